Background: an optimization exercise with open tools, aiming at small area, a short achievable clock period and few clock cycles per item. Do not read the settings as production practice.
Where RTL was checked, it was by simulation tests only, not by an equivalence proof against the original.
The runs stand in the order in which they began. Some may have run side by side, so a run need not build on the results above it, and the first need not be the original design.
The series may have gaps, and a smaller design here may also do less where the tests do not look.
For runs 2 to 5, 9 to 12, 17 and 22, only the layout was checked, not whether the RTL still works.

<file path="design/flow/design.v">
package fft_pkg;
   localparam int DW       = 16;
   localparam int TW       = 16;
   localparam int OW       = 18;
   localparam int TW_FRAC  = 14;
   localparam int TW_ROUND = 8192;
   typedef struct packed {
      logic signed [DW-1:0] re;
      logic signed [DW-1:0] im;
   } cplx_t;
endpackage
module cmult_conj #(
   parameter int DIFF_W = 17,
   parameter int TWID_W = 16,
   parameter int OUT_W  = 18
) (
   input  logic                     clk,
   input  logic                     rst,
   input  logic                     adv_i,
   input  logic signed [DIFF_W-1:0] dr_i,
   input  logic signed [DIFF_W-1:0] di_i,
   input  logic signed [TWID_W-1:0] wr_i,
   input  logic signed [TWID_W-1:0] wi_i,
   output logic signed [OUT_W-1:0]  re_o,
   output logic signed [OUT_W-1:0]  im_o,
   output logic                     clip_o
);
   localparam int PW = DIFF_W + TWID_W;
   localparam int AW = PW + 1;
   localparam logic signed [AW-1:0] OMAX = AW'((1 << (OUT_W - 1)) - 1);
   localparam logic signed [AW-1:0] OMIN = ~OMAX;
   logic signed [PW-1:0]    rr_q, ii_q, ir_q, ri_q;
   logic signed [AW-1:0]    prSum, piSum, prRnd, piRnd;
   logic signed [OUT_W-1:0] reSat, imSat, re_d, im_d, re_q, im_q;
   logic                    reClip, imClip;
   always_ff @(posedge clk or posedge rst) begin
      if (rst) begin
         rr_q <= '0;
         ii_q <= '0;
         ir_q <= '0;
         ri_q <= '0;
         re_q <= '0;
         im_q <= '0;
      end else if (adv_i) begin
         rr_q <= PW'(dr_i) * PW'(wr_i);
         ii_q <= PW'(di_i) * PW'(wi_i);
         ir_q <= PW'(di_i) * PW'(wr_i);
         ri_q <= PW'(dr_i) * PW'(wi_i);
         re_q <= re_d;
         im_q <= im_d;
      end
   end
   always_comb begin
      prSum  = AW'(rr_q) + AW'(ii_q);
      piSum  = AW'(ir_q) - AW'(ri_q);
      prRnd  = (prSum + AW'(fft_pkg::TW_ROUND)) >>> fft_pkg::TW_FRAC;
      piRnd  = (piSum + AW'(fft_pkg::TW_ROUND)) >>> fft_pkg::TW_FRAC;
      reClip = (prRnd > OMAX) || (prRnd < OMIN);
      imClip = (piRnd > OMAX) || (piRnd < OMIN);
      reSat  = reClip ? (prRnd[AW-1] ? OMIN[OUT_W-1:0] : OMAX[OUT_W-1:0]) : prRnd[OUT_W-1:0];
      imSat  = imClip ? (piRnd[AW-1] ? OMIN[OUT_W-1:0] : OMAX[OUT_W-1:0]) : piRnd[OUT_W-1:0];
      re_d   = reSat;
      im_d   = imSat;
      clip_o = reClip | imClip;
   end
   assign re_o = re_q;
   assign im_o = im_q;
endmodule
module ifft_butterfly_stage #(
   parameter int DW = 16,
   parameter int TW = 16,
   parameter int OW = 18
) (
   input  logic                 clk,
   input  logic                 rst,
   input  logic                 in_valid,
   output logic                 in_ready,
   input  logic signed [DW-1:0] in1_real,
   input  logic signed [DW-1:0] in1_imag,
   input  logic signed [DW-1:0] in2_real,
   input  logic signed [DW-1:0] in2_imag,
   input  logic signed [TW-1:0] twiddle_real,
   input  logic signed [TW-1:0] twiddle_imag,
   output logic                 out_valid,
   input  logic                 out_ready,
   output logic signed [OW-1:0] out1_real,
   output logic signed [OW-1:0] out1_imag,
   output logic signed [OW-1:0] out2_real,
   output logic signed [OW-1:0] out2_imag,
   output logic                 sat
);
   localparam int SW = DW + 1;
   logic                 adv, clip;
   logic                 v1_q, v2_q, v3_q;
   logic                 sat_d, sat_q;
   logic signed [SW-1:0] sr_d, si_d, dr_d, di_d;
   logic signed [SW-1:0] sr_q, si_q, dr_q, di_q, s2r_q, s2i_q;
   logic signed [TW-1:0] wr_q, wi_q;
   logic signed [OW-1:0] o1r_d, o1i_d, o1r_q, o1i_q;
   assign adv      = !v3_q || out_ready;
   assign in_ready = adv;
   always_comb begin
      sr_d  = SW'(in1_real) + SW'(in2_real);
      si_d  = SW'(in1_imag) + SW'(in2_imag);
      dr_d  = SW'(in1_real) - SW'(in2_real);
      di_d  = SW'(in1_imag) - SW'(in2_imag);
      o1r_d   = OW'(s2r_q);
      o1i_d   = OW'(s2i_q);
      sat_d = sat_q | (adv & v2_q & clip);
   end
   always_ff @(posedge clk or posedge rst) begin
      if (rst) begin
         v1_q  <= 1'b0;
         v2_q  <= 1'b0;
         v3_q  <= 1'b0;
         sat_q <= 1'b0;
         sr_q  <= '0;
         si_q  <= '0;
         dr_q  <= '0;
         di_q  <= '0;
         wr_q  <= '0;
         wi_q  <= '0;
         s2r_q <= '0;
         s2i_q <= '0;
         o1r_q <= '0;
         o1i_q <= '0;
      end else begin
         sat_q <= sat_d;
         if (adv) begin
            v1_q  <= in_valid;
            v2_q  <= v1_q;
            v3_q  <= v2_q;
            sr_q  <= sr_d;
            si_q  <= si_d;
            dr_q  <= dr_d;
            di_q  <= di_d;
            wr_q  <= twiddle_real;
            wi_q  <= twiddle_imag;
            s2r_q <= sr_q;
            s2i_q <= si_q;
            o1r_q <= o1r_d;
            o1i_q <= o1i_d;
         end
      end
   end
   cmult_conj #(
      .DIFF_W (SW),
      .TWID_W (TW),
      .OUT_W  (OW)
   ) uMult (
      .clk    (clk),
      .rst    (rst),
      .adv_i  (adv),
      .dr_i   (dr_q),
      .di_i   (di_q),
      .wr_i   (wr_q),
      .wi_i   (wi_q),
      .re_o   (out2_real),
      .im_o   (out2_imag),
      .clip_o (clip)
   );
   assign out_valid = v3_q;
   assign out1_real = o1r_q;
   assign out1_imag = o1i_q;
   assign sat       = sat_q;
endmodule
</file>
<file path="design/flow/run.sh">
#!/bin/bash
# synth_recipe.tcl (not shown) runs the flow's synth.tcl, then flattens the netlist and writes it again
# the make line also repeats each setting of config.mk as NAME=value (left out here)
make -C /OpenROAD-flow-scripts/flow DESIGN_CONFIG=/design/flow/config.mk WORK_HOME=/design/flow/orfs CLKGATE_MAP_FILE= SYNTH_SCRIPT=/design/flow/synth_recipe.tcl finish
</file>
<file path="design/flow/config.mk">
export PLATFORM = sky130hd
export DESIGN_NAME = ifft_butterfly_stage
export DESIGN_NICKNAME = ifft_butterfly_stage
export VERILOG_FILES = /design/flow/design.v
export SDC_FILE = /design/flow/constraint.sdc
export NUM_CORES = 4
export LEC_CHECK = 0
export CAP_MARGIN = 20
export CORE_MARGIN = 2
export CORE_UTILIZATION = 40
export SLEW_MARGIN = 20
</file>
<file path="design/flow/constraint.sdc">
create_clock -name core_clock -period 7.5 [get_ports {clk}]
set_input_delay 1.5000 -clock core_clock [delete_from_list [all_inputs] [get_ports {clk}]]
set_output_delay 1.5000 -clock core_clock [all_outputs]
set_load 0.01 [all_outputs]
</file>
==> metrics.md, run 1 <==
| Metric | Value |
|---|---|
| DRC Markers | `0` |
| Clk_skew | `0.05721 ns` |
| Synth async-reset ratio | `100.0%` |
| Clk slew on worst S/H paths | `0.06 ns` |
| F_max | `138.9 MHz` |
| Max_cap viols | `0` |
| Port-buffer cells | `174` |
| Wire per inst | `18.53 um` |
| Row count | `141` |
| Cell count of the worst hold path | `2` |
| Worst path slowest cell | `or4b_2` |
| Cells on worst reg2reg path | `23` |
| Synth Warn # | `2` |
| Clk buf depth | `3` |
| Drt pass-1 iters | `5` |
| P&R area growth vs syn | `11.00%` |
| TritonCTS clock tree | `built` |
| Final setup fails | `0` |
| Maximum fanout along the worst path | `17` |
| Synth area leaders | `fa_1 (37%), dfrtp_1 (14%), ha_1 (11%)` |
| Syn_area_per_cell | `9.021 um2` |
| Period utilisation layout | `96.00%` |
| #FFs+latches synth | `338` |
| Fraction of layout cells with a size suffix above 1 | `5.403%` |
| Critical path depth | `23` |
| Overflow after GRT | `0` |
| Fin util | `44.66%` |
| WL met1 | `70930 um` |
| Setup Buffers After CTS | `0` |
| Seq/Total Area, Yosys | `14.24%` |
| Final non-filler cell total | `8687` |
| Vert. Die Dim | `389.4 um` |
| Synth Net Count | `8320` |
| Setup TNS | `0 ns` |
| Worst path bufs/invs | `4` |
| Via density | `5.000` |
| CP delay by family, top | `adder cells` |
| Largest net degree at the start of global routing | `171` |
| Slew margin rel. | `28.46%` |
| Most common cell after layout, fill and taps aside | `inv_1` |
| Worst path arrival time | `7.73 ns` |
| Gpl congestion | `0.8624` |
| Fin nets | `8452` |
| Total Wirelength | `161000 um` |
| Worst-path cell chain | `and2_1 -> fa_1 -> inv_1 -> fa_1 -> inv_1 -> fa_1 -> fa_1 -> fa_1 -> inv_1 -> fa_1 -> inv_1 -> ha_1 -> and3_1 -> nand4_1 -> or4b_2 -> a31oi_1 -> a311o_1 -> a21oi_1 -> o21a_1 -> a21oi_1 -> a21oi_1 -> xnor2_1 -> a21oi_1` |
| DR iter-0 viols | `2354` |
| Highest Signal Layer | `met5` |
| CP most frequent cell | `fa_1` |
| Gr usage total | `21.85%` |
| Commonest non-fill, non-tap cells in the layout | `inv_1 (1340), fa_1 (1108), nand2_1 (1031)` |
| Slew Viols, Final | `0` |
| Global-route wire length before repair | `259800 um` |
| I/O pin count | `175` |
| Hold Vio Cnt, Final | `0` |
| CTS Sinks | `338` |
| Netlist Area Pre-Place | `0.05941 mm2` |
| Status | `complete, no violations` |
| Remaining antenna violation count | `0` |
| Crit-path max cell delay | `0.74 ns` |
| Critical path required time | `8.03 ns` |
| Via count | `43440` |
| Crit path capture type | `register` |
| Htree depth | `2` |
| Area fraction of the dominant cell type after synthesis | `37.33%` |
| Worst-margin pin slew | `1.064 ns` |
| Die area | `0.1516 mm2` |
| Post-Synthesis Cells | `6586` |
| Met2 Routed Length | `76160 um` |
| Initial Utilization | `40.24%` |
| Cts bufs inserted | `48` |
| Setup Crit Path Kind | `reg -> reg` |
| Post-synth top flop | `dfrtp_1` |
| CORE AREA | `0.1477 mm2` |
| Initial antenna violation count | `4` |
| Crit path time final | `7.200 ns` |
| Inst Count DP | `8598` |
| CTS root buffer | `clkbuf_16` |
| Cell variety after synth | `89` |
| Wire length on met3 | `8992 um` |
| Worst Setup Start Kind | `register` |
| Clk Latency, worst-skew pair | `0.68 ns` |
| Die Width | `389.4 um` |
| HPWL Detailed | `131300 um` |
| Post-CTS Hold Buffers | `0` |
| Tightest Hold Check Type | `reg -> reg` |
| Post-synth EDFFs | `0` |
| Vias in the first global route | `46510` |
| Unrepaired setup endpoints after global routing | `false` |
| Biggest area consumer among synthesized cells | `fa_1` |
| # resized after CTS | `0` |
==> flip-flops by register name (all words and copies together) (netlist names), 18 cells and up <==
register	cells
uMult.im_q	18
uMult.ir_q	33
uMult.re_q	18
uMult.ri_q	33
uMult.ii_q	33
uMult.rr_q	33
==> metal layers <==
layer	GRT usage, %	up-vias
li1	-	20160
met1	29.86	21980
met2	36.26	1090
met3	3.050	205
met4	6.089	4
met5	0	-
==> metrics by stage <==
step | hold slack [ns] | setup slack (ns) | instance area [um2]
after floorplan | 0.4309 | 0.8605 | 59420
after global placement | 0.4506 | 0.3623 | 64250
after detailed placement | 0.4558 | 0.2414 | 64250
after CTS | 0.4703 | 0.2141 | 65920
after global routing | 0.4857 | 0.007094 | 65950
final | 0.4668 | 0.2996 | 65950
==> logic make-up (layout without fill, tap and decap cells) <==
group	Yosys count	in the layout	synth area share [%]
other cells	0	1	0
compound gates	684	684	7.280
simple gates	2072	2072	16.47
fa+ha+maj	1634	1634	48.41
buf+inv	1647	1817	10.49
xor+xnor	208	208	3.066
mux	3	3	0.05054
flops	338	338	14.24
==> synth_stat cells (7+ instances only) <==
cell type and count:
a21o_1 52, ha_1 526, clkbuf_1 285, a211oi_1 13, o21a_1 19, and3_1 22, xor2_1 68, o21bai_1 40
o31ai_1 19, a21oi_1 232, nand2b_1 50, buf_1 8, o21ai_0 161, a31o_2 7, xnor2_1 140, a31oi_1 20
a211o_1 11, nand3_1 68, nor2b_1 26, dfrtp_1 338, inv_1 1341, a311oi_1 15, or3_1 15, o211ai_1 12
or2_2 9, nor2_1 230, nor3_1 28, a21boi_0 9, and2_1 531, nor3b_1 10, o2111ai_1 7, nand4_1 15
fa_1 1108, nand2_1 1031
==> final cells by class <==
cell class / instances / area (um2)
clock buffer: 61 / 1330
multi-input combinational: 4601 / 44730
antenna: 1 / 2.502
clock inverter: 27 / 342.8
fill: 14200 / 81710
inverter: 1344 / 5056
timing repair buffer: 385 / 3588
tap: 1930 / 2415
sequential: 338 / 8483
==> worst paths after layout <==
check	startpoint	endpoint	slack, ns
max	wi_q[10]	uMult.ri_q[32]	0.30
min	sr_q[5]	sr_q[5]	0.47
max reg2reg	wi_q[10]	uMult.ri_q[32]	0.30
min reg2reg	sr_q[5]	sr_q[5]	0.47
max in group asynchronous	rst	uMult.ii_q[8]	4.61
min in group asynchronous	rst	uMult.im_q[17]	1.31
==> worst reg2reg max path: stages, from the launching register on <==
cell and delay [ns]:
dfrtp_1 0.70, and2_1 0.35, fa_1 0.53, inv_1 0.05, fa_1 0.52, inv_1 0.05, fa_1 0.49, fa_1 0.44
fa_1 0.49, inv_1 0.04, fa_1 0.47, inv_1 0.04, ha_1 0.37, and3_1 0.23, nand4_1 0.13, or4b_2 0.74
a31oi_1 0.29, a311o_1 0.26, a21oi_1 0.10, o21a_1 0.26, a21oi_1 0.17, a21oi_1 0.10, xnor2_1 0.15, a21oi_1 0.08
Testbench counts, summed over its fixed seeds: cycles 16,024, items 16,000.
Power of run 1 is left out: the tool's default activity adds up to more than one toggle a clock period on the data nets, which glitch-free logic cannot reach.
## Run 2: large edit since run 1, in outline
design/flow/design.v: 166 -> 3972 lines; modules unchanged: 0
  cmult_conj: edited, 57 -> 3855 lines, shown in part
  ifft_butterfly_stage: edited, 98 -> 106 lines
==> module cmult_conj, changes in run 2, first 51 of 3909 lines <==
@@ -1,57 +1,3855 @@
-module cmult_conj #(
-   parameter int DIFF_W = 17,
-   parameter int TWID_W = 16,
-   parameter int OUT_W  = 18
-) (
-   input  logic                     clk,
-   input  logic                     rst,
-   input  logic                     adv_i,
-   input  logic signed [DIFF_W-1:0] dr_i,
-   input  logic signed [DIFF_W-1:0] di_i,
-   input  logic signed [TWID_W-1:0] wr_i,
-   input  logic signed [TWID_W-1:0] wi_i,
-   output logic signed [OUT_W-1:0]  re_o,
-   output logic signed [OUT_W-1:0]  im_o,
-   output logic                     clip_o
+module cmult_conj (
+   input  logic        clk,
+   input  logic        adv_i,
+   input  logic [16:0] dr,
+   input  logic [16:0] di,
+   input  logic [7:0]  one_r,
+   input  logic [7:0]  two_r,
+   input  logic [7:0]  neg_r,
+   input  logic [7:0]  one_i,
+   input  logic [7:0]  two_i,
+   input  logic [7:0]  neg_i,
+   output logic [17:0] re_o,
+   output logic [17:0] im_o,
+   output logic        clip_o
 );
-   localparam int PW = DIFF_W + TWID_W;
-   localparam int AW = PW + 1;
-   localparam logic signed [AW-1:0] OMAX = AW'((1 << (OUT_W - 1)) - 1);
-   localparam logic signed [AW-1:0] OMIN = ~OMAX;
-   logic signed [PW-1:0]    rr_q, ii_q, ir_q, ri_q;
-   logic signed [AW-1:0]    prSum, piSum, prRnd, piRnd;
-   logic signed [OUT_W-1:0] reSat, imSat, re_d, im_d, re_q, im_q;
-   logic                    reClip, imClip;
-   always_ff @(posedge clk or posedge rst) begin
-      if (rst) begin
-         rr_q <= '0;
-         ii_q <= '0;
-         ir_q <= '0;
-         ri_q <= '0;
-         re_q <= '0;
-         im_q <= '0;
-      end else if (adv_i) begin
-         rr_q <= PW'(dr_i) * PW'(wr_i);
-         ii_q <= PW'(di_i) * PW'(wi_i);
-         ir_q <= PW'(di_i) * PW'(wr_i);
==> module ifft_butterfly_stage as of run 2 <==
module ifft_butterfly_stage #(
   parameter int DW = 16,
   parameter int TW = 16,
   parameter int OW = 18
) (
   input  logic                 clk,
   input  logic                 rst,
   input  logic                 in_valid,
   output logic                 in_ready,
   input  logic signed [DW-1:0] in1_real,
   input  logic signed [DW-1:0] in1_imag,
   input  logic signed [DW-1:0] in2_real,
   input  logic signed [DW-1:0] in2_imag,
   input  logic signed [TW-1:0] twiddle_real,
   input  logic signed [TW-1:0] twiddle_imag,
   output logic                 out_valid,
   input  logic                 out_ready,
   output logic signed [OW-1:0] out1_real,
   output logic signed [OW-1:0] out1_imag,
   output logic signed [OW-1:0] out2_real,
   output logic signed [OW-1:0] out2_imag,
   output logic                 sat
);
   logic        adv, clip;
   logic        v1_q, v2_q, v3_q, sat_q;
   logic [16:0] sr1_q, si1_q, sr2_q, si2_q, sr3_q, si3_q;
   logic [16:0] dr1_q, di1_q;
   logic [7:0]  one_r, two_r, neg_r, one_i, two_i, neg_i;
   logic [7:0]  oner_q, twor_q, negr_q, onei_q, twoi_q, negi_q;
   logic [17:0] re_d, im_d, o2r_q, o2i_q;
   assign adv      = !v3_q || out_ready;
   assign in_ready = adv;
   always_comb begin
      for (int j = 0; j < 8; j++) begin
         logic rb2, rb1, rb0, ib2, ib1, ib0;
         rb2 = twiddle_real[2*j+1];
         rb1 = twiddle_real[2*j];
         rb0 = (j == 0) ? 1'b0 : twiddle_real[2*j-1];
         ib2 = twiddle_imag[2*j+1];
         ib1 = twiddle_imag[2*j];
         ib0 = (j == 0) ? 1'b0 : twiddle_imag[2*j-1];
         one_r[j] = rb1 ^ rb0;
         two_r[j] = (rb2 & ~rb1 & ~rb0) | (~rb2 & rb1 & rb0);
         neg_r[j] = rb2;
         one_i[j] = ib1 ^ ib0;
         two_i[j] = (ib2 & ~ib1 & ~ib0) | (~ib2 & ib1 & ib0);
         neg_i[j] = ib2;
      end
   end
   always_ff @(posedge clk or posedge rst) begin
      if (rst) begin
         v1_q  <= 1'b0;
         v2_q  <= 1'b0;
         v3_q  <= 1'b0;
         sat_q <= 1'b0;
      end else begin
         sat_q <= sat_q | (adv & v2_q & clip);
         if (adv) begin
            v1_q <= in_valid;
            v2_q <= v1_q;
            v3_q <= v2_q;
         end
      end
   end
   always_ff @(posedge clk) begin
      if (adv) begin
         sr1_q  <= {in1_real[15], in1_real} + {in2_real[15], in2_real};
         si1_q  <= {in1_imag[15], in1_imag} + {in2_imag[15], in2_imag};
         dr1_q  <= {in1_real[15], in1_real} - {in2_real[15], in2_real};
         di1_q  <= {in1_imag[15], in1_imag} - {in2_imag[15], in2_imag};
         oner_q <= one_r;
         twor_q <= two_r;
         negr_q <= neg_r;
         onei_q <= one_i;
         twoi_q <= two_i;
         negi_q <= neg_i;
         sr2_q  <= sr1_q;
         si2_q  <= si1_q;
         sr3_q  <= sr2_q;
         si3_q  <= si2_q;
         o2r_q  <= re_d;
         o2i_q  <= im_d;
      end
   end
   cmult_conj uMult (
      .clk    (clk),
      .adv_i  (adv),
      .dr     (dr1_q),
      .di     (di1_q),
      .one_r  (oner_q),
      .two_r  (twor_q),
      .neg_r  (negr_q),
      .one_i  (onei_q),
      .two_i  (twoi_q),
      .neg_i  (negi_q),
      .re_o   (re_d),
      .im_o   (im_d),
      .clip_o (clip)
   );
   assign out_valid = v3_q;
   assign out1_real = {sr3_q[16], sr3_q};
   assign out1_imag = {si3_q[16], si3_q};
   assign out2_real = o2r_q;
   assign out2_imag = o2i_q;
   assign sat       = sat_q;
endmodule
==> metrics.md, run 2 <==
| Metric | Value |
|---|---|
| P&R area growth vs syn | `11.91%` |
| Global-route wire length before repair | `188100 um` |
| CTS root buffer | `clkbuf_16` |
| Filler cell count | `9448` |
| Unrepaired setup endpoints after global routing | `false` |
| Ant diodes | `0` |
| DR iter-0 viols | `2690` |
| F_max | `199.7 MHz` |
| CORE AREA | `0.1032 mm2` |
| Synth Net Count | `4334` |
| Crit path time final | `5.007 ns` |
| Total Wirelength | `124000 um` |
| Worst Setup Start Kind | `register` |
| Setup Crit Path Kind | `reg -> reg` |
| Critical path required time | `7.85 ns` |
| Count leader, synth | `a22oi_1` |
| FF+latch area | `0.01406 mm2` |
| Crit path capture type | `register` |
| Wire length on met3 | `12590 um` |
| Tightest Hold Check Type | `reg -> reg` |
| Remaining antenna violation count | `0` |
| Fraction of layout cells with a size suffix above 1 | `5.753%` |
| Row count | `118` |
| Post-CTS Hold Buffers | `0` |
| Drt pass-1 iters | `6` |
| Top cells by count, synth | `a22oi_1 (516), fa_1 (468), edfxtp_1 (465)` |
| Wire per inst | `24.73 um` |
| Worst path arrival time | `5.36 ns` |
| Port-buffer cells | `174` |
| Initial Utilization | `40.17%` |
| Cell variety after synth | `71` |
| Via density | `5.670` |
| I/O pin count | `175` |
| Clk buf depth | `3` |
| Most common cell after layout, fill and taps aside | `a22oi_1` |
| Gr usage total | `23.32%` |
| Fin nets | `4347` |
| Hold Vio Cnt, Final | `0` |
| Highest Signal Layer | `met4` |
| # resized after CTS | `0` |
| Die Width | `325.9 um` |
| Synth async-reset ratio | `0.8529%` |
| Synth Warn # | `2` |
| Setup Buffers After CTS | `0` |
| Clk Latency, worst-skew pair | `0.64 ns` |
| Met2 Routed Length | `56930 um` |
| Overflow after GRT | `0` |
| Max_cap viols | `0` |
| WL met1 | `48970 um` |
| Slew margin rel. | `24.16%` |
| Area fraction of the dominant cell type after synthesis | `33.68%` |
| Post-synth top flop | `edfxtp_1` |
| Slew Viols, Final | `0` |
| Htree depth | `2` |
| Biggest area consumer among synthesized cells | `edfxtp_1` |
| Die area | `0.1062 mm2` |
| Area of the multi-input gates | `0.02476 mm2` |
| Via count | `28430` |
| Clk_skew | `0.04081 ns` |
| Vert. Die Dim | `325.9 um` |
| Seq/Total Area, Yosys | `33.92%` |
| Status | `complete, no violations` |
| Fin util | `44.95%` |
| Synth area leaders | `edfxtp_1 (34%), fa_1 (23%), a22oi_1 (9.3%)` |
| Clk slew on worst S/H paths | `0.06 ns` |
| Syn_area_per_cell | `11.59 um2` |
| Largest net degree at the start of global routing | `158` |
| Post-Synthesis Cells | `3578` |
| Period utilisation layout | `66.75%` |
| Worst-margin pin slew | `1.138 ns` |
| Setup TNS | `0 ns` |
| Netlist Area Pre-Place | `0.04145 mm2` |
| Cts bufs inserted | `53` |
| #FFs+latches synth | `469` |
| Post-synth EDFFs | `465` |
| Vias in the first global route | `29930` |
| Commonest non-fill, non-tap cells in the layout | `a22oi_1 (516), fa_1 (468), edfxtp_1 (465)` |
| HPWL Detailed | `74710 um` |
| Maximum fanout along the worst path | `16` |
| Initial antenna violation count | `0` |
| CTS Sinks | `469` |
| Largest regs | `o2i_q: 18 flops, o2r_q: 18 flops` |
| Gpl congestion | `0.8450` |
| Final setup fails | `0` |
| DRC Markers | `0` |
| TritonCTS clock tree | `built` |
run 2: cell types whose count changed in the layout (fill, tap and decap cells not counted), sizes merged, moves of 287 or more:
cell | before | now
ha | 526 | 188
nand2 | 1031 | 73
xnor2 | 140 | 427
inv | 1346 | 396
edfxtp | 0 | 465
and2 | 533 | 3
fa | 1108 | 468
dfrtp | 338 | 4
a22oi | 3 | 516
run 2: routing by layer:
layer	global-route usage (%)	vias up
met2	37.78	1579
met3	5.566	368
met5	0	-
li1	-	12280
met4	9.547	0
met1	30.06	14200
run 2: layout make-up:
class | instances | area share (%)
Clock buffer | 61 | 2.988
Multi-Input combinational cell | 2406 | 53.36
Tap cell | 1380 | 3.722
Clock inverter | 36 | 1.041
Timing Repair Buffer | 265 | 5.367
Inverter | 396 | 3.204
Sequential cell | 469 | 30.31
run 2: per-stage QoR:
step                setup WS [ns]  cell area (um2)  hold WS, ns  instances
global placement            2.625            44480       0.4030       4914
finish                      2.493            46390       0.4179       5013
CTS                         2.497            46350       0.4168       5011
detailed placement          2.532            44480       0.4045       4914
global route                2.241            46390       0.4249       5013
floorplan                   1.269            41460       0.4003       3578
run 2: final timing paths:
path | start | end | slack, ns | depth (start not counted)
max | uMult.re_q12_1 | o2r_q[15] | 2.49 | 12
min | sr1_q[12] | sr2_q[12] | 0.42 | 0
max reg2reg | uMult.re_q12_1 | o2r_q[15] | 2.49 | 12
min reg2reg | sr1_q[12] | sr2_q[12] | 0.42 | 0
max in group asynchronous | rst | v2_q | 6.25 | 2
min in group asynchronous | rst | sat_q | 1.08 | 2
run 2: logic make-up after synthesis:
logic type               after synthesis  synth area share (%)
AND/OR/NAND/NOR                      256                 3.109
AO/OA/AOI/OAI                        804                 13.65
multiplexers                          14                0.3622
XOR/XNOR                             674                 14.24
adder cells (fa/ha/maj)              658                 28.32
buffers and inverters                703                 6.393
flip-flops                           469                 33.92
run 2: critical path, cell delays in order, from the launching register on:
cell and delay (ns):
edfxtp_1 0.41, fa_1 0.54, fa_1 0.50, ha_1 0.32, a211oi_2 0.22, o21ai_1 0.13, a41oi_2 0.23, a31oi_2 0.25
a311oi_2 0.62, o21ai_2 0.22, a21oi_4 0.22, mux2i_2 0.85, o21ai_0 0.21
Power of run 2 is left out for the same reason.
==> inputs of run 3 (changes only) <==
--- a/design/flow/config.mk
+++ b/design/flow/config.mk
@@ -6,6 +6,8 @@
 export NUM_CORES = 4
 export LEC_CHECK = 0
+export ABC_CLOCK_PERIOD_IN_PS = 2800
 export CAP_MARGIN = 20
 export CORE_MARGIN = 2
-export CORE_UTILIZATION = 40
+export CORE_UTILIZATION = 50
+export SETUP_SLACK_MARGIN = 4.5
 export SLEW_MARGIN = 20
==> metrics.md, run 3 <==
| Metric | Value |
|---|---|
| Crit path capture type | `register` |
| Cts bufs inserted | `53` |
| Design area | `0.05380 mm2` |
| Largest net degree at the start of global routing | `81` |
| I/O pin count | `175` |
| Setup TNS | `0 ns` |
| Vias in the first global route | `33790` |
| Post-Synthesis Cells | `3578` |
| Clk slew on worst S/H paths | `0.06 ns` |
| DR iter-0 viols | `3561` |
| Post-synth EDFFs | `465` |
| Post-synth top flop | `edfxtp_1` |
| Slew Viols, Final | `0` |
| Global-route wire length before repair | `218500 um` |
| Largest regs | `o2i_q: 18 flops, o2r_q: 18 flops` |
| Worst path arrival time | `4.48 ns` |
| Gr usage total | `34.78%` |
| Top cells by count, synth | `a22oi_1 (516), fa_1 (468), edfxtp_1 (465)` |
| HPWL Detailed | `76200 um` |
| Flop-to-flop setup slack | `3.40 ns` |
| Synth Warn # | `2` |
| Cell variety after synth | `71` |
| Synth Net Count | `4334` |
| Netlist Area Pre-Place | `0.04145 mm2` |
| Row count | `105` |
| F_max | `243.7 MHz` |
| Hold Vio Cnt, Final | `0` |
| Most common cell after layout, fill and taps aside | `edfxtp_1` |
| Clk_skew | `0.02169 ns` |
| Initial Utilization | `50.49%` |
| Overflow after GRT | `0` |
| Synth area leaders | `edfxtp_1 (34%), fa_1 (23%), a22oi_1 (9.3%)` |
| Commonest non-fill, non-tap cells in the layout | `edfxtp_1 (465), xnor2_1 (404), a22oi_1 (369)` |
| #FFs+latches synth | `469` |
| Final setup fails | `0` |
| Htree depth | `2` |
| Placed cell areas | `0.04482 mm2` |
| Remaining antenna violation count | `0` |
| Via count | `31930` |
| Via density | `6.337` |
| Die area | `0.08523 mm2` |
| Slew margin rel. | `42.34%` |
| Crit path time final | `4.103 ns` |
| Clk Latency, worst-skew pair | `0.64 ns` |
| CORE AREA | `0.08211 mm2` |
| DRC Markers | `0` |
| Worst Setup Start Kind | `register` |
| Gpl congestion | `0.8717` |
| Wire length on met3 | `20040 um` |
| Initial antenna violation count | `5` |
| Period utilisation layout | `54.70%` |
| Maximum fanout along the worst path | `5` |
| Max_cap viols | `0` |
| Area fraction of the dominant cell type after synthesis | `33.68%` |
| Setup Crit Path Kind | `reg -> reg` |
| Biggest area consumer among synthesized cells | `edfxtp_1` |
| Fraction of layout cells with a size suffix above 1 | `28.75%` |
| Total Wirelength | `149000 um` |
| Highest Signal Layer | `met5` |
| Fin nets | `4680` |
| Wire per inst | `29.56 um` |
| Clk buf depth | `3` |
| Count leader, synth | `a22oi_1` |
| Critical path required time | `7.88 ns` |
| TritonCTS clock tree | `built` |
| CTS root buffer | `clkbuf_16` |
| Vert. Die Dim | `291.9 um` |
| Die Width | `291.9 um` |
| Status | `complete, no violations` |
| Synth async-reset ratio | `0.8529%` |
| CTS Sinks | `469` |
| Post-CTS Hold Buffers | `0` |
| Met2 Routed Length | `65330 um` |
| Worst-margin pin slew | `0.8649 ns` |
| Unrepaired setup endpoints after global routing | `true` |
| Syn_area_per_cell | `11.59 um2` |
| Port-buffer cells | `174` |
| Tightest Hold Check Type | `reg -> reg` |
| P&R area growth vs syn | `29.79%` |
| Drt pass-1 iters | `7` |
| WL met1 | `53360 um` |
| Seq/Total Area, Yosys | `33.92%` |
[run 3: cells by family after synthesis]
kind of cell / count (synthesis) / share of synthesized area (%)
buf+inv: 703 / 6.393
xor+xnor: 674 / 14.24
simple gates: 256 / 3.109
mux: 14 / 0.3622
flops: 469 / 33.92
compound gates: 804 / 13.65
fa+ha+maj: 658 / 28.32
[run 3: timing repair]
item                                    CTS  global route
endpoints found under the setup margin  607           216
resized for setup                       840           195
pin swaps                               343           222
gates cloned                             48             4
setup buffers                           220            66
[run 3: routing by layer]
metal / track usage [%] / vias to the layer above
li1: - / 13000
met1: 43.31 / 15930
met2: 52.83 / 2290
met3: 12.23 / 702
met4: 19.64 / 4
met5: 0 / -
[run 3: stage by stage]
stage	util [%]	cells	hold slack, ns	worst slack (ns)
2_1_floorplan	-	3578	0.4003	1.269
4_1_cts	63.75	4965	0.4177	3.399
6_report	65.53	5039	0.4161	3.397
3_3_place_gp	54.59	4601	0.4034	2.837
3_5_place_dp	54.59	4601	0.4051	2.783
5_1_grt	65.51	5035	0.4237	3.246
[run 3: layout make-up]
class | instances | area, um2
inverters | 396 | 1568
flip-flops and latches | 469 | 14060
repair buffers | 597 | 7423
clock buffers | 68 | 1383
clock inverters | 28 | 366.6
diodes | 4 | 10.01
multi-input cells | 2407 | 27650
fillers | 5983 | 28310
well taps | 1070 | 1339
[run 3: path summary, 6_finish.rpt]
check	start	end	cells past startpoint
max	uMult.re_q12_0	o2r_q[3]	14
min	sr1_q[3]	sr2_q[3]	0
max reg2reg	uMult.re_q12_0	o2r_q[3]	14
min reg2reg	sr1_q[3]	sr2_q[3]	0
max in group asynchronous	rst	v3_q	2
min in group asynchronous	rst	v2_q	2
[run 3: critical path, stage by stage (launching register included)]
cell       delay (ns)
edfxtp_1         0.39
fa_1             0.57
fa_1             0.45
ha_4             0.24
a211oi_2         0.23
o21ai_2          0.10
a41oi_2          0.26
a31oi_4          0.18
a311oi_4         0.43
o21ai_4          0.13
a21oi_4          0.23
mux2i_4          0.31
buf_12           0.15
clkbuf_16        0.14
a21oi_2          0.03
Power of run 3 is left out for the same reason.
## Run 4: large edit since run 3, in outline
design/flow/design.v: 3972 -> 3882 lines; modules unchanged: 0
  cmult_conj: edited, 3855 -> 3743 lines, shown in part
  ifft_butterfly_stage: edited, 106 -> 128 lines
==> module cmult_conj, changes in run 4, first 91 of 1219 lines <==
@@ -1677,249 +1677,193 @@
    logic re_q0_1;
    logic re_q0_2;
-   logic re_q0_3;
    logic re_q1_0;
    logic re_q1_1;
+   logic re_q1_2;
    logic re_q2_0;
    logic re_q2_1;
    logic re_q2_2;
-   logic re_q2_3;
    logic re_q3_0;
    logic re_q3_1;
    logic re_q3_2;
-   logic re_q3_3;
    logic re_q4_0;
    logic re_q4_1;
    logic re_q4_2;
-   logic re_q4_3;
    logic re_q5_0;
    logic re_q5_1;
    logic re_q5_2;
-   logic re_q5_3;
    logic re_q6_0;
    logic re_q6_1;
    logic re_q6_2;
-   logic re_q6_3;
    logic re_q7_0;
    logic re_q7_1;
    logic re_q7_2;
-   logic re_q7_3;
    logic re_q8_0;
    logic re_q8_1;
    logic re_q8_2;
-   logic re_q8_3;
    logic re_q9_0;
    logic re_q9_1;
    logic re_q9_2;
-   logic re_q9_3;
    logic re_q10_0;
    logic re_q10_1;
    logic re_q10_2;
-   logic re_q10_3;
    logic re_q11_0;
    logic re_q11_1;
    logic re_q11_2;
-   logic re_q11_3;
    logic re_q12_0;
    logic re_q12_1;
    logic re_q12_2;
-   logic re_q12_3;
    logic re_q13_0;
    logic re_q13_1;
    logic re_q13_2;
-   logic re_q13_3;
    logic re_q14_0;
    logic re_q14_1;
    logic re_q14_2;
-   logic re_q14_3;
    logic re_q15_0;
    logic re_q15_1;
    logic re_q15_2;
-   logic re_q15_3;
    logic re_q16_0;
    logic re_q16_1;
    logic re_q16_2;
-   logic re_q16_3;
    logic re_q17_0;
    logic re_q17_1;
    logic re_q17_2;
-   logic re_q17_3;
    logic re_q18_0;
    logic re_q18_1;
    logic re_q18_2;
-   logic re_q18_3;
    logic re_q19_0;
    logic re_q19_1;
    logic re_q19_2;
-   logic re_q19_3;
    logic re_q20_0;
    logic re_q20_1;
    logic re_q20_2;
-   logic re_q20_3;
    logic re_q21_0;
    logic re_q21_1;
    logic re_q21_2;
-   logic re_q21_3;
    logic re_q22_0;
    logic re_q22_1;
    logic re_q22_2;
-   logic re_q22_3;
==> module ifft_butterfly_stage, changes in run 4 <==
@@ -22,6 +22,9 @@
    output logic                 sat
 );
-   logic        adv, clip;
-   logic        v1_q, v2_q, v3_q, sat_q;
+   logic        adv, clip, ld3, fire3;
+   logic        v1_q, v2_q, v3_q, vs_q, sat_q;
+   logic        clips_q;
+   logic [16:0] srs_q, sis_q;
+   logic [17:0] o2rs_q, o2is_q;
    logic [16:0] sr1_q, si1_q, sr2_q, si2_q, sr3_q, si3_q;
    logic [16:0] dr1_q, di1_q;
@@ -29,6 +32,8 @@
    logic [7:0]  oner_q, twor_q, negr_q, onei_q, twoi_q, negi_q;
    logic [17:0] re_d, im_d, o2r_q, o2i_q;
-   assign adv      = !v3_q || out_ready;
+   assign adv      = !vs_q;
    assign in_ready = adv;
+   assign fire3    = v3_q && out_ready;
+   assign ld3      = !v3_q || out_ready;
    always_comb begin
       for (int j = 0; j < 8; j++) begin
@@ -53,11 +58,19 @@
          v2_q  <= 1'b0;
          v3_q  <= 1'b0;
+         vs_q  <= 1'b0;
          sat_q <= 1'b0;
       end else begin
-         sat_q <= sat_q | (adv & v2_q & clip);
          if (adv) begin
             v1_q <= in_valid;
             v2_q <= v1_q;
-            v3_q <= v2_q;
+         end
+         if (ld3) begin
+            v3_q  <= vs_q | v2_q;
+            sat_q <= sat_q | (vs_q ? clips_q : (v2_q & clip));
+         end
+         if (vs_q) begin
+            if (ld3) vs_q <= 1'b0;
+         end else if (!ld3) begin
+            vs_q <= v2_q;
          end
       end
@@ -77,8 +90,17 @@
          sr2_q  <= sr1_q;
          si2_q  <= si1_q;
-         sr3_q  <= sr2_q;
-         si3_q  <= si2_q;
-         o2r_q  <= re_d;
-         o2i_q  <= im_d;
+      end
+      if (!vs_q && !ld3) begin
+         srs_q   <= sr2_q;
+         sis_q   <= si2_q;
+         o2rs_q  <= re_d;
+         o2is_q  <= im_d;
+         clips_q <= clip;
+      end
+      if (ld3) begin
+         sr3_q <= vs_q ? srs_q  : sr2_q;
+         si3_q <= vs_q ? sis_q  : si2_q;
+         o2r_q <= vs_q ? o2rs_q : re_d;
+         o2i_q <= vs_q ? o2is_q : im_d;
       end
    end
--- a/design/flow/config.mk
+++ b/design/flow/config.mk
@@ -6,8 +6,9 @@
 export NUM_CORES = 4
 export LEC_CHECK = 0
-export ABC_CLOCK_PERIOD_IN_PS = 2800
+export ABC_CLOCK_PERIOD_IN_PS = 3000
 export CAP_MARGIN = 20
 export CORE_MARGIN = 2
-export CORE_UTILIZATION = 50
-export SETUP_SLACK_MARGIN = 4.5
+export CORE_UTILIZATION = 55
+export SETUP_SLACK_MARGIN = 4.3
 export SLEW_MARGIN = 20
+export TNS_END_PERCENT = 30
==> metrics.md, run 4 <==
| Metric | Value |
|---|---|
| Row count | `103` |
| Clk buf depth | `3` |
| Worst-margin pin slew | `0.9274 ns` |
| Die area | `0.08237 mm2` |
| Seq/Total Area, Yosys | `33.07%` |
| Initial antenna violation count | `4` |
| Max_cap viols | `0` |
| Worst r2r src | `twor_q[2]` |
| Worst path arrival time | `4.43 ns` |
| Area fraction of the dominant cell type after synthesis | `32.79%` |
| Post-CTS Hold Buffers | `0` |
| CTS Sinks | `486` |
| Unrepaired setup endpoints after global routing | `true` |
| CP most frequent cell | `fa_1` |
| Count leader, synth | `inv_1` |
| Clk_skew | `0.03450 ns` |
| Overflow after GRT | `0` |
| Remaining antenna violation count | `0` |
| Port-buffer cells | `174` |
| Synth area leaders | `edfxtp_1 (33%), fa_1 (21%), a22oi_1 (8.8%)` |
| Post-synth EDFFs | `481` |
| CTS root buffer | `clkbuf_16` |
| Synth Net Count | `4736` |
| Worst path slowest cell | `fa_1` |
| Total Wirelength | `146100 um` |
| Period utilisation layout | `54.22%` |
| Die Width | `287 um` |
| Crit-path max cell delay | `0.54 ns` |
| Maximum fanout along the worst path | `6` |
| Wire per inst | `27.52 um` |
| Reg-to-reg critical path endpoint | `uMult.re_q15_0` |
| Gr usage total | `34.91%` |
| Netlist Area Pre-Place | `0.04405 mm2` |
| Largest net degree at the start of global routing | `161` |
| Clk slew on worst S/H paths | `0.06 ns` |
| Vert. Die Dim | `287 um` |
| Via density | `6.224` |
| Fin nets | `4967` |
| Slew Viols, Final | `0` |
| Critical path endpoint | `uMult.re_q15_0` |
| Fraction of layout cells with a size suffix above 1 | `23.08%` |
| Inst Count DP | `4987` |
| Biggest area consumer among synthesized cells | `edfxtp_1` |
| Design area | `0.05448 mm2` |
| #FFs+latches synth | `486` |
| Flop-to-flop setup slack | `3.43 ns` |
| Cts bufs inserted | `56` |
| Crit path time final | `4.066 ns` |
| Ant diodes | `0` |
| TritonCTS clock tree | `built` |
| Tightest Hold Check Type | `reg -> reg` |
| Final non-filler cell total | `5310` |
| Htree depth | `2` |
| Hold Vio Cnt, Final | `0` |
| Setup Crit Path Kind | `reg -> reg` |
| Filler cell count | `5838` |
| Placed cell areas | `0.04730 mm2` |
| Synth Warn # | `2` |
| Clk Latency, worst-skew pair | `0.64 ns` |
| Syn_area_per_cell | `11.06 um2` |
| F_max | `245.9 MHz` |
| Cells on worst reg2reg path | `12` |
| Critical path required time | `7.86 ns` |
| CORE AREA | `0.07913 mm2` |
| Post-synth top flop | `edfxtp_1` |
| Via count | `33050` |
| Hold slack | `0.4187 ns` |
| DRC Markers | `0` |
| Cell variety after synth | `76` |
| Final setup fails | `0` |
| HPWL Detailed | `86500 um` |
| Setup TNS | `0 ns` |
| Status | `complete, no violations` |
| Worst Setup Start Kind | `register` |
| Most common cell after layout, fill and taps aside | `inv_1` |
| Post-Synthesis Cells | `3982` |
| Initial Utilization | `55.67%` |
| Slew margin rel. | `38.17%` |
| Drt pass-1 iters | `6` |
| CP startpoint | `twor_q[2]` |
| Top cells by count, synth | `inv_1 (667), a22oi_1 (515), edfxtp_1 (481)` |
| Vias in the first global route | `35040` |
| Synth async-reset ratio | `1.029%` |
| DR iter-0 viols | `3344` |
| Global-route wire length before repair | `215200 um` |
| Worst-path cell chain | `buf_6 -> buf_16 -> a22oi_2 -> xor2_1 -> fa_1 -> fa_1 -> inv_2 -> fa_1 -> inv_2 -> fa_1 -> inv_2 -> fa_2` |
| Gpl congestion | `0.8852` |
| Commonest non-fill, non-tap cells in the layout | `inv_1 (592), edfxtp_1 (481), fa_1 (423)` |
| P&R area growth vs syn | `23.69%` |
| Crit path capture type | `register` |
| I/O pin count | `175` |
[run 4: final cells by class]
| cell class | count | area (um2) | area share, % |
|---|---|---|---|
| multi-input cells | 2508 | 28470 | 52.26 |
| flip-flops and latches | 486 | 14570 | 26.74 |
| well taps | 1050 | 1314 | 2.411 |
| repair buffers | 489 | 5597 | 10.27 |
| clock buffers | 58 | 1409 | 2.586 |
| inverters | 672 | 2570 | 4.717 |
| clock inverters | 47 | 549.3 | 1.008 |
[run 4: cell families after synthesis]
| group | synth area share, % |
|---|---|
| fa+ha+maj | 26.60 |
| buf+inv | 8.470 |
| simple gates | 3.258 |
| compound gates | 13.33 |
| xor+xnor | 13.30 |
| flops | 33.07 |
| mux | 1.971 |
[run 4: worst min-delay path by stage]
stage               depth (start not counted)  slack (ns)       from         to
global route                                0        0.42   si1_q[3]   si2_q[3]
detailed placement                          0        0.40   si1_q[3]   si2_q[3]
finish                                      0        0.42   si1_q[1]   si2_q[1]
floorplan                                   0        0.40  si1_q[10]  si2_q[10]
global placement                            0        0.40   si1_q[5]   si2_q[5]
CTS                                         0        0.42   sr1_q[4]   sr2_q[4]
[run 4: timing repair]
| action | CTS | global route |
|---|---|---|
| cloned | 15 | 6 |
| gates resized for setup | 447 | 309 |
| setup endpoints to repair | 284 | 267 |
| pin swaps | 191 | 164 |
| setup buffers | 130 | 66 |
[run 4: critical path, delay by kind of cell, from the launching register on]
kind | cells | cell delay [ns]
buffers and inverters | 5 | 0.46
xor gates and xnor gates | 1 | 0.24
AOI/OAI and AO/OA | 1 | 0.19
DFF | 1 | 0.47
adders and majority gates | 5 | 2.44
[run 4: per-layer routing]
layer | wire length [um] | vias up | GRT usage (%)
met5 | 56 | - | 0.05814
met4 | 9052 | 8 | 17.57
met3 | 16790 | 586 | 8.817
met2 | 66050 | 2001 | 55.43
met1 | 54160 | 16650 | 44.56
li1 | - | 13810 | -
[run 4: metrics by stage]
step	util, %	setup WS [ns]
2_1_floorplan	-	3.632
5_1_grt	68.85	3.301
4_1_cts	66.74	3.472
6_report	68.85	3.434
3_3_place_gp	59.77	2.592
3_5_place_dp	59.77	2.517
Power of run 4 is left out for the same reason.
--- run 5: outline of the changes from run 4 ---
design/flow/design.v: 3882 -> 3994 lines; modules unchanged: 1
  cmult_conj: edited, 3743 -> 3855 lines, shown in part
==> module cmult_conj, changes in run 5, first 91 of 1219 lines <==
@@ -1677,193 +1677,249 @@
    logic re_q0_1;
    logic re_q0_2;
+   logic re_q0_3;
    logic re_q1_0;
    logic re_q1_1;
-   logic re_q1_2;
    logic re_q2_0;
    logic re_q2_1;
    logic re_q2_2;
+   logic re_q2_3;
    logic re_q3_0;
    logic re_q3_1;
    logic re_q3_2;
+   logic re_q3_3;
    logic re_q4_0;
    logic re_q4_1;
    logic re_q4_2;
+   logic re_q4_3;
    logic re_q5_0;
    logic re_q5_1;
    logic re_q5_2;
+   logic re_q5_3;
    logic re_q6_0;
    logic re_q6_1;
    logic re_q6_2;
+   logic re_q6_3;
    logic re_q7_0;
    logic re_q7_1;
    logic re_q7_2;
+   logic re_q7_3;
    logic re_q8_0;
    logic re_q8_1;
    logic re_q8_2;
+   logic re_q8_3;
    logic re_q9_0;
    logic re_q9_1;
    logic re_q9_2;
+   logic re_q9_3;
    logic re_q10_0;
    logic re_q10_1;
    logic re_q10_2;
+   logic re_q10_3;
    logic re_q11_0;
    logic re_q11_1;
    logic re_q11_2;
+   logic re_q11_3;
    logic re_q12_0;
    logic re_q12_1;
    logic re_q12_2;
+   logic re_q12_3;
    logic re_q13_0;
    logic re_q13_1;
    logic re_q13_2;
+   logic re_q13_3;
    logic re_q14_0;
    logic re_q14_1;
    logic re_q14_2;
+   logic re_q14_3;
    logic re_q15_0;
    logic re_q15_1;
    logic re_q15_2;
+   logic re_q15_3;
    logic re_q16_0;
    logic re_q16_1;
    logic re_q16_2;
+   logic re_q16_3;
    logic re_q17_0;
    logic re_q17_1;
    logic re_q17_2;
+   logic re_q17_3;
    logic re_q18_0;
    logic re_q18_1;
    logic re_q18_2;
+   logic re_q18_3;
    logic re_q19_0;
    logic re_q19_1;
    logic re_q19_2;
+   logic re_q19_3;
    logic re_q20_0;
    logic re_q20_1;
    logic re_q20_2;
+   logic re_q20_3;
    logic re_q21_0;
    logic re_q21_1;
    logic re_q21_2;
+   logic re_q21_3;
    logic re_q22_0;
    logic re_q22_1;
    logic re_q22_2;
+   logic re_q22_3;
==> metrics.md, run 5 <==
| Metric | Value |
|---|---|
| Final setup fails | `0` |
| Via count | `32560` |
| Syn_area_per_cell | `11.83 um2` |
| Gr usage total | `34.73%` |
| CTS root buffer | `clkbuf_16` |
| Commonest non-fill, non-tap cells in the layout | `edfxtp_1 (536), a22oi_1 (437), xnor2_1 (422)` |
| DR iter-0 viols | `3554` |
| Xor and xnor area share after synthesis | `13.15%` |
| Overflow after GRT | `0` |
| Mux share of post-synthesis cell area | `1.907%` |
| Cts bufs inserted | `60` |
| Via density | `6.351` |
| Top cells by count, synth | `edfxtp_1 (536), a22oi_1 (514), fa_1 (468)` |
| Die area | `0.08328 mm2` |
| Global-route wire length before repair | `215300 um` |
| Critical path required time | `8.03 ns` |
| Clk Latency, worst-skew pair | `0.67 ns` |
| Initial antenna violation count | `3` |
| Worst Setup Start Kind | `register` |
| Most common cell after layout, fill and taps aside | `edfxtp_1` |
| F_max | `227.8 MHz` |
| Unrepaired setup endpoints after global routing | `true` |
| Netlist Area Pre-Place | `0.04454 mm2` |
| Initial Utilization | `55.39%` |
| Worst-margin pin slew | `1.068 ns` |
| Vias in the first global route | `34970` |
| Crit path time final | `4.390 ns` |
| Clk slew on worst S/H paths | `0.06 ns` |
| Synth Warn # | `2` |
| Hold Vio Cnt, Final | `0` |
| Synth async-reset ratio | `0.9242%` |
| Drt pass-1 iters | `6` |
| Largest net degree at the start of global routing | `86` |
| Fraction of layout cells with a size suffix above 1 | `21.40%` |
| Port-buffer cells | `174` |
| Met1 GRT Util | `44.66%` |
| Setup Crit Path Kind | `reg -> reg` |
| Post-synth top flop | `edfxtp_1` |
| Max_cap viols | `0` |
| Status | `complete, no violations` |
| Maximum fanout along the worst path | `8` |
| HPWL Detailed | `82460 um` |
| Synth area leaders | `edfxtp_1 (36%), fa_1 (21%), a22oi_1 (8.7%)` |
| CORE AREA | `0.08042 mm2` |
| M3 GR Usage | `8.942%` |
| Wire per inst | `28.09 um` |
| Biggest area consumer among synthesized cells | `edfxtp_1` |
| TritonCTS clock tree | `built` |
| Die Width | `288.6 um` |
| Crit path capture type | `register` |
| Clk_skew | `0.04146 ns` |
| Gpl congestion | `0.8541` |
| Worst path arrival time | `4.92 ns` |
| #FFs+latches synth | `541` |
| Area fraction of the dominant cell type after synthesis | `36.13%` |
| Remaining antenna violation count | `0` |
| Post-Synthesis Cells | `3765` |
| Synthesized-area fraction occupied by adder cells | `26.36%` |
| Synth Net Count | `4521` |
| P&R area growth vs syn | `23.08%` |
| Total Wirelength | `144000 um` |
| Slew margin rel. | `28.82%` |
| Count leader, synth | `edfxtp_1` |
| I/O pin count | `175` |
| Post-synthesis compound-gate area fraction | `12.95%` |
| Htree depth | `2` |
| Cell variety after synth | `70` |
| CTS Sinks | `541` |
| Largest family of logic cells by synthesized area | `adder cells` |
| Post-synth EDFFs | `536` |
| Vert. Die Dim | `288.6 um` |
| Setup TNS | `0 ns` |
| Seq/Total Area, Yosys | `36.41%` |
| Met2 usage | `54.43%` |
| Slew Viols, Final | `0` |
| Clk buf depth | `3` |
| DRC Markers | `0` |
| Hold slack | `0.4157 ns` |
| GR peak layer | `met2` |
| Period utilisation layout | `58.54%` |
| Tightest Hold Check Type | `reg -> reg` |
| Row count | `104` |
| Fin nets | `4771` |
| Simple-Gate Fraction of Synth Area | `3.101%` |
## run 5: cell types whose count changed in the layout (fill, tap and decap cells not counted), sizes merged, moves of 8 or more
cell	change
nor3	-8
xnor2	+22
clkinv	+12
a21boi	-9
o21ai	+8
buf	+8
inv	-275
edfxtp	+55
nor2	+14
xor2	-19
dlygate4sd2	+12
bufbuf	+15
## run 5: cells by family (layout without fill, tap and decap cells)
| logic type | after synthesis | count (layout) |
|---|---|---|
| XOR/XNOR | 669 | 669 |
| AO/OA/AOI/OAI | 817 | 817 |
| multiplexers | 76 | 78 |
| AND/OR/NAND/NOR | 285 | 286 |
| adder cells (fa/ha/maj) | 658 | 658 |
| buffers and inverters | 719 | 1017 |
| other | 0 | 1 |
| flip-flops | 541 | 541 |
## run 5: layout make-up
type / instances / area [um2]
clock inverters: 49 / 508.0
repair buffers: 503 / 6033
flip-flops and latches: 541 / 16220
well taps: 1060 / 1326
inverters: 401 / 1593
multi-input cells: 2508 / 27620
diodes: 1 / 2.502
fillers: 5820 / 25590
clock buffers: 64 / 1516
## run 5: worst paths after layout
kind | from | to | slack, ns | cells after the start
max | uMult.im_q15_0 | o2i_q[2] | 3.11 | 14
min | sr1_q[1] | sr2_q[1] | 0.42 | 0
max reg2reg | uMult.im_q15_0 | o2i_q[2] | 3.11 | 14
min reg2reg | sr1_q[1] | sr2_q[1] | 0.42 | 0
max in group asynchronous | rst | vs_q | 6.27 | 2
min in group asynchronous | rst | v1_q | 1.04 | 2
## run 5: timing repair
action,CTS,global route
endpoints found under the setup margin,392,350
cloned,35,0
gates resized for setup,630,165
hold buffers,0,0
setup buffers,158,43
pin swaps,239,101
## run 5: critical path, stage by stage (launching register included)
cell	delay, ns
edfxtp_1	0.40
fa_1	0.58
fa_1	0.46
ha_4	0.25
a21o_4	0.24
a21o_1	0.19
a2111oi_4	0.36
o31ai_2	0.15
a2111o_1	0.43
a31oi_4	0.21
o21ai_4	0.10
mux2_4	0.41
buf_12	0.15
o31ai_4	0.18
mux2_4	0.18
## run 5: metrics by stage
stage | cell area [um2] | cells | setup WS, ns | utilization, %
3_5_place_dp | 47210 | 4776 | 2.486 | 58.70
4_1_cts | 53710 | 5082 | 3.055 | 66.78
6_report | 54830 | 5127 | 3.110 | 68.18
2_1_floorplan | 44670 | 3765 | 3.356 | -
5_1_grt | 54820 | 5126 | 2.969 | 68.17
3_3_place_gp | 47210 | 4776 | 2.652 | 58.70
## run 5: metal layers
metal / wire (um) / vias up
li1: - / 13510
met2: 66080 / 2035
met1: 53860 / 16500
met4: 8300 / 4
met3: 15730 / 517
met5: 29 / -
Power of run 5 is left out for the same reason.
==> inputs of run 6 (changes only) <==
--- a/design/flow/design.v
+++ b/design/flow/design.v
@@ -21,7 +21,6 @@
    input  logic [7:0]  two_i,
    input  logic [7:0]  neg_i,
-   output logic [17:0] re_o,
-   output logic [17:0] im_o,
-   output logic        clip_o
+   output logic [18:0] re_o,
+   output logic [18:0] im_o
 );
    logic re_pp1;
@@ -1934,9 +1933,7 @@
    logic im_q31_1;
    logic [32:0] re_a, re_b, re_v;
-   logic re_clip;
-   logic [17:0] re_res;
+   logic [18:0] re_res;
    logic [32:0] im_a, im_b, im_v;
-   logic im_clip;
-   logic [17:0] im_res;
+   logic [18:0] im_res;
    always_ff @(posedge clk) begin
       if (adv_i) begin
@@ -3024,6 +3021,5 @@
    assign re_b = {re_c830, re_c828, re_c826, re_c824, re_c822, re_c820, re_c818, re_c816, re_c814, re_c812, re_c810, re_c808, re_c806, re_c804, re_c802, re_c800, re_c798, re_c796, re_c794, re_c792, re_c790, re_c788, re_c786, re_c784, re_c782, re_c780, re_c778, re_c776, re_c774, re_c772, re_c770, re_c768, re_q0_3};
    assign re_v = re_a + re_b;
-   assign re_clip = re_v[32] ^ re_v[31];
-   assign re_res = re_clip ? {re_v[32], {17{~re_v[32]}}} : re_v[31:14];
+   assign re_res = re_v[32:14];
    assign im_pp831 = ((one_r[0] & di[0]) ^ neg_r[0]);
    assign im_pp832 = (((one_r[0] & di[1]) | (two_r[0] & di[0])) ^ neg_r[0]);
@@ -3859,9 +3855,7 @@
    assign im_b = {im_c1660, im_c1658, im_c1656, im_c1654, im_c1652, im_c1650, im_c1648, im_c1646, im_c1644, im_c1642, im_c1640, im_c1638, im_c1636, im_c1634, im_c1632, im_c1630, im_c1628, im_c1626, im_c1624, im_c1622, im_c1620, im_c1618, im_c1616, im_c1614, im_c1612, im_c1610, im_c1608, im_c1606, im_c1604, im_c1602, im_c1600, im_c1598, im_q0_3};
    assign im_v = im_a + im_b;
-   assign im_clip = im_v[32] ^ im_v[31];
-   assign im_res = im_clip ? {im_v[32], {17{~im_v[32]}}} : im_v[31:14];
+   assign im_res = im_v[32:14];
    assign re_o   = re_res;
    assign im_o   = im_res;
-   assign clip_o = re_clip | im_clip;
 endmodule
 module ifft_butterfly_stage #(
@@ -3888,18 +3882,13 @@
    output logic                 sat
 );
-   logic        adv, clip, ld3, fire3;
-   logic        v1_q, v2_q, v3_q, vs_q, sat_q;
-   logic        clips_q;
-   logic [16:0] srs_q, sis_q;
-   logic [17:0] o2rs_q, o2is_q;
+   logic        adv, clipr, clipi, clip3;
+   logic        v1_q, v2_q, v3_q, sat_q;
    logic [16:0] sr1_q, si1_q, sr2_q, si2_q, sr3_q, si3_q;
    logic [16:0] dr1_q, di1_q;
    logic [7:0]  one_r, two_r, neg_r, one_i, two_i, neg_i;
    logic [7:0]  oner_q, twor_q, negr_q, onei_q, twoi_q, negi_q;
-   logic [17:0] re_d, im_d, o2r_q, o2i_q;
-   assign adv      = !vs_q;
+   logic [18:0] re_d, im_d, pr3_q, pi3_q;
+   assign adv      = !v3_q || out_ready;
    assign in_ready = adv;
-   assign fire3    = v3_q && out_ready;
-   assign ld3      = !v3_q || out_ready;
    always_comb begin
       for (int j = 0; j < 8; j++) begin
@@ -3919,4 +3908,7 @@
       end
    end
+   assign clipr = pr3_q[18] ^ pr3_q[17];
+   assign clipi = pi3_q[18] ^ pi3_q[17];
+   assign clip3 = v3_q & (clipr | clipi);
    always_ff @(posedge clk or posedge rst) begin
       if (rst) begin
@@ -3924,19 +3916,11 @@
          v2_q  <= 1'b0;
          v3_q  <= 1'b0;
-         vs_q  <= 1'b0;
          sat_q <= 1'b0;
       end else begin
+         sat_q <= sat_q | clip3;
          if (adv) begin
             v1_q <= in_valid;
             v2_q <= v1_q;
-         end
-         if (ld3) begin
-            v3_q  <= vs_q | v2_q;
-            sat_q <= sat_q | (vs_q ? clips_q : (v2_q & clip));
-         end
-         if (vs_q) begin
-            if (ld3) vs_q <= 1'b0;
-         end else if (!ld3) begin
-            vs_q <= v2_q;
+            v3_q <= v2_q;
          end
       end
@@ -3956,17 +3940,8 @@
          sr2_q  <= sr1_q;
          si2_q  <= si1_q;
-      end
-      if (!vs_q && !ld3) begin
-         srs_q   <= sr2_q;
-         sis_q   <= si2_q;
-         o2rs_q  <= re_d;
-         o2is_q  <= im_d;
-         clips_q <= clip;
-      end
-      if (ld3) begin
-         sr3_q <= vs_q ? srs_q  : sr2_q;
-         si3_q <= vs_q ? sis_q  : si2_q;
-         o2r_q <= vs_q ? o2rs_q : re_d;
-         o2i_q <= vs_q ? o2is_q : im_d;
+         sr3_q  <= sr2_q;
+         si3_q  <= si2_q;
+         pr3_q  <= re_d;
+         pi3_q  <= im_d;
       end
    end
@@ -3983,12 +3958,11 @@
       .neg_i  (negi_q),
       .re_o   (re_d),
-      .im_o   (im_d),
-      .clip_o (clip)
+      .im_o   (im_d)
    );
    assign out_valid = v3_q;
    assign out1_real = {sr3_q[16], sr3_q};
    assign out1_imag = {si3_q[16], si3_q};
-   assign out2_real = o2r_q;
-   assign out2_imag = o2i_q;
-   assign sat       = sat_q;
+   assign out2_real = clipr ? {pr3_q[18], {17{~pr3_q[18]}}} : pr3_q[17:0];
+   assign out2_imag = clipi ? {pi3_q[18], {17{~pi3_q[18]}}} : pi3_q[17:0];
+   assign sat       = sat_q | clip3;
 endmodule
--- a/design/flow/config.mk
+++ b/design/flow/config.mk
@@ -6,9 +6,9 @@
 export NUM_CORES = 4
 export LEC_CHECK = 0
-export ABC_CLOCK_PERIOD_IN_PS = 3000
+export ABC_CLOCK_PERIOD_IN_PS = 2000
 export CAP_MARGIN = 20
 export CORE_MARGIN = 2
 export CORE_UTILIZATION = 55
-export SETUP_SLACK_MARGIN = 4.3
+export SETUP_SLACK_MARGIN = 3.9
 export SLEW_MARGIN = 20
-export TNS_END_PERCENT = 30
+export TNS_END_PERCENT = 20
==> metrics.md, run 6 <==
| Metric | Value |
|---|---|
| Status | `complete, no violations` |
| Cts bufs inserted | `54` |
| Largest net degree at the start of global routing | `151` |
| WL met1 | `50460 um` |
| Synth Warn # | `2` |
| Wire length on met3 | `14530 um` |
| Setup TNS | `0 ns` |
| Most common cell after layout, fill and taps aside | `a22oi_1` |
| Period utilisation layout | `49.68%` |
| Port-buffer cells | `174` |
| Commonest non-fill, non-tap cells in the layout | `a22oi_1 (502), edfxtp_1 (467), fa_1 (463)` |
| Wire per inst | `27.18 um` |
| Synthesized-area fraction occupied by adder cells | `28.06%` |
| Tightest Hold Check Type | `reg -> reg` |
| Die Width | `280.2 um` |
| Post-synthesis compound-gate area fraction | `13.54%` |
| Htree depth | `2` |
| Count leader, synth | `a22oi_1` |
| DRC Markers | `0` |
| Vert. Die Dim | `280.2 um` |
| Post-synth EDFFs | `467` |
| Via density | `6.307` |
| Setup WS pre-CTS | `2.754 ns` |
| Clk slew on worst S/H paths | `0.06 ns` |
| Flop-to-flop setup slack | `3.77 ns` |
| Final setup fails | `0` |
| Xor and xnor area share after synthesis | `13.97%` |
| Post-Synthesis Cells | `3680` |
| Placed cell areas | `0.04445 mm2` |
| F_max | `268.4 MHz` |
| Setup Crit Path Kind | `reg -> reg` |
| Vias in the first global route | `31670` |
| Clk Latency, worst-skew pair | `0.65 ns` |
| Initial antenna violation count | `1` |
| Largest regs | `pi3_q: 19 flops, pr3_q: 19 flops` |
| Global-route wire length before repair | `194500 um` |
| Area of the multi-input gates | `0.02579 mm2` |
| Critical path required time | `7.87 ns` |
| Post-synth top flop | `edfxtp_1` |
| Slew Viols, Final | `0` |
| Max_cap viols | `0` |
| Overflow after GRT | `0` |
| Hold Vio Cnt, Final | `0` |
| Fraction of layout cells with a size suffix above 1 | `10.70%` |
| Remaining antenna violation count | `0` |
| Post-CTS Hold Buffers | `0` |
| Simple-Gate Fraction of Synth Area | `3.687%` |
| Fin worst setup slack | `3.774 ns` |
| Area fraction of the dominant cell type after synthesis | `33.43%` |
| Crit path time final | `3.726 ns` |
| Filler cell count | `5883` |
| Worst Setup Start Kind | `register` |
| Initial Utilization | `55.41%` |
| CTS root buffer | `clkbuf_16` |
| Gr usage total | `33.07%` |
| Fin nets | `4519` |
| Biggest area consumer among synthesized cells | `edfxtp_1` |
| Netlist Area Pre-Place | `0.04195 mm2` |
| Row count | `101` |
| Highest Signal Layer | `met5` |
| HPWL Detailed | `76640 um` |
| Syn_area_per_cell | `11.40 um2` |
| Design area | `0.04821 mm2` |
| Maximum fanout along the worst path | `6` |
| I/O pin count | `175` |
| Crit path capture type | `register` |
| Total Wirelength | `130000 um` |
| Unrepaired setup endpoints after global routing | `true` |
| P&R area growth vs syn | `14.93%` |
| Slew margin rel. | `35.61%` |
| #FFs+latches synth | `471` |
| CTS Sinks | `471` |
| Worst-margin pin slew | `0.9658 ns` |
| Clk_skew | `0.04261 ns` |
| Seq/Total Area, Yosys | `33.67%` |
| Synth area leaders | `edfxtp_1 (33%), fa_1 (22%), xnor2_1 (9.2%)` |
| Gpl congestion | `0.8816` |
| TritonCTS clock tree | `built` |
| Die area | `0.07849 mm2` |
| Hold slack | `0.4148 ns` |
| DR iter-0 viols | `3486` |
| Mux share of post-synthesis cell area | `0.3609%` |
| Met2 Routed Length | `58760 um` |
| Synth async-reset ratio | `0.8493%` |
| Via count | `30160` |
| Worst path arrival time | `4.09 ns` |
| Top cells by count, synth | `a22oi_1 (514), fa_1 (468), edfxtp_1 (467)` |
| Cell variety after synth | `68` |
| Synth Net Count | `4440` |
| Largest family of logic cells by synthesized area | `adder cells` |
| CORE AREA | `0.07570 mm2` |
| FF+latch area | `0.01412 mm2` |
| Drt pass-1 iters | `6` |
| Clk buf depth | `3` |
## run 6: cell count changes after synthesis, moves of 11 or more
cell / previous run / this run
a21o_1: 21 / 51
xnor2_1: 430 / 441
xor2_1: 239 / 228
inv_1: 397 / 429
mux2_2: 66 / 9
nor3_1: 12 / 34
o21ai_1: 15 / 2
a21oi_1: 91 / 67
edfxtp_1: 536 / 467
## run 6: stage by stage
| stage | instances | utilization, % |
|---|---|---|
| after floorplan | 3680 | - |
| after global placement | 4606 | 58.70 |
| after detailed placement | 4607 | 58.72 |
| after CTS | 4757 | 62.67 |
| after global routing | 4781 | 63.68 |
| final | 4782 | 63.69 |
## run 6: timing repair
item	CTS	global route
setup buffers	45	20
endpoints found under the setup margin	331	262
pin swaps	33	63
gates resized for setup	193	198
endpoints found under the hold margin	0	0
gates cloned	5	4
## run 6: final timing paths
path	from	end	cells after the start
setup / recovery	uMult.im_q17_0	pi3_q[13]	11
hold / removal	sr1_q[16]	sr2_q[16]	0
setup reg to reg	uMult.im_q17_0	pi3_q[13]	11
hold reg to reg	sr1_q[16]	sr2_q[16]	0
max in group asynchronous	rst	sat_q	2
min in group asynchronous	rst	v3_q	2
## run 6: final cells by class
class	instances	share of cell area [%]
diodes	1	0.005191
clock buffers	66	2.941
clock inverters	34	0.9603
inverters	433	3.413
multi-input cells	2463	53.51
flip-flops and latches	471	29.30
well taps	978	2.538
repair buffers	336	7.340
## run 6: cells by family (layout without fill, tap and decap cells)
logic type      Yosys count  count (layout)
other cells               0               1
buf+inv                 748             869
xor+xnor                669             669
simple gates            318             320
fa+ha+maj               660             660
compound gates          800             800
mux                      14              14
flops                   471             471
## run 6: layer usage
| layer | vias up | GRT usage [%] |
|---|---|---|
| met5 | - | 0 |
| met4 | 2 | 14.71 |
| met3 | 444 | 8.527 |
| met2 | 1927 | 51.83 |
| met1 | 15080 | 43.49 |
| li1 | 12710 | - |
## run 6: worst max-delay path, cell delays in order (launching register included)
cell,delay (ns)
edfxtp_1,0.40
fa_1,0.51
fa_1,0.59
ha_4,0.24
a21oi_4,0.15
o21ai_1,0.10
a2111oi_2,0.41
o21bai_1,0.13
o21a_1,0.22
or2_4,0.24
a311o_1,0.34
xor2_1,0.15
Testbench counts for the RTL of run 6, summed over its fixed seeds: cycles 16,024, items 16,000.
Power of run 6 is left out for the same reason.
==> inputs of run 7 (changes only) <==
==> design/flow/flow/run.sh (new file) <==
#!/bin/bash
# Layout flow: the standard flow, with two changes between synthesis and floorplan/placement.
#  1. After the standard synthesis, flow/fixpol.py removes inverters around full-adder cells by
#     complementing full adders (all three inputs and both outputs) and swapping xor2/xnor2
#     cells. Registers, ports and the logic function are unchanged.
#  2. Ports are buffered with buf_4 cells instead of the default delay-buffer cells.
# Each tool's output goes to a log file of its own in this folder.
set -euo pipefail
R=orfs/results/sky130hd/ifft_butterfly_stage/base
bash standard.sh synth > log_synth.txt 2>&1
cp "$R/1_2_yosys.v" synth_standard.v
python3 flow/fixpol.py synth_standard.v "$R/1_2_yosys.v" > log_fixpol.txt 2>&1
export BUFFER_PORTS_ARGS="-buffer_cell sky130_fd_sc_hd__buf_4"
bash standard.sh finish > log_finish.txt 2>&1
==> design/flow/flow/fixpol.py (new file) <==
#!/usr/bin/env python3
"""Remove inverters around full-adder cells in a flat Yosys netlist of sky130_fd_sc_hd cells.

A full adder with every input complemented computes the complement of both outputs, so each
fa cell may be "flipped": fed the complements of its inputs, its outputs then carry the
complements of its logical sum and carry. xor2 and xnor2 cells may likewise swap type to
complement their output. This picks flips by local search to need as few inverters as possible,
then rewrites the netlist: every inverter (inv_N) in the netlist is removed and one inv_1 is
made for each signal that some pin needs in the polarity its driver does not give.
Registers, ports and all other cells keep exactly the logic values they had.

usage: fixpol.py IN.v OUT.v
"""
import re
import sys

src = open(sys.argv[1]).read()

m = re.search(r"\bmodule\s+(\w+)\s*\((.*?)\);", src, re.S)
modname = m.group(1)
body_start = m.end()
endm = src.rindex("endmodule")
body = src[body_start:endm]

# statements of the module body
stmts = [s.strip() for s in body.split(";")]
decls = []
cells = []  # (type, name, [(pin, net)])
inst_re = re.compile(r"^(\S+)\s+(\S+)\s*\((.*)\)$", re.S)
pin_re = re.compile(r"\.(\w+)\s*\(\s*([^()]*?)\s*\)")
ports_out = set()
ports_in = set()
for s in stmts:
    if not s:
        continue
    if re.match(r"^(input|output|wire|inout)\b", s):
        decls.append(s)
        mm = re.match(r"^(input|output)\s+(\[(\d+):(\d+)\]\s+)?(\S+)$", s)
        if mm:
            kind, _, hi, lo, name = mm.groups()
            names = [name] if hi is None else [f"{name}[{i}]" for i in range(int(lo), int(hi) + 1)]
            (ports_out if kind == "output" else ports_in).update(names)
        continue
    if s.startswith("assign"):
        sys.exit("fixpol: assign statements are not handled")
    mm = inst_re.match(s)
    if not mm:
        sys.exit(f"fixpol: cannot parse statement: {s[:80]}")
    typ, name, pins = mm.groups()
    cells.append([typ, name, pin_re.findall(pins)])

OUTPINS = {"X", "Y", "Q", "Q_N", "SUM", "COUT", "HI", "LO"}


def short(t):
    return t.replace("sky130_fd_sc_hd__", "")


def is_inv(t):
    return re.fullmatch(r"inv_\d+", short(t)) is not None


def is_fa(t):
    return re.fullmatch(r"fa_\d+", short(t)) is not None


def is_x2(t):
    return re.fullmatch(r"x(n?)or2_\d+", short(t)) is not None


driver = {}  # net -> (cell index, pin)
for ci, (t, n, pins) in enumerate(cells):
    for p, net in pins:
        if p in OUTPINS:
            driver[net] = (ci, p)

inv_of = {}  # inverter output net -> input net
for ci, (t, n, pins) in enumerate(cells):
    if is_inv(t):
        d = dict(pins)
        inv_of[d["Y"]] = d["A"]


def lit(net):
    pol = 0
    while net in inv_of:
        net = inv_of[net]
        pol ^= 1
    return net, pol


# Inverters whose output is a port stay as they are (the port keeps its own driver).
keep_inv = set()
for ci, (t, n, pins) in enumerate(cells):
    if is_inv(t) and dict(pins)["Y"] in ports_out:
        keep_inv.add(ci)

# Flippable objects: fa cells (inputs and outputs), xor2/xnor2 cells (output only).
flip_id = {}
for ci, (t, n, pins) in enumerate(cells):
    if is_fa(t) or is_x2(t):
        flip_id[ci] = len(flip_id)
x = [0] * len(flip_id)

# consumers: list of (root, base_pol, flipper or None)
# a consumer of a fa input pin needs root^base_pol^x[fa]; a fixed consumer needs root^base_pol.
uses = {}  # root -> list of (base_pol, flipper)
pin_lit = {}  # (ci, pin) -> (root, pol)
for ci, (t, n, pins) in enumerate(cells):
    if is_inv(t) and ci not in keep_inv:
        continue
    for p, net in pins:
        if p in OUTPINS:
            continue
        if net.startswith("1'") or net == "":
            continue
        r, pol = lit(net)
        pin_lit[(ci, p)] = (r, pol)
        f = flip_id[ci] if is_fa(t) else None
        uses.setdefault(r, []).append((pol, f))
# output ports that are driven through an inverter chain without a kept inverter are not
# possible (the chain ends at a kept inverter); ports driven directly count as a fixed use
for pnet in ports_out:
    if pnet in driver and not is_inv(cells[driver[pnet][0]][0]):
        uses.setdefault(pnet, []).append((0, None))


def avail(root):
    """Polarity the physical net of root carries (0: the logical value)."""
    d = driver.get(root)
    if d is None:
        return 0
    ci = d[0]
    if ci in flip_id:
        return x[flip_id[ci]]
    return 0


def root_cost(root):
    a = avail(root)
    for pol, f in uses.get(root, []):
        need = pol ^ (x[f] if f is not None else 0)
        if need != a:
            return 1
    return 0


# roots each flipper touches: its output roots and its input roots
touch = [set() for _ in flip_id]
for ci, fi in flip_id.items():
    for p, net in cells[ci][2]:
        if p in OUTPINS:
            touch[fi].add(net)
        elif (ci, p) in pin_lit and is_fa(cells[ci][0]):
            touch[fi].add(pin_lit[(ci, p)][0])

roots_all = set(uses)
before = sum(root_cost(r) for r in roots_all)
n_inv_before = sum(1 for t, n, p in cells if is_inv(t))
improved = True
passes = 0
while improved and passes < 50:
    improved = False
    passes += 1
    for fi in range(len(x)):
        rs = touch[fi]
        c0 = sum(root_cost(r) for r in rs)
        x[fi] ^= 1
        c1 = sum(root_cost(r) for r in rs)
        if c1 < c0:
            improved = True
        else:
            x[fi] ^= 1
# simulated annealing on top of the greedy result (deterministic seed)
import math, random
rng = random.Random(12345)
cur = sum(root_cost(r) for r in roots_all)
best = cur
best_x = list(x)
n = len(x)
if n:
    steps = 3000000
    for k in range(steps):
        T = 0.6 * (1 - k / steps) + 0.01
        fi = rng.randrange(n)
        rs = touch[fi]
        c0 = sum(root_cost(r) for r in rs)
        x[fi] ^= 1
        c1 = sum(root_cost(r) for r in rs)
        dlt = c1 - c0
        if dlt <= 0 or rng.random() < math.exp(-dlt / T):
            cur += dlt
            if cur < best:
                best = cur
                best_x = list(x)
        else:
            x[fi] ^= 1
    x[:] = best_x
after = sum(root_cost(r) for r in roots_all)

# Rewrite.
new_cells = []
new_wires = []
inv_net = {}  # root -> net carrying the complement of the physical net of root


def phys(root, need):
    """Net carrying logical value root^need."""
    if need == avail(root):
        return root
    if root not in inv_net:
        nn = f"_fixpol_{len(inv_net)}_"
        inv_net[root] = nn
        new_wires.append(nn)
    return inv_net[root]


for ci, (t, n, pins) in enumerate(cells):
    if is_inv(t) and ci not in keep_inv:
        continue
    newpins = []
    for p, net in pins:
        if p in OUTPINS or (ci, p) not in pin_lit:
            newpins.append((p, net))
            continue
        r, pol = pin_lit[(ci, p)]
        need = pol ^ (x[flip_id[ci]] if is_fa(t) else 0)
        newpins.append((p, phys(r, need)))
    if is_x2(t) and x[flip_id[ci]]:
        if "__xor2_" in t:
            t = t.replace("__xor2_", "__xnor2_")
            newpins = [("Y" if p == "X" else p, net) for p, net in newpins]
        else:
            t = t.replace("__xnor2_", "__xor2_")
            newpins = [("X" if p == "Y" else p, net) for p, net in newpins]
    new_cells.append((t, n, newpins))

for pnet in ports_out:
    d = driver.get(pnet)
    if d is not None and not is_inv(cells[d[0]][0]) and avail(pnet) != 0:
        sys.exit(f"fixpol: port {pnet} would change polarity")

for i, (root, nn) in enumerate(sorted(inv_net.items(), key=lambda kv: kv[1])):
    new_cells.append(("sky130_fd_sc_hd__inv_1", f"_fixpol_inv_{i}_", [("A", root), ("Y", nn)]))

out = [src[:body_start], "\n"]
for d in decls:
    out.append(f"  {d} ;\n")
for w in new_wires:
    out.append(f"  wire {w};\n")
for t, n, pins in new_cells:
    pl = ",\n".join(f"    .{p}({net}{' ' if net.startswith(chr(92)) else ''})" for p, net in pins)
    out.append(f"  {t} {n} (\n{pl}\n  );\n")
out.append("endmodule\n")
open(sys.argv[2], "w").write("".join(out))
flipped = sum(x)
sys.stderr.write(
    f"fixpol: {len(flip_id)} flippable cells, {flipped} flipped, {passes} passes; "
    f"inverters {n_inv_before} -> {len(inv_net) + len(keep_inv)} "
    f"(needed-complement roots {before} -> {after})\n"
)
==> design/flow/standard.sh (new file) <==
#!/bin/bash
# synth_recipe.tcl (not shown) runs the flow's synth.tcl, then flattens the netlist and writes it again
# the make line also repeats each setting of config.mk as NAME=value (left out here)
make -C /OpenROAD-flow-scripts/flow DESIGN_CONFIG=/design/flow/config.mk WORK_HOME=/design/flow/orfs CLKGATE_MAP_FILE= SYNTH_SCRIPT=/design/flow/synth_recipe.tcl "${@:-finish}"
--- a/design/flow/config.mk
+++ b/design/flow/config.mk
@@ -6,9 +6,8 @@
 export NUM_CORES = 4
 export LEC_CHECK = 0
-export ABC_CLOCK_PERIOD_IN_PS = 2000
 export CAP_MARGIN = 20
 export CORE_MARGIN = 2
 export CORE_UTILIZATION = 55
-export SETUP_SLACK_MARGIN = 3.9
+export SETUP_SLACK_MARGIN = 4.0
 export SLEW_MARGIN = 20
 export TNS_END_PERCENT = 20
removed: design/flow/run.sh
==> metrics.md, run 7 <==
| Metric | Value |
|---|---|
| Netlist Area Pre-Place | `0.04091 mm2` |
| Critical path required time | `7.86 ns` |
| Drt pass-1 iters | `6` |
| Die area | `0.07657 mm2` |
| Fraction of layout cells with a size suffix above 1 | `16.39%` |
| Clk_skew | `0.03687 ns` |
| Worst-margin pin slew | `0.9984 ns` |
| Max_cap viols | `0` |
| Post-CTS Hold Buffers | `0` |
| Gr usage total | `33.41%` |
| Period utilisation layout | `49.65%` |
| Clk Latency, worst-skew pair | `0.65 ns` |
| HPWL Detailed | `74530 um` |
| Slew Viols, Final | `0` |
| Clk slew on worst S/H paths | `0.06 ns` |
| Wire per inst | `28.45 um` |
| CTS root buffer | `clkbuf_16` |
| Cts bufs inserted | `53` |
| Htree depth | `2` |
| Hold Vio Cnt, Final | `0` |
| Crit path time final | `3.724 ns` |
| Vert. Die Dim | `276.7 um` |
| Worst Setup Start Kind | `register` |
| Total Wirelength | `127700 um` |
| F_max | `268.5 MHz` |
| Post-Synthesis Cells | `3403` |
| Worst path arrival time | `4.09 ns` |
| Via density | `6.485` |
| Remaining antenna violation count | `0` |
| Most common cell after layout, fill and taps aside | `a22oi_1` |
| Unrepaired setup endpoints after global routing | `true` |
| Syn_area_per_cell | `12.02 um2` |
| CORE AREA | `0.07407 mm2` |
| Commonest non-fill, non-tap cells in the layout | `a22oi_1 (488), xnor2_1 (472), edfxtp_1 (467)` |
| Fin nets | `4236` |
| I/O pin count | `175` |
| Synth Net Count | `4163` |
| Cell count of the worst hold path | `0` |
| Ant diodes | `0` |
| Tightest Hold Check Type | `reg -> reg` |
| Port-buffer cells | `174` |
| Maximum fanout along the worst path | `4` |
| Slew margin rel. | `33.44%` |
| DRC Markers | `0` |
| Row count | `100` |
| Via count | `29120` |
| Gpl congestion | `0.9195` |
| Cells on worst reg2reg path | `13` |
| Final setup fails | `0` |
| Overflow after GRT | `0` |
| Setup Crit Path Kind | `reg -> reg` |
| Crit path capture type | `register` |
| Initial antenna violation count | `2` |
| Global-route wire length before repair | `193300 um` |
| Largest regs | `pi3_q: 19 flops, pr3_q: 19 flops` |
| Largest net degree at the start of global routing | `170` |
| Status | `complete, no violations` |
| Vias in the first global route | `31680` |
| Initial Utilization | `55.23%` |
| Synth Warn # | `2` |
| DR iter-0 viols | `3099` |
| Setup TNS | `0 ns` |
| P&R area growth vs syn | `14.78%` |
| CTS Sinks | `471` |
| TritonCTS clock tree | `built` |
| Clk buf depth | `3` |
| Die Width | `276.7 um` |
==> run 7: cell types whose count changed in the layout (fill, tap and decap cells not counted), sizes merged, moves of 2 or more <==
cell,change
clkdlybuf4s50,-132
dlymetal6s2s,-5
clkinvlp,-2
buf,+158
xnor2,+39
clkbuf,-13
dlygate4sd2,-17
clkinv,+9
inv,-279
xor2,-39
==> run 7: area by class of cell <==
cell class                      instances  area, um2
Timing Repair Buffer                  331       3178
Tap cell                              969       1212
Sequential cell                       471      14120
Fill cell                            5762      27120
Inverter                              156      593.1
Multi-Input combinational cell       2463      26020
Clock inverter                         38      442.9
Clock buffer                           62       1381
==> run 7: metal layers <==
metal  up-vias  part of all wire, %  GRT usage (%)
met4         4                  4.7          14.92
met3       468                   12          10.45
li1      12140                    -              -
met2      1972                   46          52.61
met1     14530                   37          42.56
met5         -                0.059         0.6879
==> run 7: timing repair <==
item,4_1_cts,5_1_grt
setup buffers,43,20
cloned,3,1
pin swaps,42,80
setup endpoints to repair,238,205
gates resized for setup,109,264
==> run 7: worst max-delay path, stage by stage, from the launching register on <==
cell	delay, ns
edfxtp_1	0.41
fa_1	0.57
fa_2	0.46
ha_4	0.29
nand4_1	0.14
buf_6	0.17
nor2_2	0.12
o32a_1	0.21
a221oi_4	0.05
buf_12	0.14
or4_4	0.47
a21oi_4	0.22
or3_1	0.13
nand3_1	0.07
==> run 7: through the flow <==
| step | utilization [%] | setup slack [ns] | cells | hold slack, ns | area [um2] |
|---|---|---|---|---|---|
| global route | 63.39 | 3.681 | 4490 | 0.4207 | 46950 |
| finish | 63.39 | 3.776 | 4490 | 0.4181 | 46950 |
| global placement | 57.98 | 3.400 | 4323 | 0.4007 | 42940 |
| CTS | 61.76 | 3.800 | 4469 | 0.4185 | 45740 |
| floorplan | - | 1.260 | 3403 | 0.4003 | 40910 |
| detailed placement | 57.98 | 3.312 | 4323 | 0.4045 | 42940 |
==> run 7: path summary, 6_finish.rpt <==
kind / startpoint / slack (ns) / to
max: uMult.im_q12_0 / 3.78 / pi3_q[18]
min: si2_q[14] / 0.42 / si3_q[14]
max reg2reg: uMult.im_q12_0 / 3.78 / pi3_q[18]
min reg2reg: si2_q[14] / 0.42 / si3_q[14]
max in group asynchronous: rst / 6.59 / v1_q
min in group asynchronous: rst / 0.76 / v3_q
Power of run 7 is left out for the same reason.
==> inputs of run 8 (changes only) <==
==> design/flow/run.sh (new file) <==
#!/bin/bash
# synth_recipe.tcl (not shown) runs the flow's synth.tcl, then flattens the netlist and writes it again
# the make line also repeats each setting of config.mk as NAME=value (left out here)
make -C /OpenROAD-flow-scripts/flow DESIGN_CONFIG=/design/flow/config.mk WORK_HOME=/design/flow/orfs CLKGATE_MAP_FILE= SYNTH_SCRIPT=/design/flow/synth_recipe.tcl finish
--- a/design/flow/config.mk
+++ b/design/flow/config.mk
@@ -9,5 +9,5 @@
 export CORE_MARGIN = 2
 export CORE_UTILIZATION = 55
-export SETUP_SLACK_MARGIN = 4.0
+export SETUP_SLACK_MARGIN = 3.9
 export SLEW_MARGIN = 20
 export TNS_END_PERCENT = 20
removed: design/flow/flow/run.sh
removed: design/flow/flow/fixpol.py
removed: design/flow/standard.sh
==> metrics.md, run 8 <==
| Metric | Value |
|---|---|
| Vert. Die Dim | `280.2 um` |
| Worst path slowest cell | `fa_1` |
| Synth area leaders | `edfxtp_1 (33%), fa_1 (22%), xnor2_1 (9.2%)` |
| CTS root buffer | `clkbuf_16` |
| Largest regs | `pi3_q: 19 flops, pr3_q: 19 flops` |
| Cell count of the worst hold path | `0` |
| Worst path bufs/invs | `0` |
| Worst Setup Start Kind | `register` |
| Cell variety after synth | `68` |
| Fin nets | `4519` |
| Seq/Total Area, Yosys | `33.67%` |
| Crit-path max cell delay | `0.59 ns` |
| Synth Warn # | `2` |
| Initial antenna violation count | `1` |
| Via count | `30160` |
| CORE AREA | `0.07570 mm2` |
| I/O pin count | `175` |
| Worst-path cell chain | `fa_1 -> fa_1 -> ha_4 -> a21oi_4 -> o21ai_1 -> a2111oi_2 -> o21bai_1 -> o21a_1 -> or2_4 -> a311o_1 -> xor2_1` |
| Unrepaired setup endpoints after global routing | `true` |
| CP most frequent cell | `fa_1` |
| Final setup fails | `0` |
| Cts bufs inserted | `54` |
| Hold_sp | `sr1_q[16]` |
| Crit path capture type | `register` |
| Area fraction of the dominant cell type after synthesis | `33.43%` |
| Post-CTS Hold Buffers | `0` |
| Worst path arrival time | `4.09 ns` |
| Fraction of layout cells with a size suffix above 1 | `10.70%` |
| Critical path required time | `7.87 ns` |
| Total Wirelength | `130000 um` |
| Overflow after GRT | `0` |
| Htree depth | `2` |
| Wire per inst | `27.18 um` |
| Maximum fanout along the worst path | `6` |
| Post-synth EDFFs | `467` |
| Syn_area_per_cell | `11.40 um2` |
| Slew Viols, Final | `0` |
| Synth async-reset ratio | `0.8493%` |
| DRC Markers | `0` |
| Worst-margin pin slew | `0.9658 ns` |
| Slew margin rel. | `35.61%` |
| #FFs+latches synth | `471` |
| TritonCTS clock tree | `built` |
| Die area | `0.07849 mm2` |
| Max_cap viols | `0` |
| Initial Utilization | `55.41%` |
| Clk buf depth | `3` |
| Biggest area consumer among synthesized cells | `edfxtp_1` |
| Filler cell count | `5883` |
| Synth Net Count | `4440` |
| Commonest non-fill, non-tap cells in the layout | `a22oi_1 (502), edfxtp_1 (467), fa_1 (463)` |
| Row count | `101` |
| Via density | `6.307` |
| Flop-to-flop setup slack | `3.77 ns` |
| CTS Sinks | `471` |
| Clk_skew | `0.04261 ns` |
| HPWL Detailed | `76640 um` |
| CP delay by family, top | `compound AO/OA/AOI/OAI gates` |
| Vias in the first global route | `31670` |
| Worst r2r src | `uMult.im_q17_0` |
| F_max | `268.4 MHz` |
| Cells on worst reg2reg path | `11` |
| Gr usage total | `33.07%` |
| Remaining antenna violation count | `0` |
| Most common cell after layout, fill and taps aside | `a22oi_1` |
| Largest net degree at the start of global routing | `151` |
| Hold EP | `sr2_q[16]` |
| Setup Crit Path Kind | `reg -> reg` |
| Port-buffer cells | `174` |
| Global-route wire length before repair | `194500 um` |
| Clk slew on worst S/H paths | `0.06 ns` |
| Top cells by count, synth | `a22oi_1 (514), fa_1 (468), edfxtp_1 (467)` |
| Count leader, synth | `a22oi_1` |
| Reg-to-reg critical path endpoint | `pi3_q[13]` |
| Crit path time final | `3.726 ns` |
| Hold Vio Cnt, Final | `0` |
| Period utilisation layout | `49.68%` |
| Clk Latency, worst-skew pair | `0.65 ns` |
| Gpl congestion | `0.8816` |
| Post-Synthesis Cells | `3680` |
| Netlist Area Pre-Place | `0.04195 mm2` |
| DR iter-0 viols | `3486` |
| P&R area growth vs syn | `14.93%` |
| Status | `complete, no violations` |
| Drt pass-1 iters | `6` |
| Tightest Hold Check Type | `reg -> reg` |
| Die Width | `280.2 um` |
| Post-synth top flop | `edfxtp_1` |
| Setup TNS | `0 ns` |
-- run 8: worst reg2reg max path, cell delays in order (launching register included) --
cell and delay (ns):
edfxtp_1 0.40, fa_1 0.51, fa_1 0.59, ha_4 0.24
a21oi_4 0.15, o21ai_1 0.10, a2111oi_2 0.41, o21bai_1 0.13
o21a_1 0.22, or2_4 0.24, a311o_1 0.34, xor2_1 0.15
-- run 8: worst max path at each step --
stage | to | slack (ns) | startpoint | depth (start not counted)
2_1_floorplan | in_ready | 1.26 | out_ready | 1
3_3_place_gp | si1_q[16] | 2.76 | in2_imag[0] | 12
3_5_place_dp | si1_q[16] | 2.75 | in2_imag[0] | 12
4_1_cts | di1_q[16] | 3.62 | in1_imag[0] | 12
5_1_grt | pi3_q[18] | 3.62 | uMult.im_q12_0 | 13
6_report | pi3_q[13] | 3.77 | uMult.im_q17_0 | 11
-- run 8: routing by layer --
metal | track usage [%] | vias to the layer above | routed length, um
met5 | 0 | - | 11
met4 | 14.71 | 2 | 6210
met1 | 43.49 | 15080 | 50460
met3 | 8.527 | 444 | 14530
met2 | 51.83 | 1927 | 58760
li1 | - | 12710 | -
-- run 8: kinds of logic (layout without fill, tap and decap cells) --
| family | count (synthesis) | count (layout) | share of synthesized area, % |
|---|---|---|---|
| AO/OA/AOI/OAI | 800 | 800 | 13.54 |
| AND/OR/NAND/NOR | 318 | 320 | 3.687 |
| other | 0 | 1 | 0 |
| flip-flops | 471 | 471 | 33.67 |
| adder cells (fa/ha/maj) | 660 | 660 | 28.06 |
| XOR/XNOR | 669 | 669 | 13.97 |
| multiplexers | 14 | 14 | 0.3609 |
| buffers and inverters | 748 | 869 | 6.714 |
-- run 8: area by class of cell --
type,count,area [um2],area share (%)
Timing Repair Buffer,336,3538,7.340
Multi-Input combinational cell,2463,25790,53.51
Inverter,433,1645,3.413
Clock buffer,66,1418,2.941
Antenna cell,1,2.502,0.005191
Clock inverter,34,462.9,0.9603
Tap cell,978,1224,2.538
Sequential cell,471,14120,29.30
-- run 8: what timing repair did --
item                                    in CTS  in global routing
pin swaps                                   33                 63
setup buffers                               45                 20
endpoints found under the setup margin     331                262
gates cloned                                 5                  4
resized for setup                          193                198
-- run 8: metrics by stage --
stage	worst slack, ns	util (%)	hold WS, ns	cells	instance area, um2
detailed placement	2.754	58.72	0.4045	4607	44450
finish	3.774	63.69	0.4148	4782	48210
CTS	3.624	62.67	0.4155	4757	47440
global placement	2.759	58.70	0.4009	4606	44430
floorplan	1.260	-	0.4003	3680	41950
global route	3.621	63.68	0.4199	4781	48210
Power of run 8 is left out for the same reason.
==> inputs of run 9 (changes only) <==
--- a/design/flow/design.v
+++ b/design/flow/design.v
@@ -3020,5 +3020,6 @@
    assign re_a = {re_c766, re_s829, re_s827, re_s825, re_s823, re_s821, re_s819, re_s817, re_s815, re_s813, re_s811, re_s809, re_s807, re_s805, re_s803, re_s801, re_s799, re_s797, re_s795, re_s793, re_s791, re_s789, re_s787, re_s785, re_s783, re_s781, re_s779, re_s777, re_s775, re_s773, re_s771, re_s769, re_s767};
    assign re_b = {re_c830, re_c828, re_c826, re_c824, re_c822, re_c820, re_c818, re_c816, re_c814, re_c812, re_c810, re_c808, re_c806, re_c804, re_c802, re_c800, re_c798, re_c796, re_c794, re_c792, re_c790, re_c788, re_c786, re_c784, re_c782, re_c780, re_c778, re_c776, re_c774, re_c772, re_c770, re_c768, re_q0_3};
-   assign re_v = re_a + re_b;
+   ks_add_hi #(.W(33), .LO(14)) u_re_add (.a(re_a), .b(re_b), .s(re_v[32:14]));
+   assign re_v[13:0] = '0;
    assign re_res = re_v[32:14];
    assign im_pp831 = ((one_r[0] & di[0]) ^ neg_r[0]);
@@ -3854,9 +3855,92 @@
    assign im_a = {im_c1596, im_s1659, im_s1657, im_s1655, im_s1653, im_s1651, im_s1649, im_s1647, im_s1645, im_s1643, im_s1641, im_s1639, im_s1637, im_s1635, im_s1633, im_s1631, im_s1629, im_s1627, im_s1625, im_s1623, im_s1621, im_s1619, im_s1617, im_s1615, im_s1613, im_s1611, im_s1609, im_s1607, im_s1605, im_s1603, im_s1601, im_s1599, im_s1597};
    assign im_b = {im_c1660, im_c1658, im_c1656, im_c1654, im_c1652, im_c1650, im_c1648, im_c1646, im_c1644, im_c1642, im_c1640, im_c1638, im_c1636, im_c1634, im_c1632, im_c1630, im_c1628, im_c1626, im_c1624, im_c1622, im_c1620, im_c1618, im_c1616, im_c1614, im_c1612, im_c1610, im_c1608, im_c1606, im_c1604, im_c1602, im_c1600, im_c1598, im_q0_3};
-   assign im_v = im_a + im_b;
+   ks_add_hi #(.W(33), .LO(14)) u_im_add (.a(im_a), .b(im_b), .s(im_v[32:14]));
+   assign im_v[13:0] = '0;
    assign im_res = im_v[32:14];
    assign re_o   = re_res;
    assign im_o   = im_res;
 endmodule
+module ks_add #(
+   parameter int W = 17
+) (
+   input  logic [W-1:0] a,
+   input  logic [W-1:0] b,
+   input  logic         cin,
+   output logic [W-1:0] s
+);
+   localparam int L = $clog2(W + 1);
+   logic [L:0][W:0] g, p;
+   always_comb begin
+      g[0][0] = cin;
+      p[0][0] = 1'b0;
+      for (int i = 0; i < W; i++) begin
+         g[0][i+1] = a[i] & b[i];
+         p[0][i+1] = a[i] ^ b[i];
+      end
+      for (int l = 0; l < L; l++) begin
+         for (int i = 0; i <= W; i++) begin
+            if (i >= (1 << l)) begin
+               g[l+1][i] = g[l][i] | (p[l][i] & g[l][i-(1<<l)]);
+               p[l+1][i] = p[l][i] & p[l][i-(1<<l)];
+            end else begin
+               g[l+1][i] = g[l][i];
+               p[l+1][i] = p[l][i];
+            end
+         end
+      end
+      for (int i = 0; i < W; i++) s[i] = p[0][i+1] ^ g[L][i];
+   end
+endmodule
+module ks_add_hi #(
+   parameter int W  = 33,
+   parameter int LO = 14
+) (
+   input  logic [W-1:0]    a,
+   input  logic [W-1:0]    b,
+   output logic [W-1:LO]   s
+);
+   localparam int H  = W - LO;
+   localparam int LL = $clog2(LO);
+   localparam int LH = $clog2(H);
+   logic [LL:0][LO-1:0] gl, pl;
+   logic [LH:0][H-1:0]  gh, ph;
+   logic                c;
+   always_comb begin
+      for (int i = 0; i < LO; i++) begin
+         gl[0][i] = a[i] & b[i];
+         pl[0][i] = a[i] ^ b[i];
+      end
+      for (int l = 0; l < LL; l++) begin
+         for (int i = 0; i < LO; i++) begin
+            if (i >= (1 << l)) begin
+               gl[l+1][i] = gl[l][i] | (pl[l][i] & gl[l][i-(1<<l)]);
+               pl[l+1][i] = pl[l][i] & pl[l][i-(1<<l)];
+            end else begin
+               gl[l+1][i] = gl[l][i];
+               pl[l+1][i] = pl[l][i];
+            end
+         end
+      end
+      c = gl[LL][LO-1];
+      for (int i = 0; i < H; i++) begin
+         gh[0][i] = a[LO+i] & b[LO+i];
+         ph[0][i] = a[LO+i] ^ b[LO+i];
+      end
+      for (int l = 0; l < LH; l++) begin
+         for (int i = 0; i < H; i++) begin
+            if (i >= (1 << l)) begin
+               gh[l+1][i] = gh[l][i] | (ph[l][i] & gh[l][i-(1<<l)]);
+               ph[l+1][i] = ph[l][i] & ph[l][i-(1<<l)];
+            end else begin
+               gh[l+1][i] = gh[l][i];
+               ph[l+1][i] = ph[l][i];
+            end
+         end
+      end
+      s[LO] = ph[0][0] ^ c;
+      for (int i = 1; i < H; i++)
+         s[LO+i] = ph[0][i] ^ (gh[LH][i-1] | (ph[LH][i-1] & c));
+   end
+endmodule
 module ifft_butterfly_stage #(
    parameter int DW = 16,
@@ -3885,5 +3969,5 @@
    logic        v1_q, v2_q, v3_q, sat_q;
    logic [16:0] sr1_q, si1_q, sr2_q, si2_q, sr3_q, si3_q;
-   logic [16:0] dr1_q, di1_q;
+   logic [16:0] dr1_q, di1_q, sr_d, si_d, dr_d, di_d;
    logic [7:0]  one_r, two_r, neg_r, one_i, two_i, neg_i;
    logic [7:0]  oner_q, twor_q, negr_q, onei_q, twoi_q, negi_q;
@@ -3928,8 +4012,8 @@
    always_ff @(posedge clk) begin
       if (adv) begin
-         sr1_q  <= {in1_real[15], in1_real} + {in2_real[15], in2_real};
-         si1_q  <= {in1_imag[15], in1_imag} + {in2_imag[15], in2_imag};
-         dr1_q  <= {in1_real[15], in1_real} - {in2_real[15], in2_real};
-         di1_q  <= {in1_imag[15], in1_imag} - {in2_imag[15], in2_imag};
+         sr1_q  <= sr_d;
+         si1_q  <= si_d;
+         dr1_q  <= dr_d;
+         di1_q  <= di_d;
          oner_q <= one_r;
          twor_q <= two_r;
@@ -3946,4 +4030,8 @@
       end
    end
+   ks_add #(.W(17)) uSr (.a({in1_real[15], in1_real}), .b({in2_real[15], in2_real}), .cin(1'b0), .s(sr_d));
+   ks_add #(.W(17)) uSi (.a({in1_imag[15], in1_imag}), .b({in2_imag[15], in2_imag}), .cin(1'b0), .s(si_d));
+   ks_add #(.W(17)) uDr (.a({in1_real[15], in1_real}), .b(~{in2_real[15], in2_real}), .cin(1'b1), .s(dr_d));
+   ks_add #(.W(17)) uDi (.a({in1_imag[15], in1_imag}), .b(~{in2_imag[15], in2_imag}), .cin(1'b1), .s(di_d));
    cmult_conj uMult (
       .clk    (clk),
==> design/flow/flow/run.sh (new file) <==
#!/bin/bash
# Layout flow: the standard flow, with two changes between synthesis and floorplan/placement.
#  1. After the standard synthesis, flow/fixpol.py removes inverters around full-adder cells by
#     complementing full adders (all three inputs and both outputs) and swapping xor2/xnor2
#     cells. Registers, ports and the logic function are unchanged.
#  2. Ports are buffered with buf_4 cells instead of the default delay-buffer cells.
# Each tool's output goes to a log file of its own in this folder.
set -euo pipefail
R=orfs/results/sky130hd/ifft_butterfly_stage/base
bash standard.sh synth > log_synth.txt 2>&1
cp "$R/1_2_yosys.v" synth_standard.v
python3 flow/fixpol.py synth_standard.v "$R/1_2_yosys.v" > log_fixpol.txt 2>&1
export BUFFER_PORTS_ARGS="-buffer_cell sky130_fd_sc_hd__buf_4"
bash standard.sh finish > log_finish.txt 2>&1
==> design/flow/flow/fixpol.py: back to that of run 7 <==
==> design/flow/standard.sh (new file) <==
#!/bin/bash
# synth_recipe.tcl (not shown) runs the flow's synth.tcl, then flattens the netlist and writes it again
# the make line also repeats each setting of config.mk as NAME=value (left out here)
make -C /OpenROAD-flow-scripts/flow DESIGN_CONFIG=/design/flow/config.mk WORK_HOME=/design/flow/orfs CLKGATE_MAP_FILE= SYNTH_SCRIPT=/design/flow/synth_recipe.tcl "${@:-finish}"
--- a/design/flow/config.mk
+++ b/design/flow/config.mk
@@ -9,5 +9,5 @@
 export CORE_MARGIN = 2
 export CORE_UTILIZATION = 55
-export SETUP_SLACK_MARGIN = 3.9
+export SETUP_SLACK_MARGIN = 4.0
 export SLEW_MARGIN = 20
 export TNS_END_PERCENT = 20
removed: design/flow/run.sh
==> metrics.md, run 9 <==
| Metric | Value |
|---|---|
| Commonest non-fill, non-tap cells in the layout | `a22oi_1 (488), edfxtp_1 (467), fa_1 (460)` |
| Clk buf depth | `3` |
| Inst Count DP | `4382` |
| CTS root buffer | `clkbuf_16` |
| Htree depth | `2` |
| Gpl congestion | `0.8849` |
| Hold slack | `0.4093 ns` |
| Worst Setup Start Kind | `register` |
| Clk slew on worst S/H paths | `0.06 ns` |
| Period utilisation layout | `48.10%` |
| Crit-path max cell delay | `0.59 ns` |
| Die Width | `278.2 um` |
| Post-Synthesis Cells | `3467` |
| Worst-path cell chain | `fa_1 -> fa_1 -> ha_1 -> a21o_1 -> a21o_1 -> a21oi_2 -> nand2_1 -> or4_4 -> a21oi_2 -> and3b_1` |
| Die area | `0.07738 mm2` |
| Status | `complete, no violations` |
| Worst path slowest cell | `fa_1` |
| I/O pin count | `175` |
| Fraction of layout cells with a size suffix above 1 | `14.99%` |
| F_max | `277.2 MHz` |
| Final non-filler cell total | `4559` |
| Hold Vio Cnt, Final | `0` |
| Tightest Hold Check Type | `reg -> reg` |
| Crit path capture type | `register` |
| Remaining antenna violation count | `0` |
| Total Wirelength | `127600 um` |
| Wire per inst | `27.99 um` |
| Slew margin rel. | `24.57%` |
| Ant diodes | `0` |
| Fin nets | `4307` |
| DR iter-0 viols | `3461` |
| Worst path arrival time | `3.99 ns` |
| Initial Utilization | `55.53%` |
| P&R area growth vs syn | `14.18%` |
| Largest net degree at the start of global routing | `165` |
| Initial antenna violation count | `1` |
| Most common cell after layout, fill and taps aside | `a22oi_1` |
| CTS Sinks | `471` |
| Worst r2r src | `uMult.re_q25_2` |
| CORE AREA | `0.07445 mm2` |
| Port-buffer cells | `174` |
| Via density | `6.523` |
| Max_cap viols | `0` |
| Unrepaired setup endpoints after global routing | `true` |
| Clk Latency, worst-skew pair | `0.68 ns` |
| Via count | `29740` |
| Hold_sp | `sr2_q[16]` |
| Synth Warn # | `4` |
| Cts bufs inserted | `55` |
| Worst-margin pin slew | `1.131 ns` |
| Slew Viols, Final | `0` |
| Final setup fails | `0` |
| Drt pass-1 iters | `7` |
| Vias in the first global route | `31740` |
| Global-route wire length before repair | `192100 um` |
| Largest regs | `pi3_q: 19 flops, pr3_q: 19 flops` |
| TritonCTS clock tree | `built` |
| Overflow after GRT | `0` |
| Gr usage total | `32.78%` |
| Setup TNS | `0 ns` |
| Netlist Area Pre-Place | `0.04134 mm2` |
| Setup Crit Path Kind | `reg -> reg` |
| Clk_skew | `0.04979 ns` |
| Maximum fanout along the worst path | `4` |
| Critical path required time | `7.89 ns` |
| Vert. Die Dim | `278.2 um` |
| Row count | `100` |
| Syn_area_per_cell | `11.92 um2` |
| HPWL Detailed | `75510 um` |
| Crit path time final | `3.607 ns` |
| DRC Markers | `0` |
| Post-CTS Hold Buffers | `0` |
| Synth Net Count | `4229` |
| CP startpoint | `uMult.re_q25_2` |
-- run 9: metal layers --
metal | up-vias | share of wire [%] | global-route usage, % | routed length (um)
met5 | - | 0 | 0 | 0
met3 | 420 | 10 | 7.043 | 12930
li1 | 12400 | - | - | -
met1 | 15100 | 38 | 43.19 | 49110
met4 | 0 | 5.1 | 15.33 | 6462
met2 | 1819 | 46 | 52.12 | 59130
-- run 9: stage by stage --
step	utilization, %	setup slack (ns)	cell area, um2
floorplan	-	1.260	41350
global placement	58.26	3.130	43380
detailed placement	58.27	3.133	43380
CTS	62.04	3.840	46190
global route	63.41	3.798	47210
finish	63.41	3.893	47210
-- run 9: repair_timing --
action / 4_1_cts / 5_1_grt
gates resized for setup: 91 / 181
setup buffers: 40 / 25
hold endpoints to repair: 0 / 0
cloned: 4 / 6
pin swaps: 15 / 60
endpoints found under the setup margin: 243 / 185
-- run 9: worst paths after layout --
kind                             endpoint  slack [ns]  depth (start not counted)
worst max-delay path            pr3_q[18]        3.89                         10
worst min-delay path            sr3_q[16]        0.41                          0
worst max register to register  pr3_q[18]        3.89                         10
worst min register to register  sr3_q[16]        0.41                          0
max in group asynchronous            v3_q        6.61                          2
min in group asynchronous            v2_q        0.74                          2
-- run 9: critical path, delay by kind of cell (launching register included) --
family / cells / cell delay, ns
AO/OA/AOI/OAI: 4 / 0.72
adder cells (fa/ha/maj): 3 / 1.43
flip-flops: 1 / 0.41
AND/OR/NAND/NOR: 3 / 0.80
-- run 9: layout make-up --
| type | instances | area (um2) |
|---|---|---|
| sequential | 471 | 14120 |
| multi-input combinational | 2525 | 26010 |
| inverter | 153 | 578.1 |
| fill | 5705 | 27240 |
| clock inverter | 35 | 503.0 |
| tap | 969 | 1212 |
| clock buffer | 67 | 1421 |
| timing repair buffer | 339 | 3353 |
Power of run 9 is left out for the same reason.
## Run 10: large edit since run 9, in outline
design/flow/design.v: 4056 -> 3912 lines; modules unchanged: 3
  cmult_conj: edited, 3851 -> 3707 lines, shown in part
==> module cmult_conj, changes in run 10, first 91 of 3406 lines <==
@@ -841,6 +841,6 @@
    logic re_s827;
    logic re_c828;
-   logic re_s829;
-   logic re_c830;
+   logic im_pp829;
+   logic im_pp830;
    logic im_pp831;
    logic im_pp832;
@@ -1129,6 +1129,6 @@
    logic im_pp1115;
    logic im_pp1116;
-   logic im_pp1117;
-   logic im_pp1118;
+   logic im_s1117;
+   logic im_c1118;
    logic im_s1119;
    logic im_c1120;
@@ -1669,46 +1669,22 @@
    logic im_s1655;
    logic im_c1656;
-   logic im_s1657;
-   logic im_c1658;
-   logic im_s1659;
-   logic im_c1660;
    logic re_q0_0;
    logic re_q0_1;
-   logic re_q0_2;
-   logic re_q0_3;
    logic re_q1_0;
-   logic re_q1_1;
    logic re_q2_0;
-   logic re_q2_1;
-   logic re_q2_2;
-   logic re_q2_3;
    logic re_q3_0;
-   logic re_q3_1;
-   logic re_q3_2;
-   logic re_q3_3;
    logic re_q4_0;
    logic re_q4_1;
    logic re_q4_2;
-   logic re_q4_3;
    logic re_q5_0;
    logic re_q5_1;
-   logic re_q5_2;
-   logic re_q5_3;
    logic re_q6_0;
    logic re_q6_1;
-   logic re_q6_2;
-   logic re_q6_3;
    logic re_q7_0;
    logic re_q7_1;
-   logic re_q7_2;
-   logic re_q7_3;
    logic re_q8_0;
    logic re_q8_1;
-   logic re_q8_2;
-   logic re_q8_3;
    logic re_q9_0;
    logic re_q9_1;
-   logic re_q9_2;
-   logic re_q9_3;
    logic re_q10_0;
    logic re_q10_1;
@@ -1718,9 +1694,7 @@
    logic re_q11_1;
    logic re_q11_2;
-   logic re_q11_3;
    logic re_q12_0;
    logic re_q12_1;
    logic re_q12_2;
-   logic re_q12_3;
    logic re_q13_0;
    logic re_q13_1;
@@ -1730,5 +1704,4 @@
    logic re_q14_1;
    logic re_q14_2;
-   logic re_q14_3;
    logic re_q15_0;
    logic re_q15_1;
@@ -1758,5 +1731,4 @@
    logic re_q21_1;
    logic re_q21_2;
-   logic re_q21_3;
    logic re_q22_0;
    logic re_q22_1;
@@ -1766,5 +1738,4 @@
    logic re_q23_1;
    logic re_q23_2;
-   logic re_q23_3;
==> metrics.md, run 10 <==
| Metric | Value |
|---|---|
| Status | `complete, no violations` |
| Gr usage total | `33.57%` |
| Worst path arrival time | `4.18 ns` |
| Hold Vio Cnt, Final | `0` |
| Most common cell after layout, fill and taps aside | `a22oi_1` |
| Total Wirelength | `120400 um` |
| Worst path slowest cell | `fa_1` |
| Setup TNS | `0 ns` |
| Via count | `27530` |
| Die area | `0.07196 mm2` |
| CP startpoint | `uMult.im_q17_1` |
| Synth Warn # | `4` |
| CTS Sinks | `404` |
| Largest regs | `pi3_q: 19 flops, pr3_q: 19 flops` |
| Crit path time final | `3.821 ns` |
| Vias in the first global route | `29330` |
| DR iter-0 viols | `3332` |
| Slew margin rel. | `25.99%` |
| Hold_sp | `si2_q[9]` |
| Crit path capture type | `register` |
| I/O pin count | `175` |
| Cts bufs inserted | `48` |
| Flop-to-flop setup slack | `3.68 ns` |
| Port-buffer cells | `174` |
| Hold EP | `si3_q[9]` |
| Gpl congestion | `0.8989` |
| Unrepaired setup endpoints after global routing | `true` |
| Largest net degree at the start of global routing | `167` |
| HPWL Detailed | `69610 um` |
| Critical path required time | `7.86 ns` |
| Commonest non-fill, non-tap cells in the layout | `a22oi_1 (494), xnor2_1 (472), fa_1 (459)` |
| Syn_area_per_cell | `11.86 um2` |
| Drt pass-1 iters | `7` |
| Remaining antenna violation count | `0` |
| Crit-path max cell delay | `0.60 ns` |
| Reg-to-reg critical path endpoint | `pi3_q[18]` |
| Maximum fanout along the worst path | `5` |
| Post-CTS Hold Buffers | `0` |
| DRC Markers | `0` |
| Slew Viols, Final | `0` |
| Clk buf depth | `3` |
| Worst path bufs/invs | `0` |
| Clk Latency, worst-skew pair | `0.62 ns` |
| Initial Utilization | `55.80%` |
| Placed cell areas | `0.04038 mm2` |
| Cells on worst reg2reg path | `12` |
| Worst-margin pin slew | `1.110 ns` |
| P&R area growth vs syn | `14.05%` |
| Hold slack | `0.4153 ns` |
| Vert. Die Dim | `268.2 um` |
| Filler cell count | `5351` |
| CORE AREA | `0.06883 mm2` |
| Fraction of layout cells with a size suffix above 1 | `15.24%` |
| Fin nets | `4039` |
| Max_cap viols | `0` |
| Clk slew on worst S/H paths | `0.06 ns` |
| Clk_skew | `0.02061 ns` |
| Initial antenna violation count | `1` |
| Wire per inst | `28.27 um` |
| Die Width | `268.2 um` |
| Post-Synthesis Cells | `3237` |
| Synth Net Count | `3987` |
| Worst Setup Start Kind | `register` |
| Ant diodes | `0` |
| Setup Crit Path Kind | `reg -> reg` |
| Row count | `96` |
| TritonCTS clock tree | `built` |
| Worst-path cell chain | `fa_2 -> fa_1 -> ha_4 -> a211oi_2 -> o211ai_1 -> o31a_1 -> a311oi_2 -> nand2b_1 -> a211o_1 -> a21o_1 -> a21oi_2 -> xnor2_1` |
| Cell count of the worst hold path | `0` |
| CP delay by family, top | `compound AO/OA/AOI/OAI gates` |
| CTS root buffer | `clkbuf_16` |
| Design area | `0.04380 mm2` |
| Overflow after GRT | `0` |
| Tightest Hold Check Type | `reg -> reg` |
| F_max | `261.7 MHz` |
| Final setup fails | `0` |
| Period utilisation layout | `50.95%` |
| Via density | `6.466` |
| Htree depth | `2` |
| Worst r2r src | `uMult.im_q17_1` |
| Netlist Area Pre-Place | `0.03840 mm2` |
| Global-route wire length before repair | `179200 um` |
==> run 10: worst max-delay path by stage <==
stage / end / slack [ns] / depth (start not counted)
floorplan: in_ready / 1.71 / 1
global placement: sr1_q[14] / 3.21 / 13
detailed placement: sr1_q[14] / 3.20 / 13
CTS: pi3_q[18] / 3.67 / 12
global route: pi3_q[18] / 3.58 / 12
finish: pi3_q[18] / 3.68 / 12
==> run 10: metrics by stage <==
step / std cells / setup WS, ns / utilization [%]
2_1_floorplan: 3237 / 1.707 / -
3_3_place_gp: 4118 / 3.215 / 58.67
3_5_place_dp: 4118 / 3.199 / 58.67
4_1_cts: 4233 / 3.669 / 62.14
5_1_grt: 4258 / 3.584 / 63.64
6_report: 4258 / 3.679 / 63.64
==> run 10: cell type report <==
| cell class | instances | area (um2) | share of cell area (%) |
|---|---|---|---|
| clock inverter | 35 | 429.2 | 0.9798 |
| tap | 931 | 1165 | 2.659 |
| clock buffer | 53 | 1220 | 2.785 |
| inverter | 137 | 521.8 | 1.191 |
| sequential | 404 | 12110 | 27.65 |
| multi-input combinational | 2385 | 25220 | 57.59 |
| timing repair buffer | 313 | 3131 | 7.147 |
==> run 10: routing by layer <==
| layer | vias up | part of all wire (%) | track usage [%] |
|---|---|---|---|
| met5 | - | 0.099 | 0.6757 |
| met4 | 4 | 4.5 | 14.80 |
| met3 | 411 | 12 | 9.658 |
| met2 | 1824 | 45 | 52.05 |
| met1 | 13810 | 38 | 43.99 |
| li1 | 11480 | - | - |
==> run 10: repair_timing <==
action | 4_1_cts | 5_1_grt
setup buffers | 24 | 23
gates cloned | 3 | 2
endpoints found under the setup margin | 312 | 148
pin swaps | 15 | 65
gates resized for setup | 106 | 221
Power of run 10 is left out for the same reason.
==> inputs of run 11 (changes only) <==
--- a/design/flow/config.mk
+++ b/design/flow/config.mk
@@ -9,5 +9,5 @@
 export CORE_MARGIN = 2
 export CORE_UTILIZATION = 55
-export SETUP_SLACK_MARGIN = 4.0
+export SETUP_SLACK_MARGIN = 4.1
 export SLEW_MARGIN = 20
-export TNS_END_PERCENT = 20
+export TNS_END_PERCENT = 100
==> metrics.md, run 11 <==
| Metric | Value |
|---|---|
| Status | `complete, no violations` |
| Worst path bufs/invs | `0` |
| F_max | `261.8 MHz` |
| Clk_skew | `0.01736 ns` |
| Via count | `28720` |
| Worst path slowest cell | `fa_1` |
| DRC Markers | `0` |
| Crit path time final | `3.819 ns` |
| Final setup fails | `0` |
| Gr usage total | `35.19%` |
| Drt pass-1 iters | `7` |
| Vert. Die Dim | `268.2 um` |
| Period utilisation layout | `50.92%` |
| Slew margin rel. | `47.56%` |
| Initial Utilization | `55.80%` |
| Crit-path max cell delay | `0.53 ns` |
| DR iter-0 viols | `3191` |
| Commonest non-fill, non-tap cells in the layout | `xnor2_1 (439), edfxtp_1 (400), fa_1 (376)` |
| Die Width | `268.2 um` |
| Critical path required time | `7.86 ns` |
| Via density | `6.611` |
| Initial antenna violation count | `3` |
| Post-Synthesis Cells | `3237` |
| Clk buf depth | `3` |
| Global-route wire length before repair | `186900 um` |
| Row count | `96` |
| Fraction of layout cells with a size suffix above 1 | `26.73%` |
| Die area | `0.07196 mm2` |
| Unrepaired setup endpoints after global routing | `true` |
| Remaining antenna violation count | `0` |
| Setup Crit Path Kind | `reg -> reg` |
| Most common cell after layout, fill and taps aside | `xnor2_1` |
| Largest regs | `pi3_q: 19 flops, pr3_q: 19 flops` |
| Worst-path cell chain | `fa_1 -> fa_1 -> ha_1 -> a21oi_2 -> o211ai_1 -> o31a_1 -> a311oi_2 -> nand2b_1 -> a211o_1 -> a21o_1 -> a21oi_2 -> xnor2_1` |
| Cts bufs inserted | `48` |
| Total Wirelength | `130500 um` |
| I/O pin count | `175` |
| Syn_area_per_cell | `11.86 um2` |
| Synth Net Count | `3987` |
| Max_cap viols | `0` |
| Inst Count DP | `4118` |
| Slew Viols, Final | `0` |
| Worst path arrival time | `4.18 ns` |
| TritonCTS clock tree | `built` |
| HPWL Detailed | `70670 um` |
| Worst Setup Start Kind | `register` |
| Setup TNS | `0 ns` |
| Tightest Hold Check Type | `reg -> reg` |
| Overflow after GRT | `0` |
| Largest net degree at the start of global routing | `143` |
| Final non-filler cell total | `4344` |
| P&R area growth vs syn | `22.63%` |
| Fin nets | `4124` |
| Clk slew on worst S/H paths | `0.07 ns` |
| Wire per inst | `30.05 um` |
| Vias in the first global route | `30090` |
| CTS Sinks | `404` |
| Crit path capture type | `register` |
| Port-buffer cells | `174` |
| CTS root buffer | `clkbuf_16` |
| Worst-margin pin slew | `0.7866 ns` |
| Filler cell count | `5049` |
| CP delay by family, top | `compound AO/OA/AOI/OAI gates` |
| Maximum fanout along the worst path | `3` |
| Post-CTS Hold Buffers | `0` |
| CORE AREA | `0.06883 mm2` |
| Clk Latency, worst-skew pair | `0.62 ns` |
| Synth Warn # | `4` |
| Gpl congestion | `0.8795` |
| Netlist Area Pre-Place | `0.03840 mm2` |
| Htree depth | `2` |
| Hold Vio Cnt, Final | `0` |
[run 11: worst register-to-register path: stages, from the launching register on]
cell      delay [ns]
edfxtp_1        0.41
fa_1            0.52
fa_1            0.53
ha_1            0.27
a21oi_2         0.20
o211ai_1        0.12
o31a_1          0.32
a311oi_2        0.32
nand2b_1        0.14
a211o_1         0.30
a21o_1          0.22
a21oi_2         0.15
xnor2_1         0.07
[run 11: final timing paths]
kind                                      from        end  slack [ns]  cells past startpoint
max in group asynchronous                  rst       v1_q        6.58                      2
worst min-delay path                  sr2_q[4]   sr3_q[4]        0.40                      0
worst max-delay path            uMult.im_q20_2  pi3_q[18]        3.68                     12
worst min register to register        sr2_q[4]   sr3_q[4]        0.40                      0
min in group asynchronous                  rst      sat_q        0.77                      2
worst max register to register  uMult.im_q20_2  pi3_q[18]        3.68                     12
[run 11: repair_timing]
action / 4_1_cts / 5_1_grt
resized for setup: 366 / 342
pin swaps: 207 / 251
setup buffers: 67 / 36
setup endpoints to repair: 201 / 171
gates cloned: 15 / 19
[run 11: final cells by class]
type	instances	area (um2)	share of cell area (%)
tap	931	1165	2.474
clock inverter	34	415.4	0.8821
inverter	137	521.8	1.108
timing repair buffer	399	4786	10.16
multi-input combinational	2384	26870	57.05
sequential	404	12110	25.72
clock buffer	54	1224	2.598
antenna	1	2.502	0.005314
[run 11: layer usage]
metal	part of all wire (%)	up-vias	GRT usage [%]	wire, um
li1	-	11650	-	-
met1	36	14420	45.64	47300
met3	13	593	11.43	17350
met2	44	2045	53.45	57280
met5	0.13	-	0	169
met4	6.5	6	17.12	8448
[run 11: metrics by stage]
| step | util [%] | hold slack [ns] | worst slack [ns] | cell area [um2] |
|---|---|---|---|---|
| floorplan | - | 0.4003 | 1.707 | 38700 |
| finish | 68.42 | 0.4040 | 3.681 | 47090 |
| global placement | 58.97 | 0.4005 | 3.438 | 40590 |
| CTS | 65.23 | 0.4129 | 3.677 | 44900 |
| detailed placement | 58.98 | 0.4045 | 3.347 | 40590 |
| global route | 68.42 | 0.4236 | 3.562 | 47090 |
Power of run 11 is left out for the same reason.
==> inputs of run 12 (changes only) <==
--- a/design/flow/config.mk
+++ b/design/flow/config.mk
@@ -8,6 +8,6 @@
 export CAP_MARGIN = 20
 export CORE_MARGIN = 2
-export CORE_UTILIZATION = 55
-export SETUP_SLACK_MARGIN = 4.1
+export CORE_UTILIZATION = 65
+export SETUP_SLACK_MARGIN = 4.0
 export SLEW_MARGIN = 20
-export TNS_END_PERCENT = 100
+export TNS_END_PERCENT = 50
==> metrics.md, run 12 <==
| Metric | Value |
|---|---|
| Crit path time final | `3.926 ns` |
| Global-route wire length before repair | `175500 um` |
| Hold slack | `0.4107 ns` |
| I/O pin count | `175` |
| Critical path required time | `7.84 ns` |
| CORE AREA | `0.05869 mm2` |
| Initial antenna violation count | `1` |
| Via density | `6.853` |
| Largest regs | `pi3_q: 19 flops, pr3_q: 19 flops` |
| Crit path capture type | `register` |
| Netlist Area Pre-Place | `0.03840 mm2` |
| Final setup fails | `0` |
| Wire per inst | `28.55 um` |
| Setup Crit Path Kind | `reg -> reg` |
| Worst-margin pin slew | `1.036 ns` |
| Commonest non-fill, non-tap cells in the layout | `a22oi_1 (463), xnor2_1 (462), fa_1 (455)` |
| Die area | `0.06104 mm2` |
| Maximum fanout along the worst path | `3` |
| Ant diodes | `0` |
| Vias in the first global route | `29850` |
| Cts bufs inserted | `45` |
| Slew Viols, Final | `0` |
| Port-buffer cells | `174` |
| Drt pass-1 iters | `8` |
| Fin nets | `4059` |
| Worst path slowest cell | `fa_1` |
| Vert. Die Dim | `247.1 um` |
| Met1 GRT Util | `48.44%` |
| Clk buf depth | `3` |
| Overflow after GRT | `0` |
| Remaining antenna violation count | `0` |
| Clk Latency, worst-skew pair | `0.61 ns` |
| Setup TNS | `0 ns` |
| Initial Utilization | `65.44%` |
| Status | `complete, no violations` |
| Gr usage total | `38.46%` |
| Most common cell after layout, fill and taps aside | `a22oi_1` |
| DRC Markers | `0` |
| Syn_area_per_cell | `11.86 um2` |
| Worst-path cell chain | `fa_1 -> fa_1 -> ha_4 -> a211oi_4 -> o211ai_1 -> o31a_1 -> a311oi_2 -> nand2b_1 -> a211o_1 -> a21o_1 -> a21oi_2 -> xnor2_1` |
| Synth Warn # | `4` |
| GR peak layer | `met2` |
| Clk slew on worst S/H paths | `0.06 ns` |
| Unrepaired setup endpoints after global routing | `true` |
| CP delay by family, top | `compound AO/OA/AOI/OAI gates` |
| CTS root buffer | `clkbuf_16` |
| CP most frequent cell | `fa_1` |
| Worst Setup Start Kind | `register` |
| Post-Synthesis Cells | `3237` |
| Synth Net Count | `3987` |
| Die Width | `247.1 um` |
| TritonCTS clock tree | `built` |
| Via count | `28220` |
| Tightest Hold Check Type | `reg -> reg` |
| HPWL Detailed | `67410 um` |
| Period utilisation layout | `52.34%` |
| F_max | `254.7 MHz` |
| Row count | `89` |
| Hold Vio Cnt, Final | `0` |
| P&R area growth vs syn | `14.56%` |
| Total Wirelength | `117500 um` |
| Fraction of layout cells with a size suffix above 1 | `16.90%` |
| Crit-path max cell delay | `0.57 ns` |
| CTS Sinks | `404` |
| DR iter-0 viols | `4015` |
| M3 GR Usage | `13.67%` |
| Met2 usage | `59.23%` |
| Htree depth | `2` |
| Max_cap viols | `0` |
| Worst path arrival time | `4.26 ns` |
| Gpl congestion | `0.8981` |
| Slew margin rel. | `30.96%` |
| Largest net degree at the start of global routing | `174` |
| Clk_skew | `0.02776 ns` |
| Worst path bufs/invs | `0` |
[run 12: path summary, 6_finish.rpt]
kind | from | endpoint | slack, ns | cells after the start
setup / recovery | uMult.im_q17_0 | pi3_q[18] | 3.57 | 12
hold / removal | si2_q[2] | si3_q[2] | 0.41 | 0
setup reg to reg | uMult.im_q17_0 | pi3_q[18] | 3.57 | 12
hold reg to reg | si2_q[2] | si3_q[2] | 0.41 | 0
max in group asynchronous | rst | v2_q | 6.57 | 2
min in group asynchronous | rst | sat_q | 0.77 | 2
[run 12: worst register-to-register path, delay by kind of cell, from the launching register on]
family | cells | cell delay, ns
DFF | 1 | 0.44
and+or+nand+nor | 1 | 0.15
AOI/OAI and AO/OA | 7 | 1.66
adders and majority gates | 3 | 1.34
xor gates and xnor gates | 1 | 0.08
[run 12: what timing repair did]
| item | in CTS | in global routing |
|---|---|---|
| resized for setup | 115 | 289 |
| endpoints found under the setup margin | 179 | 123 |
| hold buffers | 0 | 0 |
| cloned | 3 | 8 |
| pin swaps | 16 | 162 |
| setup buffers | 23 | 42 |
[run 12: per-stage QoR]
step | util (%) | cell area, um2 | setup slack [ns] | std cells
6_report | 74.97 | 44000 | 3.574 | 4117
5_1_grt | 74.97 | 44000 | 3.507 | 4117
4_1_cts | 72.22 | 42380 | 3.640 | 4067
3_5_place_dp | 68.48 | 40190 | 3.113 | 3959
3_3_place_gp | 68.48 | 40190 | 3.223 | 3959
2_1_floorplan | - | 38410 | 1.707 | 3237
[run 12: layout make-up]
cell class	count	area (um2)
tap	773	967.2
clock inverter	27	271.5
timing repair buffer	336	3448
sequential	404	12110
inverter	137	521.8
clock buffer	55	1164
multi-input combinational	2385	25510
fill	3866	14690
[run 12: layer usage]
| metal | up-vias | part of all wire (%) |
|---|---|---|
| met5 | - | 0 |
| met4 | 0 | 5.7 |
| met3 | 606 | 14 |
| met2 | 2143 | 45 |
| met1 | 13950 | 36 |
| li1 | 11510 | - |
Power of run 12 is left out for the same reason.
==> inputs of run 13 (changes only) <==
--- a/design/flow/design.v
+++ b/design/flow/design.v
@@ -3718,5 +3718,6 @@
 endmodule
 module ks_add #(
-   parameter int W = 17
+   parameter int W = 17,
+   parameter int L = 5      
 ) (
    input  logic [W-1:0] a,
@@ -3725,5 +3726,4 @@
    output logic [W-1:0] s
 );
-   localparam int L = $clog2(W + 1);
    logic [L:0][W:0] g, p;
    always_comb begin
@@ -3750,5 +3750,7 @@
 module ks_add_hi #(
    parameter int W  = 33,
-   parameter int LO = 14
+   parameter int LO = 14,
+   parameter int LL = 4,    
+   parameter int LH = 5     
 ) (
    input  logic [W-1:0]    a,
@@ -3757,6 +3759,4 @@
 );
    localparam int H  = W - LO;
-   localparam int LL = $clog2(LO);
-   localparam int LH = $clog2(H);
    logic [LL:0][LO-1:0] gl, pl;
    logic [LH:0][H-1:0]  gh, ph;
--- a/design/flow/config.mk
+++ b/design/flow/config.mk
@@ -8,6 +8,6 @@
 export CAP_MARGIN = 20
 export CORE_MARGIN = 2
-export CORE_UTILIZATION = 65
+export CORE_UTILIZATION = 55
 export SETUP_SLACK_MARGIN = 4.0
 export SLEW_MARGIN = 20
-export TNS_END_PERCENT = 50
+export TNS_END_PERCENT = 20
==> metrics.md, run 13 <==
| Metric | Value |
|---|---|
| Clk_skew | `0.02061 ns` |
| Syn_area_per_cell | `11.86 um2` |
| Tightest Hold Check Type | `reg -> reg` |
| I/O pin count | `175` |
| Commonest non-fill, non-tap cells in the layout | `a22oi_1 (494), xnor2_1 (472), fa_1 (459)` |
| Drt pass-1 iters | `7` |
| Fin nets | `4039` |
| Synth Net Count | `3987` |
| Crit path time final | `3.821 ns` |
| Worst-margin pin slew | `1.110 ns` |
| Via density | `6.466` |
| Most common cell after layout, fill and taps aside | `a22oi_1` |
| Gpl congestion | `0.8989` |
| DR iter-0 viols | `3332` |
| F_max | `261.7 MHz` |
| Htree depth | `2` |
| CORE AREA | `0.06883 mm2` |
| Period utilisation layout | `50.95%` |
| Vert. Die Dim | `268.2 um` |
| Setup Crit Path Kind | `reg -> reg` |
| Row count | `96` |
| Ant diodes | `0` |
| Die Width | `268.2 um` |
| Synth Warn # | `4` |
| Hold Vio Cnt, Final | `0` |
| Via count | `27530` |
| TritonCTS clock tree | `built` |
| Worst path slowest cell | `fa_1` |
| Overflow after GRT | `0` |
| Die area | `0.07196 mm2` |
| CP delay by family, top | `compound AO/OA/AOI/OAI gates` |
| Cts bufs inserted | `48` |
| Post-Synthesis Cells | `3237` |
| Initial antenna violation count | `1` |
| Maximum fanout along the worst path | `5` |
| Remaining antenna violation count | `0` |
| Unrepaired setup endpoints after global routing | `true` |
| Worst path bufs/invs | `0` |
| Setup TNS | `0 ns` |
| Netlist Area Pre-Place | `0.03840 mm2` |
| Clk buf depth | `3` |
| Final setup fails | `0` |
| Initial Utilization | `55.80%` |
| Clk slew on worst S/H paths | `0.06 ns` |
| Largest regs | `pi3_q: 19 flops, pr3_q: 19 flops` |
| Max_cap viols | `0` |
| Total Wirelength | `120400 um` |
| Clk Latency, worst-skew pair | `0.62 ns` |
| Critical path required time | `7.86 ns` |
| Status | `complete, no violations` |
| Wire per inst | `28.27 um` |
| Vias in the first global route | `29330` |
| Port-buffer cells | `174` |
| Largest net degree at the start of global routing | `167` |
| CTS root buffer | `clkbuf_16` |
| Worst Setup Start Kind | `register` |
| DRC Markers | `0` |
| Crit path capture type | `register` |
| Fin util | `63.64%` |
| CTS Sinks | `404` |
| Fraction of layout cells with a size suffix above 1 | `15.24%` |
| Crit-path max cell delay | `0.60 ns` |
| Slew margin rel. | `25.99%` |
| Worst path arrival time | `4.18 ns` |
| P&R area growth vs syn | `14.05%` |
| Slew Viols, Final | `0` |
| HPWL Detailed | `69610 um` |
| Worst-path cell chain | `fa_2 -> fa_1 -> ha_4 -> a211oi_2 -> o211ai_1 -> o31a_1 -> a311oi_2 -> nand2b_1 -> a211o_1 -> a21o_1 -> a21oi_2 -> xnor2_1` |
| Gr usage total | `33.57%` |
| Global-route wire length before repair | `179200 um` |
-- run 13: area by class of cell --
| cell class | instances | area, um2 |
|---|---|---|
| fillers | 5351 | 25030 |
| flip-flops and latches | 404 | 12110 |
| clock buffers | 53 | 1220 |
| well taps | 931 | 1165 |
| repair buffers | 313 | 3131 |
| clock inverters | 35 | 429.2 |
| multi-input cells | 2385 | 25220 |
| inverters | 137 | 521.8 |
-- run 13: repair_timing --
action	CTS	global route
setup endpoints to repair	312	148
gates resized for setup	106	221
hold endpoints to repair	0	0
setup buffers	24	23
cloned	3	2
hold buffers	0	0
pin swaps	15	65
-- run 13: routing by layer --
layer | vias up | global-route usage, % | part of all wire [%]
li1 | 11480 | - | -
met5 | - | 0.6757 | 0.099
met3 | 411 | 9.658 | 12
met4 | 4 | 14.80 | 4.5
met2 | 1824 | 52.05 | 45
met1 | 13810 | 43.99 | 38
-- run 13: path summary, 6_finish.rpt --
path	depth (start not counted)	slack (ns)	from	end
setup / recovery	12	3.68	uMult.im_q17_1	pi3_q[18]
hold / removal	0	0.42	si2_q[9]	si3_q[9]
setup reg to reg	12	3.68	uMult.im_q17_1	pi3_q[18]
hold reg to reg	0	0.42	si2_q[9]	si3_q[9]
max in group asynchronous	2	6.58	rst	sat_q
min in group asynchronous	2	0.77	rst	v2_q
-- run 13: per-stage QoR --
stage	area, um2	setup slack (ns)	hold WS (ns)	cells
final	43800	3.679	0.4153	4258
after global routing	43800	3.584	0.4249	4258
after CTS	42770	3.669	0.4154	4233
after detailed placement	40380	3.199	0.4045	4118
after global placement	40380	3.215	0.4008	4118
after floorplan	38410	1.707	0.4003	3237
Testbench counts for the RTL of run 13, summed over its fixed seeds: cycles 16,024, items 16,000.
Power of run 13 is left out for the same reason.
==> inputs of run 14 (changes only) <==
--- a/design/flow/config.mk
+++ b/design/flow/config.mk
@@ -9,4 +9,5 @@
 export CORE_MARGIN = 2
 export CORE_UTILIZATION = 55
+export CTS_BUF_LIST = sky130_fd_sc_hd__clkbuf_8
 export SETUP_SLACK_MARGIN = 4.0
 export SLEW_MARGIN = 20
==> metrics.md, run 14 <==
| Metric | Value |
|---|---|
| Initial Utilization | `55.80%` |
| Final non-filler cell total | `4306` |
| Hold Vio Cnt, Final | `0` |
| Syn_area_per_cell | `11.86 um2` |
| DRC Markers | `0` |
| Vias in the first global route | `29640` |
| Worst-path cell chain | `fa_1 -> fa_1 -> ha_4 -> a211oi_2 -> o211ai_1 -> o31a_1 -> a311oi_2 -> nand2b_1 -> a211o_1 -> a21o_1 -> a21oi_2 -> xnor2_1` |
| F_max | `261.0 MHz` |
| Setup TNS | `0 ns` |
| Inst Count DP | `4118` |
| Die area | `0.07196 mm2` |
| Most common cell after layout, fill and taps aside | `a22oi_1` |
| Global-route wire length before repair | `179300 um` |
| TritonCTS clock tree | `built` |
| Worst path arrival time | `4.26 ns` |
| CORE AREA | `0.06883 mm2` |
| Crit path time final | `3.831 ns` |
| Largest net degree at the start of global routing | `167` |
| CP delay by family, top | `compound AO/OA/AOI/OAI gates` |
| Largest regs | `pi3_q: 19 flops, pr3_q: 19 flops` |
| I/O pin count | `175` |
| Post-Synthesis Cells | `3237` |
| Period utilisation layout | `51.08%` |
| Remaining antenna violation count | `0` |
| Worst Setup Start Kind | `register` |
| Clk buf depth | `3` |
| Fin worst setup slack | `3.669 ns` |
| CTS root buffer | `clkbuf_8` |
| Final setup fails | `0` |
| Netlist Area Pre-Place | `0.03840 mm2` |
| Setup WS pre-CTS | `3.199 ns` |
| Initial antenna violation count | `1` |
| Tightest Hold Check Type | `reg -> reg` |
| Clk_skew | `0.06346 ns` |
| Cts bufs inserted | `74` |
| CP most frequent cell | `fa_1` |
| Setup Crit Path Kind | `reg -> reg` |
| Die Width | `268.2 um` |
| Status | `complete, no violations` |
| Drt pass-1 iters | `8` |
| Synth Warn # | `4` |
| Slew margin rel. | `26.96%` |
| Clk Latency, worst-skew pair | `0.73 ns` |
| Worst-margin pin slew | `1.096 ns` |
| Gpl congestion | `0.8989` |
| P&R area growth vs syn | `13.42%` |
| Max_cap viols | `0` |
| Crit path capture type | `register` |
| Wire per inst | `27.84 um` |
| Vert. Die Dim | `268.2 um` |
| HPWL Detailed | `69610 um` |
| Commonest non-fill, non-tap cells in the layout | `a22oi_1 (500), xnor2_1 (469), fa_1 (461)` |
| DR iter-0 viols | `3350` |
| Clk slew on worst S/H paths | `0.06 ns` |
| Row count | `96` |
| Slew Viols, Final | `0` |
| Overflow after GRT | `0` |
| Via count | `27730` |
| Htree depth | `3` |
| Fraction of layout cells with a size suffix above 1 | `15.62%` |
| Port-buffer cells | `174` |
| Synth Net Count | `3987` |
| Maximum fanout along the worst path | `5` |
| Worst path slowest cell | `fa_1` |
| Worst path bufs/invs | `0` |
| Crit-path max cell delay | `0.60 ns` |
| Gr usage total | `33.55%` |
| Unrepaired setup endpoints after global routing | `true` |
| Filler cell count | `5412` |
| Post-CTS Hold Buffers | `0` |
| Fin nets | `4065` |
| CTS Sinks | `404` |
| Critical path required time | `7.93 ns` |
| Via density | `6.440` |
| Total Wirelength | `119900 um` |
==> run 14: worst register-to-register path: cells and delay by family, from the launching register on <==
family	cells	cell delay [ns]
AO/OA/AOI/OAI	7	1.64
AND/OR/NAND/NOR	1	0.14
flip-flops	1	0.40
adder cells (fa/ha/maj)	3	1.35
XOR/XNOR	1	0.07
==> run 14: final cells by class <==
class,instances,area (um2),share of cell area [%]
Clock buffer,78,1074,2.465
Sequential cell,404,12110,27.81
Tap cell,931,1165,2.674
Timing Repair Buffer,313,2973,6.825
Inverter,137,521.8,1.198
Clock inverter,57,600.6,1.379
Multi-Input combinational cell,2385,25110,57.65
Antenna cell,1,2.502,0.005745
==> run 14: path summary, 6_finish.rpt <==
kind                        endpoint  depth (start not counted)           start  slack, ns
setup / recovery           pi3_q[18]                         12  uMult.im_q17_2       3.67
hold / removal             si2_q[11]                          0       si1_q[11]       0.42
setup reg to reg           pi3_q[18]                         12  uMult.im_q17_2       3.67
hold reg to reg            si2_q[11]                          0       si1_q[11]       0.42
max in group asynchronous       v2_q                          2             rst       6.65
min in group asynchronous       v3_q                          2             rst       0.70
==> run 14: stage by stage <==
stage	hold WS, ns	instance area (um2)	utilization, %
global placement	0.4008	40380	58.67
global route	0.4247	43560	63.29
detailed placement	0.4045	40380	58.67
finish	0.4165	43560	63.29
CTS	0.4183	42730	62.08
floorplan	0.4003	38410	-
==> run 14: what timing repair did <==
item / 4_1_cts / 5_1_grt
setup buffers: 21 / 27
gates cloned: 2 / 2
resized for setup: 104 / 160
endpoints found under the setup margin: 230 / 153
pin swaps: 15 / 41
==> run 14: layer usage <==
metal  GRT usage [%]  wire [um]
met5               0          0
met4           15.67       5100
met3           8.769      14160
met2           52.27      54790
met1           44.06      45820
Power of run 14 is left out for the same reason.
==> inputs of run 15 (changes only) <==
==> design/flow/flow/run.sh (replaced) <==
#!/bin/bash
# Layout flow: the standard flow, with changes between synthesis and placement.
#  1. After the standard synthesis, flow/fixpol.py removes inverters around full-adder cells by
#     complementing full adders (all three inputs and both outputs) and swapping xor2/xnor2
#     cells. Registers, ports and the logic function are unchanged.
#  2. flow/fadec.py replaces the full-adder cells on the slowest paths (by a rough delay model)
#     with xor2/xor2/mux2 so that the latest input is one gate from the outputs, and gives the
#     in_ready port its own copy of its driving gate. Registers, ports and function unchanged.
#  3. Ports are buffered with buf_4 cells instead of the default delay-buffer cells.
# Each tool's output goes to a log file of its own in this folder.
set -euo pipefail
R=orfs/results/sky130hd/ifft_butterfly_stage/base
bash standard.sh synth > log_synth.txt 2>&1
cp "$R/1_2_yosys.v" synth_standard.v
python3 flow/fixpol.py synth_standard.v synth_fixpol.v > log_fixpol.txt 2>&1
python3 flow/fadec.py synth_fixpol.v "$R/1_2_yosys.v" 3.4 > log_fadec.txt 2>&1
export BUFFER_PORTS_ARGS="-buffer_cell sky130_fd_sc_hd__buf_4"
bash standard.sh finish > log_finish.txt 2>&1
==> design/flow/flow/fadec.py (new file) <==
#!/usr/bin/env python3
"""Speed up timing-critical full adders in a flat Yosys netlist of sky130_fd_sc_hd cells.

A fa cell's sum and carry take about 0.55 ns and 0.44 ns from any input. For each fa cell on a
path that a rough delay model finds too slow for the target period, the cell is replaced by
    t    = xor2(x, y)          (x, y: the two inputs that arrive first)
    sum  = xor2(t, z)          (z: the input that arrives last)
    cout = mux2(t ? z : x)
which computes the same sum and carry, with z only one gate from either output.
It also gives the in_ready port a driver of its own (a copy of the gate that drives it), so the
port does not wait on the high-fanout enable net that the same gate drives.
Registers, ports and the logic function are unchanged.

usage: fadec.py IN.v OUT.v TARGET_NS
"""
import re
import sys

src = open(sys.argv[1]).read()
target = float(sys.argv[3])

m = re.search(r"\bmodule\s+(\w+)\s*\((.*?)\);", src, re.S)
body_start = m.end()
endm = src.rindex("endmodule")
body = src[body_start:endm]
stmts = [s.strip() for s in body.split(";")]
decls = []
cells = []
inst_re = re.compile(r"^(\S+)\s+(\S+)\s*\((.*)\)$", re.S)
pin_re = re.compile(r"\.(\w+)\s*\(\s*([^()]*?)\s*\)")
ports_out = set()
ports_in = set()
for s in stmts:
    if not s:
        continue
    if re.match(r"^(input|output|wire|inout)\b", s):
        decls.append(s)
        mm = re.match(r"^(input|output)\s+(\[(\d+):(\d+)\]\s+)?(\S+)$", s)
        if mm:
            kind, _, hi, lo, name = mm.groups()
            names = [name] if hi is None else [f"{name}[{i}]" for i in range(int(lo), int(hi) + 1)]
            (ports_out if kind == "output" else ports_in).update(names)
        continue
    if s.startswith("assign"):
        sys.exit("fadec: assign statements are not handled")
    mm = inst_re.match(s)
    if not mm:
        sys.exit(f"fadec: cannot parse statement: {s[:80]}")
    typ, name, pins = mm.groups()
    cells.append([typ, name, pin_re.findall(pins)])

OUTPINS = {"X", "Y", "Q", "Q_N", "SUM", "COUT", "HI", "LO"}
SEQ = re.compile(r"__(e?dfx|dfr|dfs|sdf|edf|dlx|dfb)")


def short(t):
    return t.replace("sky130_fd_sc_hd__", "")


def delay(t, pin):
    s = short(t)
    if s.startswith("fa_"):
        return 0.55 if pin == "SUM" else 0.44
    if s.startswith("ha_"):
        return 0.35 if pin == "SUM" else 0.28
    if s.startswith(("xor2", "xnor2")):
        return 0.22
    if s.startswith("mux2"):
        return 0.30
    if s.startswith(("inv", "buf", "clkbuf")):
        return 0.08
    return 0.18


driver = {}
loads = {}
for ci, (t, n, pins) in enumerate(cells):
    for p, net in pins:
        if p in OUTPINS:
            driver[net] = (ci, p)
        else:
            loads.setdefault(net, []).append((ci, p))

is_seq = [bool(SEQ.search(t)) for t, n, p in cells]
CLK2Q = 0.40
IN_ARR = 0.95      # input delay less clock latency
SETUP = 0.28
OUT_REQ = -0.9     # output delay plus clock latency, taken off the period

split = {}   # cell index -> (x, y, z) ordering


def cell_arcs(ci):
    """[(out_net, out_delay_fn)] for timing: returns list of (in_net, out_net, delay)."""
    t, n, pins = cells[ci]
    d = dict(pins)
    if ci in split:
        x, y, z = split[ci]
        arcs = []
        for a in (x, y):
            arcs.append((a, d["SUM"], 0.44))
            arcs.append((a, d["COUT"], 0.52))
        arcs.append((z, d["SUM"], 0.22))
        arcs.append((z, d["COUT"], 0.30))
        return arcs
    arcs = []
    for p, net in pins:
        if p in OUTPINS:
            for pp, nn in pins:
                if pp not in OUTPINS:
                    arcs.append((nn, net, delay(t, p)))
    return arcs


def timing():
    arr = {}
    order = []
    seen = set()
    # iterative DFS topological order over combinational cells
    fanin = {}
    for ci in range(len(cells)):
        if is_seq[ci]:
            continue
        for a, o, dl in cell_arcs(ci):
            fanin.setdefault(o, []).append((a, dl))
    memo = {}

    def arrv(net):
        stack = [(net, 0)]
        while stack:
            nn, st = stack.pop()
            if nn in memo:
                continue
            d = driver.get(nn)
            if d is None or is_seq[d[0]]:
                memo[nn] = IN_ARR if (d is None and nn in ports_in) else (CLK2Q if d else 0.0)
                continue
            fi = fanin.get(nn, [])
            if st == 0:
                stack.append((nn, 1))
                for a, dl in fi:
                    if a not in memo:
                        stack.append((a, 0))
            else:
                memo[nn] = max([memo.get(a, 0.0) + dl for a, dl in fi] or [0.0])
        return memo[net]

    for net in driver:
        arrv(net)
    # required times, reverse topological: process nets by decreasing arrival
    req = {}
    fanout = {}
    for o, lst in fanin.items():
        for a, dl in lst:
            fanout.setdefault(a, []).append((o, dl))
    ends = {}
    for net, ls in loads.items():
        r = float("inf")
        for ci, p in ls:
            if is_seq[ci]:
                r = min(r, target - SETUP)
        if net in ports_out:
            r = min(r, target + OUT_REQ)
        ends[net] = r
    for net in ports_out:
        ends[net] = min(ends.get(net, float("inf")), target + OUT_REQ)
    for net in sorted(memo, key=lambda k: -memo[k]):
        r = ends.get(net, float("inf"))
        for o, dl in fanout.get(net, []):
            r = min(r, req.get(o, float("inf")) - dl)
        req[net] = r
    return memo, req


arr, req = timing()
worst0 = min(req[n] - arr[n] for n in arr)
for it in range(400):
    cand = []
    for ci, (t, n, pins) in enumerate(cells):
        if short(t).startswith("fa_") and ci not in split:
            d = dict(pins)
            sl = min(req[d["SUM"]] - arr[d["SUM"]], req[d["COUT"]] - arr[d["COUT"]])
            if sl < 0:
                cand.append((sl, ci))
    if not cand:
        break
    cand.sort()
    for sl, ci in cand[:8]:
        d = dict(cells[ci][2])
        ins = sorted([d["A"], d["B"], d["CIN"]], key=lambda nn: arr.get(nn, 0.0))
        split[ci] = tuple(ins)
    arr, req = timing()
worst1 = min(req[n] - arr[n] for n in arr)

new_cells = []
new_wires = []
ndec = 0
for ci, (t, n, pins) in enumerate(cells):
    if ci in split:
        d = dict(pins)
        x, y, z = split[ci]
        tn = f"_fadec_t{ndec}_"
        new_wires.append(tn)
        new_cells.append(("sky130_fd_sc_hd__xor2_1", f"_fadec_x{ndec}_", [("A", x), ("B", y), ("X", tn)]))
        new_cells.append(("sky130_fd_sc_hd__xor2_1", f"_fadec_s{ndec}_", [("A", tn), ("B", z), ("X", d["SUM"])]))
        new_cells.append(("sky130_fd_sc_hd__mux2_1", f"_fadec_c{ndec}_", [("A0", x), ("A1", z), ("S", tn), ("X", d["COUT"])]))
        ndec += 1
        continue
    new_cells.append((t, n, pins))

# in_ready gets a driver of its own
dup = 0
for pnet in ("in_ready",):
    if pnet in driver and loads.get(pnet):
        ci, p = driver[pnet]
        t, n, pins = cells[ci]
        if not is_seq[ci]:
            inner = "_fadec_inready_"
            new_wires.append(inner)
            # the original gate now drives the internal loads on a new net
            for k, (tt, nn, pp) in enumerate(new_cells):
                if nn == n:
                    new_cells[k] = (tt, nn, [(q, inner if (q in OUTPINS and net == pnet) else net) for q, net in pp])
                else:
                    new_cells[k] = (tt, nn, [(q, inner if (q not in OUTPINS and net == pnet) else net) for q, net in pp])
            new_cells.append((t, "_fadec_inready_drv_", list(pins)))
            dup = 1

out = [src[:body_start], "\n"]
for dcl in decls:
    out.append(f"  {dcl} ;\n")
for w in new_wires:
    out.append(f"  wire {w};\n")


def fmt(net):
    return net + (" " if net.startswith("\\") else "")


for t, n, pins in new_cells:
    pl = ",\n".join(f"    .{p}({fmt(net)})" for p, net in pins)
    out.append(f"  {t} {n} (\n{pl}\n  );\n")
out.append("endmodule\n")
open(sys.argv[2], "w").write("".join(out))
nfa = sum(1 for t, n, p in cells if short(t).startswith("fa_"))
sys.stderr.write(f"fadec: target {target} ns, model worst slack {worst0:.2f} ns before, {worst1:.2f} after; "
                 f"{ndec} of {nfa} fa cells split; in_ready driver copied: {dup}\n")
--- a/design/flow/config.mk
+++ b/design/flow/config.mk
@@ -9,5 +9,4 @@
 export CORE_MARGIN = 2
 export CORE_UTILIZATION = 55
-export CTS_BUF_LIST = sky130_fd_sc_hd__clkbuf_8
 export SETUP_SLACK_MARGIN = 4.0
 export SLEW_MARGIN = 20
==> metrics.md, run 15 <==
| Metric | Value |
|---|---|
| Clk buf depth | `3` |
| Clk slew on worst S/H paths | `0.06 ns` |
| Maximum fanout along the worst path | `5` |
| Initial Utilization | `55.65%` |
| Fin worst setup slack | `3.711 ns` |
| Worst Setup Start Kind | `register` |
| Slew Viols, Final | `0` |
| CORE AREA | `0.07161 mm2` |
| Cell count of the worst hold path | `0` |
| Vias in the first global route | `30820` |
| Filler cell count | `5685` |
| Setup Crit Path Kind | `reg -> reg` |
| TritonCTS clock tree | `built` |
| Cts bufs inserted | `46` |
| Unrepaired setup endpoints after global routing | `true` |
| Tightest Hold Check Type | `reg -> reg` |
| Commonest non-fill, non-tap cells in the layout | `a22oi_1 (496), xor2_1 (496), xnor2_1 (469)` |
| Remaining antenna violation count | `0` |
| Port-buffer cells | `174` |
| Status | `complete, no violations` |
| Synth Net Count | `4152` |
| Die area | `0.07462 mm2` |
| Syn_area_per_cell | `11.17 um2` |
| Setup TNS | `0 ns` |
| Setup WS pre-CTS | `3.148 ns` |
| Wire per inst | `26.25 um` |
| F_max | `263.9 MHz` |
| CP most frequent cell | `xor2_1` |
| Largest net degree at the start of global routing | `173` |
| Initial antenna violation count | `6` |
| Overflow after GRT | `0` |
| Global-route wire length before repair | `183700 um` |
| Hold Vio Cnt, Final | `0` |
| Final setup fails | `0` |
| Via count | `29590` |
| Via density | `6.335` |
| Row count | `98` |
| Largest regs | `pi3_q: 19 flops, pr3_q: 19 flops` |
| Die Width | `273.2 um` |
| Gr usage total | `32.37%` |
| CTS root buffer | `clkbuf_16` |
| Max_cap viols | `0` |
| Fraction of layout cells with a size suffix above 1 | `16.38%` |
| Post-CTS Hold Buffers | `0` |
| Worst-path cell chain | `xor2_2 -> xor2_1 -> xor2_1 -> mux2_4 -> ha_4 -> a211oi_4 -> o211ai_1 -> o31a_1 -> a311oi_2 -> nand2b_1 -> a211o_1 -> a21o_1 -> a21oi_2 -> xnor2_1` |
| P&R area growth vs syn | `15.34%` |
| Cells on worst reg2reg path | `14` |
| Total Wirelength | `122600 um` |
| Critical path required time | `7.87 ns` |
| Htree depth | `2` |
| DRC Markers | `0` |
| Vert. Die Dim | `273.2 um` |
| I/O pin count | `175` |
| Fin nets | `4266` |
| Netlist Area Pre-Place | `0.03985 mm2` |
| Crit path time final | `3.789 ns` |
| Worst path arrival time | `4.16 ns` |
| Gpl congestion | `0.8668` |
| Clk Latency, worst-skew pair | `0.62 ns` |
| Clk_skew | `0.02653 ns` |
| Period utilisation layout | `50.52%` |
| Drt pass-1 iters | `9` |
| Crit-path max cell delay | `0.43 ns` |
| Slew margin rel. | `33.09%` |
| Crit path capture type | `register` |
| CTS Sinks | `404` |
| Worst-margin pin slew | `1.004 ns` |
| Post-Synthesis Cells | `3566` |
| HPWL Detailed | `73920 um` |
| DR iter-0 viols | `2831` |
| Synth Warn # | `4` |
| Worst path slowest cell | `edfxtp_1` |
-- run 15: layout make-up --
cell class / count / area (um2) / share of cell area [%]
antenna: 3 / 7.507 / 0.01633
clock buffer: 46 / 1151 / 2.505
clock inverter: 40 / 500.5 / 1.089
inverter: 137 / 518.0 / 1.127
multi-input combinational: 2712 / 26860 / 58.44
sequential: 404 / 12110 / 26.35
tap: 950 / 1189 / 2.586
timing repair buffer: 379 / 3623 / 7.884
-- run 15: path summary, 6_finish.rpt --
| check | start | endpoint | slack (ns) |
|---|---|---|---|
| setup / recovery | uMult.im_q16_2 | pi3_q[18] | 3.71 |
| hold / removal | si2_q[9] | si3_q[9] | 0.41 |
| setup reg to reg | uMult.im_q16_2 | pi3_q[18] | 3.71 |
| hold reg to reg | si2_q[9] | si3_q[9] | 0.41 |
| max in group asynchronous | rst | v3_q | 6.59 |
| min in group asynchronous | rst | v1_q | 0.76 |
-- run 15: critical path: cells and delay by family, from the launching register on --
kind / cells / cell delay, ns
compound gates: 7 / 1.59
mux: 1 / 0.34
xor+xnor: 4 / 0.77
simple gates: 1 / 0.16
flops: 1 / 0.43
fa+ha+maj: 1 / 0.25
-- run 15: repair_timing --
item | 4_1_cts | 5_1_grt
setup endpoints to repair | 215 | 134
hold endpoints to repair | 0 | 0
setup buffers | 68 | 43
pin swaps | 43 | 86
resized for setup | 153 | 169
cloned | 2 | 3
-- run 15: per-stage QoR --
| stage | hold WS, ns | instances | utilization, % | cell area [um2] |
|---|---|---|---|---|
| after floorplan | 0.4003 | 3566 | - | 39850 |
| after global placement | 0.4010 | 4466 | 58.46 | 41860 |
| after detailed placement | 0.4045 | 4466 | 58.46 | 41860 |
| after CTS | 0.4146 | 4622 | 62.62 | 44840 |
| after global routing | 0.4166 | 4668 | 64.17 | 45950 |
| final | 0.4135 | 4671 | 64.18 | 45960 |
-- run 15: routing by layer --
layer	GRT usage (%)	share of wire, %	vias to the layer above	routed length [um]
met2	51.90	46	1683	56220
met3	7.864	11	438	13070
met1	40.90	38	14720	47050
met5	0	0.022	-	27
li1	-	-	12740	-
met4	16.35	5.1	4	6253
Power of run 15 is left out for the same reason.
==> inputs of run 16 (changes only) <==
==> design/flow/flow/run.sh (replaced) <==
#!/bin/bash
# Layout flow: the standard flow with three changes.
#  1. Synthesis is the standard flow's synthesis script (synth_recipe.tcl, ORFS synth.tcl) with one change:
#     the final ABC technology mapping uses flow/abc_map.script (the classic delay-targeted
#     mapper) instead of ORFS's abc_speed.script. Registers are mapped before ABC runs, so they
#     are the same as the standard synthesis's.
#  2. flow/fixpol.py then removes inverters around full-adder cells by complementing full adders
#     (all three inputs and both outputs) and swapping xor2/xnor2 cells. Registers, ports and
#     the logic function are unchanged.
#  3. Ports are buffered with buf_4 cells instead of the default delay-buffer cells.
# Each tool's output goes to a log file of its own in this folder.
set -euo pipefail
R=orfs/results/sky130hd/ifft_butterfly_stage/base
rm -rf synth_scripts
cp -r "$FLOW_HOME/scripts" synth_scripts
chmod -R u+w synth_scripts
cp flow/abc_map.script synth_scripts/abc_speed.script
bash standard.sh SCRIPTS_DIR="$PWD/synth_scripts" synth > log_synth.txt 2>&1
cp "$R/1_2_yosys.v" synth_abc.v
python3 flow/fixpol.py synth_abc.v "$R/1_2_yosys.v" > log_fixpol.txt 2>&1
export BUFFER_PORTS_ARGS="-buffer_cell sky130_fd_sc_hd__buf_4"
bash standard.sh finish > log_finish.txt 2>&1
==> design/flow/flow/abc_map.script (new file) <==
strash
dch -f
map -D 1200
topo
stime -c
buffer -c
upsize -c
dnsize -c
removed: design/flow/flow/fadec.py
==> metrics.md, run 16 <==
| Metric | Value |
|---|---|
| Status | `complete, no violations` |
| Clk buf depth | `3` |
| F_max | `274.2 MHz` |
| Via count | `31680` |
| Remaining antenna violation count | `0` |
| Hold EP | `si2_q[16]` |
| Critical path depth | `9` |
| Clk Latency, worst-skew pair | `0.64 ns` |
| Netlist Area Pre-Place | `0.03910 mm2` |
| Clk_skew | `0.03814 ns` |
| Final setup fails | `0` |
| Fin util | `65.39%` |
| Gpl congestion | `0.9304` |
| Fin nets | `4471` |
| CP most frequent cell | `fa_1` |
| Vias in the first global route | `32760` |
| Clk slew on worst S/H paths | `0.06 ns` |
| CP delay by family, top | `adder cells` |
| Wire per inst | `30.83 um` |
| Fraction of layout cells with a size suffix above 1 | `16.56%` |
| Cells on worst reg2reg path | `9` |
| Syn_area_per_cell | `10.90 um2` |
| Largest regs | `pi3_q: 19 flops, pr3_q: 19 flops` |
| I/O pin count | `175` |
| Row count | `97` |
| Commonest non-fill, non-tap cells in the layout | `o22ai_1 (498), fa_1 (459), edfxtp_1 (400)` |
| Die area | `0.07324 mm2` |
| Filler cell count | `5488` |
| Tightest Hold Check Type | `reg -> reg` |
| Hold Vio Cnt, Final | `0` |
| FF+latch area | `0.01211 mm2` |
| Post-CTS Hold Buffers | `0` |
| Vert. Die Dim | `270.6 um` |
| Htree depth | `2` |
| Worst r2r src | `di1_q[15]` |
| Crit path capture type | `register` |
| P&R area growth vs syn | `17.32%` |
| Worst-path cell chain | `inv_1 -> buf_6 -> o22ai_1 -> xor2_1 -> fa_1 -> inv_1 -> fa_1 -> fa_1 -> fa_1` |
| Unrepaired setup endpoints after global routing | `true` |
| Drt pass-1 iters | `10` |
| Max_cap viols | `0` |
| Maximum fanout along the worst path | `32` |
| Initial Utilization | `55.74%` |
| Setup Crit Path Kind | `reg -> reg` |
| Slew margin rel. | `36.34%` |
| Slew Viols, Final | `0` |
| CORE AREA | `0.07015 mm2` |
| Die Width | `270.6 um` |
| Largest net degree at the start of global routing | `168` |
| Worst path bufs/invs | `3` |
| Hold_sp | `si1_q[16]` |
| Initial antenna violation count | `1` |
| Most common cell after layout, fill and taps aside | `o22ai_1` |
| Gr usage total | `38.77%` |
| HPWL Detailed | `85510 um` |
| Synth Net Count | `4338` |
| Period utilisation layout | `48.63%` |
| Crit path time final | `3.647 ns` |
| CTS Sinks | `404` |
| Worst path arrival time | `4.02 ns` |
| Flop-to-flop setup slack | `3.85 ns` |
| Critical path required time | `7.87 ns` |
| TritonCTS clock tree | `built` |
| Global-route wire length before repair | `209300 um` |
| Worst Setup Start Kind | `register` |
| Cell count of the worst hold path | `0` |
| Synth Warn # | `4` |
| Port-buffer cells | `174` |
| DR iter-0 viols | `4491` |
| Post-Synthesis Cells | `3588` |
| Hold slack | `0.4141 ns` |
| Overflow after GRT | `0` |
| Worst path slowest cell | `fa_1` |
| Crit-path max cell delay | `0.67 ns` |
| CTS root buffer | `clkbuf_16` |
| Cts bufs inserted | `49` |
| Ant diodes | `0` |
| Worst-margin pin slew | `0.9549 ns` |
| Via density | `6.736` |
| Reg-to-reg critical path endpoint | `uMult.re_q21_0` |
| Total Wirelength | `145000 um` |
| Area of the multi-input gates | `0.02540 mm2` |
| DRC Markers | `0` |
-- run 16: routing by layer --
metal | track usage [%] | part of all wire [%] | vias up
met5 | 0 | 0.074 | -
met4 | 22.80 | 7.7 | 4
met3 | 15.73 | 15 | 850
met2 | 58.30 | 43 | 2693
met1 | 47.06 | 34 | 15400
li1 | - | - | 12730
-- run 16: layout make-up --
class / instances / area share, %
timing repair buffer: 359 / 8.657
timing repair inverter: 4 / 0.1036
clock buffer: 62 / 2.779
sequential: 404 / 26.40
clock inverter: 30 / 0.7692
tap: 940 / 2.564
multi-input combinational: 2603 / 55.37
inverter: 300 / 3.355
-- run 16: worst max-delay path by stage --
stage / startpoint / end
final: di1_q[15] / uMult.re_q21_0
after detailed placement: negr_q[2] / uMult.re_q19_0
after floorplan: out_ready / di1_q[10]
after global routing: dr1_q[16] / uMult.re_q21_0
after CTS: uMult.im_q24_2 / pi3_q[17]
after global placement: negr_q[2] / uMult.re_q19_0
-- run 16: timing repair --
item / 4_1_cts / 5_1_grt
pin swaps: 31 / 47
gates resized for setup: 286 / 148
cloned: 15 / 5
setup buffers: 65 / 28
endpoints found under the setup margin: 223 / 158
-- run 16: metrics by stage --
step / setup slack (ns) / setup TNS, ns / cells / cell area, um2
2_1_floorplan: -0.5368 / -214.71 / 3588 / 39110
3_3_place_gp: 2.871 / 0 / 4496 / 41060
3_5_place_dp: 2.851 / 0 / 4497 / 41080
4_1_cts: 3.898 / 0 / 4669 / 44880
5_1_grt: 3.788 / 0 / 4702 / 45870
6_report: 3.853 / 0 / 4702 / 45870
Power of run 16 is left out for the same reason.
==> inputs of run 17 (changes only) <==
--- a/design/flow/design.v
+++ b/design/flow/design.v
@@ -15,4 +15,6 @@
    input  logic [16:0] dr,
    input  logic [16:0] di,
+   input  logic [16:0] drn,
+   input  logic [16:0] din,
    input  logic [7:0]  one_r,
    input  logic [7:0]  two_r,
@@ -2881,292 +2883,292 @@
    assign re_v[13:0] = '0;
    assign re_res = re_v[32:14];
-   assign im_pp829 = ((one_r[0] & di[0]) ^ neg_r[0]);
-   assign im_pp830 = (((one_r[0] & di[1]) | (two_r[0] & di[0])) ^ neg_r[0]);
-   assign im_pp831 = (((one_r[0] & di[2]) | (two_r[0] & di[1])) ^ neg_r[0]);
-   assign im_pp832 = (((one_r[0] & di[3]) | (two_r[0] & di[2])) ^ neg_r[0]);
-   assign im_pp833 = (((one_r[0] & di[4]) | (two_r[0] & di[3])) ^ neg_r[0]);
-   assign im_pp834 = (((one_r[0] & di[5]) | (two_r[0] & di[4])) ^ neg_r[0]);
-   assign im_pp835 = (((one_r[0] & di[6]) | (two_r[0] & di[5])) ^ neg_r[0]);
-   assign im_pp836 = (((one_r[0] & di[7]) | (two_r[0] & di[6])) ^ neg_r[0]);
-   assign im_pp837 = (((one_r[0] & di[8]) | (two_r[0] & di[7])) ^ neg_r[0]);
-   assign im_pp838 = (((one_r[0] & di[9]) | (two_r[0] & di[8])) ^ neg_r[0]);
-   assign im_pp839 = (((one_r[0] & di[10]) | (two_r[0] & di[9])) ^ neg_r[0]);
-   assign im_pp840 = (((one_r[0] & di[11]) | (two_r[0] & di[10])) ^ neg_r[0]);
-   assign im_pp841 = (((one_r[0] & di[12]) | (two_r[0] & di[11])) ^ neg_r[0]);
-   assign im_pp842 = (((one_r[0] & di[13]) | (two_r[0] & di[12])) ^ neg_r[0]);
-   assign im_pp843 = (((one_r[0] & di[14]) | (two_r[0] & di[13])) ^ neg_r[0]);
-   assign im_pp844 = (((one_r[0] & di[15]) | (two_r[0] & di[14])) ^ neg_r[0]);
-   assign im_pp845 = (((one_r[0] & di[16]) | (two_r[0] & di[15])) ^ neg_r[0]);
-   assign im_pp846 = ~(((one_r[0] & di[16]) | (two_r[0] & di[16])) ^ neg_r[0]);
-   assign im_pp847 = ((one_r[1] & di[0]) ^ neg_r[1]);
-   assign im_pp848 = (((one_r[1] & di[1]) | (two_r[1] & di[0])) ^ neg_r[1]);
-   assign im_pp849 = (((one_r[1] & di[2]) | (two_r[1] & di[1])) ^ neg_r[1]);
-   assign im_pp850 = (((one_r[1] & di[3]) | (two_r[1] & di[2])) ^ neg_r[1]);
-   assign im_pp851 = (((one_r[1] & di[4]) | (two_r[1] & di[3])) ^ neg_r[1]);
-   assign im_pp852 = (((one_r[1] & di[5]) | (two_r[1] & di[4])) ^ neg_r[1]);
-   assign im_pp853 = (((one_r[1] & di[6]) | (two_r[1] & di[5])) ^ neg_r[1]);
-   assign im_pp854 = (((one_r[1] & di[7]) | (two_r[1] & di[6])) ^ neg_r[1]);
-   assign im_pp855 = (((one_r[1] & di[8]) | (two_r[1] & di[7])) ^ neg_r[1]);
-   assign im_pp856 = (((one_r[1] & di[9]) | (two_r[1] & di[8])) ^ neg_r[1]);
-   assign im_pp857 = (((one_r[1] & di[10]) | (two_r[1] & di[9])) ^ neg_r[1]);
-   assign im_pp858 = (((one_r[1] & di[11]) | (two_r[1] & di[10])) ^ neg_r[1]);
-   assign im_pp859 = (((one_r[1] & di[12]) | (two_r[1] & di[11])) ^ neg_r[1]);
-   assign im_pp860 = (((one_r[1] & di[13]) | (two_r[1] & di[12])) ^ neg_r[1]);
-   assign im_pp861 = (((one_r[1] & di[14]) | (two_r[1] & di[13])) ^ neg_r[1]);
-   assign im_pp862 = (((one_r[1] & di[15]) | (two_r[1] & di[14])) ^ neg_r[1]);
-   assign im_pp863 = (((one_r[1] & di[16]) | (two_r[1] & di[15])) ^ neg_r[1]);
-   assign im_pp864 = ~(((one_r[1] & di[16]) | (two_r[1] & di[16])) ^ neg_r[1]);
-   assign im_pp865 = ((one_r[2] & di[0]) ^ neg_r[2]);
-   assign im_pp866 = (((one_r[2] & di[1]) | (two_r[2] & di[0])) ^ neg_r[2]);
-   assign im_pp867 = (((one_r[2] & di[2]) | (two_r[2] & di[1])) ^ neg_r[2]);
-   assign im_pp868 = (((one_r[2] & di[3]) | (two_r[2] & di[2])) ^ neg_r[2]);
-   assign im_pp869 = (((one_r[2] & di[4]) | (two_r[2] & di[3])) ^ neg_r[2]);
-   assign im_pp870 = (((one_r[2] & di[5]) | (two_r[2] & di[4])) ^ neg_r[2]);
-   assign im_pp871 = (((one_r[2] & di[6]) | (two_r[2] & di[5])) ^ neg_r[2]);
-   assign im_pp872 = (((one_r[2] & di[7]) | (two_r[2] & di[6])) ^ neg_r[2]);
-   assign im_pp873 = (((one_r[2] & di[8]) | (two_r[2] & di[7])) ^ neg_r[2]);
-   assign im_pp874 = (((one_r[2] & di[9]) | (two_r[2] & di[8])) ^ neg_r[2]);
-   assign im_pp875 = (((one_r[2] & di[10]) | (two_r[2] & di[9])) ^ neg_r[2]);
-   assign im_pp876 = (((one_r[2] & di[11]) | (two_r[2] & di[10])) ^ neg_r[2]);
-   assign im_pp877 = (((one_r[2] & di[12]) | (two_r[2] & di[11])) ^ neg_r[2]);
-   assign im_pp878 = (((one_r[2] & di[13]) | (two_r[2] & di[12])) ^ neg_r[2]);
-   assign im_pp879 = (((one_r[2] & di[14]) | (two_r[2] & di[13])) ^ neg_r[2]);
-   assign im_pp880 = (((one_r[2] & di[15]) | (two_r[2] & di[14])) ^ neg_r[2]);
-   assign im_pp881 = (((one_r[2] & di[16]) | (two_r[2] & di[15])) ^ neg_r[2]);
-   assign im_pp882 = ~(((one_r[2] & di[16]) | (two_r[2] & di[16])) ^ neg_r[2]);
-   assign im_pp883 = ((one_r[3] & di[0]) ^ neg_r[3]);
-   assign im_pp884 = (((one_r[3] & di[1]) | (two_r[3] & di[0])) ^ neg_r[3]);
-   assign im_pp885 = (((one_r[3] & di[2]) | (two_r[3] & di[1])) ^ neg_r[3]);
-   assign im_pp886 = (((one_r[3] & di[3]) | (two_r[3] & di[2])) ^ neg_r[3]);
-   assign im_pp887 = (((one_r[3] & di[4]) | (two_r[3] & di[3])) ^ neg_r[3]);
-   assign im_pp888 = (((one_r[3] & di[5]) | (two_r[3] & di[4])) ^ neg_r[3]);
-   assign im_pp889 = (((one_r[3] & di[6]) | (two_r[3] & di[5])) ^ neg_r[3]);
-   assign im_pp890 = (((one_r[3] & di[7]) | (two_r[3] & di[6])) ^ neg_r[3]);
-   assign im_pp891 = (((one_r[3] & di[8]) | (two_r[3] & di[7])) ^ neg_r[3]);
-   assign im_pp892 = (((one_r[3] & di[9]) | (two_r[3] & di[8])) ^ neg_r[3]);
-   assign im_pp893 = (((one_r[3] & di[10]) | (two_r[3] & di[9])) ^ neg_r[3]);
-   assign im_pp894 = (((one_r[3] & di[11]) | (two_r[3] & di[10])) ^ neg_r[3]);
-   assign im_pp895 = (((one_r[3] & di[12]) | (two_r[3] & di[11])) ^ neg_r[3]);
-   assign im_pp896 = (((one_r[3] & di[13]) | (two_r[3] & di[12])) ^ neg_r[3]);
-   assign im_pp897 = (((one_r[3] & di[14]) | (two_r[3] & di[13])) ^ neg_r[3]);
-   assign im_pp898 = (((one_r[3] & di[15]) | (two_r[3] & di[14])) ^ neg_r[3]);
-   assign im_pp899 = (((one_r[3] & di[16]) | (two_r[3] & di[15])) ^ neg_r[3]);
-   assign im_pp900 = ~(((one_r[3] & di[16]) | (two_r[3] & di[16])) ^ neg_r[3]);
-   assign im_pp901 = ((one_r[4] & di[0]) ^ neg_r[4]);
-   assign im_pp902 = (((one_r[4] & di[1]) | (two_r[4] & di[0])) ^ neg_r[4]);
-   assign im_pp903 = (((one_r[4] & di[2]) | (two_r[4] & di[1])) ^ neg_r[4]);
-   assign im_pp904 = (((one_r[4] & di[3]) | (two_r[4] & di[2])) ^ neg_r[4]);
-   assign im_pp905 = (((one_r[4] & di[4]) | (two_r[4] & di[3])) ^ neg_r[4]);
-   assign im_pp906 = (((one_r[4] & di[5]) | (two_r[4] & di[4])) ^ neg_r[4]);
-   assign im_pp907 = (((one_r[4] & di[6]) | (two_r[4] & di[5])) ^ neg_r[4]);
-   assign im_pp908 = (((one_r[4] & di[7]) | (two_r[4] & di[6])) ^ neg_r[4]);
-   assign im_pp909 = (((one_r[4] & di[8]) | (two_r[4] & di[7])) ^ neg_r[4]);
-   assign im_pp910 = (((one_r[4] & di[9]) | (two_r[4] & di[8])) ^ neg_r[4]);
-   assign im_pp911 = (((one_r[4] & di[10]) | (two_r[4] & di[9])) ^ neg_r[4]);
-   assign im_pp912 = (((one_r[4] & di[11]) | (two_r[4] & di[10])) ^ neg_r[4]);
-   assign im_pp913 = (((one_r[4] & di[12]) | (two_r[4] & di[11])) ^ neg_r[4]);
-   assign im_pp914 = (((one_r[4] & di[13]) | (two_r[4] & di[12])) ^ neg_r[4]);
-   assign im_pp915 = (((one_r[4] & di[14]) | (two_r[4] & di[13])) ^ neg_r[4]);
-   assign im_pp916 = (((one_r[4] & di[15]) | (two_r[4] & di[14])) ^ neg_r[4]);
-   assign im_pp917 = (((one_r[4] & di[16]) | (two_r[4] & di[15])) ^ neg_r[4]);
-   assign im_pp918 = ~(((one_r[4] & di[16]) | (two_r[4] & di[16])) ^ neg_r[4]);
-   assign im_pp919 = ((one_r[5] & di[0]) ^ neg_r[5]);
-   assign im_pp920 = (((one_r[5] & di[1]) | (two_r[5] & di[0])) ^ neg_r[5]);
-   assign im_pp921 = (((one_r[5] & di[2]) | (two_r[5] & di[1])) ^ neg_r[5]);
-   assign im_pp922 = (((one_r[5] & di[3]) | (two_r[5] & di[2])) ^ neg_r[5]);
-   assign im_pp923 = (((one_r[5] & di[4]) | (two_r[5] & di[3])) ^ neg_r[5]);
-   assign im_pp924 = (((one_r[5] & di[5]) | (two_r[5] & di[4])) ^ neg_r[5]);
-   assign im_pp925 = (((one_r[5] & di[6]) | (two_r[5] & di[5])) ^ neg_r[5]);
-   assign im_pp926 = (((one_r[5] & di[7]) | (two_r[5] & di[6])) ^ neg_r[5]);
-   assign im_pp927 = (((one_r[5] & di[8]) | (two_r[5] & di[7])) ^ neg_r[5]);
-   assign im_pp928 = (((one_r[5] & di[9]) | (two_r[5] & di[8])) ^ neg_r[5]);
-   assign im_pp929 = (((one_r[5] & di[10]) | (two_r[5] & di[9])) ^ neg_r[5]);
-   assign im_pp930 = (((one_r[5] & di[11]) | (two_r[5] & di[10])) ^ neg_r[5]);
-   assign im_pp931 = (((one_r[5] & di[12]) | (two_r[5] & di[11])) ^ neg_r[5]);
-   assign im_pp932 = (((one_r[5] & di[13]) | (two_r[5] & di[12])) ^ neg_r[5]);
-   assign im_pp933 = (((one_r[5] & di[14]) | (two_r[5] & di[13])) ^ neg_r[5]);
-   assign im_pp934 = (((one_r[5] & di[15]) | (two_r[5] & di[14])) ^ neg_r[5]);
-   assign im_pp935 = (((one_r[5] & di[16]) | (two_r[5] & di[15])) ^ neg_r[5]);
-   assign im_pp936 = ~(((one_r[5] & di[16]) | (two_r[5] & di[16])) ^ neg_r[5]);
-   assign im_pp937 = ((one_r[6] & di[0]) ^ neg_r[6]);
-   assign im_pp938 = (((one_r[6] & di[1]) | (two_r[6] & di[0])) ^ neg_r[6]);
-   assign im_pp939 = (((one_r[6] & di[2]) | (two_r[6] & di[1])) ^ neg_r[6]);
-   assign im_pp940 = (((one_r[6] & di[3]) | (two_r[6] & di[2])) ^ neg_r[6]);
-   assign im_pp941 = (((one_r[6] & di[4]) | (two_r[6] & di[3])) ^ neg_r[6]);
-   assign im_pp942 = (((one_r[6] & di[5]) | (two_r[6] & di[4])) ^ neg_r[6]);
-   assign im_pp943 = (((one_r[6] & di[6]) | (two_r[6] & di[5])) ^ neg_r[6]);
-   assign im_pp944 = (((one_r[6] & di[7]) | (two_r[6] & di[6])) ^ neg_r[6]);
-   assign im_pp945 = (((one_r[6] & di[8]) | (two_r[6] & di[7])) ^ neg_r[6]);
-   assign im_pp946 = (((one_r[6] & di[9]) | (two_r[6] & di[8])) ^ neg_r[6]);
-   assign im_pp947 = (((one_r[6] & di[10]) | (two_r[6] & di[9])) ^ neg_r[6]);
-   assign im_pp948 = (((one_r[6] & di[11]) | (two_r[6] & di[10])) ^ neg_r[6]);
-   assign im_pp949 = (((one_r[6] & di[12]) | (two_r[6] & di[11])) ^ neg_r[6]);
-   assign im_pp950 = (((one_r[6] & di[13]) | (two_r[6] & di[12])) ^ neg_r[6]);
-   assign im_pp951 = (((one_r[6] & di[14]) | (two_r[6] & di[13])) ^ neg_r[6]);
-   assign im_pp952 = (((one_r[6] & di[15]) | (two_r[6] & di[14])) ^ neg_r[6]);
-   assign im_pp953 = (((one_r[6] & di[16]) | (two_r[6] & di[15])) ^ neg_r[6]);
-   assign im_pp954 = ~(((one_r[6] & di[16]) | (two_r[6] & di[16])) ^ neg_r[6]);
-   assign im_pp955 = ((one_r[7] & di[0]) ^ neg_r[7]);
-   assign im_pp956 = (((one_r[7] & di[1]) | (two_r[7] & di[0])) ^ neg_r[7]);
-   assign im_pp957 = (((one_r[7] & di[2]) | (two_r[7] & di[1])) ^ neg_r[7]);
-   assign im_pp958 = (((one_r[7] & di[3]) | (two_r[7] & di[2])) ^ neg_r[7]);
-   assign im_pp959 = (((one_r[7] & di[4]) | (two_r[7] & di[3])) ^ neg_r[7]);
-   assign im_pp960 = (((one_r[7] & di[5]) | (two_r[7] & di[4])) ^ neg_r[7]);
-   assign im_pp961 = (((one_r[7] & di[6]) | (two_r[7] & di[5])) ^ neg_r[7]);
-   assign im_pp962 = (((one_r[7] & di[7]) | (two_r[7] & di[6])) ^ neg_r[7]);
-   assign im_pp963 = (((one_r[7] & di[8]) | (two_r[7] & di[7])) ^ neg_r[7]);
-   assign im_pp964 = (((one_r[7] & di[9]) | (two_r[7] & di[8])) ^ neg_r[7]);
-   assign im_pp965 = (((one_r[7] & di[10]) | (two_r[7] & di[9])) ^ neg_r[7]);
-   assign im_pp966 = (((one_r[7] & di[11]) | (two_r[7] & di[10])) ^ neg_r[7]);
-   assign im_pp967 = (((one_r[7] & di[12]) | (two_r[7] & di[11])) ^ neg_r[7]);
-   assign im_pp968 = (((one_r[7] & di[13]) | (two_r[7] & di[12])) ^ neg_r[7]);
-   assign im_pp969 = (((one_r[7] & di[14]) | (two_r[7] & di[13])) ^ neg_r[7]);
-   assign im_pp970 = (((one_r[7] & di[15]) | (two_r[7] & di[14])) ^ neg_r[7]);
-   assign im_pp971 = (((one_r[7] & di[16]) | (two_r[7] & di[15])) ^ neg_r[7]);
-   assign im_pp972 = ~(((one_r[7] & di[16]) | (two_r[7] & di[16])) ^ neg_r[7]);
-   assign im_pp973 = ((one_i[0] & dr[0]) ^ ~neg_i[0]);
-   assign im_pp974 = (((one_i[0] & dr[1]) | (two_i[0] & dr[0])) ^ ~neg_i[0]);
-   assign im_pp975 = (((one_i[0] & dr[2]) | (two_i[0] & dr[1])) ^ ~neg_i[0]);
-   assign im_pp976 = (((one_i[0] & dr[3]) | (two_i[0] & dr[2])) ^ ~neg_i[0]);
-   assign im_pp977 = (((one_i[0] & dr[4]) | (two_i[0] & dr[3])) ^ ~neg_i[0]);
-   assign im_pp978 = (((one_i[0] & dr[5]) | (two_i[0] & dr[4])) ^ ~neg_i[0]);
-   assign im_pp979 = (((one_i[0] & dr[6]) | (two_i[0] & dr[5])) ^ ~neg_i[0]);
-   assign im_pp980 = (((one_i[0] & dr[7]) | (two_i[0] & dr[6])) ^ ~neg_i[0]);
-   assign im_pp981 = (((one_i[0] & dr[8]) | (two_i[0] & dr[7])) ^ ~neg_i[0]);
-   assign im_pp982 = (((one_i[0] & dr[9]) | (two_i[0] & dr[8])) ^ ~neg_i[0]);
-   assign im_pp983 = (((one_i[0] & dr[10]) | (two_i[0] & dr[9])) ^ ~neg_i[0]);
-   assign im_pp984 = (((one_i[0] & dr[11]) | (two_i[0] & dr[10])) ^ ~neg_i[0]);
-   assign im_pp985 = (((one_i[0] & dr[12]) | (two_i[0] & dr[11])) ^ ~neg_i[0]);
-   assign im_pp986 = (((one_i[0] & dr[13]) | (two_i[0] & dr[12])) ^ ~neg_i[0]);
-   assign im_pp987 = (((one_i[0] & dr[14]) | (two_i[0] & dr[13])) ^ ~neg_i[0]);
-   assign im_pp988 = (((one_i[0] & dr[15]) | (two_i[0] & dr[14])) ^ ~neg_i[0]);
-   assign im_pp989 = (((one_i[0] & dr[16]) | (two_i[0] & dr[15])) ^ ~neg_i[0]);
-   assign im_pp990 = ~(((one_i[0] & dr[16]) | (two_i[0] & dr[16])) ^ ~neg_i[0]);
-   assign im_pp991 = ((one_i[1] & dr[0]) ^ ~neg_i[1]);
-   assign im_pp992 = (((one_i[1] & dr[1]) | (two_i[1] & dr[0])) ^ ~neg_i[1]);
-   assign im_pp993 = (((one_i[1] & dr[2]) | (two_i[1] & dr[1])) ^ ~neg_i[1]);
-   assign im_pp994 = (((one_i[1] & dr[3]) | (two_i[1] & dr[2])) ^ ~neg_i[1]);
-   assign im_pp995 = (((one_i[1] & dr[4]) | (two_i[1] & dr[3])) ^ ~neg_i[1]);
-   assign im_pp996 = (((one_i[1] & dr[5]) | (two_i[1] & dr[4])) ^ ~neg_i[1]);
-   assign im_pp997 = (((one_i[1] & dr[6]) | (two_i[1] & dr[5])) ^ ~neg_i[1]);
-   assign im_pp998 = (((one_i[1] & dr[7]) | (two_i[1] & dr[6])) ^ ~neg_i[1]);
-   assign im_pp999 = (((one_i[1] & dr[8]) | (two_i[1] & dr[7])) ^ ~neg_i[1]);
-   assign im_pp1000 = (((one_i[1] & dr[9]) | (two_i[1] & dr[8])) ^ ~neg_i[1]);
-   assign im_pp1001 = (((one_i[1] & dr[10]) | (two_i[1] & dr[9])) ^ ~neg_i[1]);
-   assign im_pp1002 = (((one_i[1] & dr[11]) | (two_i[1] & dr[10])) ^ ~neg_i[1]);
-   assign im_pp1003 = (((one_i[1] & dr[12]) | (two_i[1] & dr[11])) ^ ~neg_i[1]);
-   assign im_pp1004 = (((one_i[1] & dr[13]) | (two_i[1] & dr[12])) ^ ~neg_i[1]);
-   assign im_pp1005 = (((one_i[1] & dr[14]) | (two_i[1] & dr[13])) ^ ~neg_i[1]);
-   assign im_pp1006 = (((one_i[1] & dr[15]) | (two_i[1] & dr[14])) ^ ~neg_i[1]);
-   assign im_pp1007 = (((one_i[1] & dr[16]) | (two_i[1] & dr[15])) ^ ~neg_i[1]);
-   assign im_pp1008 = ~(((one_i[1] & dr[16]) | (two_i[1] & dr[16])) ^ ~neg_i[1]);
-   assign im_pp1009 = ((one_i[2] & dr[0]) ^ ~neg_i[2]);
-   assign im_pp1010 = (((one_i[2] & dr[1]) | (two_i[2] & dr[0])) ^ ~neg_i[2]);
-   assign im_pp1011 = (((one_i[2] & dr[2]) | (two_i[2] & dr[1])) ^ ~neg_i[2]);
-   assign im_pp1012 = (((one_i[2] & dr[3]) | (two_i[2] & dr[2])) ^ ~neg_i[2]);
-   assign im_pp1013 = (((one_i[2] & dr[4]) | (two_i[2] & dr[3])) ^ ~neg_i[2]);
-   assign im_pp1014 = (((one_i[2] & dr[5]) | (two_i[2] & dr[4])) ^ ~neg_i[2]);
-   assign im_pp1015 = (((one_i[2] & dr[6]) | (two_i[2] & dr[5])) ^ ~neg_i[2]);
-   assign im_pp1016 = (((one_i[2] & dr[7]) | (two_i[2] & dr[6])) ^ ~neg_i[2]);
-   assign im_pp1017 = (((one_i[2] & dr[8]) | (two_i[2] & dr[7])) ^ ~neg_i[2]);
-   assign im_pp1018 = (((one_i[2] & dr[9]) | (two_i[2] & dr[8])) ^ ~neg_i[2]);
-   assign im_pp1019 = (((one_i[2] & dr[10]) | (two_i[2] & dr[9])) ^ ~neg_i[2]);
-   assign im_pp1020 = (((one_i[2] & dr[11]) | (two_i[2] & dr[10])) ^ ~neg_i[2]);
-   assign im_pp1021 = (((one_i[2] & dr[12]) | (two_i[2] & dr[11])) ^ ~neg_i[2]);
-   assign im_pp1022 = (((one_i[2] & dr[13]) | (two_i[2] & dr[12])) ^ ~neg_i[2]);
-   assign im_pp1023 = (((one_i[2] & dr[14]) | (two_i[2] & dr[13])) ^ ~neg_i[2]);
-   assign im_pp1024 = (((one_i[2] & dr[15]) | (two_i[2] & dr[14])) ^ ~neg_i[2]);
-   assign im_pp1025 = (((one_i[2] & dr[16]) | (two_i[2] & dr[15])) ^ ~neg_i[2]);
-   assign im_pp1026 = ~(((one_i[2] & dr[16]) | (two_i[2] & dr[16])) ^ ~neg_i[2]);
-   assign im_pp1027 = ((one_i[3] & dr[0]) ^ ~neg_i[3]);
-   assign im_pp1028 = (((one_i[3] & dr[1]) | (two_i[3] & dr[0])) ^ ~neg_i[3]);
-   assign im_pp1029 = (((one_i[3] & dr[2]) | (two_i[3] & dr[1])) ^ ~neg_i[3]);
-   assign im_pp1030 = (((one_i[3] & dr[3]) | (two_i[3] & dr[2])) ^ ~neg_i[3]);
-   assign im_pp1031 = (((one_i[3] & dr[4]) | (two_i[3] & dr[3])) ^ ~neg_i[3]);
-   assign im_pp1032 = (((one_i[3] & dr[5]) | (two_i[3] & dr[4])) ^ ~neg_i[3]);
-   assign im_pp1033 = (((one_i[3] & dr[6]) | (two_i[3] & dr[5])) ^ ~neg_i[3]);
-   assign im_pp1034 = (((one_i[3] & dr[7]) | (two_i[3] & dr[6])) ^ ~neg_i[3]);
-   assign im_pp1035 = (((one_i[3] & dr[8]) | (two_i[3] & dr[7])) ^ ~neg_i[3]);
-   assign im_pp1036 = (((one_i[3] & dr[9]) | (two_i[3] & dr[8])) ^ ~neg_i[3]);
-   assign im_pp1037 = (((one_i[3] & dr[10]) | (two_i[3] & dr[9])) ^ ~neg_i[3]);
-   assign im_pp1038 = (((one_i[3] & dr[11]) | (two_i[3] & dr[10])) ^ ~neg_i[3]);
-   assign im_pp1039 = (((one_i[3] & dr[12]) | (two_i[3] & dr[11])) ^ ~neg_i[3]);
-   assign im_pp1040 = (((one_i[3] & dr[13]) | (two_i[3] & dr[12])) ^ ~neg_i[3]);
-   assign im_pp1041 = (((one_i[3] & dr[14]) | (two_i[3] & dr[13])) ^ ~neg_i[3]);
-   assign im_pp1042 = (((one_i[3] & dr[15]) | (two_i[3] & dr[14])) ^ ~neg_i[3]);
-   assign im_pp1043 = (((one_i[3] & dr[16]) | (two_i[3] & dr[15])) ^ ~neg_i[3]);
-   assign im_pp1044 = ~(((one_i[3] & dr[16]) | (two_i[3] & dr[16])) ^ ~neg_i[3]);
-   assign im_pp1045 = ((one_i[4] & dr[0]) ^ ~neg_i[4]);
-   assign im_pp1046 = (((one_i[4] & dr[1]) | (two_i[4] & dr[0])) ^ ~neg_i[4]);
-   assign im_pp1047 = (((one_i[4] & dr[2]) | (two_i[4] & dr[1])) ^ ~neg_i[4]);
-   assign im_pp1048 = (((one_i[4] & dr[3]) | (two_i[4] & dr[2])) ^ ~neg_i[4]);
-   assign im_pp1049 = (((one_i[4] & dr[4]) | (two_i[4] & dr[3])) ^ ~neg_i[4]);
-   assign im_pp1050 = (((one_i[4] & dr[5]) | (two_i[4] & dr[4])) ^ ~neg_i[4]);
-   assign im_pp1051 = (((one_i[4] & dr[6]) | (two_i[4] & dr[5])) ^ ~neg_i[4]);
-   assign im_pp1052 = (((one_i[4] & dr[7]) | (two_i[4] & dr[6])) ^ ~neg_i[4]);
-   assign im_pp1053 = (((one_i[4] & dr[8]) | (two_i[4] & dr[7])) ^ ~neg_i[4]);
-   assign im_pp1054 = (((one_i[4] & dr[9]) | (two_i[4] & dr[8])) ^ ~neg_i[4]);
-   assign im_pp1055 = (((one_i[4] & dr[10]) | (two_i[4] & dr[9])) ^ ~neg_i[4]);
-   assign im_pp1056 = (((one_i[4] & dr[11]) | (two_i[4] & dr[10])) ^ ~neg_i[4]);
-   assign im_pp1057 = (((one_i[4] & dr[12]) | (two_i[4] & dr[11])) ^ ~neg_i[4]);
-   assign im_pp1058 = (((one_i[4] & dr[13]) | (two_i[4] & dr[12])) ^ ~neg_i[4]);
-   assign im_pp1059 = (((one_i[4] & dr[14]) | (two_i[4] & dr[13])) ^ ~neg_i[4]);
-   assign im_pp1060 = (((one_i[4] & dr[15]) | (two_i[4] & dr[14])) ^ ~neg_i[4]);
-   assign im_pp1061 = (((one_i[4] & dr[16]) | (two_i[4] & dr[15])) ^ ~neg_i[4]);
-   assign im_pp1062 = ~(((one_i[4] & dr[16]) | (two_i[4] & dr[16])) ^ ~neg_i[4]);
-   assign im_pp1063 = ((one_i[5] & dr[0]) ^ ~neg_i[5]);
-   assign im_pp1064 = (((one_i[5] & dr[1]) | (two_i[5] & dr[0])) ^ ~neg_i[5]);
-   assign im_pp1065 = (((one_i[5] & dr[2]) | (two_i[5] & dr[1])) ^ ~neg_i[5]);
-   assign im_pp1066 = (((one_i[5] & dr[3]) | (two_i[5] & dr[2])) ^ ~neg_i[5]);
-   assign im_pp1067 = (((one_i[5] & dr[4]) | (two_i[5] & dr[3])) ^ ~neg_i[5]);
-   assign im_pp1068 = (((one_i[5] & dr[5]) | (two_i[5] & dr[4])) ^ ~neg_i[5]);
-   assign im_pp1069 = (((one_i[5] & dr[6]) | (two_i[5] & dr[5])) ^ ~neg_i[5]);
-   assign im_pp1070 = (((one_i[5] & dr[7]) | (two_i[5] & dr[6])) ^ ~neg_i[5]);
-   assign im_pp1071 = (((one_i[5] & dr[8]) | (two_i[5] & dr[7])) ^ ~neg_i[5]);
-   assign im_pp1072 = (((one_i[5] & dr[9]) | (two_i[5] & dr[8])) ^ ~neg_i[5]);
-   assign im_pp1073 = (((one_i[5] & dr[10]) | (two_i[5] & dr[9])) ^ ~neg_i[5]);
-   assign im_pp1074 = (((one_i[5] & dr[11]) | (two_i[5] & dr[10])) ^ ~neg_i[5]);
-   assign im_pp1075 = (((one_i[5] & dr[12]) | (two_i[5] & dr[11])) ^ ~neg_i[5]);
-   assign im_pp1076 = (((one_i[5] & dr[13]) | (two_i[5] & dr[12])) ^ ~neg_i[5]);
-   assign im_pp1077 = (((one_i[5] & dr[14]) | (two_i[5] & dr[13])) ^ ~neg_i[5]);
-   assign im_pp1078 = (((one_i[5] & dr[15]) | (two_i[5] & dr[14])) ^ ~neg_i[5]);
-   assign im_pp1079 = (((one_i[5] & dr[16]) | (two_i[5] & dr[15])) ^ ~neg_i[5]);
-   assign im_pp1080 = ~(((one_i[5] & dr[16]) | (two_i[5] & dr[16])) ^ ~neg_i[5]);
-   assign im_pp1081 = ((one_i[6] & dr[0]) ^ ~neg_i[6]);
-   assign im_pp1082 = (((one_i[6] & dr[1]) | (two_i[6] & dr[0])) ^ ~neg_i[6]);
-   assign im_pp1083 = (((one_i[6] & dr[2]) | (two_i[6] & dr[1])) ^ ~neg_i[6]);
-   assign im_pp1084 = (((one_i[6] & dr[3]) | (two_i[6] & dr[2])) ^ ~neg_i[6]);
-   assign im_pp1085 = (((one_i[6] & dr[4]) | (two_i[6] & dr[3])) ^ ~neg_i[6]);
-   assign im_pp1086 = (((one_i[6] & dr[5]) | (two_i[6] & dr[4])) ^ ~neg_i[6]);
-   assign im_pp1087 = (((one_i[6] & dr[6]) | (two_i[6] & dr[5])) ^ ~neg_i[6]);
-   assign im_pp1088 = (((one_i[6] & dr[7]) | (two_i[6] & dr[6])) ^ ~neg_i[6]);
-   assign im_pp1089 = (((one_i[6] & dr[8]) | (two_i[6] & dr[7])) ^ ~neg_i[6]);
-   assign im_pp1090 = (((one_i[6] & dr[9]) | (two_i[6] & dr[8])) ^ ~neg_i[6]);
-   assign im_pp1091 = (((one_i[6] & dr[10]) | (two_i[6] & dr[9])) ^ ~neg_i[6]);
-   assign im_pp1092 = (((one_i[6] & dr[11]) | (two_i[6] & dr[10])) ^ ~neg_i[6]);
-   assign im_pp1093 = (((one_i[6] & dr[12]) | (two_i[6] & dr[11])) ^ ~neg_i[6]);
-   assign im_pp1094 = (((one_i[6] & dr[13]) | (two_i[6] & dr[12])) ^ ~neg_i[6]);
-   assign im_pp1095 = (((one_i[6] & dr[14]) | (two_i[6] & dr[13])) ^ ~neg_i[6]);
-   assign im_pp1096 = (((one_i[6] & dr[15]) | (two_i[6] & dr[14])) ^ ~neg_i[6]);
-   assign im_pp1097 = (((one_i[6] & dr[16]) | (two_i[6] & dr[15])) ^ ~neg_i[6]);
-   assign im_pp1098 = ~(((one_i[6] & dr[16]) | (two_i[6] & dr[16])) ^ ~neg_i[6]);
-   assign im_pp1099 = ((one_i[7] & dr[0]) ^ ~neg_i[7]);
-   assign im_pp1100 = (((one_i[7] & dr[1]) | (two_i[7] & dr[0])) ^ ~neg_i[7]);
-   assign im_pp1101 = (((one_i[7] & dr[2]) | (two_i[7] & dr[1])) ^ ~neg_i[7]);
-   assign im_pp1102 = (((one_i[7] & dr[3]) | (two_i[7] & dr[2])) ^ ~neg_i[7]);
-   assign im_pp1103 = (((one_i[7] & dr[4]) | (two_i[7] & dr[3])) ^ ~neg_i[7]);
-   assign im_pp1104 = (((one_i[7] & dr[5]) | (two_i[7] & dr[4])) ^ ~neg_i[7]);
-   assign im_pp1105 = (((one_i[7] & dr[6]) | (two_i[7] & dr[5])) ^ ~neg_i[7]);
-   assign im_pp1106 = (((one_i[7] & dr[7]) | (two_i[7] & dr[6])) ^ ~neg_i[7]);
-   assign im_pp1107 = (((one_i[7] & dr[8]) | (two_i[7] & dr[7])) ^ ~neg_i[7]);
-   assign im_pp1108 = (((one_i[7] & dr[9]) | (two_i[7] & dr[8])) ^ ~neg_i[7]);
-   assign im_pp1109 = (((one_i[7] & dr[10]) | (two_i[7] & dr[9])) ^ ~neg_i[7]);
-   assign im_pp1110 = (((one_i[7] & dr[11]) | (two_i[7] & dr[10])) ^ ~neg_i[7]);
-   assign im_pp1111 = (((one_i[7] & dr[12]) | (two_i[7] & dr[11])) ^ ~neg_i[7]);
-   assign im_pp1112 = (((one_i[7] & dr[13]) | (two_i[7] & dr[12])) ^ ~neg_i[7]);
-   assign im_pp1113 = (((one_i[7] & dr[14]) | (two_i[7] & dr[13])) ^ ~neg_i[7]);
-   assign im_pp1114 = (((one_i[7] & dr[15]) | (two_i[7] & dr[14])) ^ ~neg_i[7]);
-   assign im_pp1115 = (((one_i[7] & dr[16]) | (two_i[7] & dr[15])) ^ ~neg_i[7]);
-   assign im_pp1116 = ~(((one_i[7] & dr[16]) | (two_i[7] & dr[16])) ^ ~neg_i[7]);
+   assign im_pp829 = ((one_r[0] & ~din[0]) ^ neg_r[0]);
+   assign im_pp830 = (((one_r[0] & ~din[1]) | (two_r[0] & ~din[0])) ^ neg_r[0]);
+   assign im_pp831 = (((one_r[0] & ~din[2]) | (two_r[0] & ~din[1])) ^ neg_r[0]);
+   assign im_pp832 = (((one_r[0] & ~din[3]) | (two_r[0] & ~din[2])) ^ neg_r[0]);
+   assign im_pp833 = (((one_r[0] & ~din[4]) | (two_r[0] & ~din[3])) ^ neg_r[0]);
+   assign im_pp834 = (((one_r[0] & ~din[5]) | (two_r[0] & ~din[4])) ^ neg_r[0]);
+   assign im_pp835 = (((one_r[0] & ~din[6]) | (two_r[0] & ~din[5])) ^ neg_r[0]);
+   assign im_pp836 = (((one_r[0] & ~din[7]) | (two_r[0] & ~din[6])) ^ neg_r[0]);
+   assign im_pp837 = (((one_r[0] & ~din[8]) | (two_r[0] & ~din[7])) ^ neg_r[0]);
+   assign im_pp838 = (((one_r[0] & ~din[9]) | (two_r[0] & ~din[8])) ^ neg_r[0]);
+   assign im_pp839 = (((one_r[0] & ~din[10]) | (two_r[0] & ~din[9])) ^ neg_r[0]);
+   assign im_pp840 = (((one_r[0] & ~din[11]) | (two_r[0] & ~din[10])) ^ neg_r[0]);
+   assign im_pp841 = (((one_r[0] & ~din[12]) | (two_r[0] & ~din[11])) ^ neg_r[0]);
+   assign im_pp842 = (((one_r[0] & ~din[13]) | (two_r[0] & ~din[12])) ^ neg_r[0]);
+   assign im_pp843 = (((one_r[0] & ~din[14]) | (two_r[0] & ~din[13])) ^ neg_r[0]);
+   assign im_pp844 = (((one_r[0] & ~din[15]) | (two_r[0] & ~din[14])) ^ neg_r[0]);
+   assign im_pp845 = (((one_r[0] & ~din[16]) | (two_r[0] & ~din[15])) ^ neg_r[0]);
+   assign im_pp846 = ~(((one_r[0] & ~din[16]) | (two_r[0] & ~din[16])) ^ neg_r[0]);
+   assign im_pp847 = ((one_r[1] & ~din[0]) ^ neg_r[1]);
+   assign im_pp848 = (((one_r[1] & ~din[1]) | (two_r[1] & ~din[0])) ^ neg_r[1]);
+   assign im_pp849 = (((one_r[1] & ~din[2]) | (two_r[1] & ~din[1])) ^ neg_r[1]);
+   assign im_pp850 = (((one_r[1] & ~din[3]) | (two_r[1] & ~din[2])) ^ neg_r[1]);
+   assign im_pp851 = (((one_r[1] & ~din[4]) | (two_r[1] & ~din[3])) ^ neg_r[1]);
+   assign im_pp852 = (((one_r[1] & ~din[5]) | (two_r[1] & ~din[4])) ^ neg_r[1]);
+   assign im_pp853 = (((one_r[1] & ~din[6]) | (two_r[1] & ~din[5])) ^ neg_r[1]);
+   assign im_pp854 = (((one_r[1] & ~din[7]) | (two_r[1] & ~din[6])) ^ neg_r[1]);
+   assign im_pp855 = (((one_r[1] & ~din[8]) | (two_r[1] & ~din[7])) ^ neg_r[1]);
+   assign im_pp856 = (((one_r[1] & ~din[9]) | (two_r[1] & ~din[8])) ^ neg_r[1]);
+   assign im_pp857 = (((one_r[1] & ~din[10]) | (two_r[1] & ~din[9])) ^ neg_r[1]);
+   assign im_pp858 = (((one_r[1] & ~din[11]) | (two_r[1] & ~din[10])) ^ neg_r[1]);
+   assign im_pp859 = (((one_r[1] & ~din[12]) | (two_r[1] & ~din[11])) ^ neg_r[1]);
+   assign im_pp860 = (((one_r[1] & ~din[13]) | (two_r[1] & ~din[12])) ^ neg_r[1]);
+   assign im_pp861 = (((one_r[1] & ~din[14]) | (two_r[1] & ~din[13])) ^ neg_r[1]);
+   assign im_pp862 = (((one_r[1] & ~din[15]) | (two_r[1] & ~din[14])) ^ neg_r[1]);
+   assign im_pp863 = (((one_r[1] & ~din[16]) | (two_r[1] & ~din[15])) ^ neg_r[1]);
+   assign im_pp864 = ~(((one_r[1] & ~din[16]) | (two_r[1] & ~din[16])) ^ neg_r[1]);
+   assign im_pp865 = ((one_r[2] & ~din[0]) ^ neg_r[2]);
+   assign im_pp866 = (((one_r[2] & ~din[1]) | (two_r[2] & ~din[0])) ^ neg_r[2]);
+   assign im_pp867 = (((one_r[2] & ~din[2]) | (two_r[2] & ~din[1])) ^ neg_r[2]);
+   assign im_pp868 = (((one_r[2] & ~din[3]) | (two_r[2] & ~din[2])) ^ neg_r[2]);
+   assign im_pp869 = (((one_r[2] & ~din[4]) | (two_r[2] & ~din[3])) ^ neg_r[2]);
+   assign im_pp870 = (((one_r[2] & ~din[5]) | (two_r[2] & ~din[4])) ^ neg_r[2]);
+   assign im_pp871 = (((one_r[2] & ~din[6]) | (two_r[2] & ~din[5])) ^ neg_r[2]);
+   assign im_pp872 = (((one_r[2] & ~din[7]) | (two_r[2] & ~din[6])) ^ neg_r[2]);
+   assign im_pp873 = (((one_r[2] & ~din[8]) | (two_r[2] & ~din[7])) ^ neg_r[2]);
+   assign im_pp874 = (((one_r[2] & ~din[9]) | (two_r[2] & ~din[8])) ^ neg_r[2]);
+   assign im_pp875 = (((one_r[2] & ~din[10]) | (two_r[2] & ~din[9])) ^ neg_r[2]);
+   assign im_pp876 = (((one_r[2] & ~din[11]) | (two_r[2] & ~din[10])) ^ neg_r[2]);
+   assign im_pp877 = (((one_r[2] & ~din[12]) | (two_r[2] & ~din[11])) ^ neg_r[2]);
+   assign im_pp878 = (((one_r[2] & ~din[13]) | (two_r[2] & ~din[12])) ^ neg_r[2]);
+   assign im_pp879 = (((one_r[2] & ~din[14]) | (two_r[2] & ~din[13])) ^ neg_r[2]);
+   assign im_pp880 = (((one_r[2] & ~din[15]) | (two_r[2] & ~din[14])) ^ neg_r[2]);
+   assign im_pp881 = (((one_r[2] & ~din[16]) | (two_r[2] & ~din[15])) ^ neg_r[2]);
+   assign im_pp882 = ~(((one_r[2] & ~din[16]) | (two_r[2] & ~din[16])) ^ neg_r[2]);
+   assign im_pp883 = ((one_r[3] & ~din[0]) ^ neg_r[3]);
+   assign im_pp884 = (((one_r[3] & ~din[1]) | (two_r[3] & ~din[0])) ^ neg_r[3]);
+   assign im_pp885 = (((one_r[3] & ~din[2]) | (two_r[3] & ~din[1])) ^ neg_r[3]);
+   assign im_pp886 = (((one_r[3] & ~din[3]) | (two_r[3] & ~din[2])) ^ neg_r[3]);
+   assign im_pp887 = (((one_r[3] & ~din[4]) | (two_r[3] & ~din[3])) ^ neg_r[3]);
+   assign im_pp888 = (((one_r[3] & ~din[5]) | (two_r[3] & ~din[4])) ^ neg_r[3]);
+   assign im_pp889 = (((one_r[3] & ~din[6]) | (two_r[3] & ~din[5])) ^ neg_r[3]);
+   assign im_pp890 = (((one_r[3] & ~din[7]) | (two_r[3] & ~din[6])) ^ neg_r[3]);
+   assign im_pp891 = (((one_r[3] & ~din[8]) | (two_r[3] & ~din[7])) ^ neg_r[3]);
+   assign im_pp892 = (((one_r[3] & ~din[9]) | (two_r[3] & ~din[8])) ^ neg_r[3]);
+   assign im_pp893 = (((one_r[3] & ~din[10]) | (two_r[3] & ~din[9])) ^ neg_r[3]);
+   assign im_pp894 = (((one_r[3] & ~din[11]) | (two_r[3] & ~din[10])) ^ neg_r[3]);
+   assign im_pp895 = (((one_r[3] & ~din[12]) | (two_r[3] & ~din[11])) ^ neg_r[3]);
+   assign im_pp896 = (((one_r[3] & ~din[13]) | (two_r[3] & ~din[12])) ^ neg_r[3]);
+   assign im_pp897 = (((one_r[3] & ~din[14]) | (two_r[3] & ~din[13])) ^ neg_r[3]);
+   assign im_pp898 = (((one_r[3] & ~din[15]) | (two_r[3] & ~din[14])) ^ neg_r[3]);
+   assign im_pp899 = (((one_r[3] & ~din[16]) | (two_r[3] & ~din[15])) ^ neg_r[3]);
+   assign im_pp900 = ~(((one_r[3] & ~din[16]) | (two_r[3] & ~din[16])) ^ neg_r[3]);
+   assign im_pp901 = ((one_r[4] & ~din[0]) ^ neg_r[4]);
+   assign im_pp902 = (((one_r[4] & ~din[1]) | (two_r[4] & ~din[0])) ^ neg_r[4]);
+   assign im_pp903 = (((one_r[4] & ~din[2]) | (two_r[4] & ~din[1])) ^ neg_r[4]);
+   assign im_pp904 = (((one_r[4] & ~din[3]) | (two_r[4] & ~din[2])) ^ neg_r[4]);
+   assign im_pp905 = (((one_r[4] & ~din[4]) | (two_r[4] & ~din[3])) ^ neg_r[4]);
+   assign im_pp906 = (((one_r[4] & ~din[5]) | (two_r[4] & ~din[4])) ^ neg_r[4]);
+   assign im_pp907 = (((one_r[4] & ~din[6]) | (two_r[4] & ~din[5])) ^ neg_r[4]);
+   assign im_pp908 = (((one_r[4] & ~din[7]) | (two_r[4] & ~din[6])) ^ neg_r[4]);
+   assign im_pp909 = (((one_r[4] & ~din[8]) | (two_r[4] & ~din[7])) ^ neg_r[4]);
+   assign im_pp910 = (((one_r[4] & ~din[9]) | (two_r[4] & ~din[8])) ^ neg_r[4]);
+   assign im_pp911 = (((one_r[4] & ~din[10]) | (two_r[4] & ~din[9])) ^ neg_r[4]);
+   assign im_pp912 = (((one_r[4] & ~din[11]) | (two_r[4] & ~din[10])) ^ neg_r[4]);
+   assign im_pp913 = (((one_r[4] & ~din[12]) | (two_r[4] & ~din[11])) ^ neg_r[4]);
+   assign im_pp914 = (((one_r[4] & ~din[13]) | (two_r[4] & ~din[12])) ^ neg_r[4]);
+   assign im_pp915 = (((one_r[4] & ~din[14]) | (two_r[4] & ~din[13])) ^ neg_r[4]);
+   assign im_pp916 = (((one_r[4] & ~din[15]) | (two_r[4] & ~din[14])) ^ neg_r[4]);
+   assign im_pp917 = (((one_r[4] & ~din[16]) | (two_r[4] & ~din[15])) ^ neg_r[4]);
+   assign im_pp918 = ~(((one_r[4] & ~din[16]) | (two_r[4] & ~din[16])) ^ neg_r[4]);
+   assign im_pp919 = ((one_r[5] & ~din[0]) ^ neg_r[5]);
+   assign im_pp920 = (((one_r[5] & ~din[1]) | (two_r[5] & ~din[0])) ^ neg_r[5]);
+   assign im_pp921 = (((one_r[5] & ~din[2]) | (two_r[5] & ~din[1])) ^ neg_r[5]);
+   assign im_pp922 = (((one_r[5] & ~din[3]) | (two_r[5] & ~din[2])) ^ neg_r[5]);
+   assign im_pp923 = (((one_r[5] & ~din[4]) | (two_r[5] & ~din[3])) ^ neg_r[5]);
+   assign im_pp924 = (((one_r[5] & ~din[5]) | (two_r[5] & ~din[4])) ^ neg_r[5]);
+   assign im_pp925 = (((one_r[5] & ~din[6]) | (two_r[5] & ~din[5])) ^ neg_r[5]);
+   assign im_pp926 = (((one_r[5] & ~din[7]) | (two_r[5] & ~din[6])) ^ neg_r[5]);
+   assign im_pp927 = (((one_r[5] & ~din[8]) | (two_r[5] & ~din[7])) ^ neg_r[5]);
+   assign im_pp928 = (((one_r[5] & ~din[9]) | (two_r[5] & ~din[8])) ^ neg_r[5]);
+   assign im_pp929 = (((one_r[5] & ~din[10]) | (two_r[5] & ~din[9])) ^ neg_r[5]);
+   assign im_pp930 = (((one_r[5] & ~din[11]) | (two_r[5] & ~din[10])) ^ neg_r[5]);
+   assign im_pp931 = (((one_r[5] & ~din[12]) | (two_r[5] & ~din[11])) ^ neg_r[5]);
+   assign im_pp932 = (((one_r[5] & ~din[13]) | (two_r[5] & ~din[12])) ^ neg_r[5]);
+   assign im_pp933 = (((one_r[5] & ~din[14]) | (two_r[5] & ~din[13])) ^ neg_r[5]);
+   assign im_pp934 = (((one_r[5] & ~din[15]) | (two_r[5] & ~din[14])) ^ neg_r[5]);
+   assign im_pp935 = (((one_r[5] & ~din[16]) | (two_r[5] & ~din[15])) ^ neg_r[5]);
+   assign im_pp936 = ~(((one_r[5] & ~din[16]) | (two_r[5] & ~din[16])) ^ neg_r[5]);
+   assign im_pp937 = ((one_r[6] & ~din[0]) ^ neg_r[6]);
+   assign im_pp938 = (((one_r[6] & ~din[1]) | (two_r[6] & ~din[0])) ^ neg_r[6]);
+   assign im_pp939 = (((one_r[6] & ~din[2]) | (two_r[6] & ~din[1])) ^ neg_r[6]);
+   assign im_pp940 = (((one_r[6] & ~din[3]) | (two_r[6] & ~din[2])) ^ neg_r[6]);
+   assign im_pp941 = (((one_r[6] & ~din[4]) | (two_r[6] & ~din[3])) ^ neg_r[6]);
+   assign im_pp942 = (((one_r[6] & ~din[5]) | (two_r[6] & ~din[4])) ^ neg_r[6]);
+   assign im_pp943 = (((one_r[6] & ~din[6]) | (two_r[6] & ~din[5])) ^ neg_r[6]);
+   assign im_pp944 = (((one_r[6] & ~din[7]) | (two_r[6] & ~din[6])) ^ neg_r[6]);
+   assign im_pp945 = (((one_r[6] & ~din[8]) | (two_r[6] & ~din[7])) ^ neg_r[6]);
+   assign im_pp946 = (((one_r[6] & ~din[9]) | (two_r[6] & ~din[8])) ^ neg_r[6]);
+   assign im_pp947 = (((one_r[6] & ~din[10]) | (two_r[6] & ~din[9])) ^ neg_r[6]);
+   assign im_pp948 = (((one_r[6] & ~din[11]) | (two_r[6] & ~din[10])) ^ neg_r[6]);
+   assign im_pp949 = (((one_r[6] & ~din[12]) | (two_r[6] & ~din[11])) ^ neg_r[6]);
+   assign im_pp950 = (((one_r[6] & ~din[13]) | (two_r[6] & ~din[12])) ^ neg_r[6]);
+   assign im_pp951 = (((one_r[6] & ~din[14]) | (two_r[6] & ~din[13])) ^ neg_r[6]);
+   assign im_pp952 = (((one_r[6] & ~din[15]) | (two_r[6] & ~din[14])) ^ neg_r[6]);
+   assign im_pp953 = (((one_r[6] & ~din[16]) | (two_r[6] & ~din[15])) ^ neg_r[6]);
+   assign im_pp954 = ~(((one_r[6] & ~din[16]) | (two_r[6] & ~din[16])) ^ neg_r[6]);
+   assign im_pp955 = ((one_r[7] & ~din[0]) ^ neg_r[7]);
+   assign im_pp956 = (((one_r[7] & ~din[1]) | (two_r[7] & ~din[0])) ^ neg_r[7]);
+   assign im_pp957 = (((one_r[7] & ~din[2]) | (two_r[7] & ~din[1])) ^ neg_r[7]);
+   assign im_pp958 = (((one_r[7] & ~din[3]) | (two_r[7] & ~din[2])) ^ neg_r[7]);
+   assign im_pp959 = (((one_r[7] & ~din[4]) | (two_r[7] & ~din[3])) ^ neg_r[7]);
+   assign im_pp960 = (((one_r[7] & ~din[5]) | (two_r[7] & ~din[4])) ^ neg_r[7]);
+   assign im_pp961 = (((one_r[7] & ~din[6]) | (two_r[7] & ~din[5])) ^ neg_r[7]);
+   assign im_pp962 = (((one_r[7] & ~din[7]) | (two_r[7] & ~din[6])) ^ neg_r[7]);
+   assign im_pp963 = (((one_r[7] & ~din[8]) | (two_r[7] & ~din[7])) ^ neg_r[7]);
+   assign im_pp964 = (((one_r[7] & ~din[9]) | (two_r[7] & ~din[8])) ^ neg_r[7]);
+   assign im_pp965 = (((one_r[7] & ~din[10]) | (two_r[7] & ~din[9])) ^ neg_r[7]);
+   assign im_pp966 = (((one_r[7] & ~din[11]) | (two_r[7] & ~din[10])) ^ neg_r[7]);
+   assign im_pp967 = (((one_r[7] & ~din[12]) | (two_r[7] & ~din[11])) ^ neg_r[7]);
+   assign im_pp968 = (((one_r[7] & ~din[13]) | (two_r[7] & ~din[12])) ^ neg_r[7]);
+   assign im_pp969 = (((one_r[7] & ~din[14]) | (two_r[7] & ~din[13])) ^ neg_r[7]);
+   assign im_pp970 = (((one_r[7] & ~din[15]) | (two_r[7] & ~din[14])) ^ neg_r[7]);
+   assign im_pp971 = (((one_r[7] & ~din[16]) | (two_r[7] & ~din[15])) ^ neg_r[7]);
+   assign im_pp972 = ~(((one_r[7] & ~din[16]) | (two_r[7] & ~din[16])) ^ neg_r[7]);
+   assign im_pp973 = ((one_i[0] & ~drn[0]) ^ ~neg_i[0]);
+   assign im_pp974 = (((one_i[0] & ~drn[1]) | (two_i[0] & ~drn[0])) ^ ~neg_i[0]);
+   assign im_pp975 = (((one_i[0] & ~drn[2]) | (two_i[0] & ~drn[1])) ^ ~neg_i[0]);
+   assign im_pp976 = (((one_i[0] & ~drn[3]) | (two_i[0] & ~drn[2])) ^ ~neg_i[0]);
+   assign im_pp977 = (((one_i[0] & ~drn[4]) | (two_i[0] & ~drn[3])) ^ ~neg_i[0]);
+   assign im_pp978 = (((one_i[0] & ~drn[5]) | (two_i[0] & ~drn[4])) ^ ~neg_i[0]);
+   assign im_pp979 = (((one_i[0] & ~drn[6]) | (two_i[0] & ~drn[5])) ^ ~neg_i[0]);
+   assign im_pp980 = (((one_i[0] & ~drn[7]) | (two_i[0] & ~drn[6])) ^ ~neg_i[0]);
+   assign im_pp981 = (((one_i[0] & ~drn[8]) | (two_i[0] & ~drn[7])) ^ ~neg_i[0]);
+   assign im_pp982 = (((one_i[0] & ~drn[9]) | (two_i[0] & ~drn[8])) ^ ~neg_i[0]);
+   assign im_pp983 = (((one_i[0] & ~drn[10]) | (two_i[0] & ~drn[9])) ^ ~neg_i[0]);
+   assign im_pp984 = (((one_i[0] & ~drn[11]) | (two_i[0] & ~drn[10])) ^ ~neg_i[0]);
+   assign im_pp985 = (((one_i[0] & ~drn[12]) | (two_i[0] & ~drn[11])) ^ ~neg_i[0]);
+   assign im_pp986 = (((one_i[0] & ~drn[13]) | (two_i[0] & ~drn[12])) ^ ~neg_i[0]);
+   assign im_pp987 = (((one_i[0] & ~drn[14]) | (two_i[0] & ~drn[13])) ^ ~neg_i[0]);
+   assign im_pp988 = (((one_i[0] & ~drn[15]) | (two_i[0] & ~drn[14])) ^ ~neg_i[0]);
+   assign im_pp989 = (((one_i[0] & ~drn[16]) | (two_i[0] & ~drn[15])) ^ ~neg_i[0]);
+   assign im_pp990 = ~(((one_i[0] & ~drn[16]) | (two_i[0] & ~drn[16])) ^ ~neg_i[0]);
+   assign im_pp991 = ((one_i[1] & ~drn[0]) ^ ~neg_i[1]);
+   assign im_pp992 = (((one_i[1] & ~drn[1]) | (two_i[1] & ~drn[0])) ^ ~neg_i[1]);
+   assign im_pp993 = (((one_i[1] & ~drn[2]) | (two_i[1] & ~drn[1])) ^ ~neg_i[1]);
+   assign im_pp994 = (((one_i[1] & ~drn[3]) | (two_i[1] & ~drn[2])) ^ ~neg_i[1]);
+   assign im_pp995 = (((one_i[1] & ~drn[4]) | (two_i[1] & ~drn[3])) ^ ~neg_i[1]);
+   assign im_pp996 = (((one_i[1] & ~drn[5]) | (two_i[1] & ~drn[4])) ^ ~neg_i[1]);
+   assign im_pp997 = (((one_i[1] & ~drn[6]) | (two_i[1] & ~drn[5])) ^ ~neg_i[1]);
+   assign im_pp998 = (((one_i[1] & ~drn[7]) | (two_i[1] & ~drn[6])) ^ ~neg_i[1]);
+   assign im_pp999 = (((one_i[1] & ~drn[8]) | (two_i[1] & ~drn[7])) ^ ~neg_i[1]);
+   assign im_pp1000 = (((one_i[1] & ~drn[9]) | (two_i[1] & ~drn[8])) ^ ~neg_i[1]);
+   assign im_pp1001 = (((one_i[1] & ~drn[10]) | (two_i[1] & ~drn[9])) ^ ~neg_i[1]);
+   assign im_pp1002 = (((one_i[1] & ~drn[11]) | (two_i[1] & ~drn[10])) ^ ~neg_i[1]);
+   assign im_pp1003 = (((one_i[1] & ~drn[12]) | (two_i[1] & ~drn[11])) ^ ~neg_i[1]);
+   assign im_pp1004 = (((one_i[1] & ~drn[13]) | (two_i[1] & ~drn[12])) ^ ~neg_i[1]);
+   assign im_pp1005 = (((one_i[1] & ~drn[14]) | (two_i[1] & ~drn[13])) ^ ~neg_i[1]);
+   assign im_pp1006 = (((one_i[1] & ~drn[15]) | (two_i[1] & ~drn[14])) ^ ~neg_i[1]);
+   assign im_pp1007 = (((one_i[1] & ~drn[16]) | (two_i[1] & ~drn[15])) ^ ~neg_i[1]);
+   assign im_pp1008 = ~(((one_i[1] & ~drn[16]) | (two_i[1] & ~drn[16])) ^ ~neg_i[1]);
+   assign im_pp1009 = ((one_i[2] & ~drn[0]) ^ ~neg_i[2]);
+   assign im_pp1010 = (((one_i[2] & ~drn[1]) | (two_i[2] & ~drn[0])) ^ ~neg_i[2]);
+   assign im_pp1011 = (((one_i[2] & ~drn[2]) | (two_i[2] & ~drn[1])) ^ ~neg_i[2]);
+   assign im_pp1012 = (((one_i[2] & ~drn[3]) | (two_i[2] & ~drn[2])) ^ ~neg_i[2]);
+   assign im_pp1013 = (((one_i[2] & ~drn[4]) | (two_i[2] & ~drn[3])) ^ ~neg_i[2]);
+   assign im_pp1014 = (((one_i[2] & ~drn[5]) | (two_i[2] & ~drn[4])) ^ ~neg_i[2]);
+   assign im_pp1015 = (((one_i[2] & ~drn[6]) | (two_i[2] & ~drn[5])) ^ ~neg_i[2]);
+   assign im_pp1016 = (((one_i[2] & ~drn[7]) | (two_i[2] & ~drn[6])) ^ ~neg_i[2]);
+   assign im_pp1017 = (((one_i[2] & ~drn[8]) | (two_i[2] & ~drn[7])) ^ ~neg_i[2]);
+   assign im_pp1018 = (((one_i[2] & ~drn[9]) | (two_i[2] & ~drn[8])) ^ ~neg_i[2]);
+   assign im_pp1019 = (((one_i[2] & ~drn[10]) | (two_i[2] & ~drn[9])) ^ ~neg_i[2]);
+   assign im_pp1020 = (((one_i[2] & ~drn[11]) | (two_i[2] & ~drn[10])) ^ ~neg_i[2]);
+   assign im_pp1021 = (((one_i[2] & ~drn[12]) | (two_i[2] & ~drn[11])) ^ ~neg_i[2]);
+   assign im_pp1022 = (((one_i[2] & ~drn[13]) | (two_i[2] & ~drn[12])) ^ ~neg_i[2]);
+   assign im_pp1023 = (((one_i[2] & ~drn[14]) | (two_i[2] & ~drn[13])) ^ ~neg_i[2]);
+   assign im_pp1024 = (((one_i[2] & ~drn[15]) | (two_i[2] & ~drn[14])) ^ ~neg_i[2]);
+   assign im_pp1025 = (((one_i[2] & ~drn[16]) | (two_i[2] & ~drn[15])) ^ ~neg_i[2]);
+   assign im_pp1026 = ~(((one_i[2] & ~drn[16]) | (two_i[2] & ~drn[16])) ^ ~neg_i[2]);
+   assign im_pp1027 = ((one_i[3] & ~drn[0]) ^ ~neg_i[3]);
+   assign im_pp1028 = (((one_i[3] & ~drn[1]) | (two_i[3] & ~drn[0])) ^ ~neg_i[3]);
+   assign im_pp1029 = (((one_i[3] & ~drn[2]) | (two_i[3] & ~drn[1])) ^ ~neg_i[3]);
+   assign im_pp1030 = (((one_i[3] & ~drn[3]) | (two_i[3] & ~drn[2])) ^ ~neg_i[3]);
+   assign im_pp1031 = (((one_i[3] & ~drn[4]) | (two_i[3] & ~drn[3])) ^ ~neg_i[3]);
+   assign im_pp1032 = (((one_i[3] & ~drn[5]) | (two_i[3] & ~drn[4])) ^ ~neg_i[3]);
+   assign im_pp1033 = (((one_i[3] & ~drn[6]) | (two_i[3] & ~drn[5])) ^ ~neg_i[3]);
+   assign im_pp1034 = (((one_i[3] & ~drn[7]) | (two_i[3] & ~drn[6])) ^ ~neg_i[3]);
+   assign im_pp1035 = (((one_i[3] & ~drn[8]) | (two_i[3] & ~drn[7])) ^ ~neg_i[3]);
+   assign im_pp1036 = (((one_i[3] & ~drn[9]) | (two_i[3] & ~drn[8])) ^ ~neg_i[3]);
+   assign im_pp1037 = (((one_i[3] & ~drn[10]) | (two_i[3] & ~drn[9])) ^ ~neg_i[3]);
+   assign im_pp1038 = (((one_i[3] & ~drn[11]) | (two_i[3] & ~drn[10])) ^ ~neg_i[3]);
+   assign im_pp1039 = (((one_i[3] & ~drn[12]) | (two_i[3] & ~drn[11])) ^ ~neg_i[3]);
+   assign im_pp1040 = (((one_i[3] & ~drn[13]) | (two_i[3] & ~drn[12])) ^ ~neg_i[3]);
+   assign im_pp1041 = (((one_i[3] & ~drn[14]) | (two_i[3] & ~drn[13])) ^ ~neg_i[3]);
+   assign im_pp1042 = (((one_i[3] & ~drn[15]) | (two_i[3] & ~drn[14])) ^ ~neg_i[3]);
+   assign im_pp1043 = (((one_i[3] & ~drn[16]) | (two_i[3] & ~drn[15])) ^ ~neg_i[3]);
+   assign im_pp1044 = ~(((one_i[3] & ~drn[16]) | (two_i[3] & ~drn[16])) ^ ~neg_i[3]);
+   assign im_pp1045 = ((one_i[4] & ~drn[0]) ^ ~neg_i[4]);
+   assign im_pp1046 = (((one_i[4] & ~drn[1]) | (two_i[4] & ~drn[0])) ^ ~neg_i[4]);
+   assign im_pp1047 = (((one_i[4] & ~drn[2]) | (two_i[4] & ~drn[1])) ^ ~neg_i[4]);
+   assign im_pp1048 = (((one_i[4] & ~drn[3]) | (two_i[4] & ~drn[2])) ^ ~neg_i[4]);
+   assign im_pp1049 = (((one_i[4] & ~drn[4]) | (two_i[4] & ~drn[3])) ^ ~neg_i[4]);
+   assign im_pp1050 = (((one_i[4] & ~drn[5]) | (two_i[4] & ~drn[4])) ^ ~neg_i[4]);
+   assign im_pp1051 = (((one_i[4] & ~drn[6]) | (two_i[4] & ~drn[5])) ^ ~neg_i[4]);
+   assign im_pp1052 = (((one_i[4] & ~drn[7]) | (two_i[4] & ~drn[6])) ^ ~neg_i[4]);
+   assign im_pp1053 = (((one_i[4] & ~drn[8]) | (two_i[4] & ~drn[7])) ^ ~neg_i[4]);
+   assign im_pp1054 = (((one_i[4] & ~drn[9]) | (two_i[4] & ~drn[8])) ^ ~neg_i[4]);
+   assign im_pp1055 = (((one_i[4] & ~drn[10]) | (two_i[4] & ~drn[9])) ^ ~neg_i[4]);
+   assign im_pp1056 = (((one_i[4] & ~drn[11]) | (two_i[4] & ~drn[10])) ^ ~neg_i[4]);
+   assign im_pp1057 = (((one_i[4] & ~drn[12]) | (two_i[4] & ~drn[11])) ^ ~neg_i[4]);
+   assign im_pp1058 = (((one_i[4] & ~drn[13]) | (two_i[4] & ~drn[12])) ^ ~neg_i[4]);
+   assign im_pp1059 = (((one_i[4] & ~drn[14]) | (two_i[4] & ~drn[13])) ^ ~neg_i[4]);
+   assign im_pp1060 = (((one_i[4] & ~drn[15]) | (two_i[4] & ~drn[14])) ^ ~neg_i[4]);
+   assign im_pp1061 = (((one_i[4] & ~drn[16]) | (two_i[4] & ~drn[15])) ^ ~neg_i[4]);
+   assign im_pp1062 = ~(((one_i[4] & ~drn[16]) | (two_i[4] & ~drn[16])) ^ ~neg_i[4]);
+   assign im_pp1063 = ((one_i[5] & ~drn[0]) ^ ~neg_i[5]);
+   assign im_pp1064 = (((one_i[5] & ~drn[1]) | (two_i[5] & ~drn[0])) ^ ~neg_i[5]);
+   assign im_pp1065 = (((one_i[5] & ~drn[2]) | (two_i[5] & ~drn[1])) ^ ~neg_i[5]);
+   assign im_pp1066 = (((one_i[5] & ~drn[3]) | (two_i[5] & ~drn[2])) ^ ~neg_i[5]);
+   assign im_pp1067 = (((one_i[5] & ~drn[4]) | (two_i[5] & ~drn[3])) ^ ~neg_i[5]);
+   assign im_pp1068 = (((one_i[5] & ~drn[5]) | (two_i[5] & ~drn[4])) ^ ~neg_i[5]);
+   assign im_pp1069 = (((one_i[5] & ~drn[6]) | (two_i[5] & ~drn[5])) ^ ~neg_i[5]);
+   assign im_pp1070 = (((one_i[5] & ~drn[7]) | (two_i[5] & ~drn[6])) ^ ~neg_i[5]);
+   assign im_pp1071 = (((one_i[5] & ~drn[8]) | (two_i[5] & ~drn[7])) ^ ~neg_i[5]);
+   assign im_pp1072 = (((one_i[5] & ~drn[9]) | (two_i[5] & ~drn[8])) ^ ~neg_i[5]);
+   assign im_pp1073 = (((one_i[5] & ~drn[10]) | (two_i[5] & ~drn[9])) ^ ~neg_i[5]);
+   assign im_pp1074 = (((one_i[5] & ~drn[11]) | (two_i[5] & ~drn[10])) ^ ~neg_i[5]);
+   assign im_pp1075 = (((one_i[5] & ~drn[12]) | (two_i[5] & ~drn[11])) ^ ~neg_i[5]);
+   assign im_pp1076 = (((one_i[5] & ~drn[13]) | (two_i[5] & ~drn[12])) ^ ~neg_i[5]);
+   assign im_pp1077 = (((one_i[5] & ~drn[14]) | (two_i[5] & ~drn[13])) ^ ~neg_i[5]);
+   assign im_pp1078 = (((one_i[5] & ~drn[15]) | (two_i[5] & ~drn[14])) ^ ~neg_i[5]);
+   assign im_pp1079 = (((one_i[5] & ~drn[16]) | (two_i[5] & ~drn[15])) ^ ~neg_i[5]);
+   assign im_pp1080 = ~(((one_i[5] & ~drn[16]) | (two_i[5] & ~drn[16])) ^ ~neg_i[5]);
+   assign im_pp1081 = ((one_i[6] & ~drn[0]) ^ ~neg_i[6]);
+   assign im_pp1082 = (((one_i[6] & ~drn[1]) | (two_i[6] & ~drn[0])) ^ ~neg_i[6]);
+   assign im_pp1083 = (((one_i[6] & ~drn[2]) | (two_i[6] & ~drn[1])) ^ ~neg_i[6]);
+   assign im_pp1084 = (((one_i[6] & ~drn[3]) | (two_i[6] & ~drn[2])) ^ ~neg_i[6]);
+   assign im_pp1085 = (((one_i[6] & ~drn[4]) | (two_i[6] & ~drn[3])) ^ ~neg_i[6]);
+   assign im_pp1086 = (((one_i[6] & ~drn[5]) | (two_i[6] & ~drn[4])) ^ ~neg_i[6]);
+   assign im_pp1087 = (((one_i[6] & ~drn[6]) | (two_i[6] & ~drn[5])) ^ ~neg_i[6]);
+   assign im_pp1088 = (((one_i[6] & ~drn[7]) | (two_i[6] & ~drn[6])) ^ ~neg_i[6]);
+   assign im_pp1089 = (((one_i[6] & ~drn[8]) | (two_i[6] & ~drn[7])) ^ ~neg_i[6]);
+   assign im_pp1090 = (((one_i[6] & ~drn[9]) | (two_i[6] & ~drn[8])) ^ ~neg_i[6]);
+   assign im_pp1091 = (((one_i[6] & ~drn[10]) | (two_i[6] & ~drn[9])) ^ ~neg_i[6]);
+   assign im_pp1092 = (((one_i[6] & ~drn[11]) | (two_i[6] & ~drn[10])) ^ ~neg_i[6]);
+   assign im_pp1093 = (((one_i[6] & ~drn[12]) | (two_i[6] & ~drn[11])) ^ ~neg_i[6]);
+   assign im_pp1094 = (((one_i[6] & ~drn[13]) | (two_i[6] & ~drn[12])) ^ ~neg_i[6]);
+   assign im_pp1095 = (((one_i[6] & ~drn[14]) | (two_i[6] & ~drn[13])) ^ ~neg_i[6]);
+   assign im_pp1096 = (((one_i[6] & ~drn[15]) | (two_i[6] & ~drn[14])) ^ ~neg_i[6]);
+   assign im_pp1097 = (((one_i[6] & ~drn[16]) | (two_i[6] & ~drn[15])) ^ ~neg_i[6]);
+   assign im_pp1098 = ~(((one_i[6] & ~drn[16]) | (two_i[6] & ~drn[16])) ^ ~neg_i[6]);
+   assign im_pp1099 = ((one_i[7] & ~drn[0]) ^ ~neg_i[7]);
+   assign im_pp1100 = (((one_i[7] & ~drn[1]) | (two_i[7] & ~drn[0])) ^ ~neg_i[7]);
+   assign im_pp1101 = (((one_i[7] & ~drn[2]) | (two_i[7] & ~drn[1])) ^ ~neg_i[7]);
+   assign im_pp1102 = (((one_i[7] & ~drn[3]) | (two_i[7] & ~drn[2])) ^ ~neg_i[7]);
+   assign im_pp1103 = (((one_i[7] & ~drn[4]) | (two_i[7] & ~drn[3])) ^ ~neg_i[7]);
+   assign im_pp1104 = (((one_i[7] & ~drn[5]) | (two_i[7] & ~drn[4])) ^ ~neg_i[7]);
+   assign im_pp1105 = (((one_i[7] & ~drn[6]) | (two_i[7] & ~drn[5])) ^ ~neg_i[7]);
+   assign im_pp1106 = (((one_i[7] & ~drn[7]) | (two_i[7] & ~drn[6])) ^ ~neg_i[7]);
+   assign im_pp1107 = (((one_i[7] & ~drn[8]) | (two_i[7] & ~drn[7])) ^ ~neg_i[7]);
+   assign im_pp1108 = (((one_i[7] & ~drn[9]) | (two_i[7] & ~drn[8])) ^ ~neg_i[7]);
+   assign im_pp1109 = (((one_i[7] & ~drn[10]) | (two_i[7] & ~drn[9])) ^ ~neg_i[7]);
+   assign im_pp1110 = (((one_i[7] & ~drn[11]) | (two_i[7] & ~drn[10])) ^ ~neg_i[7]);
+   assign im_pp1111 = (((one_i[7] & ~drn[12]) | (two_i[7] & ~drn[11])) ^ ~neg_i[7]);
+   assign im_pp1112 = (((one_i[7] & ~drn[13]) | (two_i[7] & ~drn[12])) ^ ~neg_i[7]);
+   assign im_pp1113 = (((one_i[7] & ~drn[14]) | (two_i[7] & ~drn[13])) ^ ~neg_i[7]);
+   assign im_pp1114 = (((one_i[7] & ~drn[15]) | (two_i[7] & ~drn[14])) ^ ~neg_i[7]);
+   assign im_pp1115 = (((one_i[7] & ~drn[16]) | (two_i[7] & ~drn[15])) ^ ~neg_i[7]);
+   assign im_pp1116 = ~(((one_i[7] & ~drn[16]) | (two_i[7] & ~drn[16])) ^ ~neg_i[7]);
    assign im_s1117 = im_pp829 ^ neg_r[0] ^ im_pp973;
    assign im_c1118 = (im_pp829 & neg_r[0]) | (im_pp829 & im_pp973) | (neg_r[0] & im_pp973);
@@ -3825,5 +3827,5 @@
    logic        v1_q, v2_q, v3_q, sat_q;
    logic [16:0] sr1_q, si1_q, sr2_q, si2_q, sr3_q, si3_q;
-   logic [16:0] dr1_q, di1_q, sr_d, si_d, dr_d, di_d;
+   logic [16:0] dr1_q, di1_q, drn1_q, din1_q, sr_d, si_d, dr_d, di_d;
    logic [7:0]  one_r, two_r, neg_r, one_i, two_i, neg_i;
    logic [7:0]  oner_q, twor_q, negr_q, onei_q, twoi_q, negi_q;
@@ -3872,4 +3874,6 @@
          dr1_q  <= dr_d;
          di1_q  <= di_d;
+         drn1_q <= ~dr_d;
+         din1_q <= ~di_d;
          oner_q <= one_r;
          twor_q <= two_r;
@@ -3895,4 +3899,6 @@
       .dr     (dr1_q),
       .di     (di1_q),
+      .drn    (drn1_q),
+      .din    (din1_q),
       .one_r  (oner_q),
       .two_r  (twor_q),
==> design/flow/flow/run.sh (replaced) <==
#!/bin/bash
# Layout flow: the standard flow, with two changes between synthesis and floorplan/placement.
#  1. After the standard synthesis, flow/fixpol.py removes inverters around full-adder cells by
#     complementing full adders (all three inputs and both outputs) and swapping xor2/xnor2
#     cells. Registers, ports and the logic function are unchanged.
#  2. Ports are buffered with buf_4 cells instead of the default delay-buffer cells.
# Each tool's output goes to a log file of its own in this folder.
set -euo pipefail
R=orfs/results/sky130hd/ifft_butterfly_stage/base
bash standard.sh synth > log_synth.txt 2>&1
cp "$R/1_2_yosys.v" synth_standard.v
python3 flow/fixpol.py synth_standard.v "$R/1_2_yosys.v" > log_fixpol.txt 2>&1
export BUFFER_PORTS_ARGS="-buffer_cell sky130_fd_sc_hd__buf_4"
bash standard.sh finish > log_finish.txt 2>&1
removed: design/flow/flow/abc_map.script
==> metrics.md, run 17 <==
| Metric | Value |
|---|---|
| Maximum fanout along the worst path | `4` |
| Setup Crit Path Kind | `reg -> reg` |
| Gr usage total | `32.49%` |
| Crit path time final | `3.748 ns` |
| Cells on worst reg2reg path | `13` |
| Worst path arrival time | `4.11 ns` |
| Hold_sp | `sr1_q[13]` |
| Largest regs | `pi3_q: 19 flops, pr3_q: 19 flops` |
| DR iter-0 viols | `3190` |
| F_max | `266.8 MHz` |
| Crit path capture type | `register` |
| Post-CTS Hold Buffers | `0` |
| Die Width | `272.1 um` |
| Cts bufs inserted | `51` |
| Worst-path cell chain | `fa_1 -> fa_1 -> ha_4 -> a21oi_2 -> o21ai_2 -> a22oi_2 -> a21oi_2 -> o31a_1 -> o21ai_4 -> buf_4 -> nor4_4 -> a2111oi_2 -> xnor2_1` |
| Total Wirelength | `120300 um` |
| Final setup fails | `0` |
| Remaining antenna violation count | `0` |
| Initial antenna violation count | `2` |
| Via density | `6.269` |
| Fin worst setup slack | `3.752 ns` |
| Largest net degree at the start of global routing | `174` |
| Filler cell count | `5523` |
| Fin util | `64.91%` |
| Worst path slowest cell | `fa_1` |
| P&R area growth vs syn | `17.18%` |
| Fin nets | `4256` |
| Flop-to-flop setup slack | `3.75 ns` |
| Fraction of layout cells with a size suffix above 1 | `17.97%` |
| Port-buffer cells | `174` |
| Hold Vio Cnt, Final | `0` |
| Worst Setup Start Kind | `register` |
| Initial Utilization | `55.39%` |
| Drt pass-1 iters | `7` |
| Netlist Area Pre-Place | `0.03953 mm2` |
| Hold EP | `sr2_q[13]` |
| Cell count of the worst hold path | `0` |
| Htree depth | `2` |
| TritonCTS clock tree | `built` |
| Clk slew on worst S/H paths | `0.06 ns` |
| Worst r2r src | `uMult.im_q13_0` |
| Overflow after GRT | `0` |
| Vert. Die Dim | `272.1 um` |
| Most common cell after layout, fill and taps aside | `fa_1` |
| Unrepaired setup endpoints after global routing | `true` |
| Die area | `0.07404 mm2` |
| Reg-to-reg critical path endpoint | `pi3_q[18]` |
| Period utilisation layout | `49.97%` |
| Slew Viols, Final | `0` |
| Vias in the first global route | `29020` |
| Commonest non-fill, non-tap cells in the layout | `fa_1 (461), edfxtp_1 (434), xnor2_1 (426)` |
| Crit-path max cell delay | `0.60 ns` |
| Setup TNS | `0 ns` |
| Wire per inst | `26.74 um` |
| CTS Sinks | `438` |
| Clk_skew | `0.02338 ns` |
| Slew margin rel. | `37.90%` |
| DRC Markers | `0` |
| Synth Net Count | `4096` |
| CORE AREA | `0.07136 mm2` |
| Critical path required time | `7.86 ns` |
| Status | `complete, no violations` |
| I/O pin count | `175` |
| Hold slack | `0.4165 ns` |
| Post-Synthesis Cells | `3346` |
| Gpl congestion | `0.9370` |
| Setup WS pre-CTS | `2.433 ns` |
| Row count | `98` |
| Via count | `28200` |
| Worst-margin pin slew | `0.9316 ns` |
| CTS root buffer | `clkbuf_16` |
| Clk Latency, worst-skew pair | `0.62 ns` |
| Max_cap viols | `0` |
| Synth Warn # | `4` |
| Global-route wire length before repair | `180900 um` |
| Syn_area_per_cell | `11.81 um2` |
| Clk buf depth | `3` |
| HPWL Detailed | `82470 um` |
| Tightest Hold Check Type | `reg -> reg` |
==> run 17: layout make-up <==
class / instances / area (um2) / share of cell area (%)
antenna: 4 / 10.01 / 0.02161
clock buffer: 60 / 1320 / 2.850
clock inverter: 32 / 366.6 / 0.7914
inverter: 198 / 974.7 / 2.104
multi-input combinational: 2396 / 25050 / 54.08
sequential: 438 / 13130 / 28.35
tap: 950 / 1189 / 2.566
timing repair buffer: 418 / 4258 / 9.191
timing repair inverter: 3 / 20.02 / 0.04322
==> run 17: worst max path at each step <==
stage,start,endpoint,slack (ns),depth (start not counted)
after floorplan,out_ready,in_ready,1.48,1
after global placement,negi_q[0],uMult.im_q14_0,2.44,7
after detailed placement,negi_q[0],uMult.im_q14_0,2.43,7
after CTS,uMult.re_q17_0,pr3_q[18],3.74,12
after global routing,uMult.im_q13_0,pi3_q[15],3.60,13
final,uMult.im_q13_0,pi3_q[18],3.75,13
==> run 17: metal layers <==
metal  routed length (um)  part of all wire (%)  track usage, %
met5                    0                     0               0
met4                 4847                   4.0           12.83
met3                14360                    12           9.733
met2                52150                    43           47.37
met1                48950                    41           45.75
==> run 17: metrics by stage <==
stage	std cells	instance area [um2]
finish	4499	46320
global placement	4191	41150
floorplan	3346	39540
global route	4497	46320
CTS	4453	45420
detailed placement	4192	41180
==> run 17: timing repair <==
item,CTS,global route
endpoints found under the setup margin,220,166
hold endpoints to repair,0,0
cloned,1,3
gates resized for setup,128,120
setup buffers,168,39
pin swaps,27,47
==> run 17: worst max-delay path, delay by kind of cell (launching register included) <==
family	cells	cell delay, ns
AO/OA/AOI/OAI	7	1.46
adder cells (fa/ha/maj)	3	1.35
flip-flops	1	0.39
buffers and inverters	1	0.16
XOR/XNOR	1	0.10
AND/OR/NAND/NOR	1	0.03
Power of run 17 is left out for the same reason.
==> inputs of run 18 (changes only) <==
==> design/flow/design.v: back to that of run 13 <==
==> design/flow/flow/run.sh (replaced) <==
#!/bin/bash
# Layout flow: the standard flow with three changes.
#  1. Synthesis is the standard flow's synthesis script (synth_recipe.tcl, ORFS synth.tcl) with one change:
#     the final ABC technology mapping uses flow/abc_map.script (ORFS's own mapping passes, then
#     the classic delay-targeted mapper) instead of ORFS's abc_speed.script. Registers are mapped
#     before ABC runs, so they are the same as the standard synthesis's.
#  2. flow/fixpol.py then removes inverters around full-adder cells by complementing full adders
#     (all three inputs and both outputs) and swapping xor2/xnor2 cells. Registers, ports and
#     the logic function are unchanged.
#  3. Ports are buffered with buf_4 cells instead of the default delay-buffer cells.
# Each tool's output goes to a log file of its own in this folder.
set -euo pipefail
R=orfs/results/sky130hd/ifft_butterfly_stage/base
rm -rf synth_scripts
cp -r "$FLOW_HOME/scripts" synth_scripts
chmod -R u+w synth_scripts
cp flow/abc_map.script synth_scripts/abc_speed.script
bash standard.sh SCRIPTS_DIR="$PWD/synth_scripts" synth > log_synth.txt 2>&1
cp "$R/1_2_yosys.v" synth_abc.v
python3 flow/fixpol.py synth_abc.v "$R/1_2_yosys.v" > log_fixpol.txt 2>&1
export BUFFER_PORTS_ARGS="-buffer_cell sky130_fd_sc_hd__buf_4"
bash standard.sh finish > log_finish.txt 2>&1
==> design/flow/flow/abc_map.script (new file) <==
&get -n
&st
&dch
&nf
&st
&syn2
&if -g -K 6
&synch2
&nf
&put
strash
dch -f
map -D 1200
topo
stime -c
buffer -c
upsize -c
dnsize -c
==> metrics.md, run 18 <==
| Metric | Value |
|---|---|
| Status | `complete, no violations` |
| Initial Utilization | `55.69%` |
| Via density | `6.518` |
| CORE AREA | `0.06871 mm2` |
| Design area | `0.04464 mm2` |
| Gpl congestion | `1.007` |
| Fin util | `64.97%` |
| Initial antenna violation count | `1` |
| Port-buffer cells | `174` |
| Synth Warn # | `4` |
| Most common cell after layout, fill and taps aside | `o22ai_1` |
| Hold_sp | `si1_q[4]` |
| Die Width | `267.8 um` |
| F_max | `267.9 MHz` |
| CTS Sinks | `404` |
| Netlist Area Pre-Place | `0.03827 mm2` |
| Syn_area_per_cell | `11.00 um2` |
| Synth Net Count | `4230` |
| Crit path time final | `3.732 ns` |
| Period utilisation layout | `49.77%` |
| Post-Synthesis Cells | `3480` |
| TritonCTS clock tree | `built` |
| Drt pass-1 iters | `10` |
| Clk Latency, worst-skew pair | `0.62 ns` |
| P&R area growth vs syn | `16.66%` |
| Htree depth | `2` |
| Vias in the first global route | `31060` |
| Die area | `0.07170 mm2` |
| Cell count of the worst hold path | `0` |
| Overflow after GRT | `0` |
| Vert. Die Dim | `267.8 um` |
| Via count | `29950` |
| Commonest non-fill, non-tap cells in the layout | `o22ai_1 (474), fa_1 (442), edfxtp_1 (400)` |
| Cells on worst reg2reg path | `9` |
| HPWL Detailed | `81140 um` |
| Tightest Hold Check Type | `reg -> reg` |
| Largest net degree at the start of global routing | `136` |
| Setup TNS | `0 ns` |
| Fraction of layout cells with a size suffix above 1 | `16.44%` |
| Gr usage total | `36.64%` |
| Critical path required time | `7.86 ns` |
| Slew margin rel. | `33.16%` |
| Worst Setup Start Kind | `register` |
| Worst r2r src | `twor_q[2]` |
| Fin nets | `4374` |
| Max_cap viols | `0` |
| Global-route wire length before repair | `193400 um` |
| Largest regs | `pi3_q: 19 flops, pr3_q: 19 flops` |
| Final setup fails | `0` |
| Worst-margin pin slew | `1.003 ns` |
| Placed cell areas | `0.04041 mm2` |
| Clk buf depth | `3` |
| Remaining antenna violation count | `0` |
| Worst path arrival time | `4.09 ns` |
| Total Wirelength | `131500 um` |
| DR iter-0 viols | `3880` |
| Wire per inst | `28.63 um` |
| Hold EP | `si2_q[4]` |
| DRC Markers | `0` |
| Flop-to-flop setup slack | `3.77 ns` |
| Row count | `96` |
| Cts bufs inserted | `48` |
| Reg-to-reg critical path endpoint | `uMult.re_q20_0` |
| CTS root buffer | `clkbuf_16` |
| Crit path capture type | `register` |
| Clk slew on worst S/H paths | `0.06 ns` |
| Hold Vio Cnt, Final | `0` |
| Clk_skew | `0.02439 ns` |
| Unrepaired setup endpoints after global routing | `true` |
| Slew Viols, Final | `0` |
| Setup Crit Path Kind | `reg -> reg` |
| I/O pin count | `175` |
| Maximum fanout along the worst path | `9` |
-- run 18: repair_timing --
action / 4_1_cts / 5_1_grt
gates cloned: 3 / 6
endpoints found under the setup margin: 223 / 154
gates resized for setup: 232 / 143
setup buffers: 60 / 27
hold buffers: 0 / 0
pin swaps: 69 / 114
-- run 18: final cells by class --
type	instances	area, um2
multi-input cells	2511	24840
fillers	5420	24060
flip-flops and latches	404	12110
repair buffers	357	3533
inverters	302	1276
clock buffers	57	1235
well taps	931	1165
clock inverters	31	479.2
diodes	1	2.502
-- run 18: how the worst max path moves through the flow --
stage | startpoint | end | slack, ns | depth (start not counted)
after global placement | negr_q[4] | uMult.re_q24_0 | 2.90 | 7
after CTS | onei_q[3] | uMult.re_q15_0 | 3.89 | 8
after floorplan | out_ready | di1_q[10] | -0.54 | 2
after global routing | twor_q[2] | uMult.im_q9_0 | 3.75 | 9
final | twor_q[2] | uMult.re_q20_0 | 3.77 | 9
after detailed placement | negr_q[4] | uMult.re_q24_0 | 2.77 | 7
-- run 18: critical path, stage by stage, from the launching register on --
cell and delay, ns:
edfxtp_1 0.53, clkinvlp_4 0.15, buf_4 0.16, buf_6 0.16, o22ai_2 0.13, xor2_1 0.21, fa_1 0.49, fa_1 0.55
fa_2 0.68, fa_1 0.41
-- run 18: per-stage QoR --
| stage | hold WS, ns | setup slack (ns) | instances |
|---|---|---|---|
| final | 0.4097 | 3.768 | 4594 |
| after global routing | 0.4262 | 3.748 | 4593 |
| after detailed placement | 0.4052 | 2.770 | 4409 |
| after CTS | 0.4139 | 3.891 | 4560 |
| after global placement | 0.4025 | 2.905 | 4409 |
| after floorplan | 0.4003 | -0.5368 | 3480 |
-- run 18: layer usage --
layer	wire [um]	share of wire (%)	track usage, %	vias to the layer above
met3	18100	14	11.71	670
met2	56490	43	55.18	2321
met4	9501	7.2	20.53	4
met1	47390	36	47.04	14650
met5	29	0.022	0	-
li1	-	-	-	12300
Testbench counts for the RTL of run 18, summed over its fixed seeds: cycles 16,024, items 16,000.
Power of run 18 is left out for the same reason.
==> inputs of run 19 (changes only) <==
--- a/design/flow/config.mk
+++ b/design/flow/config.mk
@@ -9,5 +9,5 @@
 export CORE_MARGIN = 2
 export CORE_UTILIZATION = 55
-export SETUP_SLACK_MARGIN = 4.0
+export SETUP_SLACK_MARGIN = 4.1
 export SLEW_MARGIN = 20
-export TNS_END_PERCENT = 20
+export TNS_END_PERCENT = 100
==> metrics.md, run 19 <==
| Metric | Value |
|---|---|
| Status | `complete, no violations` |
| Commonest non-fill, non-tap cells in the layout | `fa_1 (424), o22ai_1 (417), edfxtp_1 (400)` |
| Design area | `0.04753 mm2` |
| Critical path required time | `7.87 ns` |
| Worst path arrival time | `4.21 ns` |
| Hold Vio Cnt, Final | `0` |
| Row count | `96` |
| Total Wirelength | `143500 um` |
| Worst path slowest cell | `fa_2` |
| Setup Crit Path Kind | `reg -> reg` |
| Reg-to-reg critical path endpoint | `uMult.re_q21_0` |
| Fin util | `69.17%` |
| Cell count of the worst hold path | `0` |
| Crit path capture type | `register` |
| Crit path time final | `3.834 ns` |
| Overflow after GRT | `0` |
| Htree depth | `2` |
| FF+latch area | `0.01211 mm2` |
| Post-Synthesis Cells | `3480` |
| DRC Markers | `0` |
| Vert. Die Dim | `267.8 um` |
| Hold_sp | `si1_q[15]` |
| Clk Latency, worst-skew pair | `0.63 ns` |
| Largest net degree at the start of global routing | `146` |
| Flop-to-flop setup slack | `3.67 ns` |
| Largest regs | `pi3_q: 19 flops, pr3_q: 19 flops` |
| Setup WS pre-CTS | `2.898 ns` |
| Cells on worst reg2reg path | `7` |
| Worst path bufs/invs | `1` |
| Max_cap viols | `0` |
| CTS root buffer | `clkbuf_16` |
| Fin worst setup slack | `3.666 ns` |
| Vias in the first global route | `31670` |
| TritonCTS clock tree | `built` |
| Synth Warn # | `4` |
| Period utilisation layout | `51.12%` |
| Tightest Hold Check Type | `reg -> reg` |
| I/O pin count | `175` |
| Drt pass-1 iters | `11` |
| Cts bufs inserted | `46` |
| Global-route wire length before repair | `202100 um` |
| Clk buf depth | `3` |
| Post-CTS Hold Buffers | `0` |
| Die area | `0.07170 mm2` |
| CORE AREA | `0.06871 mm2` |
| Gpl congestion | `0.9489` |
| Critical path depth | `7` |
| CP most frequent cell | `fa_1` |
| Via density | `6.707` |
| Worst r2r src | `oner_q[2]` |
| CP delay by family, top | `adder cells` |
| Placed cell areas | `0.04037 mm2` |
| DR iter-0 viols | `4670` |
| Inst Count DP | `4399` |
| Final setup fails | `0` |
| Unrepaired setup endpoints after global routing | `true` |
| Maximum fanout along the worst path | `3` |
| Fraction of layout cells with a size suffix above 1 | `24.33%` |
| Hold EP | `si2_q[15]` |
| Initial Utilization | `55.69%` |
| Area of the multi-input gates | `0.02623 mm2` |
| Slew margin rel. | `30.08%` |
| F_max | `260.8 MHz` |
| Worst-margin pin slew | `1.049 ns` |
| Clk_skew | `0.03965 ns` |
| Worst-path cell chain | `buf_6 -> o21ai_1 -> xor2_2 -> fa_1 -> fa_2 -> fa_1 -> fa_1` |
| Gr usage total | `38.69%` |
| Syn_area_per_cell | `11.00 um2` |
| Most common cell after layout, fill and taps aside | `fa_1` |
| CTS Sinks | `404` |
| Initial antenna violation count | `1` |
| Synth Net Count | `4230` |
| Worst Setup Start Kind | `register` |
| Crit-path max cell delay | `0.59 ns` |
| Port-buffer cells | `174` |
| Die Width | `267.8 um` |
| Via count | `31440` |
| Fin nets | `4468` |
| Wire per inst | `30.62 um` |
| P&R area growth vs syn | `24.20%` |
| Remaining antenna violation count | `0` |
| Filler cell count | `5011` |
| Netlist Area Pre-Place | `0.03827 mm2` |
| HPWL Detailed | `81660 um` |
| Final non-filler cell total | `4687` |
| Clk slew on worst S/H paths | `0.07 ns` |
| Slew Viols, Final | `0` |
## run 19: per-layer routing
layer / part of all wire, % / global-route usage (%) / wire, um
met5: 0.13 / 1.554 / 183
met4: 8.1 / 22.66 / 11680
met3: 16 / 16.55 / 22320
met2: 41 / 56.17 / 59130
met1: 35 / 48.16 / 50200
## run 19: per-stage QoR
| step | TNS [ns] | hold WS (ns) |
|---|---|---|
| after floorplan | -214.58 | 0.4003 |
| after global placement | 0 | 0.4011 |
| after detailed placement | 0 | 0.4054 |
| after CTS | 0 | 0.4144 |
| after global routing | 0 | 0.4275 |
| final | 0 | 0.4164 |
## run 19: worst max path at each step
stage / start / to / slack [ns]
2_1_floorplan: out_ready / di1_q[10] / -0.54
3_3_place_gp: negr_q[4] / uMult.re_q22_0 / 2.99
3_5_place_dp: negr_q[4] / uMult.re_q17_0 / 2.90
4_1_cts: onei_q[3] / uMult.re_q14_0 / 3.91
5_1_grt: oner_q[2] / uMult.re_q21_0 / 3.68
6_report: oner_q[2] / uMult.re_q21_0 / 3.67
## run 19: area by class of cell
class	instances	area share [%]
diodes	3	0.01580
clock buffers	55	2.535
clock inverters	28	0.5529
inverters	302	3.128
multi-input cells	2514	55.19
flip-flops and latches	404	25.48
well taps	931	2.451
repair buffers	442	10.43
repair inverters	8	0.2211
## run 19: timing repair
| action | in CTS | in global routing |
|---|---|---|
| endpoints found under the setup margin | 233 | 163 |
| resized for setup | 401 | 362 |
| cloned | 18 | 22 |
| endpoints found under the hold margin | 0 | 0 |
| setup buffers | 114 | 48 |
| pin swaps | 129 | 214 |
## run 19: worst reg2reg max path, delay by kind of cell (launching register included)
| family | cells | cell delay, ns |
|---|---|---|
| AOI/OAI and AO/OA | 1 | 0.21 |
| xor gates and xnor gates | 1 | 0.53 |
| adders and majority gates | 4 | 2.08 |
| buffers and inverters | 1 | 0.21 |
| DFF | 1 | 0.57 |
Power of run 19 is left out for the same reason.
==> inputs of run 20 (changes only) <==
==> design/flow/flow/run.sh (replaced) <==
#!/bin/bash
# Layout flow: the standard flow, with two changes between synthesis and floorplan/placement.
#  1. After the standard synthesis, flow/fixpol.py removes inverters around full-adder cells by
#     complementing full adders (all three inputs and both outputs) and swapping xor2/xnor2
#     cells. Registers, ports and the logic function are unchanged.
#  2. Ports are buffered with buf_4 cells instead of the default delay-buffer cells.
# Each tool's output goes to a log file of its own in this folder.
set -euo pipefail
R=orfs/results/sky130hd/ifft_butterfly_stage/base
bash standard.sh synth > log_synth.txt 2>&1
cp "$R/1_2_yosys.v" synth_standard.v
python3 flow/fixpol.py synth_standard.v "$R/1_2_yosys.v" > log_fixpol.txt 2>&1
export BUFFER_PORTS_ARGS="-buffer_cell sky130_fd_sc_hd__buf_4"
bash standard.sh finish > log_finish.txt 2>&1
--- a/design/flow/config.mk
+++ b/design/flow/config.mk
@@ -8,6 +8,6 @@
 export CAP_MARGIN = 20
 export CORE_MARGIN = 2
-export CORE_UTILIZATION = 55
-export SETUP_SLACK_MARGIN = 4.1
+export CORE_UTILIZATION = 65
+export SETUP_SLACK_MARGIN = 4.0
 export SLEW_MARGIN = 20
-export TNS_END_PERCENT = 100
+export TNS_END_PERCENT = 20
removed: design/flow/flow/abc_map.script
==> metrics.md, run 20 <==
| Metric | Value |
|---|---|
| Largest net degree at the start of global routing | `174` |
| CP startpoint | `uMult.im_q15_2` |
| Total Wirelength | `115000 um` |
| Area of the multi-input gates | `0.02507 mm2` |
| Setup Crit Path Kind | `reg -> reg` |
| Fin worst setup slack | `3.622 ns` |
| Maximum fanout along the worst path | `4` |
| Via density | `6.819` |
| Netlist Area Pre-Place | `0.03840 mm2` |
| Unrepaired setup endpoints after global routing | `true` |
| TritonCTS clock tree | `built` |
| Clk slew on worst S/H paths | `0.06 ns` |
| Worst Setup Start Kind | `register` |
| Clk_skew | `0.02741 ns` |
| Status | `complete, no violations` |
| Synth Net Count | `3987` |
| CTS root buffer | `clkbuf_16` |
| Max_cap viols | `0` |
| Most common cell after layout, fill and taps aside | `a22oi_1` |
| Gpl congestion | `0.8981` |
| Setup WS pre-CTS | `3.113 ns` |
| Clk buf depth | `3` |
| Final setup fails | `0` |
| Final non-filler cell total | `4090` |
| CORE AREA | `0.05869 mm2` |
| Drt pass-1 iters | `7` |
| DRC Markers | `0` |
| Fraction of layout cells with a size suffix above 1 | `13.90%` |
| Fin util | `73.34%` |
| P&R area growth vs syn | `12.07%` |
| Critical path endpoint | `pi3_q[18]` |
| Row count | `89` |
| Die Width | `247.1 um` |
| Critical path required time | `7.84 ns` |
| Global-route wire length before repair | `174700 um` |
| Port-buffer cells | `174` |
| F_max | `257.9 MHz` |
| Worst r2r src | `uMult.im_q15_2` |
| Flop-to-flop setup slack | `3.62 ns` |
| Slew margin rel. | `33.41%` |
| Setup TNS | `0 ns` |
| Largest regs | `pi3_q: 19 flops, pr3_q: 19 flops` |
| Tightest Hold Check Type | `reg -> reg` |
| Initial antenna violation count | `1` |
| Clk Latency, worst-skew pair | `0.61 ns` |
| Post-Synthesis Cells | `3237` |
| Wire per inst | `28.12 um` |
| Gr usage total | `38.25%` |
| FF+latch area | `0.01211 mm2` |
| Inst Count DP | `3959` |
| Syn_area_per_cell | `11.86 um2` |
| HPWL Detailed | `67410 um` |
| Overflow after GRT | `0` |
| Remaining antenna violation count | `0` |
| I/O pin count | `175` |
| Via count | `27890` |
| Commonest non-fill, non-tap cells in the layout | `a22oi_1 (501), xnor2_1 (471), fa_1 (464)` |
| CTS Sinks | `404` |
| Reg-to-reg critical path endpoint | `pi3_q[18]` |
| Worst-margin pin slew | `0.9989 ns` |
| Synth Warn # | `4` |
| Slew Viols, Final | `0` |
| Vert. Die Dim | `247.1 um` |
| Cts bufs inserted | `45` |
| Vias in the first global route | `29770` |
| Htree depth | `2` |
| Fin nets | `4031` |
| Die area | `0.06104 mm2` |
| Crit path time final | `3.878 ns` |
| Crit path capture type | `register` |
| Worst path arrival time | `4.22 ns` |
| Period utilisation layout | `51.70%` |
| Cells on worst reg2reg path | `12` |
| Initial Utilization | `65.44%` |
| Filler cell count | `4004` |
| DR iter-0 viols | `3902` |
| Hold Vio Cnt, Final | `0` |
run 20: final cells by class:
type,instances,share of cell area (%)
multi-input combinational,2384,58.24
tap,773,2.247
sequential,404,28.14
antenna,1,0.005814
inverter,137,1.212
clock inverter,27,0.6308
clock buffer,55,2.703
timing repair buffer,309,6.817
run 20: timing repair:
action	in CTS	in global routing
endpoints found under the setup margin	179	144
gates resized for setup	76	164
setup buffers	16	28
pin swaps	8	49
gates cloned	2	2
hold buffers	0	0
run 20: routing by layer:
metal	wire length, um	part of all wire [%]	GRT usage, %	vias to the layer above
met1	41600	36	48.94	13750
met4	6293	5.5	18.66	0
li1	-	-	-	11460
met2	51620	45	58.92	2130
met3	15510	13	12.47	550
met5	0	0	0	-
run 20: through the flow:
step | cell area, um2 | hold slack, ns
after CTS | 42130 | 0.4146
after detailed placement | 40190 | 0.4052
final | 43040 | 0.4118
after global placement | 40190 | 0.4006
after floorplan | 38410 | 0.4003
after global routing | 43040 | 0.4148
run 20: how the worst min path moves through the flow:
stage / start / endpoint / slack [ns] / cells past startpoint
after global routing: si2_q[2] / si3_q[2] / 0.41 / 0
final: si2_q[2] / si3_q[2] / 0.41 / 0
after floorplan: si1_q[10] / si2_q[10] / 0.40 / 0
after detailed placement: si2_q[2] / si3_q[2] / 0.41 / 0
after global placement: si2_q[1] / si3_q[1] / 0.40 / 0
after CTS: si2_q[2] / si3_q[2] / 0.41 / 0
run 20: critical path: stages, from the launching register on:
cell      delay [ns]
edfxtp_1        0.41
fa_1            0.52
fa_1            0.53
ha_1            0.38
a21oi_2         0.17
nor3b_1         0.08
o31a_1          0.34
a311oi_2        0.32
nand2b_1        0.15
a211o_1         0.29
a21o_1          0.21
a21oi_2         0.14
xnor2_1         0.07
Power of run 20 is left out for the same reason.
==> inputs of run 21 (changes only) <==
--- a/design/flow/config.mk
+++ b/design/flow/config.mk
@@ -8,5 +8,6 @@
 export CAP_MARGIN = 20
 export CORE_MARGIN = 2
-export CORE_UTILIZATION = 65
+export CORE_UTILIZATION = 55
+export CTS_BUF_LIST = sky130_fd_sc_hd__clkbuf_4 sky130_fd_sc_hd__clkbuf_8
 export SETUP_SLACK_MARGIN = 4.0
 export SLEW_MARGIN = 20
==> metrics.md, run 21 <==
| Metric | Value |
|---|---|
| Setup Crit Path Kind | `reg -> reg` |
| Initial Utilization | `55.80%` |
| Commonest non-fill, non-tap cells in the layout | `a22oi_1 (501), xnor2_1 (469), fa_1 (461)` |
| DR iter-0 viols | `3156` |
| Syn_area_per_cell | `11.86 um2` |
| Fraction of layout cells with a size suffix above 1 | `15.83%` |
| DRC Markers | `0` |
| Die area | `0.07196 mm2` |
| Crit path capture type | `register` |
| Max_cap viols | `0` |
| Critical path required time | `7.93 ns` |
| Final setup fails | `0` |
| Drt pass-1 iters | `6` |
| Unrepaired setup endpoints after global routing | `true` |
| CTS root buffer | `clkbuf_8` |
| Fin worst setup slack | `3.671 ns` |
| P&R area growth vs syn | `13.51%` |
| Synth Net Count | `3987` |
| Worst-margin pin slew | `1.111 ns` |
| Vias in the first global route | `29650` |
| Most common cell after layout, fill and taps aside | `a22oi_1` |
| Cells on worst reg2reg path | `12` |
| Crit path time final | `3.829 ns` |
| Wire per inst | `27.81 um` |
| Worst path arrival time | `4.26 ns` |
| Slew Viols, Final | `0` |
| Fin nets | `4065` |
| Synth Warn # | `4` |
| Gpl congestion | `0.8989` |
| Flop-to-flop setup slack | `3.67 ns` |
| Worst Setup Start Kind | `register` |
| Global-route wire length before repair | `179300 um` |
| F_max | `261.2 MHz` |
| Maximum fanout along the worst path | `5` |
| Clk slew on worst S/H paths | `0.06 ns` |
| I/O pin count | `175` |
| Clk_skew | `0.06390 ns` |
| Hold Vio Cnt, Final | `0` |
| Gr usage total | `33.55%` |
| Htree depth | `3` |
| Clk Latency, worst-skew pair | `0.73 ns` |
| Worst r2r src | `uMult.im_q17_2` |
| Overflow after GRT | `0` |
| Vert. Die Dim | `268.2 um` |
| Setup WS pre-CTS | `3.199 ns` |
| Period utilisation layout | `51.05%` |
| Post-Synthesis Cells | `3237` |
| CP startpoint | `uMult.im_q17_2` |
| Slew margin rel. | `25.92%` |
| Largest regs | `pi3_q: 19 flops, pr3_q: 19 flops` |
| Remaining antenna violation count | `0` |
| Netlist Area Pre-Place | `0.03840 mm2` |
| TritonCTS clock tree | `built` |
| Filler cell count | `5406` |
| Status | `complete, no violations` |
| HPWL Detailed | `69610 um` |
| CTS Sinks | `404` |
| Reg-to-reg critical path endpoint | `pi3_q[18]` |
| Initial antenna violation count | `1` |
| Largest net degree at the start of global routing | `167` |
| Clk buf depth | `3` |
| Tightest Hold Check Type | `reg -> reg` |
| Cts bufs inserted | `74` |
| Post-CTS Hold Buffers | `0` |
| Via density | `6.458` |
| Via count | `27810` |
| Critical path endpoint | `pi3_q[18]` |
| CORE AREA | `0.06883 mm2` |
| Row count | `96` |
| Die Width | `268.2 um` |
| Port-buffer cells | `174` |
| Total Wirelength | `119800 um` |
| Setup TNS | `0 ns` |
-- run 21: metrics by stage --
stage	hold WS [ns]	cell area, um2	instances	util [%]
3_3_place_gp	0.4008	40380	4118	58.67
2_1_floorplan	0.4003	38410	3237	-
3_5_place_dp	0.4045	40380	4118	58.67
5_1_grt	0.4247	43590	4306	63.34
4_1_cts	0.4183	42760	4276	62.13
6_report	0.4165	43590	4306	63.34
-- run 21: worst max-delay path, stage by stage (launching register included) --
cell	delay, ns
edfxtp_1	0.40
fa_1	0.60
fa_1	0.47
ha_4	0.28
a211oi_2	0.20
o211ai_1	0.12
o31a_1	0.34
a311oi_2	0.30
nand2b_1	0.14
a211o_1	0.30
a21o_1	0.22
a21oi_2	0.14
xnor2_1	0.07
-- run 21: how the worst min path moves through the flow --
| stage | startpoint | endpoint | slack, ns | cells after the start |
|---|---|---|---|---|
| 3_3_place_gp | si1_q[4] | si2_q[4] | 0.40 | 0 |
| 2_1_floorplan | si1_q[10] | si2_q[10] | 0.40 | 0 |
| 5_1_grt | si2_q[7] | si3_q[7] | 0.42 | 0 |
| 3_5_place_dp | si1_q[11] | si2_q[11] | 0.40 | 0 |
| 4_1_cts | si1_q[11] | si2_q[11] | 0.42 | 0 |
| 6_report | si1_q[11] | si2_q[11] | 0.42 | 0 |
-- run 21: layout make-up --
type | instances | area, um2 | area share [%]
clock buffer | 86 | 1134 | 2.600
sequential | 404 | 12110 | 27.78
tap | 931 | 1165 | 2.672
clock inverter | 49 | 570.5 | 1.309
inverter | 137 | 521.8 | 1.197
multi-input combinational | 2385 | 25110 | 57.61
timing repair buffer | 313 | 2973 | 6.820
antenna | 1 | 2.502 | 0.005741
-- run 21: what timing repair did --
action | 4_1_cts | 5_1_grt
cloned | 2 | 2
endpoints found under the setup margin | 230 | 153
setup buffers | 21 | 27
resized for setup | 104 | 160
pin swaps | 15 | 44
-- run 21: metal layers --
metal	part of all wire, %	global-route usage, %	vias up	routed length [um]
li1	-	-	11550	-
met1	38	44.04	14030	46080
met2	46	52.29	1811	54580
met3	12	8.769	423	13940
met4	4.3	15.67	0	5166
met5	0	0	-	0
Power of run 21 is left out for the same reason.
==> run 22: too many edits to list; what changed since run 21 <==
design/flow/design.v: 3912 -> 4012 lines; modules unchanged: 3
  cmult_conj: edited, 3707 -> 3807 lines, shown in part
==> module cmult_conj, changes in run 22, first 90 of 1196 lines <==
@@ -1674,7 +1674,8 @@
    logic re_q2_0;
    logic re_q3_0;
+   logic re_q3_1;
+   logic re_q3_2;
    logic re_q4_0;
    logic re_q4_1;
-   logic re_q4_2;
    logic re_q5_0;
    logic re_q5_1;
@@ -1683,45 +1684,63 @@
    logic re_q7_0;
    logic re_q7_1;
+   logic re_q7_2;
+   logic re_q7_3;
    logic re_q8_0;
    logic re_q8_1;
+   logic re_q8_2;
    logic re_q9_0;
    logic re_q9_1;
+   logic re_q9_2;
    logic re_q10_0;
    logic re_q10_1;
    logic re_q10_2;
    logic re_q10_3;
+   logic re_q10_4;
    logic re_q11_0;
    logic re_q11_1;
    logic re_q11_2;
+   logic re_q11_3;
    logic re_q12_0;
    logic re_q12_1;
    logic re_q12_2;
+   logic re_q12_3;
    logic re_q13_0;
    logic re_q13_1;
    logic re_q13_2;
    logic re_q13_3;
+   logic re_q13_4;
    logic re_q14_0;
    logic re_q14_1;
    logic re_q14_2;
+   logic re_q14_3;
+   logic re_q14_4;
+   logic re_q14_5;
    logic re_q15_0;
    logic re_q15_1;
    logic re_q15_2;
    logic re_q15_3;
+   logic re_q15_4;
    logic re_q16_0;
    logic re_q16_1;
    logic re_q16_2;
    logic re_q16_3;
+   logic re_q16_4;
    logic re_q17_0;
    logic re_q17_1;
    logic re_q17_2;
    logic re_q17_3;
+   logic re_q17_4;
+   logic re_q17_5;
    logic re_q18_0;
    logic re_q18_1;
    logic re_q18_2;
    logic re_q18_3;
+   logic re_q18_4;
+   logic re_q18_5;
    logic re_q19_0;
    logic re_q19_1;
    logic re_q19_2;
    logic re_q19_3;
+   logic re_q19_4;
    logic re_q20_0;
    logic re_q20_1;
@@ -1731,31 +1750,37 @@
    logic re_q21_1;
    logic re_q21_2;
+   logic re_q21_3;
    logic re_q22_0;
    logic re_q22_1;
    logic re_q22_2;
    logic re_q22_3;
+   logic re_q22_4;
    logic re_q23_0;
    logic re_q23_1;
    logic re_q23_2;
+   logic re_q23_3;
    logic re_q24_0;
    logic re_q24_1;
    logic re_q24_2;
==> design/flow/flow/run.sh (replaced) <==
#!/bin/bash
# Layout flow: the standard flow with three changes.
#  1. Synthesis is the standard flow's synthesis script (synth_recipe.tcl, ORFS synth.tcl) with one change:
#     the final ABC technology mapping uses flow/abc_map.script (ORFS's own mapping passes, then
#     the classic delay-targeted mapper) instead of ORFS's abc_speed.script. Registers are mapped
#     before ABC runs, so they are the same as the standard synthesis's.
#  2. flow/fixpol.py then removes inverters around full-adder cells by complementing full adders
#     (all three inputs and both outputs) and swapping xor2/xnor2 cells. Registers, ports and
#     the logic function are unchanged.
#  3. Ports are buffered with buf_4 cells instead of the default delay-buffer cells.
# Each tool's output goes to a log file of its own in this folder.
set -euo pipefail
R=orfs/results/sky130hd/ifft_butterfly_stage/base
rm -rf synth_scripts
cp -r "$FLOW_HOME/scripts" synth_scripts
chmod -R u+w synth_scripts
cp flow/abc_map.script synth_scripts/abc_speed.script
bash standard.sh SCRIPTS_DIR="$PWD/synth_scripts" synth > log_synth.txt 2>&1
cp "$R/1_2_yosys.v" synth_abc.v
python3 flow/fixpol.py synth_abc.v "$R/1_2_yosys.v" > log_fixpol.txt 2>&1
export BUFFER_PORTS_ARGS="-buffer_cell sky130_fd_sc_hd__buf_4"
bash standard.sh finish > log_finish.txt 2>&1
==> design/flow/flow/abc_map.script (new file) <==
&get -n
&st
&dch
&nf
&st
&syn2
&if -g -K 6
&synch2
&nf
&put
strash
dch -f
map -D 1200
topo
stime -c
buffer -c
upsize -c
dnsize -c
--- a/design/flow/config.mk
+++ b/design/flow/config.mk
@@ -9,5 +9,4 @@
 export CORE_MARGIN = 2
 export CORE_UTILIZATION = 55
-export CTS_BUF_LIST = sky130_fd_sc_hd__clkbuf_4 sky130_fd_sc_hd__clkbuf_8
 export SETUP_SLACK_MARGIN = 4.0
 export SLEW_MARGIN = 20
==> metrics.md, run 22 <==
| Metric | Value |
|---|---|
| Gr usage total | `34.94%` |
| Via density | `6.409` |
| Htree depth | `2` |
| Total Wirelength | `129700 um` |
| Vert. Die Dim | `273.6 um` |
| Initial Utilization | `55.75%` |
| CP startpoint | `uMult.re_q13_0` |
| Crit path capture type | `register` |
| Row count | `98` |
| TritonCTS clock tree | `built` |
| Wire per inst | `27.70 um` |
| Worst-margin pin slew | `0.9298 ns` |
| Clk slew on worst S/H paths | `0.06 ns` |
| CTS Sinks | `454` |
| Flop-to-flop setup slack | `3.57 ns` |
| Post-Synthesis Cells | `3551` |
| Critical path endpoint | `pr3_q[14]` |
| F_max | `254.8 MHz` |
| Largest net degree at the start of global routing | `146` |
| Worst r2r src | `uMult.re_q13_0` |
| Worst Setup Start Kind | `register` |
| I/O pin count | `175` |
| Initial antenna violation count | `0` |
| Slew margin rel. | `37.80%` |
| Tightest Hold Check Type | `reg -> reg` |
| Status | `complete, no violations` |
| Area of the multi-input gates | `0.02457 mm2` |
| Fin util | `62.90%` |
| Via count | `30010` |
| Reg-to-reg critical path endpoint | `pr3_q[14]` |
| HPWL Detailed | `85090 um` |
| Hold Vio Cnt, Final | `0` |
| FF+latch area | `0.01361 mm2` |
| Filler cell count | `5858` |
| Hold_sp | `sr1_q[4]` |
| Global-route wire length before repair | `194900 um` |
| Cells on worst reg2reg path | `12` |
| Syn_area_per_cell | `11.26 um2` |
| P&R area growth vs syn | `12.83%` |
| Fraction of layout cells with a size suffix above 1 | `14.63%` |
| Die Width | `273.6 um` |
| Fin nets | `4445` |
| Slew Viols, Final | `0` |
| Clk Latency, worst-skew pair | `0.62 ns` |
| Gpl congestion | `0.9347` |
| Netlist Area Pre-Place | `0.03999 mm2` |
| Final setup fails | `0` |
| Commonest non-fill, non-tap cells in the layout | `o22ai_1 (515), fa_1 (461), edfxtp_1 (450)` |
| Critical path required time | `7.87 ns` |
| Largest regs | `pi3_q: 19 flops, pr3_q: 19 flops` |
| Most common cell after layout, fill and taps aside | `o22ai_1` |
| Synth Warn # | `4` |
| Maximum fanout along the worst path | `3` |
| Setup Crit Path Kind | `reg -> reg` |
| Die area | `0.07488 mm2` |
| CTS root buffer | `clkbuf_16` |
| DRC Markers | `0` |
| Remaining antenna violation count | `0` |
| CORE AREA | `0.07173 mm2` |
| Unrepaired setup endpoints after global routing | `true` |
| Period utilisation layout | `52.34%` |
| Crit path time final | `3.925 ns` |
| Clk_skew | `0.01924 ns` |
| Clk buf depth | `3` |
| Synth Net Count | `4303` |
| Max_cap viols | `0` |
| DR iter-0 viols | `3596` |
| Port-buffer cells | `174` |
| Cts bufs inserted | `52` |
| Overflow after GRT | `0` |
| Drt pass-1 iters | `6` |
| Setup TNS | `0 ns` |
| Worst path arrival time | `4.29 ns` |
| Vias in the first global route | `31060` |
==> run 22: cell types whose count changed in the layout (fill, tap and decap cells not counted), moves of 105 or more <==
cell     delta
o22ai_1   +514
a22oi_1   -500
inv_1     +120
nand2_1   +118
xor2_1    +118
buf_4     +113
xnor2_1   -105
==> run 22: what timing repair did <==
item / in CTS / in global routing
hold buffers: 0 / 0
gates resized for setup: 53 / 62
pin swaps: 21 / 20
setup buffers: 21 / 65
setup endpoints to repair: 220 / 201
==> run 22: worst min-delay path by stage <==
stage               cells after the start  slack [ns]        end
CTS                                     0        0.42   sr2_q[4]
floorplan                               0        0.40  si2_q[10]
finish                                  0        0.42   sr2_q[4]
global placement                        0        0.40   sr3_q[4]
global route                            0        0.42   sr2_q[4]
detailed placement                      0        0.40   si2_q[2]
==> run 22: worst max-delay path, cell delays in order, from the launching register on <==
cell      delay (ns)
edfxtp_1        0.41
fa_1            0.58
fa_1            0.44
fa_1            0.51
ha_4            0.31
nand4_1         0.13
a31o_1          0.25
nand3_4         0.12
nand4_4         0.12
o41a_1          0.45
buf_4           0.18
o21ai_2         0.11
xor2_1          0.07
==> run 22: through the flow <==
step | setup WS (ns) | cell area [um2] | std cells | hold WS, ns
detailed placement | 3.407 | 42210 | 4502 | 0.4045
floorplan | -1.290 | 40000 | 3551 | 0.4003
CTS | 3.459 | 44310 | 4615 | 0.4177
finish | 3.575 | 45120 | 4682 | 0.4164
global route | 3.419 | 45120 | 4681 | 0.4220
global placement | 3.407 | 42210 | 4502 | 0.4008
==> run 22: routing by layer <==
metal  wire length, um  up-vias  global-route usage [%]
met2             57800     2073                   53.12
met3             15670      511                   10.66
met5                 0        -                       0
li1                  -    12580                       -
met1             48420    14840                   45.61
met4              7821        0                   17.23
==> run 22: final cells by class <==
class | count | share of cell area, %
Sequential cell | 454 | 30.17
Inverter | 304 | 2.751
Timing Repair Buffer | 357 | 6.281
Clock inverter | 34 | 0.7682
Multi-Input combinational cell | 2524 | 54.45
Antenna cell | 1 | 0.005546
Clock buffer | 58 | 2.934
Tap cell | 950 | 2.634
Power of run 22 is left out for the same reason.
==> inputs of run 23 (changes only) <==
==> design/flow/design.v: back to that of run 13 <==
--- a/design/flow/flow/run.sh
+++ b/design/flow/flow/run.sh
@@ -8,5 +8,5 @@
 #     (all three inputs and both outputs) and swapping xor2/xnor2 cells. Registers, ports and
 #     the logic function are unchanged.
-#  3. Ports are buffered with buf_4 cells instead of the default delay-buffer cells.
+#  3. Ports are buffered with buf_2 cells instead of the default delay-buffer cells.
 # Each tool's output goes to a log file of its own in this folder.
 set -euo pipefail
@@ -19,4 +19,4 @@
 cp "$R/1_2_yosys.v" synth_abc.v
 python3 flow/fixpol.py synth_abc.v "$R/1_2_yosys.v" > log_fixpol.txt 2>&1
-export BUFFER_PORTS_ARGS="-buffer_cell sky130_fd_sc_hd__buf_4"
+export BUFFER_PORTS_ARGS="-buffer_cell sky130_fd_sc_hd__buf_2"
 bash standard.sh finish > log_finish.txt 2>&1
--- a/design/flow/config.mk
+++ b/design/flow/config.mk
@@ -8,5 +8,5 @@
 export CAP_MARGIN = 20
 export CORE_MARGIN = 2
-export CORE_UTILIZATION = 55
+export CORE_UTILIZATION = 62
 export SETUP_SLACK_MARGIN = 4.0
 export SLEW_MARGIN = 20
==> metrics.md, run 23 <==
| Metric | Value |
|---|---|
| Flop-to-flop setup slack | `3.71 ns` |
| Total Wirelength | `134200 um` |
| Initial Utilization | `62.35%` |
| Hold_sp | `sr2_q[15]` |
| Overflow after GRT | `0` |
| Setup TNS | `0 ns` |
| Period utilisation layout | `50.59%` |
| CP delay by family, top | `adder cells` |
| Die Width | `252.4 um` |
| Cells on worst reg2reg path | `7` |
| Commonest non-fill, non-tap cells in the layout | `o22ai_1 (447), fa_1 (439), edfxtp_1 (400)` |
| Fraction of layout cells with a size suffix above 1 | `19.32%` |
| HPWL Detailed | `79250 um` |
| DR iter-0 viols | `4152` |
| Remaining antenna violation count | `0` |
| Crit-path max cell delay | `0.63 ns` |
| Maximum fanout along the worst path | `3` |
| CORE AREA | `0.06137 mm2` |
| Vert. Die Dim | `252.4 um` |
| Post-Synthesis Cells | `3480` |
| Cts bufs inserted | `46` |
| Vias in the first global route | `31520` |
| Clk Latency, worst-skew pair | `0.63 ns` |
| Crit path capture type | `register` |
| FF+latch area | `0.01211 mm2` |
| Largest net degree at the start of global routing | `189` |
| Gpl congestion | `0.9811` |
| Synth Warn # | `4` |
| Global-route wire length before repair | `193900 um` |
| Die area | `0.06372 mm2` |
| Syn_area_per_cell | `11.00 um2` |
| Status | `complete, no violations` |
| Critical path required time | `7.84 ns` |
| Max_cap viols | `0` |
| Clk_skew | `0.03664 ns` |
| I/O pin count | `175` |
| Hold EP | `sr3_q[15]` |
| Tightest Hold Check Type | `reg -> reg` |
| Hold Vio Cnt, Final | `0` |
| Worst path arrival time | `4.13 ns` |
| Worst path slowest cell | `fa_1` |
| Final setup fails | `0` |
| Filler cell count | `4223` |
| Reg-to-reg critical path endpoint | `uMult.im_q21_0` |
| Synth Net Count | `4230` |
| Row count | `91` |
| Worst-path cell chain | `buf_4 -> o21ai_2 -> xor2_4 -> fa_1 -> fa_1 -> fa_1 -> fa_1` |
| Htree depth | `2` |
| Clk slew on worst S/H paths | `0.06 ns` |
| Gr usage total | `41.43%` |
| Worst r2r src | `onei_q[2]` |
| Worst Setup Start Kind | `register` |
| Port-buffer cells | `174` |
| F_max | `263.6 MHz` |
| Fin nets | `4434` |
| CP most frequent cell | `fa_1` |
| Wire per inst | `29.75 um` |
| Initial antenna violation count | `4` |
| CTS Sinks | `404` |
| DRC Markers | `0` |
| Clk buf depth | `3` |
| Area of the multi-input gates | `0.02526 mm2` |
| Largest regs | `pi3_q: 19 flops, pr3_q: 19 flops` |
| Most common cell after layout, fill and taps aside | `o22ai_1` |
| Cell count of the worst hold path | `0` |
| Worst-margin pin slew | `0.9691 ns` |
| Unrepaired setup endpoints after global routing | `true` |
| Worst path bufs/invs | `1` |
| Via density | `6.894` |
| Crit path time final | `3.794 ns` |
| Netlist Area Pre-Place | `0.03827 mm2` |
| CTS root buffer | `clkbuf_16` |
| TritonCTS clock tree | `built` |
| Slew Viols, Final | `0` |
| Via count | `31080` |
| Slew margin rel. | `35.40%` |
| Drt pass-1 iters | `10` |
| P&R area growth vs syn | `18.05%` |
| Setup Crit Path Kind | `reg -> reg` |
## run 23: cell type report
type                    count  area share [%]
diodes                      3         0.01662
flip-flops and latches    404           26.81
well taps                 790           2.188
clock buffers              57           2.687
repair inverters            7          0.1357
inverters                 302           3.050
repair buffers            412           8.575
multi-input cells        2511           55.91
clock inverters            23          0.6232
## run 23: metal layers
layer / up-vias / global-route usage (%) / routed length, um
li1: 12410 / - / -
met1: 15100 / 50.77 / 45220
met2: 2652 / 60.80 / 56180
met3: 910 / 18.04 / 21650
met4: 8 / 24.75 / 11040
met5: - / 0 / 69
## run 23: how the worst max path moves through the flow
stage | from | endpoint | slack [ns] | cells past startpoint
3_5_place_dp | negr_q[2] | uMult.re_q19_0 | 2.97 | 7
4_1_cts | twor_q[3] | uMult.im_q17_0 | 3.92 | 10
3_3_place_gp | negr_q[2] | uMult.re_q19_0 | 3.01 | 7
5_1_grt | onei_q[2] | uMult.im_q21_0 | 3.71 | 7
6_report | onei_q[2] | uMult.im_q21_0 | 3.71 | 7
2_1_floorplan | out_ready | di1_q[10] | -0.54 | 2
## run 23: timing repair
action / CTS / global route
pin swaps: 119 / 139
setup endpoints to repair: 215 / 274
endpoints found under the hold margin: 0 / 0
setup buffers: 105 / 30
gates resized for setup: 284 / 210
hold buffers: 0 / 0
cloned: 13 / 10
## run 23: through the flow
stage / setup WS (ns) / cells / area, um2 / util (%) / hold WS [ns]
after global routing: 3.709 / 4506 / 45160 / 73.59 / 0.4198
after detailed placement: 2.966 / 4267 / 39790 / 64.83 / 0.4045
after CTS: 3.917 / 4465 / 43660 / 71.14 / 0.4156
final: 3.706 / 4509 / 45170 / 73.61 / 0.4135
after floorplan: -0.5368 / 3480 / 38280 / - / 0.4003
after global placement: 3.012 / 4267 / 39790 / 64.83 / 0.4005
## run 23: worst reg2reg max path: stages, from the launching register on
cell and delay, ns:
edfxtp_1 0.51, buf_4 0.20, o21ai_2 0.60, xor2_4 0.19
fa_1 0.63, fa_1 0.45, fa_1 0.47, fa_1 0.47
Testbench counts for the RTL of run 23, summed over its fixed seeds: cycles 16,024, items 16,000.
Power of run 23 is left out for the same reason.
==> inputs of run 24 (changes only) <==
--- a/design/flow/design.v
+++ b/design/flow/design.v
@@ -21,4 +21,5 @@
    input  logic [7:0]  two_i,
    input  logic [7:0]  neg_i,
+   input  logic [7:0]  negn_i,
    output logic [18:0] re_o,
    output logic [18:0] im_o
@@ -1957,5 +1958,5 @@
          re_q32_0 <= re_c478;
          im_q0_0 <= im_s1117;
-         im_q0_1 <= (~neg_i[0]);
+         im_q0_1 <= (negn_i[0]);
          im_q1_0 <= im_s1307;
          im_q2_0 <= im_s1427;
@@ -3025,154 +3026,154 @@
    assign im_pp971 = (((one_r[7] & di[16]) | (two_r[7] & di[15])) ^ neg_r[7]);
    assign im_pp972 = ~(((one_r[7] & di[16]) | (two_r[7] & di[16])) ^ neg_r[7]);
-   assign im_pp973 = ((one_i[0] & dr[0]) ^ ~neg_i[0]);
-   assign im_pp974 = (((one_i[0] & dr[1]) | (two_i[0] & dr[0])) ^ ~neg_i[0]);
-   assign im_pp975 = (((one_i[0] & dr[2]) | (two_i[0] & dr[1])) ^ ~neg_i[0]);
-   assign im_pp976 = (((one_i[0] & dr[3]) | (two_i[0] & dr[2])) ^ ~neg_i[0]);
-   assign im_pp977 = (((one_i[0] & dr[4]) | (two_i[0] & dr[3])) ^ ~neg_i[0]);
-   assign im_pp978 = (((one_i[0] & dr[5]) | (two_i[0] & dr[4])) ^ ~neg_i[0]);
-   assign im_pp979 = (((one_i[0] & dr[6]) | (two_i[0] & dr[5])) ^ ~neg_i[0]);
-   assign im_pp980 = (((one_i[0] & dr[7]) | (two_i[0] & dr[6])) ^ ~neg_i[0]);
-   assign im_pp981 = (((one_i[0] & dr[8]) | (two_i[0] & dr[7])) ^ ~neg_i[0]);
-   assign im_pp982 = (((one_i[0] & dr[9]) | (two_i[0] & dr[8])) ^ ~neg_i[0]);
-   assign im_pp983 = (((one_i[0] & dr[10]) | (two_i[0] & dr[9])) ^ ~neg_i[0]);
-   assign im_pp984 = (((one_i[0] & dr[11]) | (two_i[0] & dr[10])) ^ ~neg_i[0]);
-   assign im_pp985 = (((one_i[0] & dr[12]) | (two_i[0] & dr[11])) ^ ~neg_i[0]);
-   assign im_pp986 = (((one_i[0] & dr[13]) | (two_i[0] & dr[12])) ^ ~neg_i[0]);
-   assign im_pp987 = (((one_i[0] & dr[14]) | (two_i[0] & dr[13])) ^ ~neg_i[0]);
-   assign im_pp988 = (((one_i[0] & dr[15]) | (two_i[0] & dr[14])) ^ ~neg_i[0]);
-   assign im_pp989 = (((one_i[0] & dr[16]) | (two_i[0] & dr[15])) ^ ~neg_i[0]);
-   assign im_pp990 = ~(((one_i[0] & dr[16]) | (two_i[0] & dr[16])) ^ ~neg_i[0]);
-   assign im_pp991 = ((one_i[1] & dr[0]) ^ ~neg_i[1]);
-   assign im_pp992 = (((one_i[1] & dr[1]) | (two_i[1] & dr[0])) ^ ~neg_i[1]);
-   assign im_pp993 = (((one_i[1] & dr[2]) | (two_i[1] & dr[1])) ^ ~neg_i[1]);
-   assign im_pp994 = (((one_i[1] & dr[3]) | (two_i[1] & dr[2])) ^ ~neg_i[1]);
-   assign im_pp995 = (((one_i[1] & dr[4]) | (two_i[1] & dr[3])) ^ ~neg_i[1]);
-   assign im_pp996 = (((one_i[1] & dr[5]) | (two_i[1] & dr[4])) ^ ~neg_i[1]);
-   assign im_pp997 = (((one_i[1] & dr[6]) | (two_i[1] & dr[5])) ^ ~neg_i[1]);
-   assign im_pp998 = (((one_i[1] & dr[7]) | (two_i[1] & dr[6])) ^ ~neg_i[1]);
-   assign im_pp999 = (((one_i[1] & dr[8]) | (two_i[1] & dr[7])) ^ ~neg_i[1]);
-   assign im_pp1000 = (((one_i[1] & dr[9]) | (two_i[1] & dr[8])) ^ ~neg_i[1]);
-   assign im_pp1001 = (((one_i[1] & dr[10]) | (two_i[1] & dr[9])) ^ ~neg_i[1]);
-   assign im_pp1002 = (((one_i[1] & dr[11]) | (two_i[1] & dr[10])) ^ ~neg_i[1]);
-   assign im_pp1003 = (((one_i[1] & dr[12]) | (two_i[1] & dr[11])) ^ ~neg_i[1]);
-   assign im_pp1004 = (((one_i[1] & dr[13]) | (two_i[1] & dr[12])) ^ ~neg_i[1]);
-   assign im_pp1005 = (((one_i[1] & dr[14]) | (two_i[1] & dr[13])) ^ ~neg_i[1]);
-   assign im_pp1006 = (((one_i[1] & dr[15]) | (two_i[1] & dr[14])) ^ ~neg_i[1]);
-   assign im_pp1007 = (((one_i[1] & dr[16]) | (two_i[1] & dr[15])) ^ ~neg_i[1]);
-   assign im_pp1008 = ~(((one_i[1] & dr[16]) | (two_i[1] & dr[16])) ^ ~neg_i[1]);
-   assign im_pp1009 = ((one_i[2] & dr[0]) ^ ~neg_i[2]);
-   assign im_pp1010 = (((one_i[2] & dr[1]) | (two_i[2] & dr[0])) ^ ~neg_i[2]);
-   assign im_pp1011 = (((one_i[2] & dr[2]) | (two_i[2] & dr[1])) ^ ~neg_i[2]);
-   assign im_pp1012 = (((one_i[2] & dr[3]) | (two_i[2] & dr[2])) ^ ~neg_i[2]);
-   assign im_pp1013 = (((one_i[2] & dr[4]) | (two_i[2] & dr[3])) ^ ~neg_i[2]);
-   assign im_pp1014 = (((one_i[2] & dr[5]) | (two_i[2] & dr[4])) ^ ~neg_i[2]);
-   assign im_pp1015 = (((one_i[2] & dr[6]) | (two_i[2] & dr[5])) ^ ~neg_i[2]);
-   assign im_pp1016 = (((one_i[2] & dr[7]) | (two_i[2] & dr[6])) ^ ~neg_i[2]);
-   assign im_pp1017 = (((one_i[2] & dr[8]) | (two_i[2] & dr[7])) ^ ~neg_i[2]);
-   assign im_pp1018 = (((one_i[2] & dr[9]) | (two_i[2] & dr[8])) ^ ~neg_i[2]);
-   assign im_pp1019 = (((one_i[2] & dr[10]) | (two_i[2] & dr[9])) ^ ~neg_i[2]);
-   assign im_pp1020 = (((one_i[2] & dr[11]) | (two_i[2] & dr[10])) ^ ~neg_i[2]);
-   assign im_pp1021 = (((one_i[2] & dr[12]) | (two_i[2] & dr[11])) ^ ~neg_i[2]);
-   assign im_pp1022 = (((one_i[2] & dr[13]) | (two_i[2] & dr[12])) ^ ~neg_i[2]);
-   assign im_pp1023 = (((one_i[2] & dr[14]) | (two_i[2] & dr[13])) ^ ~neg_i[2]);
-   assign im_pp1024 = (((one_i[2] & dr[15]) | (two_i[2] & dr[14])) ^ ~neg_i[2]);
-   assign im_pp1025 = (((one_i[2] & dr[16]) | (two_i[2] & dr[15])) ^ ~neg_i[2]);
-   assign im_pp1026 = ~(((one_i[2] & dr[16]) | (two_i[2] & dr[16])) ^ ~neg_i[2]);
-   assign im_pp1027 = ((one_i[3] & dr[0]) ^ ~neg_i[3]);
-   assign im_pp1028 = (((one_i[3] & dr[1]) | (two_i[3] & dr[0])) ^ ~neg_i[3]);
-   assign im_pp1029 = (((one_i[3] & dr[2]) | (two_i[3] & dr[1])) ^ ~neg_i[3]);
-   assign im_pp1030 = (((one_i[3] & dr[3]) | (two_i[3] & dr[2])) ^ ~neg_i[3]);
-   assign im_pp1031 = (((one_i[3] & dr[4]) | (two_i[3] & dr[3])) ^ ~neg_i[3]);
-   assign im_pp1032 = (((one_i[3] & dr[5]) | (two_i[3] & dr[4])) ^ ~neg_i[3]);
-   assign im_pp1033 = (((one_i[3] & dr[6]) | (two_i[3] & dr[5])) ^ ~neg_i[3]);
-   assign im_pp1034 = (((one_i[3] & dr[7]) | (two_i[3] & dr[6])) ^ ~neg_i[3]);
-   assign im_pp1035 = (((one_i[3] & dr[8]) | (two_i[3] & dr[7])) ^ ~neg_i[3]);
-   assign im_pp1036 = (((one_i[3] & dr[9]) | (two_i[3] & dr[8])) ^ ~neg_i[3]);
-   assign im_pp1037 = (((one_i[3] & dr[10]) | (two_i[3] & dr[9])) ^ ~neg_i[3]);
-   assign im_pp1038 = (((one_i[3] & dr[11]) | (two_i[3] & dr[10])) ^ ~neg_i[3]);
-   assign im_pp1039 = (((one_i[3] & dr[12]) | (two_i[3] & dr[11])) ^ ~neg_i[3]);
-   assign im_pp1040 = (((one_i[3] & dr[13]) | (two_i[3] & dr[12])) ^ ~neg_i[3]);
-   assign im_pp1041 = (((one_i[3] & dr[14]) | (two_i[3] & dr[13])) ^ ~neg_i[3]);
-   assign im_pp1042 = (((one_i[3] & dr[15]) | (two_i[3] & dr[14])) ^ ~neg_i[3]);
-   assign im_pp1043 = (((one_i[3] & dr[16]) | (two_i[3] & dr[15])) ^ ~neg_i[3]);
-   assign im_pp1044 = ~(((one_i[3] & dr[16]) | (two_i[3] & dr[16])) ^ ~neg_i[3]);
-   assign im_pp1045 = ((one_i[4] & dr[0]) ^ ~neg_i[4]);
-   assign im_pp1046 = (((one_i[4] & dr[1]) | (two_i[4] & dr[0])) ^ ~neg_i[4]);
-   assign im_pp1047 = (((one_i[4] & dr[2]) | (two_i[4] & dr[1])) ^ ~neg_i[4]);
-   assign im_pp1048 = (((one_i[4] & dr[3]) | (two_i[4] & dr[2])) ^ ~neg_i[4]);
-   assign im_pp1049 = (((one_i[4] & dr[4]) | (two_i[4] & dr[3])) ^ ~neg_i[4]);
-   assign im_pp1050 = (((one_i[4] & dr[5]) | (two_i[4] & dr[4])) ^ ~neg_i[4]);
-   assign im_pp1051 = (((one_i[4] & dr[6]) | (two_i[4] & dr[5])) ^ ~neg_i[4]);
-   assign im_pp1052 = (((one_i[4] & dr[7]) | (two_i[4] & dr[6])) ^ ~neg_i[4]);
-   assign im_pp1053 = (((one_i[4] & dr[8]) | (two_i[4] & dr[7])) ^ ~neg_i[4]);
-   assign im_pp1054 = (((one_i[4] & dr[9]) | (two_i[4] & dr[8])) ^ ~neg_i[4]);
-   assign im_pp1055 = (((one_i[4] & dr[10]) | (two_i[4] & dr[9])) ^ ~neg_i[4]);
-   assign im_pp1056 = (((one_i[4] & dr[11]) | (two_i[4] & dr[10])) ^ ~neg_i[4]);
-   assign im_pp1057 = (((one_i[4] & dr[12]) | (two_i[4] & dr[11])) ^ ~neg_i[4]);
-   assign im_pp1058 = (((one_i[4] & dr[13]) | (two_i[4] & dr[12])) ^ ~neg_i[4]);
-   assign im_pp1059 = (((one_i[4] & dr[14]) | (two_i[4] & dr[13])) ^ ~neg_i[4]);
-   assign im_pp1060 = (((one_i[4] & dr[15]) | (two_i[4] & dr[14])) ^ ~neg_i[4]);
-   assign im_pp1061 = (((one_i[4] & dr[16]) | (two_i[4] & dr[15])) ^ ~neg_i[4]);
-   assign im_pp1062 = ~(((one_i[4] & dr[16]) | (two_i[4] & dr[16])) ^ ~neg_i[4]);
-   assign im_pp1063 = ((one_i[5] & dr[0]) ^ ~neg_i[5]);
-   assign im_pp1064 = (((one_i[5] & dr[1]) | (two_i[5] & dr[0])) ^ ~neg_i[5]);
-   assign im_pp1065 = (((one_i[5] & dr[2]) | (two_i[5] & dr[1])) ^ ~neg_i[5]);
-   assign im_pp1066 = (((one_i[5] & dr[3]) | (two_i[5] & dr[2])) ^ ~neg_i[5]);
-   assign im_pp1067 = (((one_i[5] & dr[4]) | (two_i[5] & dr[3])) ^ ~neg_i[5]);
-   assign im_pp1068 = (((one_i[5] & dr[5]) | (two_i[5] & dr[4])) ^ ~neg_i[5]);
-   assign im_pp1069 = (((one_i[5] & dr[6]) | (two_i[5] & dr[5])) ^ ~neg_i[5]);
-   assign im_pp1070 = (((one_i[5] & dr[7]) | (two_i[5] & dr[6])) ^ ~neg_i[5]);
-   assign im_pp1071 = (((one_i[5] & dr[8]) | (two_i[5] & dr[7])) ^ ~neg_i[5]);
-   assign im_pp1072 = (((one_i[5] & dr[9]) | (two_i[5] & dr[8])) ^ ~neg_i[5]);
-   assign im_pp1073 = (((one_i[5] & dr[10]) | (two_i[5] & dr[9])) ^ ~neg_i[5]);
-   assign im_pp1074 = (((one_i[5] & dr[11]) | (two_i[5] & dr[10])) ^ ~neg_i[5]);
-   assign im_pp1075 = (((one_i[5] & dr[12]) | (two_i[5] & dr[11])) ^ ~neg_i[5]);
-   assign im_pp1076 = (((one_i[5] & dr[13]) | (two_i[5] & dr[12])) ^ ~neg_i[5]);
-   assign im_pp1077 = (((one_i[5] & dr[14]) | (two_i[5] & dr[13])) ^ ~neg_i[5]);
-   assign im_pp1078 = (((one_i[5] & dr[15]) | (two_i[5] & dr[14])) ^ ~neg_i[5]);
-   assign im_pp1079 = (((one_i[5] & dr[16]) | (two_i[5] & dr[15])) ^ ~neg_i[5]);
-   assign im_pp1080 = ~(((one_i[5] & dr[16]) | (two_i[5] & dr[16])) ^ ~neg_i[5]);
-   assign im_pp1081 = ((one_i[6] & dr[0]) ^ ~neg_i[6]);
-   assign im_pp1082 = (((one_i[6] & dr[1]) | (two_i[6] & dr[0])) ^ ~neg_i[6]);
-   assign im_pp1083 = (((one_i[6] & dr[2]) | (two_i[6] & dr[1])) ^ ~neg_i[6]);
-   assign im_pp1084 = (((one_i[6] & dr[3]) | (two_i[6] & dr[2])) ^ ~neg_i[6]);
-   assign im_pp1085 = (((one_i[6] & dr[4]) | (two_i[6] & dr[3])) ^ ~neg_i[6]);
-   assign im_pp1086 = (((one_i[6] & dr[5]) | (two_i[6] & dr[4])) ^ ~neg_i[6]);
-   assign im_pp1087 = (((one_i[6] & dr[6]) | (two_i[6] & dr[5])) ^ ~neg_i[6]);
-   assign im_pp1088 = (((one_i[6] & dr[7]) | (two_i[6] & dr[6])) ^ ~neg_i[6]);
-   assign im_pp1089 = (((one_i[6] & dr[8]) | (two_i[6] & dr[7])) ^ ~neg_i[6]);
-   assign im_pp1090 = (((one_i[6] & dr[9]) | (two_i[6] & dr[8])) ^ ~neg_i[6]);
-   assign im_pp1091 = (((one_i[6] & dr[10]) | (two_i[6] & dr[9])) ^ ~neg_i[6]);
-   assign im_pp1092 = (((one_i[6] & dr[11]) | (two_i[6] & dr[10])) ^ ~neg_i[6]);
-   assign im_pp1093 = (((one_i[6] & dr[12]) | (two_i[6] & dr[11])) ^ ~neg_i[6]);
-   assign im_pp1094 = (((one_i[6] & dr[13]) | (two_i[6] & dr[12])) ^ ~neg_i[6]);
-   assign im_pp1095 = (((one_i[6] & dr[14]) | (two_i[6] & dr[13])) ^ ~neg_i[6]);
-   assign im_pp1096 = (((one_i[6] & dr[15]) | (two_i[6] & dr[14])) ^ ~neg_i[6]);
-   assign im_pp1097 = (((one_i[6] & dr[16]) | (two_i[6] & dr[15])) ^ ~neg_i[6]);
-   assign im_pp1098 = ~(((one_i[6] & dr[16]) | (two_i[6] & dr[16])) ^ ~neg_i[6]);
-   assign im_pp1099 = ((one_i[7] & dr[0]) ^ ~neg_i[7]);
-   assign im_pp1100 = (((one_i[7] & dr[1]) | (two_i[7] & dr[0])) ^ ~neg_i[7]);
-   assign im_pp1101 = (((one_i[7] & dr[2]) | (two_i[7] & dr[1])) ^ ~neg_i[7]);
-   assign im_pp1102 = (((one_i[7] & dr[3]) | (two_i[7] & dr[2])) ^ ~neg_i[7]);
-   assign im_pp1103 = (((one_i[7] & dr[4]) | (two_i[7] & dr[3])) ^ ~neg_i[7]);
-   assign im_pp1104 = (((one_i[7] & dr[5]) | (two_i[7] & dr[4])) ^ ~neg_i[7]);
-   assign im_pp1105 = (((one_i[7] & dr[6]) | (two_i[7] & dr[5])) ^ ~neg_i[7]);
-   assign im_pp1106 = (((one_i[7] & dr[7]) | (two_i[7] & dr[6])) ^ ~neg_i[7]);
-   assign im_pp1107 = (((one_i[7] & dr[8]) | (two_i[7] & dr[7])) ^ ~neg_i[7]);
-   assign im_pp1108 = (((one_i[7] & dr[9]) | (two_i[7] & dr[8])) ^ ~neg_i[7]);
-   assign im_pp1109 = (((one_i[7] & dr[10]) | (two_i[7] & dr[9])) ^ ~neg_i[7]);
-   assign im_pp1110 = (((one_i[7] & dr[11]) | (two_i[7] & dr[10])) ^ ~neg_i[7]);
-   assign im_pp1111 = (((one_i[7] & dr[12]) | (two_i[7] & dr[11])) ^ ~neg_i[7]);
-   assign im_pp1112 = (((one_i[7] & dr[13]) | (two_i[7] & dr[12])) ^ ~neg_i[7]);
-   assign im_pp1113 = (((one_i[7] & dr[14]) | (two_i[7] & dr[13])) ^ ~neg_i[7]);
-   assign im_pp1114 = (((one_i[7] & dr[15]) | (two_i[7] & dr[14])) ^ ~neg_i[7]);
-   assign im_pp1115 = (((one_i[7] & dr[16]) | (two_i[7] & dr[15])) ^ ~neg_i[7]);
-   assign im_pp1116 = ~(((one_i[7] & dr[16]) | (two_i[7] & dr[16])) ^ ~neg_i[7]);
+   assign im_pp973 = ((one_i[0] & dr[0]) ^ negn_i[0]);
+   assign im_pp974 = (((one_i[0] & dr[1]) | (two_i[0] & dr[0])) ^ negn_i[0]);
+   assign im_pp975 = (((one_i[0] & dr[2]) | (two_i[0] & dr[1])) ^ negn_i[0]);
+   assign im_pp976 = (((one_i[0] & dr[3]) | (two_i[0] & dr[2])) ^ negn_i[0]);
+   assign im_pp977 = (((one_i[0] & dr[4]) | (two_i[0] & dr[3])) ^ negn_i[0]);
+   assign im_pp978 = (((one_i[0] & dr[5]) | (two_i[0] & dr[4])) ^ negn_i[0]);
+   assign im_pp979 = (((one_i[0] & dr[6]) | (two_i[0] & dr[5])) ^ negn_i[0]);
+   assign im_pp980 = (((one_i[0] & dr[7]) | (two_i[0] & dr[6])) ^ negn_i[0]);
+   assign im_pp981 = (((one_i[0] & dr[8]) | (two_i[0] & dr[7])) ^ negn_i[0]);
+   assign im_pp982 = (((one_i[0] & dr[9]) | (two_i[0] & dr[8])) ^ negn_i[0]);
+   assign im_pp983 = (((one_i[0] & dr[10]) | (two_i[0] & dr[9])) ^ negn_i[0]);
+   assign im_pp984 = (((one_i[0] & dr[11]) | (two_i[0] & dr[10])) ^ negn_i[0]);
+   assign im_pp985 = (((one_i[0] & dr[12]) | (two_i[0] & dr[11])) ^ negn_i[0]);
+   assign im_pp986 = (((one_i[0] & dr[13]) | (two_i[0] & dr[12])) ^ negn_i[0]);
+   assign im_pp987 = (((one_i[0] & dr[14]) | (two_i[0] & dr[13])) ^ negn_i[0]);
+   assign im_pp988 = (((one_i[0] & dr[15]) | (two_i[0] & dr[14])) ^ negn_i[0]);
+   assign im_pp989 = (((one_i[0] & dr[16]) | (two_i[0] & dr[15])) ^ negn_i[0]);
+   assign im_pp990 = ~(((one_i[0] & dr[16]) | (two_i[0] & dr[16])) ^ negn_i[0]);
+   assign im_pp991 = ((one_i[1] & dr[0]) ^ negn_i[1]);
+   assign im_pp992 = (((one_i[1] & dr[1]) | (two_i[1] & dr[0])) ^ negn_i[1]);
+   assign im_pp993 = (((one_i[1] & dr[2]) | (two_i[1] & dr[1])) ^ negn_i[1]);
+   assign im_pp994 = (((one_i[1] & dr[3]) | (two_i[1] & dr[2])) ^ negn_i[1]);
+   assign im_pp995 = (((one_i[1] & dr[4]) | (two_i[1] & dr[3])) ^ negn_i[1]);
+   assign im_pp996 = (((one_i[1] & dr[5]) | (two_i[1] & dr[4])) ^ negn_i[1]);
+   assign im_pp997 = (((one_i[1] & dr[6]) | (two_i[1] & dr[5])) ^ negn_i[1]);
+   assign im_pp998 = (((one_i[1] & dr[7]) | (two_i[1] & dr[6])) ^ negn_i[1]);
+   assign im_pp999 = (((one_i[1] & dr[8]) | (two_i[1] & dr[7])) ^ negn_i[1]);
+   assign im_pp1000 = (((one_i[1] & dr[9]) | (two_i[1] & dr[8])) ^ negn_i[1]);
+   assign im_pp1001 = (((one_i[1] & dr[10]) | (two_i[1] & dr[9])) ^ negn_i[1]);
+   assign im_pp1002 = (((one_i[1] & dr[11]) | (two_i[1] & dr[10])) ^ negn_i[1]);
+   assign im_pp1003 = (((one_i[1] & dr[12]) | (two_i[1] & dr[11])) ^ negn_i[1]);
+   assign im_pp1004 = (((one_i[1] & dr[13]) | (two_i[1] & dr[12])) ^ negn_i[1]);
+   assign im_pp1005 = (((one_i[1] & dr[14]) | (two_i[1] & dr[13])) ^ negn_i[1]);
+   assign im_pp1006 = (((one_i[1] & dr[15]) | (two_i[1] & dr[14])) ^ negn_i[1]);
+   assign im_pp1007 = (((one_i[1] & dr[16]) | (two_i[1] & dr[15])) ^ negn_i[1]);
+   assign im_pp1008 = ~(((one_i[1] & dr[16]) | (two_i[1] & dr[16])) ^ negn_i[1]);
+   assign im_pp1009 = ((one_i[2] & dr[0]) ^ negn_i[2]);
+   assign im_pp1010 = (((one_i[2] & dr[1]) | (two_i[2] & dr[0])) ^ negn_i[2]);
+   assign im_pp1011 = (((one_i[2] & dr[2]) | (two_i[2] & dr[1])) ^ negn_i[2]);
+   assign im_pp1012 = (((one_i[2] & dr[3]) | (two_i[2] & dr[2])) ^ negn_i[2]);
+   assign im_pp1013 = (((one_i[2] & dr[4]) | (two_i[2] & dr[3])) ^ negn_i[2]);
+   assign im_pp1014 = (((one_i[2] & dr[5]) | (two_i[2] & dr[4])) ^ negn_i[2]);
+   assign im_pp1015 = (((one_i[2] & dr[6]) | (two_i[2] & dr[5])) ^ negn_i[2]);
+   assign im_pp1016 = (((one_i[2] & dr[7]) | (two_i[2] & dr[6])) ^ negn_i[2]);
+   assign im_pp1017 = (((one_i[2] & dr[8]) | (two_i[2] & dr[7])) ^ negn_i[2]);
+   assign im_pp1018 = (((one_i[2] & dr[9]) | (two_i[2] & dr[8])) ^ negn_i[2]);
+   assign im_pp1019 = (((one_i[2] & dr[10]) | (two_i[2] & dr[9])) ^ negn_i[2]);
+   assign im_pp1020 = (((one_i[2] & dr[11]) | (two_i[2] & dr[10])) ^ negn_i[2]);
+   assign im_pp1021 = (((one_i[2] & dr[12]) | (two_i[2] & dr[11])) ^ negn_i[2]);
+   assign im_pp1022 = (((one_i[2] & dr[13]) | (two_i[2] & dr[12])) ^ negn_i[2]);
+   assign im_pp1023 = (((one_i[2] & dr[14]) | (two_i[2] & dr[13])) ^ negn_i[2]);
+   assign im_pp1024 = (((one_i[2] & dr[15]) | (two_i[2] & dr[14])) ^ negn_i[2]);
+   assign im_pp1025 = (((one_i[2] & dr[16]) | (two_i[2] & dr[15])) ^ negn_i[2]);
+   assign im_pp1026 = ~(((one_i[2] & dr[16]) | (two_i[2] & dr[16])) ^ negn_i[2]);
+   assign im_pp1027 = ((one_i[3] & dr[0]) ^ negn_i[3]);
+   assign im_pp1028 = (((one_i[3] & dr[1]) | (two_i[3] & dr[0])) ^ negn_i[3]);
+   assign im_pp1029 = (((one_i[3] & dr[2]) | (two_i[3] & dr[1])) ^ negn_i[3]);
+   assign im_pp1030 = (((one_i[3] & dr[3]) | (two_i[3] & dr[2])) ^ negn_i[3]);
+   assign im_pp1031 = (((one_i[3] & dr[4]) | (two_i[3] & dr[3])) ^ negn_i[3]);
+   assign im_pp1032 = (((one_i[3] & dr[5]) | (two_i[3] & dr[4])) ^ negn_i[3]);
+   assign im_pp1033 = (((one_i[3] & dr[6]) | (two_i[3] & dr[5])) ^ negn_i[3]);
+   assign im_pp1034 = (((one_i[3] & dr[7]) | (two_i[3] & dr[6])) ^ negn_i[3]);
+   assign im_pp1035 = (((one_i[3] & dr[8]) | (two_i[3] & dr[7])) ^ negn_i[3]);
+   assign im_pp1036 = (((one_i[3] & dr[9]) | (two_i[3] & dr[8])) ^ negn_i[3]);
+   assign im_pp1037 = (((one_i[3] & dr[10]) | (two_i[3] & dr[9])) ^ negn_i[3]);
+   assign im_pp1038 = (((one_i[3] & dr[11]) | (two_i[3] & dr[10])) ^ negn_i[3]);
+   assign im_pp1039 = (((one_i[3] & dr[12]) | (two_i[3] & dr[11])) ^ negn_i[3]);
+   assign im_pp1040 = (((one_i[3] & dr[13]) | (two_i[3] & dr[12])) ^ negn_i[3]);
+   assign im_pp1041 = (((one_i[3] & dr[14]) | (two_i[3] & dr[13])) ^ negn_i[3]);
+   assign im_pp1042 = (((one_i[3] & dr[15]) | (two_i[3] & dr[14])) ^ negn_i[3]);
+   assign im_pp1043 = (((one_i[3] & dr[16]) | (two_i[3] & dr[15])) ^ negn_i[3]);
+   assign im_pp1044 = ~(((one_i[3] & dr[16]) | (two_i[3] & dr[16])) ^ negn_i[3]);
+   assign im_pp1045 = ((one_i[4] & dr[0]) ^ negn_i[4]);
+   assign im_pp1046 = (((one_i[4] & dr[1]) | (two_i[4] & dr[0])) ^ negn_i[4]);
+   assign im_pp1047 = (((one_i[4] & dr[2]) | (two_i[4] & dr[1])) ^ negn_i[4]);
+   assign im_pp1048 = (((one_i[4] & dr[3]) | (two_i[4] & dr[2])) ^ negn_i[4]);
+   assign im_pp1049 = (((one_i[4] & dr[4]) | (two_i[4] & dr[3])) ^ negn_i[4]);
+   assign im_pp1050 = (((one_i[4] & dr[5]) | (two_i[4] & dr[4])) ^ negn_i[4]);
+   assign im_pp1051 = (((one_i[4] & dr[6]) | (two_i[4] & dr[5])) ^ negn_i[4]);
+   assign im_pp1052 = (((one_i[4] & dr[7]) | (two_i[4] & dr[6])) ^ negn_i[4]);
+   assign im_pp1053 = (((one_i[4] & dr[8]) | (two_i[4] & dr[7])) ^ negn_i[4]);
+   assign im_pp1054 = (((one_i[4] & dr[9]) | (two_i[4] & dr[8])) ^ negn_i[4]);
+   assign im_pp1055 = (((one_i[4] & dr[10]) | (two_i[4] & dr[9])) ^ negn_i[4]);
+   assign im_pp1056 = (((one_i[4] & dr[11]) | (two_i[4] & dr[10])) ^ negn_i[4]);
+   assign im_pp1057 = (((one_i[4] & dr[12]) | (two_i[4] & dr[11])) ^ negn_i[4]);
+   assign im_pp1058 = (((one_i[4] & dr[13]) | (two_i[4] & dr[12])) ^ negn_i[4]);
+   assign im_pp1059 = (((one_i[4] & dr[14]) | (two_i[4] & dr[13])) ^ negn_i[4]);
+   assign im_pp1060 = (((one_i[4] & dr[15]) | (two_i[4] & dr[14])) ^ negn_i[4]);
+   assign im_pp1061 = (((one_i[4] & dr[16]) | (two_i[4] & dr[15])) ^ negn_i[4]);
+   assign im_pp1062 = ~(((one_i[4] & dr[16]) | (two_i[4] & dr[16])) ^ negn_i[4]);
+   assign im_pp1063 = ((one_i[5] & dr[0]) ^ negn_i[5]);
+   assign im_pp1064 = (((one_i[5] & dr[1]) | (two_i[5] & dr[0])) ^ negn_i[5]);
+   assign im_pp1065 = (((one_i[5] & dr[2]) | (two_i[5] & dr[1])) ^ negn_i[5]);
+   assign im_pp1066 = (((one_i[5] & dr[3]) | (two_i[5] & dr[2])) ^ negn_i[5]);
+   assign im_pp1067 = (((one_i[5] & dr[4]) | (two_i[5] & dr[3])) ^ negn_i[5]);
+   assign im_pp1068 = (((one_i[5] & dr[5]) | (two_i[5] & dr[4])) ^ negn_i[5]);
+   assign im_pp1069 = (((one_i[5] & dr[6]) | (two_i[5] & dr[5])) ^ negn_i[5]);
+   assign im_pp1070 = (((one_i[5] & dr[7]) | (two_i[5] & dr[6])) ^ negn_i[5]);
+   assign im_pp1071 = (((one_i[5] & dr[8]) | (two_i[5] & dr[7])) ^ negn_i[5]);
+   assign im_pp1072 = (((one_i[5] & dr[9]) | (two_i[5] & dr[8])) ^ negn_i[5]);
+   assign im_pp1073 = (((one_i[5] & dr[10]) | (two_i[5] & dr[9])) ^ negn_i[5]);
+   assign im_pp1074 = (((one_i[5] & dr[11]) | (two_i[5] & dr[10])) ^ negn_i[5]);
+   assign im_pp1075 = (((one_i[5] & dr[12]) | (two_i[5] & dr[11])) ^ negn_i[5]);
+   assign im_pp1076 = (((one_i[5] & dr[13]) | (two_i[5] & dr[12])) ^ negn_i[5]);
+   assign im_pp1077 = (((one_i[5] & dr[14]) | (two_i[5] & dr[13])) ^ negn_i[5]);
+   assign im_pp1078 = (((one_i[5] & dr[15]) | (two_i[5] & dr[14])) ^ negn_i[5]);
+   assign im_pp1079 = (((one_i[5] & dr[16]) | (two_i[5] & dr[15])) ^ negn_i[5]);
+   assign im_pp1080 = ~(((one_i[5] & dr[16]) | (two_i[5] & dr[16])) ^ negn_i[5]);
+   assign im_pp1081 = ((one_i[6] & dr[0]) ^ negn_i[6]);
+   assign im_pp1082 = (((one_i[6] & dr[1]) | (two_i[6] & dr[0])) ^ negn_i[6]);
+   assign im_pp1083 = (((one_i[6] & dr[2]) | (two_i[6] & dr[1])) ^ negn_i[6]);
+   assign im_pp1084 = (((one_i[6] & dr[3]) | (two_i[6] & dr[2])) ^ negn_i[6]);
+   assign im_pp1085 = (((one_i[6] & dr[4]) | (two_i[6] & dr[3])) ^ negn_i[6]);
+   assign im_pp1086 = (((one_i[6] & dr[5]) | (two_i[6] & dr[4])) ^ negn_i[6]);
+   assign im_pp1087 = (((one_i[6] & dr[6]) | (two_i[6] & dr[5])) ^ negn_i[6]);
+   assign im_pp1088 = (((one_i[6] & dr[7]) | (two_i[6] & dr[6])) ^ negn_i[6]);
+   assign im_pp1089 = (((one_i[6] & dr[8]) | (two_i[6] & dr[7])) ^ negn_i[6]);
+   assign im_pp1090 = (((one_i[6] & dr[9]) | (two_i[6] & dr[8])) ^ negn_i[6]);
+   assign im_pp1091 = (((one_i[6] & dr[10]) | (two_i[6] & dr[9])) ^ negn_i[6]);
+   assign im_pp1092 = (((one_i[6] & dr[11]) | (two_i[6] & dr[10])) ^ negn_i[6]);
+   assign im_pp1093 = (((one_i[6] & dr[12]) | (two_i[6] & dr[11])) ^ negn_i[6]);
+   assign im_pp1094 = (((one_i[6] & dr[13]) | (two_i[6] & dr[12])) ^ negn_i[6]);
+   assign im_pp1095 = (((one_i[6] & dr[14]) | (two_i[6] & dr[13])) ^ negn_i[6]);
+   assign im_pp1096 = (((one_i[6] & dr[15]) | (two_i[6] & dr[14])) ^ negn_i[6]);
+   assign im_pp1097 = (((one_i[6] & dr[16]) | (two_i[6] & dr[15])) ^ negn_i[6]);
+   assign im_pp1098 = ~(((one_i[6] & dr[16]) | (two_i[6] & dr[16])) ^ negn_i[6]);
+   assign im_pp1099 = ((one_i[7] & dr[0]) ^ negn_i[7]);
+   assign im_pp1100 = (((one_i[7] & dr[1]) | (two_i[7] & dr[0])) ^ negn_i[7]);
+   assign im_pp1101 = (((one_i[7] & dr[2]) | (two_i[7] & dr[1])) ^ negn_i[7]);
+   assign im_pp1102 = (((one_i[7] & dr[3]) | (two_i[7] & dr[2])) ^ negn_i[7]);
+   assign im_pp1103 = (((one_i[7] & dr[4]) | (two_i[7] & dr[3])) ^ negn_i[7]);
+   assign im_pp1104 = (((one_i[7] & dr[5]) | (two_i[7] & dr[4])) ^ negn_i[7]);
+   assign im_pp1105 = (((one_i[7] & dr[6]) | (two_i[7] & dr[5])) ^ negn_i[7]);
+   assign im_pp1106 = (((one_i[7] & dr[7]) | (two_i[7] & dr[6])) ^ negn_i[7]);
+   assign im_pp1107 = (((one_i[7] & dr[8]) | (two_i[7] & dr[7])) ^ negn_i[7]);
+   assign im_pp1108 = (((one_i[7] & dr[9]) | (two_i[7] & dr[8])) ^ negn_i[7]);
+   assign im_pp1109 = (((one_i[7] & dr[10]) | (two_i[7] & dr[9])) ^ negn_i[7]);
+   assign im_pp1110 = (((one_i[7] & dr[11]) | (two_i[7] & dr[10])) ^ negn_i[7]);
+   assign im_pp1111 = (((one_i[7] & dr[12]) | (two_i[7] & dr[11])) ^ negn_i[7]);
+   assign im_pp1112 = (((one_i[7] & dr[13]) | (two_i[7] & dr[12])) ^ negn_i[7]);
+   assign im_pp1113 = (((one_i[7] & dr[14]) | (two_i[7] & dr[13])) ^ negn_i[7]);
+   assign im_pp1114 = (((one_i[7] & dr[15]) | (two_i[7] & dr[14])) ^ negn_i[7]);
+   assign im_pp1115 = (((one_i[7] & dr[16]) | (two_i[7] & dr[15])) ^ negn_i[7]);
+   assign im_pp1116 = ~(((one_i[7] & dr[16]) | (two_i[7] & dr[16])) ^ negn_i[7]);
    assign im_s1117 = im_pp829 ^ neg_r[0] ^ im_pp973;
    assign im_c1118 = (im_pp829 & neg_r[0]) | (im_pp829 & im_pp973) | (neg_r[0] & im_pp973);
    assign im_s1119 = im_pp831 ^ im_pp847 ^ neg_r[1];
    assign im_c1120 = (im_pp831 & im_pp847) | (im_pp831 & neg_r[1]) | (im_pp847 & neg_r[1]);
-   assign im_s1121 = im_pp975 ^ im_pp991 ^ (~neg_i[1]);
-   assign im_c1122 = (im_pp975 & im_pp991) | (im_pp975 & (~neg_i[1])) | (im_pp991 & (~neg_i[1]));
+   assign im_s1121 = im_pp975 ^ im_pp991 ^ (negn_i[1]);
+   assign im_c1122 = (im_pp975 & im_pp991) | (im_pp975 & (negn_i[1])) | (im_pp991 & (negn_i[1]));
    assign im_s1123 = im_pp832 ^ im_pp848 ^ im_pp976;
    assign im_c1124 = (im_pp832 & im_pp848) | (im_pp832 & im_pp976) | (im_pp848 & im_pp976);
@@ -3201,6 +3202,6 @@
    assign im_s1147 = im_pp981 ^ im_pp997 ^ im_pp1013;
    assign im_c1148 = (im_pp981 & im_pp997) | (im_pp981 & im_pp1013) | (im_pp997 & im_pp1013);
-   assign im_s1149 = im_pp1029 ^ im_pp1045 ^ (~neg_i[4]);
-   assign im_c1150 = (im_pp1029 & im_pp1045) | (im_pp1029 & (~neg_i[4])) | (im_pp1045 & (~neg_i[4]));
+   assign im_s1149 = im_pp1029 ^ im_pp1045 ^ (negn_i[4]);
+   assign im_c1150 = (im_pp1029 & im_pp1045) | (im_pp1029 & (negn_i[4])) | (im_pp1045 & (negn_i[4]));
    assign im_s1151 = im_pp838 ^ im_pp854 ^ im_pp870;
    assign im_c1152 = (im_pp838 & im_pp854) | (im_pp838 & im_pp870) | (im_pp854 & im_pp870);
@@ -3255,6 +3256,6 @@
    assign im_s1201 = im_pp1035 ^ im_pp1051 ^ im_pp1067;
    assign im_c1202 = (im_pp1035 & im_pp1051) | (im_pp1035 & im_pp1067) | (im_pp1051 & im_pp1067);
-   assign im_s1203 = im_pp1083 ^ im_pp1099 ^ (~neg_i[7]);
-   assign im_c1204 = (im_pp1083 & im_pp1099) | (im_pp1083 & (~neg_i[7])) | (im_pp1099 & (~neg_i[7]));
+   assign im_s1203 = im_pp1083 ^ im_pp1099 ^ (negn_i[7]);
+   assign im_c1204 = (im_pp1083 & im_pp1099) | (im_pp1083 & (negn_i[7])) | (im_pp1099 & (negn_i[7]));
    assign im_s1205 = im_pp844 ^ im_pp860 ^ im_pp876;
    assign im_c1206 = (im_pp844 & im_pp860) | (im_pp844 & im_pp876) | (im_pp860 & im_pp876);
@@ -3369,6 +3370,6 @@
    assign im_s1315 = im_s1133 ^ im_s1135 ^ im_s1137;
    assign im_c1316 = (im_s1133 & im_s1135) | (im_s1133 & im_s1137) | (im_s1135 & im_s1137);
-   assign im_s1317 = (~neg_i[3]) ^ im_c1130 ^ im_c1132;
-   assign im_c1318 = ((~neg_i[3]) & im_c1130) | ((~neg_i[3]) & im_c1132) | (im_c1130 & im_c1132);
+   assign im_s1317 = (negn_i[3]) ^ im_c1130 ^ im_c1132;
+   assign im_c1318 = ((negn_i[3]) & im_c1130) | ((negn_i[3]) & im_c1132) | (im_c1130 & im_c1132);
    assign im_s1319 = im_s1139 ^ im_s1141 ^ im_pp1012;
    assign im_c1320 = (im_s1139 & im_s1141) | (im_s1139 & im_pp1012) | (im_s1141 & im_pp1012);
@@ -3385,6 +3386,6 @@
    assign im_s1331 = im_s1157 ^ im_s1159 ^ im_s1161;
    assign im_c1332 = (im_s1157 & im_s1159) | (im_s1157 & im_s1161) | (im_s1159 & im_s1161);
-   assign im_s1333 = im_s1163 ^ im_pp1063 ^ (~neg_i[5]);
-   assign im_c1334 = (im_s1163 & im_pp1063) | (im_s1163 & (~neg_i[5])) | (im_pp1063 & (~neg_i[5]));
+   assign im_s1333 = im_s1163 ^ im_pp1063 ^ (negn_i[5]);
+   assign im_c1334 = (im_s1163 & im_pp1063) | (im_s1163 & (negn_i[5])) | (im_pp1063 & (negn_i[5]));
    assign im_s1335 = im_c1152 ^ im_c1154 ^ im_c1156;
    assign im_c1336 = (im_c1152 & im_c1154) | (im_c1152 & im_c1156) | (im_c1154 & im_c1156);
@@ -3395,6 +3396,6 @@
    assign im_s1341 = im_s1173 ^ im_s1175 ^ im_s1177;
    assign im_c1342 = (im_s1173 & im_s1175) | (im_s1173 & im_s1177) | (im_s1175 & im_s1177);
-   assign im_s1343 = im_s1179 ^ im_s1181 ^ (~neg_i[6]);
-   assign im_c1344 = (im_s1179 & im_s1181) | (im_s1179 & (~neg_i[6])) | (im_s1181 & (~neg_i[6]));
+   assign im_s1343 = im_s1179 ^ im_s1181 ^ (negn_i[6]);
+   assign im_c1344 = (im_s1179 & im_s1181) | (im_s1179 & (negn_i[6])) | (im_s1181 & (negn_i[6]));
    assign im_s1345 = im_c1166 ^ im_c1168 ^ im_c1170;
    assign im_c1346 = (im_c1166 & im_c1168) | (im_c1166 & im_c1170) | (im_c1168 & im_c1170);
@@ -3481,6 +3482,6 @@
    assign im_s1427 = im_s1119 ^ im_s1121 ^ im_c1308;
    assign im_c1428 = (im_s1119 & im_s1121) | (im_s1119 & im_c1308) | (im_s1121 & im_c1308);
-   assign im_s1429 = im_s1311 ^ (~neg_i[2]) ^ im_c1124;
-   assign im_c1430 = (im_s1311 & (~neg_i[2])) | (im_s1311 & im_c1124) | ((~neg_i[2]) & im_c1124);
+   assign im_s1429 = im_s1311 ^ (negn_i[2]) ^ im_c1124;
+   assign im_c1430 = (im_s1311 & (negn_i[2])) | (im_s1311 & im_c1124) | ((negn_i[2]) & im_c1124);
    assign im_s1431 = im_s1313 ^ im_c1128 ^ im_c1312;
    assign im_c1432 = (im_s1313 & im_c1128) | (im_s1313 & im_c1312) | (im_c1128 & im_c1312);
@@ -3827,5 +3828,5 @@
    logic [16:0] dr1_q, di1_q, sr_d, si_d, dr_d, di_d;
    logic [7:0]  one_r, two_r, neg_r, one_i, two_i, neg_i;
-   logic [7:0]  oner_q, twor_q, negr_q, onei_q, twoi_q, negi_q;
+   logic [7:0]  oner_q, twor_q, negr_q, onei_q, twoi_q, negi_q, negin_q;
    logic [18:0] re_d, im_d, pr3_q, pi3_q;
    assign adv      = !v3_q || out_ready;
@@ -3878,4 +3879,5 @@
          twoi_q <= two_i;
          negi_q <= neg_i;
+         negin_q <= ~neg_i;    
          sr2_q  <= sr1_q;
          si2_q  <= si1_q;
@@ -3901,4 +3903,5 @@
       .two_i  (twoi_q),
       .neg_i  (negi_q),
+      .negn_i (negin_q),
       .re_o   (re_d),
       .im_o   (im_d)
--- a/design/flow/flow/run.sh
+++ b/design/flow/flow/run.sh
@@ -8,5 +8,5 @@
 #     (all three inputs and both outputs) and swapping xor2/xnor2 cells. Registers, ports and
 #     the logic function are unchanged.
-#  3. Ports are buffered with buf_2 cells instead of the default delay-buffer cells.
+#  3. Ports are buffered with buf_4 cells instead of the default delay-buffer cells.
 # Each tool's output goes to a log file of its own in this folder.
 set -euo pipefail
@@ -19,4 +19,4 @@
 cp "$R/1_2_yosys.v" synth_abc.v
 python3 flow/fixpol.py synth_abc.v "$R/1_2_yosys.v" > log_fixpol.txt 2>&1
-export BUFFER_PORTS_ARGS="-buffer_cell sky130_fd_sc_hd__buf_2"
+export BUFFER_PORTS_ARGS="-buffer_cell sky130_fd_sc_hd__buf_4"
 bash standard.sh finish > log_finish.txt 2>&1
--- a/design/flow/config.mk
+++ b/design/flow/config.mk
@@ -8,5 +8,5 @@
 export CAP_MARGIN = 20
 export CORE_MARGIN = 2
-export CORE_UTILIZATION = 62
+export CORE_UTILIZATION = 55
 export SETUP_SLACK_MARGIN = 4.0
 export SLEW_MARGIN = 20
==> metrics.md, run 24 <==
| Metric | Value |
|---|---|
| Post-Synthesis Cells | `3556` |
| Via count | `30640` |
| Fin nets | `4478` |
| TritonCTS clock tree | `built` |
| Vert. Die Dim | `270.0 um` |
| P&R area growth vs syn | `16.14%` |
| Hold_sp | `sr2_q[3]` |
| Setup TNS | `0 ns` |
| Row count | `97` |
| Crit path capture type | `register` |
| Crit-path max cell delay | `0.67 ns` |
| Gr usage total | `36.20%` |
| Critical path required time | `7.84 ns` |
| Wire per inst | `28.67 um` |
| Vias in the first global route | `31450` |
| Period utilisation layout | `49.63%` |
| Worst path slowest cell | `fa_2` |
| Setup Crit Path Kind | `reg -> reg` |
| Commonest non-fill, non-tap cells in the layout | `o22ai_1 (496), fa_1 (452), edfxtp_1 (408)` |
| Worst-margin pin slew | `0.9935 ns` |
| Worst-path cell chain | `clkinvlp_4 -> buf_12 -> o22ai_1 -> xor2_1 -> fa_1 -> fa_2 -> fa_2 -> fa_1` |
| DR iter-0 viols | `4089` |
| Total Wirelength | `134900 um` |
| FF+latch area | `0.01235 mm2` |
| Filler cell count | `5577` |
| CORE AREA | `0.07003 mm2` |
| Worst Setup Start Kind | `register` |
| Die area | `0.07287 mm2` |
| CP startpoint | `onei_q[3]` |
| Area of the multi-input gates | `0.02485 mm2` |
| Netlist Area Pre-Place | `0.03890 mm2` |
| Global-route wire length before repair | `197200 um` |
| Maximum fanout along the worst path | `16` |
| Clk slew on worst S/H paths | `0.06 ns` |
| CTS root buffer | `clkbuf_16` |
| Hold Vio Cnt, Final | `0` |
| Largest net degree at the start of global routing | `156` |
| CTS Sinks | `412` |
| Max_cap viols | `0` |
| CP delay by family, top | `adder cells` |
| Gpl congestion | `0.9571` |
| Slew margin rel. | `33.77%` |
| Slew Viols, Final | `0` |
| DRC Markers | `0` |
| Clk Latency, worst-skew pair | `0.65 ns` |
| F_max | `268.7 MHz` |
| Largest regs | `pi3_q: 19 flops, pr3_q: 19 flops` |
| Worst path bufs/invs | `2` |
| Unrepaired setup endpoints after global routing | `true` |
| HPWL Detailed | `86330 um` |
| Final setup fails | `0` |
| Clk buf depth | `3` |
| Via density | `6.512` |
| Cts bufs inserted | `48` |
| Initial Utilization | `55.55%` |
| Most common cell after layout, fill and taps aside | `o22ai_1` |
| Overflow after GRT | `0` |
| Syn_area_per_cell | `10.94 um2` |
| Port-buffer cells | `174` |
| Fraction of layout cells with a size suffix above 1 | `17.31%` |
| Clk_skew | `0.04254 ns` |
| Htree depth | `2` |
| Synth Net Count | `4306` |
| Worst path arrival time | `4.06 ns` |
| Drt pass-1 iters | `9` |
| Crit path time final | `3.722 ns` |
| Initial antenna violation count | `0` |
| Tightest Hold Check Type | `reg -> reg` |
| Worst r2r src | `onei_q[3]` |
| Status | `complete, no violations` |
| Ant diodes | `0` |
| Die Width | `270.0 um` |
| I/O pin count | `175` |
| Synth Warn # | `4` |
| Remaining antenna violation count | `0` |
run 24: worst reg2reg max path, stage by stage, from the launching register on:
cell	delay, ns
edfxtp_1	0.58
clkinvlp_4	0.24
buf_12	0.21
o22ai_1	0.21
xor2_1	0.21
fa_1	0.48
fa_2	0.40
fa_2	0.67
fa_1	0.45
run 24: cell type report:
type                    count  area share (%)
inverters                 344           3.351
well taps                 940           2.603
flip-flops and latches    412           27.34
multi-input cells        2530           55.00
clock inverters            33          0.7727
clock buffers              55           2.717
repair buffers            392           8.214
run 24: per-stage QoR:
step           util [%]  cell area, um2  hold slack, ns  instances  setup WS, ns
6_report          64.52           45180          0.4158       4706         3.778
5_1_grt           64.52           45180          0.4247       4706         3.761
4_1_cts           63.18           44240          0.4178       4664         3.806
3_5_place_dp      58.39           40890          0.4045       4468         2.899
3_3_place_gp      58.38           40880          0.4014       4467         2.943
2_1_floorplan         -           38910          0.4003       3556       -0.6574
run 24: layer usage:
metal	vias to the layer above	track usage [%]	wire (um)	part of all wire, %
met5	-	0	69	0.051
met4	2	19.36	9058	6.7
met3	635	11.43	18540	14
met2	2383	53.71	57620	43
met1	15070	47.58	49650	37
li1	12550	-	-	-
run 24: worst paths after layout:
kind | endpoint | slack (ns) | cells past startpoint
max | uMult.re_q15_0 | 3.78 | 8
min | sr3_q[3] | 0.42 | 0
max reg2reg | uMult.re_q15_0 | 3.78 | 8
min reg2reg | sr3_q[3] | 0.42 | 0
max in group asynchronous | sat_q | 6.59 | 2
min in group asynchronous | v3_q | 0.75 | 2
run 24: repair_timing:
action / in CTS / in global routing
cloned: 3 / 7
endpoints found under the setup margin: 223 / 156
hold buffers: 0 / 0
gates resized for setup: 215 / 116
setup buffers: 105 / 35
pin swaps: 56 / 79
Testbench counts for the RTL of run 24, summed over its fixed seeds: cycles 16,024, items 16,000.
Power of run 24 is left out for the same reason.
==> inputs of run 25 (changes only) <==
==> design/flow/design.v: back to that of run 13 <==
--- a/design/flow/config.mk
+++ b/design/flow/config.mk
@@ -6,8 +6,8 @@
 export NUM_CORES = 4
 export LEC_CHECK = 0
-export CAP_MARGIN = 20
+export CAP_MARGIN = 40
 export CORE_MARGIN = 2
 export CORE_UTILIZATION = 55
 export SETUP_SLACK_MARGIN = 4.0
-export SLEW_MARGIN = 20
+export SLEW_MARGIN = 60
 export TNS_END_PERCENT = 20
==> metrics.md, run 25 <==
| Metric | Value |
|---|---|
| Reg-to-reg critical path endpoint | `uMult.re_q14_0` |
| Hold EP | `si2_q[4]` |
| Fin worst setup slack | `3.787 ns` |
| Filler cell count | `5470` |
| Row count | `96` |
| Crit path time final | `3.713 ns` |
| Unrepaired setup endpoints after global routing | `true` |
| Status | `complete, no violations` |
| P&R area growth vs syn | `15.18%` |
| Largest regs | `pi3_q: 19 flops, pr3_q: 19 flops` |
| Vert. Die Dim | `267.8 um` |
| Initial antenna violation count | `2` |
| Die Width | `267.8 um` |
| Largest net degree at the start of global routing | `79` |
| Area of the multi-input gates | `0.02454 mm2` |
| Via count | `30040` |
| Tightest Hold Check Type | `reg -> reg` |
| Overflow after GRT | `0` |
| Worst r2r src | `onei_q[0]` |
| Post-Synthesis Cells | `3480` |
| Post-CTS Hold Buffers | `0` |
| DRC Markers | `0` |
| Htree depth | `2` |
| Worst Setup Start Kind | `register` |
| Clk buf depth | `3` |
| Most common cell after layout, fill and taps aside | `o22ai_1` |
| Port-buffer cells | `174` |
| Crit path capture type | `register` |
| Inst Count DP | `4415` |
| Met1 GRT Util | `47.16%` |
| Slew margin rel. | `62.77%` |
| Cell count of the worst hold path | `0` |
| Gr usage total | `36.54%` |
| Cells on worst reg2reg path | `8` |
| Final non-filler cell total | `4567` |
| CTS root buffer | `clkbuf_16` |
| Synth Net Count | `4230` |
| Initial Utilization | `55.69%` |
| Setup WS pre-CTS | `3.288 ns` |
| CORE AREA | `0.06871 mm2` |
| Total Wirelength | `131200 um` |
| Flop-to-flop setup slack | `3.79 ns` |
| Global-route wire length before repair | `192700 um` |
| Max_cap viols | `0` |
| HPWL Detailed | `81580 um` |
| I/O pin count | `175` |
| Gpl congestion | `1.007` |
| Period utilisation layout | `49.51%` |
| Commonest non-fill, non-tap cells in the layout | `o22ai_1 (496), fa_1 (453), edfxtp_1 (400)` |
| Synth Warn # | `4` |
| Hold slack | `0.4142 ns` |
| TritonCTS clock tree | `built` |
| Setup Crit Path Kind | `reg -> reg` |
| Fin util | `64.15%` |
| Fin nets | `4348` |
| Hold Vio Cnt, Final | `0` |
| Clk_skew | `0.04099 ns` |
| M3 GR Usage | `10.79%` |
| Cts bufs inserted | `46` |
| Via density | `6.577` |
| FF+latch area | `0.01211 mm2` |
| GR peak layer | `met2` |
| Remaining antenna violation count | `0` |
| Hold_sp | `si1_q[4]` |
| Final setup fails | `0` |
| Worst path arrival time | `4.07 ns` |
| Netlist Area Pre-Place | `0.03827 mm2` |
| CTS Sinks | `404` |
| Syn_area_per_cell | `11.00 um2` |
| Maximum fanout along the worst path | `16` |
| Die area | `0.07170 mm2` |
| Worst-margin pin slew | `0.5547 ns` |
| Critical path required time | `7.86 ns` |
| Vias in the first global route | `31050` |
| Clk Latency, worst-skew pair | `0.63 ns` |
| F_max | `269.3 MHz` |
| Drt pass-1 iters | `9` |
| Met2 usage | `55.02%` |
| Slew Viols, Final | `0` |
| DR iter-0 viols | `3855` |
| Fraction of layout cells with a size suffix above 1 | `14.88%` |
| Wire per inst | `28.72 um` |
| Clk slew on worst S/H paths | `0.07 ns` |
[run 25: timing repair]
action | 4_1_cts | 5_1_grt
pin swaps | 73 | 58
setup endpoints to repair | 184 | 133
gates cloned | 4 | 2
gates resized for setup | 245 | 66
setup buffers | 48 | 10
[run 25: per-stage QoR]
stage | area [um2] | setup TNS [ns]
2_1_floorplan | 38280 | -214.71
3_3_place_gp | 40410 | 0
3_5_place_dp | 40560 | 0
4_1_cts | 43580 | 0
5_1_grt | 44070 | 0
6_report | 44070 | 0
[run 25: cell type report]
cell class	instances	area share (%)
diodes	1	0.005678
clock buffers	54	2.728
clock inverters	31	0.8801
inverters	302	2.989
multi-input cells	2511	55.69
flip-flops and latches	404	27.48
well taps	931	2.643
repair buffers	332	7.563
repair inverters	1	0.01987
[run 25: how the worst max path moves through the flow]
stage / startpoint / end / cells past startpoint
4_1_cts: twoi_q[2] / uMult.re_q20_0 / 8
2_1_floorplan: out_ready / di1_q[10] / 2
6_report: onei_q[0] / uMult.re_q14_0 / 8
5_1_grt: uMult.re_q13_1 / pr3_q[15] / 14
3_3_place_gp: negr_q[4] / uMult.re_q24_0 / 7
3_5_place_dp: twor_q[5] / uMult.re_q25_0 / 8
[run 25: critical path, stage by stage (launching register included)]
cell and delay (ns):
edfxtp_1 0.53, inv_2 0.14, buf_12 0.19, o22ai_1 0.29
xnor2_2 0.14, fa_1 0.53, fa_2 0.68, fa_1 0.47
fa_1 0.49
[run 25: layer usage]
layer	vias to the layer above	part of all wire (%)
met3	708	14
met4	4	7.3
met1	14710	36
li1	12220	-
met2	2391	43
met5	-	0.019
Testbench counts for the RTL of run 25, summed over its fixed seeds: cycles 16,024, items 16,000.
Power of run 25 is left out for the same reason.
==> inputs of run 26 (changes only) <==
==> design/flow/design.v: back to that of run 24 <==
==> design/flow/flow/run.sh (replaced) <==
#!/bin/bash
# Layout flow: the standard flow, with two changes between synthesis and floorplan/placement.
#  1. After the standard synthesis, flow/fixpol.py removes inverters around full-adder cells by
#     complementing full adders (all three inputs and both outputs) and swapping xor2/xnor2
#     cells. Registers, ports and the logic function are unchanged.
#  2. Ports are buffered with buf_4 cells instead of the default delay-buffer cells.
# Each tool's output goes to a log file of its own in this folder.
set -euo pipefail
R=orfs/results/sky130hd/ifft_butterfly_stage/base
bash standard.sh synth > log_synth.txt 2>&1
cp "$R/1_2_yosys.v" synth_standard.v
python3 flow/fixpol.py synth_standard.v "$R/1_2_yosys.v" > log_fixpol.txt 2>&1
export BUFFER_PORTS_ARGS="-buffer_cell sky130_fd_sc_hd__buf_4"
bash standard.sh finish > log_finish.txt 2>&1
--- a/design/flow/config.mk
+++ b/design/flow/config.mk
@@ -6,8 +6,8 @@
 export NUM_CORES = 4
 export LEC_CHECK = 0
-export CAP_MARGIN = 40
+export CAP_MARGIN = 20
 export CORE_MARGIN = 2
 export CORE_UTILIZATION = 55
 export SETUP_SLACK_MARGIN = 4.0
-export SLEW_MARGIN = 60
+export SLEW_MARGIN = 20
 export TNS_END_PERCENT = 20
removed: design/flow/flow/abc_map.script
==> metrics.md, run 26 <==
| Metric | Value |
|---|---|
| Worst-margin pin slew | `1.046 ns` |
| Crit path capture type | `register` |
| Gpl congestion | `0.8988` |
| Final setup fails | `0` |
| Setup TNS | `0 ns` |
| TritonCTS clock tree | `built` |
| Post-Synthesis Cells | `3330` |
| Hold Vio Cnt, Final | `0` |
| Worst Setup Start Kind | `register` |
| Critical path required time | `7.79 ns` |
| CTS root buffer | `clkbuf_16` |
| Fin worst setup slack | `3.966 ns` |
| Most common cell after layout, fill and taps aside | `xnor2_1` |
| DR iter-0 viols | `3232` |
| Maximum fanout along the worst path | `3` |
| Inst Count DP | `4216` |
| Crit path time final | `3.534 ns` |
| Global-route wire length before repair | `184500 um` |
| Drt pass-1 iters | `8` |
| P&R area growth vs syn | `13.75%` |
| Via density | `6.520` |
| Fraction of layout cells with a size suffix above 1 | `14.69%` |
| Tightest Hold Check Type | `reg -> reg` |
| Commonest non-fill, non-tap cells in the layout | `xnor2_1 (584), a22oi_1 (472), fa_1 (462)` |
| CTS Sinks | `412` |
| Final non-filler cell total | `4338` |
| Slew margin rel. | `30.30%` |
| Wire per inst | `28.25 um` |
| Largest net degree at the start of global routing | `87` |
| Post-CTS Hold Buffers | `0` |
| Worst path arrival time | `3.83 ns` |
| CP most frequent cell | `fa_1` |
| Worst path slowest cell | `xnor2_1` |
| Area of the multi-input gates | `0.02554 mm2` |
| F_max | `282.9 MHz` |
| Clk slew on worst S/H paths | `0.06 ns` |
| Crit-path max cell delay | `0.64 ns` |
| Syn_area_per_cell | `11.74 um2` |
| Die Width | `270.6 um` |
| Largest regs | `pi3_q: 19 flops, pr3_q: 19 flops` |
| Port-buffer cells | `174` |
| Clk_skew | `0.02262 ns` |
| Die area | `0.07321 mm2` |
| CORE AREA | `0.07015 mm2` |
| Initial antenna violation count | `3` |
| Via count | `28280` |
| Cts bufs inserted | `48` |
| Synth Warn # | `4` |
| Fin nets | `4110` |
| Hold slack | `0.4171 ns` |
| Synth Net Count | `4080` |
| Ant diodes | `0` |
| Initial Utilization | `55.72%` |
| Netlist Area Pre-Place | `0.03909 mm2` |
| Filler cell count | `5504` |
| Status | `complete, no violations` |
| Clk Latency, worst-skew pair | `0.62 ns` |
| FF+latch area | `0.01235 mm2` |
| Setup WS pre-CTS | `3.206 ns` |
| Total Wirelength | `122500 um` |
| Max_cap viols | `0` |
| HPWL Detailed | `72350 um` |
| Unrepaired setup endpoints after global routing | `true` |
| I/O pin count | `175` |
| Htree depth | `2` |
| Overflow after GRT | `0` |
| Clk buf depth | `3` |
| Vias in the first global route | `30670` |
| Period utilisation layout | `47.13%` |
| DRC Markers | `0` |
| Gr usage total | `33.38%` |
| Row count | `97` |
| Slew Viols, Final | `0` |
| Worst-path cell chain | `fa_1 -> fa_1 -> ha_4 -> nand4_1 -> buf_4 -> nor2_1 -> nor2_1 -> inv_1 -> fa_1 -> inv_1 -> xnor2_1` |
| Remaining antenna violation count | `0` |
| Setup Crit Path Kind | `reg -> reg` |
| Vert. Die Dim | `270.6 um` |
## run 26: changes by cell type in the layout (fill, tap and decap cells not counted), sizes merged, moves of 17 or more
cell and change:
clkinv -32, a21o +44, nand2 -131, nor2 -47, nand3 -27, buf -36
inv -111, xnor2 +256, xor2 -254, o21bai +17, o22ai -511, nand2b +26
a22oi +513
## run 26: path summary, 6_finish.rpt
| check | slack, ns | depth (start not counted) | end | startpoint |
|---|---|---|---|---|
| max reg2reg | 3.97 | 11 | pr3_q[1] | uMult.re_q13_2 |
| max | 3.97 | 11 | pr3_q[1] | uMult.re_q13_2 |
| min reg2reg | 0.42 | 0 | si2_q[16] | si1_q[16] |
| min | 0.42 | 0 | si2_q[16] | si1_q[16] |
| min in group asynchronous | 0.78 | 2 | v3_q | rst |
| max in group asynchronous | 6.56 | 2 | v2_q | rst |
## run 26: per-layer routing
metal / track usage (%) / share of wire, % / vias to the layer above
met5: 0.1974 / 0.024 / -
met4: 15.27 / 5.3 / 4
met3: 10.17 / 12 / 506
met2: 52.49 / 46 / 1893
met1: 42.52 / 37 / 14140
li1: - / - / 11740
## run 26: repair_timing
item / CTS / global route
resized for setup: 125 / 230
gates cloned: 2 / 5
hold endpoints to repair: 0 / 0
pin swaps: 11 / 59
endpoints found under the setup margin: 312 / 117
setup buffers: 17 / 10
## run 26: per-stage QoR
stage                     util [%]  instance area (um2)
after detailed placement     58.52                41050
after floorplan                  -                39090
after global routing         63.38                44460
final                        63.38                44460
after global placement       58.52                41050
after CTS                    61.91                43430
## run 26: worst max-delay path: cells and delay by family, from the launching register on
kind	cells	cell delay (ns)
simple gates	3	0.31
buf+inv	3	0.34
fa+ha+maj	4	1.52
xor+xnor	1	0.64
flops	1	0.39
## run 26: cell type report
type | instances | share of cell area [%]
Multi-Input combinational cell | 2446 | 57.44
Sequential cell | 412 | 27.78
Timing Repair Buffer | 300 | 7.126
Clock buffer | 57 | 2.778
Tap cell | 940 | 2.645
Inverter | 152 | 1.283
Clock inverter | 31 | 0.9428
Testbench counts for the RTL of run 26, summed over its fixed seeds: cycles 16,024, items 16,000.
Power of run 26 is left out for the same reason.
==> inputs of run 27 (changes only) <==
--- a/design/flow/config.mk
+++ b/design/flow/config.mk
@@ -6,8 +6,8 @@
 export NUM_CORES = 4
 export LEC_CHECK = 0
-export CAP_MARGIN = 20
+export CAP_MARGIN = 40
 export CORE_MARGIN = 2
 export CORE_UTILIZATION = 55
 export SETUP_SLACK_MARGIN = 4.0
-export SLEW_MARGIN = 20
+export SLEW_MARGIN = 60
 export TNS_END_PERCENT = 20
==> metrics.md, run 27 <==
| Metric | Value |
|---|---|
| Overflow after GRT | `0` |
| P&R area growth vs syn | `14.20%` |
| Post-CTS Hold Buffers | `0` |
| Die Width | `270.6 um` |
| Fin nets | `4120` |
| Ant diodes | `0` |
| Fraction of layout cells with a size suffix above 1 | `15.17%` |
| Total Wirelength | `122200 um` |
| Max_cap viols | `0` |
| DR iter-0 viols | `3090` |
| Synth Net Count | `4080` |
| Global-route wire length before repair | `185200 um` |
| Cts bufs inserted | `46` |
| Row count | `97` |
| Setup TNS | `0 ns` |
| Synth Warn # | `4` |
| I/O pin count | `175` |
| CTS Sinks | `412` |
| Worst-margin pin slew | `0.5672 ns` |
| Worst Setup Start Kind | `register` |
| Maximum fanout along the worst path | `9` |
| Remaining antenna violation count | `0` |
| Vert. Die Dim | `270.6 um` |
| Netlist Area Pre-Place | `0.03909 mm2` |
| Clk slew on worst S/H paths | `0.06 ns` |
| Clk buf depth | `3` |
| Drt pass-1 iters | `6` |
| Met2 usage | `52.18%` |
| Clk Latency, worst-skew pair | `0.62 ns` |
| GR peak layer | `met2` |
| Post-Synthesis Cells | `3330` |
| M3 GR Usage | `10.38%` |
| Wire per inst | `28.11 um` |
| Period utilisation layout | `47.06%` |
| Area of the multi-input gates | `0.02564 mm2` |
| Placed cell areas | `0.04127 mm2` |
| Gpl congestion | `0.8988` |
| Via density | `6.547` |
| Initial Utilization | `55.72%` |
| Hold Vio Cnt, Final | `0` |
| Die area | `0.07321 mm2` |
| Status | `complete, no violations` |
| Port-buffer cells | `174` |
| Critical path required time | `7.81 ns` |
| Most common cell after layout, fill and taps aside | `xnor2_1` |
| Initial antenna violation count | `2` |
| TritonCTS clock tree | `built` |
| HPWL Detailed | `72850 um` |
| Via count | `28460` |
| Commonest non-fill, non-tap cells in the layout | `xnor2_1 (577), a22oi_1 (468), fa_1 (459)` |
| FF+latch area | `0.01235 mm2` |
| Setup Crit Path Kind | `reg -> reg` |
| CORE AREA | `0.07015 mm2` |
| F_max | `283.3 MHz` |
| Tightest Hold Check Type | `reg -> reg` |
| Htree depth | `2` |
| CTS root buffer | `clkbuf_16` |
| Final setup fails | `0` |
| Design area | `0.04464 mm2` |
| Worst path arrival time | `3.84 ns` |
| CP startpoint | `oner_q[0]` |
| Worst r2r src | `oner_q[0]` |
| Largest regs | `pi3_q: 19 flops, pr3_q: 19 flops` |
| Crit path time final | `3.530 ns` |
| Slew Viols, Final | `0` |
| Unrepaired setup endpoints after global routing | `true` |
| Clk_skew | `0.01909 ns` |
| Largest net degree at the start of global routing | `87` |
| Met1 GRT Util | `42.30%` |
| Crit path capture type | `register` |
| DRC Markers | `0` |
| Filler cell count | `5518` |
| Gr usage total | `33.43%` |
| Vias in the first global route | `30740` |
| Syn_area_per_cell | `11.74 um2` |
| Slew margin rel. | `61.93%` |
| Hold_sp | `si2_q[15]` |
==> run 27: cell types whose count changed in the layout (fill, tap and decap cells not counted), sizes merged <==
cell,previous run,this run
clkinv,16,17
bufinv,8,4
bufbuf,0,1
nand2b,28,27
buf,290,298
clkbuf,67,71
==> run 27: critical path, stage by stage (launching register included) <==
cell and delay (ns):
edfxtp_1 0.39, buf_4 0.19, clkbuf_16 0.19, a22oi_1 0.20
xnor2_1 0.21, fa_2 0.49, fa_1 0.51, fa_1 0.46
fa_1 0.59
==> run 27: worst paths after layout <==
path                             endpoint  slack [ns]  cells after the start
min                             si3_q[15]        0.42                      0
min in group asynchronous            v2_q        0.78                      2
min reg2reg                     si3_q[15]        0.42                      0
max in group asynchronous            v3_q        6.56                      2
max                        uMult.re_q17_1        3.97                      8
max reg2reg                uMult.re_q17_1        3.97                      8
==> run 27: area by class of cell <==
type,instances,share of cell area [%]
Clock buffer,57,2.671
Inverter,152,1.278
Multi-Input combinational cell,2445,57.44
Sequential cell,412,27.67
Tap cell,940,2.635
Clock inverter,28,0.6755
Timing Repair Buffer,313,7.627
==> run 27: routing by layer <==
metal,part of all wire [%],up-vias
met5,0.011,-
met4,5.3,2
met3,12,543
met2,45,1950
met1,37,14190
li1,-,11770
==> run 27: stage by stage <==
stage | worst slack (ns) | util (%) | cells | hold slack (ns)
after floorplan | 1.654 | - | 3330 | 0.4003
after global placement | 3.290 | 58.52 | 4216 | 0.4006
after detailed placement | 3.660 | 58.83 | 4224 | 0.4045
after CTS | 3.919 | 61.64 | 4326 | 0.4165
after global routing | 3.899 | 63.63 | 4347 | 0.4211
final | 3.970 | 63.63 | 4347 | 0.4152
==> run 27: timing repair <==
action,CTS,global route
gates resized for setup,67,298
gates cloned,2,4
setup endpoints to repair,136,130
setup buffers,15,13
pin swaps,12,63
Power of run 27 is left out for the same reason.
==> inputs of run 28 (changes only) <==
--- a/design/flow/config.mk
+++ b/design/flow/config.mk
@@ -6,8 +6,9 @@
 export NUM_CORES = 4
 export LEC_CHECK = 0
-export CAP_MARGIN = 40
+export CAP_MARGIN = 20
 export CORE_MARGIN = 2
 export CORE_UTILIZATION = 55
+export CTS_BUF_LIST = sky130_fd_sc_hd__clkbuf_8
 export SETUP_SLACK_MARGIN = 4.0
-export SLEW_MARGIN = 60
+export SLEW_MARGIN = 20
 export TNS_END_PERCENT = 20
==> metrics.md, run 28 <==
| Metric | Value |
|---|---|
| Status | `complete, no violations` |
| Synth Net Count | `4080` |
| Tightest Hold Check Type | `reg -> reg` |
| CORE AREA | `0.07015 mm2` |
| Cells on worst reg2reg path | `8` |
| Syn_area_per_cell | `11.74 um2` |
| Vias in the first global route | `31040` |
| Unrepaired setup endpoints after global routing | `true` |
| Setup WS pre-CTS | `3.206 ns` |
| Crit path time final | `3.562 ns` |
| CTS root buffer | `clkbuf_8` |
| Setup TNS | `0 ns` |
| Clk Latency, worst-skew pair | `0.72 ns` |
| Worst path arrival time | `3.98 ns` |
| Die Width | `270.6 um` |
| Period utilisation layout | `47.49%` |
| TritonCTS clock tree | `built` |
| Fraction of layout cells with a size suffix above 1 | `16.52%` |
| Initial antenna violation count | `4` |
| Hold Vio Cnt, Final | `0` |
| CP most frequent cell | `fa_1` |
| Inst Count DP | `4216` |
| Largest regs | `pi3_q: 19 flops, pr3_q: 19 flops` |
| Worst r2r src | `oner_q[4]` |
| Hold EP | `si3_q[4]` |
| Port-buffer cells | `174` |
| Fin worst setup slack | `3.938 ns` |
| Synth Warn # | `4` |
| Slew margin rel. | `30.63%` |
| Wire per inst | `28.11 um` |
| Cell count of the worst hold path | `0` |
| Post-Synthesis Cells | `3330` |
| Critical path required time | `7.92 ns` |
| Drt pass-1 iters | `7` |
| Worst-path cell chain | `buf_4 -> clkbuf_16 -> a22oi_2 -> xnor2_1 -> fa_1 -> fa_1 -> fa_2 -> fa_1` |
| Maximum fanout along the worst path | `9` |
| Largest net degree at the start of global routing | `87` |
| P&R area growth vs syn | `13.85%` |
| Placed cell areas | `0.04105 mm2` |
| Clk slew on worst S/H paths | `0.07 ns` |
| Netlist Area Pre-Place | `0.03909 mm2` |
| Worst-margin pin slew | `1.041 ns` |
| Flop-to-flop setup slack | `3.94 ns` |
| CTS Sinks | `412` |
| HPWL Detailed | `72350 um` |
| F_max | `280.7 MHz` |
| Worst path slowest cell | `fa_1` |
| Hold_sp | `si2_q[4]` |
| Via density | `6.513` |
| Reg-to-reg critical path endpoint | `uMult.re_q19_0` |
| Overflow after GRT | `0` |
| Most common cell after layout, fill and taps aside | `xnor2_1` |
| Cts bufs inserted | `74` |
| Post-CTS Hold Buffers | `0` |
| Commonest non-fill, non-tap cells in the layout | `xnor2_1 (584), a22oi_1 (464), fa_1 (458)` |
| Final setup fails | `0` |
| Worst Setup Start Kind | `register` |
| Max_cap viols | `0` |
| Initial Utilization | `55.72%` |
| Crit path capture type | `register` |
| Via count | `28610` |
| Gpl congestion | `0.8988` |
| Crit-path max cell delay | `0.59 ns` |
| DR iter-0 viols | `3390` |
| Htree depth | `3` |
| Die area | `0.07321 mm2` |
| Fin nets | `4141` |
| Clk_skew | `0.03981 ns` |
| Clk buf depth | `3` |
| Row count | `97` |
| I/O pin count | `175` |
| Setup Crit Path Kind | `reg -> reg` |
| Final non-filler cell total | `4393` |
| Vert. Die Dim | `270.6 um` |
| DRC Markers | `0` |
| Total Wirelength | `123500 um` |
| Slew Viols, Final | `0` |
| Gr usage total | `33.69%` |
| Design area | `0.04450 mm2` |
| Global-route wire length before repair | `185700 um` |
| Remaining antenna violation count | `0` |
[run 28: how the worst max path moves through the flow]
stage / to / start / slack [ns] / cells past startpoint
after global placement: di1_q[8] / out_ready / 3.29 / 4
after global routing: out2_real[2] / pr3_q[18] / 3.89 / 5
final: uMult.re_q19_0 / oner_q[4] / 3.94 / 8
after CTS: pr3_q[12] / uMult.re_q13_2 / 3.96 / 11
after floorplan: in_ready / out_ready / 1.65 / 1
after detailed placement: uMult.re_q0_0 / out_ready / 3.21 / 4
[run 28: layer usage]
layer / wire length, um / global-route usage [%] / vias up
met4: 6529 / 16.50 / 6
met2: 55830 / 52.13 / 1970
li1: - / - / 11820
met1: 45050 / 42.30 / 14310
met5: 39 / 0.1974 / -
met3: 16040 / 11.61 / 511
[run 28: per-stage QoR]
stage / util, % / hold slack, ns
6_report: 63.43 / 0.4070
5_1_grt: 63.43 / 0.4143
4_1_cts: 61.87 / 0.3997
3_5_place_dp: 58.52 / 0.4045
3_3_place_gp: 58.52 / 0.4006
2_1_floorplan: - / 0.4003
[run 28: cell type report]
cell class / instances / area [um2]
Timing Repair Buffer: 305 / 3204
Tap cell: 940 / 1176
Clock buffer: 75 / 1032
Inverter: 152 / 570.5
Multi-Input combinational cell: 2446 / 25630
Fill cell: 5552 / 25650
Antenna cell: 2 / 5.005
Clock inverter: 61 / 526.8
Sequential cell: 412 / 12350
[run 28: critical path: cells and delay by family, from the launching register on]
kind            cells  cell delay [ns]
flops               1             0.37
buf+inv             2             0.41
compound gates      1             0.23
fa+ha+maj           4             2.15
xor+xnor            1             0.12
[run 28: repair_timing]
item	CTS	global route
setup buffers	20	12
gates cloned	2	5
setup endpoints to repair	313	141
pin swaps	15	62
resized for setup	142	243
Power of run 28 is left out for the same reason.
==> inputs of run 29 (changes only) <==
--- a/design/flow/config.mk
+++ b/design/flow/config.mk
@@ -9,6 +9,5 @@
 export CORE_MARGIN = 2
 export CORE_UTILIZATION = 55
-export CTS_BUF_LIST = sky130_fd_sc_hd__clkbuf_8
-export SETUP_SLACK_MARGIN = 4.0
+export SETUP_SLACK_MARGIN = 4.2
 export SLEW_MARGIN = 20
 export TNS_END_PERCENT = 20
==> metrics.md, run 29 <==
| Metric | Value |
|---|---|
| Worst path slowest cell | `fa_1` |
| P&R area growth vs syn | `16.82%` |
| Slew Viols, Final | `0` |
| Maximum fanout along the worst path | `16` |
| Largest regs | `pi3_q: 19 flops, pr3_q: 19 flops` |
| Total Wirelength | `125300 um` |
| Worst path arrival time | `3.87 ns` |
| Syn_area_per_cell | `11.74 um2` |
| Largest net degree at the start of global routing | `87` |
| Remaining antenna violation count | `0` |
| Period utilisation layout | `46.98%` |
| I/O pin count | `175` |
| Via count | `28560` |
| Most common cell after layout, fill and taps aside | `xnor2_1` |
| Setup TNS | `0 ns` |
| Die Width | `270.6 um` |
| Worst Setup Start Kind | `register` |
| DRC Markers | `0` |
| Via density | `6.542` |
| Initial Utilization | `55.72%` |
| Global-route wire length before repair | `188100 um` |
| Row count | `97` |
| Status | `complete, no violations` |
| Fin nets | `4136` |
| Initial antenna violation count | `4` |
| Unrepaired setup endpoints after global routing | `true` |
| Critical path required time | `7.84 ns` |
| Synth Net Count | `4080` |
| Drt pass-1 iters | `6` |
| Setup Crit Path Kind | `reg -> reg` |
| Wire per inst | `28.70 um` |
| CTS root buffer | `clkbuf_16` |
| Overflow after GRT | `0` |
| Max_cap viols | `0` |
| Commonest non-fill, non-tap cells in the layout | `xnor2_1 (574), fa_1 (445), edfxtp_1 (408)` |
| Netlist Area Pre-Place | `0.03909 mm2` |
| Clk Latency, worst-skew pair | `0.62 ns` |
| F_max | `283.8 MHz` |
| Cts bufs inserted | `48` |
| Worst-path cell chain | `buf_4 -> clkbuf_16 -> a22oi_1 -> xnor2_1 -> fa_1 -> fa_1 -> fa_1 -> fa_1` |
| Post-CTS Hold Buffers | `0` |
| Filler cell count | `5379` |
| Clk_skew | `0.02663 ns` |
| HPWL Detailed | `72350 um` |
| Hold Vio Cnt, Final | `0` |
| DR iter-0 viols | `3431` |
| Crit-path max cell delay | `0.59 ns` |
| Port-buffer cells | `174` |
| Gpl congestion | `0.8988` |
| Vias in the first global route | `31100` |
| CTS Sinks | `412` |
| Crit path time final | `3.523 ns` |
| Final setup fails | `0` |
| Vert. Die Dim | `270.6 um` |
| Htree depth | `2` |
| Fin util | `65.09%` |
| Worst-margin pin slew | `1.041 ns` |
| CORE AREA | `0.07015 mm2` |
| CP most frequent cell | `fa_1` |
| Die area | `0.07321 mm2` |
| Crit path capture type | `register` |
| Synth Warn # | `4` |
| Slew margin rel. | `30.63%` |
| Tightest Hold Check Type | `reg -> reg` |
| Post-Synthesis Cells | `3330` |
| Fraction of layout cells with a size suffix above 1 | `19.10%` |
| Gr usage total | `34.11%` |
| Clk buf depth | `3` |
| TritonCTS clock tree | `built` |
| Clk slew on worst S/H paths | `0.06 ns` |
## run 29: critical path: cells and delay by family (launching register included)
| kind | cells | cell delay [ns] |
|---|---|---|
| buf+inv | 2 | 0.43 |
| compound gates | 1 | 0.21 |
| fa+ha+maj | 4 | 2.07 |
| xor+xnor | 1 | 0.12 |
| flops | 1 | 0.40 |
## run 29: worst paths after layout
kind	start	end	slack [ns]	cells past startpoint
max	dr1_q[10]	uMult.re_q23_0	3.98	8
min	si2_q[15]	si3_q[15]	0.42	0
max reg2reg	dr1_q[10]	uMult.re_q23_0	3.98	8
min reg2reg	si2_q[15]	si3_q[15]	0.42	0
max in group asynchronous	rst	v2_q	6.56	2
min in group asynchronous	rst	v3_q	0.78	2
## run 29: final cells by class
cell class | count | area, um2 | area share [%]
tap | 940 | 1176 | 2.576
antenna | 2 | 5.005 | 0.01096
timing repair buffer | 326 | 3667 | 8.032
multi-input combinational | 2446 | 26230 | 57.46
inverter | 152 | 570.5 | 1.250
clock inverter | 31 | 419.2 | 0.9180
sequential | 412 | 12350 | 27.05
clock buffer | 57 | 1235 | 2.705
## run 29: per-stage QoR
| stage | cell area (um2) | hold WS [ns] | setup slack [ns] | instances |
|---|---|---|---|---|
| final | 45660 | 0.4165 | 3.977 | 4366 |
| after global routing | 45650 | 0.4222 | 3.905 | 4364 |
| after CTS | 44630 | 0.4163 | 4.021 | 4346 |
| after detailed placement | 41050 | 0.4045 | 3.206 | 4216 |
| after global placement | 41050 | 0.4006 | 3.290 | 4216 |
| after floorplan | 39090 | 0.4003 | 1.654 | 3330 |
## run 29: what timing repair did
action | 4_1_cts | 5_1_grt
setup endpoints to repair | 353 | 169
setup buffers | 35 | 13
pin swaps | 92 | 101
cloned | 7 | 5
resized for setup | 334 | 167
## run 29: layer usage
metal  track usage, %  wire, um  vias up
met3            10.89     15750      576
met2            53.46     56430     1965
li1                 -         -    11810
met4            16.52      7525        2
met1            42.91     45580    14220
met5           0.1974        17        -
Power of run 29 is left out for the same reason.
==> inputs of run 30 (changes only) <==
--- a/design/flow/config.mk
+++ b/design/flow/config.mk
@@ -8,6 +8,6 @@
 export CAP_MARGIN = 20
 export CORE_MARGIN = 2
-export CORE_UTILIZATION = 55
-export SETUP_SLACK_MARGIN = 4.2
+export CORE_UTILIZATION = 60
+export SETUP_SLACK_MARGIN = 4.0
 export SLEW_MARGIN = 20
 export TNS_END_PERCENT = 20
==> metrics.md, run 30 <==
| Metric | Value |
|---|---|
| DR iter-0 viols | `3550` |
| Setup Crit Path Kind | `reg -> reg` |
| Fraction of layout cells with a size suffix above 1 | `14.89%` |
| Most common cell after layout, fill and taps aside | `xnor2_1` |
| Htree depth | `2` |
| Critical path required time | `7.85 ns` |
| Crit path capture type | `register` |
| P&R area growth vs syn | `13.32%` |
| Synth Net Count | `4080` |
| Worst path arrival time | `3.98 ns` |
| Final setup fails | `0` |
| I/O pin count | `175` |
| Row count | `93` |
| Cts bufs inserted | `47` |
| Crit-path max cell delay | `0.56 ns` |
| Hold Vio Cnt, Final | `0` |
| Gr usage total | `36.33%` |
| Netlist Area Pre-Place | `0.03909 mm2` |
| Global-route wire length before repair | `182900 um` |
| Total Wirelength | `121900 um` |
| Crit path time final | `3.629 ns` |
| Commonest non-fill, non-tap cells in the layout | `xnor2_1 (585), fa_1 (461), a22oi_1 (452)` |
| Syn_area_per_cell | `11.74 um2` |
| CP most frequent cell | `fa_1` |
| Hold slack | `0.4142 ns` |
| Wire per inst | `28.65 um` |
| CORE AREA | `0.06446 mm2` |
| Vert. Die Dim | `259.2 um` |
| Die Width | `259.2 um` |
| Fin worst setup slack | `3.871 ns` |
| Setup TNS | `0 ns` |
| Worst Setup Start Kind | `register` |
| Worst-path cell chain | `fa_1 -> fa_1 -> ha_4 -> nand2_4 -> nor4_4 -> a221oi_4 -> buf_6 -> or3_4 -> a21oi_2 -> o21a_1 -> nor2_1 -> xnor2_1` |
| Clk_skew | `0.02765 ns` |
| Initial Utilization | `60.63%` |
| Vias in the first global route | `30460` |
| Slew Viols, Final | `0` |
| Via count | `28660` |
| CTS Sinks | `412` |
| Synth Warn # | `4` |
| FF+latch area | `0.01235 mm2` |
| Setup WS pre-CTS | `3.589 ns` |
| Tightest Hold Check Type | `reg -> reg` |
| DRC Markers | `0` |
| Unrepaired setup endpoints after global routing | `true` |
| TritonCTS clock tree | `built` |
| Slew margin rel. | `26.85%` |
| Clk Latency, worst-skew pair | `0.63 ns` |
| Largest net degree at the start of global routing | `172` |
| Fin nets | `4111` |
| Worst-margin pin slew | `1.097 ns` |
| Filler cell count | `4749` |
| Flop-to-flop setup slack | `3.87 ns` |
| Die area | `0.06720 mm2` |
| Drt pass-1 iters | `6` |
| HPWL Detailed | `72290 um` |
| Port-buffer cells | `174` |
| Gpl congestion | `0.9108` |
| Period utilisation layout | `48.38%` |
| Remaining antenna violation count | `0` |
| Worst path slowest cell | `fa_1` |
| Max_cap viols | `0` |
| Area of the multi-input gates | `0.02551 mm2` |
| Overflow after GRT | `0` |
| Clk slew on worst S/H paths | `0.06 ns` |
| Placed cell areas | `0.04102 mm2` |
| Initial antenna violation count | `3` |
| Status | `complete, no violations` |
| Via density | `6.734` |
| F_max | `275.6 MHz` |
| Clk buf depth | `3` |
| Largest regs | `pi3_q: 19 flops, pr3_q: 19 flops` |
| Post-CTS Hold Buffers | `0` |
| CTS root buffer | `clkbuf_16` |
| Post-Synthesis Cells | `3330` |
| Maximum fanout along the worst path | `4` |
| Design area | `0.04429 mm2` |
[run 30: final cells by class]
type	count	area share, %
Multi-Input combinational cell	2446	57.59
Sequential cell	412	27.89
Timing Repair Buffer	302	7.079
Clock buffer	50	2.681
Tap cell	855	2.415
Inverter	152	1.288
Clock inverter	36	1.040
Antenna cell	3	0.01695
[run 30: through the flow]
step,utilization [%],cells
6_report,68.71,4256
3_3_place_gp,63.51,4127
3_5_place_dp,63.63,4131
4_1_cts,66.87,4230
5_1_grt,68.70,4253
2_1_floorplan,-,3330
[run 30: worst max-delay path, delay by kind of cell (launching register included)]
family | cells | cell delay (ns)
xor+xnor | 1 | 0.15
buf+inv | 1 | 0.20
flops | 1 | 0.41
simple gates | 4 | 0.77
fa+ha+maj | 3 | 1.33
compound gates | 3 | 0.49
[run 30: path summary, 6_finish.rpt]
path / start / to / cells after the start
max: uMult.im_q13_2 / pi3_q[6] / 12
min: sr2_q[14] / sr3_q[14] / 0
max reg2reg: uMult.im_q13_2 / pi3_q[6] / 12
min reg2reg: sr2_q[14] / sr3_q[14] / 0
max in group asynchronous: rst / v1_q / 2
min in group asynchronous: rst / v2_q / 2
[run 30: timing repair]
item / in CTS / in global routing
setup buffers: 11 / 19
endpoints found under the setup margin: 139 / 134
gates cloned: 2 / 4
gates resized for setup: 73 / 268
pin swaps: 8 / 53
[run 30: per-layer routing]
layer	routed length, um	vias to the layer above	share of wire [%]	GRT usage (%)
li1	-	11740	-	-
met1	44270	14250	36	47.09
met2	54010	2120	44	55.33
met3	16280	556	13	11.01
met4	7364	0	6.0	19.16
met5	0	-	0	0
Power of run 30 is left out for the same reason.
==> inputs of run 31 (changes only) <==
--- a/design/flow/config.mk
+++ b/design/flow/config.mk
@@ -8,6 +8,6 @@
 export CAP_MARGIN = 20
 export CORE_MARGIN = 2
-export CORE_UTILIZATION = 60
+export CORE_UTILIZATION = 55
 export SETUP_SLACK_MARGIN = 4.0
 export SLEW_MARGIN = 20
-export TNS_END_PERCENT = 20
+export TNS_END_PERCENT = 5
==> metrics.md, run 31 <==
| Metric | Value |
|---|---|
| Status | `complete, no violations` |
| Clk_skew | `0.01829 ns` |
| Cts bufs inserted | `48` |
| Row count | `97` |
| Slew Viols, Final | `0` |
| Largest regs | `pi3_q: 19 flops, pr3_q: 19 flops` |
| Clk Latency, worst-skew pair | `0.61 ns` |
| Worst Setup Start Kind | `register` |
| Total Wirelength | `121200 um` |
| Worst path arrival time | `3.90 ns` |
| CTS root buffer | `clkbuf_16` |
| Most common cell after layout, fill and taps aside | `xnor2_1` |
| Clk slew on worst S/H paths | `0.06 ns` |
| P&R area growth vs syn | `12.21%` |
| Slew margin rel. | `30.91%` |
| Wire per inst | `28.01 um` |
| Vias in the first global route | `30680` |
| Setup Crit Path Kind | `reg -> reg` |
| Netlist Area Pre-Place | `0.03909 mm2` |
| Final setup fails | `0` |
| DR iter-0 viols | `3018` |
| Synth Warn # | `4` |
| CORE AREA | `0.07015 mm2` |
| Hold Vio Cnt, Final | `0` |
| Die area | `0.07321 mm2` |
| Critical path required time | `7.84 ns` |
| Crit path capture type | `register` |
| Overflow after GRT | `0` |
| I/O pin count | `175` |
| Htree depth | `2` |
| Fin nets | `4100` |
| TritonCTS clock tree | `built` |
| Worst-margin pin slew | `1.036 ns` |
| Initial antenna violation count | `4` |
| Clk buf depth | `3` |
| Remaining antenna violation count | `0` |
| F_max | `281.3 MHz` |
| Vert. Die Dim | `270.6 um` |
| Via count | `28250` |
| Max_cap viols | `0` |
| Initial Utilization | `55.72%` |
| Drt pass-1 iters | `7` |
| DRC Markers | `0` |
| Maximum fanout along the worst path | `36` |
| Period utilisation layout | `47.41%` |
| Syn_area_per_cell | `11.74 um2` |
| Cell count of the worst hold path | `0` |
| Tightest Hold Check Type | `reg -> reg` |
| Die Width | `270.6 um` |
| Highest Signal Layer | `met5` |
| WL met1 | `45000 um` |
| Commonest non-fill, non-tap cells in the layout | `xnor2_1 (587), a22oi_1 (502), fa_1 (464)` |
| Gpl congestion | `0.8988` |
| HPWL Detailed | `72350 um` |
| Unrepaired setup endpoints after global routing | `true` |
| Wire length on met3 | `14950 um` |
| CTS Sinks | `412` |
| Fraction of layout cells with a size suffix above 1 | `13.34%` |
| Largest net degree at the start of global routing | `87` |
| Via density | `6.526` |
| Met2 Routed Length | `55160 um` |
| Post-CTS Hold Buffers | `0` |
| Port-buffer cells | `174` |
| Filler cell count | `5581` |
| Global-route wire length before repair | `184900 um` |
| Crit path time final | `3.556 ns` |
| Cells on worst reg2reg path | `8` |
| Setup TNS | `0 ns` |
| Post-Synthesis Cells | `3330` |
| Synth Net Count | `4080` |
| Gr usage total | `33.43%` |
## run 31: layout make-up
type	instances	area, um2	area share (%)
well taps	940	1176	2.682
multi-input cells	2446	25350	57.79
diodes	1	2.502	0.005705
flip-flops and latches	412	12350	28.16
clock inverters	31	419.2	0.9557
repair buffers	290	2756	6.285
inverters	152	570.5	1.301
clock buffers	57	1235	2.816
## run 31: per-layer routing
layer,up-vias,track usage [%]
li1,11720,-
met1,14120,42.30
met5,-,0.1974
met3,498,10.72
met4,4,15.37
met2,1907,52.43
## run 31: path summary, 6_finish.rpt
kind                            slack, ns        endpoint  startpoint
worst max-delay path                 3.94  uMult.re_q20_0   onei_q[2]
worst min-delay path                 0.42       si2_q[16]   si1_q[16]
worst max register to register       3.94  uMult.re_q20_0   onei_q[2]
worst min register to register       0.42       si2_q[16]   si1_q[16]
max in group asynchronous            6.56            v2_q         rst
min in group asynchronous            0.78            v3_q         rst
## run 31: through the flow
step                      instance area [um2]  cells  worst slack [ns]  util (%)  hold slack, ns
after global placement                  41050   4216             3.290     58.52          0.4006
after floorplan                         39090   3330             1.654         -          0.4003
after global routing                    43860   4329             3.860     62.52          0.4222
after detailed placement                41050   4216             3.206     58.52          0.4045
final                                   43860   4329             3.944     62.52          0.4177
after CTS                               43270   4321             3.941     61.68          0.4163
## run 31: critical path: stages (launching register included)
cell	delay (ns)
edfxtp_1	0.36
buf_8	0.33
a22oi_1	0.18
xor2_1	0.20
fa_1	0.58
inv_1	0.06
fa_1	0.47
fa_1	0.54
fa_1	0.53
## run 31: timing repair
action	CTS	global route
endpoints found under the setup margin	312	134
gates resized for setup	87	168
setup buffers	15	7
cloned	2	0
pin swaps	10	26
hold endpoints to repair	0	0
Power of run 31 is left out for the same reason.
==> inputs of run 32 (changes only) <==
--- a/design/flow/config.mk
+++ b/design/flow/config.mk
@@ -9,5 +9,5 @@
 export CORE_MARGIN = 2
 export CORE_UTILIZATION = 55
-export SETUP_SLACK_MARGIN = 4.0
+export SETUP_SLACK_MARGIN = 3.9
 export SLEW_MARGIN = 20
-export TNS_END_PERCENT = 5
+export TNS_END_PERCENT = 20
==> metrics.md, run 32 <==
| Metric | Value |
|---|---|
| Status | `complete, no violations` |
| Design area | `0.04356 mm2` |
| CTS root buffer | `clkbuf_16` |
| Port-buffer cells | `174` |
| DRC Markers | `0` |
| Post-Synthesis Cells | `3330` |
| P&R area growth vs syn | `11.45%` |
| Die area | `0.07321 mm2` |
| Period utilisation layout | `48.02%` |
| Synth Warn # | `4` |
| Gpl congestion | `0.8988` |
| Crit path time final | `3.602 ns` |
| Most common cell after layout, fill and taps aside | `xnor2_1` |
| Final setup fails | `0` |
| CTS Sinks | `412` |
| Setup WS pre-CTS | `3.206 ns` |
| Fraction of layout cells with a size suffix above 1 | `12.47%` |
| Ant diodes | `0` |
| Clk buf depth | `3` |
| Worst Setup Start Kind | `register` |
| Initial antenna violation count | `2` |
| Worst path arrival time | `3.94 ns` |
| Cell count of the worst hold path | `0` |
| HPWL Detailed | `72350 um` |
| Cts bufs inserted | `48` |
| Max_cap viols | `0` |
| DR iter-0 viols | `3190` |
| Syn_area_per_cell | `11.74 um2` |
| Total Wirelength | `120900 um` |
| Hold Vio Cnt, Final | `0` |
| Slew margin rel. | `30.87%` |
| Wire per inst | `27.95 um` |
| Cells on worst reg2reg path | `7` |
| Clk_skew | `0.02420 ns` |
| Fin nets | `4097` |
| Clk slew on worst S/H paths | `0.06 ns` |
| Critical path required time | `7.84 ns` |
| Vert. Die Dim | `270.6 um` |
| I/O pin count | `175` |
| Setup TNS | `0 ns` |
| F_max | `277.6 MHz` |
| Maximum fanout along the worst path | `36` |
| Tightest Hold Check Type | `reg -> reg` |
| Die Width | `270.6 um` |
| Netlist Area Pre-Place | `0.03909 mm2` |
| Worst-margin pin slew | `1.037 ns` |
| Commonest non-fill, non-tap cells in the layout | `xnor2_1 (587), a22oi_1 (508), fa_1 (466)` |
| Unrepaired setup endpoints after global routing | `true` |
| Clk Latency, worst-skew pair | `0.62 ns` |
| Hold_sp | `si1_q[16]` |
| TritonCTS clock tree | `built` |
| Setup Crit Path Kind | `reg -> reg` |
| Via density | `6.506` |
| Largest regs | `pi3_q: 19 flops, pr3_q: 19 flops` |
| Overflow after GRT | `0` |
| Synth Net Count | `4080` |
| Flop-to-flop setup slack | `3.90 ns` |
| Crit path capture type | `register` |
| Hold EP | `si2_q[16]` |
| Gr usage total | `33.34%` |
| Global-route wire length before repair | `184200 um` |
| Initial Utilization | `55.72%` |
| Htree depth | `2` |
| Reg-to-reg critical path endpoint | `uMult.re_q19_0` |
| Via count | `28140` |
| Fin util | `62.10%` |
| Filler cell count | `5633` |
| Remaining antenna violation count | `0` |
| Slew Viols, Final | `0` |
| Drt pass-1 iters | `7` |
| Placed cell areas | `0.04105 mm2` |
| CORE AREA | `0.07015 mm2` |
| Post-CTS Hold Buffers | `0` |
| Worst r2r src | `oner_q[4]` |
| Largest net degree at the start of global routing | `87` |
| Row count | `97` |
| Vias in the first global route | `30650` |
| Fin worst setup slack | `3.898 ns` |
run 32: layout make-up:
| cell class | count | area (um2) | share of cell area [%] |
|---|---|---|---|
| repair buffers | 287 | 2630 | 6.037 |
| well taps | 940 | 1176 | 2.700 |
| multi-input cells | 2446 | 25180 | 57.80 |
| clock buffers | 57 | 1235 | 2.835 |
| clock inverters | 31 | 419.2 | 0.9622 |
| inverters | 152 | 570.5 | 1.310 |
| flip-flops and latches | 412 | 12350 | 28.35 |
run 32: what timing repair did:
action                     in CTS  in global routing
cloned                          2                  0
gates resized for setup        17                170
setup buffers                   9                  9
pin swaps                       8                 14
setup endpoints to repair     191                136
run 32: stage by stage:
step	cells	hold WS, ns
global placement	4216	0.4006
CTS	4315	0.4163
global route	4325	0.4222
floorplan	3330	0.4003
detailed placement	4216	0.4045
finish	4325	0.4172
run 32: how the worst max path moves through the flow:
stage          startpoint  depth (start not counted)  slack (ns)        endpoint
3_3_place_gp    out_ready                          4        3.29        di1_q[8]
3_5_place_dp    out_ready                          4        3.21   uMult.re_q0_0
5_1_grt         dr1_q[15]                          7        3.85  uMult.re_q19_0
2_1_floorplan   out_ready                          1        1.65        in_ready
4_1_cts        negin_q[5]                          5        3.75  uMult.im_q21_0
6_report        oner_q[4]                          7        3.90  uMult.re_q19_0
run 32: worst max-delay path, stage by stage (launching register included):
cell	delay, ns
edfxtp_1	0.38
clkbuf_8	0.29
a22oi_2	0.29
xnor2_1	0.12
fa_1	0.60
fa_1	0.50
fa_1	0.56
fa_1	0.55
run 32: metal layers:
layer | vias up | share of wire, % | GRT usage [%]
met3 | 543 | 12 | 10.07
li1 | 11710 | - | -
met2 | 1909 | 45 | 52.44
met4 | 6 | 5.7 | 15.62
met1 | 13970 | 37 | 42.36
met5 | - | 0.044 | 0.1316
Power of run 32 is left out for the same reason.

-- re-timing with driven ports --
In the flow no input, the clock included, has a driving cell. The finished layouts below were timed again as built, in two steps.
Step 1 (the two cells are an assumption about what drives the block):
set clk [get_ports {clk}]
set_driving_cell -lib_cell sky130_fd_sc_hd__clkbuf_16 $clk
set_driving_cell -lib_cell sky130_fd_sc_hd__buf_2 [delete_from_list [all_inputs] $clk]
Step 2 moves the port delays by t, midway between the first and last clock arrival at a register: inputs arrive t later, outputs are due t later. That takes back most of the time a late clock gives input paths.
Slacks: ideal ports / drivers / drivers and shift; pairs: ideal ports / drivers.
run	shift t [ns]	setup WS [ns]	hold slack, ns	worst setup path at the end
run 1	0.728	0.300 / 0.300 / 0.300	0.467 / 0.467 / 0.467	register to register
run 2	0.694	2.493 / 2.493 / 2.493	0.418 / 0.418 / 0.418	register to register
run 3	0.698	3.397 / 3.397 / 3.381	0.416 / 0.416 / 0.416	input to register
run 4	0.699	3.434 / 3.434 / 3.312	0.419 / 0.419 / 0.419	input to register
run 5	0.722	3.110 / 3.110 / 3.110	0.416 / 0.416 / 0.416	register to register
run 6	0.701	3.774 / 3.774 / 3.333	0.415 / 0.415 / 0.415	input to register
run 7	0.698	3.776 / 3.776 / 3.370	0.418 / 0.418 / 0.418	input to register
run 8	0.701	3.774 / 3.774 / 3.333	0.415 / 0.415 / 0.415	input to register
run 9	0.720	3.893 / 3.893 / 3.385	0.409 / 0.409 / 0.409	input to register
run 10	0.674	3.679 / 3.679 / 3.371	0.415 / 0.415 / 0.415	input to register
run 11	0.677	3.681 / 3.681 / 3.436	0.404 / 0.404 / 0.404	input to register
run 12	0.662	3.574 / 3.574 / 3.335	0.411 / 0.411 / 0.411	input to register
run 13	0.674	3.679 / 3.679 / 3.371	0.415 / 0.415 / 0.415	input to register
run 14	0.750	3.669 / 3.669 / 3.218	0.417 / 0.417 / 0.417	input to register
run 15	0.670	3.711 / 3.711 / 3.343	0.414 / 0.414 / 0.414	input to register
run 16	0.689	3.853 / 3.853 / 3.618	0.414 / 0.414 / 0.414	input to register
run 17	0.678	3.752 / 3.752 / 3.216	0.416 / 0.416 / 0.416	input to register
run 18	0.679	3.768 / 3.768 / 3.650	0.410 / 0.410 / 0.410	input to register
run 19	0.676	3.666 / 3.666 / 3.530	0.416 / 0.416 / 0.416	input to register
run 20	0.664	3.622 / 3.622 / 3.255	0.412 / 0.412 / 0.412	input to register
run 21	0.749	3.671 / 3.671 / 3.199	0.417 / 0.417 / 0.417	input to register
run 22	0.673	3.575 / 3.575 / 3.575	0.416 / 0.416 / 0.416	register to register
run 23	0.681	3.706 / 3.706 / 3.374	0.413 / 0.413 / 0.413	input to register
run 24	0.691	3.778 / 3.778 / 3.530	0.416 / 0.416 / 0.416	input to register
run 25	0.679	3.787 / 3.787 / 3.648	0.414 / 0.414 / 0.414	input to register
run 26	0.675	3.966 / 3.926 / 3.619	0.417 / 0.417 / 0.417	input to register
run 27	0.673	3.970 / 3.939 / 3.716	0.415 / 0.415 / 0.415	input to register
run 28	0.766	3.938 / 3.878 / 3.596	0.407 / 0.407 / 0.407	input to register
run 29	0.677	3.977 / 3.977 / 3.666	0.417 / 0.417 / 0.417	input to register
run 30	0.688	3.871 / 3.871 / 3.751	0.414 / 0.414 / 0.414	input to register
run 31	0.675	3.944 / 3.931 / 3.638	0.418 / 0.418 / 0.418	input to register
run 32	0.676	3.898 / 3.898 / 3.644	0.417 / 0.417 / 0.417	input to register
After both steps setup and hold are still met in every run listed. The setup slack of run 17, which loses most, moves by 0.000 ns with the drivers and by -0.536 ns with both steps.
